Context: an optimization exercise on an open-source flow, tuned for small area, a short achievable clock period and few clock cycles. The choices shown serve that exercise and are no tape-out recipe.
Where RTL was checked, it was by simulation tests only, not by an equivalence proof against the original.
Order is by start time. A run may have started before the one above it ended, and the first run may already hold edits.
The series may have gaps, and a smaller design here may also do less where the tests do not look.
For runs 3 to 10, 15, 17, 18, 23, 31 and 32, only the layout was checked, not whether the RTL still works.
Power and IR drop assume default switching activity.

$ cat flow/run.sh
#!/bin/bash
# synth_recipe.tcl (not shown) runs the flow's synth.tcl, then flattens the netlist and writes it again
# the make line also repeats each setting of config.mk as NAME=value (left out here)
make -C /OpenROAD-flow-scripts/flow DESIGN_CONFIG=/design/flow/config.mk WORK_HOME=/design/flow/orfs CLKGATE_MAP_FILE= SYNTH_SCRIPT=/design/flow/synth_recipe.tcl finish
$ cat flow/config.mk
export PLATFORM = sky130hd
export DESIGN_NAME = hid_keyboard_report_to_key_events_core
export DESIGN_NICKNAME = hid_keyboard_report_to_key_events_core
export VERILOG_FILES = /design/flow/design.v
export SDC_FILE = /design/flow/constraint.sdc
export NUM_CORES = 4
export LEC_CHECK = 0
export CAP_MARGIN = 20
export CORE_MARGIN = 2
export CORE_UTILIZATION = 40
export SLEW_MARGIN = 20
$ cat flow/constraint.sdc
create_clock -name core_clock -period 5.0 [get_ports {clk_i}]
set_input_delay 1.0000 -clock core_clock [delete_from_list [all_inputs] [get_ports {clk_i}]]
set_output_delay 1.0000 -clock core_clock [all_outputs]
set_load 0.01 [all_outputs]
$ cat flow/design.v
`default_nettype none
package hkre_pkg;
  localparam int ReportKeys      = 6;
  localparam int KeySlotsDefault = 6;
  localparam int ModWrites       = 3;
  localparam logic [7:0] CodeShift = 8'hAE;
  localparam logic [7:0] CodeCtrl  = 8'hAF;
  localparam logic [7:0] CodeAlt   = 8'hB1;
  localparam logic [7:0] ModShiftMask = 8'h22;
  localparam logic [7:0] ModCtrlMask  = 8'h11;
  localparam logic [7:0] ModAltMask   = 8'h44;
  typedef struct packed {
    logic [7:0] modifiers;
    logic [7:0] key_0;
    logic [7:0] key_1;
    logic [7:0] key_2;
    logic [7:0] key_3;
    logic [7:0] key_4;
    logic [7:0] key_5;
  } report_t;
  typedef struct packed {
    logic [7:0] state_code;
    logic       state_value;
    logic       last_write;
  } key_write_t;
endpackage
`default_nettype wire
`default_nettype none
module hkre_xlate (
  input  logic [7:0] code_i,
  output logic [7:0] scan_o
);
  logic [7:0] x;
  always_comb begin
    case (code_i[6:0])
      7'h00: x = 8'h00; 7'h01: x = 8'h00; 7'h02: x = 8'h00; 7'h03: x = 8'h00;
      7'h04: x = 8'hC2; 7'h05: x = 8'hD9; 7'h06: x = 8'hCE; 7'h07: x = 8'hCD;
      7'h08: x = 8'hCC; 7'h09: x = 8'hD2; 7'h0A: x = 8'hD8; 7'h0B: x = 8'hDD;
      7'h0C: x = 8'hE6; 7'h0D: x = 8'hE2; 7'h0E: x = 8'hE7; 7'h0F: x = 8'hEC;
      7'h10: x = 8'hE3; 7'h11: x = 8'hDE; 7'h12: x = 8'hEB; 7'h13: x = 8'hF0;
      7'h14: x = 8'hC1; 7'h15: x = 8'hD1; 7'h16: x = 8'hC7; 7'h17: x = 8'hD7;
      7'h18: x = 8'hE1; 7'h19: x = 8'hD3; 7'h1A: x = 8'hC6; 7'h1B: x = 8'hC8;
      7'h1C: x = 8'hDC; 7'h1D: x = 8'hC3; 7'h1E: x = 8'hC0; 7'h1F: x = 8'hC5;
      7'h20: x = 8'hCB; 7'h21: x = 8'hD0; 7'h22: x = 8'hD6; 7'h23: x = 8'hDB;
      7'h24: x = 8'hE0; 7'h25: x = 8'hE5; 7'h26: x = 8'hEA; 7'h27: x = 8'hEF;
      7'h28: x = 8'hBD; 7'h29: x = 8'h71; 7'h2A: x = 8'hBC; 7'h2B: x = 8'hBE;
      7'h2C: x = 8'hD4; 7'h2D: x = 8'hF9; 7'h2E: x = 8'hF5; 7'h2F: x = 8'hFA;
      7'h30: x = 8'hF6; 7'h31: x = 8'hF7; 7'h32: x = 8'hBF; 7'h33: x = 8'hF2;
      7'h34: x = 8'hE8; 7'h35: x = 8'hBF; 7'h36: x = 8'hFB; 7'h37: x = 8'hED;
      7'h38: x = 8'hF3; 7'h39: x = 8'h00; 7'h3A: x = 8'h56; 7'h3B: x = 8'h57;
      7'h3C: x = 8'h58; 7'h3D: x = 8'h59; 7'h3E: x = 8'h5A; 7'h3F: x = 8'h64;
      7'h40: x = 8'h65; 7'h41: x = 8'h66; 7'h42: x = 8'h67; 7'h43: x = 8'h68;
      7'h44: x = 8'h71; 7'h45: x = 8'h72; 7'h46: x = 8'h7C; 7'h47: x = 8'h7D;
      7'h48: x = 8'hB0; 7'h49: x = 8'h8B; 7'h4A: x = 8'h8A; 7'h4B: x = 8'h8E;
      7'h4C: x = 8'h8C; 7'h4D: x = 8'h8D; 7'h4E: x = 8'h8F; 7'h4F: x = 8'hA8;
      7'h50: x = 8'hA7; 7'h51: x = 8'hA9; 7'h52: x = 8'hAA; 7'h53: x = 8'hA1;
      7'h54: x = 8'hA2; 7'h55: x = 8'hA3; 7'h56: x = 8'hA4; 7'h57: x = 8'h9C;
      7'h58: x = 8'h95; 7'h59: x = 8'h96; 7'h5A: x = 8'h97; 7'h5B: x = 8'h98;
      7'h5C: x = 8'h99; 7'h5D: x = 8'h9A; 7'h5E: x = 8'h9B; 7'h5F: x = 8'h9D;
      7'h60: x = 8'h9E; 7'h61: x = 8'h9F; 7'h62: x = 8'h92; 7'h63: x = 8'h94;
      7'h64: x = 8'hF7; 7'h65: x = 8'hB1; 7'h66: x = 8'h00; 7'h67: x = 8'hF5;
      7'h68: x = 8'h73; 7'h69: x = 8'h74; 7'h6A: x = 8'h7C; 7'h6B: x = 8'h7D;
      7'h6C: x = 8'h80; 7'h6D: x = 8'h81; 7'h6E: x = 8'h82; 7'h6F: x = 8'h83;
      7'h70: x = 8'hA1; 7'h71: x = 8'hA2; 7'h72: x = 8'hA3; 7'h73: x = 8'hA4;
      7'h74: x = 8'h7D; 7'h75: x = 8'h7C; 7'h76: x = 8'h74; 7'h77: x = 8'h8D;
      7'h78: x = 8'h00; 7'h79: x = 8'h00; 7'h7A: x = 8'h00; 7'h7B: x = 8'h00;
      7'h7C: x = 8'h00; 7'h7D: x = 8'h00; 7'h7E: x = 8'h8A; default: x = 8'h00;
    endcase
  end
  assign scan_o = code_i[7] ? 8'h00 : x;
endmodule
`default_nettype wire
`default_nettype none
module hkre_lane #(
  parameter int UsedSlots = hkre_pkg::KeySlotsDefault
) (
  input  logic [7:0]                old_key_i,
  input  logic [7:0]                new_key_i,
  input  logic [UsedSlots-1:0][7:0] old_keys_i,
  input  logic [UsedSlots-1:0][7:0] new_keys_i,
  output logic                      rel_vld_o,
  output logic [7:0]                rel_code_o,
  output logic                      prs_vld_o,
  output logic [7:0]                prs_code_o
);
  logic       old_in_new;
  logic       new_in_old;
  logic [7:0] rel_x;
  logic [7:0] prs_x;
  always_comb begin
    old_in_new = 1'b0;
    new_in_old = 1'b0;
    for (int i = 0; i < UsedSlots; i++) begin
      if (new_keys_i[i] == old_key_i) old_in_new = 1'b1;
      if (old_keys_i[i] == new_key_i) new_in_old = 1'b1;
    end
  end
  hkre_xlate u_rel_x (.code_i(old_key_i), .scan_o(rel_x));
  hkre_xlate u_prs_x (.code_i(new_key_i), .scan_o(prs_x));
  assign rel_vld_o  = (old_key_i != 8'h00) && !old_in_new && (rel_x != 8'h00);
  assign rel_code_o = rel_x;
  assign prs_vld_o  = (new_key_i != 8'h00) && !new_in_old && (prs_x != 8'h00);
  assign prs_code_o = prs_x;
endmodule
`default_nettype wire
`default_nettype none
module hkre_merge #(
  parameter int NumWrites = hkre_pkg::ModWrites + 2 * hkre_pkg::KeySlotsDefault
) (
  input  logic                         clk_i,
  input  logic                         rst_ni,
  input  logic                         job_vld_i,
  input  logic [NumWrites-1:0]         job_mask_i,
  input  logic [NumWrites-1:0][7:0]    job_code_i,
  input  logic [NumWrites-1:0]         job_val_i,
  output logic                         job_take_o,
  output logic                         out_valid_o,
  input  logic                         out_stall_i,
  output hkre_pkg::key_write_t         out_data_o
);
  localparam int IdxW = $clog2(NumWrites);
  logic [NumWrites-1:0] mask_q;
  logic [NumWrites-1:0] mask_d;
  logic [NumWrites-1:0][7:0] code_q;
  logic [NumWrites-1:0] val_q;
  logic                 out_vld_q;
  logic                 out_vld_d;
  hkre_pkg::key_write_t           out_q;
  hkre_pkg::key_write_t           out_d;
  logic [NumWrites-1:0] low;
  logic [NumWrites-1:0] rest;
  logic [IdxW-1:0]      sel;
  logic                 busy;
  logic                 advance;
  logic                 last_now;
  assign busy     = |mask_q;
  assign low      = mask_q & (~mask_q + NumWrites'(1));
  assign rest     = mask_q & ~low;
  assign last_now = busy && (rest == '0);
  assign advance  = !out_vld_q || !out_stall_i;
  always_comb begin
    sel = '0;
    for (int i = NumWrites - 1; i >= 0; i--) begin
      if (mask_q[i]) sel = IdxW'(i);
    end
  end
  assign job_take_o = job_vld_i && advance && (!busy || last_now);
  always_comb begin
    out_vld_d = out_vld_q;
    out_d     = out_q;
    mask_d    = mask_q;
    if (advance) begin
      out_vld_d         = busy;
      out_d.state_code  = code_q[sel];
      out_d.state_value = val_q[sel];
      out_d.last_write  = last_now;
      mask_d            = job_take_o ? job_mask_i : rest;
    end
  end
  always_ff @(posedge clk_i or negedge rst_ni) begin
    if (!rst_ni) begin
      mask_q    <= '0;
      out_vld_q <= 1'b0;
    end else begin
      mask_q    <= mask_d;
      out_vld_q <= out_vld_d;
    end
  end
  always_ff @(posedge clk_i) begin
    out_q <= out_d;
    if (job_take_o) begin
      code_q <= job_code_i;
      val_q  <= job_val_i;
    end
  end
  assign out_valid_o = out_vld_q;
  assign out_data_o  = out_q;
endmodule
`default_nettype wire
`default_nettype none
module hid_keyboard_report_to_key_events_core #(
  parameter int KEY_SLOTS = hkre_pkg::KeySlotsDefault
) (
  input  logic        clk_i,
  input  logic        rst_ni,
  input  logic        in_valid_i,
  output logic        in_stall_o,
  input  logic [55:0] in_data_i,
  output logic        out_valid_o,
  input  logic        out_stall_i,
  output logic [9:0]  out_data_o
);
  localparam int UsedSlots = (KEY_SLOTS < hkre_pkg::ReportKeys) ? KEY_SLOTS : hkre_pkg::ReportKeys;
  localparam int NumWrites = hkre_pkg::ModWrites + 2 * UsedSlots;
  hkre_pkg::report_t                   in_rep;
  logic [hkre_pkg::ReportKeys-1:0][7:0] now_keys;
  logic [UsedSlots-1:0][7:0] new_keys;
  logic [UsedSlots-1:0][7:0] prev_q;
  logic [UsedSlots-1:0]      rel_vld;
  logic [UsedSlots-1:0][7:0] rel_code;
  logic [UsedSlots-1:0]      prs_vld;
  logic [UsedSlots-1:0][7:0] prs_code;
  logic                 job_vld_q, job_vld_d;
  logic [NumWrites-1:0] job_mask_q, job_mask_d;
  logic [NumWrites-1:0][7:0] job_code_q, job_code_d;
  logic [NumWrites-1:0] job_val_q, job_val_d;
  logic                 job_take;
  logic                 accept;
  assign in_rep = in_data_i;
  assign now_keys[0] = in_rep.key_0;
  assign now_keys[1] = in_rep.key_1;
  assign now_keys[2] = in_rep.key_2;
  assign now_keys[3] = in_rep.key_3;
  assign now_keys[4] = in_rep.key_4;
  assign now_keys[5] = in_rep.key_5;
  for (genvar g = 0; g < UsedSlots; g++) begin : g_lane
    assign new_keys[g] = now_keys[g];
    hkre_lane #(.UsedSlots(UsedSlots)) u_lane (
      .old_key_i  (prev_q[g]),
      .new_key_i  (new_keys[g]),
      .old_keys_i (prev_q),
      .new_keys_i (new_keys),
      .rel_vld_o  (rel_vld[g]),
      .rel_code_o (rel_code[g]),
      .prs_vld_o  (prs_vld[g]),
      .prs_code_o (prs_code[g])
    );
  end
  assign in_stall_o = job_vld_q && !job_take;
  assign accept     = in_valid_i && !in_stall_o;
  always_comb begin
    job_mask_d     = '0;
    job_mask_d[0]  = 1'b1;
    job_mask_d[1]  = 1'b1;
    job_mask_d[2]  = 1'b1;
    job_code_d[0] = hkre_pkg::CodeShift;
    job_val_d[0]  = |(in_rep.modifiers & hkre_pkg::ModShiftMask);
    job_code_d[1] = hkre_pkg::CodeCtrl;
    job_val_d[1]  = |(in_rep.modifiers & hkre_pkg::ModCtrlMask);
    job_code_d[2] = hkre_pkg::CodeAlt;
    job_val_d[2]  = |(in_rep.modifiers & hkre_pkg::ModAltMask);
    for (int i = 0; i < UsedSlots; i++) begin
      job_mask_d[hkre_pkg::ModWrites + 2*i]     = rel_vld[i];
      job_code_d[hkre_pkg::ModWrites + 2*i]     = rel_code[i];
      job_val_d[hkre_pkg::ModWrites + 2*i]      = 1'b0;
      job_mask_d[hkre_pkg::ModWrites + 2*i + 1] = prs_vld[i];
      job_code_d[hkre_pkg::ModWrites + 2*i + 1] = prs_code[i];
      job_val_d[hkre_pkg::ModWrites + 2*i + 1]  = 1'b1;
    end
  end
  always_comb begin
    job_vld_d = job_vld_q;
    if (accept) begin
      job_vld_d = 1'b1;
    end else if (job_take) begin
      job_vld_d = 1'b0;
    end
  end
  always_ff @(posedge clk_i or negedge rst_ni) begin
    if (!rst_ni) begin
      job_vld_q <= 1'b0;
      prev_q    <= '0;
    end else begin
      job_vld_q <= job_vld_d;
      if (accept) begin
        prev_q <= new_keys;
      end
    end
  end
  always_ff @(posedge clk_i) begin
    if (accept) begin
      job_mask_q <= job_mask_d;
      job_code_q <= job_code_d;
      job_val_q  <= job_val_d;
    end
  end
  hkre_merge #(.NumWrites(NumWrites)) u_merge (
    .clk_i       (clk_i),
    .rst_ni      (rst_ni),
    .job_vld_i   (job_vld_q),
    .job_mask_i  (job_mask_q),
    .job_code_i  (job_code_q),
    .job_val_i   (job_val_q),
    .job_take_o  (job_take),
    .out_valid_o (out_valid_o),
    .out_stall_i (out_stall_i),
    .out_data_o  (out_data_o)
  );
endmodule
`default_nettype wire
==> out/results.tsv, run 1 <==
stage	metric	value	unit
floorplanning	chip height	282.3	um
cells_and_area	filler-free cell count of the finished design	4777	
floorplanning	ports placed on the boundary	72	
yosys	number of library cell types mapped by synthesis	97	
global_route	global routing met1 resource utilization	0.3774	
global_route	sum of overflow across all layers after global routing	0	
worst_setup_path	startpoint kind of the worst setup timing path	primary input	
detailed_routing	antenna viol nets, final	0	
sta	Hold Vio Cnt, Final	0	
global_route	global-route wire length before repair	166600	um
sta	Worst Max-Slew Pin Slew	1.096	ns
worst_setup_path	Worst R2R Setup Slack	1.09	ns
placement	final weighted congestion in routability-driven placement	0.9660	
floorplanning	initial standard-cell utilization of the core	0.4019	
power	Internal Dissipation	10010	uW
yosys	Primary FF master, synth	edfxtp_1	
floorplanning	placeable core region	77080	sq um
worst_setup_path	crit-path most repeated cell	clkdlybuf4s50_1	
clock_tree	number of CTS-inserted buffers	36	
floorplanning	count of standard-cell rows	102	
yosys	proportion of register bits with asynchronous set or reset after synthesis	0.2281	
global_route	met2 GRT Util	0.4076	
cells_and_area	number of fill cells	7755	
power	highest ir drop seen on vdd	0.3045	mV
yosys	post-synthesis area per instance	7.929	sq um
sta	clock period minus worst slack	3.985	ns
worst_setup_path	crit path max fanout	16	
sta	final setup skew	0.02160	ns
placement	post-DP HPWL	74920	um
yosys	Synth warnings	4	
run	number of maximum-capacitance constraint violations	0	
worst_setup_path	number of buffer and inverter stages on the critical path	3	
clock_tree	H-tree Lvls	2	
sta	Setup TNS	0	ns
yosys	number of synthesized register bits	285	
yosys	sequential cell area fraction in the yosys report	0.2658	
placement	PortBufs	69	
clock_tree	Clock Path Buffers	3	
sta	max-slew violation count	0	
detailed_routing	post-detailed-route DRC marker count	0	
power	switching fraction of total power	0.5054	
global_route	most heavily used metal layer in global routing	met2	
yosys	cell area after synthesis	30980	sq um
sta	Worst slew margin	0.2694	
global_route	number of global-route vias before repair	27640	
clock_tree	clk sinks	285	
yosys	Mapped Cells	3907	
worst_setup_path	Cell Chain, Critical Path	clkdlybuf4s50_1, nand2_1, buf_4, a22o_1, a31oi_1, clkdlybuf4s50_1	
clock_tree	post-CTS setup-driven buffer insertion count	0	
sta	highest clock rate	0.2509	GHz
sta	setup repair after global routing missed its margin	no	
cells_and_area	area growth from synthesis to layout	7.698	%
floorplanning	die area	79690	sq um
detailed_routing	drt via density	6.402	
clock_tree	cts repair resizes	0	
power	reported leakage power	0.01192	uW
worst_setup_path	sort of element at the end of the critical path	output port	
floorplanning	Die W	282.3	um
sta	period utilisation layout	0.7971	
worst_setup_path	slowest stage delay, CP	0.61	ns
clock_tree	root buf cell	clkbuf_16	
clock_tree	clock latency on the worst-skew pair	0.57	ns
worst_setup_path	critical setup path kind	primary input to output port	
worst_setup_path	family with the most delay on the worst path	buffers and inverters	
cells_and_area	leading cell type in the layout, fill and taps excluded	nand2_1	
global_route	GRT Resource Usage Total	0.2633	
power	Seq pwr share	0.251	
sta	number of failing setup endpoints in the final timing report	0	
power	total net switching power	10220	uW
detailed_routing	total wirelength of the detailed-routed design	108100	um
detailed_routing	count of vias placed by the detailed router	30580	
power	clock network fraction of total power	0.132	
global_route	initial antenna violation count	7	
detailed_routing	number of design-rule violations left by the first detailed-router iteration	4199	
detailed_routing	TritonRoute pass-1 iters	8	
worst_setup_path	Crit path arrival time	2.99	ns
global_route	maximum number of pins on one net before global-route repair	109	
outcome	outcome	complete, no violations	
power	combinational group share of total power	0.617	
yosys	Net Count, Synth	4066	
cells_and_area	ratio of cells with drive above 1 in the final layout	0.08110	
cells_and_area	commonest non-fill, non-tap cells in the layout	nand2_1, o21ai_0, nor2_1, a21oi_1, edfxtp_1	
placement	number of instances in the placed design	4710	
cells_and_area	nets	3867	
min_path	Min-Delay Path Class	primary input to asynchronous set/reset pin	
power	areal power density over the cells	606.4	nW/um^2
global_route	met3 track demand over resource in global routing	0.04328	
clock_tree	CTS Hold Buffers Added	0	
clock_tree	Clock transition at path regs	0.06	ns
clock_tree	TritonCTS clock tree	built	
yosys	number of synthesized flops with an enable pin	220	
worst_setup_path	highest-delay cell along the critical path	clkdlybuf4s50_1	
detailed_routing	drt wl/cell	22.64	um
worst_setup_path	CP Data Required Time	4.00	ns
## worst register-to-register path, stage by stage (launching register included)
cell and delay [ns]:
dfrtp_1 0.87, inv_1 0.26, ha_1 0.68, and2_1 0.20, o221ai_1 0.11, o21ai_0 0.21, a221oi_1 0.11, a211oi_1 0.65
nor3_1 0.15, a211oi_1 0.44
## state kept, by name, indices dropped and copies added (netlist names)
| name | flops |
|---|---|
| job_code_q | 96 |
| job_mask_q | 12 |
| job_val_q | 3 |
| job_vld_q | 1 |
| prev_q | 48 |
| u_merge.code_q | 96 |
| u_merge.mask_q | 15 |
| u_merge.out_q | 10 |
| u_merge.out_vld_q | 1 |
| u_merge.val_q | 3 |
## layer usage
layer | wire length (um) | vias up
li1 | - | 14150
met1 | 47050 | 14620
met2 | 48100 | 1589
met3 | 10090 | 215
met4 | 2883 | 4
met5 | 27 | -
## final timing paths
kind,from,endpoint,depth (start not counted)
worst max-delay path,out_stall_i,in_stall_o,6
worst min-delay path,rst_ni,prev_q[29]$_DFFE_PN0P_,1
worst max register to register,prev_q[16]$_DFFE_PN0P_,job_mask_q[7]$_DFFE_PP_,9
worst min register to register,job_code_q[28]$_DFFE_PP_,u_merge.code_q[28]$_DFFE_PP_,0
max in group asynchronous,rst_ni,prev_q[18]$_DFFE_PN0P_,2
min in group core_clock,job_code_q[28]$_DFFE_PP_,u_merge.code_q[28]$_DFFE_PP_,0
## cell usage after synthesis (all sizes together) (22+ instances only)
cell type | number | area share
xor2 | 107 | 0.030
mux2i | 66 | 0.021
and2 | 29 | 0.0059
nor4 | 57 | 0.012
o221ai | 25 | 0.0071
o31ai | 35 | 0.0089
mux2 | 38 | 0.014
o311ai | 55 | 0.016
nand4 | 69 | 0.014
or3 | 22 | 0.0046
ha | 99 | 0.040
mux4 | 24 | 0.017
clkbuf | 279 | 0.034
or2 | 32 | 0.0065
o22ai | 29 | 0.0059
xnor2 | 203 | 0.057
dfrtp | 65 | 0.053
edfxtp | 220 | 0.21
nor3b | 22 | 0.0053
buf | 144 | 0.020
nand3 | 98 | 0.016
nor2 | 292 | 0.035
a211oi | 64 | 0.016
nor2b | 92 | 0.019
o21ai | 298 | 0.048
a311oi | 40 | 0.011
and3 | 24 | 0.0048
a21oi | 225 | 0.037
nor3 | 79 | 0.013
a21o | 24 | 0.0058
a221oi | 27 | 0.0076
nand2b | 120 | 0.024
o211ai | 75 | 0.018
nand2 | 329 | 0.040
inv | 102 | 0.012
o21a | 22 | 0.0053
a31oi | 62 | 0.013
## stage by stage
stage,util,area (sq um),hold WS (ns),worst slack (ns),total power [uW]
floorplan,-,30980,0.4003,0.04101,13710
global placement,0.4170,32140,0.4006,0.6767,17200
detailed placement,0.4170,32140,0.4045,0.6456,17240
CTS,0.4327,33350,0.3421,1.006,19960
global route,0.4328,33360,0.3561,0.8849,21540
finish,0.4328,33360,0.3485,1.015,20230
## cell families (layout without fill, tap and decap cells)
| kind of cell | count (synthesis) | after routing | synth area share |
|---|---|---|---|
| buffers and inverters | 539 | 368 | 0.06834 |
| muxes | 128 | 128 | 0.05259 |
| and+or+nand+nor | 1312 | 1312 | 0.2133 |
| adders and majority gates | 102 | 102 | 0.04100 |
| xor gates and xnor gates | 310 | 310 | 0.08765 |
| DFF | 285 | 285 | 0.2658 |
| AOI/OAI and AO/OA | 1231 | 1231 | 0.2713 |
| other | 0 | 1 | 0 |
## power by group through the flow
stage / clock, uW / combinational [uW] / sequential [uW]
after floorplan: 0 / 9670 / 4040
after global placement: 0 / 12100 / 5050
after detailed placement: 0 / 12200 / 5070
after CTS: 2720 / 12200 / 5020
after global routing: 2820 / 13500 / 5180
final: 2680 / 12500 / 5070
## area by class of cell
class	count	area, sq um	share of cell area
Multi-Input combinational cell	3083	20640	0.6188
Sequential cell	285	8248	0.2472
Timing Repair Buffer	186	1516	0.04545
Tap cell	1040	1301	0.03900
Clock buffer	41	929.6	0.02786
Inverter	116	437.9	0.01313
Clock inverter	25	282.8	0.008476
Antenna cell	1	2.502	0.00007500
Testbench counts, summed over its fixed seeds: cycles 13,768.
==> run 2, diff against run 1 <==
==> flow/design.v (replaced) <==
`default_nettype none
module hkre_xlate (
  input  logic [6:0] code_i,
  output logic [7:0] scan_o
);
  logic [7:0] x;
  always_comb begin
    case (code_i)
      7'h00: x = 8'h00; 7'h01: x = 8'h00; 7'h02: x = 8'h00; 7'h03: x = 8'h00;
      7'h04: x = 8'hC2; 7'h05: x = 8'hD9; 7'h06: x = 8'hCE; 7'h07: x = 8'hCD;
      7'h08: x = 8'hCC; 7'h09: x = 8'hD2; 7'h0A: x = 8'hD8; 7'h0B: x = 8'hDD;
      7'h0C: x = 8'hE6; 7'h0D: x = 8'hE2; 7'h0E: x = 8'hE7; 7'h0F: x = 8'hEC;
      7'h10: x = 8'hE3; 7'h11: x = 8'hDE; 7'h12: x = 8'hEB; 7'h13: x = 8'hF0;
      7'h14: x = 8'hC1; 7'h15: x = 8'hD1; 7'h16: x = 8'hC7; 7'h17: x = 8'hD7;
      7'h18: x = 8'hE1; 7'h19: x = 8'hD3; 7'h1A: x = 8'hC6; 7'h1B: x = 8'hC8;
      7'h1C: x = 8'hDC; 7'h1D: x = 8'hC3; 7'h1E: x = 8'hC0; 7'h1F: x = 8'hC5;
      7'h20: x = 8'hCB; 7'h21: x = 8'hD0; 7'h22: x = 8'hD6; 7'h23: x = 8'hDB;
      7'h24: x = 8'hE0; 7'h25: x = 8'hE5; 7'h26: x = 8'hEA; 7'h27: x = 8'hEF;
      7'h28: x = 8'hBD; 7'h29: x = 8'h71; 7'h2A: x = 8'hBC; 7'h2B: x = 8'hBE;
      7'h2C: x = 8'hD4; 7'h2D: x = 8'hF9; 7'h2E: x = 8'hF5; 7'h2F: x = 8'hFA;
      7'h30: x = 8'hF6; 7'h31: x = 8'hF7; 7'h32: x = 8'hBF; 7'h33: x = 8'hF2;
      7'h34: x = 8'hE8; 7'h35: x = 8'hBF; 7'h36: x = 8'hFB; 7'h37: x = 8'hED;
      7'h38: x = 8'hF3; 7'h39: x = 8'h00; 7'h3A: x = 8'h56; 7'h3B: x = 8'h57;
      7'h3C: x = 8'h58; 7'h3D: x = 8'h59; 7'h3E: x = 8'h5A; 7'h3F: x = 8'h64;
      7'h40: x = 8'h65; 7'h41: x = 8'h66; 7'h42: x = 8'h67; 7'h43: x = 8'h68;
      7'h44: x = 8'h71; 7'h45: x = 8'h72; 7'h46: x = 8'h7C; 7'h47: x = 8'h7D;
      7'h48: x = 8'hB0; 7'h49: x = 8'h8B; 7'h4A: x = 8'h8A; 7'h4B: x = 8'h8E;
      7'h4C: x = 8'h8C; 7'h4D: x = 8'h8D; 7'h4E: x = 8'h8F; 7'h4F: x = 8'hA8;
      7'h50: x = 8'hA7; 7'h51: x = 8'hA9; 7'h52: x = 8'hAA; 7'h53: x = 8'hA1;
      7'h54: x = 8'hA2; 7'h55: x = 8'hA3; 7'h56: x = 8'hA4; 7'h57: x = 8'h9C;
      7'h58: x = 8'h95; 7'h59: x = 8'h96; 7'h5A: x = 8'h97; 7'h5B: x = 8'h98;
      7'h5C: x = 8'h99; 7'h5D: x = 8'h9A; 7'h5E: x = 8'h9B; 7'h5F: x = 8'h9D;
      7'h60: x = 8'h9E; 7'h61: x = 8'h9F; 7'h62: x = 8'h92; 7'h63: x = 8'h94;
      7'h64: x = 8'hF7; 7'h65: x = 8'hB1; 7'h66: x = 8'h00; 7'h67: x = 8'hF5;
      7'h68: x = 8'h73; 7'h69: x = 8'h74; 7'h6A: x = 8'h7C; 7'h6B: x = 8'h7D;
      7'h6C: x = 8'h80; 7'h6D: x = 8'h81; 7'h6E: x = 8'h82; 7'h6F: x = 8'h83;
      7'h70: x = 8'hA1; 7'h71: x = 8'hA2; 7'h72: x = 8'hA3; 7'h73: x = 8'hA4;
      7'h74: x = 8'h7D; 7'h75: x = 8'h7C; 7'h76: x = 8'h74; 7'h77: x = 8'h8D;
      7'h78: x = 8'h00; 7'h79: x = 8'h00; 7'h7A: x = 8'h00; 7'h7B: x = 8'h00;
      7'h7C: x = 8'h00; 7'h7D: x = 8'h00; 7'h7E: x = 8'h8A; default: x = 8'h00;
    endcase
  end
  assign scan_o = x;
endmodule
`default_nettype wire
`default_nettype none
module hid_keyboard_report_to_key_events_core (
  input  logic        clk_i,
  input  logic        rst_ni,
  input  logic        in_valid_i,
  output logic        in_stall_o,
  input  logic [55:0] in_data_i,
  output logic        out_valid_o,
  input  logic        out_stall_i,
  output logic [9:0]  out_data_o
);
  logic [47:0] held_q;     
  logic [47:0] cur_q;      
  logic [2:0]  mod_q;      
  logic        rdy_q;      
  logic        cpy_q;      
  logic        mld_q;      
  logic [1:0]  ph_q;       
  logic [11:0] km_q;       
  logic        ov_q;
  logic [9:0]  out_q;
  logic        advance;
  logic        accept;
  logic [2:0]  in_mod;
  logic [11:0] km_new;
  logic [5:0]  in_cur;
  logic [5:0]  in_held;
  logic [11:0] low;
  logic [11:0] rest;
  logic [6:0]  sel_key;
  logic [7:0]  sel_code;
  logic        sel_val;
  logic        last_loaded;
  logic [5:0][7:0] hk;     
  logic [5:0][7:0] ck;     
  logic [5:0]  hz;         
  logic [5:0]  cz;         
  for (genvar i = 0; i < 6; i++) begin : g_slot
    assign hk[i] = held_q[47-8*i -: 8];
    assign ck[i] = cur_q[47-8*i -: 8];
    assign hz[i] = hk[i][7] || (hk[i][6:2] == 5'h00) || (hk[i][6:0] == 7'h39) ||
                   (hk[i][6:0] == 7'h66) || ((hk[i][6:3] == 4'hF) && (hk[i][2:0] != 3'h6));
    assign cz[i] = ck[i][7] || (ck[i][6:2] == 5'h00) || (ck[i][6:0] == 7'h39) ||
                   (ck[i][6:0] == 7'h66) || ((ck[i][6:3] == 4'hF) && (ck[i][2:0] != 3'h6));
  end
  assign advance = !ov_q || !out_stall_i;
  assign accept  = in_valid_i && rdy_q;
  assign in_mod[0] = |(in_data_i[55:48] & 8'h22);
  assign in_mod[1] = |(in_data_i[55:48] & 8'h11);
  assign in_mod[2] = |(in_data_i[55:48] & 8'h44);
  always_comb begin
    in_cur  = '0;
    in_held = '0;
    for (int i = 0; i < 6; i++) begin
      for (int j = 0; j < 6; j++) begin
        if (hk[i] == ck[j]) in_cur[i] = 1'b1;
        if (ck[i] == hk[j]) in_held[i] = 1'b1;
      end
      km_new[2*i]   = !hz[i] && !in_cur[i];
      km_new[2*i+1] = !cz[i] && !in_held[i];
    end
  end
  assign low  = km_q & (~km_q + 12'd1);
  assign rest = km_q & ~low;
  always_comb begin
    sel_key = '0;
    for (int i = 0; i < 6; i++) begin
      sel_key = sel_key | ({7{low[2*i]}} & hk[i][6:0])
                        | ({7{low[2*i+1]}} & ck[i][6:0]);
    end
    sel_val = |(low & 12'b1010_1010_1010);
  end
  hkre_xlate u_xlate (.code_i(sel_key), .scan_o(sel_code));
  assign last_loaded = advance && (((ph_q == 2'd3) && (km_q == '0)) ||
                                   ((ph_q == 2'd0) && (km_q != '0) && (rest == '0)));
  always_ff @(posedge clk_i or negedge rst_ni) begin
    if (!rst_ni) begin
      held_q <= '0;
      rdy_q  <= 1'b1;
      cpy_q  <= 1'b0;
      mld_q  <= 1'b0;
      ph_q   <= 2'd0;
      km_q   <= '0;
      ov_q   <= 1'b0;
    end else begin
      if (cpy_q) held_q <= cur_q;
      cpy_q <= last_loaded;
      mld_q <= accept;
      if (accept) rdy_q <= 1'b0;
      else if (last_loaded) rdy_q <= 1'b1;
      if (mld_q) begin
        km_q <= km_new;
      end else if (advance && ph_q == 2'd0) begin
        km_q <= rest;
      end
      if (advance) begin
        if (ph_q != 2'd0) begin
          ph_q <= ph_q + 2'd1;
          ov_q <= 1'b1;
        end else if (km_q != '0) begin
          ov_q <= 1'b1;
        end else if (accept) begin
          ph_q <= 2'd2;
          ov_q <= 1'b1;
        end else begin
          ov_q <= 1'b0;
        end
      end else if (accept) begin
        ph_q <= 2'd1;
      end
    end
  end
  always_ff @(posedge clk_i) begin
    if (rdy_q) begin
      cur_q <= in_data_i[47:0];
      mod_q <= in_mod;
    end
    if (advance) begin
      case (ph_q)
        2'd1: out_q <= {8'hAE, mod_q[0], 1'b0};
        2'd2: out_q <= {8'hAF, mod_q[1], 1'b0};
        2'd3: out_q <= {8'hB1, mod_q[2], km_q == '0};
        default: begin
          if (km_q != '0) out_q <= {sel_code, sel_val, rest == '0};
          else            out_q <= {8'hAE, in_mod[0], 1'b0};
        end
      endcase
    end
  end
  assign in_stall_o  = !rdy_q;
  assign out_valid_o = ov_q;
  assign out_data_o  = out_q;
endmodule
`default_nettype wire
==> run 2 against run 1 <==
Against the previous run: maximum frequency fell by 1.6%; register-to-register slack got worse by 0.14 ns; clock skew fell by 0.010 ns; flip-flop and latch count fell by 158; die area fell by 63%; wire length fell by 64%; synthesized area fell by 64%; clock-buffer cell count fell by 18; worst setup slack got worse by 0.064 ns; via count fell by 67%.
==> out/results.tsv, run 2 <==
stage	metric	value	unit
sta	max-slew violation count	0	
worst_setup_path	instance count on the critical path	9	
yosys	share of synthesized cell area in full adder, half adder and majority cells	0.01438	
worst_setup_path	slowest stage delay, CP	0.66	ns
yosys	synthesized-area fraction occupied by ao, oa, aoi and oai cells	0.1679	
yosys	Net Count, Synth	1371	
worst_setup_path	sort of element at the end of the critical path	flip-flop	
yosys	number of synthesized flops with an enable pin	61	
yosys	post-synth top area cell	xnor2_1	
sta	clock period minus worst slack	4.049	ns
clock_tree	root buf cell	clkbuf_16	
cells_and_area	registers with the most flip-flops	cur_q: 48 flops, held_q: 48 flops, km_q: 12 flops	
placement	post-DP HPWL	26530	um
worst_setup_path	Worst R2R Setup Slack	0.95	ns
sta	setup repair after global routing missed its margin	no	
floorplanning	placeable core region	27630	sq um
floorplanning	chip height	170.9	um
cells_and_area	register area	3486	sq um
worst_setup_path	Crit path arrival time	4.24	ns
cells_and_area	commonest non-fill, non-tap cells in the layout	xnor2_1, nor2_1, nand2_1, nand4_1, clkdlybuf4s50_1	
worst_setup_path	number of buffer and inverter stages on the critical path	0	
floorplanning	count of standard-cell rows	61	
worst_setup_path	Cell Chain, Critical Path	or4_4, or4_1, o211ai_4, ha_1, nand2_1, o221ai_1, o31ai_1, o41ai_1, o22ai_1	
min_path	Min-Delay Path Class	primary input to asynchronous set/reset pin	
yosys	top cells by instance count after synthesis	xnor2_1, nor2_1, clkbuf_1	
global_route	maximum number of pins on one net before global-route repair	56	
floorplanning	initial standard-cell utilization of the core	0.4031	
global_route	global-route wire length before repair	59450	um
yosys	cell area after synthesis	11140	sq um
detailed_routing	TritonRoute pass-1 iters	6	
global_route	initial antenna violation count	0	
run	number of maximum-capacitance constraint violations	0	
placement	PortBufs	69	
detailed_routing	drt via density	6.134	
worst_setup_path	startpoint kind of the worst setup timing path	flip-flop	
outcome	outcome	complete, no violations	
cells_and_area	leading cell type in the layout, fill and taps excluded	xnor2_1	
yosys	top-count cell post-synth	xnor2_1	
worst_setup_path	family with the most delay on the worst path	simple AND/OR/NAND/NOR gates	
clock_tree	CTS Hold Buffers Added	0	
yosys	proportion of synthesized area in mux cells	0.04415	
detailed_routing	number of design-rule violations left by the first detailed-router iteration	1411	
global_route	global routing met1 resource utilization	0.3715	
yosys	post-synthesis area per instance	8.574	sq um
worst_setup_path	highest-delay cell along the critical path	or4_1	
sta	period utilisation layout	0.8099	
worst_setup_path	number of cells traversed by the worst register-to-register path	9	
sta	highest clock rate	0.2470	GHz
clock_tree	TritonCTS clock tree	built	
sta	Setup TNS	0	ns
worst_setup_path	reg2reg start	km_q[4]$_DFFE_PN0P_	
global_route	met2 GRT Util	0.4110	
clock_tree	post-CTS setup-driven buffer insertion count	0	
floorplanning	ports placed on the boundary	72	
global_route	most heavily used metal layer in global routing	met2	
global_route	sum of overflow across all layers after global routing	0	
worst_setup_path	critical setup path kind	flip-flop to flip-flop	
clock_tree	clock latency on the worst-skew pair	0.44	ns
yosys	xor and xnor fraction of the mapped netlist area	0.2288	
yosys	dominant cells by area after synthesis	xnor2_1, edfxtp_1, dfrtp_1, mux2_2, nand4_1	
worst_setup_path	CP Data Required Time	5.19	ns
sta	number of failing setup endpoints in the final timing report	0	
yosys	area share of the largest cell type after synthesis	0.2225	
sta	Hold Vio Cnt, Final	0	
yosys	number of synthesized register bits	127	
clock_tree	H-tree Lvls	4	
sta	Worst Max-Slew Pin Slew	0.7924	ns
clock_tree	Clock Path Buffers	2	
yosys	main combinational cell family by area after synthesis	XOR/XNOR gates	
detailed_routing	drt wl/cell	23.67	um
worst_setup_path	worst reg2reg endpoint	out_q[6]$_DFFE_PN_	
clock_tree	number of CTS-inserted buffers	17	
yosys	Mapped Cells	1299	
detailed_routing	antenna viol nets, final	0	
clock_tree	cts repair resizes	0	
detailed_routing	count of vias placed by the detailed router	10200	
cells_and_area	area of the multi-input gates	6965	sq um
cells_and_area	ratio of cells with drive above 1 in the final layout	0.09424	
clock_tree	clk sinks	127	
placement	final weighted congestion in routability-driven placement	0.9520	
worst_setup_path	crit path max fanout	12	
cells_and_area	nets	1343	
yosys	Primary FF master, synth	dfrtp_1	
global_route	number of global-route vias before repair	9831	
sta	final setup skew	0.01120	ns
cells_and_area	number of fill cells	2731	
cells_and_area	area growth from synthesis to layout	12.49	%
floorplanning	die area	29200	sq um
clock_tree	Clock transition at path regs	0.06	ns
detailed_routing	total wirelength of the detailed-routed design	39340	um
yosys	proportion of register bits with asynchronous set or reset after synthesis	0.5197	
floorplanning	Die W	170.9	um
yosys	sequential cell area fraction in the yosys report	0.3129	
cells_and_area	Antenna Diode Count	0	
sta	Worst slew margin	0.4700	
yosys	Synth warnings	2	
cells_and_area	post-layout util	0.4535	
global_route	met3 track demand over resource in global routing	0.07102	
yosys	Simple-Gate Fraction of Synth Area	0.1683	
detailed_routing	post-detailed-route DRC marker count	0	
yosys	number of library cell types mapped by synthesis	78	
global_route	GRT Resource Usage Total	0.2757	
run 2: per-stage QoR:
stage | setup slack (ns) | cell area [sq um] | hold WS (ns) | std cells
floorplan | 1.556 | 11140 | 0.5781 | 1299
global placement | 0.9541 | 11930 | 0.6373 | 1630
detailed placement | 0.9948 | 11930 | 0.6412 | 1630
CTS | 0.9860 | 12530 | 0.6056 | 1662
global route | 0.7232 | 12530 | 0.6413 | 1662
finish | 0.9506 | 12530 | 0.5959 | 1662
run 2: area by class of cell:
class | instances | area share
Clock buffer | 23 | 0.03905
Clock inverter | 9 | 0.008588
Inverter | 34 | 0.01019
Multi-Input combinational cell | 996 | 0.5559
Sequential cell | 127 | 0.2782
Tap cell | 378 | 0.03775
Timing Repair Buffer | 95 | 0.07030
run 2: worst max-delay path by stage:
stage	from	to	slack, ns
2_1_floorplan	km_q[5]$_DFFE_PN0P_	out_q[2]$_DFFE_PN_	1.56
4_1_cts	km_q[4]$_DFFE_PN0P_	out_q[6]$_DFFE_PN_	0.99
3_5_place_dp	km_q[4]$_DFFE_PN0P_	out_q[6]$_DFFE_PN_	0.99
6_report	km_q[4]$_DFFE_PN0P_	out_q[6]$_DFFE_PN_	0.95
5_1_grt	km_q[4]$_DFFE_PN0P_	out_q[9]$_DFFE_PN_	0.72
3_3_place_gp	km_q[4]$_DFFE_PN0P_	out_q[6]$_DFFE_PN_	0.95
run 2: cell families (layout without fill, tap and decap cells):
logic type / after synthesis / after routing
simple gates: 374 / 374
compound gates: 274 / 274
mux: 44 / 44
fa+ha+maj: 13 / 13
flops: 127 / 127
buf+inv: 176 / 161
xor+xnor: 291 / 291
run 2: routing by layer:
metal	wire, um	vias to the layer above
met4	1689	0
met2	17020	565
met3	3919	124
met5	0	-
met1	16720	4929
li1	-	4577
Testbench counts for the RTL of run 2, summed over its fixed seeds: cycles 13,752.
Power of run 2 is left out: the tool's default activity adds up to more than one toggle a clock period on the data nets, which glitch-free logic cannot reach.
==> run 3, diff against run 2 <==
==> flow/design.v (replaced) <==
`default_nettype none
module hkre_xlate (
  input  logic [6:0] code_i,
  output logic [7:0] scan_o
);
  logic [7:0] x;
  always_comb begin
    case (code_i)
      7'h00: x = 8'h00; 7'h01: x = 8'h00; 7'h02: x = 8'h00; 7'h03: x = 8'h00;
      7'h04: x = 8'hC2; 7'h05: x = 8'hD9; 7'h06: x = 8'hCE; 7'h07: x = 8'hCD;
      7'h08: x = 8'hCC; 7'h09: x = 8'hD2; 7'h0A: x = 8'hD8; 7'h0B: x = 8'hDD;
      7'h0C: x = 8'hE6; 7'h0D: x = 8'hE2; 7'h0E: x = 8'hE7; 7'h0F: x = 8'hEC;
      7'h10: x = 8'hE3; 7'h11: x = 8'hDE; 7'h12: x = 8'hEB; 7'h13: x = 8'hF0;
      7'h14: x = 8'hC1; 7'h15: x = 8'hD1; 7'h16: x = 8'hC7; 7'h17: x = 8'hD7;
      7'h18: x = 8'hE1; 7'h19: x = 8'hD3; 7'h1A: x = 8'hC6; 7'h1B: x = 8'hC8;
      7'h1C: x = 8'hDC; 7'h1D: x = 8'hC3; 7'h1E: x = 8'hC0; 7'h1F: x = 8'hC5;
      7'h20: x = 8'hCB; 7'h21: x = 8'hD0; 7'h22: x = 8'hD6; 7'h23: x = 8'hDB;
      7'h24: x = 8'hE0; 7'h25: x = 8'hE5; 7'h26: x = 8'hEA; 7'h27: x = 8'hEF;
      7'h28: x = 8'hBD; 7'h29: x = 8'h71; 7'h2A: x = 8'hBC; 7'h2B: x = 8'hBE;
      7'h2C: x = 8'hD4; 7'h2D: x = 8'hF9; 7'h2E: x = 8'hF5; 7'h2F: x = 8'hFA;
      7'h30: x = 8'hF6; 7'h31: x = 8'hF7; 7'h32: x = 8'hBF; 7'h33: x = 8'hF2;
      7'h34: x = 8'hE8; 7'h35: x = 8'hBF; 7'h36: x = 8'hFB; 7'h37: x = 8'hED;
      7'h38: x = 8'hF3; 7'h39: x = 8'h00; 7'h3A: x = 8'h56; 7'h3B: x = 8'h57;
      7'h3C: x = 8'h58; 7'h3D: x = 8'h59; 7'h3E: x = 8'h5A; 7'h3F: x = 8'h64;
      7'h40: x = 8'h65; 7'h41: x = 8'h66; 7'h42: x = 8'h67; 7'h43: x = 8'h68;
      7'h44: x = 8'h71; 7'h45: x = 8'h72; 7'h46: x = 8'h7C; 7'h47: x = 8'h7D;
      7'h48: x = 8'hB0; 7'h49: x = 8'h8B; 7'h4A: x = 8'h8A; 7'h4B: x = 8'h8E;
      7'h4C: x = 8'h8C; 7'h4D: x = 8'h8D; 7'h4E: x = 8'h8F; 7'h4F: x = 8'hA8;
      7'h50: x = 8'hA7; 7'h51: x = 8'hA9; 7'h52: x = 8'hAA; 7'h53: x = 8'hA1;
      7'h54: x = 8'hA2; 7'h55: x = 8'hA3; 7'h56: x = 8'hA4; 7'h57: x = 8'h9C;
      7'h58: x = 8'h95; 7'h59: x = 8'h96; 7'h5A: x = 8'h97; 7'h5B: x = 8'h98;
      7'h5C: x = 8'h99; 7'h5D: x = 8'h9A; 7'h5E: x = 8'h9B; 7'h5F: x = 8'h9D;
      7'h60: x = 8'h9E; 7'h61: x = 8'h9F; 7'h62: x = 8'h92; 7'h63: x = 8'h94;
      7'h64: x = 8'hF7; 7'h65: x = 8'hB1; 7'h66: x = 8'h00; 7'h67: x = 8'hF5;
      7'h68: x = 8'h73; 7'h69: x = 8'h74; 7'h6A: x = 8'h7C; 7'h6B: x = 8'h7D;
      7'h6C: x = 8'h80; 7'h6D: x = 8'h81; 7'h6E: x = 8'h82; 7'h6F: x = 8'h83;
      7'h70: x = 8'hA1; 7'h71: x = 8'hA2; 7'h72: x = 8'hA3; 7'h73: x = 8'hA4;
      7'h74: x = 8'h7D; 7'h75: x = 8'h7C; 7'h76: x = 8'h74; 7'h77: x = 8'h8D;
      7'h78: x = 8'h00; 7'h79: x = 8'h00; 7'h7A: x = 8'h00; 7'h7B: x = 8'h00;
      7'h7C: x = 8'h00; 7'h7D: x = 8'h00; 7'h7E: x = 8'h8A; default: x = 8'h00;
    endcase
  end
  assign scan_o = x;
endmodule
`default_nettype wire
`default_nettype none
module hid_keyboard_report_to_key_events_core (
  input  logic        clk_i,
  input  logic        rst_ni,
  input  logic        in_valid_i,
  output logic        in_stall_o,
  input  logic [55:0] in_data_i,
  output logic        out_valid_o,
  input  logic        out_stall_i,
  output logic [9:0]  out_data_o
);
  logic [5:0][7:0] pk;       
  logic [5:0][7:0] cur_q;    
  logic [5:0][7:0] held_q;   
  logic            cv_q;     
  logic [1:0]      s_q;      
  logic [5:0]      fp_q;     
  logic [5:0]      fc_q;     
  logic [2:0]      mod_q;    
  logic [1:0]      ph_q;     
  logic [11:0]     km_q;     
  logic [11:0]     low_q;    
  logic            t_v;      
  logic [6:0]      t_key;    
  logic            t_val;    
  logic            t_last;   
  logic            stall_q;
  logic            ov_q;
  logic [9:0]      out_q;
  logic            advance;
  logic            accept;
  logic            step;
  logic            consume;
  logic [2:0]      in_mod;
  logic [5:0]      pz;       
  logic [5:0]      cz;       
  logic [5:0]      e0;       
  logic [5:0]      e1;       
  logic [5:0]      e2;       
  logic [5:0]      fp_n;
  logic [5:0]      fc_n;
  logic [11:0]     km_new;
  logic [11:0]     km_n;
  logic [11:0]     low_n;
  logic [11:0]     seen;     
  logic [5:0]      low_cur;  
  logic [6:0]      sel_key;
  logic [7:0]      t_code;
  logic [1:0]      s_n;
  logic [1:0]      ph_n;
  assign advance = !ov_q || !out_stall_i;
  assign accept  = in_valid_i && !stall_q;
  assign step    = in_valid_i && (s_q != 2'd2);
  assign consume = advance && (km_q != '0) && (t_v ? (ph_q == 2'd0) : (ph_q == 2'd3));
  assign in_mod[0] = |(in_data_i[55:48] & 8'h22);
  assign in_mod[1] = |(in_data_i[55:48] & 8'h11);
  assign in_mod[2] = |(in_data_i[55:48] & 8'h44);
  for (genvar i = 0; i < 6; i++) begin : g_slot
    assign pk[i] = in_data_i[47-8*i -: 8];
    assign pz[i] = pk[i][7] || (pk[i][6:2] == 5'h00) || (pk[i][6:0] == 7'h39) ||
                   (pk[i][6:0] == 7'h66) || ((pk[i][6:3] == 4'hF) && (pk[i][2:0] != 3'h6));
    assign cz[i] = cur_q[i][7] || (cur_q[i][6:2] == 5'h00) || (cur_q[i][6:0] == 7'h39) ||
                   (cur_q[i][6:0] == 7'h66) || ((cur_q[i][6:3] == 4'hF) && (cur_q[i][2:0] != 3'h6));
    assign e0[i] = pk[i] == cur_q[i];
    assign e1[i] = pk[i] == cur_q[(i+1)%6];
    assign e2[i] = pk[i] == cur_q[(i+2)%6];
    assign fp_n[i] = (fp_q[i] && s_q != 2'd0) || e0[i] || e1[i] || e2[i];
    assign fc_n[i] = (fc_q[i] && s_q != 2'd0) || e0[i] || e1[(i+5)%6] || e2[(i+4)%6];
    assign km_new[2*i]   = cv_q && !cz[i] && !fc_q[i];
    assign km_new[2*i+1] = !pz[i] && !(cv_q && fp_q[i]);
  end
  always_comb begin
    for (int m = 0; m < 6; m++) begin
      low_cur[m] = (s_q == 2'd1) ? low_q[2*((m+3)%6)+1] : low_q[2*m+1];
    end
    sel_key = '0;
    for (int i = 0; i < 6; i++) begin
      sel_key = sel_key | ({7{low_q[2*i]}} & held_q[i][6:0])
                        | ({7{low_cur[i]}} & cur_q[i][6:0]);
    end
  end
  assign km_n = consume ? (km_q & ~low_q) : km_q;
  assign seen[0] = 1'b0;
  for (genvar i = 0; i < 12; i++) begin : g_low
    assign low_n[i] = km_n[i] && !seen[i];
    if (i < 11) begin : g_seen
      assign seen[i+1] = seen[i] || km_n[i];
    end
  end
  hkre_xlate u_xlate (.code_i(t_key), .scan_o(t_code));
  assign s_n  = step ? s_q + 2'd1 : s_q;
  assign ph_n = (advance && !t_v && ph_q != 2'd0) ? ph_q + 2'd1 : ph_q;
  always_ff @(posedge clk_i or negedge rst_ni) begin
    if (!rst_ni) begin
      cv_q    <= 1'b0;
      s_q     <= 2'd0;
      stall_q <= 1'b0;
      ph_q    <= 2'd0;
      km_q    <= '0;
      t_v     <= 1'b0;
      ov_q    <= 1'b0;
    end else begin
      if (accept) begin
        cv_q    <= 1'b1;
        s_q     <= 2'd0;
        stall_q <= 1'b1;
        km_q    <= km_new;
        ph_q    <= (advance && !t_v) ? 2'd2 : 2'd1;
      end else begin
        s_q     <= s_n;
        stall_q <= !((ph_n == 2'd0) && (km_n == '0) && (!cv_q || s_n == 2'd2));
        km_q    <= km_n;
        ph_q    <= ph_n;
      end
      if (advance) begin
        ov_q <= (ph_q != 2'd0) || t_v || accept;
        t_v  <= consume;
      end
    end
  end
  always_ff @(posedge clk_i) begin
    if (accept) begin
      cur_q <= pk;
      mod_q <= in_mod;
    end else if (step) begin
      fp_q  <= fp_n;
      fc_q  <= {fc_n[2:0], fc_n[5:3]};
      cur_q <= {cur_q[2:0], cur_q[5:3]};
    end
    if (!stall_q) held_q <= cur_q;
    low_q <= low_n;
    if (consume) begin
      t_key  <= sel_key;
      t_val  <= |(low_q & 12'b1010_1010_1010);
      t_last <= (km_q & ~low_q) == '0;
    end
    if (advance) begin
      if (t_v) begin
        out_q <= {t_code, t_val, t_last};
      end else begin
        case (ph_q)
          2'd1:    out_q <= {8'hAE, mod_q[0], 1'b0};
          2'd2:    out_q <= {8'hAF, mod_q[1], 1'b0};
          2'd3:    out_q <= {8'hB1, mod_q[2], km_q == '0};
          default: out_q <= {8'hAE, in_mod[0], 1'b0};
        endcase
      end
    end
  end
  assign in_stall_o  = stall_q;
  assign out_valid_o = ov_q;
  assign out_data_o  = out_q;
endmodule
`default_nettype wire
==> run 3 against run 2 <==
Against the previous run: synthesized area rose by 0.40%; non-clock buffer count did not move; via count fell by 4.3%; sequential share of layout area rose by 9.0 points; maximum frequency fell by 2.7%; register-to-register slack got worse by 0.11 ns; die area rose by 0.39%; largest cell class unchanged; clock-buffer cell count fell by 3; still clean; hold slack got worse by 0.10 ns; critical path depth rose by 5.
==> out/results.tsv, run 3 <==
stage	metric	value	unit
yosys	area share of the largest cell type after synthesis	0.3330	
sta	highest clock rate	0.2403	GHz
global_route	maximum number of pins on one net before global-route repair	51	
yosys	cell area after synthesis	11180	sq um
cells_and_area	Antenna Diode Count	0	
floorplanning	die area	29310	sq um
outcome	outcome	complete, no violations	
yosys	Mapped Cells	1256	
sta	Worst Max-Slew Pin Slew	1.013	ns
global_route	GRT Resource Usage Total	0.2587	
clock_tree	clock latency on the worst-skew pair	0.44	ns
worst_setup_path	Crit path arrival time	4.49	ns
worst_setup_path	family with the most delay on the worst path	compound AO/OA/AOI/OAI gates	
global_route	global-route wire length before repair	56460	um
worst_setup_path	critical setup path kind	flip-flop to flip-flop	
cells_and_area	Largest register FFs	48	
detailed_routing	count of vias placed by the detailed router	9754	
min_path	Worst Hold Path EP	out_q[7]$_SDFFCE_PN1N_	
clock_tree	TritonCTS clock tree	built	
cells_and_area	area growth from synthesis to layout	12.23	%
worst_setup_path	number of buffer and inverter stages on the critical path	3	
cells_and_area	ratio of cells with drive above 1 in the final layout	0.07842	
worst_setup_path	Worst R2R Setup Slack	0.84	ns
yosys	top cells by instance count after synthesis	nand2_1, xor2_1, edfxtp_1	
global_route	number of global-route vias before repair	9245	
worst_setup_path	startpoint kind of the worst setup timing path	flip-flop	
worst_setup_path	highest-delay cell along the critical path	ha_2	
yosys	number of library cell types mapped by synthesis	80	
worst_setup_path	Cell Chain, Critical Path	inv_1, ha_2, mux2_4, a22oi_1, o211ai_1, o31a_1, buf_4, clkinv_4, ha_1, nor2_1, a2111oi_0, a31oi_1, a2bb2oi_1, o22ai_1	
yosys	Synth warnings	2	
power	areal power density over the cells	700.8	nW/um^2
cells_and_area	registers with the most flip-flops	cur_q: 48 flops, held_q: 42 flops	
worst_setup_path	slowest stage delay, CP	0.60	ns
detailed_routing	post-detailed-route DRC marker count	0	
sta	final setup skew	0.01071	ns
sta	number of failing setup endpoints in the final timing report	0	
worst_setup_path	sort of element at the end of the critical path	flip-flop	
worst_setup_path	CP Data Required Time	5.33	ns
global_route	initial antenna violation count	0	
yosys	sequential cell area fraction in the yosys report	0.4135	
global_route	sum of overflow across all layers after global routing	0	
sta	Hold Vio Cnt, Final	0	
sta	Worst slew margin	0.3224	
cells_and_area	Finished Cell Area	12550	sq um
floorplanning	initial standard-cell utilization of the core	0.4048	
cells_and_area	leading cell type in the layout, fill and taps excluded	nand2_1	
yosys	number of synthesized flops with an enable pin	124	
min_path	HP Start	t_code[5]$_DFF_P_	
sta	setup ws final	0.8386	ns
sta	period utilisation layout	0.8323	
yosys	Net Count, Synth	1330	
cells_and_area	commonest non-fill, non-tap cells in the layout	nand2_1, xor2_1, edfxtp_1, o21ai_0, clkdlybuf4s50_1	
cells_and_area	nets	1298	
sta	clock period minus worst slack	4.161	ns
detailed_routing	amount of wire on met3 after detailed routing	3535	um
floorplanning	Die W	171.2	um
cells_and_area	largest register by flop count	cur_q	
sta	setup repair after global routing missed its margin	no	
yosys	proportion of register bits with asynchronous set or reset after synthesis	0.1220	
run	number of maximum-capacitance constraint violations	0	
detailed_routing	highest signal layer in the routed design	met4	
power	highest ir drop seen on vdd	0.3479	mV
cells_and_area	post-layout util	0.4543	
power	reported leakage power	0.004669	uW
detailed_routing	TritonRoute pass-1 iters	6	
clock_tree	Clock transition at path regs	0.07	ns
worst_setup_path	worst reg2reg endpoint	t_code[3]$_DFF_P_	
placement	final weighted congestion in routability-driven placement	0.9261	
detailed_routing	Routed met2 length	16940	um
min_path	Min-Delay Path Class	flip-flop to flip-flop	
detailed_routing	drt via density	6.040	
placement	pre-CTS setup slack	0.6183	ns
clock_tree	CTS Hold Buffers Added	0	
cells_and_area	number of fill cells	2686	
yosys	top-count cell post-synth	nand2_1	
detailed_routing	total wirelength of the detailed-routed design	37470	um
yosys	dominant cells by area after synthesis	edfxtp_1, xor2_1, nand2_1, dfrtp_1, clkbuf_1	
clock_tree	clk sinks	164	
min_path	cell count of the worst hold path	1	
power	Total Power	8796	uW
floorplanning	placeable core region	27630	sq um
floorplanning	chip height	171.2	um
clock_tree	H-tree Lvls	4	
clock_tree	Clock Path Buffers	2	
placement	PortBufs	69	
sta	Setup TNS	0	ns
worst_setup_path	crit path max fanout	22	
yosys	Primary FF master, synth	edfxtp_1	
floorplanning	ports placed on the boundary	72	
floorplanning	count of standard-cell rows	61	
worst_setup_path	reg2reg start	s_q[1]$_DFF_PN0_	
placement	post-DP HPWL	25920	um
detailed_routing	antenna viol nets, final	0	
yosys	post-synthesis area per instance	8.904	sq um
yosys	number of synthesized register bits	164	
detailed_routing	met1 WL	15860	um
yosys	post-synth top area cell	edfxtp_1	
worst_setup_path	number of cells traversed by the worst register-to-register path	14	
detailed_routing	drt wl/cell	23.20	um
clock_tree	number of CTS-inserted buffers	17	
clock_tree	root buf cell	clkbuf_16	
clock_tree	cts repair resizes	0	
placement	placed cell area	11930	sq um
detailed_routing	number of design-rule violations left by the first detailed-router iteration	1179	
clock_tree	post-CTS setup-driven buffer insertion count	0	
sta	max-slew violation count	0	
-- run 3: area by class of cell --
cell class | instances | area (sq um) | share of cell area
inverters | 48 | 186.4 | 0.01485
repair buffers | 95 | 885.9 | 0.07058
flip-flops and latches | 164 | 4624 | 0.3685
well taps | 378 | 473.0 | 0.03768
clock buffers | 20 | 489.2 | 0.03898
clock inverters | 12 | 127.6 | 0.01017
multi-input cells | 898 | 5764 | 0.4593
-- run 3: logic make-up (layout without fill, tap and decap cells) --
kind of cell,Yosys count,in the layout,synth area share
and+or+nand+nor,406,406,0.1678
DFF,164,164,0.4135
adders and majority gates,14,14,0.01566
AOI/OAI and AO/OA,303,303,0.1867
buffers and inverters,194,175,0.07149
xor gates and xnor gates,146,146,0.1143
muxes,29,29,0.03043
-- run 3: power by group --
group / total, uW / switching, uW / internal, uW
Clock: 1360 / 626 / 737
Combinational: 4620 / 2860 / 1750
Sequential: 2810 / 716 / 2100
Total: 8800 / 4210 / 4590
-- run 3: how the worst max path moves through the flow --
stage                                 from                 to  slack (ns)  depth (start not counted)
after detailed placement  s_q[1]$_DFF_PN0_  t_code[3]$_DFF_P_        0.62                         14
after CTS                 s_q[1]$_DFF_PN0_  t_code[3]$_DFF_P_        0.62                         14
after floorplan                out_stall_i  t_code[1]$_DFF_P_        1.41                         12
final                     s_q[1]$_DFF_PN0_  t_code[3]$_DFF_P_        0.84                         14
after global placement    s_q[1]$_DFF_PN0_  t_code[3]$_DFF_P_        0.64                         14
after global routing      s_q[1]$_DFF_PN0_  t_code[3]$_DFF_P_        0.66                         14
-- run 3: per-layer routing --
layer	vias up	track usage
met5	-	0
met4	0	0.09211
met3	74	0.06236
met2	553	0.4123
met1	4700	0.3433
li1	4427	-
-- run 3: through the flow --
step	hold WS, ns	cells
after CTS	0.4992	1615
final	0.4947	1615
after detailed placement	0.4817	1583
after global routing	0.5159	1615
after floorplan	0.4206	1256
after global placement	0.4719	1583
==> run 4, diff against run 3 <==
--- a/flow/config.mk
+++ b/flow/config.mk
@@ -5,7 +5,9 @@
 export SDC_FILE = /design/flow/constraint.sdc
 export NUM_CORES = 4
 export LEC_CHECK = 0
+export ABC_CLOCK_PERIOD_IN_PS = 2300
 export CAP_MARGIN = 20
 export CORE_MARGIN = 2
 export CORE_UTILIZATION = 40
+export SETUP_SLACK_MARGIN = 2.7
 export SLEW_MARGIN = 20
==> run 4 against run 3 <==
Against the previous run: still clean on timing, DRC and antenna; register-to-register slack better by 0.85 ns; cell area up 7.5%; die area unchanged; clock-buffer cell count down 2; core utilization up 3.4 points; synthesized area unchanged; sequential share of layout area down 2.5 points; worst setup slack better by 0.85 ns; synthesized cell count unchanged; non-clock buffer count up 49; critical endpoint is now t_code[6]$_DFF_P_.
==> out/results.tsv, run 4 <==
stage	metric	value	unit
yosys	number of synthesized flops with an enable pin	124	
detailed_routing	TritonRoute pass-1 iters	6	
worst_setup_path	Crit path arrival time	3.65	ns
yosys	proportion of register bits with asynchronous set or reset after synthesis	0.1220	
cells_and_area	ratio of cells with drive above 1 in the final layout	0.1663	
detailed_routing	met1 WL	16240	um
cells_and_area	nets	1354	
worst_setup_path	number of buffer and inverter stages on the critical path	6	
yosys	post-synthesis area per instance	8.904	sq um
yosys	cell area after synthesis	11180	sq um
clock_tree	Clock Path Buffers	2	
clock_tree	clk sinks	164	
yosys	number of library cell types mapped by synthesis	80	
outcome	outcome	complete, no violations	
yosys	Net Count, Synth	1330	
cells_and_area	Antenna Diode Count	0	
detailed_routing	antenna viol nets, final	0	
detailed_routing	highest signal layer in the routed design	met4	
cells_and_area	Largest register FFs	48	
yosys	sequential cell area fraction in the yosys report	0.4135	
min_path	Min-Delay Path Class	flip-flop to flip-flop	
worst_setup_path	family with the most delay on the worst path	compound AO/OA/AOI/OAI gates	
floorplanning	initial standard-cell utilization of the core	0.4048	
sta	setup repair after global routing missed its margin	yes	
detailed_routing	total wirelength of the detailed-routed design	39410	um
global_route	number of global-route vias before repair	9430	
cells_and_area	area of the multi-input gates	6206	sq um
global_route	sum of overflow across all layers after global routing	0	
global_route	initial antenna violation count	0	
worst_setup_path	startpoint kind of the worst setup timing path	flip-flop	
yosys	top-count cell post-synth	nand2_1	
sta	max-slew violation count	0	
floorplanning	count of standard-cell rows	61	
worst_setup_path	sort of element at the end of the critical path	flip-flop	
clock_tree	number of CTS-inserted buffers	17	
detailed_routing	number of design-rule violations left by the first detailed-router iteration	1305	
cells_and_area	register area	4629	sq um
floorplanning	placeable core region	27630	sq um
detailed_routing	Routed met2 length	17670	um
sta	Setup TNS	0	ns
detailed_routing	drt wl/cell	23.58	um
cells_and_area	registers with the most flip-flops	cur_q: 48 flops, held_q: 42 flops	
global_route	GRT Resource Usage Total	0.2746	
worst_setup_path	critical setup path kind	flip-flop to flip-flop	
sta	Hold Vio Cnt, Final	0	
yosys	Primary FF master, synth	edfxtp_1	
worst_setup_path	Cell Chain, Critical Path	inv_2, ha_4, buf_12, buf_8, mux2_4, a221o_1, o31ai_4, buf_6, buf_6, ha_4, buf_4, nand2_4, a21oi_1, a41oi_1, o32ai_1, mux2_4	
cells_and_area	number of fill cells	2629	
floorplanning	ports placed on the boundary	72	
detailed_routing	amount of wire on met3 after detailed routing	4182	um
cells_and_area	commonest non-fill, non-tap cells in the layout	nand2_1, xor2_1, edfxtp_1, o21ai_0, buf_4	
yosys	area share of the largest cell type after synthesis	0.3330	
clock_tree	H-tree Lvls	4	
clock_tree	Clock transition at path regs	0.08	ns
floorplanning	Die W	171.2	um
sta	Worst Max-Slew Pin Slew	0.9533	ns
cells_and_area	area growth from synthesis to layout	20.68	%
placement	post-DP HPWL	26000	um
floorplanning	die area	29310	sq um
worst_setup_path	CP Data Required Time	5.34	ns
clock_tree	root buf cell	clkbuf_16	
yosys	number of synthesized register bits	164	
detailed_routing	count of vias placed by the detailed router	10240	
cells_and_area	post-layout util	0.4885	
yosys	dominant cells by area after synthesis	edfxtp_1, xor2_1, nand2_1, dfrtp_1, clkbuf_1	
sta	final setup skew	0.01410	ns
placement	final weighted congestion in routability-driven placement	0.9200	
worst_setup_path	highest-delay cell along the critical path	dfrtp_1	
cells_and_area	largest register by flop count	cur_q	
sta	highest clock rate	0.3017	GHz
cells_and_area	leading cell type in the layout, fill and taps excluded	nand2_1	
sta	Worst slew margin	0.3609	
yosys	top cells by instance count after synthesis	nand2_1, xor2_1, edfxtp_1	
clock_tree	clock latency on the worst-skew pair	0.44	ns
yosys	Mapped Cells	1256	
sta	clock period minus worst slack	3.314	ns
yosys	post-synth top area cell	edfxtp_1	
detailed_routing	drt via density	6.129	
yosys	Synth warnings	2	
floorplanning	chip height	171.2	um
detailed_routing	post-detailed-route DRC marker count	0	
worst_setup_path	crit path max fanout	8	
clock_tree	CTS Hold Buffers Added	0	
cells_and_area	filler-free cell count of the finished design	1671	
run	number of maximum-capacitance constraint violations	0	
clock_tree	TritonCTS clock tree	built	
placement	PortBufs	69	
global_route	maximum number of pins on one net before global-route repair	51	
placement	number of instances in the placed design	1580	
sta	period utilisation layout	0.6629	
worst_setup_path	slowest stage delay, CP	0.40	ns
sta	number of failing setup endpoints in the final timing report	0	
global_route	global-route wire length before repair	59890	um
==> run 4: cell counts after synthesis <==
No cell type changed its count.
==> run 4: layout make-up <==
cell class                 count  share of cell area
timing repair buffer         144              0.1013
clock inverter                14             0.01187
timing repair inverter         3            0.001298
sequential                   164              0.3430
clock buffer                  18             0.03254
multi-input combinational    902              0.4599
tap                          378             0.03505
inverter                      48             0.01502
==> run 4: logic make-up (layout without fill, tap and decap cells) <==
| kind of cell | count (synthesis) | after routing | synth area share |
|---|---|---|---|
| adder cells (fa/ha/maj) | 14 | 14 | 0.01566 |
| XOR/XNOR | 146 | 146 | 0.1143 |
| AND/OR/NAND/NOR | 406 | 406 | 0.1678 |
| buffers and inverters | 194 | 227 | 0.07149 |
| multiplexers | 29 | 31 | 0.03043 |
| flip-flops | 164 | 164 | 0.4135 |
| AO/OA/AOI/OAI | 303 | 305 | 0.1867 |
==> run 4: path summary, 6_finish.rpt <==
| check | from | to | slack (ns) | cells after the start |
|---|---|---|---|---|
| setup / recovery | s_q[1]$_DFF_PN0_ | t_code[6]$_DFF_P_ | 1.69 | 16 |
| hold / removal | t_code[7]$_DFF_P_ | out_q[9]$_SDFFCE_PN1N_ | 0.49 | 1 |
| setup reg to reg | s_q[1]$_DFF_PN0_ | t_code[6]$_DFF_P_ | 1.69 | 16 |
| hold reg to reg | t_code[7]$_DFF_P_ | out_q[9]$_SDFFCE_PN1N_ | 0.49 | 1 |
| max in group asynchronous | rst_ni | ov_q$_DFFE_PN0N_ | 4.04 | 1 |
| min in group asynchronous | rst_ni | s_q[0]$_DFF_PN0_ | 0.53 | 1 |
==> run 4: worst reg2reg max path, delay by kind of cell, from the launching register on <==
kind | cells | cell delay [ns]
flip-flops | 1 | 0.40
adder cells (fa/ha/maj) | 2 | 0.38
multiplexers | 2 | 0.59
AO/OA/AOI/OAI | 5 | 1.00
buffers and inverters | 6 | 0.77
AND/OR/NAND/NOR | 1 | 0.07
==> run 4: layer usage <==
metal  track usage  vias to the layer above
met5             0                        -
met4       0.09617                        0
met3       0.05085                       94
met2        0.4230                      653
met1        0.3869                     4932
li1              -                     4562
==> run 4: repair_timing <==
action / 4_1_cts / 5_1_grt
pin swaps: 21 / 10
setup endpoints to repair: 119 / 50
hold endpoints to repair: 0 / 0
gates cloned: 7 / 0
resized for setup: 107 / 33
setup buffers: 48 / 4
==> run 4: stage by stage <==
stage	hold slack [ns]	area, sq um	worst slack [ns]
floorplan	0.4206	11390	1.899
detailed placement	0.4743	12070	0.5774
global placement	0.4792	12050	0.6230
finish	0.4909	13500	1.686
global route	0.5135	13500	1.558
CTS	0.4949	13390	1.753
Power of run 4 is not shown: the default activity estimate is doubtful for this run.
==> run 5, diff against run 4 <==
--- a/flow/design.v
+++ b/flow/design.v
@@ -3,44 +3,25 @@
   input  logic [6:0] code_i,
   output logic [7:0] scan_o
 );
-  logic [7:0] x;
-  always_comb begin
-    case (code_i)
-      7'h00: x = 8'h00; 7'h01: x = 8'h00; 7'h02: x = 8'h00; 7'h03: x = 8'h00;
-      7'h04: x = 8'hC2; 7'h05: x = 8'hD9; 7'h06: x = 8'hCE; 7'h07: x = 8'hCD;
-      7'h08: x = 8'hCC; 7'h09: x = 8'hD2; 7'h0A: x = 8'hD8; 7'h0B: x = 8'hDD;
-      7'h0C: x = 8'hE6; 7'h0D: x = 8'hE2; 7'h0E: x = 8'hE7; 7'h0F: x = 8'hEC;
-      7'h10: x = 8'hE3; 7'h11: x = 8'hDE; 7'h12: x = 8'hEB; 7'h13: x = 8'hF0;
-      7'h14: x = 8'hC1; 7'h15: x = 8'hD1; 7'h16: x = 8'hC7; 7'h17: x = 8'hD7;
-      7'h18: x = 8'hE1; 7'h19: x = 8'hD3; 7'h1A: x = 8'hC6; 7'h1B: x = 8'hC8;
-      7'h1C: x = 8'hDC; 7'h1D: x = 8'hC3; 7'h1E: x = 8'hC0; 7'h1F: x = 8'hC5;
-      7'h20: x = 8'hCB; 7'h21: x = 8'hD0; 7'h22: x = 8'hD6; 7'h23: x = 8'hDB;
-      7'h24: x = 8'hE0; 7'h25: x = 8'hE5; 7'h26: x = 8'hEA; 7'h27: x = 8'hEF;
-      7'h28: x = 8'hBD; 7'h29: x = 8'h71; 7'h2A: x = 8'hBC; 7'h2B: x = 8'hBE;
-      7'h2C: x = 8'hD4; 7'h2D: x = 8'hF9; 7'h2E: x = 8'hF5; 7'h2F: x = 8'hFA;
-      7'h30: x = 8'hF6; 7'h31: x = 8'hF7; 7'h32: x = 8'hBF; 7'h33: x = 8'hF2;
-      7'h34: x = 8'hE8; 7'h35: x = 8'hBF; 7'h36: x = 8'hFB; 7'h37: x = 8'hED;
-      7'h38: x = 8'hF3; 7'h39: x = 8'h00; 7'h3A: x = 8'h56; 7'h3B: x = 8'h57;
-      7'h3C: x = 8'h58; 7'h3D: x = 8'h59; 7'h3E: x = 8'h5A; 7'h3F: x = 8'h64;
-      7'h40: x = 8'h65; 7'h41: x = 8'h66; 7'h42: x = 8'h67; 7'h43: x = 8'h68;
-      7'h44: x = 8'h71; 7'h45: x = 8'h72; 7'h46: x = 8'h7C; 7'h47: x = 8'h7D;
-      7'h48: x = 8'hB0; 7'h49: x = 8'h8B; 7'h4A: x = 8'h8A; 7'h4B: x = 8'h8E;
-      7'h4C: x = 8'h8C; 7'h4D: x = 8'h8D; 7'h4E: x = 8'h8F; 7'h4F: x = 8'hA8;
-      7'h50: x = 8'hA7; 7'h51: x = 8'hA9; 7'h52: x = 8'hAA; 7'h53: x = 8'hA1;
-      7'h54: x = 8'hA2; 7'h55: x = 8'hA3; 7'h56: x = 8'hA4; 7'h57: x = 8'h9C;
-      7'h58: x = 8'h95; 7'h59: x = 8'h96; 7'h5A: x = 8'h97; 7'h5B: x = 8'h98;
-      7'h5C: x = 8'h99; 7'h5D: x = 8'h9A; 7'h5E: x = 8'h9B; 7'h5F: x = 8'h9D;
-      7'h60: x = 8'h9E; 7'h61: x = 8'h9F; 7'h62: x = 8'h92; 7'h63: x = 8'h94;
-      7'h64: x = 8'hF7; 7'h65: x = 8'hB1; 7'h66: x = 8'h00; 7'h67: x = 8'hF5;
-      7'h68: x = 8'h73; 7'h69: x = 8'h74; 7'h6A: x = 8'h7C; 7'h6B: x = 8'h7D;
-      7'h6C: x = 8'h80; 7'h6D: x = 8'h81; 7'h6E: x = 8'h82; 7'h6F: x = 8'h83;
-      7'h70: x = 8'hA1; 7'h71: x = 8'hA2; 7'h72: x = 8'hA3; 7'h73: x = 8'hA4;
-      7'h74: x = 8'h7D; 7'h75: x = 8'h7C; 7'h76: x = 8'h74; 7'h77: x = 8'h8D;
-      7'h78: x = 8'h00; 7'h79: x = 8'h00; 7'h7A: x = 8'h00; 7'h7B: x = 8'h00;
-      7'h7C: x = 8'h00; 7'h7D: x = 8'h00; 7'h7E: x = 8'h8A; default: x = 8'h00;
-    endcase
-  end
-  assign scan_o = x;
+  localparam logic [1023:0] Table = {
+    8'h00, 8'h8A, 8'h00, 8'h00, 8'h00, 8'h00, 8'h00, 8'h00,
+    8'h8D, 8'h74, 8'h7C, 8'h7D, 8'hA4, 8'hA3, 8'hA2, 8'hA1,
+    8'h83, 8'h82, 8'h81, 8'h80, 8'h7D, 8'h7C, 8'h74, 8'h73,
+    8'hF5, 8'h00, 8'hB1, 8'hF7, 8'h94, 8'h92, 8'h9F, 8'h9E,
+    8'h9D, 8'h9B, 8'h9A, 8'h99, 8'h98, 8'h97, 8'h96, 8'h95,
+    8'h9C, 8'hA4, 8'hA3, 8'hA2, 8'hA1, 8'hAA, 8'hA9, 8'hA7,
+    8'hA8, 8'h8F, 8'h8D, 8'h8C, 8'h8E, 8'h8A, 8'h8B, 8'hB0,
+    8'h7D, 8'h7C, 8'h72, 8'h71, 8'h68, 8'h67, 8'h66, 8'h65,
+    8'h64, 8'h5A, 8'h59, 8'h58, 8'h57, 8'h56, 8'h00, 8'hF3,
+    8'hED, 8'hFB, 8'hBF, 8'hE8, 8'hF2, 8'hBF, 8'hF7, 8'hF6,
+    8'hFA, 8'hF5, 8'hF9, 8'hD4, 8'hBE, 8'hBC, 8'h71, 8'hBD,
+    8'hEF, 8'hEA, 8'hE5, 8'hE0, 8'hDB, 8'hD6, 8'hD0, 8'hCB,
+    8'hC5, 8'hC0, 8'hC3, 8'hDC, 8'hC8, 8'hC6, 8'hD3, 8'hE1,
+    8'hD7, 8'hC7, 8'hD1, 8'hC1, 8'hF0, 8'hEB, 8'hDE, 8'hE3,
+    8'hEC, 8'hE7, 8'hE2, 8'hE6, 8'hDD, 8'hD8, 8'hD2, 8'hCC,
+    8'hCD, 8'hCE, 8'hD9, 8'hC2, 8'h00, 8'h00, 8'h00, 8'h00
+  };
+  assign scan_o = Table[{code_i, 3'b000} +: 8];
 endmodule
 `default_nettype wire
 `default_nettype none
@@ -87,7 +68,11 @@
   logic [11:0]     km_new;
   logic [11:0]     km_n;
   logic [11:0]     low_n;
-  logic [11:0]     seen;     
+  logic [11:0]     rest;
+  logic [11:0]     low_k;
+  logic [11:0]     low_r;
+  logic [11:0]     seen_k;   
+  logic [11:0]     seen_r;   
   logic [5:0]      low_cur;  
   logic [6:0]      sel_key;
   logic [7:0]      t_code;
@@ -124,14 +109,19 @@
                         | ({7{low_cur[i]}} & cur_q[i][6:0]);
     end
   end
-  assign km_n = consume ? (km_q & ~low_q) : km_q;
-  assign seen[0] = 1'b0;
+  assign rest = km_q & ~low_q;
+  assign km_n = consume ? rest : km_q;
+  assign seen_k[0] = 1'b0;
+  assign seen_r[0] = 1'b0;
   for (genvar i = 0; i < 12; i++) begin : g_low
-    assign low_n[i] = km_n[i] && !seen[i];
+    assign low_k[i] = km_q[i] && !seen_k[i];
+    assign low_r[i] = rest[i] && !seen_r[i];
     if (i < 11) begin : g_seen
-      assign seen[i+1] = seen[i] || km_n[i];
+      assign seen_k[i+1] = seen_k[i] || km_q[i];
+      assign seen_r[i+1] = seen_r[i] || rest[i];
     end
   end
+  assign low_n = consume ? low_r : low_k;
   hkre_xlate u_xlate (.code_i(t_key), .scan_o(t_code));
   assign s_n  = step ? s_q + 2'd1 : s_q;
   assign ph_n = (advance && !t_v && ph_q != 2'd0) ? ph_q + 2'd1 : ph_q;
@@ -153,7 +143,7 @@
         ph_q    <= (advance && !t_v) ? 2'd2 : 2'd1;
       end else begin
         s_q     <= s_n;
-        stall_q <= !((ph_n == 2'd0) && (km_n == '0) && (!cv_q || s_n == 2'd2));
+        stall_q <= !((ph_n == 2'd0) && ((consume ? rest : km_q) == '0) && (!cv_q || s_n == 2'd2));
         km_q    <= km_n;
         ph_q    <= ph_n;
       end
@@ -177,7 +167,7 @@
     if (consume) begin
       t_key  <= sel_key;
       t_val  <= |(low_q & 12'b1010_1010_1010);
-      t_last <= (km_q & ~low_q) == '0;
+      t_last <= rest == '0;
     end
     if (advance) begin
       if (t_v) begin
==> run 5 against run 4 <==
Against the previous run: still clean on timing, DRC and antenna; die area shrank 1.1%; core utilization shrank 1.0 points; worst setup slack gained 1.0 ns; via count shrank 4.3%; flip-flop and latch count shrank 8; wire length shrank 4.0%; hold slack gained 0.048 ns; register-to-register slack gained 1.0 ns; synthesized area shrank 1.2%.
==> out/results.tsv, run 5 <==
stage	metric	value	unit
detailed_routing	highest signal layer in the routed design	met4	
yosys	post-synth top area cell	edfxtp_1	
cells_and_area	leading cell type in the layout, fill and taps excluded	nand2_1	
power	Internal Dissipation	4111	uW
power	reported leakage power	0.004947	uW
worst_setup_path	CP Data Required Time	5.16	ns
power	switching fraction of total power	0.4338	
cells_and_area	area growth from synthesis to layout	16.90	%
global_route	sum of overflow across all layers after global routing	0	
cells_and_area	ratio of cells with drive above 1 in the final layout	0.1355	
cells_and_area	registers with the most flip-flops	cur_q: 48 flops, held_q: 42 flops	
outcome	outcome	complete, no violations	
detailed_routing	Routed met2 length	16880	um
global_route	global-route wire length before repair	56550	um
sta	Worst slew margin	0.4390	
sta	final setup skew	0.01438	ns
sta	highest clock rate	0.4315	GHz
clock_tree	CTS Hold Buffers Added	0	
cells_and_area	nets	1289	
detailed_routing	met1 WL	15760	um
global_route	initial antenna violation count	0	
floorplanning	initial standard-cell utilization of the core	0.4090	
worst_setup_path	sort of element at the end of the critical path	flip-flop	
clock_tree	number of CTS-inserted buffers	17	
power	total net switching power	3150	uW
clock_tree	clock latency on the worst-skew pair	0.44	ns
global_route	GRT Resource Usage Total	0.2635	
yosys	dominant cells by area after synthesis	edfxtp_1, xor2_1, nand2_1, dfrtp_1, clkbuf_1	
yosys	Mapped Cells	1229	
yosys	sequential cell area fraction in the yosys report	0.4039	
floorplanning	Die W	170.2	um
detailed_routing	post-detailed-route DRC marker count	0	
floorplanning	placeable core region	27030	sq um
placement	post-DP HPWL	24240	um
cells_and_area	number of fill cells	2556	
sta	setup repair after global routing missed its margin	yes	
power	areal power density over the cells	561.9	nW/um^2
detailed_routing	count of vias placed by the detailed router	9800	
placement	final weighted congestion in routability-driven placement	0.9169	
yosys	number of synthesized flops with an enable pin	124	
detailed_routing	amount of wire on met3 after detailed routing	3672	um
worst_setup_path	startpoint kind of the worst setup timing path	flip-flop	
yosys	area share of the largest cell type after synthesis	0.3369	
placement	PortBufs	69	
cells_and_area	register area	4472	sq um
clock_tree	Clock Path Buffers	2	
floorplanning	chip height	170.2	um
clock_tree	Clock transition at path regs	0.06	ns
detailed_routing	TritonRoute pass-1 iters	6	
cells_and_area	filler-free cell count of the finished design	1566	
clock_tree	H-tree Lvls	4	
global_route	number of global-route vias before repair	9092	
worst_setup_path	Crit path arrival time	2.48	ns
worst_setup_path	family with the most delay on the worst path	simple AND/OR/NAND/NOR gates	
worst_setup_path	number of buffer and inverter stages on the critical path	1	
worst_setup_path	slowest stage delay, CP	0.57	ns
yosys	number of library cell types mapped by synthesis	68	
yosys	post-synthesis area per instance	8.994	sq um
power	Seq pwr share	0.394	
sta	period utilisation layout	0.4635	
placement	number of instances in the placed design	1506	
sta	final hold slack	0.5385	ns
power	clock network fraction of total power	0.175	
worst_setup_path	highest-delay cell along the critical path	or4_1	
power	highest ir drop seen on vdd	0.2592	mV
yosys	Net Count, Synth	1306	
sta	clock period minus worst slack	2.317	ns
worst_setup_path	Cell Chain, Critical Path	buf_6, ha_4, nand2b_1, a21boi_0, mux4_2, nor3_1, or4_1	
yosys	cell area after synthesis	11050	sq um
yosys	Primary FF master, synth	edfxtp_1	
detailed_routing	number of design-rule violations left by the first detailed-router iteration	1298	
worst_setup_path	crit path max fanout	5	
floorplanning	count of standard-cell rows	60	
sta	Hold Vio Cnt, Final	0	
cells_and_area	Antenna Diode Count	0	
cells_and_area	Largest register FFs	48	
sta	Worst Max-Slew Pin Slew	0.8338	ns
worst_setup_path	critical setup path kind	flip-flop to flip-flop	
sta	max-slew violation count	0	
floorplanning	ports placed on the boundary	72	
yosys	Synth warnings	1	
run	number of maximum-capacitance constraint violations	0	
yosys	top cells by instance count after synthesis	nand2_1, xor2_1, edfxtp_1	
cells_and_area	post-layout util	0.4781	
detailed_routing	drt wl/cell	24.17	um
placement	pre-CTS setup slack	1.387	ns
min_path	Min-Delay Path Class	primary input to asynchronous set/reset pin	
power	combinational group share of total power	0.431	
yosys	top-count cell post-synth	nand2_1	
sta	Setup TNS	0	ns
detailed_routing	total wirelength of the detailed-routed design	37850	um
clock_tree	root buf cell	clkbuf_16	
clock_tree	clk sinks	156	
cells_and_area	commonest non-fill, non-tap cells in the layout	nand2_1, xor2_1, edfxtp_1, o21ai_0, nor4_1	
yosys	number of synthesized register bits	156	
cells_and_area	area of the multi-input gates	6190	sq um
yosys	proportion of register bits with asynchronous set or reset after synthesis	0.1282	
cells_and_area	largest register by flop count	cur_q	
global_route	maximum number of pins on one net before global-route repair	58	
clock_tree	TritonCTS clock tree	built	
detailed_routing	antenna viol nets, final	0	
detailed_routing	drt via density	6.258	
floorplanning	die area	28980	sq um
sta	number of failing setup endpoints in the final timing report	0	
sta	setup ws final	2.683	ns
[run 5: changes by cell type after synthesis, sizes merged, moves of 9 or more]
cell    before  now
mux2        16   25
nand2b       9   19
nand3       37   23
nor2        51   31
nor2b        5   29
nor3        10   20
o211ai      18    7
o21ai       90   45
[run 5: per-stage QoR]
stage,cell area (sq um),power [uW]
after global placement,11730,5541
after global routing,12920,7661
after floorplan,11120,4605
after CTS,12770,7109
final,12920,7260
after detailed placement,11730,5589
[run 5: worst paths after layout]
kind	startpoint	endpoint	slack, ns	cells after the start
max in group asynchronous	rst_ni	stall_q$_DFF_PN0_	4.05	1
min in group core_clock	km_q[11]$_DFF_PN0_	low_q[11]$_DFF_P_	0.56	1
hold reg to reg	km_q[11]$_DFF_PN0_	low_q[11]$_DFF_P_	0.56	1
setup reg to reg	t_key[0]$_DFFE_PN_	out_q[4]$_DFFE_PN_	2.68	7
setup / recovery	t_key[0]$_DFFE_PN_	out_q[4]$_DFFE_PN_	2.68	7
hold / removal	rst_ni	ph_q[0]$_DFF_PN0_	0.54	1
[run 5: power groups by stage]
stage	combinational (uW)	sequential, uW	clock, uW
2_1_floorplan	2440	2170	0
3_3_place_gp	2690	2850	0
3_5_place_dp	2740	2850	0
4_1_cts	3010	2810	1280
5_1_grt	3450	2870	1340
6_report	3130	2860	1270
[run 5: what timing repair did]
action,4_1_cts,5_1_grt
setup buffers,19,7
gates cloned,2,0
gates resized for setup,86,34
setup endpoints to repair,120,27
pin swaps,7,3
[run 5: per-layer routing]
layer  GRT usage  up-vias
met5           0        -
met2      0.4063      584
met1      0.3628     4745
li1            -     4370
met4      0.1085        0
met3     0.05116      101
[run 5: area by class of cell]
type                    count  share of cell area
well taps                 341             0.03302
inverters                  47             0.01443
clock inverters            12            0.008909
flip-flops and latches    156              0.3461
multi-input cells         884              0.4790
repair buffers            106             0.08318
clock buffers              20             0.03534
[run 5: kinds of logic after synthesis]
family	count (synthesis)	synth area share
xor gates and xnor gates	144	0.1141
buffers and inverters	190	0.06633
DFF	156	0.4039
muxes	39	0.04268
AOI/OAI and AO/OA	266	0.1723
and+or+nand+nor	417	0.1815
adders and majority gates	17	0.01924
[run 5: worst register-to-register path: cells and delay by family (launching register included)]
family | cells | cell delay (ns)
adders and majority gates | 1 | 0.16
muxes | 1 | 0.27
buffers and inverters | 1 | 0.17
AOI/OAI and AO/OA | 1 | 0.23
and+or+nand+nor | 3 | 0.78
DFF | 1 | 0.44
==> run 6, diff against run 5 <==
--- a/flow/config.mk
+++ b/flow/config.mk
@@ -5,9 +5,9 @@
 export SDC_FILE = /design/flow/constraint.sdc
 export NUM_CORES = 4
 export LEC_CHECK = 0
-export ABC_CLOCK_PERIOD_IN_PS = 2300
+export ABC_CLOCK_PERIOD_IN_PS = 2000
 export CAP_MARGIN = 20
 export CORE_MARGIN = 2
 export CORE_UTILIZATION = 40
-export SETUP_SLACK_MARGIN = 2.7
+export SETUP_SLACK_MARGIN = 3.0
 export SLEW_MARGIN = 20
==> run 6 against run 5 <==
Against the previous run: still clean on timing, DRC and antenna; hold slack better by 0.0030 ns; via count up 2.1%; synthesized cell count unchanged; critical path type unchanged; critical endpoint unchanged.
==> out/results.tsv, run 6 <==
stage	metric	value	unit
outcome	outcome	complete, no violations	
global_route	sum of overflow across all layers after global routing	0	
yosys	Net Count, Synth	1306	
global_route	GRT Resource Usage Total	0.2717	
yosys	Primary FF master, synth	edfxtp_1	
clock_tree	CTS Hold Buffers Added	0	
detailed_routing	TritonRoute pass-1 iters	5	
detailed_routing	drt wl/cell	24.55	um
yosys	Simple-Gate Fraction of Synth Area	0.1815	
sta	highest clock rate	0.4364	GHz
clock_tree	number of CTS-inserted buffers	17	
cells_and_area	number of fill cells	2549	
yosys	number of synthesized register bits	156	
sta	clock period minus worst slack	2.292	ns
worst_setup_path	sort of element at the end of the critical path	flip-flop	
global_route	global-route wire length before repair	58640	um
worst_setup_path	reg2reg start	t_key[3]$_DFFE_PN_	
clock_tree	Clock transition at path regs	0.06	ns
clock_tree	clock latency on the worst-skew pair	0.43	ns
sta	Setup TNS	0	ns
global_route	initial antenna violation count	0	
cells_and_area	leading cell type in the layout, fill and taps excluded	nand2_1	
clock_tree	H-tree Lvls	4	
cells_and_area	Antenna Diode Count	0	
detailed_routing	number of design-rule violations left by the first detailed-router iteration	1264	
worst_setup_path	CP Data Required Time	5.16	ns
yosys	post-synth top area cell	edfxtp_1	
power	highest ir drop seen on vdd	0.2772	mV
yosys	sequential cell area fraction in the yosys report	0.4039	
yosys	dominant cells by area after synthesis	edfxtp_1, xor2_1, nand2_1, dfrtp_1, clkbuf_1	
yosys	xor and xnor fraction of the mapped netlist area	0.1141	
yosys	area share of the largest cell type after synthesis	0.3369	
worst_setup_path	worst setup path startpoint	t_key[3]$_DFFE_PN_	
power	reported leakage power	0.005186	uW
sta	final setup skew	0.01365	ns
sta	Hold Vio Cnt, Final	0	
placement	post-DP HPWL	24630	um
worst_setup_path	number of cells traversed by the worst register-to-register path	5	
yosys	proportion of synthesized area in mux cells	0.04268	
min_path	Min-Delay Path Class	primary input to asynchronous set/reset pin	
floorplanning	count of standard-cell rows	60	
yosys	number of synthesized flops with an enable pin	124	
worst_setup_path	critical setup path kind	flip-flop to flip-flop	
sta	max-slew violation count	0	
floorplanning	placeable core region	27030	sq um
cells_and_area	ratio of cells with drive above 1 in the final layout	0.2288	
power	areal power density over the cells	574.1	nW/um^2
floorplanning	chip height	170.2	um
cells_and_area	area growth from synthesis to layout	22.06	%
cells_and_area	filler-free cell count of the finished design	1604	
yosys	synthesized-area fraction occupied by ao, oa, aoi and oai cells	0.1723	
yosys	share of synthesized cell area in full adder, half adder and majority cells	0.01924	
sta	setup repair after global routing missed its margin	yes	
yosys	top-count cell post-synth	nand2_1	
placement	PortBufs	69	
yosys	Mapped Cells	1229	
cells_and_area	largest register by flop count	cur_q	
clock_tree	root buf cell	clkbuf_16	
run	number of maximum-capacitance constraint violations	0	
worst_setup_path	startpoint kind of the worst setup timing path	flip-flop	
sta	Worst slew margin	0.4715	
detailed_routing	drt via density	6.239	
global_route	number of global-route vias before repair	9573	
floorplanning	Die W	170.2	um
cells_and_area	post-layout util	0.4992	
global_route	maximum number of pins on one net before global-route repair	58	
cells_and_area	commonest non-fill, non-tap cells in the layout	nand2_1, xor2_1, edfxtp_1, buf_4	
yosys	main combinational cell family by area after synthesis	simple AND/OR/NAND/NOR gates	
yosys	top cells by instance count after synthesis	nand2_1, xor2_1, edfxtp_1	
placement	number of instances in the placed design	1507	
yosys	proportion of register bits with asynchronous set or reset after synthesis	0.1282	
yosys	cell area after synthesis	11050	sq um
clock_tree	TritonCTS clock tree	built	
cells_and_area	nets	1328	
clock_tree	clk sinks	156	
power	Total Power	7745	uW
yosys	Synth warnings	1	
cells_and_area	Largest register FFs	48	
detailed_routing	count of vias placed by the detailed router	10010	
yosys	post-synthesis area per instance	8.994	sq um
yosys	number of library cell types mapped by synthesis	68	
cells_and_area	registers with the most flip-flops	cur_q: 48 flops, held_q: 42 flops	
worst_setup_path	Crit path arrival time	2.45	ns
sta	Worst Max-Slew Pin Slew	0.7927	ns
floorplanning	ports placed on the boundary	72	
sta	period utilisation layout	0.4583	
detailed_routing	post-detailed-route DRC marker count	0	
floorplanning	initial standard-cell utilization of the core	0.4090	
worst_setup_path	crit path max fanout	57	
sta	number of failing setup endpoints in the final timing report	0	
floorplanning	die area	28980	sq um
detailed_routing	antenna viol nets, final	0	
detailed_routing	total wirelength of the detailed-routed design	39380	um
placement	final weighted congestion in routability-driven placement	0.9435	
clock_tree	Clock Path Buffers	2	
-- run 6: cell counts after synthesis --
Identical to the previous run, type by type.
-- run 6: cell type report --
type	count	area, sq um	share of cell area
multi-input cells	886	6525	0.4836
clock inverters	13	127.6	0.009459
well taps	341	426.7	0.03162
flip-flops and latches	156	4484	0.3324
inverters	47	211.5	0.01567
clock buffers	18	429.2	0.03181
repair buffers	143	1287	0.09543
-- run 6: layer usage --
layer / global-route usage / vias to the layer above / wire, um
li1: - / 4461 / -
met1: 0.3670 / 4904 / 16100
met2: 0.4300 / 557 / 17990
met3: 0.05465 / 85 / 3926
met4: 0.1041 / 0 / 1375
met5: 0 / - / 0
-- run 6: per-stage QoR --
stage               hold slack (ns)  area [sq um]  worst slack (ns)
CTS                          0.5545         13170             2.733
finish                       0.5415         13490             2.708
detailed placement           0.5421         11840             1.747
floorplan                    0.4244         11340             2.620
global route                 0.5680         13490             2.628
global placement             0.5275         11840             1.757
-- run 6: what timing repair did --
action	in CTS	in global routing
gates cloned	4	2
resized for setup	223	79
setup buffers	51	9
setup endpoints to repair	188	43
pin swaps	24	32
-- run 6: worst paths after layout --
kind | end | slack, ns
max | out_q[4]$_DFFE_PN_ | 2.71
min | t_v$_DFFE_PN0N_ | 0.54
max reg2reg | out_q[4]$_DFFE_PN_ | 2.71
min reg2reg | out_q[0]$_DFFE_PN_ | 0.56
max in group asynchronous | stall_q$_DFF_PN0_ | 4.08
min in group core_clock | out_q[0]$_DFFE_PN_ | 0.56
-- run 6: power by group --
group / total, uW / internal, uW / switching (uW) / leakage [uW]
registers: 2870 / 1990 / 886 / 0.00151
clock network: 1260 / 726 / 532 / 0.000268
logic: 3610 / 1690 / 1920 / 0.00340
total: 7750 / 4400 / 3340 / 0.00519
-- run 6: cell families after synthesis --
family / Yosys count
xor+xnor: 144
flops: 156
mux: 39
simple gates: 417
buf+inv: 190
compound gates: 266
fa+ha+maj: 17
-- run 6: worst max-delay path, cell delays in order (launching register included) --
cell and delay (ns):
edfxtp_1 0.36, buf_8 0.32, mux4_2 0.57, o22ai_2 0.18
nor4_2 0.08, or4_4 0.49
==> run 7, diff against run 6 <==
--- a/flow/design.v
+++ b/flow/design.v
@@ -42,21 +42,29 @@
   logic [1:0]      s_q;      
   logic [5:0]      fp_q;     
   logic [5:0]      fc_q;     
+  logic [5:0]      pzr_q;    
   logic [2:0]      mod_q;    
   logic [1:0]      ph_q;     
   logic [11:0]     km_q;     
   logic [11:0]     low_q;    
-  logic            t_v;      
-  logic [6:0]      t_key;    
-  logic            t_val;    
-  logic            t_last;   
+  logic            t1_v;     
+  logic [6:0]      t1_key;   
+  logic            t1_val;   
+  logic            t1_last;  
+  logic            t2_v;     
+  logic [7:0]      t2_code;  
+  logic            t2_val;
+  logic            t2_last;
   logic            stall_q;
   logic            ov_q;
   logic [9:0]      out_q;
   logic            advance;
   logic            accept;
   logic            step;
-  logic            consume;
+  logic            pop2;     
+  logic            popm;     
+  logic            move;     
+  logic            consume;  
   logic [2:0]      in_mod;
   logic [5:0]      pz;       
   logic [5:0]      cz;       
@@ -66,22 +74,23 @@
   logic [5:0]      fp_n;
   logic [5:0]      fc_n;
   logic [11:0]     km_new;
-  logic [11:0]     km_n;
-  logic [11:0]     low_n;
   logic [11:0]     rest;
-  logic [11:0]     low_k;
+  logic [11:0]     low_new;
   logic [11:0]     low_r;
-  logic [11:0]     seen_k;   
+  logic [11:0]     seen_a;   
   logic [11:0]     seen_r;   
   logic [5:0]      low_cur;  
   logic [6:0]      sel_key;
-  logic [7:0]      t_code;
+  logic [7:0]      t1_code;
   logic [1:0]      s_n;
-  logic [1:0]      ph_n;
+  logic            ready_n;
   assign advance = !ov_q || !out_stall_i;
   assign accept  = in_valid_i && !stall_q;
   assign step    = in_valid_i && (s_q != 2'd2);
-  assign consume = advance && (km_q != '0) && (t_v ? (ph_q == 2'd0) : (ph_q == 2'd3));
+  assign pop2    = advance && t2_v;
+  assign popm    = advance && !t2_v && (ph_q != 2'd0);
+  assign move    = advance && t1_v && ((ph_q == 2'd0) || ((ph_q == 2'd3) && !t2_v));
+  assign consume = advance && (km_q != '0) && (!t1_v || move);
   assign in_mod[0] = |(in_data_i[55:48] & 8'h22);
   assign in_mod[1] = |(in_data_i[55:48] & 8'h11);
   assign in_mod[2] = |(in_data_i[55:48] & 8'h44);
@@ -97,7 +106,18 @@
     assign fp_n[i] = (fp_q[i] && s_q != 2'd0) || e0[i] || e1[i] || e2[i];
     assign fc_n[i] = (fc_q[i] && s_q != 2'd0) || e0[i] || e1[(i+5)%6] || e2[(i+4)%6];
     assign km_new[2*i]   = cv_q && !cz[i] && !fc_q[i];
-    assign km_new[2*i+1] = !pz[i] && !(cv_q && fp_q[i]);
+    assign km_new[2*i+1] = !pzr_q[i] && !(cv_q && fp_q[i]);
+  end
+  assign rest = km_q & ~low_q;
+  assign seen_a[0] = 1'b0;
+  assign seen_r[0] = 1'b0;
+  for (genvar i = 0; i < 12; i++) begin : g_low
+    assign low_new[i] = km_new[i] && !seen_a[i];
+    assign low_r[i]   = rest[i] && !seen_r[i];
+    if (i < 11) begin : g_seen
+      assign seen_a[i+1] = seen_a[i] || km_new[i];
+      assign seen_r[i+1] = seen_r[i] || rest[i];
+    end
   end
   always_comb begin
     for (int m = 0; m < 6; m++) begin
@@ -109,30 +129,20 @@
                         | ({7{low_cur[i]}} & cur_q[i][6:0]);
     end
   end
-  assign rest = km_q & ~low_q;
-  assign km_n = consume ? rest : km_q;
-  assign seen_k[0] = 1'b0;
-  assign seen_r[0] = 1'b0;
-  for (genvar i = 0; i < 12; i++) begin : g_low
-    assign low_k[i] = km_q[i] && !seen_k[i];
-    assign low_r[i] = rest[i] && !seen_r[i];
-    if (i < 11) begin : g_seen
-      assign seen_k[i+1] = seen_k[i] || km_q[i];
-      assign seen_r[i+1] = seen_r[i] || rest[i];
-    end
-  end
-  assign low_n = consume ? low_r : low_k;
-  hkre_xlate u_xlate (.code_i(t_key), .scan_o(t_code));
-  assign s_n  = step ? s_q + 2'd1 : s_q;
-  assign ph_n = (advance && !t_v && ph_q != 2'd0) ? ph_q + 2'd1 : ph_q;
+  hkre_xlate u_xlate (.code_i(t1_key), .scan_o(t1_code));
+  assign s_n = step ? s_q + 2'd1 : s_q;
+  assign ready_n = ((ph_q == 2'd0) || ((ph_q == 2'd3) && popm)) &&
+                   (km_q == '0) && (!t1_v || move) &&
+                   ((s_n == 2'd2) || (!cv_q && s_n != 2'd0));
   always_ff @(posedge clk_i or negedge rst_ni) begin
     if (!rst_ni) begin
       cv_q    <= 1'b0;
       s_q     <= 2'd0;
-      stall_q <= 1'b0;
+      stall_q <= 1'b1;
       ph_q    <= 2'd0;
       km_q    <= '0;
-      t_v     <= 1'b0;
+      t1_v    <= 1'b0;
+      t2_v    <= 1'b0;
       ov_q    <= 1'b0;
     end else begin
       if (accept) begin
@@ -140,17 +150,18 @@
         s_q     <= 2'd0;
         stall_q <= 1'b1;
         km_q    <= km_new;
-        ph_q    <= (advance && !t_v) ? 2'd2 : 2'd1;
+        ph_q    <= (advance && !t2_v) ? 2'd2 : 2'd1;
       end else begin
         s_q     <= s_n;
-        stall_q <= !((ph_n == 2'd0) && ((consume ? rest : km_q) == '0) && (!cv_q || s_n == 2'd2));
-        km_q    <= km_n;
-        ph_q    <= ph_n;
+        stall_q <= !ready_n;
+        if (consume) km_q <= rest;
+        if (popm) ph_q <= ph_q + 2'd1;
       end
-      if (advance) begin
-        ov_q <= (ph_q != 2'd0) || t_v || accept;
-        t_v  <= consume;
-      end
+      if (advance) ov_q <= t2_v || (ph_q != 2'd0) || accept;
+      if (consume) t1_v <= 1'b1;
+      else if (move) t1_v <= 1'b0;
+      if (move) t2_v <= 1'b1;
+      else if (pop2) t2_v <= 1'b0;
     end
   end
   always_ff @(posedge clk_i) begin
@@ -162,21 +173,28 @@
       fc_q  <= {fc_n[2:0], fc_n[5:3]};
       cur_q <= {cur_q[2:0], cur_q[5:3]};
     end
+    if (in_valid_i) pzr_q <= pz;
     if (!stall_q) held_q <= cur_q;
-    low_q <= low_n;
+    if (accept) low_q <= low_new;
+    else if (consume) low_q <= low_r;
     if (consume) begin
-      t_key  <= sel_key;
-      t_val  <= |(low_q & 12'b1010_1010_1010);
-      t_last <= rest == '0;
+      t1_key  <= sel_key;
+      t1_val  <= |(low_q & 12'b1010_1010_1010);
+      t1_last <= rest == '0;
+    end
+    if (move) begin
+      t2_code <= t1_code;
+      t2_val  <= t1_val;
+      t2_last <= t1_last;
     end
     if (advance) begin
-      if (t_v) begin
-        out_q <= {t_code, t_val, t_last};
+      if (t2_v) begin
+        out_q <= {t2_code, t2_val, t2_last};
       end else begin
         case (ph_q)
           2'd1:    out_q <= {8'hAE, mod_q[0], 1'b0};
           2'd2:    out_q <= {8'hAF, mod_q[1], 1'b0};
-          2'd3:    out_q <= {8'hB1, mod_q[2], km_q == '0};
+          2'd3:    out_q <= {8'hB1, mod_q[2], (km_q == '0) && !t1_v};
           default: out_q <= {8'hAE, in_mod[0], 1'b0};
         endcase
       end
--- a/flow/config.mk
+++ b/flow/config.mk
@@ -5,9 +5,9 @@
 export SDC_FILE = /design/flow/constraint.sdc
 export NUM_CORES = 4
 export LEC_CHECK = 0
-export ABC_CLOCK_PERIOD_IN_PS = 2000
+export ABC_CLOCK_PERIOD_IN_PS = 2300
 export CAP_MARGIN = 20
 export CORE_MARGIN = 2
 export CORE_UTILIZATION = 40
-export SETUP_SLACK_MARGIN = 3.0
+export SETUP_SLACK_MARGIN = 2.7
 export SLEW_MARGIN = 20
==> run 7 against run 6 <==
Against the previous run: still clean; clock-buffer cell count is 1 lower; cell area is 1.4% higher; worst setup slack worse by 0.013 ns; maximum frequency is 0.56% lower; cell count is 4.3% higher; combinational power is 5% lower; wire length is 3.8% lower; clock power is 6% higher; first-iteration DRC count is 5.8% higher; flip-flop and latch count is 17 higher.
==> out/results.tsv, run 7 <==
stage	metric	value	unit
outcome	outcome	complete, no violations	
floorplanning	initial standard-cell utilization of the core	0.4050	
worst_setup_path	CP Data Required Time	5.18	ns
cells_and_area	commonest non-fill, non-tap cells in the layout	nand2_1, edfxtp_1, xor2_1, buf_4, o21ai_0	
worst_setup_path	crit path max fanout	15	
sta	Worst slew margin	0.4471	
cells_and_area	number of fill cells	2744	
sta	Hold Vio Cnt, Final	0	
cells_and_area	area growth from synthesis to layout	18.30	%
placement	placed cell area	12270	sq um
detailed_routing	total wirelength of the detailed-routed design	37890	um
cells_and_area	nets	1351	
worst_setup_path	startpoint kind of the worst setup timing path	flip-flop	
floorplanning	count of standard-cell rows	62	
cells_and_area	registers with the most flip-flops	cur_q: 48 flops, held_q: 42 flops	
power	areal power density over the cells	585.9	nW/um^2
clock_tree	H-tree Lvls	4	
clock_tree	CTS Hold Buffers Added	0	
yosys	post-synthesis area per instance	9.324	sq um
worst_setup_path	sort of element at the end of the critical path	flip-flop	
placement	number of instances in the placed design	1564	
detailed_routing	number of design-rule violations left by the first detailed-router iteration	1337	
worst_setup_path	slowest stage delay, CP	0.59	ns
clock_tree	root buf cell	clkbuf_16	
yosys	number of library cell types mapped by synthesis	73	
clock_tree	clock latency on the worst-skew pair	0.44	ns
worst_setup_path	Cell Chain, Critical Path	buf_12, nor2b_1, o22ai_1, o211ai_1, o21ai_0, mux4_2	
floorplanning	chip height	174.0	um
yosys	sequential cell area fraction in the yosys report	0.4403	
floorplanning	placeable core region	28550	sq um
yosys	post-synth top area cell	edfxtp_1	
yosys	dominant cells by area after synthesis	edfxtp_1, xor2_1, nand2_1, dfrtp_1, clkbuf_1	
clock_tree	clk sinks	173	
cells_and_area	leading cell type in the layout, fill and taps excluded	nand2_1	
floorplanning	Die W	174.0	um
yosys	Net Count, Synth	1316	
sta	number of failing setup endpoints in the final timing report	0	
sta	Setup TNS	0	ns
floorplanning	die area	30280	sq um
global_route	GRT Resource Usage Total	0.2447	
sta	highest clock rate	0.4339	GHz
placement	pre-CTS setup slack	1.766	ns
clock_tree	TritonCTS clock tree	built	
cells_and_area	post-layout util	0.4791	
power	highest ir drop seen on vdd	0.2955	mV
global_route	global-route wire length before repair	56270	um
detailed_routing	count of vias placed by the detailed router	10060	
cells_and_area	largest register by flop count	cur_q	
clock_tree	Clock Path Buffers	2	
detailed_routing	drt via density	6.014	
global_route	number of global-route vias before repair	9203	
detailed_routing	post-detailed-route DRC marker count	0	
worst_setup_path	number of buffer and inverter stages on the critical path	1	
clock_tree	number of CTS-inserted buffers	17	
cells_and_area	Finished Cell Area	13680	sq um
yosys	area share of the largest cell type after synthesis	0.3948	
worst_setup_path	Crit path arrival time	2.48	ns
yosys	Synth warnings	1	
yosys	number of synthesized flops with an enable pin	152	
worst_setup_path	critical setup path kind	flip-flop to flip-flop	
sta	clock period minus worst slack	2.305	ns
sta	Worst Max-Slew Pin Slew	0.8294	ns
min_path	Min-Delay Path Class	flip-flop to flip-flop	
global_route	sum of overflow across all layers after global routing	0	
sta	setup repair after global routing missed its margin	yes	
worst_setup_path	family with the most delay on the worst path	flip-flops	
yosys	proportion of register bits with asynchronous set or reset after synthesis	0.1214	
cells_and_area	ratio of cells with drive above 1 in the final layout	0.1530	
run	number of maximum-capacitance constraint violations	0	
sta	final setup skew	0.01743	ns
placement	PortBufs	69	
yosys	Mapped Cells	1240	
floorplanning	ports placed on the boundary	72	
global_route	maximum number of pins on one net before global-route repair	68	
sta	period utilisation layout	0.4609	
sta	max-slew violation count	0	
clock_tree	Clock transition at path regs	0.08	ns
yosys	Primary FF master, synth	edfxtp_1	
power	reported leakage power	0.005401	uW
global_route	initial antenna violation count	0	
detailed_routing	drt wl/cell	22.65	um
sta	setup ws final	2.695	ns
detailed_routing	antenna viol nets, final	0	
detailed_routing	TritonRoute pass-1 iters	6	
placement	post-DP HPWL	24640	um
yosys	number of synthesized register bits	173	
cells_and_area	Largest register FFs	48	
cells_and_area	filler-free cell count of the finished design	1673	
worst_setup_path	highest-delay cell along the critical path	edfxtp_1	
placement	final weighted congestion in routability-driven placement	0.9194	
yosys	top cells by instance count after synthesis	nand2_1, edfxtp_1, xor2_1	
yosys	cell area after synthesis	11560	sq um
yosys	top-count cell post-synth	nand2_1	
==> run 7: cell types whose count changed after synthesis, moves of 14 or more <==
cell | previous run | this run
edfxtp_1 | 124 | 152
clkbuf_1 | 123 | 98
nand2_1 | 201 | 223
mux2_2 | 25 | 6
nor3_1 | 20 | 6
nor2_1 | 31 | 47
==> run 7: report_power, final <==
group          switching, uW  leakage, uW  internal, uW
logic                   1900      0.00344          1520
clock network            666     0.000279           674
registers                893      0.00168          2360
==> run 7: worst register-to-register path, cell delays in order (launching register included) <==
cell      delay (ns)
edfxtp_1        0.59
buf_12          0.21
nor2b_1         0.32
o22ai_1         0.14
o211ai_1        0.17
o21ai_0         0.11
mux4_2          0.52
==> run 7: metrics by stage <==
step,total power [uW],hold slack [ns]
after global routing,8415,0.4460
after floorplan,5067,0.4003
after detailed placement,6123,0.4241
after global placement,6059,0.4043
final,8014,0.4347
after CTS,7658,0.4365
==> run 7: final timing paths <==
path	slack, ns	startpoint	to	cells past startpoint
max	2.70	t1_key[2]$_DFFE_PP_	t2_code[0]$_DFFE_PP_	6
min	0.43	t1_val$_DFFE_PP_	t2_val$_DFFE_PP_	0
max reg2reg	2.70	t1_key[2]$_DFFE_PP_	t2_code[0]$_DFFE_PP_	6
min reg2reg	0.43	t1_val$_DFFE_PP_	t2_val$_DFFE_PP_	0
max in group asynchronous	4.10	rst_ni	stall_q$_DFF_PN1_	1
min in group asynchronous	0.53	rst_ni	t2_v$_DFFE_PN0P_	1
==> run 7: area by class of cell <==
type	count	area, sq um	area share
Multi-Input combinational cell	892	5929	0.4335
Sequential cell	173	5091	0.3722
Timing Repair Buffer	151	1416	0.1035
Tap cell	384	480.5	0.03513
Clock buffer	17	425.4	0.03110
Clock inverter	15	162.7	0.01189
Inverter	38	157.7	0.01153
Timing Repair inverter	2	12.51	0.0009147
Antenna cell	1	2.502	0.0001829
==> run 7: cell families (layout without fill, tap and decap cells) <==
logic type / Yosys count / count (layout) / share of synthesized area
XOR/XNOR: 147 / 147 / 0.1114
multiplexers: 13 / 13 / 0.01775
AO/OA/AOI/OAI: 268 / 268 / 0.1644
AND/OR/NAND/NOR: 448 / 448 / 0.1871
other: 0 / 1 / 0
flip-flops: 173 / 173 / 0.4403
buffers and inverters: 175 / 223 / 0.06179
adder cells (fa/ha/maj): 16 / 16 / 0.01731
==> run 7: layer usage <==
layer	GRT usage	vias to the layer above	part of all wire
li1	-	4496	-
met1	0.3245	4856	0.40
met3	0.03303	90	0.085
met5	0	-	0
met4	0.1187	0	0.045
met2	0.3958	619	0.47
==> run 7: what timing repair did <==
action                     4_1_cts  5_1_grt
setup endpoints to repair      175       59
gates resized for setup         40       43
setup buffers                   31       41
cloned                           2        2
pin swaps                        3        6
==> run 8, diff against run 7 <==
--- a/flow/config.mk
+++ b/flow/config.mk
@@ -5,9 +5,9 @@
 export SDC_FILE = /design/flow/constraint.sdc
 export NUM_CORES = 4
 export LEC_CHECK = 0
-export ABC_CLOCK_PERIOD_IN_PS = 2300
+export ABC_CLOCK_PERIOD_IN_PS = 1900
 export CAP_MARGIN = 20
 export CORE_MARGIN = 2
 export CORE_UTILIZATION = 40
-export SETUP_SLACK_MARGIN = 2.7
+export SETUP_SLACK_MARGIN = 3.1
 export SLEW_MARGIN = 20
==> run 8 against run 7 <==
Against the previous run: global-route usage up 2.3 points; highest routed layer unchanged; hold slack worse by 0.019 ns; synthesized area unchanged; synthesized cell count unchanged; wire length up 8.7%; register-to-register slack worse by 0.04 ns; flip-flop and latch count unchanged; clock power about the same; core utilization up 3.9 points.
==> out/results.tsv, run 8 <==
stage	metric	value	unit
outcome	outcome	complete, no violations	
cells_and_area	nets	1441	
sta	setup repair after global routing missed its margin	yes	
yosys	cell area after synthesis	11560	sq um
placement	final weighted congestion in routability-driven placement	0.9579	
sta	Worst Max-Slew Pin Slew	0.7830	ns
yosys	Mapped Cells	1240	
yosys	area share of the largest cell type after synthesis	0.3948	
worst_setup_path	number of buffer and inverter stages on the critical path	2	
sta	number of failing setup endpoints in the final timing report	0	
sta	Hold Vio Cnt, Final	0	
yosys	Net Count, Synth	1316	
yosys	top cells by instance count after synthesis	nand2_1, edfxtp_1, xor2_1	
sta	final setup skew	0.01831	ns
power	highest ir drop seen on vdd	0.2982	mV
floorplanning	Die W	174.0	um
yosys	number of library cell types mapped by synthesis	73	
yosys	dominant cells by area after synthesis	edfxtp_1, xor2_1, nand2_1, dfrtp_1, clkbuf_1	
worst_setup_path	sort of element at the end of the critical path	flip-flop	
cells_and_area	largest register by flop count	cur_q	
sta	period utilisation layout	0.4693	
placement	post-DP HPWL	24740	um
cells_and_area	registers with the most flip-flops	cur_q: 48 flops, held_q: 42 flops	
clock_tree	Clock Path Buffers	2	
detailed_routing	count of vias placed by the detailed router	10530	
worst_setup_path	crit-path most repeated cell	buf_6	
power	reported leakage power	0.005867	uW
power	Seq pwr share	0.341	
clock_tree	CTS Hold Buffers Added	0	
cells_and_area	leading cell type in the layout, fill and taps excluded	nand2_1	
detailed_routing	number of design-rule violations left by the first detailed-router iteration	1441	
worst_setup_path	startpoint kind of the worst setup timing path	flip-flop	
placement	PortBufs	69	
worst_setup_path	Crit path arrival time	2.51	ns
global_route	number of global-route vias before repair	10140	
yosys	number of synthesized flops with an enable pin	152	
power	switching fraction of total power	0.4274	
floorplanning	count of standard-cell rows	62	
clock_tree	Clock transition at path regs	0.08	ns
sta	Setup TNS	0	ns
global_route	initial antenna violation count	0	
floorplanning	chip height	174.0	um
yosys	top-count cell post-synth	nand2_1	
detailed_routing	drt via density	5.978	
run	number of maximum-capacitance constraint violations	0	
worst_setup_path	worst setup path startpoint	t1_key[1]$_DFFE_PP_	
power	areal power density over the cells	600.1	nW/um^2
worst_setup_path	slowest stage delay, CP	0.52	ns
floorplanning	ports placed on the boundary	72	
floorplanning	initial standard-cell utilization of the core	0.4050	
detailed_routing	antenna viol nets, final	0	
power	total net switching power	3792	uW
power	Internal Dissipation	5080	uW
floorplanning	placeable core region	28550	sq um
sta	Worst slew margin	0.4780	
detailed_routing	TritonRoute pass-1 iters	7	
worst_setup_path	highest-delay cell along the critical path	mux4_2	
floorplanning	die area	30280	sq um
cells_and_area	ratio of cells with drive above 1 in the final layout	0.2888	
worst_setup_path	critical setup path kind	flip-flop to flip-flop	
detailed_routing	total wirelength of the detailed-routed design	41180	um
yosys	Primary FF master, synth	edfxtp_1	
clock_tree	clk sinks	173	
sta	clock period minus worst slack	2.347	ns
yosys	Synth warnings	1	
worst_setup_path	CP Data Required Time	5.16	ns
clock_tree	H-tree Lvls	4	
yosys	sequential cell area fraction in the yosys report	0.4403	
placement	number of instances in the placed design	1564	
sta	max-slew violation count	0	
yosys	post-synthesis area per instance	9.324	sq um
power	combinational group share of total power	0.504	
detailed_routing	post-detailed-route DRC marker count	0	
worst_setup_path	family with the most delay on the worst path	multiplexers	
worst_setup_path	crit path max fanout	3	
clock_tree	clock latency on the worst-skew pair	0.44	ns
cells_and_area	Antenna Diode Count	0	
worst_setup_path	Cell Chain, Critical Path	buf_6, buf_6, ha_4, nor3_4, nor2_1, a311oi_1, a21oi_1, mux4_2	
yosys	post-synth top area cell	edfxtp_1	
cells_and_area	Largest register FFs	48	
clock_tree	TritonCTS clock tree	built	
yosys	proportion of register bits with asynchronous set or reset after synthesis	0.1214	
worst_setup_path	reg2reg start	t1_key[1]$_DFFE_PP_	
clock_tree	root buf cell	clkbuf_16	
cells_and_area	filler-free cell count of the finished design	1762	
global_route	global-route wire length before repair	61510	um
clock_tree	number of CTS-inserted buffers	17	
global_route	maximum number of pins on one net before global-route repair	51	
cells_and_area	area growth from synthesis to layout	27.85	%
min_path	Min-Delay Path Class	flip-flop to flip-flop	
power	clock network fraction of total power	0.155	
yosys	number of synthesized register bits	173	
global_route	sum of overflow across all layers after global routing	0	
sta	highest clock rate	0.4261	GHz
cells_and_area	commonest non-fill, non-tap cells in the layout	nand2_1, edfxtp_1, xor2_1, buf_4, nor2_1	
min_path	HP Start	t1_last$_DFFE_PP_	
detailed_routing	drt wl/cell	23.37	um
global_route	GRT Resource Usage Total	0.2681	
## run 8: cell counts after synthesis
No cell type changed its count.
## run 8: timing repair
| item | CTS | global route |
|---|---|---|
| pin swaps | 49 | 52 |
| endpoints found under the setup margin | 261 | 122 |
| gates resized for setup | 240 | 101 |
| setup buffers | 135 | 25 |
| cloned | 5 | 1 |
## run 8: final timing paths
path                                         to  slack (ns)  cells past startpoint
min reg2reg                   t2_last$_DFFE_PP_        0.42                      0
max reg2reg                t2_code[0]$_DFFE_PP_        2.65                      8
max                        t2_code[0]$_DFFE_PP_        2.65                      8
min                           t2_last$_DFFE_PP_        0.42                      0
max in group asynchronous      ov_q$_DFFE_PN0N_        4.07                      1
min in group asynchronous   ph_q[0]$_DFFE_PN0P_        0.53                      1
## run 8: logic make-up (layout without fill, tap and decap cells)
group,after synthesis,count (layout),share of synthesized area
AOI/OAI and AO/OA,268,268,0.1644
and+or+nand+nor,448,449,0.1871
DFF,173,173,0.4403
xor gates and xnor gates,147,147,0.1114
adders and majority gates,16,16,0.01731
buffers and inverters,175,312,0.06179
muxes,13,13,0.01775
## run 8: per-layer routing
layer  vias to the layer above  wire length (um)  GRT usage
met2                       622             19160     0.4359
met3                       151              3322    0.04615
li1                       4668                 -          -
met4                         0              2632     0.1527
met1                      5092             16060     0.3383
met5                         -                 0          0
## run 8: power groups by stage
stage | Combinational (uW) | Sequential (uW) | Clock, uW
3_5_place_dp | 2780 | 3380 | 0
5_1_grt | 4770 | 3070 | 1440
3_3_place_gp | 2730 | 3370 | 0
4_1_cts | 4010 | 3030 | 1380
2_1_floorplan | 2580 | 2580 | 0
6_report | 4470 | 3020 | 1370
## run 8: metrics by stage
| stage | instance area [sq um] | util | total power [uW] | hold WS, ns | worst slack, ns |
|---|---|---|---|---|---|
| 2_1_floorplan | 11970 | - | 5152 | 0.4003 | 2.600 |
| 3_3_place_gp | 12400 | 0.4343 | 6100 | 0.4039 | 1.559 |
| 3_5_place_dp | 12390 | 0.4341 | 6163 | 0.4065 | 1.466 |
| 4_1_cts | 14450 | 0.5062 | 8417 | 0.4150 | 2.778 |
| 5_1_grt | 14780 | 0.5178 | 9273 | 0.4280 | 2.623 |
| 6_report | 14780 | 0.5178 | 8872 | 0.4155 | 2.653 |
## run 8: layout make-up
type / count / area, sq um
Inverter: 38 / 163.9
Tap cell: 384 / 480.5
Multi-Input combinational cell: 893 / 6384
Clock inverter: 13 / 140.1
Fill cell: 2580 / 13760
Timing Repair Buffer: 240 / 2033
Timing Repair inverter: 2 / 12.51
Clock buffer: 19 / 475.5
Sequential cell: 173 / 5094
## run 8: worst reg2reg max path, cell delays in order, from the launching register on
cell and delay [ns]:
edfxtp_1 0.46, buf_6 0.16, buf_6 0.11, ha_4 0.18, nor3_4 0.13, nor2_1 0.07
a311oi_1 0.37, a21oi_1 0.07, mux4_2 0.52
==> run 9, diff against run 8 <==
==> flow/design.v: back to that of run 5 <==
--- a/flow/config.mk
+++ b/flow/config.mk
@@ -5,9 +5,9 @@
 export SDC_FILE = /design/flow/constraint.sdc
 export NUM_CORES = 4
 export LEC_CHECK = 0
-export ABC_CLOCK_PERIOD_IN_PS = 1900
+export ABC_CLOCK_PERIOD_IN_PS = 2500
 export CAP_MARGIN = 20
 export CORE_MARGIN = 2
 export CORE_UTILIZATION = 40
-export SETUP_SLACK_MARGIN = 3.1
+export SETUP_SLACK_MARGIN = 2.5
 export SLEW_MARGIN = 20
==> run 9 against run 8 <==
Against the previous run: still clean on timing, DRC and antenna; register-to-register slack worse by 0.18 ns; synthesized area decreased by 4.4%; sequential share of layout area increased by 1.2 points; flip-flop and latch count down 17; via count decreased by 7.9%; cell area decreased by 15%; power decreased by 20%; non-clock buffer count down 150; critical path depth decreased by 2.
==> out/results.tsv, run 9 <==
stage	metric	value	unit
worst_setup_path	Crit path arrival time	2.70	ns
yosys	top cells by instance count after synthesis	nand2_1, xor2_1, edfxtp_1	
sta	final hold slack	0.5316	ns
placement	post-DP HPWL	24440	um
cells_and_area	registers with the most flip-flops	cur_q: 48 flops, held_q: 42 flops	
detailed_routing	drt wl/cell	23.82	um
global_route	global routing met1 resource utilization	0.3562	
sta	Setup TNS	0	ns
yosys	Net Count, Synth	1306	
run	number of maximum-capacitance constraint violations	0	
global_route	GRT Resource Usage Total	0.2582	
clock_tree	number of CTS-inserted buffers	17	
floorplanning	ports placed on the boundary	72	
sta	final setup skew	0.01622	ns
cells_and_area	area growth from synthesis to layout	13.53	%
clock_tree	root buf cell	clkbuf_16	
yosys	number of synthesized register bits	156	
yosys	Simple-Gate Fraction of Synth Area	0.1815	
yosys	xor and xnor fraction of the mapped netlist area	0.1141	
global_route	initial antenna violation count	0	
global_route	maximum number of pins on one net before global-route repair	73	
global_route	most heavily used metal layer in global routing	met2	
clock_tree	Clock Path Buffers	2	
yosys	dominant cells by area after synthesis	edfxtp_1, xor2_1, nand2_1, dfrtp_1, clkbuf_1	
floorplanning	initial standard-cell utilization of the core	0.4090	
sta	clock period minus worst slack	2.531	ns
yosys	proportion of register bits with asynchronous set or reset after synthesis	0.1282	
floorplanning	die area	28980	sq um
cells_and_area	Finished Cell Area	12550	sq um
global_route	met3 track demand over resource in global routing	0.03395	
clock_tree	clk sinks	156	
sta	max-slew violation count	0	
detailed_routing	drt via density	6.257	
clock_tree	H-tree Lvls	4	
worst_setup_path	CP Data Required Time	5.16	ns
global_route	met2 GRT Util	0.4005	
power	reported leakage power	0.004705	uW
floorplanning	chip height	170.2	um
cells_and_area	largest register by flop count	cur_q	
yosys	Synth warnings	1	
yosys	number of library cell types mapped by synthesis	68	
detailed_routing	number of design-rule violations left by the first detailed-router iteration	1176	
worst_setup_path	sort of element at the end of the critical path	flip-flop	
worst_setup_path	startpoint kind of the worst setup timing path	flip-flop	
global_route	number of global-route vias before repair	9145	
yosys	cell area after synthesis	11050	sq um
global_route	global-route wire length before repair	55810	um
yosys	top-count cell post-synth	nand2_1	
placement	placed cell area	11710	sq um
power	highest ir drop seen on vdd	0.2641	mV
cells_and_area	number of fill cells	2566	
cells_and_area	ratio of cells with drive above 1 in the final layout	0.1010	
placement	final weighted congestion in routability-driven placement	0.9593	
cells_and_area	nets	1272	
outcome	outcome	complete, no violations	
floorplanning	Die W	170.2	um
sta	Worst slew margin	0.4239	
sta	highest clock rate	0.3950	GHz
cells_and_area	post-layout util	0.4643	
yosys	area share of the largest cell type after synthesis	0.3369	
detailed_routing	TritonRoute pass-1 iters	7	
detailed_routing	total wirelength of the detailed-routed design	36920	um
clock_tree	TritonCTS clock tree	built	
detailed_routing	antenna viol nets, final	0	
clock_tree	CTS Hold Buffers Added	0	
power	Total Power	7124	uW
yosys	post-synth top area cell	edfxtp_1	
sta	number of failing setup endpoints in the final timing report	0	
clock_tree	clock latency on the worst-skew pair	0.44	ns
global_route	sum of overflow across all layers after global routing	0	
sta	setup repair after global routing missed its margin	yes	
yosys	main combinational cell family by area after synthesis	simple AND/OR/NAND/NOR gates	
placement	PortBufs	69	
sta	Worst Max-Slew Pin Slew	0.8563	ns
worst_setup_path	critical setup path kind	flip-flop to flip-flop	
sta	Hold Vio Cnt, Final	0	
yosys	Primary FF master, synth	edfxtp_1	
yosys	proportion of synthesized area in mux cells	0.04268	
yosys	post-synthesis area per instance	8.994	sq um
floorplanning	placeable core region	27030	sq um
power	areal power density over the cells	567.7	nW/um^2
detailed_routing	count of vias placed by the detailed router	9699	
clock_tree	Clock transition at path regs	0.07	ns
detailed_routing	post-detailed-route DRC marker count	0	
min_path	Min-Delay Path Class	primary input to asynchronous set/reset pin	
yosys	number of synthesized flops with an enable pin	124	
cells_and_area	commonest non-fill, non-tap cells in the layout	nand2_1, xor2_1, edfxtp_1, clkdlybuf4s50_1, nor4_1	
yosys	sequential cell area fraction in the yosys report	0.4039	
floorplanning	count of standard-cell rows	60	
cells_and_area	leading cell type in the layout, fill and taps excluded	nand2_1	
sta	period utilisation layout	0.5063	
yosys	Mapped Cells	1229	
yosys	synthesized-area fraction occupied by ao, oa, aoi and oai cells	0.1723	
cells_and_area	Largest register FFs	48	
yosys	share of synthesized cell area in full adder, half adder and majority cells	0.01924	
worst_setup_path	crit path max fanout	15	
## run 9: changes by cell type in the layout (fill, tap and decap cells not counted), moves of 13 or more
| cell | delta |
|---|---|
| nor3_1 | +15 |
| clkbuf_2 | -21 |
| inv_1 | +13 |
| clkdlybuf4s50_1 | +59 |
| buf_4 | -114 |
| o21ai_1 | -23 |
| buf_6 | -31 |
| edfxtp_1 | -28 |
| buf_2 | -16 |
| nor2b_1 | +15 |
| mux2_2 | +23 |
| nor4_1 | +13 |
## run 9: report_power, final
group / leakage, uW / internal (uW) / switching, uW / total, uW
sequential: 0.00151 / 1980 / 887 / 2870
clock: 0.000271 / 786 / 536 / 1320
combinational: 0.00292 / 1320 / 1620 / 2930
## run 9: cells by family after synthesis
| family | after synthesis |
|---|---|
| mux | 39 |
| flops | 156 |
| buf+inv | 190 |
| compound gates | 266 |
| fa+ha+maj | 17 |
| simple gates | 417 |
| xor+xnor | 144 |
## run 9: repair_timing
item,in CTS,in global routing
pin swaps,0,0
endpoints found under the setup margin,31,17
gates resized for setup,20,27
setup buffers,8,3
## run 9: metal layers
| layer | share of wire | up-vias |
|---|---|---|
| met5 | 0 | - |
| met4 | 0.043 | 0 |
| met3 | 0.089 | 109 |
| met2 | 0.45 | 541 |
| met1 | 0.41 | 4700 |
| li1 | - | 4349 |
## run 9: worst paths after layout
| check | from | end | slack (ns) | cells past startpoint |
|---|---|---|---|---|
| max | t_key[1]$_DFFE_PN_ | out_q[4]$_DFFE_PN_ | 2.47 | 6 |
| min | rst_ni | t_v$_DFFE_PN0N_ | 0.53 | 1 |
| max reg2reg | t_key[1]$_DFFE_PN_ | out_q[4]$_DFFE_PN_ | 2.47 | 6 |
| min reg2reg | km_q[8]$_DFF_PN0_ | low_q[8]$_DFF_P_ | 0.54 | 1 |
| max in group asynchronous | rst_ni | stall_q$_DFF_PN0_ | 4.08 | 1 |
| min in group core_clock | km_q[8]$_DFF_PN0_ | low_q[8]$_DFF_P_ | 0.54 | 1 |
## run 9: per-stage QoR
stage | setup slack, ns | std cells
floorplan | 2.525 | 1229
global placement | 1.663 | 1506
detailed placement | 1.630 | 1506
CTS | 2.402 | 1546
global route | 2.385 | 1549
finish | 2.469 | 1550
## run 9: worst max-delay path, cell delays in order, from the launching register on
cell and delay, ns:
edfxtp_1 0.46, buf_4 0.24, ha_2 0.27, mux4_2 0.47, o22ai_1 0.17, nor4_1 0.09
or4_1 0.56
## run 9: cell type report
cell class	instances	area, sq um	share of cell area
multi-input cells	883	5995	0.4777
flip-flops and latches	156	4469	0.3562
repair buffers	90	882.1	0.07030
clock buffers	22	444.2	0.03540
well taps	341	426.7	0.03400
inverters	47	186.4	0.01486
clock inverters	10	142.6	0.01137
diodes	1	2.502	0.0001994
==> run 10, diff against run 9 <==
--- a/flow/config.mk
+++ b/flow/config.mk
@@ -5,9 +5,10 @@
 export SDC_FILE = /design/flow/constraint.sdc
 export NUM_CORES = 4
 export LEC_CHECK = 0
-export ABC_CLOCK_PERIOD_IN_PS = 2500
+export ABC_AREA = 1
+export ABC_CLOCK_PERIOD_IN_PS = 2300
 export CAP_MARGIN = 20
 export CORE_MARGIN = 2
 export CORE_UTILIZATION = 40
-export SETUP_SLACK_MARGIN = 2.5
+export SETUP_SLACK_MARGIN = 2.7
 export SLEW_MARGIN = 20
==> run 10 against run 9 <==
Against the previous run: flip-flop and latch count is the same; synthesized cell count up 13%; critical path depth down 2; power decreased by 23%; critical path type is now primary input to flip-flop; highest routed layer unchanged.
==> out/results.tsv, run 10 <==
stage	metric	value	unit
detailed_routing	met1 WL	16200	um
sta	Worst slew margin	0.4550	
yosys	area share of the largest cell type after synthesis	0.3500	
floorplanning	chip height	167.1	um
yosys	top cells by instance count after synthesis	nand2_1, inv_1, edfxtp_1	
cells_and_area	commonest non-fill, non-tap cells in the layout	nand2_1, inv_1, edfxtp_1, xnor2_1, nor2_1	
cells_and_area	leading cell type in the layout, fill and taps excluded	nand2_1	
power	total net switching power	2416	uW
worst_setup_path	Cell Chain, Critical Path	clkdlybuf4s50_1, nand2_2, buf_6, nand2_8	
yosys	post-synthesis area per instance	7.682	sq um
global_route	initial antenna violation count	0	
min_path	Min-Delay Path Class	primary input to asynchronous set/reset pin	
global_route	number of global-route vias before repair	9588	
clock_tree	Clock transition at path regs	0.07	ns
cells_and_area	registers with the most flip-flops	cur_q: 48 flops, held_q: 42 flops	
placement	placed cell area	11400	sq um
detailed_routing	drt via density	5.873	
clock_tree	TritonCTS clock tree	built	
global_route	GRT Resource Usage Total	0.2763	
clock_tree	Clock Path Buffers	2	
detailed_routing	antenna viol nets, final	0	
detailed_routing	Routed met2 length	16940	um
yosys	Synth warnings	1	
clock_tree	root buf cell	clkbuf_16	
power	reported leakage power	0.005130	uW
detailed_routing	highest signal layer in the routed design	met4	
floorplanning	ports placed on the boundary	72	
sta	Setup TNS	0	ns
worst_setup_path	Worst R2R Setup Slack	2.71	ns
detailed_routing	TritonRoute pass-1 iters	5	
placement	PortBufs	69	
sta	max-slew violation count	0	
worst_setup_path	number of cells traversed by the worst register-to-register path	7	
clock_tree	clk sinks	156	
worst_setup_path	reg2reg start	s_q[1]$_DFF_PN0_	
detailed_routing	amount of wire on met3 after detailed routing	4134	um
yosys	cell area after synthesis	10640	sq um
power	combinational group share of total power	0.410	
worst_setup_path	Crit path arrival time	2.41	ns
worst_setup_path	number of buffer and inverter stages on the critical path	2	
placement	post-DP HPWL	27970	um
worst_setup_path	sort of element at the end of the critical path	flip-flop	
cells_and_area	Finished Cell Area	12130	sq um
sta	clock period minus worst slack	2.327	ns
floorplanning	placeable core region	26060	sq um
detailed_routing	post-detailed-route DRC marker count	0	
sta	final setup skew	0.01396	ns
detailed_routing	number of design-rule violations left by the first detailed-router iteration	1354	
cells_and_area	Largest register FFs	48	
floorplanning	die area	27920	sq um
worst_setup_path	critical setup path kind	primary input to flip-flop	
placement	final weighted congestion in routability-driven placement	0.9898	
sta	Hold Vio Cnt, Final	0	
yosys	number of library cell types mapped by synthesis	42	
worst_setup_path	worst reg2reg endpoint	t_key[2]$_DFFE_PN_	
power	clock network fraction of total power	0.232	
floorplanning	Die W	167.1	um
worst_setup_path	crit path max fanout	48	
clock_tree	number of CTS-inserted buffers	17	
worst_setup_path	worst setup path startpoint	in_valid_i	
yosys	proportion of register bits with asynchronous set or reset after synthesis	0.1282	
yosys	Primary FF master, synth	edfxtp_1	
clock_tree	clock latency on the worst-skew pair	0.45	ns
yosys	Net Count, Synth	1462	
sta	period utilisation layout	0.4654	
clock_tree	H-tree Lvls	4	
cells_and_area	largest register by flop count	cur_q	
power	areal power density over the cells	454.8	nW/um^2
global_route	global-route wire length before repair	58030	um
detailed_routing	count of vias placed by the detailed router	10210	
worst_setup_path	startpoint kind of the worst setup timing path	primary input	
cells_and_area	area growth from synthesis to layout	14.04	%
sta	setup repair after global routing missed its margin	yes	
yosys	dominant cells by area after synthesis	edfxtp_1, nand2_1, xnor2_1, dfrtp_1, inv_1	
worst_setup_path	family with the most delay on the worst path	buffers and inverters	
yosys	sequential cell area fraction in the yosys report	0.4196	
power	Internal Dissipation	3102	uW
yosys	number of synthesized flops with an enable pin	124	
cells_and_area	ratio of cells with drive above 1 in the final layout	0.06624	
outcome	outcome	complete, no violations	
floorplanning	count of standard-cell rows	59	
worst_setup_path	highest-delay cell along the critical path	clkdlybuf4s50_1	
sta	number of failing setup endpoints in the final timing report	0	
worst_setup_path	slowest stage delay, CP	0.49	ns
run	number of maximum-capacitance constraint violations	0	
floorplanning	initial standard-cell utilization of the core	0.4083	
sta	highest clock rate	0.4297	GHz
global_route	maximum number of pins on one net before global-route repair	49	
detailed_routing	total wirelength of the detailed-routed design	38820	um
sta	Worst Max-Slew Pin Slew	0.8120	ns
power	Seq pwr share	0.358	
cells_and_area	nets	1468	
power	highest ir drop seen on vdd	0.3966	mV
yosys	post-synth top area cell	edfxtp_1	
yosys	number of synthesized register bits	156	
power	switching fraction of total power	0.4379	
global_route	sum of overflow across all layers after global routing	0	
detailed_routing	drt wl/cell	22.32	um
cells_and_area	Antenna Diode Count	0	
yosys	Mapped Cells	1385	
worst_setup_path	CP Data Required Time	5.09	ns
yosys	top-count cell post-synth	nand2_1	
==> run 10: cell count changes after synthesis, sizes merged, moves of 34 or more <==
| cell | delta |
|---|---|
| nand4 | +48 |
| inv | +92 |
| a22oi | -34 |
| clkbuf | -44 |
| nor2 | +72 |
| xor2 | -133 |
| nor4 | -38 |
| nand2 | +169 |
| nand3 | +66 |
| xnor2 | +104 |
| o21ai | +63 |
==> run 10: stage by stage <==
step	hold slack (ns)	utilization	std cells	worst slack, ns	total power [uW]
6_report	0.5151	0.4656	1739	2.673	5518
4_1_cts	0.5414	0.4628	1736	2.671	5415
3_5_place_dp	0.5304	0.4375	1696	1.902	4108
3_3_place_gp	0.5294	0.4375	1696	1.933	4116
2_1_floorplan	0.4244	-	1385	2.725	3374
5_1_grt	0.5446	0.4656	1739	2.584	5796
==> run 10: cell type report <==
cell class | instances | area (sq um)
sequential | 156 | 4464
tap | 335 | 419.2
timing repair buffer | 86 | 818.3
clock inverter | 15 | 146.4
clock buffer | 17 | 425.4
fill | 2632 | 13930
multi-input combinational | 993 | 5326
inverter | 137 | 533.0
==> run 10: power by group through the flow <==
stage | registers [uW] | logic [uW] | clock network (uW)
CTS | 1960 | 2160 | 1290
global placement | 2030 | 2090 | 0
finish | 1970 | 2260 | 1280
global route | 1990 | 2480 | 1330
floorplan | 1810 | 1560 | 0
detailed placement | 2030 | 2080 | 0
==> run 10: cells by family after synthesis <==
family / share of synthesized area
simple gates: 0.2565
buf+inv: 0.08820
compound gates: 0.1210
flops: 0.4196
xor+xnor: 0.09467
fa+ha+maj: 0.01999
==> run 10: metal layers <==
metal,up-vias,track usage
met5,-,0
met4,0,0.1166
met3,95,0.05204
met2,629,0.4280
met1,4847,0.3796
li1,4643,-
==> run 10: what timing repair did <==
| item | CTS | global route |
|---|---|---|
| setup buffers | 8 | 2 |
| gates resized for setup | 37 | 20 |
| gates cloned | 0 | 1 |
| endpoints found under the hold margin | 0 | 0 |
| endpoints found under the setup margin | 123 | 72 |
| pin swaps | 3 | 5 |
| hold buffers | 0 | 0 |
==> run 10: how the worst max path moves through the flow <==
stage               depth (start not counted)             endpoint  slack [ns]
global route                                4  cur_q[38]$_DFFE_PP_        2.58
detailed placement                          8     low_q[5]$_DFF_P_        1.90
floorplan                                   5   cur_q[0]$_DFFE_PP_        2.73
CTS                                         4  cur_q[33]$_DFFE_PP_        2.67
global placement                            8     low_q[5]$_DFF_P_        1.93
finish                                      4  cur_q[38]$_DFFE_PP_        2.67
==> run 11, diff against run 10 <==
--- a/flow/design.v
+++ b/flow/design.v
@@ -36,8 +36,8 @@
   output logic [9:0]  out_data_o
 );
   logic [5:0][7:0] pk;       
-  logic [5:0][7:0] cur_q;    
-  logic [5:0][7:0] held_q;   
+  logic [5:0][6:0] cur_q;    
+  logic [5:0][6:0] held_q;   
   logic            cv_q;     
   logic [1:0]      s_q;      
   logic [5:0]      fp_q;     
@@ -59,6 +59,7 @@
   logic            consume;
   logic [2:0]      in_mod;
   logic [5:0]      pz;       
+  logic [5:0][6:0] pkc;      
   logic [5:0]      cz;       
   logic [5:0]      e0;       
   logic [5:0]      e1;       
@@ -89,11 +90,11 @@
     assign pk[i] = in_data_i[47-8*i -: 8];
     assign pz[i] = pk[i][7] || (pk[i][6:2] == 5'h00) || (pk[i][6:0] == 7'h39) ||
                    (pk[i][6:0] == 7'h66) || ((pk[i][6:3] == 4'hF) && (pk[i][2:0] != 3'h6));
-    assign cz[i] = cur_q[i][7] || (cur_q[i][6:2] == 5'h00) || (cur_q[i][6:0] == 7'h39) ||
-                   (cur_q[i][6:0] == 7'h66) || ((cur_q[i][6:3] == 4'hF) && (cur_q[i][2:0] != 3'h6));
-    assign e0[i] = pk[i] == cur_q[i];
-    assign e1[i] = pk[i] == cur_q[(i+1)%6];
-    assign e2[i] = pk[i] == cur_q[(i+2)%6];
+    assign pkc[i] = pz[i] ? 7'h00 : pk[i][6:0];
+    assign cz[i] = cur_q[i] == 7'h00;
+    assign e0[i] = !pk[i][7] && (pk[i][6:0] == cur_q[i]);
+    assign e1[i] = !pk[i][7] && (pk[i][6:0] == cur_q[(i+1)%6]);
+    assign e2[i] = !pk[i][7] && (pk[i][6:0] == cur_q[(i+2)%6]);
     assign fp_n[i] = (fp_q[i] && s_q != 2'd0) || e0[i] || e1[i] || e2[i];
     assign fc_n[i] = (fc_q[i] && s_q != 2'd0) || e0[i] || e1[(i+5)%6] || e2[(i+4)%6];
     assign km_new[2*i]   = cv_q && !cz[i] && !fc_q[i];
@@ -105,8 +106,8 @@
     end
     sel_key = '0;
     for (int i = 0; i < 6; i++) begin
-      sel_key = sel_key | ({7{low_q[2*i]}} & held_q[i][6:0])
-                        | ({7{low_cur[i]}} & cur_q[i][6:0]);
+      sel_key = sel_key | ({7{low_q[2*i]}} & held_q[i])
+                        | ({7{low_cur[i]}} & cur_q[i]);
     end
   end
   assign rest = km_q & ~low_q;
@@ -155,13 +156,13 @@
   end
   always_ff @(posedge clk_i) begin
     if (accept) begin
-      cur_q <= pk;
+      cur_q <= pkc;
       mod_q <= in_mod;
     end else if (step) begin
-      fp_q  <= fp_n;
       fc_q  <= {fc_n[2:0], fc_n[5:3]};
       cur_q <= {cur_q[2:0], cur_q[5:3]};
     end
+    fp_q <= fp_n;
     if (!stall_q) held_q <= cur_q;
     low_q <= low_n;
     if (consume) begin
--- a/flow/config.mk
+++ b/flow/config.mk
@@ -5,7 +5,6 @@
 export SDC_FILE = /design/flow/constraint.sdc
 export NUM_CORES = 4
 export LEC_CHECK = 0
-export ABC_AREA = 1
 export ABC_CLOCK_PERIOD_IN_PS = 2300
 export CAP_MARGIN = 20
 export CORE_MARGIN = 2
==> run 11 against run 10 <==
Against the previous run: worst setup slack got worse by 0.011 ns; first-iteration DRC count fell by 18%; clock power barely moved; clock skew fell by 0.0030 ns; non-clock buffer count rose by 31; cell count fell by 20%; die area fell by 5.3%; highest routed layer unchanged.
==> out/results.tsv, run 11 <==
stage	metric	value	unit
floorplanning	Die W	162.6	um
worst_setup_path	CP Data Required Time	5.31	ns
yosys	number of library cell types mapped by synthesis	67	
clock_tree	Clock transition at path regs	0.06	ns
detailed_routing	post-detailed-route DRC marker count	0	
worst_setup_path	critical setup path kind	flip-flop to flip-flop	
yosys	Synth warnings	1	
clock_tree	root buf cell	clkbuf_16	
yosys	post-synth top area cell	edfxtp_1	
worst_setup_path	Cell Chain, Critical Path	or4_4, or4_4, o31ai_4, buf_6, buf_12, nor3_1, o21a_1	
detailed_routing	antenna viol nets, final	0	
yosys	dominant cells by area after synthesis	edfxtp_1, xor2_1, dfrtp_1, clkbuf_1, a22o_1	
power	reported leakage power	0.004547	uW
clock_tree	clk sinks	150	
clock_tree	H-tree Lvls	4	
yosys	Primary FF master, synth	edfxtp_1	
run	number of maximum-capacitance constraint violations	0	
worst_setup_path	Worst R2R Setup Slack	2.66	ns
yosys	Net Count, Synth	1126	
cells_and_area	area growth from synthesis to layout	20.09	%
cells_and_area	Antenna Diode Count	0	
sta	period utilisation layout	0.4676	
worst_setup_path	number of buffer and inverter stages on the critical path	2	
sta	Setup TNS	0	ns
cells_and_area	nets	1133	
clock_tree	TritonCTS clock tree	built	
sta	final hold slack	0.5000	ns
worst_setup_path	instance count on the critical path	7	
worst_setup_path	highest-delay cell along the critical path	or4_4	
worst_setup_path	sort of element at the end of the critical path	flip-flop	
min_path	Min-Delay Path Class	flip-flop to flip-flop	
sta	Worst slew margin	0.5222	
clock_tree	clock latency on the worst-skew pair	0.43	ns
detailed_routing	TritonRoute pass-1 iters	5	
worst_setup_path	Crit path arrival time	2.65	ns
global_route	sum of overflow across all layers after global routing	0	
worst_setup_path	number of cells traversed by the worst register-to-register path	7	
yosys	area share of the largest cell type after synthesis	0.3342	
sta	setup repair after global routing missed its margin	yes	
placement	post-DP HPWL	21730	um
yosys	proportion of register bits with asynchronous set or reset after synthesis	0.1333	
global_route	global-route wire length before repair	50890	um
cells_and_area	ratio of cells with drive above 1 in the final layout	0.1543	
sta	clock period minus worst slack	2.338	ns
worst_setup_path	critical path capture point	low_q[5]$_DFF_P_	
floorplanning	die area	26440	sq um
worst_setup_path	startpoint kind of the worst setup timing path	flip-flop	
worst_setup_path	family with the most delay on the worst path	simple AND/OR/NAND/NOR gates	
worst_setup_path	worst setup path startpoint	km_q[3]$_DFF_PN0_	
floorplanning	ports placed on the boundary	72	
yosys	top-count cell post-synth	xor2_1	
yosys	Mapped Cells	1049	
global_route	maximum number of pins on one net before global-route repair	48	
sta	Worst Max-Slew Pin Slew	0.7157	ns
placement	PortBufs	69	
floorplanning	chip height	162.6	um
cells_and_area	number of fill cells	2339	
sta	Hold Vio Cnt, Final	0	
yosys	post-synthesis area per instance	9.593	sq um
worst_setup_path	worst reg2reg endpoint	low_q[5]$_DFF_P_	
cells_and_area	leading cell type in the layout, fill and taps excluded	xor2_1	
power	highest ir drop seen on vdd	0.2899	mV
sta	max-slew violation count	0	
worst_setup_path	crit-path most repeated cell	or4_4	
worst_setup_path	reg2reg start	km_q[3]$_DFF_PN0_	
clock_tree	Clock Path Buffers	2	
cells_and_area	commonest non-fill, non-tap cells in the layout	xor2_1, edfxtp_1, nand2_1, nor4_1, a22o_1	
detailed_routing	number of design-rule violations left by the first detailed-router iteration	1112	
yosys	cell area after synthesis	10060	sq um
yosys	top cells by instance count after synthesis	xor2_1, clkbuf_1, edfxtp_1	
cells_and_area	register area	4225	sq um
global_route	GRT Resource Usage Total	0.2561	
clock_tree	number of CTS-inserted buffers	17	
global_route	number of global-route vias before repair	8213	
outcome	outcome	complete, no violations	
power	areal power density over the cells	578.0	nW/um^2
cells_and_area	area of the multi-input gates	5482	sq um
sta	highest clock rate	0.4277	GHz
yosys	sequential cell area fraction in the yosys report	0.4197	
floorplanning	placeable core region	24960	sq um
detailed_routing	count of vias placed by the detailed router	8822	
placement	final weighted congestion in routability-driven placement	0.8946	
detailed_routing	total wirelength of the detailed-routed design	33830	um
detailed_routing	drt via density	6.306	
worst_setup_path	crit path max fanout	5	
yosys	number of synthesized flops with an enable pin	112	
worst_setup_path	slowest stage delay, CP	0.55	ns
sta	final setup skew	0.01099	ns
yosys	number of synthesized register bits	150	
sta	number of failing setup endpoints in the final timing report	0	
floorplanning	count of standard-cell rows	58	
cells_and_area	registers with the most flip-flops	cur_q: 42 flops, held_q: 42 flops	
global_route	initial antenna violation count	0	
detailed_routing	drt wl/cell	24.18	um
floorplanning	initial standard-cell utilization of the core	0.4031	
run 11: cell count changes after synthesis, moves of 39 or more:
cell / before / now
xnor2_1: 104 / 0
xor2_1: 11 / 126
nor2_1: 97 / 29
inv_1: 129 / 43
a22o_1: 3 / 44
nor4_1: 11 / 50
o21ai_0: 95 / 30
nand3_1: 89 / 31
clkbuf_1: 79 / 118
nand2_1: 366 / 66
nand4_1: 49 / 4
run 11: worst min-delay path by stage:
stage                              from                   end  slack [ns]  depth (start not counted)
floorplan           cur_q[10]$_DFFE_PP_  held_q[10]$_DFFE_PN_        0.42                          0
global placement      fc_q[0]$_DFFE_PP_     km_q[0]$_DFF_PN0_        0.47                          1
detailed placement    fc_q[0]$_DFFE_PP_     km_q[0]$_DFF_PN0_        0.47                          1
CTS                     fp_q[5]$_DFF_P_       fp_q[5]$_DFF_P_        0.50                          2
global route            fp_q[5]$_DFF_P_       fp_q[5]$_DFF_P_        0.53                          2
finish                  fp_q[5]$_DFF_P_       fp_q[5]$_DFF_P_        0.50                          2
run 11: final cells by class:
cell class              instances  share of cell area
clock buffers                  24             0.03903
well taps                     330             0.03417
clock inverters                 8             0.01004
repair inverters                2            0.001242
inverters                      44             0.01574
multi-input cells             724              0.4536
repair buffers                117             0.09659
flip-flops and latches        150              0.3496
run 11: stage by stage:
stage | instance area (sq um) | power, uW | setup slack (ns) | utilization | std cells
6_report | 12090 | 6985 | 2.662 | 0.4841 | 1399
4_1_cts | 11790 | 6795 | 2.601 | 0.4721 | 1382
2_1_floorplan | 10200 | 4364 | 2.683 | - | 1049
3_3_place_gp | 10800 | 5204 | 1.721 | 0.4326 | 1321
5_1_grt | 12090 | 7351 | 2.610 | 0.4841 | 1399
3_5_place_dp | 10800 | 5230 | 1.730 | 0.4326 | 1321
run 11: kinds of logic (layout without fill, tap and decap cells):
family	count (synthesis)	after routing	share of synthesized area
buf+inv	177	195	0.06652
xor+xnor	126	126	0.1097
compound gates	262	262	0.1981
flops	150	150	0.4197
fa+ha+maj	17	17	0.02114
simple gates	290	292	0.1529
mux	27	27	0.03195
run 11: routing by layer:
layer / global-route usage / wire length, um / vias up
li1: - / - / 3912
met1: 0.3592 / 14260 / 4351
met2: 0.3988 / 15510 / 486
met3: 0.04456 / 2969 / 73
met4: 0.09252 / 1094 / 0
met5: 0 / 0 / -
run 11: worst register-to-register path, cell delays in order (launching register included):
cell     delay, ns
dfrtp_1       0.38
or4_4         0.55
or4_4         0.47
o31ai_4       0.28
buf_6         0.18
buf_12        0.12
nor3_1        0.06
o21a_1        0.19
run 11: where the power goes:
part / switching (uW) / total (uW) / internal, uW
clock network: 499 / 1310 / 810
logic: 1710 / 3110 / 1400
registers: 727 / 2570 / 1840
total: 2930 / 6980 / 4050
run 11: timing repair:
action | CTS | global route
resized for setup | 67 | 58
setup endpoints to repair | 100 | 131
pin swaps | 14 | 13
setup buffers | 25 | 17
hold buffers | 0 | 0
gates cloned | 4 | 0
Testbench counts for the RTL of run 11, summed over its fixed seeds: cycles 13,752.
==> run 12, diff against run 11 <==
==> flow/flow/run.sh (new file) <==
#!/bin/bash
# Standard layout, with the port buffers made of plain buffer cells
# (buffer_ports picks a delay cell by default).
export BUFFER_PORTS_ARGS="-buffer_cell sky130_fd_sc_hd__buf_2"
bash standard.sh > standard.log 2>&1
==> flow/standard.sh (new file) <==
#!/bin/bash
# synth_recipe.tcl (not shown) runs the flow's synth.tcl, then flattens the netlist and writes it again
# the make line also repeats each setting of config.mk as NAME=value (left out here)
make -C /OpenROAD-flow-scripts/flow DESIGN_CONFIG=/design/flow/config.mk WORK_HOME=/design/flow/orfs CLKGATE_MAP_FILE= SYNTH_SCRIPT=/design/flow/synth_recipe.tcl "${@:-finish}"
--- a/flow/config.mk
+++ b/flow/config.mk
@@ -5,6 +5,7 @@
 export SDC_FILE = /design/flow/constraint.sdc
 export NUM_CORES = 4
 export LEC_CHECK = 0
+export ABC_AREA = 1
 export ABC_CLOCK_PERIOD_IN_PS = 2300
 export CAP_MARGIN = 20
 export CORE_MARGIN = 2
removed: flow/run.sh
==> run 12 against run 11 <==
Against the previous run: flip-flop and latch count did not move; synthesized area down 1.3%; worst setup slack improved by 0.14 ns; combinational power is 22% lower; synthesized cell count increased by 25%; wire length grew 11%; largest cell class unchanged.
==> out/results.tsv, run 12 <==
stage	metric	value	unit
outcome	outcome	complete, no violations	
cells_and_area	registers with the most flip-flops	cur_q: 42 flops, held_q: 42 flops	
detailed_routing	TritonRoute pass-1 iters	6	
power	highest ir drop seen on vdd	0.2659	mV
global_route	global-route wire length before repair	56840	um
yosys	number of synthesized flops with an enable pin	112	
detailed_routing	post-detailed-route DRC marker count	0	
yosys	area share of the largest cell type after synthesis	0.3388	
sta	Worst Max-Slew Pin Slew	0.8957	ns
yosys	number of library cell types mapped by synthesis	46	
floorplanning	placeable core region	24320	sq um
placement	PortBufs	69	
clock_tree	number of CTS-inserted buffers	17	
clock_tree	clock latency on the worst-skew pair	0.44	ns
worst_setup_path	Crit path arrival time	2.48	ns
cells_and_area	nets	1436	
floorplanning	chip height	161.5	um
detailed_routing	number of design-rule violations left by the first detailed-router iteration	1354	
sta	number of failing setup endpoints in the final timing report	0	
yosys	post-synthesis area per instance	7.567	sq um
yosys	Synth warnings	1	
detailed_routing	drt wl/cell	22.20	um
clock_tree	TritonCTS clock tree	built	
yosys	Primary FF master, synth	edfxtp_1	
worst_setup_path	critical setup path kind	flip-flop to flip-flop	
yosys	Net Count, Synth	1389	
power	reported leakage power	0.004655	uW
cells_and_area	area growth from synthesis to layout	13.31	%
worst_setup_path	slowest stage delay, CP	0.77	ns
sta	Worst slew margin	0.3951	
detailed_routing	count of vias placed by the detailed router	10090	
placement	post-DP HPWL	27250	um
cells_and_area	number of fill cells	2459	
yosys	cell area after synthesis	9928	sq um
yosys	top cells by instance count after synthesis	nand2_1, inv_1, edfxtp_1	
sta	Hold Vio Cnt, Final	0	
sta	period utilisation layout	0.4399	
cells_and_area	leading cell type in the layout, fill and taps excluded	nand2_1	
sta	clock period minus worst slack	2.199	ns
yosys	top-count cell post-synth	nand2_1	
yosys	number of synthesized register bits	150	
clock_tree	Clock Path Buffers	2	
run	number of maximum-capacitance constraint violations	0	
worst_setup_path	startpoint kind of the worst setup timing path	flip-flop	
yosys	Mapped Cells	1312	
clock_tree	root buf cell	clkbuf_16	
sta	highest clock rate	0.4547	GHz
floorplanning	count of standard-cell rows	57	
sta	max-slew violation count	0	
yosys	sequential cell area fraction in the yosys report	0.4255	
worst_setup_path	crit path max fanout	6	
worst_setup_path	sort of element at the end of the critical path	flip-flop	
worst_setup_path	highest-delay cell along the critical path	o41ai_1	
worst_setup_path	CP Data Required Time	5.28	ns
detailed_routing	total wirelength of the detailed-routed design	37700	um
clock_tree	H-tree Lvls	4	
cells_and_area	commonest non-fill, non-tap cells in the layout	nand2_1, inv_1, edfxtp_1, nor2_1, o21ai_0	
power	areal power density over the cells	524.9	nW/um^2
detailed_routing	antenna viol nets, final	0	
floorplanning	initial standard-cell utilization of the core	0.4082	
global_route	initial antenna violation count	2	
min_path	Min-Delay Path Class	flip-flop to flip-flop	
floorplanning	Die W	161.5	um
global_route	number of global-route vias before repair	9365	
cells_and_area	post-layout util	0.4626	
yosys	proportion of register bits with asynchronous set or reset after synthesis	0.1333	
placement	final weighted congestion in routability-driven placement	1.015	
sta	setup repair after global routing missed its margin	no	
cells_and_area	ratio of cells with drive above 1 in the final layout	0.1086	
yosys	dominant cells by area after synthesis	edfxtp_1, nand2_1, inv_1, dfrtp_1, o22ai_1	
global_route	maximum number of pins on one net before global-route repair	55	
sta	Setup TNS	0	ns
clock_tree	Clock transition at path regs	0.07	ns
worst_setup_path	Cell Chain, Critical Path	inv_1, nand4_1, o41ai_1, nand2_1	
yosys	post-synth top area cell	edfxtp_1	
floorplanning	ports placed on the boundary	72	
clock_tree	clk sinks	150	
global_route	GRT Resource Usage Total	0.2915	
detailed_routing	drt via density	5.940	
floorplanning	die area	26100	sq um
sta	final setup skew	0.01380	ns
global_route	sum of overflow across all layers after global routing	0	
==> run 12: cell count changes after synthesis, moves of 43 or more <==
cell / delta
a21oi_1: +45
clkbuf_1: -84
inv_1: +109
nand2_1: +276
nor2_1: +73
nor4_1: -43
o21ai_0: +48
o22ai_1: +62
xor2_1: -104
==> run 12: stage by stage <==
stage               setup slack (ns)  instances  total power [uW]  hold WS (ns)  instance area (sq um)
floorplan                      2.713       1312              3563        0.4244                   9946
finish                         2.801       1698              5904        0.4760                  11250
global placement               1.963       1647              4392        0.4443                  10450
detailed placement             1.930       1647              4384        0.4533                  10450
global route                   2.710       1697              6209        0.5098                  11250
CTS                            2.690       1686              5740        0.4683                  11120
==> run 12: what timing repair did <==
action,4_1_cts,5_1_grt
setup buffers,7,10
resized for setup,8,17
endpoints found under the setup margin,61,64
hold buffers,0,0
==> run 12: layout make-up <==
| cell class | instances | area [sq um] | area share |
|---|---|---|---|
| Antenna cell | 2 | 5.005 | 0.0004449 |
| Clock buffer | 19 | 432.9 | 0.03848 |
| Clock inverter | 13 | 156.4 | 0.01390 |
| Inverter | 157 | 608.1 | 0.05405 |
| Multi-Input combinational cell | 944 | 4896 | 0.4352 |
| Sequential cell | 150 | 4225 | 0.3756 |
| Tap cell | 324 | 405.4 | 0.03604 |
| Timing Repair Buffer | 89 | 520.5 | 0.04627 |
==> run 12: layer usage <==
metal  wire length (um)  global-route usage  vias to the layer above
met5                 13                   0                        -
met4               2079              0.1558                        2
met2              16630              0.4477                      614
li1                   -                   -                     4616
met1              15240              0.3900                     4721
met3               3742             0.05573                      133
==> run 12: logic make-up after synthesis <==
logic type / count (synthesis) / share of synthesized area
xor+xnor: 47 / 0.04146
simple gates: 581 / 0.2452
fa+ha+maj: 17 / 0.02142
buf+inv: 218 / 0.08633
flops: 150 / 0.4255
compound gates: 299 / 0.1801
==> run 12: worst max-delay path: cells and delay by family, from the launching register on <==
kind                   cells  cell delay [ns]
AO/OA/AOI/OAI              1             0.77
AND/OR/NAND/NOR            2             0.34
buffers and inverters      1             0.38
flip-flops                 1             0.55
==> run 12: final timing paths <==
path	start	endpoint	slack (ns)	cells past startpoint
setup / recovery	cur_q[24]$_DFFE_PP_	km_q[6]$_DFF_PN0_	2.80	4
hold / removal	fp_q[2]$_DFF_P_	fp_q[2]$_DFF_P_	0.48	2
setup reg to reg	cur_q[24]$_DFFE_PP_	km_q[6]$_DFF_PN0_	2.80	4
max in group asynchronous	rst_ni	t_v$_DFFE_PN0N_	4.08	1
min in group asynchronous	rst_ni	ph_q[0]$_DFF_PN0_	0.54	1
hold reg to reg	fp_q[2]$_DFF_P_	fp_q[2]$_DFF_P_	0.48	2
==> run 12: power breakdown <==
group / internal (uW) / switching, uW
clock: 782 / 537
combinational: 798 / 1650
sequential: 1710 / 430
total: 3290 / 2610
==> run 13, diff against run 12 <==
==> flow/run.sh (new file) <==
#!/bin/bash
# synth_recipe.tcl (not shown) runs the flow's synth.tcl, then flattens the netlist and writes it again
# the make line also repeats each setting of config.mk as NAME=value (left out here)
make -C /OpenROAD-flow-scripts/flow DESIGN_CONFIG=/design/flow/config.mk WORK_HOME=/design/flow/orfs CLKGATE_MAP_FILE= SYNTH_SCRIPT=/design/flow/synth_recipe.tcl finish
removed: flow/flow/run.sh
removed: flow/standard.sh
==> run 13 against run 12 <==
Against the previous run: still clean on timing, DRC and antenna; synthesized cell count did not move; sequential share of layout area shrank 1.8 points; clock power about the same; combinational power increased by 3%; hold slack worse by 0.0045 ns; first-iteration DRC count decreased by 4.2%; clock skew hardly changed; die area is the same; via count rose by 1.9%; wire length rose by 2.8%; critical path type is now primary input to flip-flop; largest power group unchanged.
==> out/results.tsv, run 13 <==
stage	metric	value	unit
outcome	outcome	complete, no violations	
clock_tree	Clock transition at path regs	0.07	ns
clock_tree	clk sinks	150	
clock_tree	clock latency on the worst-skew pair	0.44	ns
cells_and_area	area growth from synthesis to layout	19.09	%
yosys	number of library cell types mapped by synthesis	46	
sta	setup repair after global routing missed its margin	yes	
floorplanning	die area	26100	sq um
cells_and_area	registers with the most flip-flops	cur_q: 42 flops, held_q: 42 flops	
detailed_routing	drt wl/cell	22.67	um
yosys	cell area after synthesis	9928	sq um
detailed_routing	total wirelength of the detailed-routed design	38750	um
sta	highest clock rate	0.4359	GHz
global_route	initial antenna violation count	0	
yosys	top-count cell post-synth	nand2_1	
yosys	Mapped Cells	1312	
cells_and_area	leading cell type in the layout, fill and taps excluded	nand2_1	
placement	PortBufs	69	
worst_setup_path	critical setup path kind	primary input to flip-flop	
worst_setup_path	Cell Chain, Critical Path	clkdlybuf4s50_1, inv_1, o22ai_1, nor2_1, nand4_1, nand4_1	
yosys	post-synth top area cell	edfxtp_1	
clock_tree	H-tree Lvls	4	
worst_setup_path	crit-path most repeated cell	nand4_1	
sta	final setup skew	0.01379	ns
global_route	sum of overflow across all layers after global routing	0	
worst_setup_path	family with the most delay on the worst path	buffers and inverters	
global_route	GRT Resource Usage Total	0.2993	
detailed_routing	antenna viol nets, final	0	
global_route	maximum number of pins on one net before global-route repair	46	
power	Total Power	5964	uW
floorplanning	chip height	161.5	um
sta	clock period minus worst slack	2.294	ns
sta	Hold Vio Cnt, Final	0	
clock_tree	Clock Path Buffers	2	
sta	Setup TNS	0	ns
worst_setup_path	Crit path arrival time	2.43	ns
floorplanning	initial standard-cell utilization of the core	0.4082	
run	number of maximum-capacitance constraint violations	0	
sta	max-slew violation count	0	
yosys	Synth warnings	1	
yosys	Net Count, Synth	1389	
cells_and_area	number of fill cells	2418	
yosys	area share of the largest cell type after synthesis	0.3388	
sta	number of failing setup endpoints in the final timing report	0	
yosys	Primary FF master, synth	edfxtp_1	
sta	Worst Max-Slew Pin Slew	0.9939	ns
yosys	proportion of register bits with asynchronous set or reset after synthesis	0.1333	
detailed_routing	count of vias placed by the detailed router	10280	
sta	period utilisation layout	0.4588	
power	areal power density over the cells	504.4	nW/um^2
cells_and_area	nets	1449	
detailed_routing	post-detailed-route DRC marker count	0	
yosys	number of synthesized register bits	150	
floorplanning	ports placed on the boundary	72	
floorplanning	placeable core region	24320	sq um
worst_setup_path	sort of element at the end of the critical path	flip-flop	
worst_setup_path	highest-delay cell along the critical path	clkdlybuf4s50_1	
detailed_routing	number of design-rule violations left by the first detailed-router iteration	1297	
cells_and_area	Antenna Diode Count	0	
clock_tree	number of CTS-inserted buffers	17	
worst_setup_path	CP Data Required Time	5.14	ns
yosys	post-synthesis area per instance	7.567	sq um
yosys	top cells by instance count after synthesis	nand2_1, inv_1, edfxtp_1	
placement	final weighted congestion in routability-driven placement	0.9955	
cells_and_area	Finished Cell Area	11820	sq um
floorplanning	count of standard-cell rows	57	
yosys	number of synthesized flops with an enable pin	112	
global_route	number of global-route vias before repair	9470	
placement	number of instances in the placed design	1646	
sta	Worst slew margin	0.3288	
cells_and_area	ratio of cells with drive above 1 in the final layout	0.07581	
worst_setup_path	number of buffer and inverter stages on the critical path	2	
clock_tree	root buf cell	clkbuf_16	
yosys	sequential cell area fraction in the yosys report	0.4255	
power	highest ir drop seen on vdd	0.2174	mV
detailed_routing	drt via density	6.013	
cells_and_area	commonest non-fill, non-tap cells in the layout	nand2_1, inv_1, edfxtp_1, nor2_1, o21ai_0	
min_path	Min-Delay Path Class	flip-flop to flip-flop	
detailed_routing	TritonRoute pass-1 iters	7	
placement	placed cell area	10800	sq um
power	reported leakage power	0.004962	uW
worst_setup_path	slowest stage delay, CP	0.72	ns
clock_tree	TritonCTS clock tree	built	
yosys	dominant cells by area after synthesis	edfxtp_1, nand2_1, inv_1, dfrtp_1, o22ai_1	
global_route	global-route wire length before repair	58310	um
worst_setup_path	startpoint kind of the worst setup timing path	primary input	
placement	post-DP HPWL	27760	um
floorplanning	Die W	161.5	um
cells_and_area	filler-free cell count of the finished design	1709	
worst_setup_path	crit path max fanout	7	
## run 13: cell counts after synthesis
Identical to the previous run, type by type.
## run 13: logic make-up (layout without fill, tap and decap cells)
family                   after synthesis  in the layout  share of synthesized area
buffers and inverters                218            289                    0.08633
AND/OR/NAND/NOR                      581            583                     0.2452
XOR/XNOR                              47             47                    0.04146
adder cells (fa/ha/maj)               17             17                    0.02142
flip-flops                           150            150                     0.4255
AO/OA/AOI/OAI                        299            299                     0.1801
## run 13: final cells by class
| cell class | instances | area [sq um] | area share |
|---|---|---|---|
| Clock inverter | 15 | 163.9 | 0.01386 |
| Sequential cell | 150 | 4224 | 0.3572 |
| Multi-Input combinational cell | 946 | 4997 | 0.4226 |
| Tap cell | 324 | 405.4 | 0.03429 |
| Clock buffer | 17 | 425.4 | 0.03598 |
| Timing Repair Buffer | 100 | 999.7 | 0.08455 |
| Inverter | 157 | 608.1 | 0.05143 |
## run 13: worst paths after layout
path / startpoint / end / slack (ns) / cells past startpoint
max: in_data_i[3] / fc_q[4]$_DFFE_PP_ / 2.71 / 6
min: fp_q[0]$_DFF_P_ / fp_q[0]$_DFF_P_ / 0.47 / 2
max reg2reg: cur_q[27]$_DFFE_PP_ / km_q[6]$_DFF_PN0_ / 2.82 / 4
min reg2reg: fp_q[0]$_DFF_P_ / fp_q[0]$_DFF_P_ / 0.47 / 2
max in group asynchronous: rst_ni / km_q[1]$_DFF_PN0_ / 4.12 / 1
min in group asynchronous: rst_ni / km_q[8]$_DFF_PN0_ / 0.53 / 1
## run 13: what timing repair did
item,in CTS,in global routing
cloned,3,0
setup endpoints to repair,147,74
pin swaps,5,2
setup buffers,16,12
hold buffers,0,0
resized for setup,47,32
## run 13: through the flow
stage | hold WS, ns | setup WS [ns] | util
global route | 0.5048 | 2.613 | 0.4862
finish | 0.4715 | 2.706 | 0.4862
global placement | 0.4437 | 1.776 | 0.4442
CTS | 0.4673 | 2.702 | 0.4790
detailed placement | 0.4542 | 1.727 | 0.4442
floorplan | 0.4244 | 2.713 | -
## run 13: worst min-delay path: cells and delay by family (launching register included)
family,cells,cell delay [ns]
compound gates,1,0.06
flops,1,0.33
simple gates,1,0.05
## run 13: power by group
group / leakage, uW / switching (uW) / total (uW) / internal (uW)
combinational: 0.00327 / 1670 / 2520 / 845
clock: 0.000280 / 589 / 1300 / 709
sequential: 0.00141 / 439 / 2150 / 1710
## run 13: metal layers
layer | global-route usage | share of wire | vias to the layer above
met4 | 0.1238 | 0.046 | 0
met2 | 0.4695 | 0.45 | 656
met1 | 0.4124 | 0.40 | 4865
li1 | - | - | 4649
met5 | 0 | 0 | -
met3 | 0.04828 | 0.10 | 106
==> run 14, diff against run 13 <==
--- a/flow/design.v
+++ b/flow/design.v
@@ -41,10 +41,11 @@
   logic            cv_q;     
   logic [1:0]      s_q;      
   logic [5:0]      fp_q;     
-  logic [5:0]      fc_q;     
+  logic [5:0]      rv_q;     
   logic [2:0]      mod_q;    
   logic [1:0]      ph_q;     
   logic [11:0]     km_q;     
+  logic            kz_q;     
   logic [11:0]     low_q;    
   logic            t_v;      
   logic [6:0]      t_key;    
@@ -65,7 +66,7 @@
   logic [5:0]      e1;       
   logic [5:0]      e2;       
   logic [5:0]      fp_n;
-  logic [5:0]      fc_n;
+  logic [5:0]      rv_n;
   logic [11:0]     km_new;
   logic [11:0]     km_n;
   logic [11:0]     low_n;
@@ -82,7 +83,7 @@
   assign advance = !ov_q || !out_stall_i;
   assign accept  = in_valid_i && !stall_q;
   assign step    = in_valid_i && (s_q != 2'd2);
-  assign consume = advance && (km_q != '0) && (t_v ? (ph_q == 2'd0) : (ph_q == 2'd3));
+  assign consume = advance && kz_q && (t_v ? (ph_q == 2'd0) : (ph_q == 2'd3));
   assign in_mod[0] = |(in_data_i[55:48] & 8'h22);
   assign in_mod[1] = |(in_data_i[55:48] & 8'h11);
   assign in_mod[2] = |(in_data_i[55:48] & 8'h44);
@@ -96,8 +97,8 @@
     assign e1[i] = !pk[i][7] && (pk[i][6:0] == cur_q[(i+1)%6]);
     assign e2[i] = !pk[i][7] && (pk[i][6:0] == cur_q[(i+2)%6]);
     assign fp_n[i] = (fp_q[i] && s_q != 2'd0) || e0[i] || e1[i] || e2[i];
-    assign fc_n[i] = (fc_q[i] && s_q != 2'd0) || e0[i] || e1[(i+5)%6] || e2[(i+4)%6];
-    assign km_new[2*i]   = cv_q && !cz[i] && !fc_q[i];
+    assign rv_n[i] = ((s_q != 2'd0) ? rv_q[i] : !cz[i]) && !(e0[i] || e1[(i+5)%6] || e2[(i+4)%6]);
+    assign km_new[2*i]   = cv_q && rv_q[i];
     assign km_new[2*i+1] = !pz[i] && !(cv_q && fp_q[i]);
   end
   always_comb begin
@@ -133,6 +134,7 @@
       stall_q <= 1'b0;
       ph_q    <= 2'd0;
       km_q    <= '0;
+      kz_q    <= 1'b0;
       t_v     <= 1'b0;
       ov_q    <= 1'b0;
     end else begin
@@ -141,11 +143,13 @@
         s_q     <= 2'd0;
         stall_q <= 1'b1;
         km_q    <= km_new;
+        kz_q    <= 1'b1;
         ph_q    <= (advance && !t_v) ? 2'd2 : 2'd1;
       end else begin
         s_q     <= s_n;
         stall_q <= !((ph_n == 2'd0) && ((consume ? rest : km_q) == '0) && (!cv_q || s_n == 2'd2));
         km_q    <= km_n;
+        kz_q    <= consume ? (rest != '0) : (km_q != '0);
         ph_q    <= ph_n;
       end
       if (advance) begin
@@ -159,7 +163,7 @@
       cur_q <= pkc;
       mod_q <= in_mod;
     end else if (step) begin
-      fc_q  <= {fc_n[2:0], fc_n[5:3]};
+      rv_q  <= {rv_n[2:0], rv_n[5:3]};
       cur_q <= {cur_q[2:0], cur_q[5:3]};
     end
     fp_q <= fp_n;
==> flow/flow/run.sh (new file) <==
#!/bin/bash
# Standard layout, with the port buffers made of plain buffer cells
# (buffer_ports picks a delay cell by default).
export BUFFER_PORTS_ARGS="-buffer_cell sky130_fd_sc_hd__buf_2"
bash standard.sh > standard.log 2>&1
==> flow/standard.sh (new file) <==
#!/bin/bash
# synth_recipe.tcl (not shown) runs the flow's synth.tcl, then flattens the netlist and writes it again
# the make line also repeats each setting of config.mk as NAME=value (left out here)
make -C /OpenROAD-flow-scripts/flow DESIGN_CONFIG=/design/flow/config.mk WORK_HOME=/design/flow/orfs CLKGATE_MAP_FILE= SYNTH_SCRIPT=/design/flow/synth_recipe.tcl "${@:-finish}"
removed: flow/run.sh
==> run 14 against run 13 <==
Against the previous run: hold slack better by 0.019 ns; largest power group unchanged; via count up 2.1%; critical path type unchanged; cell area is 3.5% lower; flip-flop and latch count grew 1; sequential power shrank 22%; worst setup slack improved by 0.11 ns; clock power is 5% higher; core utilization decreased by 3.3 points.
==> out/results.tsv, run 14 <==
stage	metric	value	unit
worst_setup_path	Crit path arrival time	2.23	ns
global_route	GRT Resource Usage Total	0.3002	
clock_tree	clock latency on the worst-skew pair	0.45	ns
yosys	post-synth top area cell	edfxtp_1	
detailed_routing	total wirelength of the detailed-routed design	39900	um
sta	Hold Vio Cnt, Final	0	
worst_setup_path	Worst R2R Setup Slack	2.84	ns
yosys	Synth warnings	1	
detailed_routing	count of vias placed by the detailed router	10490	
clock_tree	clk sinks	151	
yosys	share of synthesized cell area in full adder, half adder and majority cells	0.02077	
sta	Setup TNS	0	ns
worst_setup_path	reg2reg start	t_key[1]$_DFFE_PN_	
global_route	number of global-route vias before repair	9729	
global_route	maximum number of pins on one net before global-route repair	56	
cells_and_area	Finished Cell Area	11410	sq um
cells_and_area	leading cell type in the layout, fill and taps excluded	nand2_1	
worst_setup_path	CP Data Required Time	5.05	ns
sta	Worst slew margin	0.5136	
yosys	area share of the largest cell type after synthesis	0.3285	
cells_and_area	Antenna Diode Count	0	
sta	Worst Max-Slew Pin Slew	0.7296	ns
yosys	cell area after synthesis	10240	sq um
floorplanning	Die W	164.0	um
sta	highest clock rate	0.4581	GHz
detailed_routing	drt wl/cell	22.34	um
cells_and_area	registers with the most flip-flops	cur_q: 42 flops, held_q: 42 flops	
yosys	number of library cell types mapped by synthesis	47	
sta	final setup skew	0.01905	ns
clock_tree	number of CTS-inserted buffers	17	
yosys	xor and xnor fraction of the mapped netlist area	0.03080	
sta	max-slew violation count	0	
detailed_routing	TritonRoute pass-1 iters	8	
placement	post-DP HPWL	28660	um
cells_and_area	commonest non-fill, non-tap cells in the layout	nand2_1, inv_1, nor2_1, edfxtp_1, o21ai_0	
yosys	proportion of synthesized area in mux cells	0	
global_route	global-route wire length before repair	59310	um
clock_tree	H-tree Lvls	4	
floorplanning	placeable core region	25180	sq um
clock_tree	TritonCTS clock tree	built	
sta	number of failing setup endpoints in the final timing report	0	
yosys	Primary FF master, synth	edfxtp_1	
power	highest ir drop seen on vdd	0.2176	mV
power	areal power density over the cells	434.4	nW/um^2
clock_tree	root buf cell	clkbuf_16	
yosys	dominant cells by area after synthesis	edfxtp_1, nand2_1, inv_1, o21ai_0, dfrtp_1	
global_route	sum of overflow across all layers after global routing	0	
global_route	initial antenna violation count	1	
power	reported leakage power	0.005236	uW
sta	clock period minus worst slack	2.183	ns
worst_setup_path	crit path max fanout	55	
yosys	Mapped Cells	1415	
yosys	top-count cell post-synth	nand2_1	
placement	final weighted congestion in routability-driven placement	1.012	
cells_and_area	nets	1520	
clock_tree	CTS Hold Buffers Added	0	
placement	placed cell area	10730	sq um
detailed_routing	antenna viol nets, final	0	
sta	period utilisation layout	0.4366	
detailed_routing	post-detailed-route DRC marker count	0	
detailed_routing	drt via density	5.874	
sta	setup repair after global routing missed its margin	yes	
min_path	Min-Delay Path Class	flip-flop to flip-flop	
clock_tree	Clock Path Buffers	2	
cells_and_area	area growth from synthesis to layout	11.45	%
floorplanning	chip height	164.0	um
yosys	post-synthesis area per instance	7.236	sq um
worst_setup_path	worst setup path startpoint	in_valid_i	
yosys	synthesized-area fraction occupied by ao, oa, aoi and oai cells	0.1569	
yosys	number of synthesized flops with an enable pin	112	
yosys	Simple-Gate Fraction of Synth Area	0.2871	
worst_setup_path	critical setup path kind	primary input to flip-flop	
yosys	Net Count, Synth	1492	
floorplanning	count of standard-cell rows	58	
floorplanning	initial standard-cell utilization of the core	0.4066	
yosys	top cells by instance count after synthesis	nand2_1, inv_1, nor2_1	
floorplanning	ports placed on the boundary	72	
worst_setup_path	startpoint kind of the worst setup timing path	primary input	
detailed_routing	number of design-rule violations left by the first detailed-router iteration	1207	
yosys	proportion of register bits with asynchronous set or reset after synthesis	0.1391	
outcome	outcome	complete, no violations	
yosys	sequential cell area fraction in the yosys report	0.4150	
floorplanning	die area	26890	sq um
yosys	number of synthesized register bits	151	
worst_setup_path	sort of element at the end of the critical path	flip-flop	
yosys	main combinational cell family by area after synthesis	simple AND/OR/NAND/NOR gates	
run	number of maximum-capacitance constraint violations	0	
placement	PortBufs	69	
cells_and_area	post-layout util	0.4531	
min_path	HP Start	fp_q[1]$_DFF_P_	
clock_tree	Clock transition at path regs	0.06	ns
cells_and_area	ratio of cells with drive above 1 in the final layout	0.09684	
-- run 14: cell types whose count changed after synthesis, sizes merged, moves of 17 or more --
cell / previous run / this run
o21ai: 91 / 126
nor2: 103 / 140
xnor2: 25 / 4
nand2: 346 / 412
o2111ai: 18 / 1
-- run 14: cell families (layout without fill, tap and decap cells) --
kind of cell	Yosys count	after routing
AND/OR/NAND/NOR	704	705
XOR/XNOR	36	36
buffers and inverters	226	266
AO/OA/AOI/OAI	281	281
adder cells (fa/ha/maj)	17	17
flip-flops	151	151
-- run 14: layout make-up --
class                      count  area (sq um)
clock inverter                15         186.4
multi-input combinational   1039          5119
tap                          330         412.9
clock buffer                  17         425.4
timing repair buffer          78         425.4
inverter                     156         593.1
sequential                   151          4249
fill                        2635         13770
-- run 14: worst max-delay path, stage by stage --
cell	delay, ns
buf_2	0.12
nand2_2	0.07
buf_4	0.56
nand2_8	0.40
-- run 14: power breakdown --
group	switching, uW	internal, uW	leakage, uW	total (uW)
clock network	613	761	0.000300	1370
logic	1320	583	0.00354	1900
registers	143	1540	0.00139	1680
-- run 14: routing by layer --
metal	track usage	routed length [um]	vias to the layer above	part of all wire
li1	-	-	4850	-
met1	0.4091	16580	4905	0.42
met2	0.4530	17400	619	0.44
met3	0.06768	4057	115	0.10
met4	0.1407	1851	2	0.046
met5	0	10	-	0.00025
-- run 14: worst paths after layout --
kind	to	depth (start not counted)
min in group asynchronous	t_v$_DFFE_PN0N_	1
min reg2reg	fp_q[1]$_DFF_P_	2
max	cur_q[37]$_DFFE_PP_	4
min	fp_q[1]$_DFF_P_	2
max reg2reg	out_q[3]$_DFFE_PN_	12
max in group asynchronous	km_q[5]$_DFF_PN0_	1
-- run 14: repair_timing --
| item | in CTS | in global routing |
|---|---|---|
| gates cloned | 1 | 0 |
| setup buffers | 4 | 0 |
| pin swaps | 1 | 0 |
| gates resized for setup | 3 | 6 |
| endpoints found under the setup margin | 32 | 15 |
-- run 14: through the flow --
| stage | instances | setup WS (ns) | hold WS [ns] | total power [uW] |
|---|---|---|---|---|
| floorplan | 1415 | 2.708 | 0.4244 | 2972 |
| global placement | 1749 | 1.821 | 0.4637 | 3511 |
| detailed placement | 1749 | 1.782 | 0.4773 | 3507 |
| CTS | 1786 | 2.714 | 0.4931 | 4927 |
| global route | 1786 | 2.642 | 0.5036 | 5241 |
| finish | 1786 | 2.817 | 0.4902 | 4957 |
Testbench counts for the RTL of run 14, summed over its fixed seeds: cycles 13,752.
==> run 15, diff against run 14 <==
--- a/flow/design.v
+++ b/flow/design.v
@@ -1,6 +1,7 @@
 `default_nettype none
 module hkre_xlate (
-  input  logic [6:0] code_i,
+  input  logic [7:0] hi_i,     
+  input  logic [3:0] lo_i,     
   output logic [7:0] scan_o
 );
   localparam logic [1023:0] Table = {
@@ -21,7 +22,16 @@
     8'hEC, 8'hE7, 8'hE2, 8'hE6, 8'hDD, 8'hD8, 8'hD2, 8'hCC,
     8'hCD, 8'hCE, 8'hD9, 8'hC2, 8'h00, 8'h00, 8'h00, 8'h00
   };
-  assign scan_o = Table[{code_i, 3'b000} +: 8];
+  logic [7:0][7:0] grp;    
+  for (genvar g = 0; g < 8; g++) begin : g_grp
+    assign grp[g] = Table[{g[2:0], lo_i, 3'b000} +: 8];
+  end
+  always_comb begin
+    scan_o = '0;
+    for (int g = 0; g < 8; g++) begin
+      scan_o = scan_o | ({8{hi_i[g]}} & grp[g]);
+    end
+  end
 endmodule
 `default_nettype wire
 `default_nettype none
@@ -48,7 +58,8 @@
   logic            kz_q;     
   logic [11:0]     low_q;    
   logic            t_v;      
-  logic [6:0]      t_key;    
+  logic [7:0]      t_hi;     
+  logic [3:0]      t_lo;     
   logic            t_val;    
   logic            t_last;   
   logic            stall_q;
@@ -124,7 +135,7 @@
     end
   end
   assign low_n = consume ? low_r : low_k;
-  hkre_xlate u_xlate (.code_i(t_key), .scan_o(t_code));
+  hkre_xlate u_xlate (.hi_i(t_hi), .lo_i(t_lo), .scan_o(t_code));
   assign s_n  = step ? s_q + 2'd1 : s_q;
   assign ph_n = (advance && !t_v && ph_q != 2'd0) ? ph_q + 2'd1 : ph_q;
   always_ff @(posedge clk_i or negedge rst_ni) begin
@@ -170,7 +181,8 @@
     if (!stall_q) held_q <= cur_q;
     low_q <= low_n;
     if (consume) begin
-      t_key  <= sel_key;
+      for (int g = 0; g < 8; g++) t_hi[g] <= sel_key[6:4] == 3'(g);
+      t_lo   <= sel_key[3:0];
       t_val  <= |(low_q & 12'b1010_1010_1010);
       t_last <= rest == '0;
     end
--- a/flow/config.mk
+++ b/flow/config.mk
@@ -10,5 +10,6 @@
 export CAP_MARGIN = 20
 export CORE_MARGIN = 2
 export CORE_UTILIZATION = 40
+export CTS_BUF_LIST = sky130_fd_sc_hd__clkbuf_4 sky130_fd_sc_hd__clkbuf_8
 export SETUP_SLACK_MARGIN = 2.7
 export SLEW_MARGIN = 20
==> run 15 against run 14 <==
Against the previous run: hold slack gained 0.010 ns; synthesized area grew 4.0%; register-to-register slack lost 0.02 ns; via count increased by 2.9%.
==> out/results.tsv, run 15 <==
stage	metric	value	unit
yosys	share of synthesized cell area in full adder, half adder and majority cells	0.01998	
yosys	Synth warnings	2	
clock_tree	CTS Hold Buffers Added	0	
placement	post-DP HPWL	28600	um
yosys	Primary FF master, synth	edfxtp_1	
worst_setup_path	CP Data Required Time	5.36	ns
worst_setup_path	reg2reg start	t_lo[0]$_DFFE_PN_	
floorplanning	die area	27940	sq um
yosys	number of library cell types mapped by synthesis	44	
cells_and_area	leading cell type in the layout, fill and taps excluded	nand2_1	
yosys	post-synthesis area per instance	7.165	sq um
cells_and_area	area growth from synthesis to layout	9.495	%
min_path	Min-Delay Path Class	primary input to asynchronous set/reset pin	
sta	number of failing setup endpoints in the final timing report	0	
cells_and_area	nets	1598	
floorplanning	initial standard-cell utilization of the core	0.4074	
sta	final setup skew	0.01523	ns
detailed_routing	count of vias placed by the detailed router	10800	
yosys	sequential cell area fraction in the yosys report	0.4132	
yosys	cell area after synthesis	10650	sq um
yosys	dominant cells by area after synthesis	edfxtp_1, nand2_1, inv_1, nor2_1, dfrtp_1	
yosys	post-synth top area cell	edfxtp_1	
detailed_routing	met1 WL	16270	um
global_route	GRT Resource Usage Total	0.2772	
worst_setup_path	critical setup path kind	primary input to flip-flop	
yosys	top-count cell post-synth	nand2_1	
run	number of maximum-capacitance constraint violations	0	
yosys	synthesized-area fraction occupied by ao, oa, aoi and oai cells	0.1291	
global_route	sum of overflow across all layers after global routing	0	
sta	Worst slew margin	0.5460	
cells_and_area	commonest non-fill, non-tap cells in the layout	nand2_1, inv_1, nor2_1, edfxtp_1, o21ai_0	
power	Internal Dissipation	2924	uW
sta	Hold Vio Cnt, Final	0	
yosys	proportion of synthesized area in mux cells	0	
detailed_routing	antenna viol nets, final	0	
detailed_routing	highest signal layer in the routed design	met4	
global_route	global-route wire length before repair	59050	um
power	clock network fraction of total power	0.190	
placement	PortBufs	69	
global_route	initial antenna violation count	0	
cells_and_area	filler-free cell count of the finished design	1869	
sta	period utilisation layout	0.4447	
worst_setup_path	worst reg2reg endpoint	out_q[5]$_DFFE_PN_	
detailed_routing	drt via density	5.778	
clock_tree	clk sinks	156	
yosys	number of synthesized flops with an enable pin	117	
cells_and_area	ratio of cells with drive above 1 in the final layout	0.09974	
power	Seq pwr share	0.398	
floorplanning	Die W	167.2	um
detailed_routing	post-detailed-route DRC marker count	0	
yosys	Net Count, Synth	1563	
worst_setup_path	Crit path arrival time	2.58	ns
detailed_routing	drt wl/cell	20.81	um
worst_setup_path	crit path max fanout	31	
placement	final weighted congestion in routability-driven placement	0.9776	
detailed_routing	TritonRoute pass-1 iters	8	
outcome	outcome	complete, no violations	
yosys	top cells by instance count after synthesis	nand2_1, inv_1, nor2_1	
clock_tree	Clock transition at path regs	0.09	ns
clock_tree	TritonCTS clock tree	built	
power	highest ir drop seen on vdd	0.2462	mV
cells_and_area	number of fill cells	2718	
detailed_routing	Routed met2 length	17500	um
sta	clock period minus worst slack	2.223	ns
yosys	Mapped Cells	1486	
clock_tree	H-tree Lvls	4	
sta	Setup TNS	0	ns
global_route	maximum number of pins on one net before global-route repair	64	
power	combinational group share of total power	0.412	
clock_tree	number of CTS-inserted buffers	17	
worst_setup_path	startpoint kind of the worst setup timing path	primary input	
clock_tree	clock latency on the worst-skew pair	0.47	ns
power	switching fraction of total power	0.4577	
power	total net switching power	2467	uW
sta	setup repair after global routing missed its margin	yes	
detailed_routing	amount of wire on met3 after detailed routing	3422	um
worst_setup_path	sort of element at the end of the critical path	flip-flop	
yosys	number of synthesized register bits	156	
placement	number of instances in the placed design	1829	
worst_setup_path	number of cells traversed by the worst register-to-register path	10	
yosys	proportion of register bits with asynchronous set or reset after synthesis	0.1346	
yosys	xor and xnor fraction of the mapped netlist area	0.02797	
yosys	main combinational cell family by area after synthesis	simple AND/OR/NAND/NOR gates	
floorplanning	chip height	167.2	um
detailed_routing	number of design-rule violations left by the first detailed-router iteration	1276	
clock_tree	Clock Path Buffers	2	
clock_tree	root buf cell	clkbuf_8	
global_route	number of global-route vias before repair	9912	
sta	highest clock rate	0.4498	GHz
cells_and_area	registers with the most flip-flops	cur_q: 42 flops, held_q: 42 flops	
power	areal power density over the cells	462.4	nW/um^2
sta	Worst Max-Slew Pin Slew	0.6811	ns
floorplanning	ports placed on the boundary	72	
floorplanning	count of standard-cell rows	59	
cells_and_area	Antenna Diode Count	0	
sta	max-slew violation count	0	
yosys	area share of the largest cell type after synthesis	0.3300	
yosys	Simple-Gate Fraction of Synth Area	0.3184	
worst_setup_path	Worst R2R Setup Slack	2.82	ns
detailed_routing	total wirelength of the detailed-routed design	38890	um
power	reported leakage power	0.005127	uW
floorplanning	placeable core region	26130	sq um
==> run 15: cells by family after synthesis <==
family | Yosys count
and+or+nand+nor | 795
AOI/OAI and AO/OA | 241
buffers and inverters | 243
adders and majority gates | 17
DFF | 156
xor gates and xnor gates | 34
==> run 15: repair_timing <==
item                                    CTS  global route
setup buffers                             3             4
resized for setup                         5             3
cloned                                    0             1
endpoints found under the setup margin   11            17
==> run 15: cell type report <==
cell class	count	area, sq um	area share
repair buffers	81	439.2	0.03767
clock inverters	15	183.9	0.01578
inverters	177	681.9	0.05849
well taps	335	419.2	0.03595
repair inverters	1	5.005	0.0004293
clock buffers	17	234.0	0.02007
flip-flops and latches	156	4399	0.3773
multi-input cells	1087	5296	0.4543
==> run 15: metal layers <==
| layer | global-route usage | vias up |
|---|---|---|
| li1 | - | 5042 |
| met1 | 0.3746 | 5022 |
| met2 | 0.4386 | 623 |
| met3 | 0.04940 | 112 |
| met4 | 0.1202 | 0 |
| met5 | 0 | - |
==> run 15: worst max path at each step <==
stage / startpoint / to / depth (start not counted)
finish: in_valid_i / stall_q$_DFF_PN0_ / 10
global route: in_valid_i / stall_q$_DFF_PN0_ / 10
CTS: out_stall_i / stall_q$_DFF_PN0_ / 11
detailed placement: in_valid_i / stall_q$_DFF_PN0_ / 10
global placement: in_valid_i / stall_q$_DFF_PN0_ / 10
floorplan: in_valid_i / cur_q[0]$_DFFE_PP_ / 5
==> run 15: worst max-delay path: stages <==
cell	delay, ns
buf_2	0.11
inv_1	0.08
nor2_4	0.05
inv_4	0.29
buf_4	0.39
nand2_1	0.09
nor2_1	0.22
nand3_1	0.11
nor2_1	0.14
nand2_1	0.07
==> run 15: stage by stage <==
| stage | worst slack (ns) | instance area (sq um) | power (uW) | utilization | hold WS [ns] |
|---|---|---|---|---|---|
| after floorplan | 2.724 | 10660 | 3495 | - | 0.4244 |
| after global placement | 2.129 | 11160 | 4272 | 0.4270 | 0.4794 |
| after detailed placement | 2.155 | 11160 | 4275 | 0.4270 | 0.4819 |
| after CTS | 2.683 | 11610 | 5307 | 0.4445 | 0.5033 |
| after global routing | 2.685 | 11660 | 5699 | 0.4461 | 0.5142 |
| final | 2.777 | 11660 | 5391 | 0.4461 | 0.5007 |
==> run 15: power by group through the flow <==
| stage | clock (uW) | sequential [uW] | combinational, uW |
|---|---|---|---|
| after floorplan | 0 | 1920 | 1580 |
| after global placement | 0 | 2170 | 2100 |
| after detailed placement | 0 | 2170 | 2100 |
| after CTS | 1030 | 2120 | 2150 |
| after global routing | 1080 | 2150 | 2460 |
| final | 1030 | 2140 | 2220 |
==> run 16, diff against run 15 <==
==> flow/design.v: back to that of run 11 <==
==> run 16 against run 15 <==
Against the previous run: clock-buffer cell count up 2; critical path type unchanged; global-route usage up 1.3 points; combinational power up 9.5%; worst setup slack better by 0.054 ns; largest cell class unchanged; flip-flop and latch count down 6; synthesized cell count down 12%; clock skew up 0.0037 ns; sequential share of layout area up 0.46 points; highest routed layer is now met5; hold slack worse by 0.029 ns; wire length down 3.4%; power up 3.3%.
==> out/results.tsv, run 16 <==
stage	metric	value	unit
detailed_routing	count of vias placed by the detailed router	10080	
clock_tree	CTS Hold Buffers Added	0	
sta	highest clock rate	0.4609	GHz
worst_setup_path	sort of element at the end of the critical path	flip-flop	
power	reported leakage power	0.004573	uW
cells_and_area	Finished Cell Area	11060	sq um
global_route	sum of overflow across all layers after global routing	0	
power	Seq pwr share	0.384	
cells_and_area	ratio of cells with drive above 1 in the final layout	0.1093	
sta	setup repair after global routing missed its margin	no	
clock_tree	clock latency on the worst-skew pair	0.47	ns
placement	PortBufs	69	
placement	final weighted congestion in routability-driven placement	1.015	
yosys	Synth warnings	1	
yosys	proportion of register bits with asynchronous set or reset after synthesis	0.1333	
global_route	number of global-route vias before repair	9361	
power	switching fraction of total power	0.4603	
worst_setup_path	startpoint kind of the worst setup timing path	primary input	
yosys	top-count cell post-synth	nand2_1	
placement	pre-CTS setup slack	1.930	ns
floorplanning	Die W	161.5	um
run	number of maximum-capacitance constraint violations	0	
floorplanning	initial standard-cell utilization of the core	0.4082	
power	combinational group share of total power	0.437	
yosys	Primary FF master, synth	edfxtp_1	
sta	Hold Vio Cnt, Final	0	
detailed_routing	post-detailed-route DRC marker count	0	
clock_tree	clk sinks	150	
cells_and_area	nets	1436	
yosys	sequential cell area fraction in the yosys report	0.4255	
sta	clock period minus worst slack	2.170	ns
sta	Worst slew margin	0.4588	
min_path	Min-Delay Path Class	flip-flop to flip-flop	
yosys	number of synthesized register bits	150	
worst_setup_path	crit path max fanout	8	
power	highest ir drop seen on vdd	0.2532	mV
sta	setup ws final	2.830	ns
sta	number of failing setup endpoints in the final timing report	0	
sta	period utilisation layout	0.4340	
clock_tree	Clock Path Buffers	2	
clock_tree	TritonCTS clock tree	built	
clock_tree	root buf cell	clkbuf_8	
detailed_routing	drt wl/cell	22.13	um
power	Internal Dissipation	3007	uW
floorplanning	ports placed on the boundary	72	
floorplanning	count of standard-cell rows	57	
cells_and_area	registers with the most flip-flops	cur_q: 42 flops, held_q: 42 flops	
detailed_routing	antenna viol nets, final	0	
yosys	Mapped Cells	1312	
detailed_routing	number of design-rule violations left by the first detailed-router iteration	1333	
yosys	post-synth top area cell	edfxtp_1	
global_route	GRT Resource Usage Total	0.2903	
yosys	top cells by instance count after synthesis	nand2_1, inv_1, edfxtp_1	
worst_setup_path	Crit path arrival time	2.37	ns
yosys	number of library cell types mapped by synthesis	46	
global_route	global-route wire length before repair	56810	um
worst_setup_path	Cell Chain, Critical Path	buf_2, inv_1, o21ai_1, nand3_1, nand2_1, o211ai_1, o21bai_1, o21ai_0	
sta	final hold slack	0.4719	ns
clock_tree	number of CTS-inserted buffers	17	
floorplanning	die area	26100	sq um
yosys	dominant cells by area after synthesis	edfxtp_1, nand2_1, inv_1, dfrtp_1, o22ai_1	
sta	max-slew violation count	0	
cells_and_area	commonest non-fill, non-tap cells in the layout	nand2_1, inv_1, edfxtp_1, nor2_1, o21ai_0	
floorplanning	placeable core region	24320	sq um
global_route	initial antenna violation count	2	
worst_setup_path	slowest stage delay, CP	0.60	ns
worst_setup_path	critical setup path kind	primary input to flip-flop	
sta	Worst Max-Slew Pin Slew	0.8013	ns
outcome	outcome	complete, no violations	
worst_setup_path	highest-delay cell along the critical path	o21bai_1	
detailed_routing	drt via density	5.936	
global_route	maximum number of pins on one net before global-route repair	55	
floorplanning	chip height	161.5	um
placement	placed cell area	10450	sq um
power	clock network fraction of total power	0.179	
detailed_routing	total wirelength of the detailed-routed design	37570	um
detailed_routing	TritonRoute pass-1 iters	8	
clock_tree	Clock transition at path regs	0.10	ns
yosys	Net Count, Synth	1389	
worst_setup_path	CP Data Required Time	5.20	ns
yosys	cell area after synthesis	9928	sq um
clock_tree	H-tree Lvls	4	
cells_and_area	area growth from synthesis to layout	11.42	%
placement	post-DP HPWL	27250	um
sta	Setup TNS	0	ns
cells_and_area	leading cell type in the layout, fill and taps excluded	nand2_1	
yosys	post-synthesis area per instance	7.567	sq um
sta	final setup skew	0.01891	ns
power	areal power density over the cells	503.6	nW/um^2
power	total net switching power	2565	uW
yosys	area share of the largest cell type after synthesis	0.3388	
yosys	number of synthesized flops with an enable pin	112	
run 16: cell count changes in the layout (fill, tap and decap cells not counted), moves of 17 or more:
cell,previous run,this run
o21ai_0,104,77
xnor2_1,7,25
o22ai_1,45,73
nand2_1,416,339
nand3_1,96,63
inv_1,165,148
nand4_1,64,40
a21oi_1,53,70
nor2_1,161,101
run 16: power groups by stage:
stage / clock network, uW / registers [uW] / logic [uW]
floorplan: 0 / 1910 / 1650
global placement: 0 / 2230 / 2160
detailed placement: 0 / 2220 / 2160
CTS: 1000 / 2130 / 2290
global route: 1050 / 2150 / 2690
finish: 999 / 2140 / 2430
run 16: cells by family after synthesis:
logic type | after synthesis | share of synthesized area
DFF | 150 | 0.4255
xor gates and xnor gates | 47 | 0.04146
AOI/OAI and AO/OA | 299 | 0.1801
adders and majority gates | 17 | 0.02142
buffers and inverters | 218 | 0.08633
and+or+nand+nor | 581 | 0.2452
run 16: what timing repair did:
item                                    4_1_cts  5_1_grt
setup buffers                                 7       10
hold endpoints to repair                      0        0
gates resized for setup                       6       18
cloned                                        0        0
endpoints found under the setup margin       62       63
run 16: through the flow:
step	utilization	total power [uW]	cells
after floorplan	-	3563	1312
final	0.4549	5571	1698
after global routing	0.4548	5887	1697
after global placement	0.4297	4392	1647
after detailed placement	0.4297	4384	1647
after CTS	0.4493	5419	1686
run 16: worst max-delay path, delay by kind of cell:
kind / cells / cell delay (ns)
AO/OA/AOI/OAI: 4 / 0.98
AND/OR/NAND/NOR: 2 / 0.14
buffers and inverters: 2 / 0.25
run 16: worst paths after layout:
check                                       to  cells past startpoint                from  slack [ns]
max                        cur_q[25]$_DFFE_PP_                      8       in_data_i[16]        2.83
min                            fp_q[0]$_DFF_P_                      2     fp_q[0]$_DFF_P_        0.47
max reg2reg                 out_q[6]$_DFFE_PN_                      9  t_key[4]$_DFFE_PN_        2.84
min reg2reg                    fp_q[0]$_DFF_P_                      2     fp_q[0]$_DFF_P_        0.47
max in group asynchronous      t_v$_DFFE_PN0N_                      1              rst_ni        4.12
min in group asynchronous     ov_q$_DFFE_PN0N_                      1              rst_ni        0.50
run 16: layer usage:
layer  track usage  wire length [um]
met4        0.1335              1798
met5             0                13
met2        0.4493             16730
met1        0.3921             15280
met3       0.05907              3749
run 16: area by class of cell:
class | instances | area [sq um]
antenna | 2 | 5.005
clock buffer | 19 | 249.0
clock inverter | 13 | 156.4
fill | 2474 | 13260
inverter | 157 | 608.1
multi-input combinational | 944 | 4892
sequential | 150 | 4225
tap | 324 | 405.4
timing repair buffer | 89 | 520.5
Testbench counts for the RTL of run 16, summed over its fixed seeds: cycles 13,752.
==> run 17, diff against run 16 <==
--- a/flow/design.v
+++ b/flow/design.v
@@ -38,13 +38,16 @@
   logic [5:0][7:0] pk;       
   logic [5:0][6:0] cur_q;    
   logic [5:0][6:0] held_q;   
+  logic            cf_q;
+  logic            hf_q;
   logic            cv_q;     
   logic [1:0]      s_q;      
   logic [5:0]      fp_q;     
-  logic [5:0]      fc_q;     
+  logic [5:0]      rv_q;     
   logic [2:0]      mod_q;    
   logic [1:0]      ph_q;     
   logic [11:0]     km_q;     
+  logic            kz_q;     
   logic [11:0]     low_q;    
   logic            t_v;      
   logic [6:0]      t_key;    
@@ -65,7 +68,7 @@
   logic [5:0]      e1;       
   logic [5:0]      e2;       
   logic [5:0]      fp_n;
-  logic [5:0]      fc_n;
+  logic [5:0]      rv_n;
   logic [11:0]     km_new;
   logic [11:0]     km_n;
   logic [11:0]     low_n;
@@ -75,6 +78,8 @@
   logic [11:0]     seen_k;   
   logic [11:0]     seen_r;   
   logic [5:0]      low_cur;  
+  logic [5:0]      low_hld;  
+  logic [5:0]      rv_slot;  
   logic [6:0]      sel_key;
   logic [7:0]      t_code;
   logic [1:0]      s_n;
@@ -82,7 +87,7 @@
   assign advance = !ov_q || !out_stall_i;
   assign accept  = in_valid_i && !stall_q;
   assign step    = in_valid_i && (s_q != 2'd2);
-  assign consume = advance && (km_q != '0) && (t_v ? (ph_q == 2'd0) : (ph_q == 2'd3));
+  assign consume = advance && kz_q && (t_v ? (ph_q == 2'd0) : (ph_q == 2'd3));
   assign in_mod[0] = |(in_data_i[55:48] & 8'h22);
   assign in_mod[1] = |(in_data_i[55:48] & 8'h11);
   assign in_mod[2] = |(in_data_i[55:48] & 8'h44);
@@ -96,17 +101,19 @@
     assign e1[i] = !pk[i][7] && (pk[i][6:0] == cur_q[(i+1)%6]);
     assign e2[i] = !pk[i][7] && (pk[i][6:0] == cur_q[(i+2)%6]);
     assign fp_n[i] = (fp_q[i] && s_q != 2'd0) || e0[i] || e1[i] || e2[i];
-    assign fc_n[i] = (fc_q[i] && s_q != 2'd0) || e0[i] || e1[(i+5)%6] || e2[(i+4)%6];
-    assign km_new[2*i]   = cv_q && !cz[i] && !fc_q[i];
+    assign rv_n[i] = ((s_q != 2'd0) ? rv_q[i] : !cz[i]) && !(e0[i] || e1[(i+5)%6] || e2[(i+4)%6]);
+    assign rv_slot[i] = cf_q ? rv_q[(i+3)%6] : rv_q[i];
+    assign km_new[2*i]   = cv_q && rv_slot[i];
     assign km_new[2*i+1] = !pz[i] && !(cv_q && fp_q[i]);
   end
   always_comb begin
     for (int m = 0; m < 6; m++) begin
-      low_cur[m] = (s_q == 2'd1) ? low_q[2*((m+3)%6)+1] : low_q[2*m+1];
+      low_cur[m] = cf_q ? low_q[2*((m+3)%6)+1] : low_q[2*m+1];
+      low_hld[m] = hf_q ? low_q[2*((m+3)%6)] : low_q[2*m];
     end
     sel_key = '0;
     for (int i = 0; i < 6; i++) begin
-      sel_key = sel_key | ({7{low_q[2*i]}} & held_q[i])
+      sel_key = sel_key | ({7{low_hld[i]}} & held_q[i])
                         | ({7{low_cur[i]}} & cur_q[i]);
     end
   end
@@ -133,6 +140,7 @@
       stall_q <= 1'b0;
       ph_q    <= 2'd0;
       km_q    <= '0;
+      kz_q    <= 1'b0;
       t_v     <= 1'b0;
       ov_q    <= 1'b0;
     end else begin
@@ -141,11 +149,13 @@
         s_q     <= 2'd0;
         stall_q <= 1'b1;
         km_q    <= km_new;
+        kz_q    <= 1'b1;
         ph_q    <= (advance && !t_v) ? 2'd2 : 2'd1;
       end else begin
         s_q     <= s_n;
         stall_q <= !((ph_n == 2'd0) && ((consume ? rest : km_q) == '0) && (!cv_q || s_n == 2'd2));
         km_q    <= km_n;
+        kz_q    <= consume ? (rest != '0) : (km_q != '0);
         ph_q    <= ph_n;
       end
       if (advance) begin
@@ -157,13 +167,18 @@
   always_ff @(posedge clk_i) begin
     if (accept) begin
       cur_q <= pkc;
+      cf_q  <= 1'b0;
       mod_q <= in_mod;
-    end else if (step) begin
-      fc_q  <= {fc_n[2:0], fc_n[5:3]};
+    end else begin
       cur_q <= {cur_q[2:0], cur_q[5:3]};
+      cf_q  <= !cf_q;
     end
     fp_q <= fp_n;
-    if (!stall_q) held_q <= cur_q;
+    rv_q <= {rv_n[2:0], rv_n[5:3]};
+    if (!stall_q) begin
+      held_q <= cur_q;
+      hf_q   <= cf_q;
+    end
     low_q <= low_n;
     if (consume) begin
       t_key  <= sel_key;
==> run 17 against run 16 <==
Against the previous run: critical path depth fell by 2; cell area rose by 2.4%; synthesized area rose by 2.9%; maximum frequency fell by 0.27%; power rose by 10%; cell count rose by 12%; hold slack got worse by 0.023 ns; clock-buffer cell count fell by 2; first-iteration DRC count rose by 13%; clock skew rose by 0.0096 ns; wire length rose by 4.4%.
==> out/results.tsv, run 17 <==
stage	metric	value	unit
floorplanning	chip height	163.8	um
cells_and_area	register area	3820	sq um
yosys	top cells by instance count after synthesis	nand2_1, nor2_1, inv_1	
worst_setup_path	slowest stage delay, CP	0.49	ns
global_route	met3 track demand over resource in global routing	0.05303	
detailed_routing	drt via density	5.782	
sta	highest clock rate	0.4597	GHz
placement	PortBufs	69	
yosys	sequential cell area fraction in the yosys report	0.3738	
floorplanning	Die W	163.8	um
floorplanning	placeable core region	25110	sq um
cells_and_area	ratio of cells with drive above 1 in the final layout	0.09955	
sta	number of failing setup endpoints in the final timing report	0	
sta	final hold slack	0.4485	ns
floorplanning	count of standard-cell rows	58	
cells_and_area	registers with the most flip-flops	cur_q: 42 flops, held_q: 42 flops	
worst_setup_path	worst setup path startpoint	s_q[0]$_DFF_PN0_	
sta	period utilisation layout	0.4351	
yosys	Mapped Cells	1499	
worst_setup_path	startpoint kind of the worst setup timing path	flip-flop	
global_route	number of global-route vias before repair	9986	
cells_and_area	number of fill cells	2680	
detailed_routing	count of vias placed by the detailed router	10970	
cells_and_area	Antenna Diode Count	0	
power	Internal Dissipation	3041	uW
worst_setup_path	crit-path most repeated cell	inv_1	
power	total net switching power	3112	uW
clock_tree	H-tree Lvls	4	
global_route	global routing met1 resource utilization	0.3796	
cells_and_area	area growth from synthesis to layout	10.85	%
yosys	number of synthesized flops with an enable pin	65	
placement	final weighted congestion in routability-driven placement	1.020	
clock_tree	CTS Hold Buffers Added	0	
floorplanning	ports placed on the boundary	72	
min_path	Min-Delay Path Class	primary input to asynchronous set/reset pin	
worst_setup_path	Crit path arrival time	2.55	ns
placement	post-DP HPWL	28290	um
detailed_routing	post-detailed-route DRC marker count	0	
cells_and_area	area of the multi-input gates	5492	sq um
power	clock network fraction of total power	0.161	
detailed_routing	drt wl/cell	20.69	um
power	Seq pwr share	0.386	
yosys	number of library cell types mapped by synthesis	45	
power	combinational group share of total power	0.453	
yosys	Net Count, Synth	1575	
cells_and_area	nets	1630	
yosys	post-synth top area cell	edfxtp_1	
sta	final setup skew	0.02851	ns
global_route	GRT Resource Usage Total	0.2948	
clock_tree	Clock transition at path regs	0.12	ns
sta	clock period minus worst slack	2.176	ns
detailed_routing	TritonRoute pass-1 iters	6	
detailed_routing	antenna viol nets, final	0	
yosys	number of synthesized register bits	153	
worst_setup_path	crit path max fanout	11	
clock_tree	root buf cell	clkbuf_8	
worst_setup_path	reg2reg start	s_q[0]$_DFF_PN0_	
worst_setup_path	sort of element at the end of the critical path	flip-flop	
sta	Worst slew margin	0.2895	
yosys	dominant cells by area after synthesis	edfxtp_1, nand2_1, dfxtp_1, nor2_1, inv_1	
clock_tree	Clock Path Buffers	2	
power	reported leakage power	0.005105	uW
global_route	sum of overflow across all layers after global routing	0	
yosys	post-synthesis area per instance	6.815	sq um
cells_and_area	leading cell type in the layout, fill and taps excluded	nand2_1	
global_route	maximum number of pins on one net before global-route repair	45	
yosys	area share of the largest cell type after synthesis	0.1911	
worst_setup_path	critical setup path kind	flip-flop to flip-flop	
worst_setup_path	CP Data Required Time	5.37	ns
global_route	met2 GRT Util	0.4733	
sta	setup ws final	2.824	ns
yosys	Synth warnings	1	
clock_tree	TritonCTS clock tree	built	
yosys	cell area after synthesis	10220	sq um
global_route	initial antenna violation count	0	
sta	Setup TNS	0	ns
global_route	global-route wire length before repair	59400	um
sta	setup repair after global routing missed its margin	yes	
cells_and_area	commonest non-fill, non-tap cells in the layout	nand2_1, nor2_1, inv_1, nand4_1, o21ai_0	
sta	max-slew violation count	0	
sta	Worst Max-Slew Pin Slew	1.055	ns
worst_setup_path	highest-delay cell along the critical path	ha_1	
yosys	top-count cell post-synth	nand2_1	
floorplanning	die area	26830	sq um
global_route	most heavily used metal layer in global routing	met2	
floorplanning	initial standard-cell utilization of the core	0.4069	
power	switching fraction of total power	0.5057	
clock_tree	clk sinks	153	
run	number of maximum-capacitance constraint violations	0	
power	Total Power	6153	uW
detailed_routing	number of design-rule violations left by the first detailed-router iteration	1506	
yosys	proportion of register bits with asynchronous set or reset after synthesis	0.1373	
clock_tree	clock latency on the worst-skew pair	0.50	ns
detailed_routing	total wirelength of the detailed-routed design	39240	um
yosys	Primary FF master, synth	dfxtp_1	
clock_tree	number of CTS-inserted buffers	17	
power	areal power density over the cells	543.3	nW/um^2
placement	pre-CTS setup slack	2.099	ns
power	highest ir drop seen on vdd	0.2527	mV
worst_setup_path	Cell Chain, Critical Path	inv_1, ha_1, inv_1, a21oi_1, o21ai_0, nor2_1	
outcome	outcome	complete, no violations	
sta	Hold Vio Cnt, Final	0	
## run 17: cell count changes in the layout (fill, tap and decap cells not counted), moves of 11 or more
cell	before	now
xnor2_1	25	10
nand4_1	40	94
xor2_1	22	33
edfxtp_1	112	65
nor2_1	101	172
nor3_1	12	25
inv_1	148	160
o21ai_0	77	89
dfxtp_1	18	66
o2111ai_1	18	0
o22ai_1	73	42
nand2_1	339	420
nand3_1	63	80
## run 17: through the flow
stage          cell area, sq um  cells    util
4_1_cts                   11270   1892  0.4490
5_1_grt                   11320   1897  0.4510
2_1_floorplan             10220   1499       -
6_report                  11320   1897  0.4510
3_3_place_gp              10760   1850  0.4283
3_5_place_dp              10760   1850  0.4283
## run 17: timing repair
item / 4_1_cts / 5_1_grt
setup buffers: 10 / 3
gates resized for setup: 5 / 9
cloned: 0 / 2
endpoints found under the setup margin: 26 / 35
## run 17: final cells by class
| class | count | area share |
|---|---|---|
| Clock inverter | 15 | 0.01690 |
| Clock buffer | 17 | 0.02066 |
| Timing Repair Buffer | 88 | 0.04375 |
| Inverter | 173 | 0.05867 |
| Timing Repair inverter | 2 | 0.001326 |
| Tap cell | 330 | 0.03646 |
| Multi-Input combinational cell | 1119 | 0.4849 |
| Sequential cell | 153 | 0.3373 |
## run 17: critical path: cells and delay by family (launching register included)
kind	cells	cell delay [ns]
compound gates	2	0.42
fa+ha+maj	1	0.49
buf+inv	2	0.49
flops	1	0.37
simple gates	1	0.27
## run 17: kinds of logic after synthesis
group / count (synthesis) / share of synthesized area
simple gates: 827 / 0.3504
buf+inv: 227 / 0.09051
xor+xnor: 43 / 0.03686
fa+ha+maj: 16 / 0.01960
flops: 153 / 0.3738
compound gates: 233 / 0.1288
## run 17: worst paths after layout
check,end,slack (ns),cells past startpoint
worst max-delay path,rv_q[0]$_DFF_P_,2.82,6
worst min-delay path,ph_q[1]$_DFF_PN0_,0.45,1
worst max register to register,rv_q[0]$_DFF_P_,2.82,6
worst min register to register,fp_q[1]$_DFF_P_,0.49,2
max in group asynchronous,km_q[6]$_DFF_PN0_,4.18,1
min in group core_clock,fp_q[1]$_DFF_P_,0.49,2
## run 17: power by group through the flow
stage / Sequential [uW] / Clock, uW / Combinational [uW]
3_5_place_dp: 2410 / 0 / 2570
3_3_place_gp: 2420 / 0 / 2560
5_1_grt: 2380 / 1050 / 3100
2_1_floorplan: 2020 / 0 / 1970
6_report: 2380 / 992 / 2790
4_1_cts: 2340 / 1000 / 2680
## run 17: metal layers
layer | wire length (um) | part of all wire
met1 | 15780 | 0.40
met2 | 17680 | 0.45
met3 | 3608 | 0.092
met4 | 2164 | 0.055
met5 | 0 | 0
==> run 18, diff against run 17 <==
--- a/flow/config.mk
+++ b/flow/config.mk
@@ -6,10 +6,10 @@
 export NUM_CORES = 4
 export LEC_CHECK = 0
 export ABC_AREA = 1
-export ABC_CLOCK_PERIOD_IN_PS = 2300
+export ABC_CLOCK_PERIOD_IN_PS = 1900
 export CAP_MARGIN = 20
 export CORE_MARGIN = 2
 export CORE_UTILIZATION = 40
 export CTS_BUF_LIST = sky130_fd_sc_hd__clkbuf_4 sky130_fd_sc_hd__clkbuf_8
-export SETUP_SLACK_MARGIN = 2.7
+export SETUP_SLACK_MARGIN = 3.1
 export SLEW_MARGIN = 20
==> run 18 against run 17 <==
Against the previous run: cell area increased by 8.2%; critical path depth decreased by 5; die area unchanged; largest cell class unchanged; maximum frequency increased by 7.3%; non-clock buffer count increased by 61; clock skew decreased by 0.011 ns; flip-flop and latch count unchanged; wire length increased by 3.1%; still clean on timing, DRC and antenna.
==> out/results.tsv, run 18 <==
stage	metric	value	unit
power	highest ir drop seen on vdd	0.2593	mV
clock_tree	Clock transition at path regs	0.10	ns
clock_tree	clk sinks	153	
sta	Hold Vio Cnt, Final	0	
cells_and_area	commonest non-fill, non-tap cells in the layout	nand2_1, nor2_1, inv_1, nand4_1, o21ai_0	
sta	highest clock rate	0.4932	GHz
sta	max-slew violation count	0	
clock_tree	root buf cell	clkbuf_8	
sta	clock period minus worst slack	2.028	ns
worst_setup_path	highest-delay cell along the critical path	dfrtp_2	
yosys	post-synthesis area per instance	6.815	sq um
cells_and_area	number of fill cells	2572	
floorplanning	initial standard-cell utilization of the core	0.4069	
floorplanning	ports placed on the boundary	72	
worst_setup_path	startpoint kind of the worst setup timing path	flip-flop	
yosys	main combinational cell family by area after synthesis	simple AND/OR/NAND/NOR gates	
cells_and_area	registers with the most flip-flops	cur_q: 42 flops, held_q: 42 flops	
yosys	proportion of register bits with asynchronous set or reset after synthesis	0.1373	
global_route	GRT Resource Usage Total	0.2976	
clock_tree	number of CTS-inserted buffers	17	
min_path	Min-Delay Path Class	flip-flop to flip-flop	
placement	placed cell area	10770	sq um
yosys	number of synthesized register bits	153	
detailed_routing	count of vias placed by the detailed router	11430	
yosys	synthesized-area fraction occupied by ao, oa, aoi and oai cells	0.1288	
sta	final setup skew	0.01740	ns
yosys	Mapped Cells	1499	
detailed_routing	drt via density	5.835	
global_route	global-route wire length before repair	60300	um
detailed_routing	number of design-rule violations left by the first detailed-router iteration	1382	
yosys	Primary FF master, synth	dfxtp_1	
yosys	Simple-Gate Fraction of Synth Area	0.3504	
cells_and_area	area growth from synthesis to layout	19.96	%
run	number of maximum-capacitance constraint violations	0	
yosys	sequential cell area fraction in the yosys report	0.3738	
sta	Setup TNS	0	ns
worst_setup_path	family with the most delay on the worst path	flip-flops	
detailed_routing	TritonRoute pass-1 iters	7	
sta	setup repair after global routing missed its margin	yes	
power	reported leakage power	0.005480	uW
cells_and_area	post-layout util	0.4881	
worst_setup_path	critical setup path kind	flip-flop to output port	
floorplanning	die area	26830	sq um
floorplanning	count of standard-cell rows	58	
floorplanning	Die W	163.8	um
worst_setup_path	slowest stage delay, CP	0.43	ns
floorplanning	placeable core region	25110	sq um
yosys	top cells by instance count after synthesis	nand2_1, nor2_1, inv_1	
yosys	number of library cell types mapped by synthesis	45	
yosys	post-synth top area cell	edfxtp_1	
sta	period utilisation layout	0.4055	
worst_setup_path	crit path max fanout	2	
yosys	Synth warnings	1	
power	areal power density over the cells	543.3	nW/um^2
outcome	outcome	complete, no violations	
detailed_routing	antenna viol nets, final	0	
sta	Worst slew margin	0.5582	
floorplanning	chip height	163.8	um
worst_setup_path	number of buffer and inverter stages on the critical path	1	
worst_setup_path	Cell Chain, Critical Path	buf_6	
yosys	Net Count, Synth	1575	
yosys	area share of the largest cell type after synthesis	0.1911	
cells_and_area	Finished Cell Area	12260	sq um
sta	number of failing setup endpoints in the final timing report	0	
clock_tree	CTS Hold Buffers Added	0	
global_route	sum of overflow across all layers after global routing	0	
placement	PortBufs	69	
global_route	initial antenna violation count	1	
global_route	number of global-route vias before repair	10130	
yosys	share of synthesized cell area in full adder, half adder and majority cells	0.01960	
placement	final weighted congestion in routability-driven placement	1.007	
detailed_routing	total wirelength of the detailed-routed design	40450	um
yosys	top-count cell post-synth	nand2_1	
sta	Worst Max-Slew Pin Slew	0.6618	ns
yosys	cell area after synthesis	10220	sq um
detailed_routing	drt wl/cell	20.65	um
worst_setup_path	CP Data Required Time	4.00	ns
detailed_routing	post-detailed-route DRC marker count	0	
clock_tree	H-tree Lvls	4	
cells_and_area	nets	1691	
cells_and_area	area of the multi-input gates	5757	sq um
yosys	number of synthesized flops with an enable pin	65	
cells_and_area	leading cell type in the layout, fill and taps excluded	nand2_1	
global_route	maximum number of pins on one net before global-route repair	38	
clock_tree	clock latency on the worst-skew pair	0.47	ns
yosys	xor and xnor fraction of the mapped netlist area	0.03686	
clock_tree	TritonCTS clock tree	built	
worst_setup_path	sort of element at the end of the critical path	output port	
worst_setup_path	Crit path arrival time	1.03	ns
clock_tree	Clock Path Buffers	2	
cells_and_area	ratio of cells with drive above 1 in the final layout	0.1658	
cells_and_area	register area	3827	sq um
yosys	dominant cells by area after synthesis	edfxtp_1, nand2_1, dfxtp_1, nor2_1, inv_1	
yosys	proportion of synthesized area in mux cells	0	
placement	post-DP HPWL	28190	um
[run 18: cell count changes in the layout (fill, tap and decap cells not counted), sizes merged]
cell and delta:
clkinv -4, nand2 +1, buf +56, bufbuf +2
bufinv +1, inv -2, diode +1, clkinvlp +4
clkbuf +3
[run 18: logic make-up after synthesis]
kind of cell / count (synthesis)
compound gates: 233
xor+xnor: 43
fa+ha+maj: 16
buf+inv: 227
flops: 153
simple gates: 827
[run 18: per-layer routing]
layer,GRT usage,share of wire,routed length (um),up-vias
met1,0.3889,0.40,16010,5270
met5,0,0,0,-
li1,-,-,-,5260
met2,0.4832,0.46,18460,740
met3,0.05303,0.094,3807,160
met4,0.1292,0.054,2167,0
[run 18: layout make-up]
| class | count | share of cell area |
|---|---|---|
| clock inverters | 15 | 0.01266 |
| well taps | 330 | 0.03369 |
| flip-flops and latches | 153 | 0.3123 |
| clock buffers | 17 | 0.01909 |
| inverters | 173 | 0.05574 |
| diodes | 1 | 0.0002042 |
| repair inverters | 1 | 0.0006126 |
| multi-input cells | 1120 | 0.4697 |
| repair buffers | 149 | 0.09597 |
[run 18: final timing paths]
path | slack, ns | cells after the start | to | start
worst max-delay path | 2.97 | 1 | out_valid_o | ov_q$_DFFE_PN0N_
worst min-delay path | 0.48 | 2 | fp_q[1]$_DFF_P_ | fp_q[1]$_DFF_P_
worst max register to register | 3.03 | 13 | out_q[3]$_DFFE_PN_ | t_key[0]$_DFFE_PN_
worst min register to register | 0.48 | 2 | fp_q[1]$_DFF_P_ | fp_q[1]$_DFF_P_
max in group asynchronous | 4.11 | 1 | t_v$_DFFE_PN0N_ | rst_ni
min in group asynchronous | 0.49 | 1 | km_q[8]$_DFF_PN0_ | rst_ni
[run 18: metrics by stage]
| step | cells | setup WS (ns) | power [uW] | hold WS, ns |
|---|---|---|---|---|
| 2_1_floorplan | 1499 | 3.027 | 4010 | 0.4064 |
| 3_3_place_gp | 1850 | 2.285 | 4985 | 0.4523 |
| 3_5_place_dp | 1850 | 2.242 | 4996 | 0.4576 |
| 4_1_cts | 1915 | 2.951 | 6233 | 0.4802 |
| 5_1_grt | 1958 | 2.936 | 7029 | 0.5129 |
| 6_report | 1959 | 2.972 | 6658 | 0.4830 |
[run 18: power breakdown]
group | total [uW] | switching, uW | internal (uW) | leakage, uW
logic | 3320 | 2080 | 1240 | 0.00390
clock network | 957 | 544 | 413 | 0.000192
registers | 2380 | 620 | 1760 | 0.00139
total | 6660 | 3240 | 3410 | 0.00548
[run 18: repair_timing]
| action | CTS | global route |
|---|---|---|
| gates resized for setup | 44 | 69 |
| pin swaps | 6 | 36 |
| setup buffers | 29 | 40 |
| cloned | 4 | 3 |
| endpoints found under the setup margin | 96 | 53 |
==> run 19, diff against run 18 <==
--- a/flow/design.v
+++ b/flow/design.v
@@ -38,8 +38,6 @@
   logic [5:0][7:0] pk;       
   logic [5:0][6:0] cur_q;    
   logic [5:0][6:0] held_q;   
-  logic            cf_q;
-  logic            hf_q;
   logic            cv_q;     
   logic [1:0]      s_q;      
   logic [5:0]      fp_q;     
@@ -78,8 +76,6 @@
   logic [11:0]     seen_k;   
   logic [11:0]     seen_r;   
   logic [5:0]      low_cur;  
-  logic [5:0]      low_hld;  
-  logic [5:0]      rv_slot;  
   logic [6:0]      sel_key;
   logic [7:0]      t_code;
   logic [1:0]      s_n;
@@ -102,18 +98,16 @@
     assign e2[i] = !pk[i][7] && (pk[i][6:0] == cur_q[(i+2)%6]);
     assign fp_n[i] = (fp_q[i] && s_q != 2'd0) || e0[i] || e1[i] || e2[i];
     assign rv_n[i] = ((s_q != 2'd0) ? rv_q[i] : !cz[i]) && !(e0[i] || e1[(i+5)%6] || e2[(i+4)%6]);
-    assign rv_slot[i] = cf_q ? rv_q[(i+3)%6] : rv_q[i];
-    assign km_new[2*i]   = cv_q && rv_slot[i];
+    assign km_new[2*i]   = cv_q && rv_q[i];
     assign km_new[2*i+1] = !pz[i] && !(cv_q && fp_q[i]);
   end
   always_comb begin
     for (int m = 0; m < 6; m++) begin
-      low_cur[m] = cf_q ? low_q[2*((m+3)%6)+1] : low_q[2*m+1];
-      low_hld[m] = hf_q ? low_q[2*((m+3)%6)] : low_q[2*m];
+      low_cur[m] = (s_q == 2'd1) ? low_q[2*((m+3)%6)+1] : low_q[2*m+1];
     end
     sel_key = '0;
     for (int i = 0; i < 6; i++) begin
-      sel_key = sel_key | ({7{low_hld[i]}} & held_q[i])
+      sel_key = sel_key | ({7{low_q[2*i]}} & held_q[i])
                         | ({7{low_cur[i]}} & cur_q[i]);
     end
   end
@@ -167,18 +161,13 @@
   always_ff @(posedge clk_i) begin
     if (accept) begin
       cur_q <= pkc;
-      cf_q  <= 1'b0;
       mod_q <= in_mod;
-    end else begin
+    end else if (step) begin
+      rv_q  <= {rv_n[2:0], rv_n[5:3]};
       cur_q <= {cur_q[2:0], cur_q[5:3]};
-      cf_q  <= !cf_q;
     end
     fp_q <= fp_n;
-    rv_q <= {rv_n[2:0], rv_n[5:3]};
-    if (!stall_q) begin
-      held_q <= cur_q;
-      hf_q   <= cf_q;
-    end
+    if (!stall_q) held_q <= cur_q;
     low_q <= low_n;
     if (consume) begin
       t_key  <= sel_key;
==> run 19 against run 18 <==
Against the previous run: still clean; register-to-register slack gained 0.03 ns; flip-flop and latch count shrank 2; power shrank 23%; synthesized cell count shrank 5.6%; clock power grew 9%; first-iteration DRC count grew 13%; sequential share of layout area grew 3.2 points; hold slack gained 0.0065 ns; global-route usage grew 1.2 points; synthesized area grew 0.22%; critical path type unchanged.
==> out/results.tsv, run 19 <==
stage	metric	value	unit
power	areal power density over the cells	415.1	nW/um^2
global_route	sum of overflow across all layers after global routing	0	
run	number of maximum-capacitance constraint violations	0	
power	reported leakage power	0.005543	uW
floorplanning	initial standard-cell utilization of the core	0.4066	
worst_setup_path	startpoint kind of the worst setup timing path	flip-flop	
power	total net switching power	2220	uW
floorplanning	count of standard-cell rows	58	
detailed_routing	number of design-rule violations left by the first detailed-router iteration	1558	
cells_and_area	area of the multi-input gates	5580	sq um
yosys	Net Count, Synth	1492	
placement	final weighted congestion in routability-driven placement	0.9538	
yosys	share of synthesized cell area in full adder, half adder and majority cells	0.02077	
cells_and_area	area growth from synthesis to layout	20.74	%
cells_and_area	register area	4253	sq um
clock_tree	Clock transition at path regs	0.10	ns
worst_setup_path	CP Data Required Time	4.00	ns
cells_and_area	nets	1588	
min_path	Min-Delay Path Class	primary input to asynchronous set/reset pin	
detailed_routing	antenna viol nets, final	0	
detailed_routing	count of vias placed by the detailed router	10930	
worst_setup_path	worst setup path startpoint	stall_q$_DFF_PN0_	
sta	Worst slew margin	0.5507	
worst_setup_path	slowest stage delay, CP	0.42	ns
clock_tree	CTS Hold Buffers Added	0	
floorplanning	die area	26890	sq um
worst_setup_path	Worst R2R Setup Slack	3.06	ns
yosys	proportion of synthesized area in mux cells	0	
cells_and_area	number of fill cells	2541	
yosys	cell area after synthesis	10240	sq um
global_route	global-route wire length before repair	61280	um
worst_setup_path	sort of element at the end of the critical path	output port	
floorplanning	Die W	164.0	um
worst_setup_path	crit path max fanout	2	
power	Seq pwr share	0.323	
sta	Setup TNS	0	ns
yosys	dominant cells by area after synthesis	edfxtp_1, nand2_1, inv_1, o21ai_0, dfrtp_1	
yosys	number of synthesized flops with an enable pin	112	
yosys	synthesized-area fraction occupied by ao, oa, aoi and oai cells	0.1569	
worst_setup_path	highest-delay cell along the critical path	dfrtp_1	
placement	PortBufs	69	
yosys	top cells by instance count after synthesis	nand2_1, inv_1, nor2_1	
clock_tree	root buf cell	clkbuf_8	
clock_tree	H-tree Lvls	4	
detailed_routing	drt wl/cell	22.51	um
detailed_routing	post-detailed-route DRC marker count	0	
power	combinational group share of total power	0.475	
sta	clock period minus worst slack	2.027	ns
worst_setup_path	Crit path arrival time	1.03	ns
yosys	main combinational cell family by area after synthesis	simple AND/OR/NAND/NOR gates	
power	Internal Dissipation	2911	uW
cells_and_area	filler-free cell count of the finished design	1855	
detailed_routing	TritonRoute pass-1 iters	8	
yosys	Synth warnings	1	
sta	setup repair after global routing missed its margin	yes	
global_route	GRT Resource Usage Total	0.3099	
worst_setup_path	critical path capture point	in_stall_o	
yosys	Mapped Cells	1415	
floorplanning	placeable core region	25180	sq um
sta	highest clock rate	0.4933	GHz
yosys	area share of the largest cell type after synthesis	0.3285	
clock_tree	clk sinks	151	
outcome	outcome	complete, no violations	
cells_and_area	ratio of cells with drive above 1 in the final layout	0.1949	
yosys	top-count cell post-synth	nand2_1	
floorplanning	chip height	164.0	um
placement	number of instances in the placed design	1751	
clock_tree	number of CTS-inserted buffers	17	
worst_setup_path	family with the most delay on the worst path	flip-flops	
sta	Hold Vio Cnt, Final	0	
yosys	post-synth top area cell	edfxtp_1	
sta	period utilisation layout	0.4055	
clock_tree	Clock Path Buffers	2	
sta	final setup skew	0.01983	ns
global_route	number of global-route vias before repair	9900	
yosys	sequential cell area fraction in the yosys report	0.4150	
power	clock network fraction of total power	0.202	
placement	post-DP HPWL	28910	um
yosys	post-synthesis area per instance	7.236	sq um
yosys	Primary FF master, synth	edfxtp_1	
yosys	number of library cell types mapped by synthesis	47	
clock_tree	clock latency on the worst-skew pair	0.48	ns
yosys	xor and xnor fraction of the mapped netlist area	0.03080	
cells_and_area	registers with the most flip-flops	cur_q: 42 flops, held_q: 42 flops	
detailed_routing	total wirelength of the detailed-routed design	41760	um
cells_and_area	commonest non-fill, non-tap cells in the layout	nand2_1, inv_1, nor2_1, edfxtp_1, o21ai_0	
worst_setup_path	worst reg2reg endpoint	out_q[3]$_DFFE_PN_	
worst_setup_path	reg2reg start	t_key[0]$_DFFE_PN_	
floorplanning	ports placed on the boundary	72	
yosys	proportion of register bits with asynchronous set or reset after synthesis	0.1391	
sta	number of failing setup endpoints in the final timing report	0	
yosys	number of synthesized register bits	151	
worst_setup_path	number of buffer and inverter stages on the critical path	1	
power	switching fraction of total power	0.4327	
sta	max-slew violation count	0	
sta	Worst Max-Slew Pin Slew	0.6732	ns
cells_and_area	leading cell type in the layout, fill and taps excluded	nand2_1	
sta	final hold slack	0.4896	ns
worst_setup_path	Cell Chain, Critical Path	buf_6	
worst_setup_path	instance count on the critical path	1	
global_route	initial antenna violation count	1	
power	highest ir drop seen on vdd	0.2083	mV
global_route	maximum number of pins on one net before global-route repair	57	
worst_setup_path	critical setup path kind	flip-flop to output port	
detailed_routing	drt via density	5.889	
yosys	Simple-Gate Fraction of Synth Area	0.2871	
worst_setup_path	number of cells traversed by the worst register-to-register path	11	
clock_tree	TritonCTS clock tree	built	
## run 19: area by class of cell
cell class                 count  share of cell area
inverter                     156             0.05111
timing repair buffer         145             0.08563
multi-input combinational   1040              0.4514
sequential                   151              0.3440
clock inverter                15             0.01528
antenna                        1           0.0002024
clock buffer                  17             0.01893
tap                          330             0.03340
## run 19: repair_timing
| action | CTS | global route |
|---|---|---|
| cloned | 2 | 1 |
| setup buffers | 20 | 48 |
| pin swaps | 4 | 31 |
| endpoints found under the setup margin | 140 | 149 |
| gates resized for setup | 50 | 104 |
## run 19: worst min path at each step
stage / to / slack (ns) / startpoint / depth (start not counted)
after global placement: low_q[7]$_DFF_P_ / 0.48 / km_q[6]$_DFF_PN0_ / 1
after detailed placement: low_q[7]$_DFF_P_ / 0.48 / km_q[6]$_DFF_PN0_ / 1
final: t_v$_DFFE_PN0N_ / 0.49 / rst_ni / 1
after floorplan: held_q[12]$_DFFE_PN_ / 0.42 / cur_q[12]$_DFFE_PP_ / 0
after CTS: t_v$_DFFE_PN0N_ / 0.49 / rst_ni / 1
after global routing: t_v$_DFFE_PN0N_ / 0.51 / rst_ni / 1
## run 19: routing by layer
layer,track usage,vias up,share of wire
met4,0.1332,0,0.047
met2,0.4756,690,0.45
met1,0.4242,5113,0.41
met5,0,-,0
li1,-,4982,-
met3,0.06439,140,0.099
## run 19: kinds of logic after synthesis
group                      after synthesis
DFF                                    151
buffers and inverters                  226
xor gates and xnor gates                36
AOI/OAI and AO/OA                      281
adders and majority gates               17
and+or+nand+nor                        704
## run 19: stage by stage
step	total power [uW]	util	worst slack [ns]	cell area, sq um
2_1_floorplan	3004	-	2.932	10500
3_5_place_dp	3541	0.4292	2.179	10810
4_1_cts	4767	0.4598	2.947	11580
3_3_place_gp	3545	0.4292	2.194	10810
6_report	5131	0.4909	2.973	12360
5_1_grt	5409	0.4909	2.930	12360
## run 19: power groups by stage
stage	registers, uW	clock network [uW]	logic, uW
2_1_floorplan	1650	0	1350
3_3_place_gp	1690	0	1850
3_5_place_dp	1700	0	1850
4_1_cts	1650	1050	2070
5_1_grt	1670	1100	2640
6_report	1660	1040	2440
Testbench counts for the RTL of run 19, summed over its fixed seeds: cycles 13,752.
==> run 20, diff against run 19 <==
--- a/flow/config.mk
+++ b/flow/config.mk
@@ -6,10 +6,10 @@
 export NUM_CORES = 4
 export LEC_CHECK = 0
 export ABC_AREA = 1
-export ABC_CLOCK_PERIOD_IN_PS = 1900
+export ABC_CLOCK_PERIOD_IN_PS = 5000
 export CAP_MARGIN = 20
 export CORE_MARGIN = 2
 export CORE_UTILIZATION = 40
 export CTS_BUF_LIST = sky130_fd_sc_hd__clkbuf_4 sky130_fd_sc_hd__clkbuf_8
-export SETUP_SLACK_MARGIN = 3.1
+export SETUP_SLACK_MARGIN = 2.9
 export SLEW_MARGIN = 20
==> run 20 against run 19 <==
Against the previous run: first-iteration DRC count is 10% lower; register-to-register slack worse by 0.09 ns; clock power is 6% lower; largest power group unchanged; largest cell class unchanged.
==> out/results.tsv, run 20 <==
stage	metric	value	unit
global_route	most heavily used metal layer in global routing	met2	
cells_and_area	nets	1538	
cells_and_area	leading cell type in the layout, fill and taps excluded	nand2_1	
power	Internal Dissipation	2644	uW
cells_and_area	number of fill cells	2643	
run	number of maximum-capacitance constraint violations	0	
power	highest ir drop seen on vdd	0.1845	mV
sta	max-slew violation count	0	
worst_setup_path	worst reg2reg endpoint	t_key[0]$_DFFE_PN_	
sta	setup ws final	2.963	ns
worst_setup_path	critical setup path kind	flip-flop to output port	
worst_setup_path	crit path max fanout	2	
global_route	initial antenna violation count	0	
clock_tree	clock latency on the worst-skew pair	0.48	ns
worst_setup_path	highest-delay cell along the critical path	dfrtp_1	
cells_and_area	commonest non-fill, non-tap cells in the layout	nand2_1, inv_1, nor2_1, edfxtp_1, o21ai_0	
global_route	global-route wire length before repair	60150	um
detailed_routing	post-detailed-route DRC marker count	0	
yosys	number of synthesized flops with an enable pin	112	
sta	clock period minus worst slack	2.037	ns
detailed_routing	TritonRoute pass-1 iters	6	
global_route	met3 track demand over resource in global routing	0.06313	
cells_and_area	area growth from synthesis to layout	11.56	%
global_route	GRT Resource Usage Total	0.3017	
placement	final weighted congestion in routability-driven placement	0.9843	
worst_setup_path	family with the most delay on the worst path	flip-flops	
cells_and_area	registers with the most flip-flops	cur_q: 42 flops, held_q: 42 flops	
sta	Setup TNS	0	ns
floorplanning	initial standard-cell utilization of the core	0.4066	
yosys	number of library cell types mapped by synthesis	47	
min_path	cell count of the worst hold path	2	
global_route	number of global-route vias before repair	9725	
floorplanning	die area	26890	sq um
detailed_routing	total wirelength of the detailed-routed design	40050	um
power	areal power density over the cells	409.4	nW/um^2
floorplanning	count of standard-cell rows	58	
worst_setup_path	slowest stage delay, CP	0.42	ns
worst_setup_path	number of buffer and inverter stages on the critical path	1	
yosys	cell area after synthesis	10240	sq um
sta	highest clock rate	0.4909	GHz
yosys	Net Count, Synth	1492	
yosys	top-count cell post-synth	nand2_1	
sta	Worst slew margin	0.4984	
clock_tree	H-tree Lvls	4	
sta	number of failing setup endpoints in the final timing report	0	
placement	post-DP HPWL	28830	um
worst_setup_path	number of cells traversed by the worst register-to-register path	7	
yosys	top cells by instance count after synthesis	nand2_1, inv_1, nor2_1	
power	total net switching power	2032	uW
clock_tree	TritonCTS clock tree	built	
outcome	outcome	complete, no violations	
yosys	sequential cell area fraction in the yosys report	0.4150	
sta	final setup skew	0.02390	ns
min_path	Min-Delay Path Class	flip-flop to flip-flop	
power	reported leakage power	0.005215	uW
yosys	Primary FF master, synth	edfxtp_1	
detailed_routing	antenna viol nets, final	0	
floorplanning	ports placed on the boundary	72	
power	combinational group share of total power	0.437	
power	Seq pwr share	0.353	
detailed_routing	count of vias placed by the detailed router	10660	
clock_tree	number of CTS-inserted buffers	17	
yosys	area share of the largest cell type after synthesis	0.3285	
worst_setup_path	reg2reg start	s_q[1]$_DFF_PN0_	
cells_and_area	Antenna Diode Count	0	
detailed_routing	drt wl/cell	22.20	um
yosys	proportion of register bits with asynchronous set or reset after synthesis	0.1391	
power	clock network fraction of total power	0.210	
placement	PortBufs	69	
placement	pre-CTS setup slack	2.018	ns
sta	period utilisation layout	0.4074	
worst_setup_path	Crit path arrival time	1.04	ns
clock_tree	Clock transition at path regs	0.09	ns
cells_and_area	ratio of cells with drive above 1 in the final layout	0.1180	
clock_tree	CTS Hold Buffers Added	0	
power	switching fraction of total power	0.4346	
global_route	met2 GRT Util	0.4561	
clock_tree	Clock Path Buffers	2	
yosys	Mapped Cells	1415	
sta	setup repair after global routing missed its margin	yes	
clock_tree	clk sinks	151	
yosys	dominant cells by area after synthesis	edfxtp_1, nand2_1, inv_1, o21ai_0, dfrtp_1	
detailed_routing	drt via density	5.909	
yosys	post-synthesis area per instance	7.236	sq um
floorplanning	placeable core region	25180	sq um
worst_setup_path	Worst R2R Setup Slack	2.97	ns
min_path	Worst Hold Path EP	fp_q[1]$_DFF_P_	
floorplanning	chip height	164.0	um
sta	Worst Max-Slew Pin Slew	0.7523	ns
global_route	maximum number of pins on one net before global-route repair	56	
floorplanning	Die W	164.0	um
worst_setup_path	sort of element at the end of the critical path	output port	
min_path	HP Start	fp_q[1]$_DFF_P_	
global_route	global routing met1 resource utilization	0.4242	
sta	Hold Vio Cnt, Final	0	
worst_setup_path	Cell Chain, Critical Path	buf_2	
global_route	sum of overflow across all layers after global routing	0	
worst_setup_path	CP Data Required Time	4.00	ns
yosys	Synth warnings	1	
worst_setup_path	startpoint kind of the worst setup timing path	flip-flop	
clock_tree	root buf cell	clkbuf_8	
detailed_routing	number of design-rule violations left by the first detailed-router iteration	1396	
yosys	number of synthesized register bits	151	
yosys	post-synth top area cell	edfxtp_1	
## run 20: worst reg2reg max path: cells and delay by family, from the launching register on
kind                       cells  cell delay [ns]
AOI/OAI and AO/OA              2             0.51
and+or+nand+nor                3             0.42
DFF                            1             0.40
adders and majority gates      1             0.34
buffers and inverters          1             0.09
## run 20: routing by layer
metal | up-vias | wire length [um] | share of wire
met5 | - | 0 | 0
met4 | 0 | 1403 | 0.035
met3 | 102 | 4342 | 0.11
met2 | 663 | 17740 | 0.44
met1 | 5021 | 16570 | 0.41
li1 | 4873 | - | -
## run 20: final cells by class
| class | instances | area [sq um] | share of cell area |
|---|---|---|---|
| multi-input combinational | 1039 | 5172 | 0.4528 |
| sequential | 151 | 4250 | 0.3721 |
| inverter | 156 | 614.3 | 0.05378 |
| timing repair buffer | 96 | 574.3 | 0.05028 |
| tap | 330 | 412.9 | 0.03615 |
| clock buffer | 17 | 234.0 | 0.02048 |
| clock inverter | 15 | 163.9 | 0.01435 |
## run 20: cells by family (layout without fill, tap and decap cells)
kind of cell	count (synthesis)	in the layout	share of synthesized area
XOR/XNOR	36	36	0.03080
AO/OA/AOI/OAI	281	281	0.1569
AND/OR/NAND/NOR	704	705	0.2871
buffers and inverters	226	284	0.08945
adder cells (fa/ha/maj)	17	17	0.02077
flip-flops	151	151	0.4150
## run 20: what timing repair did
action	in CTS	in global routing
cloned	1	0
endpoints found under the setup margin	118	48
resized for setup	15	25
setup buffers	9	12
pin swaps	1	1
## run 20: power groups by stage
stage / registers (uW) / clock network (uW) / logic, uW
2_1_floorplan: 1650 / 0 / 1330
3_3_place_gp: 1700 / 0 / 1820
3_5_place_dp: 1700 / 0 / 1810
4_1_cts: 1650 / 981 / 1920
5_1_grt: 1670 / 1030 / 2260
6_report: 1650 / 981 / 2040
## run 20: worst max-delay path by stage
stage                             from  cells after the start            endpoint
floorplan            stall_q$_DFF_PN0_                      5  cur_q[0]$_DFFE_PP_
global placement           out_stall_i                     11   stall_q$_DFF_PN0_
detailed placement         out_stall_i                     11   stall_q$_DFF_PN0_
CTS                 t_key[0]$_DFFE_PN_                     12  out_q[3]$_DFFE_PN_
global route        t_key[1]$_DFFE_PN_                     14  out_q[3]$_DFFE_PN_
finish                ov_q$_DFFE_PN0N_                      1         out_valid_o
## run 20: stage by stage
step                hold WS, ns  utilization  power (uW)  std cells  cell area, sq um
floorplan                0.4244            -        2974       1415             10290
global placement         0.4614       0.4267        3514       1750             10750
global route             0.5190       0.4536        4957       1804             11420
CTS                      0.4863       0.4470        4560       1792             11260
detailed placement       0.4638       0.4267        3514       1750             10750
finish                   0.4778       0.4536        4676       1804             11420
==> run 21, diff against run 20 <==
--- a/flow/config.mk
+++ b/flow/config.mk
@@ -6,7 +6,7 @@
 export NUM_CORES = 4
 export LEC_CHECK = 0
 export ABC_AREA = 1
-export ABC_CLOCK_PERIOD_IN_PS = 5000
+export ABC_CLOCK_PERIOD_IN_PS = 2100
 export CAP_MARGIN = 20
 export CORE_MARGIN = 2
 export CORE_UTILIZATION = 40
==> run 21 against run 20 <==
Against the previous run: critical path type unchanged; synthesized cell count stayed put; register-to-register slack hardly changed; worst setup slack stayed put; non-clock buffer count stayed put; clock skew stayed put; clock-buffer cell count stayed put; critical endpoint unchanged; combinational power hardly changed; global-route usage stayed put; wire length stayed put; via count stayed put; first-iteration DRC count stayed put; highest routed layer unchanged; still clean on timing, DRC and antenna.
==> out/results.tsv, run 21 <==
stage	metric	value	unit
outcome	outcome	complete, no violations	
yosys	post-synth top area cell	edfxtp_1	
placement	placed cell area	10750	sq um
detailed_routing	count of vias placed by the detailed router	10660	
clock_tree	clock latency on the worst-skew pair	0.48	ns
clock_tree	TritonCTS clock tree	built	
global_route	sum of overflow across all layers after global routing	0	
detailed_routing	TritonRoute pass-1 iters	6	
cells_and_area	filler-free cell count of the finished design	1804	
global_route	global-route wire length before repair	60150	um
sta	Setup TNS	0	ns
global_route	initial antenna violation count	0	
worst_setup_path	sort of element at the end of the critical path	output port	
cells_and_area	Finished Cell Area	11420	sq um
worst_setup_path	family with the most delay on the worst path	flip-flops	
clock_tree	H-tree Lvls	4	
sta	setup repair after global routing missed its margin	yes	
cells_and_area	leading cell type in the layout, fill and taps excluded	nand2_1	
sta	final setup skew	0.02390	ns
detailed_routing	drt wl/cell	22.20	um
sta	number of failing setup endpoints in the final timing report	0	
worst_setup_path	critical setup path kind	flip-flop to output port	
cells_and_area	nets	1538	
worst_setup_path	crit path max fanout	2	
global_route	GRT Resource Usage Total	0.3017	
yosys	Mapped Cells	1415	
sta	final hold slack	0.4778	ns
global_route	number of global-route vias before repair	9725	
cells_and_area	ratio of cells with drive above 1 in the final layout	0.1180	
floorplanning	count of standard-cell rows	58	
yosys	post-synthesis area per instance	7.236	sq um
global_route	maximum number of pins on one net before global-route repair	56	
floorplanning	initial standard-cell utilization of the core	0.4066	
detailed_routing	total wirelength of the detailed-routed design	40050	um
worst_setup_path	reg2reg start	s_q[1]$_DFF_PN0_	
yosys	number of library cell types mapped by synthesis	47	
worst_setup_path	slowest stage delay, CP	0.42	ns
yosys	top cells by instance count after synthesis	nand2_1, inv_1, nor2_1	
power	areal power density over the cells	409.4	nW/um^2
yosys	Synth warnings	1	
detailed_routing	drt via density	5.909	
placement	number of instances in the placed design	1750	
floorplanning	Die W	164.0	um
yosys	sequential cell area fraction in the yosys report	0.4150	
clock_tree	clk sinks	151	
yosys	synthesized-area fraction occupied by ao, oa, aoi and oai cells	0.1569	
floorplanning	die area	26890	sq um
floorplanning	placeable core region	25180	sq um
clock_tree	root buf cell	clkbuf_8	
cells_and_area	Antenna Diode Count	0	
yosys	number of synthesized flops with an enable pin	112	
cells_and_area	registers with the most flip-flops	cur_q: 42 flops, held_q: 42 flops	
power	highest ir drop seen on vdd	0.1845	mV
worst_setup_path	number of buffer and inverter stages on the critical path	1	
sta	Worst Max-Slew Pin Slew	0.7523	ns
worst_setup_path	Crit path arrival time	1.04	ns
min_path	HP Start	fp_q[1]$_DFF_P_	
min_path	Min-Delay Path Class	flip-flop to flip-flop	
clock_tree	Clock Path Buffers	2	
floorplanning	chip height	164.0	um
sta	max-slew violation count	0	
cells_and_area	commonest non-fill, non-tap cells in the layout	nand2_1, inv_1, nor2_1, edfxtp_1, o21ai_0	
yosys	xor and xnor fraction of the mapped netlist area	0.03080	
detailed_routing	post-detailed-route DRC marker count	0	
worst_setup_path	startpoint kind of the worst setup timing path	flip-flop	
yosys	area share of the largest cell type after synthesis	0.3285	
worst_setup_path	worst setup path startpoint	ov_q$_DFFE_PN0N_	
run	number of maximum-capacitance constraint violations	0	
floorplanning	ports placed on the boundary	72	
worst_setup_path	CP Data Required Time	4.00	ns
yosys	proportion of synthesized area in mux cells	0	
clock_tree	Clock transition at path regs	0.09	ns
sta	Worst slew margin	0.4984	
yosys	Net Count, Synth	1492	
yosys	Simple-Gate Fraction of Synth Area	0.2871	
placement	final weighted congestion in routability-driven placement	0.9843	
cells_and_area	area growth from synthesis to layout	11.56	%
clock_tree	number of CTS-inserted buffers	17	
yosys	Primary FF master, synth	edfxtp_1	
placement	PortBufs	69	
yosys	number of synthesized register bits	151	
yosys	share of synthesized cell area in full adder, half adder and majority cells	0.02077	
detailed_routing	antenna viol nets, final	0	
yosys	dominant cells by area after synthesis	edfxtp_1, nand2_1, inv_1, o21ai_0, dfrtp_1	
sta	Hold Vio Cnt, Final	0	
yosys	main combinational cell family by area after synthesis	simple AND/OR/NAND/NOR gates	
sta	period utilisation layout	0.4074	
worst_setup_path	Cell Chain, Critical Path	buf_2	
sta	clock period minus worst slack	2.037	ns
sta	highest clock rate	0.4909	GHz
detailed_routing	number of design-rule violations left by the first detailed-router iteration	1396	
yosys	top-count cell post-synth	nand2_1	
placement	post-DP HPWL	28830	um
yosys	proportion of register bits with asynchronous set or reset after synthesis	0.1391	
power	reported leakage power	0.005215	uW
power	Total Power	4676	uW
worst_setup_path	highest-delay cell along the critical path	dfrtp_1	
yosys	cell area after synthesis	10240	sq um
run 21: cell counts in the layout (fill, tap and decap cells not counted):
No cell type changed its count.
run 21: area by class of cell:
class                   count  area, sq um
flip-flops and latches    151         4250
well taps                 330        412.9
repair buffers             96        574.3
fillers                  2643        13760
clock inverters            15        163.9
multi-input cells        1039         5172
inverters                 156        614.3
clock buffers              17        234.0
run 21: cells by family (layout without fill, tap and decap cells):
kind of cell / Yosys count / in the layout
flops: 151 / 151
fa+ha+maj: 17 / 17
simple gates: 704 / 705
buf+inv: 226 / 284
compound gates: 281 / 281
xor+xnor: 36 / 36
run 21: worst paths after layout:
path,to,slack (ns),depth (start not counted)
setup / recovery,out_valid_o,2.96,1
hold / removal,fp_q[1]$_DFF_P_,0.48,2
setup reg to reg,t_key[0]$_DFFE_PN_,2.97,7
hold reg to reg,fp_q[1]$_DFF_P_,0.48,2
max in group asynchronous,t_v$_DFFE_PN0N_,4.12,1
min in group asynchronous,t_v$_DFFE_PN0N_,0.50,1
run 21: stage by stage:
step           setup slack, ns    util
6_report                 2.963  0.4536
4_1_cts                  2.903  0.4470
3_3_place_gp             2.064  0.4267
2_1_floorplan            2.918       -
3_5_place_dp             2.018  0.4267
5_1_grt                  2.828  0.4536
run 21: what timing repair did:
| action | 4_1_cts | 5_1_grt |
|---|---|---|
| setup endpoints to repair | 118 | 48 |
| resized for setup | 15 | 25 |
| hold endpoints to repair | 0 | 0 |
| cloned | 1 | 0 |
| hold buffers | 0 | 0 |
| setup buffers | 9 | 12 |
| pin swaps | 1 | 1 |
run 21: report_power, final:
part | switching [uW] | total [uW] | internal [uW]
Sequential | 115 | 1650 | 1540
Combinational | 1390 | 2040 | 654
Clock | 527 | 981 | 454
run 21: layer usage:
layer	track usage	routed length, um	up-vias
met2	0.4561	17740	663
li1	-	-	4873
met1	0.4242	16570	5021
met4	0.1148	1403	0
met5	0	0	-
met3	0.06313	4342	102
==> run 22, diff against run 21 <==
--- a/flow/config.mk
+++ b/flow/config.mk
@@ -6,10 +6,10 @@
 export NUM_CORES = 4
 export LEC_CHECK = 0
 export ABC_AREA = 1
-export ABC_CLOCK_PERIOD_IN_PS = 2100
+export ABC_CLOCK_PERIOD_IN_PS = 2000
 export CAP_MARGIN = 20
 export CORE_MARGIN = 2
 export CORE_UTILIZATION = 40
 export CTS_BUF_LIST = sky130_fd_sc_hd__clkbuf_4 sky130_fd_sc_hd__clkbuf_8
-export SETUP_SLACK_MARGIN = 2.9
+export SETUP_SLACK_MARGIN = 3.0
 export SLEW_MARGIN = 20
==> run 22 against run 21 <==
Against the previous run: via count shrank 0.54%; register-to-register slack gained 0.04 ns; non-clock buffer count grew 10; die area is the same; sequential power is essentially flat; flip-flop and latch count is the same; synthesized area is the same; sequential share of layout area shrank 1.1 points; critical path depth is the same; hold slack gained 0.014 ns; core utilization grew 1.3 points; maximum frequency grew 0.18%; largest cell class unchanged.
==> out/results.tsv, run 22 <==
stage	metric	value	unit
outcome	outcome	complete, no violations	
min_path	Min-Delay Path Class	flip-flop to flip-flop	
worst_setup_path	worst setup path startpoint	stall_q$_DFF_PN0_	
detailed_routing	post-detailed-route DRC marker count	0	
clock_tree	number of CTS-inserted buffers	17	
worst_setup_path	worst reg2reg endpoint	rv_q[0]$_DFFE_PP_	
cells_and_area	leading cell type in the layout, fill and taps excluded	nand2_1	
sta	Worst slew margin	0.5502	
yosys	post-synth top area cell	edfxtp_1	
worst_setup_path	Crit path arrival time	1.03	ns
detailed_routing	antenna viol nets, final	0	
detailed_routing	count of vias placed by the detailed router	10600	
clock_tree	clock latency on the worst-skew pair	0.48	ns
power	areal power density over the cells	416.8	nW/um^2
clock_tree	H-tree Lvls	4	
worst_setup_path	highest-delay cell along the critical path	dfrtp_2	
power	highest ir drop seen on vdd	0.1771	mV
cells_and_area	register area	4253	sq um
global_route	sum of overflow across all layers after global routing	0	
cells_and_area	post-layout util	0.4671	
cells_and_area	nets	1550	
yosys	sequential cell area fraction in the yosys report	0.4150	
min_path	HP Start	fp_q[1]$_DFF_P_	
placement	PortBufs	69	
cells_and_area	number of fill cells	2557	
floorplanning	die area	26890	sq um
floorplanning	count of standard-cell rows	58	
floorplanning	chip height	164.0	um
yosys	Synth warnings	1	
worst_setup_path	number of buffer and inverter stages on the critical path	1	
yosys	number of synthesized flops with an enable pin	112	
sta	period utilisation layout	0.4067	
worst_setup_path	critical setup path kind	flip-flop to output port	
global_route	most heavily used metal layer in global routing	met2	
sta	number of failing setup endpoints in the final timing report	0	
clock_tree	Clock Path Buffers	2	
yosys	area share of the largest cell type after synthesis	0.3285	
run	number of maximum-capacitance constraint violations	0	
yosys	cell area after synthesis	10240	sq um
yosys	number of synthesized register bits	151	
sta	final setup skew	0.02295	ns
worst_setup_path	sort of element at the end of the critical path	output port	
floorplanning	Die W	164.0	um
yosys	proportion of register bits with asynchronous set or reset after synthesis	0.1391	
yosys	number of library cell types mapped by synthesis	47	
min_path	Worst Hold Path EP	fp_q[1]$_DFF_P_	
sta	max-slew violation count	0	
cells_and_area	area of the multi-input gates	5333	sq um
yosys	dominant cells by area after synthesis	edfxtp_1, nand2_1, inv_1, o21ai_0, dfrtp_1	
worst_setup_path	family with the most delay on the worst path	flip-flops	
clock_tree	root buf cell	clkbuf_8	
cells_and_area	area growth from synthesis to layout	14.87	%
detailed_routing	TritonRoute pass-1 iters	6	
global_route	met2 GRT Util	0.4574	
sta	Hold Vio Cnt, Final	0	
floorplanning	ports placed on the boundary	72	
sta	clock period minus worst slack	2.033	ns
detailed_routing	number of design-rule violations left by the first detailed-router iteration	1544	
placement	final weighted congestion in routability-driven placement	0.9971	
worst_setup_path	CP Data Required Time	4.00	ns
cells_and_area	Antenna Diode Count	0	
worst_setup_path	Cell Chain, Critical Path	buf_6	
detailed_routing	total wirelength of the detailed-routed design	39950	um
sta	final hold slack	0.4917	ns
placement	number of instances in the placed design	1749	
yosys	post-synthesis area per instance	7.236	sq um
yosys	Primary FF master, synth	edfxtp_1	
detailed_routing	drt wl/cell	22.00	um
global_route	GRT Resource Usage Total	0.3020	
worst_setup_path	Worst R2R Setup Slack	3.01	ns
yosys	top cells by instance count after synthesis	nand2_1, inv_1, nor2_1	
worst_setup_path	crit path max fanout	2	
cells_and_area	filler-free cell count of the finished design	1816	
cells_and_area	ratio of cells with drive above 1 in the final layout	0.1454	
cells_and_area	registers with the most flip-flops	cur_q: 42 flops, held_q: 42 flops	
clock_tree	TritonCTS clock tree	built	
power	reported leakage power	0.005331	uW
sta	Worst Max-Slew Pin Slew	0.6747	ns
clock_tree	Clock transition at path regs	0.09	ns
clock_tree	clk sinks	151	
global_route	met3 track demand over resource in global routing	0.05859	
global_route	maximum number of pins on one net before global-route repair	57	
yosys	Net Count, Synth	1492	
yosys	Mapped Cells	1415	
global_route	global-route wire length before repair	60170	um
global_route	global routing met1 resource utilization	0.4227	
cells_and_area	commonest non-fill, non-tap cells in the layout	nand2_1, inv_1, nor2_1, edfxtp_1, o21ai_0	
sta	highest clock rate	0.4918	GHz
global_route	initial antenna violation count	0	
placement	post-DP HPWL	28440	um
detailed_routing	drt via density	5.838	
worst_setup_path	slowest stage delay, CP	0.44	ns
global_route	number of global-route vias before repair	9759	
sta	setup repair after global routing missed its margin	yes	
min_path	cell count of the worst hold path	2	
yosys	top-count cell post-synth	nand2_1	
worst_setup_path	number of cells traversed by the worst register-to-register path	5	
floorplanning	placeable core region	25180	sq um
floorplanning	initial standard-cell utilization of the core	0.4066	
worst_setup_path	reg2reg start	cur_q[25]$_DFFE_PP_	
worst_setup_path	startpoint kind of the worst setup timing path	flip-flop	
sta	Setup TNS	0	ns
-- run 22: report_power, final --
group          switching (uW)  internal (uW)
clock network             522            557
logic                    1430            742
registers                 117           1540
-- run 22: how the worst max path moves through the flow --
stage                              end  depth (start not counted)
floorplan           cur_q[0]$_DFFE_PP_                          5
global route                in_stall_o                          1
finish                      in_stall_o                          1
global placement     stall_q$_DFF_PN0_                         11
detailed placement   stall_q$_DFF_PN0_                         11
CTS                         in_stall_o                          1
-- run 22: kinds of logic after synthesis --
| kind of cell | count (synthesis) | synth area share |
|---|---|---|
| buffers and inverters | 226 | 0.08945 |
| XOR/XNOR | 36 | 0.03080 |
| flip-flops | 151 | 0.4150 |
| AO/OA/AOI/OAI | 281 | 0.1569 |
| adder cells (fa/ha/maj) | 17 | 0.02077 |
| AND/OR/NAND/NOR | 704 | 0.2871 |
-- run 22: timing repair --
action | CTS | global route
hold buffers | 0 | 0
cloned | 3 | 0
setup buffers | 15 | 16
endpoints found under the setup margin | 142 | 95
pin swaps | 1 | 5
gates resized for setup | 21 | 58
-- run 22: per-stage QoR --
step | total power (uW) | cell area [sq um] | setup slack, ns
after global routing | 5196 | 11760 | 2.939
final | 4902 | 11760 | 2.967
after floorplan | 2982 | 10340 | 2.931
after CTS | 4678 | 11390 | 2.953
after global placement | 3507 | 10760 | 2.116
after detailed placement | 3503 | 10760 | 2.074
-- run 22: cell type report --
class	count	share of cell area
Multi-Input combinational cell	1039	0.4534
Sequential cell	151	0.3616
Timing Repair Buffer	106	0.05915
Inverter	156	0.05191
Tap cell	330	0.03511
Clock buffer	17	0.01989
Clock inverter	15	0.01809
Timing Repair inverter	2	0.0008511
-- run 22: layer usage --
metal	wire length, um	part of all wire	vias up
li1	-	-	4900
met1	16730	0.42	4963
met2	17350	0.43	626
met3	4069	0.10	112
met4	1805	0.045	0
met5	0	0	-
==> run 23, diff against run 22 <==
--- a/flow/design.v
+++ b/flow/design.v
@@ -38,14 +38,15 @@
   logic [5:0][7:0] pk;       
   logic [5:0][6:0] cur_q;    
   logic [5:0][6:0] held_q;   
+  logic            cf_q;
+  logic            hf_q;
   logic            cv_q;     
   logic [1:0]      s_q;      
   logic [5:0]      fp_q;     
-  logic [5:0]      rv_q;     
+  logic [5:0]      fc_q;     
   logic [2:0]      mod_q;    
   logic [1:0]      ph_q;     
   logic [11:0]     km_q;     
-  logic            kz_q;     
   logic [11:0]     low_q;    
   logic            t_v;      
   logic [6:0]      t_key;    
@@ -66,7 +67,7 @@
   logic [5:0]      e1;       
   logic [5:0]      e2;       
   logic [5:0]      fp_n;
-  logic [5:0]      rv_n;
+  logic [5:0]      fc_n;
   logic [11:0]     km_new;
   logic [11:0]     km_n;
   logic [11:0]     low_n;
@@ -76,6 +77,8 @@
   logic [11:0]     seen_k;   
   logic [11:0]     seen_r;   
   logic [5:0]      low_cur;  
+  logic [5:0]      low_hld;  
+  logic [5:0]      rel_ok;   
   logic [6:0]      sel_key;
   logic [7:0]      t_code;
   logic [1:0]      s_n;
@@ -83,7 +86,7 @@
   assign advance = !ov_q || !out_stall_i;
   assign accept  = in_valid_i && !stall_q;
   assign step    = in_valid_i && (s_q != 2'd2);
-  assign consume = advance && kz_q && (t_v ? (ph_q == 2'd0) : (ph_q == 2'd3));
+  assign consume = advance && (km_q != '0) && (t_v ? (ph_q == 2'd0) : (ph_q == 2'd3));
   assign in_mod[0] = |(in_data_i[55:48] & 8'h22);
   assign in_mod[1] = |(in_data_i[55:48] & 8'h11);
   assign in_mod[2] = |(in_data_i[55:48] & 8'h44);
@@ -97,17 +100,19 @@
     assign e1[i] = !pk[i][7] && (pk[i][6:0] == cur_q[(i+1)%6]);
     assign e2[i] = !pk[i][7] && (pk[i][6:0] == cur_q[(i+2)%6]);
     assign fp_n[i] = (fp_q[i] && s_q != 2'd0) || e0[i] || e1[i] || e2[i];
-    assign rv_n[i] = ((s_q != 2'd0) ? rv_q[i] : !cz[i]) && !(e0[i] || e1[(i+5)%6] || e2[(i+4)%6]);
-    assign km_new[2*i]   = cv_q && rv_q[i];
+    assign fc_n[i] = (fc_q[i] && s_q != 2'd0) || e0[i] || e1[(i+5)%6] || e2[(i+4)%6];
+    assign rel_ok[i] = cf_q ? !cz[(i+3)%6] && !fc_q[(i+3)%6] : !cz[i] && !fc_q[i];
+    assign km_new[2*i]   = cv_q && rel_ok[i];
     assign km_new[2*i+1] = !pz[i] && !(cv_q && fp_q[i]);
   end
   always_comb begin
     for (int m = 0; m < 6; m++) begin
-      low_cur[m] = (s_q == 2'd1) ? low_q[2*((m+3)%6)+1] : low_q[2*m+1];
+      low_cur[m] = cf_q ? low_q[2*((m+3)%6)+1] : low_q[2*m+1];
+      low_hld[m] = hf_q ? low_q[2*((m+3)%6)] : low_q[2*m];
     end
     sel_key = '0;
     for (int i = 0; i < 6; i++) begin
-      sel_key = sel_key | ({7{low_q[2*i]}} & held_q[i])
+      sel_key = sel_key | ({7{low_hld[i]}} & held_q[i])
                         | ({7{low_cur[i]}} & cur_q[i]);
     end
   end
@@ -134,7 +139,6 @@
       stall_q <= 1'b0;
       ph_q    <= 2'd0;
       km_q    <= '0;
-      kz_q    <= 1'b0;
       t_v     <= 1'b0;
       ov_q    <= 1'b0;
     end else begin
@@ -143,13 +147,11 @@
         s_q     <= 2'd0;
         stall_q <= 1'b1;
         km_q    <= km_new;
-        kz_q    <= 1'b1;
         ph_q    <= (advance && !t_v) ? 2'd2 : 2'd1;
       end else begin
         s_q     <= s_n;
         stall_q <= !((ph_n == 2'd0) && ((consume ? rest : km_q) == '0) && (!cv_q || s_n == 2'd2));
         km_q    <= km_n;
-        kz_q    <= consume ? (rest != '0) : (km_q != '0);
         ph_q    <= ph_n;
       end
       if (advance) begin
@@ -161,13 +163,18 @@
   always_ff @(posedge clk_i) begin
     if (accept) begin
       cur_q <= pkc;
+      cf_q  <= 1'b0;
       mod_q <= in_mod;
-    end else if (step) begin
-      rv_q  <= {rv_n[2:0], rv_n[5:3]};
+    end else begin
       cur_q <= {cur_q[2:0], cur_q[5:3]};
+      cf_q  <= !cf_q;
     end
     fp_q <= fp_n;
-    if (!stall_q) held_q <= cur_q;
+    fc_q <= {fc_n[2:0], fc_n[5:3]};
+    if (!stall_q) begin
+      held_q <= cur_q;
+      hf_q   <= cf_q;
+    end
     low_q <= low_n;
     if (consume) begin
       t_key  <= sel_key;
--- a/flow/config.mk
+++ b/flow/config.mk
@@ -6,10 +6,10 @@
 export NUM_CORES = 4
 export LEC_CHECK = 0
 export ABC_AREA = 1
-export ABC_CLOCK_PERIOD_IN_PS = 2000
+export ABC_CLOCK_PERIOD_IN_PS = 2100
 export CAP_MARGIN = 20
 export CORE_MARGIN = 2
 export CORE_UTILIZATION = 40
 export CTS_BUF_LIST = sky130_fd_sc_hd__clkbuf_4 sky130_fd_sc_hd__clkbuf_8
-export SETUP_SLACK_MARGIN = 3.0
+export SETUP_SLACK_MARGIN = 2.9
 export SLEW_MARGIN = 20
==> run 23 against run 22 <==
Against the previous run: flip-flop and latch count grew 1; die area decreased by 3.6%; clock power down 7%; clock skew fell by 0.0035 ns; largest cell class unchanged; global-route usage shrank 1.9 points; combinational power is 22% lower; still clean on timing, DRC and antenna; highest routed layer unchanged; maximum frequency decreased by 2.5%; critical path depth rose by 3; via count down 2.1%.
==> out/results.tsv, run 23 <==
stage	metric	value	unit
yosys	Mapped Cells	1404	
sta	setup repair after global routing missed its margin	yes	
min_path	cell count of the worst hold path	2	
floorplanning	chip height	161.0	um
cells_and_area	area growth from synthesis to layout	12.62	%
placement	PortBufs	69	
sta	Hold Vio Cnt, Final	0	
yosys	number of synthesized flops with an enable pin	65	
power	combinational group share of total power	0.402	
cells_and_area	leading cell type in the layout, fill and taps excluded	nand2_1	
worst_setup_path	CP Data Required Time	5.20	ns
detailed_routing	drt via density	5.783	
clock_tree	Clock Path Buffers	2	
power	highest ir drop seen on vdd	0.2178	mV
sta	clock period minus worst slack	2.085	ns
sta	Worst slew margin	0.3807	
power	switching fraction of total power	0.4078	
detailed_routing	drt wl/cell	20.64	um
yosys	top cells by instance count after synthesis	nand2_1, inv_1, nor2_1	
yosys	post-synthesis area per instance	7.026	sq um
worst_setup_path	critical setup path kind	flip-flop to flip-flop	
yosys	Primary FF master, synth	dfxtp_1	
yosys	number of synthesized register bits	152	
detailed_routing	number of design-rule violations left by the first detailed-router iteration	1376	
global_route	initial antenna violation count	0	
detailed_routing	antenna viol nets, final	0	
floorplanning	die area	25930	sq um
power	clock network fraction of total power	0.237	
sta	period utilisation layout	0.4170	
sta	highest clock rate	0.4796	GHz
global_route	number of global-route vias before repair	9566	
placement	post-DP HPWL	27320	um
yosys	proportion of register bits with asynchronous set or reset after synthesis	0.1316	
yosys	sequential cell area fraction in the yosys report	0.3846	
floorplanning	ports placed on the boundary	72	
worst_setup_path	sort of element at the end of the critical path	flip-flop	
clock_tree	Clock transition at path regs	0.08	ns
sta	Setup TNS	0	ns
worst_setup_path	crit path max fanout	12	
worst_setup_path	number of cells traversed by the worst register-to-register path	4	
detailed_routing	total wirelength of the detailed-routed design	37050	um
yosys	Net Count, Synth	1480	
floorplanning	placeable core region	24250	sq um
global_route	sum of overflow across all layers after global routing	0	
detailed_routing	post-detailed-route DRC marker count	0	
power	areal power density over the cells	380.8	nW/um^2
global_route	GRT Resource Usage Total	0.2832	
sta	number of failing setup endpoints in the final timing report	0	
yosys	Synth warnings	1	
clock_tree	H-tree Lvls	4	
clock_tree	clock latency on the worst-skew pair	0.46	ns
cells_and_area	registers with the most flip-flops	cur_q: 42 flops, held_q: 42 flops	
yosys	area share of the largest cell type after synthesis	0.1979	
clock_tree	root buf cell	clkbuf_8	
clock_tree	clk sinks	152	
run	number of maximum-capacitance constraint violations	0	
power	Internal Dissipation	2506	uW
clock_tree	CTS Hold Buffers Added	0	
worst_setup_path	Cell Chain, Critical Path	o21ai_1, o22ai_1, nor2_1, nand3_1	
floorplanning	count of standard-cell rows	57	
sta	final setup skew	0.01944	ns
cells_and_area	ratio of cells with drive above 1 in the final layout	0.1210	
floorplanning	Die W	161.0	um
sta	max-slew violation count	0	
yosys	post-synth top area cell	edfxtp_1	
floorplanning	initial standard-cell utilization of the core	0.4068	
global_route	maximum number of pins on one net before global-route repair	68	
worst_setup_path	highest-delay cell along the critical path	o21ai_1	
power	reported leakage power	0.004784	uW
clock_tree	TritonCTS clock tree	built	
worst_setup_path	slowest stage delay, CP	0.79	ns
worst_setup_path	startpoint kind of the worst setup timing path	flip-flop	
clock_tree	number of CTS-inserted buffers	17	
cells_and_area	post-layout util	0.4582	
outcome	outcome	complete, no violations	
detailed_routing	TritonRoute pass-1 iters	8	
cells_and_area	commonest non-fill, non-tap cells in the layout	nand2_1, inv_1, nor2_1, o21ai_0, nand3_1	
yosys	top-count cell post-synth	nand2_1	
power	total net switching power	1725	uW
sta	Worst Max-Slew Pin Slew	0.9228	ns
cells_and_area	Antenna Diode Count	0	
yosys	number of library cell types mapped by synthesis	43	
power	Seq pwr share	0.361	
global_route	global-route wire length before repair	55800	um
detailed_routing	count of vias placed by the detailed router	10380	
placement	final weighted congestion in routability-driven placement	0.9712	
min_path	Min-Delay Path Class	flip-flop to flip-flop	
yosys	cell area after synthesis	9864	sq um
yosys	dominant cells by area after synthesis	edfxtp_1, dfxtp_1, nand2_1, inv_1, nor2_1	
cells_and_area	nets	1534	
worst_setup_path	Crit path arrival time	2.28	ns
-- run 23: logic make-up after synthesis --
kind of cell    after synthesis  share of synthesized area
simple gates                628                     0.2685
flops                       152                     0.3846
xor+xnor                     47                    0.04173
fa+ha+maj                    16                    0.02029
compound gates              311                     0.1842
buf+inv                     250                     0.1007
-- run 23: repair_timing --
action                     CTS  global route
setup buffers                6            14
resized for setup           13            32
setup endpoints to repair   70            32
hold endpoints to repair     0             0
cloned                       0             1
-- run 23: critical path: cells and delay by family, from the launching register on --
| kind | cells | cell delay (ns) |
|---|---|---|
| flip-flops | 1 | 0.58 |
| AO/OA/AOI/OAI | 2 | 0.99 |
| AND/OR/NAND/NOR | 2 | 0.25 |
-- run 23: metal layers --
metal / vias up / global-route usage / part of all wire
li1: 4829 / - / -
met1: 4780 / 0.3745 / 0.40
met2: 653 / 0.4430 / 0.44
met3: 118 / 0.04212 / 0.092
met4: 0 / 0.1652 / 0.064
met5: - / 0 / 0
-- run 23: through the flow --
step                instance area (sq um)  worst slack [ns]  std cells  hold WS (ns)  power (uW)
global placement                    10390             2.158       1742        0.4512        3065
detailed placement                  10390             2.256       1742        0.4510        3052
finish                              11110             2.915       1795        0.4681        4231
global route                        11110             2.877       1795        0.5115        4472
CTS                                 10880             2.875       1780        0.4713        4080
floorplan                            9878             2.920       1404        0.4029        2628
-- run 23: worst paths after layout --
check,endpoint,from,slack [ns]
worst max-delay path,t_key[1]$_DFFE_PN_,hf_q$_DFFE_PN_,2.92
worst min-delay path,fp_q[0]$_DFF_P_,fp_q[0]$_DFF_P_,0.47
worst max register to register,t_key[1]$_DFFE_PN_,hf_q$_DFFE_PN_,2.92
worst min register to register,fp_q[0]$_DFF_P_,fp_q[0]$_DFF_P_,0.47
max in group asynchronous,t_v$_DFFE_PN0N_,rst_ni,4.12
min in group asynchronous,ph_q[1]$_DFF_PN0_,rst_ni,0.50
-- run 23: layout make-up --
| cell class | instances | area (sq um) |
|---|---|---|
| repair buffers | 94 | 576.8 |
| clock inverters | 14 | 171.4 |
| clock buffers | 18 | 241.5 |
| multi-input cells | 1002 | 5180 |
| inverters | 190 | 733.2 |
| well taps | 324 | 405.4 |
| fillers | 2560 | 13140 |
| repair inverters | 1 | 5.005 |
| flip-flops and latches | 152 | 3796 |
-- run 23: power by group through the flow --
stage | Sequential, uW | Combinational, uW | Clock, uW
after CTS | 1540 | 1530 | 1010
after global placement | 1600 | 1470 | 0
after floorplan | 1550 | 1080 | 0
after detailed placement | 1600 | 1460 | 0
after global routing | 1540 | 1870 | 1060
final | 1530 | 1700 | 1000
==> run 24, diff against run 23 <==
--- a/flow/design.v
+++ b/flow/design.v
@@ -38,8 +38,6 @@
   logic [5:0][7:0] pk;       
   logic [5:0][6:0] cur_q;    
   logic [5:0][6:0] held_q;   
-  logic            cf_q;
-  logic            hf_q;
   logic            cv_q;     
   logic [1:0]      s_q;      
   logic [5:0]      fp_q;     
@@ -77,8 +75,6 @@
   logic [11:0]     seen_k;   
   logic [11:0]     seen_r;   
   logic [5:0]      low_cur;  
-  logic [5:0]      low_hld;  
-  logic [5:0]      rel_ok;   
   logic [6:0]      sel_key;
   logic [7:0]      t_code;
   logic [1:0]      s_n;
@@ -101,18 +97,16 @@
     assign e2[i] = !pk[i][7] && (pk[i][6:0] == cur_q[(i+2)%6]);
     assign fp_n[i] = (fp_q[i] && s_q != 2'd0) || e0[i] || e1[i] || e2[i];
     assign fc_n[i] = (fc_q[i] && s_q != 2'd0) || e0[i] || e1[(i+5)%6] || e2[(i+4)%6];
-    assign rel_ok[i] = cf_q ? !cz[(i+3)%6] && !fc_q[(i+3)%6] : !cz[i] && !fc_q[i];
-    assign km_new[2*i]   = cv_q && rel_ok[i];
+    assign km_new[2*i]   = cv_q && !cz[i] && !fc_q[i];
     assign km_new[2*i+1] = !pz[i] && !(cv_q && fp_q[i]);
   end
   always_comb begin
     for (int m = 0; m < 6; m++) begin
-      low_cur[m] = cf_q ? low_q[2*((m+3)%6)+1] : low_q[2*m+1];
-      low_hld[m] = hf_q ? low_q[2*((m+3)%6)] : low_q[2*m];
+      low_cur[m] = (s_q == 2'd1) ? low_q[2*((m+3)%6)+1] : low_q[2*m+1];
     end
     sel_key = '0;
     for (int i = 0; i < 6; i++) begin
-      sel_key = sel_key | ({7{low_hld[i]}} & held_q[i])
+      sel_key = sel_key | ({7{low_q[2*i]}} & held_q[i])
                         | ({7{low_cur[i]}} & cur_q[i]);
     end
   end
@@ -163,18 +157,13 @@
   always_ff @(posedge clk_i) begin
     if (accept) begin
       cur_q <= pkc;
-      cf_q  <= 1'b0;
       mod_q <= in_mod;
-    end else begin
+    end else if (step) begin
+      fc_q  <= {fc_n[2:0], fc_n[5:3]};
       cur_q <= {cur_q[2:0], cur_q[5:3]};
-      cf_q  <= !cf_q;
     end
     fp_q <= fp_n;
-    fc_q <= {fc_n[2:0], fc_n[5:3]};
-    if (!stall_q) begin
-      held_q <= cur_q;
-      hf_q   <= cf_q;
-    end
+    if (!stall_q) held_q <= cur_q;
     low_q <= low_n;
     if (consume) begin
       t_key  <= sel_key;
--- a/flow/config.mk
+++ b/flow/config.mk
@@ -9,7 +9,8 @@
 export ABC_CLOCK_PERIOD_IN_PS = 2100
 export CAP_MARGIN = 20
 export CORE_MARGIN = 2
-export CORE_UTILIZATION = 40
+export CORE_UTILIZATION = 60
 export CTS_BUF_LIST = sky130_fd_sc_hd__clkbuf_4 sky130_fd_sc_hd__clkbuf_8
+export PLACE_DENSITY = 0.75
 export SETUP_SLACK_MARGIN = 2.9
 export SLEW_MARGIN = 20
==> run 24 against run 23 <==
Against the previous run: still clean; flip-flop and latch count fell by 2; clock skew grew 0.0023 ns; combinational power up 45%; critical path depth unchanged; clock power is 4% higher; non-clock buffer count is 8 lower; core utilization grew 21 points; wire length is 0.17% lower; largest power group unchanged.
==> out/results.tsv, run 24 <==
stage	metric	value	unit
worst_setup_path	Cell Chain, Critical Path	inv_1, nand4_1, o41ai_1, nand2_1	
placement	final weighted congestion in routability-driven placement	1.115	
yosys	sequential cell area fraction in the yosys report	0.4255	
global_route	initial antenna violation count	0	
power	combinational group share of total power	0.436	
floorplanning	placeable core region	16350	sq um
yosys	post-synth top area cell	edfxtp_1	
power	areal power density over the cells	516.4	nW/um^2
sta	period utilisation layout	0.4221	
floorplanning	count of standard-cell rows	47	
worst_setup_path	sort of element at the end of the critical path	flip-flop	
placement	post-DP HPWL	26160	um
cells_and_area	Finished Cell Area	10970	sq um
yosys	area share of the largest cell type after synthesis	0.3388	
yosys	dominant cells by area after synthesis	edfxtp_1, nand2_1, inv_1, dfrtp_1, o22ai_1	
outcome	outcome	complete, no violations	
detailed_routing	drt via density	6.534	
yosys	number of synthesized register bits	150	
yosys	number of library cell types mapped by synthesis	46	
cells_and_area	number of fill cells	1433	
cells_and_area	commonest non-fill, non-tap cells in the layout	nand2_1, inv_1, edfxtp_1, nor2_1, o21ai_0	
cells_and_area	post-layout util	0.6713	
yosys	Mapped Cells	1312	
cells_and_area	registers with the most flip-flops	cur_q: 42 flops, held_q: 42 flops	
power	Internal Dissipation	3017	uW
sta	Hold Vio Cnt, Final	0	
cells_and_area	leading cell type in the layout, fill and taps excluded	nand2_1	
floorplanning	initial standard-cell utilization of the core	0.6073	
yosys	Primary FF master, synth	edfxtp_1	
placement	placed cell area	10360	sq um
detailed_routing	count of vias placed by the detailed router	10410	
worst_setup_path	slowest stage delay, CP	0.63	ns
floorplanning	Die W	132.6	um
sta	Worst slew margin	0.3206	
yosys	cell area after synthesis	9928	sq um
cells_and_area	area growth from synthesis to layout	10.54	%
floorplanning	die area	17590	sq um
worst_setup_path	startpoint kind of the worst setup timing path	flip-flop	
power	switching fraction of total power	0.4676	
cells_and_area	nets	1436	
global_route	GRT Resource Usage Total	0.4138	
global_route	global-route wire length before repair	54690	um
floorplanning	chip height	132.6	um
run	number of maximum-capacitance constraint violations	0	
detailed_routing	TritonRoute pass-1 iters	6	
worst_setup_path	highest-delay cell along the critical path	o41ai_1	
sta	number of failing setup endpoints in the final timing report	0	
sta	setup repair after global routing missed its margin	yes	
clock_tree	root buf cell	clkbuf_8	
sta	max-slew violation count	0	
worst_setup_path	family with the most delay on the worst path	compound AO/OA/AOI/OAI gates	
power	Seq pwr share	0.381	
floorplanning	ports placed on the boundary	72	
worst_setup_path	number of buffer and inverter stages on the critical path	1	
clock_tree	number of CTS-inserted buffers	17	
yosys	top cells by instance count after synthesis	nand2_1, inv_1, edfxtp_1	
clock_tree	Clock transition at path regs	0.10	ns
min_path	Min-Delay Path Class	primary input to asynchronous set/reset pin	
global_route	number of global-route vias before repair	9448	
worst_setup_path	crit path max fanout	5	
power	total net switching power	2650	uW
detailed_routing	total wirelength of the detailed-routed design	36980	um
detailed_routing	number of design-rule violations left by the first detailed-router iteration	1764	
detailed_routing	antenna viol nets, final	0	
sta	highest clock rate	0.4738	GHz
worst_setup_path	critical setup path kind	flip-flop to flip-flop	
cells_and_area	ratio of cells with drive above 1 in the final layout	0.1173	
clock_tree	TritonCTS clock tree	built	
sta	Worst Max-Slew Pin Slew	1.014	ns
global_route	maximum number of pins on one net before global-route repair	58	
clock_tree	clock latency on the worst-skew pair	0.47	ns
sta	final setup skew	0.02169	ns
worst_setup_path	Crit path arrival time	2.44	ns
yosys	number of synthesized flops with an enable pin	112	
detailed_routing	post-detailed-route DRC marker count	0	
clock_tree	clk sinks	150	
yosys	Net Count, Synth	1389	
global_route	sum of overflow across all layers after global routing	0	
power	clock network fraction of total power	0.183	
power	reported leakage power	0.004573	uW
power	highest ir drop seen on vdd	0.2745	mV
sta	Setup TNS	0	ns
sta	final hold slack	0.4716	ns
placement	PortBufs	69	
worst_setup_path	CP Data Required Time	5.33	ns
clock_tree	Clock Path Buffers	2	
detailed_routing	drt wl/cell	23.22	um
clock_tree	H-tree Lvls	4	
yosys	top-count cell post-synth	nand2_1	
sta	clock period minus worst slack	2.110	ns
yosys	post-synthesis area per instance	7.567	sq um
yosys	Synth warnings	1	
yosys	proportion of register bits with asynchronous set or reset after synthesis	0.1333	
run 24: cell types whose count changed after synthesis, sizes merged, moves of 8 or more:
cell,delta
edfxtp,+47
dfxtp,-49
nor2,-37
clkbuf,+8
o21ai,-21
nand2,+9
nand3,-20
inv,-35
run 24: timing repair:
action / in CTS / in global routing
pin swaps: 0 / 1
gates cloned: 2 / 1
gates resized for setup: 10 / 14
hold buffers: 0 / 0
setup buffers: 9 / 4
endpoints found under the setup margin: 140 / 51
run 24: layout make-up:
type	count	area, sq um	area share
repair buffers	86	473.0	0.04310
clock inverters	14	192.7	0.01756
diodes	1	2.502	0.0002280
clock buffers	18	241.5	0.02200
well taps	220	275.3	0.02508
inverters	157	613.1	0.05587
repair inverters	2	10.01	0.0009121
flip-flops and latches	150	4227	0.3851
multi-input cells	945	4940	0.4501
run 24: path summary, 6_finish.rpt:
kind / slack (ns) / from / depth (start not counted) / endpoint
max: 2.89 / cur_q[28]$_DFFE_PP_ / 4 / km_q[8]$_DFF_PN0_
min: 0.47 / rst_ni / 1 / ph_q[0]$_DFF_PN0_
max reg2reg: 2.89 / cur_q[28]$_DFFE_PP_ / 4 / km_q[8]$_DFF_PN0_
min reg2reg: 0.52 / fp_q[0]$_DFF_P_ / 2 / fp_q[0]$_DFF_P_
max in group asynchronous: 4.17 / rst_ni / 1 / t_v$_DFFE_PN0N_
min in group core_clock: 0.52 / fp_q[0]$_DFF_P_ / 2 / fp_q[0]$_DFF_P_
run 24: power by group through the flow:
stage | Sequential [uW] | Clock (uW) | Combinational [uW]
floorplan | 1910 | 0 | 1660
global placement | 2200 | 0 | 2180
detailed placement | 2200 | 0 | 2200
CTS | 2110 | 1030 | 2340
global route | 2140 | 1080 | 2690
finish | 2160 | 1040 | 2470
run 24: logic make-up after synthesis:
logic type | Yosys count | share of synthesized area
compound gates | 299 | 0.1801
xor+xnor | 47 | 0.04146
fa+ha+maj | 17 | 0.02142
buf+inv | 218 | 0.08633
flops | 150 | 0.4255
simple gates | 581 | 0.2452
run 24: metal layers:
| metal | routed length [um] | track usage | vias up |
|---|---|---|---|
| met1 | 12810 | 0.5068 | 4672 |
| met3 | 4881 | 0.1084 | 218 |
| li1 | - | - | 4626 |
| met5 | 0 | 0 | - |
| met2 | 16350 | 0.6488 | 892 |
| met4 | 2944 | 0.2694 | 0 |
run 24: stage by stage:
step                worst slack [ns]  power, uW  cells
finish                         2.890       5667   1593
global placement               2.147       4375   1544
global route                   2.806       5916   1592
detailed placement             2.112       4397   1544
CTS                            2.769       5482   1587
floorplan                      2.906       3569   1312
run 24: worst register-to-register path, delay by kind of cell (launching register included):
family	cells	cell delay [ns]
DFF	1	0.60
AOI/OAI and AO/OA	1	0.63
buffers and inverters	1	0.36
and+or+nand+nor	2	0.37
Testbench counts for the RTL of run 24, summed over its fixed seeds: cycles 13,752.
==> run 25, diff against run 24 <==
--- a/flow/config.mk
+++ b/flow/config.mk
@@ -6,11 +6,10 @@
 export NUM_CORES = 4
 export LEC_CHECK = 0
 export ABC_AREA = 1
-export ABC_CLOCK_PERIOD_IN_PS = 2100
+export ABC_CLOCK_PERIOD_IN_PS = 2000
 export CAP_MARGIN = 20
 export CORE_MARGIN = 2
-export CORE_UTILIZATION = 60
+export CORE_UTILIZATION = 40
 export CTS_BUF_LIST = sky130_fd_sc_hd__clkbuf_4 sky130_fd_sc_hd__clkbuf_8
-export PLACE_DENSITY = 0.75
-export SETUP_SLACK_MARGIN = 2.9
+export SETUP_SLACK_MARGIN = 3.0
 export SLEW_MARGIN = 20
==> run 25 against run 24 <==
Against the previous run: still clean on timing, DRC and antenna; critical path depth fell by 3; maximum frequency grew 4.8%; flip-flop and latch count unchanged; hold slack improved by 0.0015 ns; clock skew is 0.0013 ns lower; largest cell class unchanged.
==> out/results.tsv, run 25 <==
stage	metric	value	unit
outcome	outcome	complete, no violations	
placement	PortBufs	69	
yosys	number of synthesized register bits	150	
yosys	sequential cell area fraction in the yosys report	0.4255	
yosys	proportion of register bits with asynchronous set or reset after synthesis	0.1333	
cells_and_area	leading cell type in the layout, fill and taps excluded	nand2_1	
yosys	number of library cell types mapped by synthesis	46	
detailed_routing	antenna viol nets, final	0	
global_route	sum of overflow across all layers after global routing	0	
worst_setup_path	number of buffer and inverter stages on the critical path	1	
power	Internal Dissipation	3092	uW
power	clock network fraction of total power	0.165	
placement	post-DP HPWL	27220	um
power	combinational group share of total power	0.463	
power	total net switching power	2700	uW
detailed_routing	total wirelength of the detailed-routed design	38670	um
sta	final setup skew	0.02039	ns
yosys	post-synth top area cell	edfxtp_1	
worst_setup_path	highest-delay cell along the critical path	dfrtp_1	
yosys	number of synthesized flops with an enable pin	112	
yosys	top cells by instance count after synthesis	nand2_1, inv_1, edfxtp_1	
detailed_routing	number of design-rule violations left by the first detailed-router iteration	1476	
detailed_routing	drt via density	5.971	
power	reported leakage power	0.004712	uW
floorplanning	initial standard-cell utilization of the core	0.4082	
yosys	Primary FF master, synth	edfxtp_1	
worst_setup_path	crit path max fanout	2	
clock_tree	number of CTS-inserted buffers	17	
detailed_routing	drt wl/cell	22.45	um
detailed_routing	TritonRoute pass-1 iters	6	
sta	number of failing setup endpoints in the final timing report	0	
global_route	GRT Resource Usage Total	0.2937	
clock_tree	TritonCTS clock tree	built	
sta	max-slew violation count	0	
cells_and_area	commonest non-fill, non-tap cells in the layout	nand2_1, inv_1, edfxtp_1, nor2_1, o22ai_1	
run	number of maximum-capacitance constraint violations	0	
global_route	initial antenna violation count	3	
placement	final weighted congestion in routability-driven placement	1.010	
clock_tree	H-tree Lvls	4	
global_route	global-route wire length before repair	57330	um
floorplanning	placeable core region	24320	sq um
worst_setup_path	sort of element at the end of the critical path	output port	
yosys	cell area after synthesis	9928	sq um
cells_and_area	area growth from synthesis to layout	15.78	%
yosys	Mapped Cells	1312	
sta	Hold Vio Cnt, Final	0	
cells_and_area	registers with the most flip-flops	cur_q: 42 flops, held_q: 42 flops	
worst_setup_path	instance count on the critical path	1	
sta	Worst Max-Slew Pin Slew	0.6600	ns
sta	clock period minus worst slack	2.014	ns
cells_and_area	post-layout util	0.4727	
clock_tree	root buf cell	clkbuf_8	
detailed_routing	count of vias placed by the detailed router	10280	
sta	highest clock rate	0.4966	GHz
power	Seq pwr share	0.372	
cells_and_area	nets	1461	
floorplanning	Die W	161.5	um
clock_tree	clock latency on the worst-skew pair	0.47	ns
min_path	cell count of the worst hold path	2	
global_route	number of global-route vias before repair	9368	
power	highest ir drop seen on vdd	0.1804	mV
sta	Setup TNS	0	ns
yosys	dominant cells by area after synthesis	edfxtp_1, nand2_1, inv_1, dfrtp_1, o22ai_1	
cells_and_area	ratio of cells with drive above 1 in the final layout	0.1539	
global_route	maximum number of pins on one net before global-route repair	57	
clock_tree	clk sinks	150	
clock_tree	Clock transition at path regs	0.09	ns
sta	Worst slew margin	0.5543	
worst_setup_path	Cell Chain, Critical Path	buf_2	
power	areal power density over the cells	503.9	nW/um^2
worst_setup_path	startpoint kind of the worst setup timing path	flip-flop	
yosys	Synth warnings	1	
sta	setup repair after global routing missed its margin	yes	
floorplanning	chip height	161.5	um
floorplanning	ports placed on the boundary	72	
clock_tree	Clock Path Buffers	2	
worst_setup_path	number of cells traversed by the worst register-to-register path	9	
cells_and_area	number of fill cells	2393	
power	switching fraction of total power	0.4662	
cells_and_area	register area	4229	sq um
min_path	Min-Delay Path Class	flip-flop to flip-flop	
cells_and_area	area of the multi-input gates	5085	sq um
worst_setup_path	CP Data Required Time	4.00	ns
yosys	top-count cell post-synth	nand2_1	
floorplanning	count of standard-cell rows	57	
floorplanning	die area	26100	sq um
yosys	area share of the largest cell type after synthesis	0.3388	
yosys	Net Count, Synth	1389	
worst_setup_path	family with the most delay on the worst path	flip-flops	
worst_setup_path	Crit path arrival time	1.01	ns
worst_setup_path	slowest stage delay, CP	0.41	ns
worst_setup_path	critical setup path kind	flip-flop to output port	
yosys	post-synthesis area per instance	7.567	sq um
sta	period utilisation layout	0.4027	
detailed_routing	post-detailed-route DRC marker count	0	
==> run 25: layout make-up <==
type / instances / share of cell area
Antenna cell: 1 / 0.0002177
Clock buffer: 18 / 0.02101
Clock inverter: 14 / 0.01306
Inverter: 157 / 0.05519
Multi-Input combinational cell: 946 / 0.4424
Sequential cell: 150 / 0.3679
Tap cell: 324 / 0.03527
Timing Repair Buffer: 112 / 0.06498
==> run 25: cells by family after synthesis <==
logic type	synth area share
AND/OR/NAND/NOR	0.2452
AO/OA/AOI/OAI	0.1801
buffers and inverters	0.08633
flip-flops	0.4255
XOR/XNOR	0.04146
adder cells (fa/ha/maj)	0.02142
==> run 25: final timing paths <==
| path | startpoint | endpoint | slack, ns |
|---|---|---|---|
| worst max-delay path | stall_q$_DFF_PN0_ | in_stall_o | 2.99 |
| worst min-delay path | fp_q[0]$_DFF_P_ | fp_q[0]$_DFF_P_ | 0.47 |
| max in group asynchronous | rst_ni | ph_q[1]$_DFF_PN0_ | 4.14 |
| worst max register to register | t_v$_DFFE_PN0N_ | stall_q$_DFF_PN0_ | 3.01 |
| worst min register to register | fp_q[0]$_DFF_P_ | fp_q[0]$_DFF_P_ | 0.47 |
| min in group asynchronous | rst_ni | t_v$_DFFE_PN0N_ | 0.49 |
==> run 25: timing repair <==
| item | 4_1_cts | 5_1_grt |
|---|---|---|
| pin swaps | 1 | 5 |
| setup buffers | 17 | 22 |
| hold buffers | 0 | 0 |
| gates cloned | 1 | 2 |
| resized for setup | 33 | 42 |
| setup endpoints to repair | 139 | 78 |
==> run 25: through the flow <==
stage | cells | area (sq um) | setup WS, ns | power (uW) | hold WS, ns
final | 1722 | 11490 | 2.986 | 5792 | 0.4731
after global routing | 1722 | 11490 | 2.877 | 6090 | 0.5100
after CTS | 1697 | 11140 | 2.961 | 5503 | 0.4723
after detailed placement | 1647 | 10500 | 1.842 | 4405 | 0.4556
after global placement | 1647 | 10500 | 1.882 | 4412 | 0.4481
after floorplan | 1312 | 10110 | 2.945 | 3584 | 0.4244
==> run 25: metal layers <==
metal,track usage,vias up,wire length (um)
met1,0.3950,4784,15210
met4,0.1291,4,1798
met3,0.05650,131,4104
met5,0,-,29
met2,0.4619,695,17530
li1,-,4668,-
==> run 25: power groups by stage <==
stage	combinational (uW)	clock (uW)	sequential, uW
2_1_floorplan	1670	0	1910
3_3_place_gp	2180	0	2230
3_5_place_dp	2170	0	2230
4_1_cts	2420	960	2120
5_1_grt	2920	1000	2160
6_report	2680	954	2160
==> run 26, diff against run 25 <==
--- a/flow/config.mk
+++ b/flow/config.mk
@@ -6,10 +6,10 @@
 export NUM_CORES = 4
 export LEC_CHECK = 0
 export ABC_AREA = 1
-export ABC_CLOCK_PERIOD_IN_PS = 2000
+export ABC_CLOCK_PERIOD_IN_PS = 2100
 export CAP_MARGIN = 20
 export CORE_MARGIN = 2
 export CORE_UTILIZATION = 40
 export CTS_BUF_LIST = sky130_fd_sc_hd__clkbuf_4 sky130_fd_sc_hd__clkbuf_8
-export SETUP_SLACK_MARGIN = 3.0
+export SETUP_SLACK_MARGIN = 2.9
 export SLEW_MARGIN = 20
==> run 26 against run 25 <==
Against the previous run: cell count decreased by 1.3%; global-route usage up 0.42 points; die area did not move; non-clock buffer count fell by 20; flip-flop and latch count stayed put; hold slack better by 0.0035 ns; clock power increased by 2.3%.
==> out/results.tsv, run 26 <==
stage	metric	value	unit
worst_setup_path	family with the most delay on the worst path	flip-flops	
yosys	dominant cells by area after synthesis	edfxtp_1, nand2_1, inv_1, dfrtp_1, o22ai_1	
cells_and_area	commonest non-fill, non-tap cells in the layout	nand2_1, inv_1, edfxtp_1, nor2_1	
detailed_routing	antenna viol nets, final	0	
outcome	outcome	complete, no violations	
sta	final hold slack	0.4766	ns
placement	PortBufs	69	
clock_tree	clock latency on the worst-skew pair	0.48	ns
yosys	top cells by instance count after synthesis	nand2_1, inv_1, edfxtp_1	
worst_setup_path	Cell Chain, Critical Path	clkinvlp_4, o22ai_1, nor2_1, o211ai_1, nor2_1, a21oi_1, nand2_1	
sta	clock period minus worst slack	2.042	ns
power	Internal Dissipation	2986	uW
detailed_routing	count of vias placed by the detailed router	10080	
cells_and_area	Finished Cell Area	11180	sq um
detailed_routing	number of design-rule violations left by the first detailed-router iteration	1475	
placement	post-DP HPWL	27970	um
worst_setup_path	crit path max fanout	5	
yosys	number of synthesized flops with an enable pin	112	
sta	highest clock rate	0.4897	GHz
power	areal power density over the cells	503.7	nW/um^2
worst_setup_path	startpoint kind of the worst setup timing path	flip-flop	
sta	Worst slew margin	0.5750	
worst_setup_path	number of buffer and inverter stages on the critical path	1	
global_route	global-route wire length before repair	57520	um
floorplanning	Die W	161.5	um
min_path	Min-Delay Path Class	flip-flop to flip-flop	
placement	placed cell area	10490	sq um
yosys	Net Count, Synth	1389	
cells_and_area	nets	1439	
floorplanning	chip height	161.5	um
floorplanning	placeable core region	24320	sq um
worst_setup_path	CP Data Required Time	5.22	ns
clock_tree	Clock transition at path regs	0.09	ns
yosys	Mapped Cells	1312	
yosys	proportion of register bits with asynchronous set or reset after synthesis	0.1333	
detailed_routing	post-detailed-route DRC marker count	0	
floorplanning	die area	26100	sq um
worst_setup_path	highest-delay cell along the critical path	edfxtp_1	
yosys	area share of the largest cell type after synthesis	0.3388	
worst_setup_path	crit-path most repeated cell	nor2_1	
detailed_routing	total wirelength of the detailed-routed design	38420	um
power	Seq pwr share	0.381	
worst_setup_path	critical setup path kind	flip-flop to flip-flop	
global_route	sum of overflow across all layers after global routing	0	
worst_setup_path	slowest stage delay, CP	0.60	ns
detailed_routing	drt wl/cell	22.61	um
global_route	GRT Resource Usage Total	0.2979	
power	total net switching power	2644	uW
power	switching fraction of total power	0.4696	
cells_and_area	registers with the most flip-flops	cur_q: 42 flops, held_q: 42 flops	
global_route	initial antenna violation count	2	
clock_tree	clk sinks	150	
power	highest ir drop seen on vdd	0.2349	mV
sta	max-slew violation count	0	
clock_tree	root buf cell	clkbuf_8	
power	reported leakage power	0.004590	uW
cells_and_area	Antenna Diode Count	0	
power	clock network fraction of total power	0.173	
worst_setup_path	Crit path arrival time	2.27	ns
power	combinational group share of total power	0.446	
run	number of maximum-capacitance constraint violations	0	
detailed_routing	drt via density	5.932	
sta	number of failing setup endpoints in the final timing report	0	
yosys	Primary FF master, synth	edfxtp_1	
floorplanning	count of standard-cell rows	57	
yosys	sequential cell area fraction in the yosys report	0.4255	
placement	pre-CTS setup slack	1.909	ns
sta	Worst Max-Slew Pin Slew	0.6376	ns
floorplanning	ports placed on the boundary	72	
yosys	number of synthesized register bits	150	
yosys	top-count cell post-synth	nand2_1	
global_route	maximum number of pins on one net before global-route repair	48	
detailed_routing	TritonRoute pass-1 iters	6	
cells_and_area	ratio of cells with drive above 1 in the final layout	0.1244	
floorplanning	initial standard-cell utilization of the core	0.4082	
clock_tree	H-tree Lvls	4	
clock_tree	Clock Path Buffers	2	
clock_tree	number of CTS-inserted buffers	17	
yosys	post-synth top area cell	edfxtp_1	
placement	final weighted congestion in routability-driven placement	1.004	
yosys	Synth warnings	1	
yosys	post-synthesis area per instance	7.567	sq um
yosys	cell area after synthesis	9928	sq um
cells_and_area	leading cell type in the layout, fill and taps excluded	nand2_1	
yosys	number of library cell types mapped by synthesis	46	
worst_setup_path	sort of element at the end of the critical path	flip-flop	
sta	Setup TNS	0	ns
power	Total Power	5629	uW
sta	Hold Vio Cnt, Final	0	
global_route	number of global-route vias before repair	9245	
sta	setup ws final	2.958	ns
clock_tree	TritonCTS clock tree	built	
sta	setup repair after global routing missed its margin	yes	
sta	final setup skew	0.02085	ns
sta	period utilisation layout	0.4084	
cells_and_area	area growth from synthesis to layout	12.58	%
## run 26: cell counts after synthesis
Identical to the previous run, type by type.
## run 26: worst reg2reg max path, stage by stage, from the launching register on
cell	delay (ns)
edfxtp_1	0.60
clkinvlp_4	0.41
o22ai_1	0.25
nor2_1	0.06
o211ai_1	0.09
nor2_1	0.15
a21oi_1	0.17
nand2_1	0.08
## run 26: final timing paths
check                              startpoint                  to  slack, ns  depth (start not counted)
hold / removal                fp_q[0]$_DFF_P_     fp_q[0]$_DFF_P_       0.48                          2
setup / recovery           cur_q[5]$_DFFE_PP_   fc_q[3]$_DFFE_PP_       2.96                          7
setup reg to reg           cur_q[5]$_DFFE_PP_   fc_q[3]$_DFFE_PP_       2.96                          7
max in group asynchronous              rst_ni   ph_q[0]$_DFF_PN0_       4.11                          1
min in group asynchronous              rst_ni  km_q[10]$_DFF_PN0_       0.51                          1
hold reg to reg               fp_q[0]$_DFF_P_     fp_q[0]$_DFF_P_       0.48                          2
## run 26: layout make-up
type / instances / area (sq um)
Clock inverter: 15 / 170.2
Fill cell: 2458 / 13140
Inverter: 157 / 628.1
Multi-Input combinational cell: 944 / 4950
Sequential cell: 150 / 4227
Clock buffer: 17 / 234.0
Tap cell: 324 / 405.4
Timing Repair Buffer: 92 / 563.0
## run 26: cell families (layout without fill, tap and decap cells)
kind of cell / after synthesis / after routing / share of synthesized area
AND/OR/NAND/NOR: 581 / 581 / 0.2452
AO/OA/AOI/OAI: 299 / 299 / 0.1801
buffers and inverters: 218 / 281 / 0.08633
flip-flops: 150 / 150 / 0.4255
XOR/XNOR: 47 / 47 / 0.04146
adder cells (fa/ha/maj): 17 / 17 / 0.02142
## run 26: metrics by stage
stage	std cells	util
floorplan	1312	-
CTS	1692	0.4549
detailed placement	1648	0.4312
global route	1699	0.4596
finish	1699	0.4596
global placement	1648	0.4312
## run 26: routing by layer
metal,vias up,GRT usage,share of wire
met3,108,0.06009,0.10
li1,4620,-,-
met4,4,0.1481,0.050
met5,-,0,0.00062
met2,625,0.4479,0.44
met1,4722,0.4094,0.41
## run 26: what timing repair did
action	4_1_cts	5_1_grt
pin swaps	0	1
hold buffers	0	0
setup endpoints to repair	87	54
setup buffers	12	7
gates resized for setup	23	20
## run 26: power by group through the flow
stage                     logic (uW)  registers (uW)  clock network [uW]
after floorplan                 1660            1910                   0
after global placement          2240            2210                   0
after detailed placement        2220            2210                   0
after CTS                       2400            2110                 989
after global routing            2760            2160                1040
final                           2510            2140                 976
==> run 27, diff against run 26 <==
==> flow/flow/run.sh (replaced) <==
#!/bin/bash
# Standard layout, with the port buffers made of plain buffer cells
# (buffer_ports picks a delay cell by default).
export BUFFER_PORTS_ARGS="-buffer_cell sky130_fd_sc_hd__buf_1"
bash standard.sh > standard.log 2>&1
==> run 27 against run 26 <==
Against the previous run: sequential share of layout area up 0.13 points; wire length down 0.14%; cell count about the same; synthesized area unchanged; clock power down 0.8%; via count up 0.42%; hold slack better by 0.0080 ns.
==> out/results.tsv, run 27 <==
stage	metric	value	unit
yosys	Simple-Gate Fraction of Synth Area	0.2452	
power	Seq pwr share	0.382	
outcome	outcome	complete, no violations	
cells_and_area	registers with the most flip-flops	cur_q: 42 flops, held_q: 42 flops	
detailed_routing	total wirelength of the detailed-routed design	38370	um
worst_setup_path	CP Data Required Time	5.19	ns
cells_and_area	ratio of cells with drive above 1 in the final layout	0.07994	
worst_setup_path	critical setup path kind	primary input to flip-flop	
sta	highest clock rate	0.4762	GHz
detailed_routing	count of vias placed by the detailed router	10120	
cells_and_area	leading cell type in the layout, fill and taps excluded	nand2_1	
yosys	Synth warnings	1	
worst_setup_path	sort of element at the end of the critical path	flip-flop	
detailed_routing	antenna viol nets, final	0	
sta	Worst Max-Slew Pin Slew	0.6559	ns
yosys	number of synthesized flops with an enable pin	112	
sta	setup repair after global routing missed its margin	yes	
sta	final setup skew	0.01921	ns
yosys	proportion of register bits with asynchronous set or reset after synthesis	0.1333	
detailed_routing	TritonRoute pass-1 iters	6	
cells_and_area	Antenna Diode Count	0	
yosys	Mapped Cells	1312	
run	number of maximum-capacitance constraint violations	0	
global_route	maximum number of pins on one net before global-route repair	54	
yosys	Net Count, Synth	1389	
floorplanning	ports placed on the boundary	72	
sta	period utilisation layout	0.4200	
yosys	xor and xnor fraction of the mapped netlist area	0.04146	
yosys	post-synthesis area per instance	7.567	sq um
cells_and_area	area growth from synthesis to layout	12.16	%
global_route	sum of overflow across all layers after global routing	0	
cells_and_area	commonest non-fill, non-tap cells in the layout	nand2_1, inv_1, edfxtp_1, nor2_1, o21ai_0	
min_path	Min-Delay Path Class	flip-flop to flip-flop	
power	clock network fraction of total power	0.172	
power	Internal Dissipation	2966	uW
sta	setup ws final	2.900	ns
yosys	cell area after synthesis	9928	sq um
power	combinational group share of total power	0.446	
power	switching fraction of total power	0.4722	
sta	Setup TNS	0	ns
yosys	post-synth top area cell	edfxtp_1	
yosys	dominant cells by area after synthesis	edfxtp_1, nand2_1, inv_1, dfrtp_1, o22ai_1	
yosys	number of library cell types mapped by synthesis	46	
power	total net switching power	2654	uW
worst_setup_path	Crit path arrival time	2.29	ns
sta	Hold Vio Cnt, Final	0	
placement	pre-CTS setup slack	1.814	ns
placement	PortBufs	69	
floorplanning	die area	26100	sq um
floorplanning	placeable core region	24320	sq um
sta	Worst slew margin	0.5627	
sta	clock period minus worst slack	2.100	ns
sta	number of failing setup endpoints in the final timing report	0	
placement	post-DP HPWL	27820	um
yosys	share of synthesized cell area in full adder, half adder and majority cells	0.02142	
cells_and_area	filler-free cell count of the finished design	1700	
yosys	top cells by instance count after synthesis	nand2_1, inv_1, edfxtp_1	
power	highest ir drop seen on vdd	0.2353	mV
clock_tree	Clock transition at path regs	0.09	ns
placement	number of instances in the placed design	1648	
yosys	area share of the largest cell type after synthesis	0.3388	
yosys	Primary FF master, synth	edfxtp_1	
placement	final weighted congestion in routability-driven placement	0.9980	
detailed_routing	drt via density	5.954	
clock_tree	number of CTS-inserted buffers	17	
yosys	number of synthesized register bits	150	
global_route	initial antenna violation count	1	
clock_tree	clk sinks	150	
floorplanning	Die W	161.5	um
yosys	sequential cell area fraction in the yosys report	0.4255	
clock_tree	Clock Path Buffers	2	
yosys	main combinational cell family by area after synthesis	simple AND/OR/NAND/NOR gates	
floorplanning	initial standard-cell utilization of the core	0.4082	
clock_tree	clock latency on the worst-skew pair	0.46	ns
detailed_routing	number of design-rule violations left by the first detailed-router iteration	1329	
clock_tree	TritonCTS clock tree	built	
global_route	number of global-route vias before repair	9340	
floorplanning	chip height	161.5	um
power	Total Power	5619	uW
yosys	synthesized-area fraction occupied by ao, oa, aoi and oai cells	0.1801	
worst_setup_path	crit path max fanout	7	
global_route	GRT Resource Usage Total	0.2939	
sta	max-slew violation count	0	
clock_tree	root buf cell	clkbuf_8	
power	areal power density over the cells	504.6	nW/um^2
global_route	global-route wire length before repair	57210	um
clock_tree	H-tree Lvls	4	
detailed_routing	drt wl/cell	22.57	um
yosys	proportion of synthesized area in mux cells	0	
floorplanning	count of standard-cell rows	57	
worst_setup_path	startpoint kind of the worst setup timing path	primary input	
yosys	top-count cell post-synth	nand2_1	
cells_and_area	nets	1440	
power	reported leakage power	0.004432	uW
detailed_routing	post-detailed-route DRC marker count	0	
[run 27: worst paths after layout]
path | from | cells after the start | slack (ns) | end
setup / recovery | in_data_i[1] | 7 | 2.90 | cur_q[35]$_DFFE_PP_
hold / removal | fp_q[0]$_DFF_P_ | 2 | 0.48 | fp_q[0]$_DFF_P_
setup reg to reg | t_key[0]$_DFFE_PN_ | 10 | 2.93 | out_q[6]$_DFFE_PN_
hold reg to reg | fp_q[0]$_DFF_P_ | 2 | 0.48 | fp_q[0]$_DFF_P_
max in group asynchronous | rst_ni | 2 | 4.23 | t_v$_DFFE_PN0N_
min in group asynchronous | rst_ni | 2 | 0.52 | t_v$_DFFE_PN0N_
[run 27: layout make-up]
cell class / instances / area (sq um)
multi-input cells: 945 / 5004
repair buffers: 92 / 479.2
clock buffers: 17 / 234.0
clock inverters: 15 / 167.7
flip-flops and latches: 150 / 4225
inverters: 157 / 620.6
fillers: 2508 / 13180
well taps: 324 / 405.4
[run 27: worst max-delay path, stage by stage]
cell and delay [ns]:
buf_1 0.41, nand3_1 0.18, a21oi_1 0.15, o21ai_0 0.11
o21ai_2 0.16, buf_4 0.19, o22ai_1 0.08
[run 27: repair_timing]
action,CTS,global route
gates resized for setup,22,29
setup endpoints to repair,87,54
setup buffers,16,3
cloned,0,1
pin swaps,2,2
hold buffers,0,0
[run 27: routing by layer]
metal | routed length [um] | vias to the layer above | global-route usage
li1 | - | 4628 | -
met1 | 15720 | 4790 | 0.4005
met2 | 17120 | 612 | 0.4510
met3 | 3756 | 91 | 0.05598
met4 | 1768 | 0 | 0.1396
met5 | 0 | - | 0
[run 27: power by group through the flow]
stage / Sequential [uW] / Clock [uW] / Combinational [uW]
after floorplan: 1910 / 0 / 1660
after global placement: 2240 / 0 / 2180
after detailed placement: 2230 / 0 / 2170
after CTS: 2120 / 978 / 2370
after global routing: 2160 / 1030 / 2750
final: 2150 / 968 / 2500
[run 27: cells by family (layout without fill, tap and decap cells)]
kind of cell	count (synthesis)	after routing
buffers and inverters	218	281
DFF	150	150
AOI/OAI and AO/OA	299	299
and+or+nand+nor	581	582
xor gates and xnor gates	47	47
adders and majority gates	17	17
[run 27: through the flow]
step	area [sq um]	utilization	hold WS, ns
finish	11140	0.4579	0.4847
global placement	10400	0.4276	0.4480
floorplan	9981	-	0.4244
detailed placement	10400	0.4276	0.4596
global route	11140	0.4579	0.4968
CTS	11010	0.4528	0.4769
==> run 28, diff against run 27 <==
==> flow/flow/run.sh (replaced) <==
#!/bin/bash
# Standard layout, with the port buffers made of plain buffer cells
# (buffer_ports picks a delay cell by default).
export BUFFER_PORTS_ARGS="-buffer_cell sky130_fd_sc_hd__buf_2"
bash standard.sh > standard.log 2>&1
--- a/flow/config.mk
+++ b/flow/config.mk
@@ -6,10 +6,10 @@
 export NUM_CORES = 4
 export LEC_CHECK = 0
 export ABC_AREA = 1
-export ABC_CLOCK_PERIOD_IN_PS = 2100
+export ABC_CLOCK_PERIOD_IN_PS = 2200
 export CAP_MARGIN = 20
 export CORE_MARGIN = 2
 export CORE_UTILIZATION = 40
 export CTS_BUF_LIST = sky130_fd_sc_hd__clkbuf_4 sky130_fd_sc_hd__clkbuf_8
-export SETUP_SLACK_MARGIN = 2.9
+export SETUP_SLACK_MARGIN = 2.8
 export SLEW_MARGIN = 20
==> run 28 against run 27 <==
Against the previous run: via count rose by 0.11%; global-route usage down 0.26 points; largest cell class unchanged; still clean on timing, DRC and antenna; wire length fell by 0.99%; cell area decreased by 0.19%; power barely moved; maximum frequency decreased by 2.3%; largest power group unchanged; flip-flop and latch count unchanged; critical endpoint is now cur_q[37]$_DFFE_PP_; hold slack lost 0.018 ns; combinational power hardly changed.
==> out/results.tsv, run 28 <==
stage	metric	value	unit
min_path	HP Start	fp_q[0]$_DFF_P_	
cells_and_area	Finished Cell Area	11110	sq um
floorplanning	placeable core region	24320	sq um
detailed_routing	post-detailed-route DRC marker count	0	
yosys	number of synthesized register bits	150	
worst_setup_path	CP Data Required Time	5.17	ns
global_route	GRT Resource Usage Total	0.2913	
yosys	proportion of register bits with asynchronous set or reset after synthesis	0.1333	
cells_and_area	ratio of cells with drive above 1 in the final layout	0.1136	
yosys	dominant cells by area after synthesis	edfxtp_1, nand2_1, inv_1, dfrtp_1, o22ai_1	
detailed_routing	TritonRoute pass-1 iters	8	
worst_setup_path	worst setup path startpoint	in_data_i[0]	
run	number of maximum-capacitance constraint violations	0	
placement	post-DP HPWL	27610	um
cells_and_area	number of fill cells	2442	
worst_setup_path	sort of element at the end of the critical path	flip-flop	
clock_tree	clk sinks	150	
cells_and_area	leading cell type in the layout, fill and taps excluded	nand2_1	
yosys	Net Count, Synth	1389	
outcome	outcome	complete, no violations	
cells_and_area	area growth from synthesis to layout	11.95	%
clock_tree	TritonCTS clock tree	built	
yosys	post-synthesis area per instance	7.567	sq um
cells_and_area	registers with the most flip-flops	cur_q: 42 flops, held_q: 42 flops	
sta	setup repair after global routing missed its margin	yes	
clock_tree	Clock transition at path regs	0.08	ns
yosys	synthesized-area fraction occupied by ao, oa, aoi and oai cells	0.1801	
min_path	Min-Delay Path Class	flip-flop to flip-flop	
detailed_routing	number of design-rule violations left by the first detailed-router iteration	1258	
sta	highest clock rate	0.4655	GHz
yosys	Mapped Cells	1312	
sta	Hold Vio Cnt, Final	0	
cells_and_area	area of the multi-input gates	4918	sq um
placement	placed cell area	10470	sq um
floorplanning	count of standard-cell rows	57	
global_route	sum of overflow across all layers after global routing	0	
global_route	met3 track demand over resource in global routing	0.04802	
power	reported leakage power	0.004586	uW
yosys	number of library cell types mapped by synthesis	46	
global_route	initial antenna violation count	1	
detailed_routing	drt wl/cell	22.37	um
floorplanning	initial standard-cell utilization of the core	0.4082	
cells_and_area	register area	4225	sq um
sta	period utilisation layout	0.4297	
global_route	maximum number of pins on one net before global-route repair	53	
floorplanning	ports placed on the boundary	72	
global_route	most heavily used metal layer in global routing	met2	
sta	Worst Max-Slew Pin Slew	0.8643	ns
detailed_routing	drt via density	5.967	
floorplanning	Die W	161.5	um
placement	pre-CTS setup slack	1.945	ns
cells_and_area	commonest non-fill, non-tap cells in the layout	nand2_1, inv_1, edfxtp_1, nor2_1, o21ai_0	
yosys	area share of the largest cell type after synthesis	0.3388	
placement	PortBufs	69	
clock_tree	Clock Path Buffers	2	
sta	max-slew violation count	0	
yosys	Synth warnings	1	
worst_setup_path	startpoint kind of the worst setup timing path	primary input	
clock_tree	root buf cell	clkbuf_8	
clock_tree	number of CTS-inserted buffers	17	
yosys	post-synth top area cell	edfxtp_1	
power	areal power density over the cells	505.1	nW/um^2
yosys	proportion of synthesized area in mux cells	0	
clock_tree	clock latency on the worst-skew pair	0.46	ns
yosys	share of synthesized cell area in full adder, half adder and majority cells	0.02142	
worst_setup_path	critical setup path kind	primary input to flip-flop	
global_route	met2 GRT Util	0.4491	
yosys	xor and xnor fraction of the mapped netlist area	0.04146	
global_route	global-route wire length before repair	56650	um
yosys	number of synthesized flops with an enable pin	112	
yosys	main combinational cell family by area after synthesis	simple AND/OR/NAND/NOR gates	
sta	setup ws final	2.852	ns
worst_setup_path	reg2reg start	cur_q[5]$_DFFE_PP_	
floorplanning	chip height	161.5	um
yosys	Simple-Gate Fraction of Synth Area	0.2452	
clock_tree	H-tree Lvls	4	
clock_tree	CTS Hold Buffers Added	0	
global_route	global routing met1 resource utilization	0.4075	
cells_and_area	nets	1437	
yosys	sequential cell area fraction in the yosys report	0.4255	
placement	final weighted congestion in routability-driven placement	1.027	
sta	final setup skew	0.02496	ns
sta	Setup TNS	0	ns
power	highest ir drop seen on vdd	0.2281	mV
detailed_routing	count of vias placed by the detailed router	10130	
worst_setup_path	Crit path arrival time	2.32	ns
yosys	cell area after synthesis	9928	sq um
detailed_routing	antenna viol nets, final	0	
worst_setup_path	crit path max fanout	8	
sta	clock period minus worst slack	2.148	ns
yosys	top-count cell post-synth	nand2_1	
yosys	Primary FF master, synth	edfxtp_1	
yosys	top cells by instance count after synthesis	nand2_1, inv_1, edfxtp_1	
floorplanning	die area	26100	sq um
detailed_routing	total wirelength of the detailed-routed design	37980	um
sta	Worst slew margin	0.4162	
global_route	number of global-route vias before repair	9152	
sta	number of failing setup endpoints in the final timing report	0	
-- run 28: layout make-up --
type	instances	share of cell area
well taps	324	0.03647
inverters	157	0.05550
flip-flops and latches	150	0.3802
clock inverters	15	0.01565
repair buffers	90	0.04841
multi-input cells	944	0.4425
diodes	1	0.0002251
clock buffers	17	0.02105
-- run 28: final timing paths --
kind	end	slack (ns)	depth (start not counted)
worst max-delay path	cur_q[37]$_DFFE_PP_	2.85	7
worst min-delay path	fp_q[0]$_DFF_P_	0.47	2
worst max register to register	fc_q[3]$_DFFE_PP_	2.86	7
worst min register to register	fp_q[0]$_DFF_P_	0.47	2
max in group asynchronous	t_v$_DFFE_PN0N_	4.12	1
min in group asynchronous	t_v$_DFFE_PN0N_	0.51	1
-- run 28: power by group --
| group | total, uW | switching (uW) | internal [uW] |
|---|---|---|---|
| sequential | 2150 | 439 | 1710 |
| clock | 996 | 500 | 496 |
| combinational | 2470 | 1660 | 808 |
-- run 28: logic make-up (layout without fill, tap and decap cells) --
logic type	after synthesis	in the layout
DFF	150	150
AOI/OAI and AO/OA	299	299
buffers and inverters	218	279
and+or+nand+nor	581	581
xor gates and xnor gates	47	47
other	0	1
adders and majority gates	17	17
-- run 28: repair_timing --
action | in CTS | in global routing
hold endpoints to repair | 0 | 0
resized for setup | 14 | 21
setup buffers | 9 | 8
pin swaps | 0 | 1
endpoints found under the setup margin | 84 | 49
-- run 28: critical path: stages --
cell and delay (ns):
buf_2 0.14, inv_1 0.21, nand3_1 0.15, a21oi_1 0.14, o21ai_0 0.10, o21ai_2 0.44
o22ai_1 0.14
-- run 28: through the flow --
step                      total power, uW  instances    util  hold slack (ns)
final                                5614       1698  0.4570           0.4670
after CTS                            5448       1689  0.4520           0.4699
after detailed placement             4409       1648  0.4305           0.4556
after global routing                 5918       1697  0.4569           0.4918
after floorplan                      3566       1312       -           0.4244
after global placement               4425       1648  0.4305           0.4429
-- run 28: per-layer routing --
metal,share of wire,wire (um)
met4,0.043,1630
met2,0.45,16970
met5,0,0
met1,0.41,15610
met3,0.099,3765
==> run 29, diff against run 28 <==
--- a/flow/config.mk
+++ b/flow/config.mk
@@ -6,10 +6,11 @@
 export NUM_CORES = 4
 export LEC_CHECK = 0
 export ABC_AREA = 1
-export ABC_CLOCK_PERIOD_IN_PS = 2200
+export ABC_CLOCK_PERIOD_IN_PS = 2100
 export CAP_MARGIN = 20
 export CORE_MARGIN = 2
 export CORE_UTILIZATION = 40
 export CTS_BUF_LIST = sky130_fd_sc_hd__clkbuf_4 sky130_fd_sc_hd__clkbuf_8
-export SETUP_SLACK_MARGIN = 2.8
+export GPL_TIMING_DRIVEN = 0
+export SETUP_SLACK_MARGIN = 2.9
 export SLEW_MARGIN = 20
==> run 29 against run 28 <==
Against the previous run: still clean on timing, DRC and antenna; synthesized cell count did not move; power is 0.69% higher; sequential power fell by 4%; critical path depth is the same; non-clock buffer count rose by 30; clock power is 5.7% lower; register-to-register slack hardly changed; combinational power is 8% higher; cell area up 0.54%; via count is 1.1% higher; critical endpoint is now t_key[4]$_DFFE_PN_; largest cell class unchanged; largest power group unchanged; highest routed layer is now met5.
==> out/results.tsv, run 29 <==
stage	metric	value	unit
power	Internal Dissipation	2894	uW
yosys	Synth warnings	1	
sta	clock period minus worst slack	2.143	ns
sta	highest clock rate	0.4666	GHz
sta	Worst Max-Slew Pin Slew	0.8215	ns
worst_setup_path	startpoint kind of the worst setup timing path	flip-flop	
detailed_routing	TritonRoute pass-1 iters	6	
detailed_routing	count of vias placed by the detailed router	10250	
global_route	GRT Resource Usage Total	0.3190	
power	reported leakage power	0.004633	uW
sta	max-slew violation count	0	
power	Total Power	5653	uW
cells_and_area	area growth from synthesis to layout	12.55	%
run	number of maximum-capacitance constraint violations	0	
placement	post-DP HPWL	31260	um
yosys	post-synthesis area per instance	7.567	sq um
global_route	maximum number of pins on one net before global-route repair	43	
clock_tree	CTS Hold Buffers Added	0	
placement	PortBufs	51	
detailed_routing	drt via density	5.927	
detailed_routing	antenna viol nets, final	0	
worst_setup_path	CP Data Required Time	5.18	ns
yosys	number of synthesized flops with an enable pin	112	
yosys	number of synthesized register bits	150	
yosys	Mapped Cells	1312	
outcome	outcome	complete, no violations	
clock_tree	Clock Path Buffers	2	
floorplanning	initial standard-cell utilization of the core	0.4082	
sta	Worst slew margin	0.4523	
power	Seq pwr share	0.364	
cells_and_area	leading cell type in the layout, fill and taps excluded	nand2_1	
clock_tree	Clock transition at path regs	0.10	ns
clock_tree	clk sinks	150	
power	clock network fraction of total power	0.166	
floorplanning	ports placed on the boundary	72	
yosys	Primary FF master, synth	edfxtp_1	
min_path	Min-Delay Path Class	flip-flop to flip-flop	
worst_setup_path	Crit path arrival time	2.33	ns
power	highest ir drop seen on vdd	0.2594	mV
yosys	cell area after synthesis	9928	sq um
sta	number of failing setup endpoints in the final timing report	0	
power	areal power density over the cells	505.8	nW/um^2
clock_tree	clock latency on the worst-skew pair	0.48	ns
global_route	global-route wire length before repair	61030	um
worst_setup_path	crit path max fanout	10	
global_route	initial antenna violation count	2	
sta	final setup skew	0.01991	ns
yosys	proportion of register bits with asynchronous set or reset after synthesis	0.1333	
yosys	post-synth top area cell	edfxtp_1	
yosys	dominant cells by area after synthesis	edfxtp_1, nand2_1, inv_1, dfrtp_1, o22ai_1	
cells_and_area	number of fill cells	2471	
floorplanning	placeable core region	24320	sq um
clock_tree	root buf cell	clkbuf_8	
power	switching fraction of total power	0.4880	
floorplanning	die area	26100	sq um
cells_and_area	Finished Cell Area	11170	sq um
global_route	number of global-route vias before repair	9622	
detailed_routing	number of design-rule violations left by the first detailed-router iteration	1211	
power	combinational group share of total power	0.470	
cells_and_area	nets	1469	
cells_and_area	Antenna Diode Count	0	
detailed_routing	drt wl/cell	23.94	um
clock_tree	H-tree Lvls	4	
yosys	Net Count, Synth	1389	
global_route	sum of overflow across all layers after global routing	0	
yosys	area share of the largest cell type after synthesis	0.3388	
sta	Hold Vio Cnt, Final	0	
clock_tree	number of CTS-inserted buffers	17	
worst_setup_path	critical setup path kind	flip-flop to flip-flop	
floorplanning	chip height	161.5	um
sta	period utilisation layout	0.4286	
cells_and_area	ratio of cells with drive above 1 in the final layout	0.1203	
worst_setup_path	sort of element at the end of the critical path	flip-flop	
placement	final weighted congestion in routability-driven placement	0.9927	
sta	setup repair after global routing missed its margin	yes	
yosys	top-count cell post-synth	nand2_1	
cells_and_area	registers with the most flip-flops	cur_q: 42 flops, held_q: 42 flops	
yosys	number of library cell types mapped by synthesis	46	
cells_and_area	commonest non-fill, non-tap cells in the layout	nand2_1, inv_1, edfxtp_1, nor2_1, o21ai_0	
sta	Setup TNS	0	ns
detailed_routing	total wirelength of the detailed-routed design	41390	um
yosys	sequential cell area fraction in the yosys report	0.4255	
detailed_routing	post-detailed-route DRC marker count	0	
placement	placed cell area	10640	sq um
floorplanning	count of standard-cell rows	57	
power	total net switching power	2759	uW
yosys	top cells by instance count after synthesis	nand2_1, inv_1, edfxtp_1	
floorplanning	Die W	161.5	um
clock_tree	TritonCTS clock tree	built	
run 29: cell counts after synthesis:
Identical to the previous run, type by type.
run 29: final cells by class:
class / count / area [sq um] / share of cell area
multi-input cells: 944 / 4942 / 0.4423
repair inverters: 2 / 12.51 / 0.001120
flip-flops and latches: 150 / 4225 / 0.3781
repair buffers: 59 / 315.3 / 0.02822
well taps: 324 / 405.4 / 0.03628
clock buffers: 17 / 234.0 / 0.02094
inverters: 157 / 596.8 / 0.05341
plain buffers: 61 / 290.3 / 0.02598
clock inverters: 15 / 152.6 / 0.01366
run 29: through the flow:
step | setup slack [ns] | util | hold slack (ns) | std cells
after floorplan | 2.906 | - | 0.4244 | 1312
after global placement | 1.972 | 0.4376 | 0.4280 | 1687
after detailed placement | 1.944 | 0.4376 | 0.4451 | 1687
after CTS | 2.811 | 0.4567 | 0.4566 | 1726
after global routing | 2.775 | 0.4595 | 0.4684 | 1729
final | 2.857 | 0.4595 | 0.4608 | 1729
run 29: kinds of logic (layout without fill, tap and decap cells):
group                    count (synthesis)  in the layout  share of synthesized area
AND/OR/NAND/NOR                        581            581                     0.2452
AO/OA/AOI/OAI                          299            299                     0.1801
buffers and inverters                  218            311                    0.08633
flip-flops                             150            150                     0.4255
XOR/XNOR                                47             47                    0.04146
adder cells (fa/ha/maj)                 17             17                    0.02142
run 29: worst max-delay path, cell delays in order (launching register included):
cell	delay, ns
dfrtp_1	0.36
inv_1	0.07
ha_1	0.25
buf_4	0.21
o21ai_2	0.43
o22ai_1	0.13
nor2_1	0.22
o2111ai_1	0.19
run 29: what timing repair did:
action | in CTS | in global routing
setup buffers | 5 | 3
resized for setup | 14 | 24
pin swaps | 0 | 1
gates cloned | 2 | 0
hold endpoints to repair | 0 | 0
endpoints found under the setup margin | 139 | 53
run 29: worst paths after layout:
| path | from | endpoint | slack, ns | cells after the start |
|---|---|---|---|---|
| max | s_q[1]$_DFF_PN0_ | t_key[4]$_DFFE_PN_ | 2.86 | 7 |
| min | cur_q[0]$_DFFE_PP_ | held_q[0]$_DFFE_PN_ | 0.46 | 0 |
| max reg2reg | s_q[1]$_DFF_PN0_ | t_key[4]$_DFFE_PN_ | 2.86 | 7 |
| min reg2reg | cur_q[0]$_DFFE_PP_ | held_q[0]$_DFFE_PN_ | 0.46 | 0 |
| max in group asynchronous | rst_ni | stall_q$_DFF_PN0_ | 4.15 | 1 |
| min in group asynchronous | rst_ni | stall_q$_DFF_PN0_ | 0.48 | 1 |
run 29: layer usage:
metal  vias to the layer above  global-route usage  wire length [um]
met5                         -                   0                27
met4                         4              0.1461              1970
met3                       119             0.06677              4017
met2                       591              0.4961             18400
met1                      4846              0.4279             16970
li1                       4688                   -                 -
run 29: power groups by stage:
stage	sequential (uW)	clock (uW)	combinational, uW
after detailed placement	2070	0	2490
after floorplan	1910	0	1660
after CTS	2030	944	2560
final	2060	939	2660
after global routing	2070	994	2900
after global placement	2080	0	2530
==> run 30, diff against run 29 <==
--- a/flow/config.mk
+++ b/flow/config.mk
@@ -11,6 +11,7 @@
 export CORE_MARGIN = 2
 export CORE_UTILIZATION = 40
 export CTS_BUF_LIST = sky130_fd_sc_hd__clkbuf_4 sky130_fd_sc_hd__clkbuf_8
-export GPL_TIMING_DRIVEN = 0
+export CTS_CLUSTER_DIAMETER = 80
+export CTS_CLUSTER_SIZE = 30
 export SETUP_SLACK_MARGIN = 2.9
 export SLEW_MARGIN = 20
==> run 30 against run 29 <==
Against the previous run: critical path depth unchanged; cell count down 1.7%; flip-flop and latch count unchanged; core utilization about the same; clock-buffer cell count unchanged; register-to-register slack better by 0.10 ns; still clean on timing, DRC and antenna; non-clock buffer count down 28; first-iteration DRC count up 22%; combinational power down 6%.
==> out/results.tsv, run 30 <==
stage	metric	value	unit
cells_and_area	registers with the most flip-flops	cur_q: 42 flops, held_q: 42 flops	
placement	PortBufs	69	
cells_and_area	area growth from synthesis to layout	12.58	%
yosys	Synth warnings	1	
cells_and_area	number of fill cells	2458	
placement	final weighted congestion in routability-driven placement	1.004	
sta	period utilisation layout	0.4084	
clock_tree	CTS Hold Buffers Added	0	
sta	Hold Vio Cnt, Final	0	
min_path	cell count of the worst hold path	2	
detailed_routing	antenna viol nets, final	0	
clock_tree	H-tree Lvls	4	
cells_and_area	register area	4227	sq um
placement	post-DP HPWL	27970	um
cells_and_area	nets	1439	
outcome	outcome	complete, no violations	
cells_and_area	area of the multi-input gates	4950	sq um
run	number of maximum-capacitance constraint violations	0	
worst_setup_path	critical setup path kind	flip-flop to flip-flop	
yosys	area share of the largest cell type after synthesis	0.3388	
sta	number of failing setup endpoints in the final timing report	0	
yosys	number of synthesized register bits	150	
power	reported leakage power	0.004590	uW
yosys	Net Count, Synth	1389	
floorplanning	chip height	161.5	um
floorplanning	initial standard-cell utilization of the core	0.4082	
worst_setup_path	Crit path arrival time	2.27	ns
clock_tree	root buf cell	clkbuf_8	
worst_setup_path	crit path max fanout	5	
worst_setup_path	instance count on the critical path	7	
detailed_routing	drt via density	5.932	
floorplanning	count of standard-cell rows	57	
placement	number of instances in the placed design	1648	
floorplanning	Die W	161.5	um
clock_tree	Clock transition at path regs	0.09	ns
yosys	sequential cell area fraction in the yosys report	0.4255	
detailed_routing	TritonRoute pass-1 iters	6	
power	areal power density over the cells	503.7	nW/um^2
global_route	global-route wire length before repair	57520	um
worst_setup_path	CP Data Required Time	5.22	ns
worst_setup_path	family with the most delay on the worst path	flip-flops	
clock_tree	Clock Path Buffers	2	
sta	final setup skew	0.02085	ns
sta	Worst Max-Slew Pin Slew	0.6376	ns
global_route	maximum number of pins on one net before global-route repair	48	
cells_and_area	filler-free cell count of the finished design	1699	
sta	clock period minus worst slack	2.042	ns
detailed_routing	drt wl/cell	22.61	um
yosys	Primary FF master, synth	edfxtp_1	
worst_setup_path	highest-delay cell along the critical path	edfxtp_1	
global_route	GRT Resource Usage Total	0.2979	
yosys	cell area after synthesis	9928	sq um
yosys	number of synthesized flops with an enable pin	112	
yosys	post-synth top area cell	edfxtp_1	
yosys	proportion of register bits with asynchronous set or reset after synthesis	0.1333	
sta	setup ws final	2.958	ns
worst_setup_path	number of cells traversed by the worst register-to-register path	7	
sta	setup repair after global routing missed its margin	yes	
floorplanning	placeable core region	24320	sq um
detailed_routing	post-detailed-route DRC marker count	0	
yosys	top-count cell post-synth	nand2_1	
sta	highest clock rate	0.4897	GHz
yosys	top cells by instance count after synthesis	nand2_1, inv_1, edfxtp_1	
worst_setup_path	slowest stage delay, CP	0.60	ns
clock_tree	clk sinks	150	
cells_and_area	commonest non-fill, non-tap cells in the layout	nand2_1, inv_1, edfxtp_1, nor2_1	
cells_and_area	Antenna Diode Count	0	
worst_setup_path	Cell Chain, Critical Path	clkinvlp_4, o22ai_1, nor2_1, o211ai_1, nor2_1, a21oi_1, nand2_1	
power	highest ir drop seen on vdd	0.2349	mV
cells_and_area	ratio of cells with drive above 1 in the final layout	0.1244	
floorplanning	ports placed on the boundary	72	
global_route	initial antenna violation count	2	
sta	Worst slew margin	0.5750	
floorplanning	die area	26100	sq um
yosys	post-synthesis area per instance	7.567	sq um
worst_setup_path	startpoint kind of the worst setup timing path	flip-flop	
global_route	sum of overflow across all layers after global routing	0	
worst_setup_path	crit-path most repeated cell	nor2_1	
cells_and_area	Finished Cell Area	11180	sq um
sta	Setup TNS	0	ns
clock_tree	clock latency on the worst-skew pair	0.48	ns
detailed_routing	total wirelength of the detailed-routed design	38420	um
placement	pre-CTS setup slack	1.909	ns
worst_setup_path	sort of element at the end of the critical path	flip-flop	
clock_tree	TritonCTS clock tree	built	
detailed_routing	number of design-rule violations left by the first detailed-router iteration	1475	
min_path	Min-Delay Path Class	flip-flop to flip-flop	
worst_setup_path	number of buffer and inverter stages on the critical path	1	
yosys	dominant cells by area after synthesis	edfxtp_1, nand2_1, inv_1, dfrtp_1, o22ai_1	
yosys	Mapped Cells	1312	
placement	placed cell area	10490	sq um
global_route	number of global-route vias before repair	9245	
clock_tree	number of CTS-inserted buffers	17	
detailed_routing	count of vias placed by the detailed router	10080	
yosys	number of library cell types mapped by synthesis	46	
cells_and_area	leading cell type in the layout, fill and taps excluded	nand2_1	
sta	max-slew violation count	0	
-- run 30: cell counts after synthesis --
No cell type changed its count.
-- run 30: worst reg2reg max path, stage by stage (launching register included) --
cell	delay, ns
edfxtp_1	0.60
clkinvlp_4	0.41
o22ai_1	0.25
nor2_1	0.06
o211ai_1	0.09
nor2_1	0.15
a21oi_1	0.17
nand2_1	0.08
-- run 30: worst paths after layout --
path                                    start            endpoint  slack [ns]
max reg2reg                cur_q[5]$_DFFE_PP_   fc_q[3]$_DFFE_PP_        2.96
max in group asynchronous              rst_ni   ph_q[0]$_DFF_PN0_        4.11
min reg2reg                   fp_q[0]$_DFF_P_     fp_q[0]$_DFF_P_        0.48
min                           fp_q[0]$_DFF_P_     fp_q[0]$_DFF_P_        0.48
min in group asynchronous              rst_ni  km_q[10]$_DFF_PN0_        0.51
max                        cur_q[5]$_DFFE_PP_   fc_q[3]$_DFFE_PP_        2.96
-- run 30: final cells by class --
cell class                      count  share of cell area
Multi-Input combinational cell    944              0.4429
Sequential cell                   150              0.3781
Inverter                          157             0.05620
Timing Repair Buffer               92             0.05037
Tap cell                          324             0.03627
Clock buffer                       17             0.02093
Clock inverter                     15             0.01522
-- run 30: metal layers --
layer | track usage | routed length [um] | up-vias
li1 | - | - | 4620
met1 | 0.4094 | 15840 | 4722
met2 | 0.4479 | 16780 | 625
met3 | 0.06009 | 3843 | 108
met4 | 0.1481 | 1928 | 4
met5 | 0 | 24 | -
-- run 30: metrics by stage --
| step | util | hold slack, ns | total power [uW] |
|---|---|---|---|
| 2_1_floorplan | - | 0.4244 | 3569 |
| 3_3_place_gp | 0.4312 | 0.4455 | 4451 |
| 3_5_place_dp | 0.4312 | 0.4560 | 4428 |
| 4_1_cts | 0.4549 | 0.4729 | 5503 |
| 5_1_grt | 0.4596 | 0.5088 | 5960 |
| 6_report | 0.4596 | 0.4766 | 5629 |
-- run 30: cell families (layout without fill, tap and decap cells) --
group           count (synthesis)  in the layout  synth area share
compound gates                299            299            0.1801
xor+xnor                       47             47           0.04146
fa+ha+maj                      17             17           0.02142
buf+inv                       218            281           0.08633
flops                         150            150            0.4255
simple gates                  581            581            0.2452
-- run 30: where the power goes --
group / internal (uW) / leakage, uW / total, uW / switching, uW
Clock: 457 / 0.000199 / 976 / 519
Sequential: 1710 / 0.00140 / 2140 / 437
Combinational: 822 / 0.00299 / 2510 / 1690
Total: 2990 / 0.00459 / 5630 / 2640
-- run 30: timing repair --
item	in CTS	in global routing
setup buffers	12	7
gates resized for setup	23	20
endpoints found under the setup margin	87	54
pin swaps	0	1
==> run 31, diff against run 30 <==
--- a/flow/design.v
+++ b/flow/design.v
@@ -132,7 +132,6 @@
       s_q     <= 2'd0;
       stall_q <= 1'b0;
       ph_q    <= 2'd0;
-      km_q    <= '0;
       t_v     <= 1'b0;
       ov_q    <= 1'b0;
     end else begin
@@ -140,12 +139,10 @@
         cv_q    <= 1'b1;
         s_q     <= 2'd0;
         stall_q <= 1'b1;
-        km_q    <= km_new;
         ph_q    <= (advance && !t_v) ? 2'd2 : 2'd1;
       end else begin
         s_q     <= s_n;
-        stall_q <= !((ph_n == 2'd0) && ((consume ? rest : km_q) == '0) && (!cv_q || s_n == 2'd2));
-        km_q    <= km_n;
+        stall_q <= !((ph_n == 2'd0) && (!cv_q || (((consume ? rest : km_q) == '0) && s_n == 2'd2)));
         ph_q    <= ph_n;
       end
       if (advance) begin
@@ -155,6 +152,7 @@
     end
   end
   always_ff @(posedge clk_i) begin
+    km_q <= accept ? km_new : km_n;
     if (accept) begin
       cur_q <= pkc;
       mod_q <= in_mod;
--- a/flow/config.mk
+++ b/flow/config.mk
@@ -11,7 +11,5 @@
 export CORE_MARGIN = 2
 export CORE_UTILIZATION = 40
 export CTS_BUF_LIST = sky130_fd_sc_hd__clkbuf_4 sky130_fd_sc_hd__clkbuf_8
-export CTS_CLUSTER_DIAMETER = 80
-export CTS_CLUSTER_SIZE = 30
 export SETUP_SLACK_MARGIN = 2.9
 export SLEW_MARGIN = 20
==> run 31 against run 30 <==
Against the previous run: still clean on timing, DRC and antenna; clock-buffer cell count unchanged; critical path depth increased by 6; first-iteration DRC count increased by 0.20%; global-route usage decreased by 0.67 points; register-to-register slack got worse by 0.08 ns; largest cell class unchanged; largest power group unchanged.
==> out/results.tsv, run 31 <==
stage	metric	value	unit
worst_setup_path	slowest stage delay, CP	0.48	ns
sta	Worst Max-Slew Pin Slew	0.8563	ns
clock_tree	H-tree Lvls	4	
detailed_routing	antenna viol nets, final	0	
worst_setup_path	critical setup path kind	flip-flop to flip-flop	
floorplanning	chip height	163.4	um
detailed_routing	post-detailed-route DRC marker count	0	
detailed_routing	total wirelength of the detailed-routed design	39620	um
yosys	number of synthesized flops with an enable pin	112	
yosys	proportion of register bits with asynchronous set or reset after synthesis	0.05333	
cells_and_area	Finished Cell Area	11650	sq um
global_route	number of global-route vias before repair	9416	
yosys	post-synth top area cell	edfxtp_1	
placement	pre-CTS setup slack	2.309	ns
worst_setup_path	sort of element at the end of the critical path	flip-flop	
cells_and_area	area growth from synthesis to layout	14.64	%
global_route	initial antenna violation count	0	
worst_setup_path	highest-delay cell along the critical path	dfrtp_2	
floorplanning	Die W	163.4	um
cells_and_area	Antenna Diode Count	0	
floorplanning	initial standard-cell utilization of the core	0.4057	
yosys	Synth warnings	1	
placement	post-DP HPWL	27800	um
clock_tree	clock latency on the worst-skew pair	0.46	ns
floorplanning	count of standard-cell rows	58	
min_path	Min-Delay Path Class	primary input to asynchronous set/reset pin	
floorplanning	placeable core region	25040	sq um
cells_and_area	number of fill cells	2569	
run	number of maximum-capacitance constraint violations	0	
floorplanning	die area	26690	sq um
detailed_routing	highest signal layer in the routed design	met4	
yosys	Net Count, Synth	1394	
detailed_routing	TritonRoute pass-1 iters	7	
global_route	GRT Resource Usage Total	0.2912	
cells_and_area	commonest non-fill, non-tap cells in the layout	nand2_1, inv_1, edfxtp_1, nor2_1, nand4_1	
yosys	area share of the largest cell type after synthesis	0.3311	
power	areal power density over the cells	495.3	nW/um^2
global_route	sum of overflow across all layers after global routing	0	
yosys	number of synthesized register bits	150	
power	reported leakage power	0.004839	uW
clock_tree	Clock transition at path regs	0.10	ns
detailed_routing	amount of wire on met3 after detailed routing	3519	um
worst_setup_path	reg2reg start	ph_q[1]$_DFF_PN0_	
yosys	Mapped Cells	1317	
placement	PortBufs	69	
sta	Hold Vio Cnt, Final	0	
clock_tree	clk sinks	150	
yosys	cell area after synthesis	10160	sq um
clock_tree	TritonCTS clock tree	built	
placement	final weighted congestion in routability-driven placement	1.024	
sta	setup ws final	2.879	ns
detailed_routing	Routed met2 length	17760	um
placement	placed cell area	10760	sq um
yosys	number of library cell types mapped by synthesis	53	
cells_and_area	post-layout util	0.4652	
floorplanning	ports placed on the boundary	72	
yosys	top cells by instance count after synthesis	nand2_1, inv_1, edfxtp_1	
clock_tree	Clock Path Buffers	2	
detailed_routing	count of vias placed by the detailed router	10440	
clock_tree	number of CTS-inserted buffers	17	
sta	Setup TNS	0	ns
sta	max-slew violation count	0	
worst_setup_path	startpoint kind of the worst setup timing path	flip-flop	
yosys	dominant cells by area after synthesis	edfxtp_1, nand2_1, dfxtp_1, inv_1, nand4_1	
worst_setup_path	Cell Chain, Critical Path	inv_2, ha_4, nor2_2, nor3_4, nand2_4, nand2_2, nand2_2, nor2_1, nand2_1, nor2_1, nand2_1, nand2_2, nand2_1	
yosys	sequential cell area fraction in the yosys report	0.4099	
worst_setup_path	Worst R2R Setup Slack	2.88	ns
worst_setup_path	crit path max fanout	7	
yosys	post-synthesis area per instance	7.713	sq um
outcome	outcome	complete, no violations	
worst_setup_path	number of buffer and inverter stages on the critical path	1	
power	highest ir drop seen on vdd	0.1842	mV
sta	number of failing setup endpoints in the final timing report	0	
yosys	top-count cell post-synth	nand2_1	
worst_setup_path	number of cells traversed by the worst register-to-register path	13	
sta	period utilisation layout	0.4242	
global_route	maximum number of pins on one net before global-route repair	61	
yosys	Primary FF master, synth	edfxtp_1	
detailed_routing	met1 WL	15990	um
worst_setup_path	family with the most delay on the worst path	simple AND/OR/NAND/NOR gates	
cells_and_area	leading cell type in the layout, fill and taps excluded	nand2_1	
sta	Worst slew margin	0.4217	
sta	clock period minus worst slack	2.121	ns
worst_setup_path	Crit path arrival time	2.48	ns
cells_and_area	ratio of cells with drive above 1 in the final layout	0.1640	
sta	setup repair after global routing missed its margin	yes	
sta	highest clock rate	0.4715	GHz
cells_and_area	nets	1454	
cells_and_area	registers with the most flip-flops	cur_q: 42 flops, held_q: 42 flops	
sta	final setup skew	0.02340	ns
clock_tree	root buf cell	clkbuf_8	
detailed_routing	number of design-rule violations left by the first detailed-router iteration	1478	
worst_setup_path	CP Data Required Time	5.36	ns
detailed_routing	drt wl/cell	23.03	um
detailed_routing	drt via density	6.069	
worst_setup_path	worst reg2reg endpoint	stall_q$_DFF_PN0_	
global_route	global-route wire length before repair	57530	um
## run 31: kinds of logic (layout without fill, tap and decap cells)
group,Yosys count,in the layout,share of synthesized area
xor gates and xnor gates,40,40,0.03449
buffers and inverters,214,284,0.08277
muxes,1,1,0.0009854
AOI/OAI and AO/OA,265,265,0.1740
and+or+nand+nor,630,633,0.2769
adders and majority gates,17,17,0.02094
DFF,150,150,0.4099
## run 31: stage by stage
| stage | power (uW) | hold slack (ns) | std cells |
|---|---|---|---|
| global route | 6069 | 0.3677 | 1720 |
| detailed placement | 4424 | 0.4453 | 1652 |
| finish | 5768 | 0.3700 | 1720 |
| CTS | 5495 | 0.3573 | 1693 |
| global placement | 4431 | 0.4420 | 1652 |
| floorplan | 3560 | 0.4244 | 1317 |
## run 31: area by class of cell
cell class	instances	area (sq um)	area share
sequential	150	4172	0.3582
multi-input combinational	956	5430	0.4663
timing repair buffer	105	650.6	0.05587
clock inverter	15	185.2	0.01590
clock buffer	17	234.0	0.02009
inverter	147	561.8	0.04824
tap	330	412.9	0.03545
## run 31: worst max-delay path by stage
stage,slack (ns),cells past startpoint,end,from
6_report,2.88,13,stall_q$_DFF_PN0_,ph_q[1]$_DFF_PN0_
5_1_grt,2.78,13,stall_q$_DFF_PN0_,ph_q[1]$_DFF_PN0_
4_1_cts,2.91,1,out_valid_o,ov_q$_DFFE_PN0N_
3_5_place_dp,2.31,11,stall_q$_DFF_PN0_,out_stall_i
3_3_place_gp,2.32,11,stall_q$_DFF_PN0_,out_stall_i
2_1_floorplan,2.87,5,cur_q[0]$_DFFE_PP_,stall_q$_DFF_PN0_
## run 31: repair_timing
action                     in CTS  in global routing
gates resized for setup        14                 40
gates cloned                    0                  3
hold buffers                    0                  0
setup endpoints to repair     107                 20
setup buffers                   9                 24
pin swaps                       0                  6
## run 31: where the power goes
group          leakage, uW  switching [uW]  internal (uW)
sequential         0.00137             457           1690
combinational      0.00325            1730            886
clock             0.000214             539            467
## run 31: per-layer routing
metal	track usage	up-vias
met1	0.3847	4929
met2	0.4570	596
li1	-	4787
met4	0.1641	0
met5	0	-
met3	0.04342	126
## run 31: worst register-to-register path: stages (launching register included)
cell	delay, ns
dfrtp_2	0.48
inv_2	0.11
ha_4	0.14
nor2_2	0.05
nor3_4	0.39
nand2_4	0.21
nand2_2	0.13
nand2_2	0.06
nor2_1	0.10
nand2_1	0.08
nor2_1	0.09
nand2_1	0.06
nand2_2	0.07
nand2_1	0.06
==> run 32, diff against run 31 <==
--- a/flow/config.mk
+++ b/flow/config.mk
@@ -6,10 +6,10 @@
 export NUM_CORES = 4
 export LEC_CHECK = 0
 export ABC_AREA = 1
-export ABC_CLOCK_PERIOD_IN_PS = 2100
+export ABC_CLOCK_PERIOD_IN_PS = 2000
 export CAP_MARGIN = 20
 export CORE_MARGIN = 2
 export CORE_UTILIZATION = 40
 export CTS_BUF_LIST = sky130_fd_sc_hd__clkbuf_4 sky130_fd_sc_hd__clkbuf_8
-export SETUP_SLACK_MARGIN = 2.9
+export SETUP_SLACK_MARGIN = 3.0
 export SLEW_MARGIN = 20
==> run 32 against run 31 <==
Against the previous run: die area did not move; power rose by 3.4%; clock power barely moved; global-route usage rose by 0.58 points; critical path depth fell by 12; still clean; flip-flop and latch count did not move; sequential power fell by 2%; register-to-register slack improved by 0.12 ns; cell area rose by 4.5%; wire length rose by 1.0%; core utilization rose by 2.1 points; critical endpoint is now in_stall_o; maximum frequency rose by 4.7%.
==> out/results.tsv, run 32 <==
stage	metric	value	unit
outcome	outcome	complete, no violations	
power	areal power density over the cells	489.9	nW/um^2
worst_setup_path	sort of element at the end of the critical path	output port	
cells_and_area	Finished Cell Area	12170	sq um
placement	PortBufs	69	
yosys	post-synth top area cell	edfxtp_1	
sta	final hold slack	0.3622	ns
power	highest ir drop seen on vdd	0.2230	mV
yosys	Primary FF master, synth	edfxtp_1	
detailed_routing	number of design-rule violations left by the first detailed-router iteration	1374	
worst_setup_path	critical setup path kind	flip-flop to output port	
placement	placed cell area	10780	sq um
run	number of maximum-capacitance constraint violations	0	
cells_and_area	number of fill cells	2436	
global_route	met3 track demand over resource in global routing	0.04825	
clock_tree	clk sinks	150	
yosys	proportion of register bits with asynchronous set or reset after synthesis	0.05333	
cells_and_area	register area	4167	sq um
global_route	sum of overflow across all layers after global routing	0	
yosys	Mapped Cells	1317	
yosys	number of library cell types mapped by synthesis	53	
power	reported leakage power	0.004983	uW
floorplanning	initial standard-cell utilization of the core	0.4057	
floorplanning	Die W	163.4	um
clock_tree	Clock Path Buffers	2	
yosys	Synth warnings	1	
sta	final setup skew	0.02424	ns
clock_tree	root buf cell	clkbuf_8	
sta	Setup TNS	0	ns
worst_setup_path	family with the most delay on the worst path	flip-flops	
clock_tree	TritonCTS clock tree	built	
yosys	number of synthesized flops with an enable pin	112	
yosys	post-synthesis area per instance	7.713	sq um
yosys	sequential cell area fraction in the yosys report	0.4099	
worst_setup_path	slowest stage delay, CP	0.41	ns
clock_tree	clock latency on the worst-skew pair	0.47	ns
detailed_routing	count of vias placed by the detailed router	10760	
detailed_routing	post-detailed-route DRC marker count	0	
yosys	dominant cells by area after synthesis	edfxtp_1, nand2_1, dfxtp_1, inv_1, nand4_1	
sta	clock period minus worst slack	2.026	ns
placement	final weighted congestion in routability-driven placement	0.9958	
cells_and_area	commonest non-fill, non-tap cells in the layout	nand2_1, inv_1, edfxtp_1, nor2_1, nand4_1	
cells_and_area	registers with the most flip-flops	cur_q: 42 flops, held_q: 42 flops	
sta	period utilisation layout	0.4053	
yosys	cell area after synthesis	10160	sq um
global_route	initial antenna violation count	0	
global_route	number of global-route vias before repair	9912	
floorplanning	ports placed on the boundary	72	
detailed_routing	total wirelength of the detailed-routed design	40020	um
min_path	Min-Delay Path Class	primary input to asynchronous set/reset pin	
sta	Worst Max-Slew Pin Slew	0.6926	ns
worst_setup_path	number of buffer and inverter stages on the critical path	1	
sta	setup repair after global routing missed its margin	yes	
global_route	maximum number of pins on one net before global-route repair	43	
floorplanning	placeable core region	25040	sq um
clock_tree	number of CTS-inserted buffers	17	
global_route	global-route wire length before repair	59550	um
global_route	met2 GRT Util	0.4718	
global_route	most heavily used metal layer in global routing	met2	
cells_and_area	Antenna Diode Count	0	
worst_setup_path	crit path max fanout	2	
detailed_routing	drt via density	6.155	
power	Total Power	5962	uW
yosys	area share of the largest cell type after synthesis	0.3311	
floorplanning	die area	26690	sq um
clock_tree	H-tree Lvls	4	
global_route	GRT Resource Usage Total	0.2971	
floorplanning	chip height	163.4	um
cells_and_area	leading cell type in the layout, fill and taps excluded	nand2_1	
worst_setup_path	highest-delay cell along the critical path	dfrtp_1	
detailed_routing	drt wl/cell	22.89	um
cells_and_area	area growth from synthesis to layout	19.81	%
yosys	top cells by instance count after synthesis	nand2_1, inv_1, edfxtp_1	
sta	number of failing setup endpoints in the final timing report	0	
cells_and_area	ratio of cells with drive above 1 in the final layout	0.2045	
sta	Worst slew margin	0.5355	
yosys	Net Count, Synth	1394	
worst_setup_path	Crit path arrival time	1.03	ns
worst_setup_path	startpoint kind of the worst setup timing path	flip-flop	
yosys	number of synthesized register bits	150	
clock_tree	CTS Hold Buffers Added	0	
sta	highest clock rate	0.4935	GHz
global_route	global routing met1 resource utilization	0.3736	
worst_setup_path	CP Data Required Time	4.00	ns
clock_tree	Clock transition at path regs	0.10	ns
cells_and_area	nets	1482	
worst_setup_path	Cell Chain, Critical Path	buf_2	
cells_and_area	area of the multi-input gates	5640	sq um
sta	Hold Vio Cnt, Final	0	
detailed_routing	antenna viol nets, final	0	
detailed_routing	TritonRoute pass-1 iters	6	
sta	max-slew violation count	0	
placement	post-DP HPWL	27370	um
yosys	top-count cell post-synth	nand2_1	
floorplanning	count of standard-cell rows	58	
[run 32: worst paths after layout]
check	to	slack, ns	startpoint	depth (start not counted)
min in group core_clock	fp_q[3]$_DFF_P_	0.48	fp_q[3]$_DFF_P_	2
hold reg to reg	fp_q[3]$_DFF_P_	0.48	fp_q[3]$_DFF_P_	2
hold / removal	ov_q$_DFFE_PN0N_	0.36	rst_ni	1
max in group asynchronous	t_v$_DFFE_PN0N_	4.42	rst_ni	1
setup / recovery	in_stall_o	2.97	stall_q$_DFF_PN0_	1
setup reg to reg	out_q[6]$_DFFE_PN_	3.00	t_key[1]$_DFFE_PN_	10
[run 32: what timing repair did]
action / 4_1_cts / 5_1_grt
endpoints found under the hold margin: 0 / 0
pin swaps: 6 / 44
resized for setup: 21 / 86
endpoints found under the setup margin: 126 / 69
cloned: 5 / 0
setup buffers: 30 / 30
[run 32: stage by stage]
stage                     instances  utilization  setup slack (ns)
final                          1748       0.4861             2.974
after global routing           1748       0.4861             2.881
after CTS                      1718       0.4631             2.944
after detailed placement       1651       0.4304             2.378
after global placement         1651       0.4304             2.346
after floorplan                1317            -             2.872
[run 32: per-layer routing]
layer | share of wire | vias to the layer above | routed length (um)
met2 | 0.45 | 765 | 18060
li1 | - | 4836 | -
met4 | 0.067 | 0 | 2677
met3 | 0.096 | 186 | 3822
met5 | 0 | - | 0
met1 | 0.39 | 4972 | 15460
[run 32: cells by family (layout without fill, tap and decap cells)]
kind of cell / Yosys count / in the layout / synth area share
DFF: 150 / 150 / 0.4099
buffers and inverters: 214 / 312 / 0.08277
and+or+nand+nor: 630 / 633 / 0.2769
xor gates and xnor gates: 40 / 40 / 0.03449
muxes: 1 / 1 / 0.0009854
adders and majority gates: 17 / 17 / 0.02094
AOI/OAI and AO/OA: 265 / 265 / 0.1740
[run 32: power breakdown]
part	internal, uW	switching, uW	leakage [uW]
sequential	1690	415	0.00138
clock	466	544	0.000206
combinational	1030	1820	0.00340
total	3180	2780	0.00498
[run 32: layout make-up]
type                       instances  area share
sequential                       150      0.3423
multi-input combinational        956      0.4635
clock buffer                      17     0.01922
timing repair buffer             133     0.07772
clock inverter                    15     0.01491
inverter                         147     0.04842
tap                              330     0.03393
==> run 33, diff against run 32 <==
--- a/flow/design.v
+++ b/flow/design.v
@@ -132,6 +132,7 @@
       s_q     <= 2'd0;
       stall_q <= 1'b0;
       ph_q    <= 2'd0;
+      km_q    <= '0;
       t_v     <= 1'b0;
       ov_q    <= 1'b0;
     end else begin
@@ -139,10 +140,12 @@
         cv_q    <= 1'b1;
         s_q     <= 2'd0;
         stall_q <= 1'b1;
+        km_q    <= km_new;
         ph_q    <= (advance && !t_v) ? 2'd2 : 2'd1;
       end else begin
         s_q     <= s_n;
-        stall_q <= !((ph_n == 2'd0) && (!cv_q || (((consume ? rest : km_q) == '0) && s_n == 2'd2)));
+        stall_q <= !((ph_n == 2'd0) && ((consume ? rest : km_q) == '0) && (!cv_q || s_n == 2'd2));
+        km_q    <= km_n;
         ph_q    <= ph_n;
       end
       if (advance) begin
@@ -152,7 +155,6 @@
     end
   end
   always_ff @(posedge clk_i) begin
-    km_q <= accept ? km_new : km_n;
     if (accept) begin
       cur_q <= pkc;
       mod_q <= in_mod;
==> flow/run.sh (new file) <==
#!/bin/bash
# synth_recipe.tcl (not shown) runs the flow's synth.tcl, then flattens the netlist and writes it again
# the make line also repeats each setting of config.mk as NAME=value (left out here)
make -C /OpenROAD-flow-scripts/flow DESIGN_CONFIG=/design/flow/config.mk WORK_HOME=/design/flow/orfs CLKGATE_MAP_FILE= SYNTH_SCRIPT=/design/flow/synth_recipe.tcl finish
--- a/flow/config.mk
+++ b/flow/config.mk
@@ -6,10 +6,10 @@
 export NUM_CORES = 4
 export LEC_CHECK = 0
 export ABC_AREA = 1
-export ABC_CLOCK_PERIOD_IN_PS = 2000
+export ABC_CLOCK_PERIOD_IN_PS = 2100
 export CAP_MARGIN = 20
 export CORE_MARGIN = 2
 export CORE_UTILIZATION = 40
 export CTS_BUF_LIST = sky130_fd_sc_hd__clkbuf_4 sky130_fd_sc_hd__clkbuf_8
-export SETUP_SLACK_MARGIN = 3.0
+export SETUP_SLACK_MARGIN = 2.9
 export SLEW_MARGIN = 20
removed: flow/flow/run.sh
removed: flow/standard.sh
==> run 33 against run 32 <==
Against the previous run: register-to-register slack got worse by 0.05 ns; global-route usage up 0.055 points; clock power about the same; highest routed layer is now met5; critical path depth up 7; clock-buffer cell count is 1 higher; power is 2.8% lower.
==> out/results.tsv, run 33 <==
stage	metric	value	unit
worst_setup_path	sort of element at the end of the critical path	flip-flop	
sta	Worst slew margin	0.5653	
yosys	Synth warnings	1	
yosys	Primary FF master, synth	edfxtp_1	
run	number of maximum-capacitance constraint violations	0	
cells_and_area	registers with the most flip-flops	cur_q: 42 flops, held_q: 42 flops	
yosys	Net Count, Synth	1389	
clock_tree	Clock transition at path regs	0.08	ns
detailed_routing	number of design-rule violations left by the first detailed-router iteration	1329	
floorplanning	Die W	161.5	um
floorplanning	die area	26100	sq um
sta	Worst Max-Slew Pin Slew	0.6521	ns
sta	highest clock rate	0.4816	GHz
global_route	global routing met1 resource utilization	0.4012	
power	highest ir drop seen on vdd	0.2897	mV
global_route	GRT Resource Usage Total	0.2976	
power	reported leakage power	0.004804	uW
sta	period utilisation layout	0.4153	
sta	Hold Vio Cnt, Final	0	
cells_and_area	Finished Cell Area	11680	sq um
worst_setup_path	startpoint kind of the worst setup timing path	primary input	
power	areal power density over the cells	496.2	nW/um^2
floorplanning	chip height	161.5	um
detailed_routing	drt via density	5.938	
sta	Setup TNS	0	ns
yosys	area share of the largest cell type after synthesis	0.3388	
placement	PortBufs	69	
yosys	Simple-Gate Fraction of Synth Area	0.2452	
sta	clock period minus worst slack	2.076	ns
clock_tree	clk sinks	150	
detailed_routing	TritonRoute pass-1 iters	6	
yosys	top-count cell post-synth	nand2_1	
yosys	proportion of synthesized area in mux cells	0	
clock_tree	root buf cell	clkbuf_8	
sta	max-slew violation count	0	
placement	final weighted congestion in routability-driven placement	1.014	
placement	placed cell area	10840	sq um
global_route	met3 track demand over resource in global routing	0.06420	
cells_and_area	area growth from synthesis to layout	17.64	%
clock_tree	TritonCTS clock tree	built	
global_route	met2 GRT Util	0.4596	
yosys	number of synthesized flops with an enable pin	112	
detailed_routing	antenna viol nets, final	0	
placement	number of instances in the placed design	1649	
floorplanning	count of standard-cell rows	57	
sta	setup repair after global routing missed its margin	no	
global_route	sum of overflow across all layers after global routing	0	
clock_tree	CTS Hold Buffers Added	0	
cells_and_area	filler-free cell count of the finished design	1716	
yosys	xor and xnor fraction of the mapped netlist area	0.04146	
detailed_routing	count of vias placed by the detailed router	10190	
yosys	cell area after synthesis	9928	sq um
global_route	maximum number of pins on one net before global-route repair	45	
global_route	number of global-route vias before repair	9452	
global_route	most heavily used metal layer in global routing	met2	
detailed_routing	drt wl/cell	22.58	um
clock_tree	number of CTS-inserted buffers	17	
cells_and_area	leading cell type in the layout, fill and taps excluded	nand2_1	
yosys	number of library cell types mapped by synthesis	46	
min_path	Min-Delay Path Class	flip-flop to flip-flop	
global_route	global-route wire length before repair	58190	um
yosys	dominant cells by area after synthesis	edfxtp_1, nand2_1, inv_1, dfrtp_1, o22ai_1	
yosys	number of synthesized register bits	150	
yosys	share of synthesized cell area in full adder, half adder and majority cells	0.02142	
sta	final setup skew	0.02167	ns
yosys	sequential cell area fraction in the yosys report	0.4255	
sta	number of failing setup endpoints in the final timing report	0	
outcome	outcome	complete, no violations	
yosys	main combinational cell family by area after synthesis	simple AND/OR/NAND/NOR gates	
detailed_routing	post-detailed-route DRC marker count	0	
cells_and_area	nets	1456	
clock_tree	clock latency on the worst-skew pair	0.48	ns
cells_and_area	commonest non-fill, non-tap cells in the layout	nand2_1, inv_1, edfxtp_1, nor2_1, o21ai_0	
yosys	top cells by instance count after synthesis	nand2_1, inv_1, edfxtp_1	
worst_setup_path	crit path max fanout	8	
yosys	post-synth top area cell	edfxtp_1	
floorplanning	placeable core region	24320	sq um
yosys	proportion of register bits with asynchronous set or reset after synthesis	0.1333	
yosys	post-synthesis area per instance	7.567	sq um
yosys	Mapped Cells	1312	
floorplanning	ports placed on the boundary	72	
clock_tree	Clock Path Buffers	2	
cells_and_area	ratio of cells with drive above 1 in the final layout	0.1121	
clock_tree	H-tree Lvls	4	
yosys	synthesized-area fraction occupied by ao, oa, aoi and oai cells	0.1801	
placement	post-DP HPWL	28070	um
worst_setup_path	CP Data Required Time	5.39	ns
detailed_routing	total wirelength of the detailed-routed design	38750	um
worst_setup_path	Crit path arrival time	2.47	ns
floorplanning	initial standard-cell utilization of the core	0.4082	
global_route	initial antenna violation count	1	
cells_and_area	Antenna Diode Count	0	
worst_setup_path	critical setup path kind	primary input to flip-flop	
==> run 33: cell count changes after synthesis, moves of 7 or more <==
cell	previous run	this run
nand4_1	80	40
o21ai_0	40	78
nor4_1	32	7
o22ai_1	48	73
nand2_1	322	342
clkbuf_1	49	34
nand3_1	48	63
dfrtp_1	8	20
dfxtp_1	30	18
inv_1	140	152
buf_2	11	22
a221oi_1	14	4
a211oi_1	12	3
nor2_1	109	102
==> run 33: final cells by class <==
cell class | instances | area (sq um)
clock buffers | 18 | 241.5
clock inverters | 14 | 161.4
fillers | 2436 | 12640
inverters | 157 | 618.1
multi-input cells | 946 | 5086
flip-flops and latches | 150 | 4227
well taps | 324 | 405.4
repair buffers | 107 | 940.9
==> run 33: metrics by stage <==
| step | hold slack, ns | utilization | setup slack (ns) | total power, uW |
|---|---|---|---|---|
| after detailed placement | 0.4544 | 0.4457 | 2.007 | 4470 |
| after global routing | 0.4925 | 0.4803 | 2.890 | 6104 |
| final | 0.4780 | 0.4803 | 2.924 | 5796 |
| after global placement | 0.4481 | 0.4457 | 2.019 | 4486 |
| after floorplan | 0.4244 | - | 2.906 | 3569 |
| after CTS | 0.4728 | 0.4751 | 2.885 | 5582 |
==> run 33: logic make-up after synthesis <==
| kind of cell | Yosys count |
|---|---|
| AOI/OAI and AO/OA | 299 |
| xor gates and xnor gates | 47 |
| adders and majority gates | 17 |
| buffers and inverters | 218 |
| DFF | 150 |
| and+or+nand+nor | 581 |
==> run 33: per-layer routing <==
layer / share of wire / vias up / wire length [um]
met5: 0.00028 / - / 11
met4: 0.046 / 2 / 1789
met3: 0.11 / 129 / 4215
met2: 0.44 / 639 / 16980
met1: 0.41 / 4755 / 15750
li1: - / 4664 / -
==> run 33: power by group <==
group          total (uW)  switching, uW  leakage (uW)  internal, uW
Sequential           2160            453       0.00140          1710
Clock                 985            522      0.000202           463
Combinational        2650           1740       0.00320           907
Total                5800           2720       0.00480          3080
==> run 33: worst paths after layout <==
check	start	endpoint	slack, ns	cells after the start
worst max-delay path	in_data_i[45]	km_q[1]$_DFF_PN0_	2.92	8
worst min-delay path	fp_q[0]$_DFF_P_	fp_q[0]$_DFF_P_	0.48	2
worst max register to register	t_key[0]$_DFFE_PN_	out_q[4]$_DFFE_PN_	2.95	12
worst min register to register	fp_q[0]$_DFF_P_	fp_q[0]$_DFF_P_	0.48	2
max in group asynchronous	rst_ni	ph_q[0]$_DFF_PN0_	4.10	1
min in group asynchronous	rst_ni	ov_q$_DFFE_PN0N_	0.50	1
==> run 33: what timing repair did <==
action,4_1_cts,5_1_grt
endpoints found under the setup margin,154,129
setup buffers,26,5
resized for setup,115,58
pin swaps,10,5
cloned,2,2
==> run 33: worst max-delay path: stages <==
cell and delay [ns]:
dlygate4sd2_1 0.41, inv_1 0.16, nand4_1 0.11, o21ai_0 0.08, a21oi_1 0.24, nand3_4 0.17, buf_4 0.19, o22ai_1 0.10
Testbench counts for the RTL of run 33, summed over its fixed seeds: cycles 13,752.
==> run 34, diff against run 33 <==
==> flow/flow/run.sh (new file) <==
#!/bin/bash
# Standard layout, with the port buffers made of plain buffer cells
# (buffer_ports picks a delay cell by default).
export BUFFER_PORTS_ARGS="-buffer_cell sky130_fd_sc_hd__buf_2"
bash standard.sh > standard.log 2>&1
==> flow/standard.sh (new file) <==
#!/bin/bash
# synth_recipe.tcl (not shown) runs the flow's synth.tcl, then flattens the netlist and writes it again
# the make line also repeats each setting of config.mk as NAME=value (left out here)
make -C /OpenROAD-flow-scripts/flow DESIGN_CONFIG=/design/flow/config.mk WORK_HOME=/design/flow/orfs CLKGATE_MAP_FILE= SYNTH_SCRIPT=/design/flow/synth_recipe.tcl "${@:-finish}"
--- a/flow/config.mk
+++ b/flow/config.mk
@@ -5,7 +5,6 @@
 export SDC_FILE = /design/flow/constraint.sdc
 export NUM_CORES = 4
 export LEC_CHECK = 0
-export ABC_AREA = 1
 export ABC_CLOCK_PERIOD_IN_PS = 2100
 export CAP_MARGIN = 20
 export CORE_MARGIN = 2
removed: flow/run.sh
==> run 34 against run 33 <==
Against the previous run: cell count is 18% lower; clock power is 9.6% higher; hold slack better by 0.015 ns; via count is 14% lower; highest routed layer is now met4; still clean on timing, DRC and antenna.
==> out/results.tsv, run 34 <==
stage	metric	value	unit
outcome	outcome	complete, no violations	
clock_tree	H-tree Lvls	4	
worst_setup_path	critical setup path kind	flip-flop to flip-flop	
cells_and_area	Antenna Diode Count	0	
sta	clock period minus worst slack	2.323	ns
worst_setup_path	Cell Chain, Critical Path	or4_4, or4_4, o31ai_4, buf_6, buf_12, nor4_1, o21a_1	
detailed_routing	antenna viol nets, final	0	
placement	post-DP HPWL	22020	um
clock_tree	TritonCTS clock tree	built	
sta	Setup TNS	0	ns
sta	number of failing setup endpoints in the final timing report	0	
cells_and_area	nets	1133	
cells_and_area	area of the multi-input gates	5497	sq um
yosys	cell area after synthesis	10060	sq um
global_route	maximum number of pins on one net before global-route repair	44	
cells_and_area	number of fill cells	2392	
yosys	post-synthesis area per instance	9.593	sq um
sta	Worst Max-Slew Pin Slew	0.6946	ns
power	areal power density over the cells	590.4	nW/um^2
yosys	top cells by instance count after synthesis	xor2_1, clkbuf_1, edfxtp_1	
worst_setup_path	reg2reg start	km_q[3]$_DFF_PN0_	
placement	number of instances in the placed design	1320	
detailed_routing	count of vias placed by the detailed router	8738	
floorplanning	placeable core region	24960	sq um
worst_setup_path	worst setup path startpoint	km_q[3]$_DFF_PN0_	
global_route	number of global-route vias before repair	8349	
clock_tree	Clock transition at path regs	0.09	ns
global_route	global-route wire length before repair	51370	um
clock_tree	CTS Hold Buffers Added	0	
yosys	number of library cell types mapped by synthesis	67	
worst_setup_path	highest-delay cell along the critical path	or4_4	
yosys	Primary FF master, synth	edfxtp_1	
cells_and_area	Finished Cell Area	11590	sq um
yosys	Mapped Cells	1049	
yosys	Net Count, Synth	1126	
yosys	post-synth top area cell	edfxtp_1	
clock_tree	clock latency on the worst-skew pair	0.46	ns
clock_tree	number of CTS-inserted buffers	17	
cells_and_area	filler-free cell count of the finished design	1399	
worst_setup_path	slowest stage delay, CP	0.55	ns
yosys	number of synthesized register bits	150	
floorplanning	initial standard-cell utilization of the core	0.4031	
clock_tree	clk sinks	150	
cells_and_area	leading cell type in the layout, fill and taps excluded	xor2_1	
placement	PortBufs	69	
worst_setup_path	startpoint kind of the worst setup timing path	flip-flop	
run	number of maximum-capacitance constraint violations	0	
sta	setup repair after global routing missed its margin	yes	
yosys	dominant cells by area after synthesis	edfxtp_1, xor2_1, dfrtp_1, clkbuf_1, a22o_1	
worst_setup_path	CP Data Required Time	5.34	ns
cells_and_area	register area	4229	sq um
yosys	top-count cell post-synth	xor2_1	
floorplanning	die area	26440	sq um
placement	final weighted congestion in routability-driven placement	0.9226	
detailed_routing	TritonRoute pass-1 iters	5	
cells_and_area	area growth from synthesis to layout	15.13	%
worst_setup_path	Crit path arrival time	2.66	ns
floorplanning	Die W	162.6	um
clock_tree	Clock Path Buffers	2	
floorplanning	chip height	162.6	um
global_route	initial antenna violation count	1	
power	reported leakage power	0.004229	uW
global_route	sum of overflow across all layers after global routing	0	
yosys	sequential cell area fraction in the yosys report	0.4197	
sta	max-slew violation count	0	
clock_tree	root buf cell	clkbuf_8	
sta	Worst slew margin	0.5369	
cells_and_area	ratio of cells with drive above 1 in the final layout	0.2339	
floorplanning	ports placed on the boundary	72	
yosys	number of synthesized flops with an enable pin	112	
cells_and_area	registers with the most flip-flops	cur_q: 42 flops, held_q: 42 flops	
placement	placed cell area	10520	sq um
sta	Hold Vio Cnt, Final	0	
worst_setup_path	sort of element at the end of the critical path	flip-flop	
yosys	Synth warnings	1	
detailed_routing	post-detailed-route DRC marker count	0	
detailed_routing	drt via density	6.246	
detailed_routing	drt wl/cell	24.10	um
cells_and_area	commonest non-fill, non-tap cells in the layout	xor2_1, edfxtp_1, buf_2, nand2_1, nor4_1	
detailed_routing	total wirelength of the detailed-routed design	33710	um
sta	final setup skew	0.01470	ns
yosys	area share of the largest cell type after synthesis	0.3342	
worst_setup_path	crit path max fanout	7	
power	highest ir drop seen on vdd	0.2501	mV
sta	highest clock rate	0.4305	GHz
worst_setup_path	crit-path most repeated cell	or4_4	
detailed_routing	number of design-rule violations left by the first detailed-router iteration	1192	
min_path	Min-Delay Path Class	primary input to asynchronous set/reset pin	
cells_and_area	post-layout util	0.4641	
power	Total Power	6840	uW
global_route	GRT Resource Usage Total	0.2585	
sta	period utilisation layout	0.4646	
yosys	proportion of register bits with asynchronous set or reset after synthesis	0.1333	
floorplanning	count of standard-cell rows	58	
## run 34: cell count changes in the layout (fill, tap and decap cells not counted), sizes merged, moves of 45 or more
cell   delta
nor2     -74
inv     -115
a21oi    -45
xor2    +104
o21ai    -60
o22ai    -62
buf      +68
nand2   -281
## run 34: worst paths after layout
check,end,slack (ns),cells past startpoint
worst max-delay path,low_q[7]$_DFF_P_,2.68,7
worst min-delay path,ph_q[1]$_DFF_PN0_,0.49,1
worst max register to register,low_q[7]$_DFF_P_,2.68,7
worst min register to register,km_q[5]$_DFF_PN0_,0.52,2
max in group asynchronous,stall_q$_DFF_PN0_,4.13,1
min in group core_clock,km_q[5]$_DFF_PN0_,0.52,2
## run 34: cell type report
cell class,count,share of cell area
multi-input combinational,723,0.4744
timing repair buffer,115,0.06404
clock inverter,10,0.01544
clock buffer,22,0.02397
timing repair inverter,5,0.003996
sequential,150,0.3650
tap,330,0.03564
inverter,44,0.01749
## run 34: worst max-delay path, delay by kind of cell, from the launching register on
family / cells / cell delay [ns]
simple gates: 3 / 1.07
compound gates: 2 / 0.46
flops: 1 / 0.39
buf+inv: 2 / 0.29
## run 34: power breakdown
group	total (uW)	switching (uW)	internal, uW
clock network	1080	452	626
registers	2570	724	1840
logic	3200	1740	1450
## run 34: kinds of logic (layout without fill, tap and decap cells)
family | after synthesis | in the layout | share of synthesized area
mux | 27 | 27 | 0.03195
flops | 150 | 150 | 0.4197
buf+inv | 177 | 196 | 0.06652
compound gates | 262 | 262 | 0.1981
fa+ha+maj | 17 | 17 | 0.02114
simple gates | 290 | 291 | 0.1529
xor+xnor | 126 | 126 | 0.1097
## run 34: routing by layer
metal / track usage / vias to the layer above / part of all wire
met4: 0.1054 / 0 / 0.039
li1: - / 3914 / -
met5: 0 / - / 0
met2: 0.3981 / 563 / 0.45
met3: 0.05093 / 85 / 0.099
met1: 0.3577 / 4176 / 0.41
## run 34: per-stage QoR
| stage | hold slack, ns | setup slack, ns |
|---|---|---|
| 3_3_place_gp | 0.4986 | 2.061 |
| 3_5_place_dp | 0.5020 | 1.943 |
| 4_1_cts | 0.4953 | 2.605 |
| 2_1_floorplan | 0.4244 | 2.704 |
| 5_1_grt | 0.5021 | 2.616 |
| 6_report | 0.4926 | 2.677 |
## run 34: timing repair
item | CTS | global route
resized for setup | 25 | 42
setup buffers | 27 | 14
pin swaps | 9 | 13
setup endpoints to repair | 100 | 49
cloned | 6 | 0

afterwards: timing with drivers on the ports:
No port has a modelled driver above. Below, the same layouts with a new extraction and two added sets of constraints. Step 1 (the two cells are an assumption about what drives the block):
set clk [get_ports {clk_i}]
set_driving_cell -lib_cell sky130_fd_sc_hd__clkbuf_16 $clk
set_driving_cell -lib_cell sky130_fd_sc_hd__buf_2 [delete_from_list [all_inputs] $clk]
Step 2, shift: input delay + t, output delay - t, t = (earliest + latest rising clock arrival at the registers) / 2. This alone moves slack from input paths to output paths. Slacks: no drivers / after step 1 / after step 2; pairs: no drivers / after step 1.
run	shift t [ns]	setup slack, ns	slew at the worst register clock pin (ns)
run 1	0.628	1.015 / 0.988 / 0.560	0.07 / 0.07
run 2	0.486	0.951 / 0.951 / 0.951	0.06 / 0.06
run 3	0.479	0.839 / 0.839 / 0.563	0.08 / 0.08
run 4	0.480	1.686 / 1.686 / 1.433	0.08 / 0.08
run 5	0.478	2.683 / 2.683 / 2.250	0.07 / 0.07
run 6	0.468	2.708 / 2.708 / 2.527	0.07 / 0.07
run 7	0.481	2.695 / 2.695 / 2.305	0.08 / 0.08
run 8	0.484	2.653 / 2.653 / 2.488	0.08 / 0.08
run 9	0.479	2.469 / 2.469 / 2.064	0.07 / 0.07
run 10	0.488	2.673 / 2.697 / 2.209	0.08 / 0.08
run 11	0.471	2.662 / 2.662 / 2.253	0.07 / 0.07
run 12	0.479	2.801 / 2.801 / 2.425	0.07 / 0.07
run 13	0.478	2.706 / 2.728 / 2.249	0.08 / 0.08
run 14	0.485	2.817 / 2.838 / 2.362	0.08 / 0.08
run 15	0.508	2.777 / 2.803 / 2.294	0.10 / 0.10
run 16	0.502	2.830 / 2.841 / 2.350	0.10 / 0.10
run 17	0.528	2.824 / 2.824 / 2.422	0.12 / 0.12
run 18	0.507	2.972 / 2.929 / 2.657	0.10 / 0.10
run 19	0.515	2.973 / 2.926 / 2.638	0.10 / 0.10
run 20	0.514	2.963 / 2.918 / 2.480	0.11 / 0.11
run 21	0.514	2.963 / 2.918 / 2.480	0.11 / 0.11
run 22	0.513	2.967 / 2.920 / 2.572	0.10 / 0.10
run 23	0.498	2.915 / 2.914 / 2.563	0.10 / 0.10
run 24	0.510	2.890 / 2.890 / 2.443	0.10 / 0.10
run 25	0.501	2.986 / 2.942 / 2.575	0.10 / 0.10
run 26	0.508	2.958 / 2.934 / 2.504	0.10 / 0.10
run 27	0.494	2.900 / 2.920 / 2.426	0.10 / 0.10
run 28	0.493	2.852 / 2.857 / 2.382	0.10 / 0.10
run 29	0.510	2.857 / 2.857 / 2.463	0.11 / 0.11
run 30	0.508	2.958 / 2.934 / 2.504	0.10 / 0.10
run 31	0.495	2.879 / 2.879 / 2.419	0.10 / 0.10
run 32	0.504	2.974 / 2.931 / 2.529	0.10 / 0.10
run 33	0.517	2.924 / 2.914 / 2.397	0.10 / 0.10
run 34	0.491	2.677 / 2.677 / 2.452	0.09 / 0.09
After both steps setup and hold are still met in every run listed. The setup slack of run 33, which loses most, moves by -0.010 ns with the drivers and by -0.527 ns with both steps.
